From an optimization exercise on the open Yosys and OpenROAD flow, aimed at small area, a short achievable clock period and few clock cycles per item; shortcuts taken in it are not production practice.
Where RTL was checked, it was by simulation tests only, not by an equivalence proof against the original.
Order is by start time. A run may have started before the one above it ended, and the first run may already hold edits.
The series may have gaps, and a smaller design here may also do less where the tests do not look.
Function not checked in runs 6, 9, 13, 14, 16, 24 and 34: the RTL went through the layout flow alone.

**design/flow/config.mk**
```make
export PLATFORM = sky130hd
export DESIGN_NAME = alu_exec_top
export DESIGN_NICKNAME = alu_exec_top
export VERILOG_FILES = /design/flow/design.v
export SDC_FILE = /design/flow/constraint.sdc
export NUM_CORES = 4
export LEC_CHECK = 0
export CAP_MARGIN = 20
export CELL_PAD_IN_SITES_DETAIL_PLACEMENT = 2
export CELL_PAD_IN_SITES_GLOBAL_PLACEMENT = 4
export CORE_MARGIN = 2
export CORE_UTILIZATION = 25
export PLACE_DENSITY = 0.5
export SLEW_MARGIN = 20
```
**design/flow/design.v**
```verilog
package alu_pkg;
  localparam int XLEN       = 32;
  localparam int REG_ADDR_W = 5;
  localparam int NUM_REGS   = 32;
  localparam int                    APB_ADDR_W    = 12;
  localparam logic [APB_ADDR_W-1:0] ADDR_INSTR    = 12'h000;
  localparam logic [APB_ADDR_W-1:0] ADDR_REG_BASE = 12'h080;
  localparam logic [6:0] OPC_OP_IMM = 7'b0010011;
  localparam logic [6:0] OPC_OP     = 7'b0110011;
  localparam logic [6:0] OPC_LUI    = 7'b0110111;
  localparam logic [2:0] F3_ADD_SUB = 3'b000;
  localparam logic [2:0] F3_SLL     = 3'b001;
  localparam logic [2:0] F3_SLT     = 3'b010;
  localparam logic [2:0] F3_SLTU    = 3'b011;
  localparam logic [2:0] F3_XOR     = 3'b100;
  localparam logic [2:0] F3_SR      = 3'b101;
  localparam logic [2:0] F3_OR      = 3'b110;
  localparam logic [2:0] F3_AND     = 3'b111;
  localparam logic [6:0] F7_BASE = 7'b0000000;
  localparam logic [6:0] F7_ALT  = 7'b0100000;
  localparam int                  ALU_OP_W   = 4;
  localparam logic [ALU_OP_W-1:0] ALU_ADD    = 4'd0;
  localparam logic [ALU_OP_W-1:0] ALU_SUB    = 4'd1;
  localparam logic [ALU_OP_W-1:0] ALU_SLL    = 4'd2;
  localparam logic [ALU_OP_W-1:0] ALU_SLT    = 4'd3;
  localparam logic [ALU_OP_W-1:0] ALU_SLTU   = 4'd4;
  localparam logic [ALU_OP_W-1:0] ALU_XOR    = 4'd5;
  localparam logic [ALU_OP_W-1:0] ALU_OR     = 4'd6;
  localparam logic [ALU_OP_W-1:0] ALU_AND    = 4'd7;
  localparam logic [ALU_OP_W-1:0] ALU_SRL    = 4'd8;
  localparam logic [ALU_OP_W-1:0] ALU_SRA    = 4'd9;
  localparam logic [ALU_OP_W-1:0] ALU_PASS_B = 4'd10;
  typedef union packed {
    struct packed {
      logic [6:0] funct7;
      logic [4:0] rs2;
      logic [4:0] rs1;
      logic [2:0] funct3;
      logic [4:0] rd;
      logic [6:0] opcode;
    } r;
    struct packed {
      logic [11:0] imm12;
      logic [4:0]  rs1;
      logic [2:0]  funct3;
      logic [4:0]  rd;
      logic [6:0]  opcode;
    } i;
    struct packed {
      logic [19:0] imm20;
      logic [4:0]  rd;
      logic [6:0]  opcode;
    } u;
  } instr_u;
endpackage
`timescale 1ns/10ps
module alu_regfile (
  input  logic                           in_clk,
  input  logic                           in_rst,
  input  logic [alu_pkg::REG_ADDR_W-1:0] raddr_1_i,
  input  logic [alu_pkg::REG_ADDR_W-1:0] raddr_2_i,
  input  logic [alu_pkg::REG_ADDR_W-1:0] raddr_3_i,
  input  logic                           wb_en_i,
  input  logic [alu_pkg::REG_ADDR_W-1:0] wb_addr_i,
  input  logic [alu_pkg::XLEN-1:0]       wb_data_i,
  input  logic                           bus_en_i,
  input  logic [alu_pkg::REG_ADDR_W-1:0] bus_addr_i,
  input  logic [alu_pkg::XLEN-1:0]       bus_data_i,
  output logic [alu_pkg::XLEN-1:0]       rdata_1_o,
  output logic [alu_pkg::XLEN-1:0]       rdata_2_o,
  output logic [alu_pkg::XLEN-1:0]       rdata_3_o
);
  logic [alu_pkg::XLEN-1:0] regs [1:alu_pkg::NUM_REGS-1];
  always_ff @(posedge in_clk or negedge in_rst) begin
    if (!in_rst) begin
      for (int i = 1; i < alu_pkg::NUM_REGS; i++) begin
        regs[i] <= '0;
      end
    end else if (wb_en_i) begin
      if (wb_addr_i != '0) begin
        regs[wb_addr_i] <= wb_data_i;
      end
    end else if (bus_en_i && bus_addr_i != '0) begin
      regs[bus_addr_i] <= bus_data_i;
    end
  end
  assign rdata_1_o = (raddr_1_i == '0) ? '0 : regs[raddr_1_i];
  assign rdata_2_o = (raddr_2_i == '0) ? '0 : regs[raddr_2_i];
  assign rdata_3_o = (raddr_3_i == '0) ? '0 : regs[raddr_3_i];
endmodule
`timescale 1ns/10ps
module alu_decoder (
  input  alu_pkg::instr_u                instr_i,
  output logic [alu_pkg::ALU_OP_W-1:0]   alu_op_o,
  output logic [alu_pkg::REG_ADDR_W-1:0] rs1_o,
  output logic [alu_pkg::REG_ADDR_W-1:0] rs2_o,
  output logic [alu_pkg::REG_ADDR_W-1:0] rd_o,
  output logic [alu_pkg::XLEN-1:0]       imm_o,
  output logic                           use_imm_o,
  output logic                           illegal_o
);
  assign rs1_o = instr_i.r.rs1;
  assign rs2_o = instr_i.r.rs2;
  assign rd_o  = instr_i.r.rd;
  always_comb begin
    alu_op_o  = alu_pkg::ALU_ADD;
    imm_o     = '0;
    use_imm_o = 1'b0;
    illegal_o = 1'b1;
    case (instr_i.r.opcode)
      alu_pkg::OPC_LUI: begin
        alu_op_o  = alu_pkg::ALU_PASS_B;
        imm_o     = {instr_i.u.imm20, 12'b0};
        use_imm_o = 1'b1;
        illegal_o = 1'b0;
      end
      alu_pkg::OPC_OP_IMM: begin
        imm_o     = {{(alu_pkg::XLEN-12){instr_i.i.imm12[11]}}, instr_i.i.imm12};
        use_imm_o = 1'b1;
        illegal_o = 1'b0;
        case (instr_i.i.funct3)
          alu_pkg::F3_ADD_SUB: alu_op_o = alu_pkg::ALU_ADD;
          alu_pkg::F3_SLT:     alu_op_o = alu_pkg::ALU_SLT;
          alu_pkg::F3_SLTU:    alu_op_o = alu_pkg::ALU_SLTU;
          alu_pkg::F3_XOR:     alu_op_o = alu_pkg::ALU_XOR;
          alu_pkg::F3_OR:      alu_op_o = alu_pkg::ALU_OR;
          alu_pkg::F3_AND:     alu_op_o = alu_pkg::ALU_AND;
          alu_pkg::F3_SLL: begin
            alu_op_o  = alu_pkg::ALU_SLL;
            illegal_o = (instr_i.i.imm12[11:5] != alu_pkg::F7_BASE);
          end
          default: begin
            if (instr_i.i.imm12[11:5] == alu_pkg::F7_BASE) begin
              alu_op_o = alu_pkg::ALU_SRL;
            end else if (instr_i.i.imm12[11:5] == alu_pkg::F7_ALT) begin
              alu_op_o = alu_pkg::ALU_SRA;
            end else begin
              illegal_o = 1'b1;
            end
          end
        endcase
      end
      alu_pkg::OPC_OP: begin
        illegal_o = 1'b0;
        case ({instr_i.r.funct7, instr_i.r.funct3})
          {alu_pkg::F7_BASE, alu_pkg::F3_ADD_SUB}: alu_op_o = alu_pkg::ALU_ADD;
          {alu_pkg::F7_ALT, alu_pkg::F3_ADD_SUB}:  alu_op_o = alu_pkg::ALU_SUB;
          {alu_pkg::F7_BASE, alu_pkg::F3_SLL}:     alu_op_o = alu_pkg::ALU_SLL;
          {alu_pkg::F7_BASE, alu_pkg::F3_SLT}:     alu_op_o = alu_pkg::ALU_SLT;
          {alu_pkg::F7_BASE, alu_pkg::F3_SLTU}:    alu_op_o = alu_pkg::ALU_SLTU;
          default:                                 illegal_o = 1'b1;
        endcase
      end
      default: begin
        illegal_o = 1'b1;
      end
    endcase
  end
endmodule
`timescale 1ns/10ps
module alu_execute (
  input  logic                           in_clk,
  input  logic                           in_rst,
  input  logic                           issue_i,
  input  logic [alu_pkg::ALU_OP_W-1:0]   alu_op_i,
  input  logic [alu_pkg::REG_ADDR_W-1:0] rs1_i,
  input  logic [alu_pkg::REG_ADDR_W-1:0] rs2_i,
  input  logic [alu_pkg::REG_ADDR_W-1:0] rd_i,
  input  logic [alu_pkg::XLEN-1:0]       imm_i,
  input  logic                           use_imm_i,
  input  logic [alu_pkg::XLEN-1:0]       rdata_1_i,
  input  logic [alu_pkg::XLEN-1:0]       rdata_2_i,
  output logic [alu_pkg::REG_ADDR_W-1:0] raddr_1_o,
  output logic [alu_pkg::REG_ADDR_W-1:0] raddr_2_o,
  output logic                           wb_valid_o,
  output logic [alu_pkg::REG_ADDR_W-1:0] wb_addr_o,
  output logic [alu_pkg::XLEN-1:0]       wb_data_o
);
  logic                           op_valid;
  logic [alu_pkg::ALU_OP_W-1:0]   op_q;
  logic [alu_pkg::REG_ADDR_W-1:0] rd_q;
  logic [alu_pkg::XLEN-1:0]       opa_q;
  logic [alu_pkg::XLEN-1:0]       opb_q;
  logic [4:0]                     shamt;
  logic [alu_pkg::XLEN-1:0]       result;
  assign raddr_1_o = rs1_i;
  assign raddr_2_o = rs2_i;
  always_ff @(posedge in_clk or negedge in_rst) begin
    if (!in_rst) begin
      op_valid   <= 1'b0;
      wb_valid_o <= 1'b0;
    end else begin
      op_valid   <= issue_i;
      wb_valid_o <= op_valid;
    end
  end
  always_ff @(posedge in_clk) begin
    if (issue_i) begin
      op_q  <= alu_op_i;
      rd_q  <= rd_i;
      opa_q <= rdata_1_i;
      opb_q <= use_imm_i ? imm_i : rdata_2_i;
    end
  end
  assign shamt = opb_q[4:0];
  always_comb begin
    case (op_q)
      alu_pkg::ALU_ADD:    result = opa_q + opb_q;
      alu_pkg::ALU_SUB:    result = opa_q - opb_q;
      alu_pkg::ALU_SLL:    result = opa_q << shamt;
      alu_pkg::ALU_SLT:    result = {{(alu_pkg::XLEN-1){1'b0}}, $signed(opa_q) < $signed(opb_q)};
      alu_pkg::ALU_SLTU:   result = {{(alu_pkg::XLEN-1){1'b0}}, opa_q < opb_q};
      alu_pkg::ALU_XOR:    result = opa_q ^ opb_q;
      alu_pkg::ALU_OR:     result = opa_q | opb_q;
      alu_pkg::ALU_AND:    result = opa_q & opb_q;
      alu_pkg::ALU_SRL:    result = opa_q >> shamt;
      alu_pkg::ALU_SRA:    result = $unsigned($signed(opa_q) >>> shamt);
      alu_pkg::ALU_PASS_B: result = opb_q;
      default:             result = '0;
    endcase
  end
  always_ff @(posedge in_clk) begin
    if (op_valid) begin
      wb_addr_o <= rd_q;
      wb_data_o <= result;
    end
  end
endmodule
`timescale 1ns/10ps
module alu_apb_slave (
  input  logic                            in_clk,
  input  logic                            in_rst,
  input  logic [alu_pkg::APB_ADDR_W-1:0]  paddr_i,
  input  logic                            psel_i,
  input  logic                            penable_i,
  input  logic                            pwrite_i,
  input  logic [alu_pkg::XLEN-1:0]        pwdata_i,
  input  logic                            illegal_i,
  input  logic                            wb_valid_i,
  input  logic [alu_pkg::XLEN-1:0]        reg_rdata_i,
  output logic [alu_pkg::XLEN-1:0]        prdata_o,
  output logic                            pready_o,
  output logic                            pslverr_o,
  output logic                            issue_o,
  output logic                            reg_we_o,
  output logic [alu_pkg::REG_ADDR_W-1:0]  reg_addr_o,
  output logic [alu_pkg::XLEN-1:0]        reg_wdata_o
);
  logic                           access;
  logic                           instr_hit;
  logic                           reg_hit;
  logic                           instr_wr;
  logic                           reg_acc;
  logic                           bad_acc;
  logic                           busy;
  logic [alu_pkg::APB_ADDR_W-1:0] reg_offset;
  assign access = psel_i & penable_i;
  assign instr_hit  = (paddr_i == alu_pkg::ADDR_INSTR);
  assign reg_offset = paddr_i - alu_pkg::ADDR_REG_BASE;
  assign reg_hit    = (paddr_i >= alu_pkg::ADDR_REG_BASE) &&
                      (paddr_i <= alu_pkg::ADDR_REG_BASE + 4 * (alu_pkg::NUM_REGS - 1)) &&
                      (paddr_i[1:0] == 2'b00);
  assign instr_wr = access & instr_hit & pwrite_i;
  assign reg_acc  = access & reg_hit;
  assign bad_acc  = access & ~instr_wr & ~reg_acc;
  assign issue_o = instr_wr & ~illegal_i & ~busy;
  always_ff @(posedge in_clk or negedge in_rst) begin
    if (!in_rst) begin
      busy <= 1'b0;
    end else if (issue_o) begin
      busy <= 1'b1;
    end else if (wb_valid_i) begin
      busy <= 1'b0;
    end
  end
  assign pready_o  = reg_acc | bad_acc | (instr_wr & (illegal_i | wb_valid_i));
  assign pslverr_o = bad_acc | (instr_wr & illegal_i);
  assign reg_we_o    = reg_acc & pwrite_i;
  assign reg_addr_o  = reg_offset[alu_pkg::REG_ADDR_W+1:2];
  assign reg_wdata_o = pwdata_i;
  assign prdata_o    = (reg_acc & ~pwrite_i) ? reg_rdata_i : '0;
endmodule
`timescale 1ns/10ps
module alu_exec_top (
  input  logic                           in_clk,
  input  logic                           in_rst,
  input  logic [alu_pkg::APB_ADDR_W-1:0] paddr_i,
  input  logic                           psel_i,
  input  logic                           penable_i,
  input  logic                           pwrite_i,
  input  logic [alu_pkg::XLEN-1:0]       pwdata_i,
  output logic [alu_pkg::XLEN-1:0]       prdata_o,
  output logic                           pready_o,
  output logic                           pslverr_o
);
  logic                           illegal;
  logic                           issue;
  logic [alu_pkg::ALU_OP_W-1:0]   alu_op;
  logic [alu_pkg::REG_ADDR_W-1:0] rs1;
  logic [alu_pkg::REG_ADDR_W-1:0] rs2;
  logic [alu_pkg::REG_ADDR_W-1:0] rd;
  logic [alu_pkg::XLEN-1:0]       imm;
  logic                           use_imm;
  logic [alu_pkg::REG_ADDR_W-1:0] raddr_1;
  logic [alu_pkg::REG_ADDR_W-1:0] raddr_2;
  logic [alu_pkg::XLEN-1:0]       rdata_1;
  logic [alu_pkg::XLEN-1:0]       rdata_2;
  logic                           wb_valid;
  logic [alu_pkg::REG_ADDR_W-1:0] wb_addr;
  logic [alu_pkg::XLEN-1:0]       wb_data;
  logic                           reg_we;
  logic [alu_pkg::REG_ADDR_W-1:0] reg_addr;
  logic [alu_pkg::XLEN-1:0]       reg_wdata;
  logic [alu_pkg::XLEN-1:0]       reg_rdata;
  alu_apb_slave u_apb_slave (
    .in_clk      (in_clk),
    .in_rst      (in_rst),
    .paddr_i     (paddr_i),
    .psel_i      (psel_i),
    .penable_i   (penable_i),
    .pwrite_i    (pwrite_i),
    .pwdata_i    (pwdata_i),
    .illegal_i   (illegal),
    .wb_valid_i  (wb_valid),
    .reg_rdata_i (reg_rdata),
    .prdata_o    (prdata_o),
    .pready_o    (pready_o),
    .pslverr_o   (pslverr_o),
    .issue_o     (issue),
    .reg_we_o    (reg_we),
    .reg_addr_o  (reg_addr),
    .reg_wdata_o (reg_wdata)
  );
  alu_decoder u_decoder (
    .instr_i   (alu_pkg::instr_u'(pwdata_i)),
    .alu_op_o  (alu_op),
    .rs1_o     (rs1),
    .rs2_o     (rs2),
    .rd_o      (rd),
    .imm_o     (imm),
    .use_imm_o (use_imm),
    .illegal_o (illegal)
  );
  alu_execute u_execute (
    .in_clk     (in_clk),
    .in_rst     (in_rst),
    .issue_i    (issue),
    .alu_op_i   (alu_op),
    .rs1_i      (rs1),
    .rs2_i      (rs2),
    .rd_i       (rd),
    .imm_i      (imm),
    .use_imm_i  (use_imm),
    .rdata_1_i  (rdata_1),
    .rdata_2_i  (rdata_2),
    .raddr_1_o  (raddr_1),
    .raddr_2_o  (raddr_2),
    .wb_valid_o (wb_valid),
    .wb_addr_o  (wb_addr),
    .wb_data_o  (wb_data)
  );
  alu_regfile u_regfile (
    .in_clk     (in_clk),
    .in_rst     (in_rst),
    .raddr_1_i  (raddr_1),
    .raddr_2_i  (raddr_2),
    .raddr_3_i  (reg_addr),
    .wb_en_i    (wb_valid),
    .wb_addr_i  (wb_addr),
    .wb_data_i  (wb_data),
    .bus_en_i   (reg_we),
    .bus_addr_i (reg_addr),
    .bus_data_i (reg_wdata),
    .rdata_1_o  (rdata_1),
    .rdata_2_o  (rdata_2),
    .rdata_3_o  (reg_rdata)
  );
endmodule
```
**design/flow/constraint.sdc**
```tcl
create_clock -name core_clock -period 8.0 [get_ports {in_clk}]
set_input_delay 1.6000 -clock core_clock [delete_from_list [all_inputs] [get_ports {in_clk}]]
set_output_delay 1.6000 -clock core_clock [all_outputs]
set_load 0.01 [all_outputs]
```
**design/flow/run.sh**
```bash
#!/bin/bash
# synth_recipe.tcl (not shown) runs the flow's synth.tcl, then flattens the netlist and writes it again
# the make line also repeats each setting of config.mk as NAME=value (left out here)
make -C /OpenROAD-flow-scripts/flow DESIGN_CONFIG=/design/flow/config.mk WORK_HOME=/design/flow/orfs CLKGATE_MAP_FILE= SYNTH_SCRIPT=/design/flow/synth_recipe.tcl finish
```
==> summary.md, run 1 <==
| Metric | Value |
|---|---|
| CTS Hold Bufs | `0` |
| Minimum clock period | `7.72 ns` |
| Pre-antenna DRT Iters | `9` |
| Die ar. | `263,000 um^2` |
| Syn Inst Count | `7,376` |
| Setup TNS | `0 ns` |
| Final hold violations | `0` |
| Count leader, synth | `nand2_1` |
| ANT nets after route | `0` |
| Routed vias/inst | `6.93` |
| Fraction of layout cells with a size suffix above 1 | `12.2%` |
| Htree depth | `4` |
| Synth top area share | `38.4%` |
| Worst min path class | `reg -> reg` |
| Largest family of logic cells by synthesized area | `compound AO/OA/AOI/OAI gates` |
| Slew headroom | `14.3%` |
| Drt first-iter violations | `11,500` |
| Adder-cell share of the synthesized area | `2.07%` |
| Compound-Gate Fraction of Synth Area | `32.4%` |
| Share of the yosys chip area belonging to registers | `43.5%` |
| Clk Latency, worst-skew pair | `0.87 ns` |
| Syn nets | `7,531` |
| Endpoints failing setup | `0` |
| Synth Flop Type | `dfrtp_1` |
| Worst Setup Start Kind | `primary input` |
| Clock Tree Root | `clkbuf_16` |
| Fmax | `130 MHz` |
| CP Capture Type | `output port` |
| CTS Buf Count | `154` |
| Final Cycle Share | `96.4%` |
| Die span in y | `513 um` |
| First-pass GRT wire length | `742 mm` |
| Synth cell count leaders | `1,097 x nand2_1, 995 x dfrtp_1, 621 x o21ai_1` |
| Cell taking the most area after synthesis | `dfrtp_1` |
| Initial antenna violation count | `69` |
| Slew Viols, Final | `0` |
| Max-Cap Viols | `0` |
| Setup Fix Bufs, Post-CTS | `0` |
| Vias in the first global route | `73,600` |
| Met3 Use GR | `12.6%` |
| XOR/XNOR Fraction of Synth Area | `0.365%` |
| Worst-Margin Slew | `1.28 ns` |
| Tot GR Track Use | `41.8%` |
| # DRC | `0` |
| Status | `complete, no violations` |
| Post-Syn Area | `64,800 um^2` |
| Crit-path max FO | `14` |
| CP max-delay cell | `nor2_4` |
| Post-CTS sizing | `0` |
| Grt ovf | `0` |
| Storage element area | `28,200 um^2` |
| CP arrival | `6.12 ns` |
| Max incr delay on CP | `1.02 ns` |
| Largest net degree at the start of global routing | `128` |
| Finished Core Util | `30.0%` |
| Seq cells post-synth | `1,105` |
| Final cell count without fillers | `10,900` |
| CP Class | `in -> out` |
| CTS tree | `done` |
| Synth Warn # | `5` |
| Final #Nets | `7,484` |
| Multi-input logic area | `34,600 um^2` |
| RSZ-0062 raised after global routing | `false` |
| Wirelength per Cell | `52.1 um` |
| Hold_ws | `0.427 ns` |
| Clk sinks | `1,105` |
| Met2 GRT Util | `61.0%` |
| Clock slew at reported path FFs | `0.06 ns` |
| Ranking of synthesized cells by area | `dfrtp_1 38%, nand2_1 6.4%, a22oi_1 6.3%` |
| Cells after DPL | `10,600` |
| Vias | `75,200` |
| GR peak layer | `met2` |
| Die width | `513 um` |
| DRT Wirelength | `565 mm` |
| Simple-Gate Fraction of Synth Area | `14.1%` |
| Starting density of the core | `25.2%` |
| Met1 Use GR | `54.3%` |
| Critical path cell sequence | `clkdlybuf4s50_1 -> nand3b_1 -> nor2_4 -> buf_4 -> a22o_1 -> a221oi_1 -> nand3_1 -> nor3_1 -> buf_4 -> nor2_1 -> clkdlybuf4s50_1` |
| Dpl hpwl | `387 mm` |
| Async set or reset register ratio after synthesis | `90.0%` |
| Port Buf Inserts | `82` |
| Core ar. | `257,000 um^2` |
| # fillers | `28,400` |
| Layout area overhead | `19.4%` |
| Clock skew | `0.0852 ns` |
| Std cell rows | `186` |
| Placer Congestion | `0.976` |
| Io pins | `83` |
| Yosys cell types | `85` |
| Worst EP required | `6.40 ns` |
| Multiplexer share of the synthesized area | `2.48%` |
| Synthesized area per cell | `8.78 um^2` |
| Post-synth EDFFs | `110` |
| Clock tree buffer depth | `4` |
-- routing by layer --
metal	wire length, um	vias to the layer above
li1	-	28100
met4	40300	36
met3	56900	1825
met2	235000	5444
met5	296	-
met1	233000	39800
-- stage by stage --
stage / cell area [um^2] / setup WS, ns
after floorplan: 64800 / 1.98
after global placement: 72100 / 0.554
after detailed placement: 72300 / 0.524
after CTS: 77200 / 0.521
after global routing: 77300 / 0.334
final: 77300 / 0.284
-- worst paths after layout --
check | startpoint | end | slack [ns] | depth (start not counted)
max | paddr_i[2] | prdata_o[2] | 0.28 | 11
min | u_execute.rd_q[2]$_DFFE_PP_ | u_execute.wb_addr_o[2]$_DFFE_PP_ | 0.43 | 0
max reg2reg | u_execute.opa_q[14]$_SDFFCE_PN0P_ | u_execute.wb_data_o[31]$_DFFE_PP_ | 3.18 | 11
min reg2reg | u_execute.rd_q[2]$_DFFE_PP_ | u_execute.wb_addr_o[2]$_DFFE_PP_ | 0.43 | 0
max in group asynchronous | in_rst | u_regfile.regs[26][17]$_DFFE_PN0P_ | 5.54 | 2
min in group asynchronous | in_rst | u_regfile.regs[26][6]$_DFFE_PN0P_ | 0.81 | 1
-- cell type report --
cell class	instances	share of cell area (%)
Tap cell	3384	5.47
Clock inverter	47	0.629
Clock buffer	219	5.69
Multi-Input combinational cell	5453	44.7
Inverter	96	0.466
Timing Repair Buffer	519	6.46
Antenna cell	30	0.0971
Sequential cell	1105	36.5
-- worst max-delay path: cells and delay by family --
family	cells	cell delay (ns)
AND/OR/NAND/NOR	5	2.28
buffers and inverters	4	1.94
AO/OA/AOI/OAI	2	0.26
-- logic make-up (layout without fill, tap and decap cells) --
kind of cell             count (synthesis)  count (layout)
buffers and inverters                  818             881
multiplexers                           129             129
XOR/XNOR                                27              27
flip-flops                            1105            1105
other                                    0              30
adder cells (fa/ha/maj)                106             106
AND/OR/NAND/NOR                       2078            2078
AO/OA/AOI/OAI                         3113            3113
-- flip-flops by register name (all words and copies together), names as in the netlist --
register / flops
u_regfile.regs: 992
u_execute.opa_q: 32
u_execute.opb_q: 32
u_execute.wb_data_o: 32
u_execute.rd_q: 5
u_execute.wb_addr_o: 5
u_execute.op_q: 4
u_apb_slave.busy: 1
u_execute.op_valid: 1
u_execute.wb_valid_o: 1
-- layout by cell type, fill, tap and decap left out, types with 261 or more instances in the layout --
master / Yosys / final
o21ai_1: 621 / 621
o21ai_0: 609 / 609
dfrtp_1: 995 / 993
a221oi_1: 386 / 386
a22o_1: 366 / 366
nor2_1: 357 / 264
nand2_1: 1097 / 1087
buf_4: 1 / 369
a22oi_1: 546 / 546
a21oi_1: 261 / 261
Testbench counts, summed over its fixed seeds: cycles 79,098, transfers 24,504.
Power of run 1 is not shown: the default activity estimate is doubtful for this run.
==> inputs of run 2 (changes only) <==
==> design/flow/design.v (replaced) <==
package alu_pkg;
  localparam int XLEN       = 32;
  localparam int REG_ADDR_W = 5;
  localparam int NUM_REGS   = 32;
  localparam int                    APB_ADDR_W    = 12;
  localparam logic [APB_ADDR_W-1:0] ADDR_INSTR    = 12'h000;
  localparam logic [APB_ADDR_W-1:0] ADDR_REG_BASE = 12'h080;
  localparam logic [6:0] OPC_OP_IMM = 7'b0010011;
  localparam logic [6:0] OPC_OP     = 7'b0110011;
  localparam logic [6:0] OPC_LUI    = 7'b0110111;
  localparam logic [2:0] F3_ADD_SUB = 3'b000;
  localparam logic [2:0] F3_SLL     = 3'b001;
  localparam logic [2:0] F3_SLT     = 3'b010;
  localparam logic [2:0] F3_SLTU    = 3'b011;
  localparam logic [2:0] F3_XOR     = 3'b100;
  localparam logic [2:0] F3_SR      = 3'b101;
  localparam logic [2:0] F3_OR      = 3'b110;
  localparam logic [2:0] F3_AND     = 3'b111;
  localparam logic [6:0] F7_BASE = 7'b0000000;
  localparam logic [6:0] F7_ALT  = 7'b0100000;
  localparam int CTL_W     = 11;
  localparam int CTL_SUB   = 0;    
  localparam int CTL_ADD   = 1;    
  localparam int CTL_SLT   = 2;    
  localparam int CTL_SLTU  = 3;    
  localparam int CTL_XOR   = 4;    
  localparam int CTL_OR    = 5;    
  localparam int CTL_AND   = 6;    
  localparam int CTL_SLL   = 7;    
  localparam int CTL_SRL   = 8;    
  localparam int CTL_SRA   = 9;    
  localparam int CTL_PASSB = 10;   
endpackage
`timescale 1ns/10ps
module alu_regfile (
  input  logic                           in_clk,
  input  logic                           in_rst,
  input  logic [alu_pkg::REG_ADDR_W-1:0] raddr_i,
  input  logic                           we_i,
  input  logic [alu_pkg::REG_ADDR_W-1:0] waddr_i,
  input  logic [alu_pkg::XLEN-1:0]       wdata_i,
  output logic [alu_pkg::XLEN-1:0]       rdata_o
);
  localparam int N = alu_pkg::NUM_REGS;
  localparam int W = alu_pkg::XLEN;
  logic [W-1:0] regs [1:N-1];
  logic [N-1:1] valid;
  logic [N-1:1] wsel;
  logic [N-1:1] rsel;
  for (genvar i = 1; i < N; i++) begin : g_word
    assign wsel[i] = we_i && (waddr_i == i);
    assign rsel[i] = (raddr_i == i) && valid[i];
    always_ff @(posedge in_clk or negedge in_rst) begin
      if (!in_rst) begin
        valid[i] <= 1'b0;
      end else if (wsel[i]) begin
        valid[i] <= 1'b1;
      end
    end
    always_ff @(posedge in_clk) begin
      if (wsel[i]) begin
        regs[i] <= wdata_i;
      end
    end
  end
  always_comb begin
    rdata_o = '0;
    for (int i = 1; i < N; i++) begin
      rdata_o = rdata_o | ({W{rsel[i]}} & regs[i]);
    end
  end
endmodule
`timescale 1ns/10ps
module alu_decoder (
  input  logic [alu_pkg::XLEN-1:0] instr_i,
  output logic [alu_pkg::CTL_W-1:0] ctl_o,
  output logic                     use_imm_o,
  output logic                     lui_o,
  output logic                     illegal_o
);
  logic [6:0] opcode;
  logic [2:0] funct3;
  logic [6:0] funct7;
  assign opcode = instr_i[6:0];
  assign funct3 = instr_i[14:12];
  assign funct7 = instr_i[31:25];
  always_comb begin
    ctl_o     = '0;
    use_imm_o = 1'b0;
    lui_o     = 1'b0;
    illegal_o = 1'b1;
    case (opcode)
      alu_pkg::OPC_LUI: begin
        ctl_o[alu_pkg::CTL_PASSB] = 1'b1;
        use_imm_o   = 1'b1;
        lui_o       = 1'b1;
        illegal_o   = 1'b0;
      end
      alu_pkg::OPC_OP_IMM: begin
        use_imm_o = 1'b1;
        illegal_o = 1'b0;
        case (funct3)
          alu_pkg::F3_ADD_SUB: ctl_o[alu_pkg::CTL_ADD] = 1'b1;
          alu_pkg::F3_SLT:     begin ctl_o[alu_pkg::CTL_SLT]  = 1'b1; ctl_o[alu_pkg::CTL_SUB] = 1'b1; end
          alu_pkg::F3_SLTU:    begin ctl_o[alu_pkg::CTL_SLTU] = 1'b1; ctl_o[alu_pkg::CTL_SUB] = 1'b1; end
          alu_pkg::F3_XOR:     ctl_o[alu_pkg::CTL_XOR] = 1'b1;
          alu_pkg::F3_OR:      ctl_o[alu_pkg::CTL_OR]  = 1'b1;
          alu_pkg::F3_AND:     ctl_o[alu_pkg::CTL_AND] = 1'b1;
          alu_pkg::F3_SLL: begin
            ctl_o[alu_pkg::CTL_SLL] = 1'b1;
            illegal_o = (funct7 != alu_pkg::F7_BASE);
          end
          default: begin
            if (funct7 == alu_pkg::F7_BASE) begin
              ctl_o[alu_pkg::CTL_SRL] = 1'b1;
            end else if (funct7 == alu_pkg::F7_ALT) begin
              ctl_o[alu_pkg::CTL_SRA] = 1'b1;
            end else begin
              illegal_o = 1'b1;
            end
          end
        endcase
      end
      alu_pkg::OPC_OP: begin
        illegal_o = 1'b0;
        case ({funct7, funct3})
          {alu_pkg::F7_BASE, alu_pkg::F3_ADD_SUB}: ctl_o[alu_pkg::CTL_ADD] = 1'b1;
          {alu_pkg::F7_ALT,  alu_pkg::F3_ADD_SUB}: begin ctl_o[alu_pkg::CTL_ADD]  = 1'b1; ctl_o[alu_pkg::CTL_SUB] = 1'b1; end
          {alu_pkg::F7_BASE, alu_pkg::F3_SLL}:     ctl_o[alu_pkg::CTL_SLL] = 1'b1;
          {alu_pkg::F7_BASE, alu_pkg::F3_SLT}:     begin ctl_o[alu_pkg::CTL_SLT]  = 1'b1; ctl_o[alu_pkg::CTL_SUB] = 1'b1; end
          {alu_pkg::F7_BASE, alu_pkg::F3_SLTU}:    begin ctl_o[alu_pkg::CTL_SLTU] = 1'b1; ctl_o[alu_pkg::CTL_SUB] = 1'b1; end
          default:                                 illegal_o = 1'b1;
        endcase
      end
      default: begin
        illegal_o = 1'b1;
      end
    endcase
  end
endmodule
`timescale 1ns/10ps
module alu_execute (
  input  logic [alu_pkg::CTL_W-1:0] ctl_i,
  input  logic [alu_pkg::XLEN-1:0] opa_i,
  input  logic [alu_pkg::XLEN-1:0] opb_i,
  output logic [alu_pkg::XLEN-1:0] result_o
);
  localparam int W = alu_pkg::XLEN;
  logic [W-1:0] b_inv;
  logic [W:0]   sum;
  logic         ltu;
  logic         lts;
  logic [W-1:0] a_rev;
  logic [W-1:0] sh_in;
  logic [W-1:0] sh_out;
  logic [W-1:0] sh_rev;
  logic         fill;
  assign b_inv = opb_i ^ {W{ctl_i[alu_pkg::CTL_SUB]}};
  assign sum   = {1'b0, opa_i} + {1'b0, b_inv} + {{W{1'b0}}, ctl_i[alu_pkg::CTL_SUB]};
  assign ltu   = ~sum[W];
  assign lts   = (opa_i[W-1] ^ opb_i[W-1]) ? opa_i[W-1] : ltu;
  always_comb begin
    for (int i = 0; i < W; i++) a_rev[i] = opa_i[W-1-i];
  end
  assign sh_in  = ctl_i[alu_pkg::CTL_SLL] ? a_rev : opa_i;
  assign fill   = ctl_i[alu_pkg::CTL_SRA] & opa_i[W-1];
  assign sh_out = W'($signed({fill, sh_in}) >>> opb_i[4:0]);
  always_comb begin
    for (int i = 0; i < W; i++) sh_rev[i] = sh_out[W-1-i];
  end
  assign result_o = ({W{ctl_i[alu_pkg::CTL_ADD]}}               & sum[W-1:0])
                  | ({W{ctl_i[alu_pkg::CTL_SLT]}}               & {{(W-1){1'b0}}, lts})
                  | ({W{ctl_i[alu_pkg::CTL_SLTU]}}              & {{(W-1){1'b0}}, ltu})
                  | ({W{ctl_i[alu_pkg::CTL_XOR]}}              & (opa_i ^ opb_i))
                  | ({W{ctl_i[alu_pkg::CTL_OR]}}               & (opa_i | opb_i))
                  | ({W{ctl_i[alu_pkg::CTL_AND]}}              & (opa_i & opb_i))
                  | ({W{ctl_i[alu_pkg::CTL_SLL]}}               & sh_rev)
                  | ({W{ctl_i[alu_pkg::CTL_SRL] | ctl_i[alu_pkg::CTL_SRA]}}   & sh_out)
                  | ({W{ctl_i[alu_pkg::CTL_PASSB]}}             & opb_i);
endmodule
`timescale 1ns/10ps
module alu_apb_slave (
  input  logic                            in_clk,
  input  logic                            in_rst,
  input  logic [alu_pkg::APB_ADDR_W-1:0]  paddr_i,
  input  logic                            psel_i,
  input  logic                            penable_i,
  input  logic                            pwrite_i,
  input  logic [alu_pkg::XLEN-1:0]        pwdata_i,
  input  logic [alu_pkg::CTL_W-1:0]        ctl_i,
  input  logic                            use_imm_i,
  input  logic                            lui_i,
  input  logic                            illegal_i,
  output logic                            pready_o,
  output logic                            pslverr_o,
  output logic                            access_o,
  output logic [alu_pkg::REG_ADDR_W-1:0]  raddr_s_o,
  output logic [alu_pkg::REG_ADDR_W-1:0]  rs2_o,
  output logic [alu_pkg::REG_ADDR_W-1:0]  wreg_o,
  output logic                            bus_we_o,
  output logic                            alu_go_o,
  output logic [alu_pkg::CTL_W-1:0]        ctl_o,
  output logic                            use_imm_o,
  output logic                            lui_o
);
  logic setup;
  logic instr_hit;
  logic reg_hit;
  logic instr_ok;
  logic access_q;
  logic err_q;
  logic buswr_q;
  logic instr_q;
  assign setup = psel_i & ~penable_i;
  assign instr_hit = (paddr_i == alu_pkg::ADDR_INSTR);
  assign reg_hit   = (paddr_i[alu_pkg::APB_ADDR_W-1:7] == 5'b00001) && (paddr_i[1:0] == 2'b00);
  assign instr_ok  = instr_hit & pwrite_i & ~illegal_i;
  assign raddr_s_o = paddr_i[7] ? paddr_i[6:2] : pwdata_i[19:15];
  always_ff @(posedge in_clk or negedge in_rst) begin
    if (!in_rst) begin
      access_q <= 1'b0;
      alu_go_o <= 1'b0;
    end else begin
      access_q <= setup;
      alu_go_o <= access_q & instr_q;
    end
  end
  always_ff @(posedge in_clk) begin
    if (setup) begin
      err_q     <= ~(instr_ok | reg_hit);
      buswr_q   <= reg_hit & pwrite_i;
      instr_q   <= instr_ok & (pwdata_i[11:7] != '0);
      wreg_o    <= paddr_i[7] ? paddr_i[6:2] : pwdata_i[11:7];
      rs2_o     <= pwdata_i[24:20];
      ctl_o     <= ctl_i;
      use_imm_o <= use_imm_i;
      lui_o     <= lui_i;
    end
  end
  assign access_o  = access_q;
  assign pready_o  = access_q;
  assign pslverr_o = err_q;
  assign bus_we_o  = access_q & buswr_q;
endmodule
`timescale 1ns/10ps
module alu_exec_top (
  input  logic                           in_clk,
  input  logic                           in_rst,
  input  logic [alu_pkg::APB_ADDR_W-1:0] paddr_i,
  input  logic                           psel_i,
  input  logic                           penable_i,
  input  logic                           pwrite_i,
  input  logic [alu_pkg::XLEN-1:0]       pwdata_i,
  output logic [alu_pkg::XLEN-1:0]       prdata_o,
  output logic                           pready_o,
  output logic                           pslverr_o
);
  localparam int W = alu_pkg::XLEN;
  logic [alu_pkg::CTL_W-1:0]       dec_ctl;
  logic                           dec_use_imm;
  logic                           dec_lui;
  logic                           dec_illegal;
  logic [alu_pkg::CTL_W-1:0]       ctl;
  logic                           use_imm;
  logic                           lui;
  logic                           access;
  logic [alu_pkg::REG_ADDR_W-1:0] raddr_s;
  logic [alu_pkg::REG_ADDR_W-1:0] rs2;
  logic [alu_pkg::REG_ADDR_W-1:0] wreg;
  logic [alu_pkg::REG_ADDR_W-1:0] raddr;
  logic                           bus_we;
  logic                           alu_go;
  logic [W-1:0]                   rf_rdata;
  logic [W-1:0]                   port;
  logic [W-1:0]                   imm;
  logic [W-1:0]                   opa_q;
  logic [W-1:0]                   opb_q;
  logic [W-1:0]                   result;
  alu_decoder u_decoder (
    .instr_i   (pwdata_i),
    .ctl_o     (dec_ctl),
    .use_imm_o (dec_use_imm),
    .lui_o     (dec_lui),
    .illegal_o (dec_illegal)
  );
  alu_apb_slave u_apb_slave (
    .in_clk    (in_clk),
    .in_rst    (in_rst),
    .paddr_i   (paddr_i),
    .psel_i    (psel_i),
    .penable_i (penable_i),
    .pwrite_i  (pwrite_i),
    .pwdata_i  (pwdata_i),
    .ctl_i     (dec_ctl),
    .use_imm_i (dec_use_imm),
    .lui_i     (dec_lui),
    .illegal_i (dec_illegal),
    .pready_o  (pready_o),
    .pslverr_o (pslverr_o),
    .access_o  (access),
    .raddr_s_o (raddr_s),
    .rs2_o     (rs2),
    .wreg_o    (wreg),
    .bus_we_o  (bus_we),
    .alu_go_o  (alu_go),
    .ctl_o     (ctl),
    .use_imm_o (use_imm),
    .lui_o     (lui)
  );
  assign raddr = access ? rs2 : raddr_s;
  alu_regfile u_regfile (
    .in_clk  (in_clk),
    .in_rst  (in_rst),
    .raddr_i (raddr),
    .we_i    (alu_go | bus_we),
    .waddr_i (wreg),
    .wdata_i (alu_go ? result : pwdata_i),
    .rdata_o (rf_rdata)
  );
  assign port = (alu_go && raddr == wreg) ? result : rf_rdata;
  assign imm = lui ? {pwdata_i[31:12], 12'b0} : {{(W-12){pwdata_i[31]}}, pwdata_i[31:20]};
  always_ff @(posedge in_clk) begin
    if (!access) begin
      opa_q <= port;
    end
    opb_q <= use_imm ? imm : port;
  end
  assign prdata_o = opa_q;
  alu_execute u_execute (
    .ctl_i    (ctl),
    .opa_i    (opa_q),
    .opb_i    (opb_q),
    .result_o (result)
  );
endmodule
==> run 2 against run 1 <==
  * Via count fell by 54%
  * Area after synthesis decreased by 25%
  * Register-to-register slack got worse by 0.67 ns
  * Cell area decreased by 26%
  * Largest cell class is now flip-flops and latches
  * Hold slack better by 0.033 ns
  * Fmax increased by 12%
  * Final cell count down 43%
  * Worst setup slack improved by 0.82 ns
  * Still clean on timing, DRC and antenna
  * Critical path depth is 1 higher
  * Critical path type is now in -> reg
  * Non-clock buffer count decreased by 254
  * Synthesized cell count shrank 54%
==> summary.md, run 2 <==
| Metric | Value |
|---|---|
| # fillers | `19,900 (-30%)` |
| Storage element area | `33,000 um^2 (+17%)` |
| Crit-path max FO | `41 (+27)` |
| XOR/XNOR Fraction of Synth Area | `0.920% (+0.55 points)` |
| CP arrival | `7.40 ns (+1.28 ns)` |
| Minimum clock period | `6.89 ns (-0.822 ns)` |
| Clk sinks | `1,114 (+0.81%)` |
| Critical path startpoint | `paddr_i[7]` |
| Largest Register | `u_regfile.regs` |
| Worst Setup Start Kind | `primary input` |
| Yosys cell types | `86 (+1.2%)` |
| Post-Syn Area | `48,600 um^2 (-25%)` |
| Seq cells post-synth | `1,114 (+0.81%)` |
| DRT Wirelength | `259 mm (-54%)` |
| Compound-Gate Fraction of Synth Area | `12.7% (-20 points)` |
| Clk Latency, worst-skew pair | `0.79 ns (-0.08 ns)` |
| Routed vias/inst | `5.53 (-20%)` |
| Largest family of logic cells by synthesized area | `compound AO/OA/AOI/OAI gates` |
| Clock tree buffer depth | `3 (-1)` |
| Dpl hpwl | `165 mm (-57%)` |
| Slew headroom | `22.5% (+8.2 points)` |
| Largest regs | `u_regfile.regs (992), opa_q (32), opb_q (32)` |
| Cell taking the most area after synthesis | `edfxtp_1` |
| CP Capture Type | `flop` |
| Register-to-Register Path Depth | `12 (+1)` |
| CP Class | `in -> reg` |
| ANT nets after route | `0 (unchanged)` |
| Count leader, synth | `edfxtp_1` |
| Async set or reset register ratio after synthesis | `2.96% (-87 points)` |
| First-pass GRT wire length | `345 mm (-54%)` |
| # DRC | `0 (unchanged)` |
| Placer Congestion | `0.826 (-15%)` |
| Max reg flops | `992 (unchanged)` |
| Setup Fix Bufs, Post-CTS | `0 (unchanged)` |
| Multi-input logic area | `14,700 um^2 (-57%)` |
| CTS Buf Count | `134 (-13%)` |
| Layout area overhead | `18.5%` |
| Synthesized area per cell | `14.2 um^2 (+62%)` |
| Most frequent cells in the layout | `1,049 x edfxtp_1, 213 x and3_1, 207 x nand2_1` |
| Core ar. | `193,000 um^2 (-25%)` |
| Worst min path class | `reg -> reg` |
| Worst hold endpoint | `u_regfile.valid[1]$_DFFE_PN0P_` |
| Setup TNS | `0 ns (unchanged)` |
| Max-Cap Viols | `0 (unchanged)` |
| Slew Viols, Final | `0 (unchanged)` |
| Post-CTS sizing | `0 (unchanged)` |
| Ranking of synthesized cells by area | `edfxtp_1 65%, a22oi_1 3.1%, and3_1 2.8%` |
| Die span in y | `445 um (-13%)` |
| Synth cell count leaders | `1,049 x edfxtp_1, 215 x and3_1, 207 x nand2_1` |
| Die ar. | `198,000 um^2 (-25%)` |
| Hold path depth | `1 (+1)` |
| Die width | `445 um (-13%)` |
| Synth Warn # | `6 (+1)` |
| Clock slew at reported path FFs | `0.06 ns (about the same)` |
| FF-to-FF End | `u_regfile.regs[13][27]$_DFFE_PP_` |
| Pre-antenna DRT Iters | `7 (-2)` |
| Vias in the first global route | `36,000 (-51%)` |
| Share of the yosys chip area belonging to registers | `67.9% (+24 points)` |
| Tot GR Track Use | `25.9% (-16 points)` |
| Worst-Margin Slew | `1.13 ns (-0.149 ns)` |
| RR Startpoint | `u_apb_slave.ctl_o[0]$_DFFE_PP_` |
| Final hold violations | `0 (unchanged)` |
| Fmax | `145 MHz (+12%)` |
| Commonest non-fill, non-tap cell in the layout | `edfxtp_1` |
| Final Cycle Share | `86.2% (-10 points)` |
| Drt first-iter violations | `3,002 (-74%)` |
| Syn Inst Count | `3,409 (-54%)` |
| Fraction of layout cells with a size suffix above 1 | `16.4% (+4.2 points)` |
| Final #Nets | `3,732 (-50%)` |
| Wirelength per Cell | `41.6 um (-20%)` |
| Htree depth | `4 (unchanged)` |
| Port Buf Inserts | `82 (unchanged)` |
| Clock skew | `0.0401 ns (-0.0451 ns)` |
| Vias | `34,300 (-54%)` |
| CTS Hold Bufs | `0 (unchanged)` |
| RSZ-0062 raised after global routing | `false` |
| Starting density of the core | `25.2% (about the same)` |
| CTS tree | `done` |
| Synth top area share | `64.9% (+26 points)` |
| Largest net degree at the start of global routing | `42 (-67%)` |
| Status | `complete, no violations` |
| Std cell rows | `161 (-13%)` |
| Io pins | `83 (unchanged)` |
| Multiplexer share of the synthesized area | `3.56% (+1.1 points)` |
| Synth Flop Type | `edfxtp_1` |
| R2R Setup Slk | `2.51 ns (-0.67 ns)` |
| Syn nets | `3,554 (-53%)` |
| Simple-Gate Fraction of Synth Area | `9.66% (-4.5 points)` |
| Initial antenna violation count | `19 (-72%)` |
| Adder-cell share of the synthesized area | `2.49% (+0.42 points)` |
| Post-synth EDFFs | `1,049 (+850%)` |
| Grt ovf | `0 (unchanged)` |
| Hold path start | `u_regfile.valid[1]$_DFFE_PN0P_` |
| Worst EP required | `8.50 ns (+2.10 ns)` |
| Clock Tree Root | `clkbuf_16` |
| Endpoints failing setup | `0 (unchanged)` |
[run 2: critical path, stage by stage]
cell and delay [ns]:
clkdlybuf4s50_1 0.99, mux2i_1 0.53, o21a_1 0.58, nor3_2 0.11, buf_4 0.35, and3_1 0.28
a2111oi_0 0.95, nand3_1 0.14, or4_1 0.61, nor3b_1 0.88, buf_4 0.25, mux2i_1 0.06
[run 2: how the worst max path moves through the flow]
| stage | to | slack (ns) | cells past startpoint |
|---|---|---|---|
| after floorplan | u_regfile.regs[10][29]$_DFFE_PP_ | 3.23 | 13 |
| after global routing | opa_q[22]$_DFFE_PN_ | 1.02 | 12 |
| after global placement | opa_q[12]$_DFFE_PN_ | 0.39 | 11 |
| after detailed placement | opa_q[22]$_DFFE_PN_ | 0.41 | 12 |
| final | opa_q[22]$_DFFE_PN_ | 1.11 | 12 |
| after CTS | opa_q[22]$_DFFE_PN_ | 1.27 | 12 |
[run 2: stage by stage]
stage / utilization [%] / std cells / cell area (um^2) / setup slack [ns] / hold WS (ns)
3_5_place_dp: 27.7 / 5977 / 53400 / 0.410 / 0.448
4_1_cts: 29.8 / 6208 / 57500 / 1.27 / 0.462
3_3_place_gp: 27.7 / 5975 / 53400 / 0.388 / 0.448
5_1_grt: 29.8 / 6208 / 57500 / 1.02 / 0.478
2_1_floorplan: - / 3409 / 48600 / 3.23 / 0.430
6_report: 29.9 / 6213 / 57600 / 1.11 / 0.460
[run 2: layout make-up]
class | instances | share of cell area, %
clock buffer | 171 | 6.22
antenna | 5 | 0.0217
sequential | 1114 | 57.3
timing repair buffer | 265 | 3.87
multi-input combinational | 1985 | 25.6
clock inverter | 60 | 0.974
inverter | 87 | 0.567
tap | 2526 | 5.49
[run 2: layer usage]
metal / track usage (%) / vias to the layer above / share of wire [%]
met5: 0 / - / 0.0050
met4: 6.76 / 2 / 2.6
met3: 2.64 / 241 / 3.3
met2: 46.3 / 946 / 51
met1: 33.1 / 19100 / 43
li1: - / 14000 / -
[run 2: cells by family after synthesis]
family,after synthesis
multiplexers,121
AO/OA/AOI/OAI,815
buffers and inverters,310
XOR/XNOR,51
adder cells (fa/ha/maj),96
flip-flops,1114
AND/OR/NAND/NOR,902
Testbench counts for the RTL of run 2, summed over its fixed seeds: cycles 49,008, transfers 24,504.
Power of run 2 is not shown: the default activity estimate is doubtful for this run.
==> inputs of run 3 (changes only) <==
==> design/flow/config.mk (replaced) <==
export PLATFORM = sky130hd
export DESIGN_NAME = alu_exec_top
export DESIGN_NICKNAME = alu_exec_top
export VERILOG_FILES = /design/flow/design.v
export SDC_FILE = /design/flow/constraint.sdc
export NUM_CORES = 4
export LEC_CHECK = 0
export CAP_MARGIN = 20
export CELL_PAD_IN_SITES_DETAIL_PLACEMENT = 1
export CELL_PAD_IN_SITES_GLOBAL_PLACEMENT = 2
export CORE_MARGIN = 2
export CORE_UTILIZATION = 40
export PLACE_DENSITY = 0.6
export SETUP_SLACK_MARGIN = 4
export SLEW_MARGIN = 20
==> run 3 against run 2 <==
  * Synthesized cell count unchanged
  * Fmax grew 70%
  * Worst setup slack gained 2.8 ns
  * Die area fell by 37%
  * Via count is 6.4% higher
  * Critical path type unchanged
  * Highest routed layer unchanged
==> summary.md, run 3 <==
| Metric | Value |
|---|---|
| Slew Viols, Final | `0 (unchanged)` |
| # DRC | `0 (unchanged)` |
| Largest Register | `u_regfile.regs` |
| Final #Nets | `3,843 (+3.0%)` |
| Drt first-iter violations | `5,151 (+72%)` |
| Fmax | `247 MHz (+70%)` |
| Register-to-Register Path Depth | `8 (-4)` |
| Minimum clock period | `4.05 ns (-2.84 ns)` |
| Clock slew at reported path FFs | `0.06 ns (about the same)` |
| Final Cycle Share | `50.6% (-36 points)` |
| Post-synth EDFFs | `1,049 (unchanged)` |
| Worst min path class | `reg -> reg` |
| Yosys cell types | `86 (unchanged)` |
| RR Startpoint | `opa_q[1]$_DFFE_PN_` |
| Std cell rows | `127 (-21%)` |
| Htree depth | `3 (-1)` |
| Worst EP required | `8.47 ns (-0.03 ns)` |
| Core ar. | `120,000 um^2 (-38%)` |
| Synth Flop Type | `edfxtp_1` |
| Vias | `36,500 (+6.4%)` |
| Max-Cap Viols | `0 (unchanged)` |
| CP Class | `in -> reg` |
| Clk Latency, worst-skew pair | `0.80 ns (about the same)` |
| Wirelength per Cell | `44.0 um (+5.6%)` |
| FF-to-FF End | `u_regfile.regs[19][3]$_DFFE_PP_` |
| Largest net degree at the start of global routing | `48 (+14%)` |
| Ranking of synthesized cells by area | `edfxtp_1 65%, a22oi_1 3.1%, and3_1 2.8%` |
| R2R Setup Slk | `4.04 ns (+1.53 ns)` |
| Hold path start | `u_regfile.valid[12]$_DFFE_PN0P_` |
| Starting density of the core | `40.4% (+15 points)` |
| First-pass GRT wire length | `314 mm (-8.9%)` |
| Die ar. | `124,000 um^2 (-37%)` |
| Slew headroom | `16.4% (-6.1 points)` |
| Clock skew | `0.106 ns (+0.0655 ns)` |
| # fillers | `11,700 (-41%)` |
| Port Buf Inserts | `82 (unchanged)` |
| Commonest non-fill, non-tap cell in the layout | `edfxtp_1` |
| Worst hold endpoint | `u_regfile.valid[12]$_DFFE_PN0P_` |
| ANT nets after route | `0 (unchanged)` |
| CTS Buf Count | `116 (-13%)` |
| Status | `complete, no violations` |
| Layout area overhead | `22.3%` |
| Worst-Margin Slew | `1.25 ns (+0.116 ns)` |
| Hold path depth | `1 (unchanged)` |
| Share of the yosys chip area belonging to registers | `67.9% (unchanged)` |
| Synthesized area per cell | `14.2 um^2 (unchanged)` |
| Syn nets | `3,554 (unchanged)` |
| Setup TNS | `0 ns (unchanged)` |
| Synth cell count leaders | `1,049 x edfxtp_1, 215 x and3_1, 207 x nand2_1` |
| Max reg flops | `992 (unchanged)` |
| Grt ovf | `0 (unchanged)` |
| Clock tree buffer depth | `3 (unchanged)` |
| CP arrival | `4.52 ns (-2.88 ns)` |
| Synth Warn # | `6 (unchanged)` |
| Initial antenna violation count | `13 (-6)` |
| Routed vias/inst | `6.74 (+22%)` |
| Clk sinks | `1,114 (unchanged)` |
| Largest regs | `u_regfile.regs (992), opa_q (32), opb_q (32)` |
| Die span in y | `352 um (-21%)` |
| Die width | `352 um (-21%)` |
| Crit-path max FO | `7 (-83%)` |
| Placer Congestion | `0.940 (+14%)` |
| CP Capture Type | `flop` |
| Post-Syn Area | `48,600 um^2 (unchanged)` |
| Count leader, synth | `edfxtp_1` |
| CTS tree | `done` |
| Io pins | `83 (unchanged)` |
| RSZ-0062 raised after global routing | `true` |
| Final hold violations | `0 (unchanged)` |
| Clock Tree Root | `clkbuf_16` |
| Pre-antenna DRT Iters | `6 (-1)` |
| DRT Wirelength | `238 mm (-7.9%)` |
| Syn Inst Count | `3,409 (unchanged)` |
| Dpl hpwl | `140 mm (-15%)` |
| Critical path startpoint | `paddr_i[7]` |
| Vias in the first global route | `35,400 (-1.6%)` |
| Async set or reset register ratio after synthesis | `2.96% (unchanged)` |
| Worst Setup Start Kind | `primary input` |
| Synth top area share | `64.9% (unchanged)` |
| Most frequent cells in the layout | `1,049 x edfxtp_1, 207 x nand2_1, 203 x buf_4` |
| Endpoints failing setup | `0 (unchanged)` |
| Seq cells post-synth | `1,114 (unchanged)` |
| Fraction of layout cells with a size suffix above 1 | `23.7% (+7.3 points)` |
| Cell taking the most area after synthesis | `edfxtp_1` |
| Tot GR Track Use | `37.0% (+11 points)` |
==> run 3: layout make-up <==
| cell class | count | area (um^2) | share of cell area, % |
|---|---|---|---|
| inverter | 87 | 328 | 0.552 |
| antenna | 7 | 17.5 | 0.0295 |
| multi-input combinational | 2003 | 16400 | 27.6 |
| sequential | 1114 | 33000 | 55.5 |
| clock buffer | 143 | 3060 | 5.16 |
| tap | 1612 | 2020 | 3.40 |
| timing repair buffer | 376 | 3920 | 6.60 |
| clock inverter | 75 | 673 | 1.13 |
==> run 3: what timing repair did <==
action                                  4_1_cts  5_1_grt
setup buffers                                83       48
gates resized for setup                     315      131
pin swaps                                    75       55
hold buffers                                  0        0
endpoints found under the setup margin     1056      881
gates cloned                                 17       10
==> run 3: worst max-delay path by stage <==
stage,to,slack (ns),cells after the start
after floorplan,opa_q[9]$_DFFE_PN_,3.94,13
after global placement,opa_q[22]$_DFFE_PN_,1.03,11
after detailed placement,opa_q[22]$_DFFE_PN_,0.89,11
after CTS,u_regfile.regs[31][24]$_DFFE_PP_,3.90,14
after global routing,opa_q[5]$_DFFE_PN_,3.95,15
final,opa_q[23]$_DFFE_PN_,3.95,10
==> run 3: per-layer routing <==
| metal | vias to the layer above | wire, um | global-route usage (%) |
|---|---|---|---|
| met2 | 2328 | 108000 | 58.0 |
| li1 | 14300 | - | - |
| met4 | 10 | 13300 | 16.8 |
| met1 | 19400 | 92200 | 49.6 |
| met3 | 511 | 24300 | 7.72 |
| met5 | - | 67 | 0 |
==> run 3: cells by family after synthesis <==
kind of cell               count (synthesis)  synth area share, %
AOI/OAI and AO/OA                        815                 12.7
buffers and inverters                    310                 2.82
xor gates and xnor gates                  51                0.920
adders and majority gates                 96                 2.49
and+or+nand+nor                          902                 9.66
muxes                                    121                 3.56
DFF                                     1114                 67.9
==> run 3: per-stage QoR <==
| stage | util (%) | setup slack, ns | area, um^2 | instances | hold slack (ns) |
|---|---|---|---|---|---|
| 3_3_place_gp | 43.4 | 1.03 | 52100 | 5030 | 0.443 |
| 2_1_floorplan | - | 3.94 | 48900 | 3409 | 0.430 |
| 3_5_place_dp | 43.5 | 0.886 | 52200 | 5034 | 0.447 |
| 6_report | 49.4 | 3.95 | 59400 | 5417 | 0.477 |
| 5_1_grt | 49.4 | 3.95 | 59400 | 5411 | 0.487 |
| 4_1_cts | 48.4 | 3.90 | 58200 | 5352 | 0.470 |
==> run 3: critical path, cell delays in order <==
cell      delay, ns
buf_16         0.13
mux2_4         0.32
o21ai_4        0.30
nor3_4         0.12
buf_12         0.16
and2_4         0.17
a222oi_1       0.71
nand2_1        0.25
or3_4          0.44
mux2_2         0.29
Power of run 3 is not shown: the default activity estimate is doubtful for this run.
==> inputs of run 4 (changes only) <==
--- a/design/flow/config.mk
+++ b/design/flow/config.mk
@@ -13,3 +13,3 @@
 export PLACE_DENSITY = 0.6
-export SETUP_SLACK_MARGIN = 4
+export SETUP_SLACK_MARGIN = 5
 export SLEW_MARGIN = 20
==> run 4 against run 3 <==
  * Non-clock buffer count rose by 480
  * Synthesized cell count did not move
  * Fmax fell by 0.22%
  * Flip-flop and latch count did not move
  * Sequential share of layout area fell by 8.3 points
  * Worst setup slack got worse by 0.0089 ns
  * Cell area rose by 18%
  * Wire length rose by 15%
  * Clock skew fell by 0.022 ns
  * Register-to-register slack improved by 0.06 ns
  * Global-route usage rose by 5.5 points
  * First-iteration DRC count rose by 31%
  * Critical path type unchanged
  * Critical endpoint is now opa_q[12]$_DFFE_PN_
==> summary.md, run 4 <==
| Metric | Value |
|---|---|
| Status | `complete, no violations` |
| Setup crit end | `opa_q[12]$_DFFE_PN_` |
| Synth top area share | `64.9% (unchanged)` |
| Simple-Gate Fraction of Synth Area | `9.66% (unchanged)` |
| CP max-delay cell | `a222oi_1` |
| Endpoints failing setup | `0 (unchanged)` |
| # fillers | `11,100 (-5.2%)` |
| Most frequent cells in the layout | `1,049 x edfxtp_1, 356 x buf_4, 216 x buf_6` |
| Synthesized area per cell | `14.2 um^2 (unchanged)` |
| Final Cycle Share | `50.7% (+0.11 points)` |
| XOR/XNOR Fraction of Synth Area | `0.920% (unchanged)` |
| # DRC | `0 (unchanged)` |
| Clock slew at reported path FFs | `0.06 ns (about the same)` |
| Worst Setup Start Kind | `primary input` |
| Largest family of logic cells by synthesized area | `compound AO/OA/AOI/OAI gates` |
| Final hold violations | `0 (unchanged)` |
| Syn Inst Count | `3,409 (unchanged)` |
| CP Class | `in -> reg` |
| Routed vias/inst | `6.89 (+2.2%)` |
| Syn nets | `3,554 (unchanged)` |
| Layout area overhead | `43.7%` |
| Die ar. | `124,000 um^2 (unchanged)` |
| CP Capture Type | `flop` |
| RR Startpoint | `u_apb_slave.ctl_o[0]$_DFFE_PP_` |
| Worst-Margin Slew | `1.35 ns (+0.0977 ns)` |
| ANT nets after route | `0 (unchanged)` |
| Setup TNS | `0 ns (unchanged)` |
| Compound-Gate Fraction of Synth Area | `12.7% (unchanged)` |
| Io pins | `83 (unchanged)` |
| Seq cells post-synth | `1,114 (unchanged)` |
| Yosys cell types | `86 (unchanged)` |
| Largest Register | `u_regfile.regs` |
| Fmax | `246 MHz (-0.22%)` |
| Post-place setup slack | `1.23 ns (+0.345 ns)` |
| Core ar. | `120,000 um^2 (unchanged)` |
| Dpl hpwl | `139 mm (-0.84%)` |
| Worst EP required | `8.44 ns (-0.03 ns)` |
| Max-Cap Viols | `0 (unchanged)` |
| Starting density of the core | `40.4% (unchanged)` |
| Critical path startpoint | `paddr_i[7]` |
| Slew headroom | `9.87% (-6.5 points)` |
| Clk Latency, worst-skew pair | `0.78 ns (-0.02 ns)` |
| Pre-antenna DRT Iters | `6 (unchanged)` |
| Fraction of layout cells with a size suffix above 1 | `41.0% (+17 points)` |
| Minimum clock period | `4.06 ns (+0.00885 ns)` |
| Port Buf Inserts | `82 (unchanged)` |
| Placer Congestion | `0.963 (+2.4%)` |
| Register-to-Register Path Depth | `16 (+8)` |
| PnR worst setup slack | `3.94 ns (-0.00885 ns)` |
| Clock tree buffer depth | `3 (unchanged)` |
| Post-synth EDFFs | `1,049 (unchanged)` |
| Synth cell count leaders | `1,049 x edfxtp_1, 215 x and3_1, 207 x nand2_1` |
| Post-Syn Area | `48,600 um^2 (unchanged)` |
| Clock skew | `0.0835 ns (-0.0221 ns)` |
| Multiplexer share of the synthesized area | `3.56% (unchanged)` |
| Vias in the first global route | `39,800 (+12%)` |
| Crit-path max FO | `5 (-2)` |
| First-pass GRT wire length | `358 mm (+14%)` |
| Slew Viols, Final | `0 (unchanged)` |
| Largest net degree at the start of global routing | `70 (+46%)` |
| Commonest non-fill, non-tap cell in the layout | `edfxtp_1` |
| Drt first-iter violations | `6,753 (+31%)` |
| Final #Nets | `4,374 (+14%)` |
| DRT Wirelength | `274 mm (+15%)` |
| Die width | `352 um (unchanged)` |
| RSZ-0062 raised after global routing | `true` |
| CTS Hold Bufs | `0 (unchanged)` |
| Initial antenna violation count | `26 (+13)` |
| Worst min path class | `reg -> reg` |
| Htree depth | `3 (unchanged)` |
| Max incr delay on CP | `0.77 ns (+0.06 ns)` |
| FF-to-FF End | `u_regfile.regs[27][24]$_DFFE_PP_` |
| Synth Warn # | `6 (unchanged)` |
| Synth Flop Type | `edfxtp_1` |
| CTS Buf Count | `115 (-0.86%)` |
| CP arrival | `4.50 ns (-0.02 ns)` |
| Adder-cell share of the synthesized area | `2.49% (unchanged)` |
| Die span in y | `352 um (unchanged)` |
| Std cell rows | `127 (unchanged)` |
| Share of the yosys chip area belonging to registers | `67.9% (unchanged)` |
| Vias | `41,100 (+12%)` |
| Async set or reset register ratio after synthesis | `2.96% (unchanged)` |
| Tot GR Track Use | `42.5% (+5.5 points)` |
| Critical path cell sequence | `buf_16 -> mux2i_4 -> o21ai_4 -> buf_6 -> nor3_4 -> buf_12 -> and2_4 -> a222oi_1 -> nand3_1 -> or3_4 -> nor2_4 -> a21oi_2` |
| Wirelength per Cell | `46.0 um (+4.7%)` |
| R2R Setup Slk | `4.10 ns (+0.06 ns)` |
| Clock Tree Root | `clkbuf_16` |
| Cell taking the most area after synthesis | `edfxtp_1` |
| CTS tree | `done` |
| Clk sinks | `1,114 (unchanged)` |
| Ranking of synthesized cells by area | `edfxtp_1 65%, a22oi_1 3.1%, and3_1 2.8%` |
| Max reg flops | `992 (unchanged)` |
| Grt ovf | `0 (unchanged)` |
| Count leader, synth | `edfxtp_1` |
| Largest regs | `u_regfile.regs (992), opa_q (32), opb_q (32)` |
==> run 4: per-stage QoR <==
stage | hold WS (ns) | instance area, um^2 | instances | util, %
6_report | 0.468 | 69800 | 5956 | 58.1
5_1_grt | 0.480 | 69800 | 5949 | 58.1
4_1_cts | 0.466 | 66300 | 5785 | 55.2
3_5_place_dp | 0.447 | 52500 | 4994 | 43.7
3_3_place_gp | 0.443 | 52500 | 4993 | 43.7
2_1_floorplan | 0.430 | 50100 | 3409 | -
==> run 4: layout make-up <==
class / instances / area, um^2 / area share, %
flip-flops and latches: 1114 / 33000 / 47.2
clock inverters: 79 / 846 / 1.21
multi-input cells: 2055 / 20200 / 28.9
repair buffers: 856 / 10400 / 14.9
diodes: 12 / 30.0 / 0.0430
inverters: 87 / 337 / 0.482
clock buffers: 141 / 3000 / 4.29
well taps: 1612 / 2020 / 2.89
==> run 4: logic make-up after synthesis <==
family	count (synthesis)
AND/OR/NAND/NOR	902
multiplexers	121
buffers and inverters	310
XOR/XNOR	51
flip-flops	1114
adder cells (fa/ha/maj)	96
AO/OA/AOI/OAI	815
==> run 4: worst min-delay path by stage <==
stage	slack, ns	cells past startpoint	start	endpoint
global route	0.48	1	u_regfile.valid[5]$_DFFE_PN0P_	u_regfile.valid[5]$_DFFE_PN0P_
CTS	0.47	1	u_regfile.valid[12]$_DFFE_PN0P_	u_regfile.valid[12]$_DFFE_PN0P_
detailed placement	0.45	1	u_regfile.valid[9]$_DFFE_PN0P_	u_regfile.valid[9]$_DFFE_PN0P_
floorplan	0.43	1	u_regfile.valid[10]$_DFFE_PN0P_	u_regfile.valid[10]$_DFFE_PN0P_
finish	0.47	1	u_apb_slave.instr_q$_DFFE_PP_	u_apb_slave.alu_go_o$_DFF_PN0_
global placement	0.44	1	u_regfile.valid[19]$_DFFE_PN0P_	u_regfile.valid[19]$_DFFE_PN0P_
==> run 4: what timing repair did <==
action	4_1_cts	5_1_grt
pin swaps	272	204
endpoints found under the setup margin	1164	1652
setup buffers	476	141
gates resized for setup	963	356
cloned	95	17
==> run 4: per-layer routing <==
layer	global-route usage, %	wire (um)
met4	26.1	21200
met5	0.308	276
met1	54.5	97900
met3	11.2	34500
met2	64.6	120000
==> run 4: critical path: cells and delay by family <==
kind | cells | cell delay, ns
compound gates | 3 | 1.10
buf+inv | 3 | 0.42
mux | 1 | 0.19
simple gates | 5 | 1.16
Power of run 4 is not shown: the default activity estimate is doubtful for this run.
==> inputs of run 5 (changes only) <==
--- a/design/flow/config.mk
+++ b/design/flow/config.mk
@@ -12,4 +12,5 @@
 export CORE_UTILIZATION = 40
+export CTS_BUF_LIST = sky130_fd_sc_hd__clkbuf_8
 export PLACE_DENSITY = 0.6
-export SETUP_SLACK_MARGIN = 5
+export SETUP_SLACK_MARGIN = 4
 export SLEW_MARGIN = 20
==> run 5 against run 4 <==
  * Wire length shrank 14%
  * Flip-flop and latch count is the same
  * Final cell count shrank 7.9%
  * Register-to-register slack lost 0.07 ns
  * Cell area shrank 16%
  * Sequential share of layout area grew 9.2 points
  * Critical path type unchanged
==> summary.md, run 5 <==
| Metric | Value |
|---|---|
| CTS Buf Count | `184 (+60%)` |
| RR Startpoint | `u_apb_slave.ctl_o[0]$_DFFE_PP_` |
| Final Cycle Share | `50.8% (+0.12 points)` |
| CP bufs+invs | `1 (-2)` |
| Pre-antenna DRT Iters | `10 (+4)` |
| Count leader, synth | `edfxtp_1` |
| Storage element area | `33,000 um^2 (about the same)` |
| # DRC | `0 (unchanged)` |
| RSZ-0062 raised after global routing | `true` |
| Multi-input logic area | `16,200 um^2 (-20%)` |
| Cell taking the most area after synthesis | `edfxtp_1` |
| Final #Nets | `3,870 (-12%)` |
| Fmax | `246 MHz (-0.23%)` |
| Synth Flop Type | `edfxtp_1` |
| Layout area overhead | `20.2%` |
| Seq cells post-synth | `1,114 (unchanged)` |
| Hold path start | `u_regfile.valid[20]$_DFFE_PN0P_` |
| Finished Core Util | `48.6% (-9.5 points)` |
| Port Buf Inserts | `82 (unchanged)` |
| CP arrival | `4.88 ns (+0.38 ns)` |
| ANT nets after route | `0 (unchanged)` |
| Io pins | `83 (unchanged)` |
| Slew Viols, Final | `0 (unchanged)` |
| Worst EP required | `8.81 ns (+0.37 ns)` |
| Max-Cap Viols | `0 (unchanged)` |
| DRT Wirelength | `235 mm (-14%)` |
| Wirelength per Cell | `42.9 um (-6.8%)` |
| Clock Tree Root | `clkbuf_8` |
| Grt ovf | `0 (unchanged)` |
| Post-synth EDFFs | `1,049 (unchanged)` |
| Met3 Use GR | `8.79% (-2.5 points)` |
| Clock skew | `0.0675 ns (-0.0159 ns)` |
| Yosys cell types | `86 (unchanged)` |
| Largest regs | `u_regfile.regs (992), opa_q (32), opb_q (32)` |
| Routed vias/inst | `6.66 (-3.4%)` |
| Post-Syn Area | `48,600 um^2 (unchanged)` |
| Largest net degree at the start of global routing | `48 (-31%)` |
| Top delay family on crit path | `simple AND/OR/NAND/NOR gates` |
| Minimum clock period | `4.07 ns (+0.00923 ns)` |
| CTS tree | `done` |
| CP max-delay cell | `o31a_1` |
| Hold_ws | `0.464 ns (-0.00358 ns)` |
| Hold path depth | `1 (unchanged)` |
| First-pass GRT wire length | `311 mm (-13%)` |
| Dpl hpwl | `140 mm (+0.85%)` |
| Critical path cell sequence | `buf_8 -> mux2i_4 -> o21ai_2 -> and3_1 -> and3_1 -> a2111oi_4 -> and3_1 -> nand4_1 -> o31a_1 -> a21o_1` |
| Std cell rows | `127 (unchanged)` |
| Register-to-Register Path Depth | `14 (-2)` |
| CP Class | `in -> reg` |
| # fillers | `11,900 (+7.1%)` |
| Worst min path class | `reg -> reg` |
| Max incr delay on CP | `0.54 ns (-0.23 ns)` |
| Most Frequent Cell on Critical Path | `and3_1` |
| Clock tree buffer depth | `3 (unchanged)` |
| Slew headroom | `12.7% (+2.8 points)` |
| Syn nets | `3,554 (unchanged)` |
| Synth top area share | `64.9% (unchanged)` |
| Met1 Use GR | `48.1% (-6.4 points)` |
| Most frequent cells in the layout | `1,049 x edfxtp_1, 207 x nand2_1, 200 x and3_1` |
| Clock slew at reported path FFs | `0.06 ns (about the same)` |
| Vias | `36,500 (-11%)` |
| FF-to-FF End | `u_regfile.regs[22][24]$_DFFE_PP_` |
| Htree depth | `4 (+1)` |
| Clk sinks | `1,114 (unchanged)` |
| Clk Latency, worst-skew pair | `0.93 ns (+0.15 ns)` |
| CP Capture Type | `flop` |
| Placer Congestion | `0.940 (-2.4%)` |
| Worst Setup Start Kind | `primary input` |
| Async set or reset register ratio after synthesis | `2.96% (unchanged)` |
| Largest Register | `u_regfile.regs` |
| Max reg flops | `992 (unchanged)` |
| Synthesized area per cell | `14.2 um^2 (unchanged)` |
| Fraction of layout cells with a size suffix above 1 | `23.1% (-18 points)` |
| Commonest non-fill, non-tap cell in the layout | `edfxtp_1` |
| Setup TNS | `0 ns (unchanged)` |
| Starting density of the core | `40.4% (unchanged)` |
| Synth Warn # | `6 (unchanged)` |
| Crit-path max FO | `11 (+6)` |
| Final hold violations | `0 (unchanged)` |
| Core ar. | `120,000 um^2 (unchanged)` |
| Status | `complete, no violations` |
| Die width | `352 um (unchanged)` |
| Vias in the first global route | `35,900 (-9.8%)` |
| R2R Setup Slk | `4.03 ns (-0.07 ns)` |
| Initial antenna violation count | `12 (-54%)` |
| Tot GR Track Use | `36.6% (-5.9 points)` |
| Die span in y | `352 um (unchanged)` |
| GR peak layer | `met2` |
| Met2 GRT Util | `57.6% (-7.1 points)` |
| Share of the yosys chip area belonging to registers | `67.9% (unchanged)` |
| Worst-Margin Slew | `1.30 ns (-0.0422 ns)` |
| Synth cell count leaders | `1,049 x edfxtp_1, 215 x and3_1, 207 x nand2_1` |
| Syn Inst Count | `3,409 (unchanged)` |
| Endpoints failing setup | `0 (unchanged)` |
| Ranking of synthesized cells by area | `edfxtp_1 65%, a22oi_1 3.1%, and3_1 2.8%` |
| Drt first-iter violations | `5,039 (-25%)` |
| Worst hold endpoint | `u_regfile.valid[20]$_DFFE_PN0P_` |
| Die ar. | `124,000 um^2 (unchanged)` |
## run 5: cell counts after synthesis
No cell type changed its count.
## run 5: repair_timing
item                                     CTS  global route
setup buffers                             73            21
resized for setup                        222           140
gates cloned                              11            12
endpoints found under the hold margin      0             0
endpoints found under the setup margin  1064           859
pin swaps                                 52            42
hold buffers                               0             0
## run 5: area by class of cell
type                            count  share of cell area (%)
Timing Repair Buffer              337                    5.92
Inverter                           87                   0.566
Multi-Input combinational cell   2001                    27.7
Clock buffer                      195                    4.60
Tap cell                         1612                    3.45
Antenna cell                       11                  0.0472
Clock inverter                    126                    1.22
Sequential cell                  1114                    56.5
## run 5: per-layer routing
layer / part of all wire, % / vias up / wire, um
met1: 39 / 19400 / 91500
met2: 46 / 2304 / 108000
met5: 0.014 / - / 34
met3: 10 / 507 / 23700
li1: - / 14300 / -
met4: 5.2 / 6 / 12300
## run 5: worst max path at each step
stage / start / end / cells after the start
floorplan: paddr_i[7] / opa_q[9]$_DFFE_PN_ / 13
global placement: paddr_i[7] / opa_q[22]$_DFFE_PN_ / 11
detailed placement: paddr_i[7] / opa_q[22]$_DFFE_PN_ / 11
CTS: u_apb_slave.ctl_o[0]$_DFFE_PP_ / u_regfile.regs[22][24]$_DFFE_PP_ / 11
global route: u_apb_slave.ctl_o[0]$_DFFE_PP_ / u_regfile.regs[22][24]$_DFFE_PP_ / 14
finish: paddr_i[7] / opb_q[7]$_DFF_P_ / 10
## run 5: logic make-up after synthesis
family          count (synthesis)  share of synthesized area (%)
flops                        1114                           67.9
simple gates                  902                           9.66
compound gates                815                           12.7
buf+inv                       310                           2.82
mux                           121                           3.56
fa+ha+maj                      96                           2.49
xor+xnor                       51                          0.920
## run 5: stage by stage
stage / area (um^2) / setup slack [ns] / cells
6_report: 58400 / 3.93 / 5483
5_1_grt: 58400 / 3.92 / 5474
4_1_cts: 57400 / 3.85 / 5439
3_5_place_dp: 52200 / 0.886 / 5034
3_3_place_gp: 52100 / 1.03 / 5030
2_1_floorplan: 48900 / 3.94 / 3409
Power of run 5 is not shown: the default activity estimate is doubtful for this run.
==> inputs of run 6 (changes only) <==
--- a/design/flow/design.v
+++ b/design/flow/design.v
@@ -35,9 +35,10 @@
 module alu_regfile (
-  input  logic                           in_clk,
-  input  logic                           in_rst,
-  input  logic [alu_pkg::REG_ADDR_W-1:0] raddr_i,
-  input  logic                           we_i,
-  input  logic [alu_pkg::REG_ADDR_W-1:0] waddr_i,
-  input  logic [alu_pkg::XLEN-1:0]       wdata_i,
-  output logic [alu_pkg::XLEN-1:0]       rdata_o
+  input  logic                         in_clk,
+  input  logic                         in_rst,
+  input  logic [alu_pkg::NUM_REGS-1:1] rsel_1_i,
+  input  logic [alu_pkg::NUM_REGS-1:1] rsel_2_i,
+  input  logic [alu_pkg::NUM_REGS-1:1] we_i,
+  input  logic [alu_pkg::XLEN-1:0]     wdata_i,
+  output logic [alu_pkg::XLEN-1:0]     rdata_1_o,
+  output logic [alu_pkg::XLEN-1:0]     rdata_2_o
 );
@@ -47,7 +48,3 @@
   logic [N-1:1] valid;
-  logic [N-1:1] wsel;
-  logic [N-1:1] rsel;
   for (genvar i = 1; i < N; i++) begin : g_word
-    assign wsel[i] = we_i && (waddr_i == i);
-    assign rsel[i] = (raddr_i == i) && valid[i];
     always_ff @(posedge in_clk or negedge in_rst) begin
@@ -55,3 +52,3 @@
         valid[i] <= 1'b0;
-      end else if (wsel[i]) begin
+      end else if (we_i[i]) begin
         valid[i] <= 1'b1;
@@ -60,3 +57,3 @@
     always_ff @(posedge in_clk) begin
-      if (wsel[i]) begin
+      if (we_i[i]) begin
         regs[i] <= wdata_i;
@@ -66,5 +63,7 @@
   always_comb begin
-    rdata_o = '0;
+    rdata_1_o = '0;
+    rdata_2_o = '0;
     for (int i = 1; i < N; i++) begin
-      rdata_o = rdata_o | ({W{rsel[i]}} & regs[i]);
+      rdata_1_o = rdata_1_o | ({W{rsel_1_i[i] & valid[i]}} & regs[i]);
+      rdata_2_o = rdata_2_o | ({W{rsel_2_i[i] & valid[i]}} & regs[i]);
     end
@@ -189,5 +188,3 @@
   input  logic [alu_pkg::XLEN-1:0]        pwdata_i,
-  input  logic [alu_pkg::CTL_W-1:0]        ctl_i,
-  input  logic                            use_imm_i,
-  input  logic                            lui_i,
+  input  logic [alu_pkg::CTL_W-1:0]       ctl_i,
   input  logic                            illegal_i,
@@ -195,13 +192,9 @@
   output logic                            pslverr_o,
-  output logic                            access_o,
-  output logic [alu_pkg::REG_ADDR_W-1:0]  raddr_s_o,
-  output logic [alu_pkg::REG_ADDR_W-1:0]  rs2_o,
+  output logic                            reg_win_o,
+  output logic [alu_pkg::REG_ADDR_W-1:0]  raddr_1_o,
+  output logic [alu_pkg::REG_ADDR_W-1:0]  raddr_2_o,
+  output logic                            wr_en_o,
   output logic [alu_pkg::REG_ADDR_W-1:0]  wreg_o,
-  output logic                            bus_we_o,
-  output logic                            alu_go_o,
-  output logic [alu_pkg::CTL_W-1:0]        ctl_o,
-  output logic                            use_imm_o,
-  output logic                            lui_o
+  output logic [alu_pkg::CTL_W-1:0]       ctl_o
 );
-  logic setup;
   logic instr_hit;
@@ -211,5 +204,4 @@
   logic err_q;
-  logic buswr_q;
-  logic instr_q;
-  assign setup = psel_i & ~penable_i;
+  logic wr_q;
+  assign reg_win_o = paddr_i[7];
   assign instr_hit = (paddr_i == alu_pkg::ADDR_INSTR);
@@ -217,3 +209,4 @@
   assign instr_ok  = instr_hit & pwrite_i & ~illegal_i;
-  assign raddr_s_o = paddr_i[7] ? paddr_i[6:2] : pwdata_i[19:15];
+  assign raddr_1_o = reg_win_o ? paddr_i[6:2] : pwdata_i[19:15];
+  assign raddr_2_o = pwdata_i[24:20];
   always_ff @(posedge in_clk or negedge in_rst) begin
@@ -221,6 +214,4 @@
       access_q <= 1'b0;
-      alu_go_o <= 1'b0;
     end else begin
-      access_q <= setup;
-      alu_go_o <= access_q & instr_q;
+      access_q <= psel_i & ~penable_i;
     end
@@ -228,17 +219,10 @@
   always_ff @(posedge in_clk) begin
-    if (setup) begin
-      err_q     <= ~(instr_ok | reg_hit);
-      buswr_q   <= reg_hit & pwrite_i;
-      instr_q   <= instr_ok & (pwdata_i[11:7] != '0);
-      wreg_o    <= paddr_i[7] ? paddr_i[6:2] : pwdata_i[11:7];
-      rs2_o     <= pwdata_i[24:20];
-      ctl_o     <= ctl_i;
-      use_imm_o <= use_imm_i;
-      lui_o     <= lui_i;
-    end
+    err_q  <= ~(instr_ok | reg_hit);
+    wr_q   <= (instr_ok & (pwdata_i[11:7] != '0)) | (reg_hit & pwrite_i);
+    wreg_o <= reg_win_o ? paddr_i[6:2] : pwdata_i[11:7];
+    ctl_o  <= reg_win_o ? alu_pkg::CTL_W'(1) << alu_pkg::CTL_PASSB : ctl_i;
   end
-  assign access_o  = access_q;
   assign pready_o  = access_q;
   assign pslverr_o = err_q;
-  assign bus_we_o  = access_q & buswr_q;
+  assign wr_en_o   = access_q & wr_q;
 endmodule
@@ -257,4 +241,5 @@
 );
+  localparam int N = alu_pkg::NUM_REGS;
   localparam int W = alu_pkg::XLEN;
-  logic [alu_pkg::CTL_W-1:0]       dec_ctl;
+  logic [alu_pkg::CTL_W-1:0]      dec_ctl;
   logic                           dec_use_imm;
@@ -262,15 +247,13 @@
   logic                           dec_illegal;
-  logic [alu_pkg::CTL_W-1:0]       ctl;
-  logic                           use_imm;
-  logic                           lui;
-  logic                           access;
-  logic [alu_pkg::REG_ADDR_W-1:0] raddr_s;
-  logic [alu_pkg::REG_ADDR_W-1:0] rs2;
+  logic [alu_pkg::CTL_W-1:0]      ctl;
+  logic                           reg_win;
+  logic [alu_pkg::REG_ADDR_W-1:0] raddr_1;
+  logic [alu_pkg::REG_ADDR_W-1:0] raddr_2;
+  logic [N-1:1]                   rsel_1;
+  logic [N-1:1]                   rsel_2;
+  logic [N-1:1]                   we;
+  logic                           wr_en;
   logic [alu_pkg::REG_ADDR_W-1:0] wreg;
-  logic [alu_pkg::REG_ADDR_W-1:0] raddr;
-  logic                           bus_we;
-  logic                           alu_go;
-  logic [W-1:0]                   rf_rdata;
-  logic [W-1:0]                   port;
-  logic [W-1:0]                   imm;
+  logic [W-1:0]                   rdata_1;
+  logic [W-1:0]                   rdata_2;
   logic [W-1:0]                   opa_q;
@@ -294,4 +277,2 @@
     .ctl_i     (dec_ctl),
-    .use_imm_i (dec_use_imm),
-    .lui_i     (dec_lui),
     .illegal_i (dec_illegal),
@@ -299,29 +280,35 @@
     .pslverr_o (pslverr_o),
-    .access_o  (access),
-    .raddr_s_o (raddr_s),
-    .rs2_o     (rs2),
+    .reg_win_o (reg_win),
+    .raddr_1_o (raddr_1),
+    .raddr_2_o (raddr_2),
+    .wr_en_o   (wr_en),
     .wreg_o    (wreg),
-    .bus_we_o  (bus_we),
-    .alu_go_o  (alu_go),
-    .ctl_o     (ctl),
-    .use_imm_o (use_imm),
-    .lui_o     (lui)
+    .ctl_o     (ctl)
   );
-  assign raddr = access ? rs2 : raddr_s;
+  for (genvar i = 1; i < N; i++) begin : g_sel
+    assign rsel_1[i] = (raddr_1 == i);
+    assign rsel_2[i] = (raddr_2 == i);
+    assign we[i]     = wr_en && (wreg == i);
+  end
   alu_regfile u_regfile (
-    .in_clk  (in_clk),
-    .in_rst  (in_rst),
-    .raddr_i (raddr),
-    .we_i    (alu_go | bus_we),
-    .waddr_i (wreg),
-    .wdata_i (alu_go ? result : pwdata_i),
-    .rdata_o (rf_rdata)
+    .in_clk    (in_clk),
+    .in_rst    (in_rst),
+    .rsel_1_i  (rsel_1),
+    .rsel_2_i  (rsel_2),
+    .we_i      (we),
+    .wdata_i   (result),
+    .rdata_1_o (rdata_1),
+    .rdata_2_o (rdata_2)
   );
-  assign port = (alu_go && raddr == wreg) ? result : rf_rdata;
-  assign imm = lui ? {pwdata_i[31:12], 12'b0} : {{(W-12){pwdata_i[31]}}, pwdata_i[31:20]};
   always_ff @(posedge in_clk) begin
-    if (!access) begin
-      opa_q <= port;
+    opa_q <= rdata_1;
+    if (reg_win) begin
+      opb_q <= pwdata_i;
+    end else if (dec_lui) begin
+      opb_q <= {pwdata_i[31:12], 12'b0};
+    end else if (dec_use_imm) begin
+      opb_q <= {{(W-12){pwdata_i[31]}}, pwdata_i[31:20]};
+    end else begin
+      opb_q <= rdata_2;
     end
-    opb_q <= use_imm ? imm : port;
   end
==> run 6 against run 5 <==
  * Still clean
  * Worst setup slack got worse by 0.019 ns
  * Core utilization decreased by 2.0 points
  * Clock skew increased by 0.0068 ns
  * Cell area increased by 1.7%
  * Fmax decreased by 0.46%
  * Flip-flop and latch count decreased by 8
  * Largest cell class unchanged
==> summary.md, run 6 <==
| Metric | Value |
|---|---|
| Max-Cap Viols | `0 (unchanged)` |
| Worst EP required | `8.85 ns (+0.04 ns)` |
| Clk Latency, worst-skew pair | `1.00 ns (+0.07 ns)` |
| Worst hold endpoint | `u_regfile.valid[14]$_DFFE_PN0P_` |
| Max reg flops | `992 (unchanged)` |
| Async set or reset register ratio after synthesis | `2.89% (-0.069 points)` |
| Synth cell count leaders | `992 x edfxtp_1, 522 x a22oi_1, 239 x clkbuf_1` |
| CTS Hold Bufs | `0 (unchanged)` |
| Most frequent cells in the layout | `992 x edfxtp_1, 522 x a22oi_1, 221 x a221oi_1` |
| Syn Inst Count | `3,891 (+14%)` |
| Layout area overhead | `15.6%` |
| Die width | `362 um (+2.8%)` |
| Drt first-iter violations | `9,464 (+88%)` |
| Fraction of layout cells with a size suffix above 1 | `17.7% (-5.5 points)` |
| RR Startpoint | `u_apb_slave.ctl_o[7]$_SDFF_PP0_` |
| Status | `complete, no violations` |
| First-pass GRT wire length | `394 mm (+27%)` |
| Final Cycle Share | `51.1% (+0.23 points)` |
| Placer Congestion | `0.958 (+1.8%)` |
| Initial antenna violation count | `16 (+4)` |
| Vias in the first global route | `43,800 (+22%)` |
| Clock tree buffer depth | `3 (unchanged)` |
| Ranking of synthesized cells by area | `edfxtp_1 58%, a22oi_1 7.6%, a221oi_1 3.8%` |
| Commonest non-fill, non-tap cell in the layout | `edfxtp_1` |
| Largest Register | `u_regfile.regs` |
| Synth top area share | `58.0% (-6.9 points)` |
| Htree depth | `4 (unchanged)` |
| Clock Tree Root | `clkbuf_8` |
| Register-to-Register Path Depth | `9 (-5)` |
| Cells after DPL | `5,481 (+8.9%)` |
| ANT nets after route | `0 (unchanged)` |
| # DRC | `0 (unchanged)` |
| Crit-path max FO | `25 (+14)` |
| Die ar. | `131,000 um^2 (+5.7%)` |
| RSZ-0062 raised after global routing | `true` |
| Worst min path class | `reg -> reg` |
| Clk sinks | `1,106 (-0.72%)` |
| Final cell count without fillers | `5,868 (+7.0%)` |
| Final hold violations | `0 (unchanged)` |
| Core ar. | `128,000 um^2 (+6.2%)` |
| PnR worst setup slack | `3.91 ns (-0.0188 ns)` |
| Worst Setup Start Kind | `primary input` |
| Starting density of the core | `40.3% (-0.15 points)` |
| Hold path depth | `1 (unchanged)` |
| Routed vias/inst | `7.81 (+17%)` |
| CP max-delay cell | `buf_4` |
| Share of the yosys chip area belonging to registers | `62.8% (-5.1 points)` |
| Clock slew at reported path FFs | `0.07 ns (about the same)` |
| Post-synth EDFFs | `992 (-5.4%)` |
| Syn nets | `4,036 (+14%)` |
| CTS Buf Count | `185 (+0.54%)` |
| Max incr delay on CP | `0.69 ns (+0.15 ns)` |
| Post-Syn Area | `51,400 um^2 (+5.8%)` |
| Slew headroom | `16.1% (+3.4 points)` |
| Synth Warn # | `6 (unchanged)` |
| Std cell rows | `131 (+3.1%)` |
| CP Class | `in -> reg` |
| Most Frequent Cell on Critical Path | `buf_4` |
| Final #Nets | `4,169 (+7.7%)` |
| Wirelength per Cell | `51.4 um (+20%)` |
| Tot GR Track Use | `44.8% (+8.2 points)` |
| Minimum clock period | `4.09 ns (+0.0188 ns)` |
| CTS tree | `done` |
| Dpl hpwl | `176 mm (+25%)` |
| Endpoints failing setup | `0 (unchanged)` |
| CP arrival | `4.93 ns (+0.05 ns)` |
| Synth Flop Type | `edfxtp_1` |
| Io pins | `83 (unchanged)` |
| DRT Wirelength | `301 mm (+28%)` |
| Critical path cell sequence | `clkdlybuf4s50_1 -> nor2b_2 -> and3_2 -> buf_4 -> a22o_1 -> a221oi_1 -> nand4_1 -> nor3_4 -> buf_4 -> o31ai_1` |
| Fmax | `245 MHz (-0.46%)` |
| Pre-antenna DRT Iters | `10 (unchanged)` |
| Clock skew | `0.0743 ns (+0.00679 ns)` |
| Seq cells post-synth | `1,106 (-0.72%)` |
| Hold path start | `u_regfile.valid[14]$_DFFE_PN0P_` |
| Largest net degree at the start of global routing | `48 (unchanged)` |
| R2R Setup Slk | `4.03 ns (about the same)` |
| Die span in y | `362 um (+2.8%)` |
| FF-to-FF End | `u_regfile.regs[16][25]$_DFFE_PP_` |
| Post-place setup slack | `2.28 ns (+1.39 ns)` |
| Count leader, synth | `edfxtp_1` |
| Grt ovf | `0 (unchanged)` |
| Slew Viols, Final | `0 (unchanged)` |
| Yosys cell types | `83 (-3.5%)` |
| Synthesized area per cell | `13.2 um^2 (-7.3%)` |
| Setup TNS | `0 ns (unchanged)` |
| Vias | `45,800 (+25%)` |
| Cell taking the most area after synthesis | `edfxtp_1` |
| Largest regs | `u_regfile.regs (992), opa_q (32), opb_q (32)` |
| Worst-Margin Slew | `1.26 ns (-0.0459 ns)` |
| Port Buf Inserts | `82 (unchanged)` |
| Fin area | `59,400 um^2 (+1.7%)` |
| Cell Area, Placed | `54,800 um^2 (+4.9%)` |
| CP Capture Type | `flop` |
[run 6: cells by family (layout without fill, tap and decap cells)]
family,after synthesis,count (layout),share of synthesized area (%)
other,0,17,0
buffers and inverters,422,719,3.44
adders and majority gates,96,96,2.35
and+or+nand+nor,776,776,7.70
xor gates and xnor gates,52,52,0.887
DFF,1106,1106,62.8
AOI/OAI and AO/OA,1355,1356,20.3
muxes,84,84,2.55
[run 6: worst max path at each step]
stage / endpoint / slack (ns) / start / depth (start not counted)
CTS: opb_q[30]$_DFF_P_ / 3.96 / pwdata_i[22] / 9
global placement: opb_q[30]$_DFF_P_ / 2.43 / pwdata_i[22] / 10
global route: u_regfile.regs[29][24]$_DFFE_PP_ / 3.87 / opb_q[2]$_DFF_P_ / 13
finish: opb_q[30]$_DFF_P_ / 3.91 / pwdata_i[23] / 10
floorplan: u_regfile.regs[10][27]$_DFFE_PP_ / 4.01 / opb_q[3]$_DFF_P_ / 13
detailed placement: opa_q[28]$_DFF_P_ / 2.28 / paddr_i[7] / 8
[run 6: metrics by stage]
step                      util, %  hold WS, ns
final                        46.6        0.495
after global routing         46.5        0.513
after CTS                    46.2        0.490
after detailed placement     43.0        0.465
after global placement       43.0        0.471
after floorplan                 -        0.446
[run 6: layout make-up]
cell class,instances,area (um^2)
fill,12800,68100
tap,1662,2080
clock buffer,202,2780
multi-input combinational,2364,18300
sequential,1106,32300
antenna,17,42.5
timing repair buffer,282,2630
clock inverter,150,940
inverter,85,320
[run 6: critical path: cells and delay by family]
family,cells,cell delay [ns]
AO/OA/AOI/OAI,3,0.52
buffers and inverters,3,1.42
AND/OR/NAND/NOR,4,1.32
[run 6: what timing repair did]
item,in CTS,in global routing
gates cloned,2,1
setup buffers,3,12
setup endpoints to repair,724,388
gates resized for setup,92,60
pin swaps,3,5
[run 6: per-layer routing]
| layer | up-vias | routed length, um | track usage, % |
|---|---|---|---|
| met3 | 1310 | 42900 | 16.4 |
| met2 | 4748 | 129000 | 66.3 |
| met1 | 23400 | 106000 | 55.3 |
| met4 | 12 | 23800 | 28.6 |
| li1 | 16400 | - | - |
| met5 | - | 196 | 0.740 |
Power of run 6 is not shown: the default activity estimate is doubtful for this run.
==> inputs of run 7 (changes only) <==
==> design/flow/design.v: back to that of run 2 <==
--- a/design/flow/config.mk
+++ b/design/flow/config.mk
@@ -13,4 +13,7 @@
 export CTS_BUF_LIST = sky130_fd_sc_hd__clkbuf_8
+export CTS_CLUSTER_DIAMETER = 50
+export CTS_CLUSTER_SIZE = 16
 export PLACE_DENSITY = 0.6
-export SETUP_SLACK_MARGIN = 4
+export SETUP_SLACK_MARGIN = 5
 export SLEW_MARGIN = 20
+export TNS_END_PERCENT = 5
==> run 7 against run 6 <==
  * Via count is 17% lower
  * Worst setup slack improved by 0.084 ns
  * Clock skew is 0.047 ns higher
  * Final cell count down 3.9%
  * Cell area rose by 4.9%
  * First-iteration DRC count down 38%
  * Global-route usage shrank 6.4 points
  * Wire length is 18% lower
  * Fmax increased by 2.1%
  * Die area down 5.4%
  * Sequential share of layout area shrank 1.4 points
  * Critical path depth rose by 4
  * Highest routed layer unchanged
  * Still clean on timing, DRC and antenna
==> summary.md, run 7 <==
| Metric | Value |
|---|---|
| Status | `complete, no violations` |
| Pre-antenna DRT Iters | `6 (-4)` |
| Synth Warn # | `6 (unchanged)` |
| Yosys cell types | `86 (+3.6%)` |
| Max reg flops | `992 (unchanged)` |
| Io pins | `83 (unchanged)` |
| Vias | `38,100 (-17%)` |
| Tot GR Track Use | `38.4% (-6.4 points)` |
| Seq cells post-synth | `1,114 (+0.72%)` |
| Grt ovf | `0 (unchanged)` |
| CP bufs+invs | `5 (+2)` |
| Wire length on met1 | `94.4 mm (-11%)` |
| Async set or reset register ratio after synthesis | `2.96% (+0.069 points)` |
| CTS tree | `done` |
| Worst min path class | `reg -> reg` |
| PnR worst setup slack | `4.00 ns (+0.0840 ns)` |
| Syn nets | `3,554 (-12%)` |
| Final hold violations | `0 (unchanged)` |
| DRT Wirelength | `248 mm (-18%)` |
| Die span in y | `352 um (-2.7%)` |
| Synth top area share | `64.9% (+6.9 points)` |
| Largest regs | `u_regfile.regs (992), opa_q (32), opb_q (32)` |
| Slew headroom | `18.5% (+2.4 points)` |
| Core ar. | `120,000 um^2 (-5.8%)` |
| Worst Setup Start Kind | `primary input` |
| CTS Buf Count | `114 (-38%)` |
| Die width | `352 um (-2.7%)` |
| Synthesized area per cell | `14.2 um^2 (+7.9%)` |
| Std cell rows | `127 (-3.1%)` |
| Die ar. | `124,000 um^2 (-5.4%)` |
| Layout area overhead | `28.3%` |
| Commonest non-fill, non-tap cell in the layout | `edfxtp_1` |
| Share of the yosys chip area belonging to registers | `67.9% (+5.1 points)` |
| Post-Syn Area | `48,600 um^2 (-5.4%)` |
| Placer Congestion | `0.962 (+0.46%)` |
| Drt first-iter violations | `5,897 (-38%)` |
| Port Buf Inserts | `82 (unchanged)` |
| Critical path startpoint | `paddr_i[7]` |
| Clock slew at reported path FFs | `0.08 ns (about the same)` |
| Max incr delay on CP | `0.62 ns (-0.07 ns)` |
| Vias in the first global route | `36,800 (-16%)` |
| Setup TNS | `0 ns (unchanged)` |
| Count leader, synth | `edfxtp_1` |
| Hold path start | `u_regfile.valid[18]$_DFFE_PN0P_` |
| CP Capture Type | `flop` |
| Fraction of layout cells with a size suffix above 1 | `32.2% (+15 points)` |
| Wirelength per Cell | `43.9 um (-15%)` |
| Clk sinks | `1,114 (+0.72%)` |
| Initial antenna violation count | `17 (+1)` |
| Clk Latency, worst-skew pair | `0.90 ns (-0.10 ns)` |
| Endpoints failing setup | `0 (unchanged)` |
| CP Class | `in -> reg` |
| Clock skew | `0.121 ns (+0.0467 ns)` |
| RSZ-0062 raised after global routing | `true` |
| WL met2 | `112 mm (-13%)` |
| Routed vias/inst | `6.75 (-14%)` |
| ANT nets after route | `0 (unchanged)` |
| Post-synth EDFFs | `1,049 (+5.7%)` |
| Final #Nets | `4,073 (-2.3%)` |
| Cell taking the most area after synthesis | `edfxtp_1` |
| Htree depth | `3 (-1)` |
| Most frequent cells in the layout | `1,049 x edfxtp_1, 314 x buf_4, 204 x nand2_1` |
| Clock Tree Root | `clkbuf_8` |
| Syn Inst Count | `3,409 (-12%)` |
| First-pass GRT wire length | `326 mm (-17%)` |
| # fillers | `11,600 (-9.2%)` |
| # DRC | `0 (unchanged)` |
| Crit-path max FO | `5 (-80%)` |
| RR Startpoint | `opa_q[13]$_DFFE_PN_` |
| Worst-Margin Slew | `1.22 ns (-0.0406 ns)` |
| Dpl hpwl | `143 mm (-19%)` |
| Storage element area | `33,000 um^2 (+2.2%)` |
| Post-place setup slack | `0.825 ns (-1.46 ns)` |
| Largest Register | `u_regfile.regs` |
| CP max-delay cell | `a222oi_1` |
| Top delay family on crit path | `simple AND/OR/NAND/NOR gates` |
| Synth cell count leaders | `1,049 x edfxtp_1, 215 x and3_1, 207 x nand2_1` |
| Largest net degree at the start of global routing | `41 (-15%)` |
| Final Cycle Share | `50.0% (-1.1 points)` |
| CP arrival | `4.65 ns (-0.28 ns)` |
| Worst EP required | `8.65 ns (-0.20 ns)` |
| Ranking of synthesized cells by area | `edfxtp_1 65%, a22oi_1 3.1%, and3_1 2.8%` |
| Metal3 WL | `24.6 mm (-43%)` |
| Max-Cap Viols | `0 (unchanged)` |
| Fmax | `250 MHz (+2.1%)` |
| Critical path cell sequence | `buf_16 -> mux2i_4 -> o21ai_4 -> buf_6 -> buf_6 -> and3_4 -> and2_4 -> buf_12 -> buf_16 -> a222oi_1 -> nand4_1 -> or3_4 -> mux2_4 -> a2bb2oi_2` |
| Starting density of the core | `40.4% (+0.15 points)` |
| Highest metal used | `met5` |
| Multi-input logic area | `17,500 um^2 (-4.5%)` |
| Slew Viols, Final | `0 (unchanged)` |
| Synth Flop Type | `edfxtp_1` |
| Clock tree buffer depth | `3 (unchanged)` |
| Minimum clock period | `4.00 ns (-0.0840 ns)` |
## run 7: changes by cell type in the layout (fill, tap and decap cells not counted), sizes merged, moves of 50 or more
cell | before | now
a22oi | 523 | 201
dfxtp | 82 | 32
buf | 199 | 517
a221oi | 222 | 87
clkbuf | 203 | 126
and3 | 69 | 217
a22o | 212 | 51
edfxtp | 992 | 1049
a2111oi | 3 | 63
## run 7: kinds of logic (layout without fill, tap and decap cells)
family,Yosys count,after routing,share of synthesized area (%)
AO/OA/AOI/OAI,815,826,12.7
XOR/XNOR,51,51,0.920
adder cells (fa/ha/maj),96,96,2.49
buffers and inverters,310,904,2.82
flip-flops,1114,1114,67.9
multiplexers,121,124,3.56
other,0,5,0
AND/OR/NAND/NOR,902,910,9.66
## run 7: cell type report
| class | instances | area share [%] |
|---|---|---|
| Timing Repair Buffer | 604 | 10.9 |
| Antenna cell | 5 | 0.0201 |
| Sequential cell | 1114 | 52.9 |
| Multi-Input combinational cell | 2007 | 28.1 |
| Tap cell | 1612 | 3.24 |
| Clock inverter | 99 | 1.80 |
| Clock buffer | 114 | 2.52 |
| Inverter | 87 | 0.530 |
## run 7: path summary, 6_finish.rpt
check                                                   to  slack, ns  cells after the start
min in group asynchronous  u_regfile.valid[20]$_DFFE_PN0P_       0.82                      1
setup / recovery                         opb_q[15]$_DFF_P_       4.00                     14
hold reg to reg            u_regfile.valid[18]$_DFFE_PN0P_       0.47                      1
hold / removal             u_regfile.valid[18]$_DFFE_PN0P_       0.47                      1
setup reg to reg           u_regfile.regs[29][9]$_DFFE_PP_       4.07                      7
max in group asynchronous   u_apb_slave.alu_go_o$_DFF_PN0_       6.51                      1
## run 7: stage by stage
stage,hold WS [ns],instances,utilization (%),instance area (um^2)
after floorplan,0.430,3409,-,49100
after global placement,0.447,5046,43.5,52300
after detailed placement,0.450,5049,43.6,52300
after CTS,0.468,5572,50.5,60600
after global routing,0.481,5639,51.9,62300
final,0.467,5642,51.9,62300
## run 7: layer usage
metal  vias up  GRT usage [%]
met5         -              0
met4         4           20.2
met3       619           6.60
met2      2681           60.4
met1     20000           51.2
li1      14700              -
## run 7: timing repair
action / in CTS / in global routing
hold buffers: 0 / 0
resized for setup: 618 / 166
setup endpoints to repair: 1272 / 1358
pin swaps: 202 / 47
gates cloned: 31 / 16
endpoints found under the hold margin: 0 / 0
setup buffers: 279 / 49
Testbench counts for the RTL of run 7, summed over its fixed seeds: cycles 49,008, transfers 24,504.
Power of run 7 is not shown: the default activity estimate is doubtful for this run.
==> inputs of run 8 (changes only) <==
--- a/design/flow/config.mk
+++ b/design/flow/config.mk
@@ -16,4 +16,4 @@
 export PLACE_DENSITY = 0.6
-export SETUP_SLACK_MARGIN = 5
+export SETUP_SLACK_MARGIN = 4.5
 export SLEW_MARGIN = 20
-export TNS_END_PERCENT = 5
+export TNS_END_PERCENT = 10
==> run 8 against run 7 <==
  * Final cell count is 1.2% lower
  * Fmax is 0.17% higher
  * Worst setup slack better by 0.0068 ns
  * Critical path depth is 1 lower
  * Still clean
  * Critical endpoint is now opa_q[6]$_DFFE_PN_
  * Via count is 1.6% lower
  * Count of clock-buffer cells in the layout is 5 lower
  * Global-route usage is 0.16 points higher
==> summary.md, run 8 <==
| Metric | Value |
|---|---|
| Status | `complete, no violations` |
| Post-Syn Area | `48,600 um^2 (unchanged)` |
| Tot GR Track Use | `38.6% (+0.16 points)` |
| Core ar. | `120,000 um^2 (unchanged)` |
| Synth Warn # | `6 (unchanged)` |
| Multi-input logic area | `17,100 um^2 (-2.0%)` |
| Starting density of the core | `40.4% (unchanged)` |
| Minimum clock period | `4.00 ns (-0.00684 ns)` |
| Worst EP required | `8.60 ns (-0.05 ns)` |
| Max reg flops | `992 (unchanged)` |
| Clock slew at reported path FFs | `0.09 ns (about the same)` |
| Async set or reset register ratio after synthesis | `2.96% (unchanged)` |
| Cell taking the most area after synthesis | `edfxtp_1` |
| Die ar. | `124,000 um^2 (unchanged)` |
| CP Capture Type | `flop` |
| Syn nets | `3,554 (unchanged)` |
| Synth Flop Type | `edfxtp_1` |
| Routed vias/inst | `6.72 (-0.35%)` |
| Initial antenna violation count | `13 (-4)` |
| Max-Cap Viols | `0 (unchanged)` |
| Clock tree buffer depth | `3 (unchanged)` |
| Fraction of layout cells with a size suffix above 1 | `29.6% (-2.6 points)` |
| Largest Register | `u_regfile.regs` |
| Io pins | `83 (unchanged)` |
| Final Cycle Share | `49.9% (-0.085 points)` |
| Worst-Margin Slew | `1.17 ns (-0.0522 ns)` |
| Htree depth | `3 (unchanged)` |
| Synth top area share | `64.9% (unchanged)` |
| CTS tree | `done` |
| Layout area overhead | `25.9%` |
| Slew Viols, Final | `0 (unchanged)` |
| Placer Congestion | `0.971 (+0.97%)` |
| Seq cells post-synth | `1,114 (unchanged)` |
| ANT nets after route | `0 (unchanged)` |
| Clock skew | `0.122 ns (+0.00147 ns)` |
| Most frequent cells in the layout | `1,049 x edfxtp_1, 300 x buf_4, 202 x nand2_1` |
| DRT Wirelength | `246 mm (-0.87%)` |
| Dpl hpwl | `145 mm (+0.96%)` |
| Clk Latency, worst-skew pair | `0.89 ns (about the same)` |
| Crit-path max FO | `19 (+14)` |
| Slew headroom | `22.1% (+3.6 points)` |
| Drt first-iter violations | `5,808 (-1.5%)` |
| Commonest non-fill, non-tap cell in the layout | `edfxtp_1` |
| RSZ-0062 raised after global routing | `true` |
| Worst Setup Start Kind | `primary input` |
| Synth cell count leaders | `1,049 x edfxtp_1, 215 x and3_1, 207 x nand2_1` |
| Final hold violations | `0 (unchanged)` |
| Endpoints failing setup | `0 (unchanged)` |
| Clk sinks | `1,114 (unchanged)` |
| Post-synth EDFFs | `1,049 (unchanged)` |
| Count leader, synth | `edfxtp_1` |
| Synthesized area per cell | `14.2 um^2 (unchanged)` |
| Largest net degree at the start of global routing | `47 (+15%)` |
| Port Buf Inserts | `82 (unchanged)` |
| Setup TNS | `0 ns (unchanged)` |
| Share of the yosys chip area belonging to registers | `67.9% (unchanged)` |
| Worst min path class | `reg -> reg` |
| Pre-antenna DRT Iters | `6 (unchanged)` |
| Clock Tree Root | `clkbuf_8` |
| CP arrival | `4.59 ns (-0.06 ns)` |
| CTS Buf Count | `109 (-4.4%)` |
| # fillers | `11,700 (+0.65%)` |
| # DRC | `0 (unchanged)` |
| Die span in y | `352 um (unchanged)` |
| Ranking of synthesized cells by area | `edfxtp_1 65%, a22oi_1 3.1%, and3_1 2.8%` |
| Grt ovf | `0 (unchanged)` |
| CP Class | `in -> reg` |
| Largest regs | `u_regfile.regs (992), opa_q (32), opb_q (32)` |
| Die width | `352 um (unchanged)` |
| Vias in the first global route | `36,900 (+0.098%)` |
| Storage element area | `33,000 um^2 (about the same)` |
| Vias | `37,500 (-1.6%)` |
| Fmax | `250 MHz (+0.17%)` |
| Wirelength per Cell | `44.1 um (+0.34%)` |
| Syn Inst Count | `3,409 (unchanged)` |
| Std cell rows | `127 (unchanged)` |
| Final #Nets | `4,008 (-1.6%)` |
| CTS Hold Bufs | `0 (unchanged)` |
| First-pass GRT wire length | `328 mm (+0.40%)` |
| Yosys cell types | `86 (unchanged)` |
## run 8: cell count changes in the layout (fill, tap and decap cells not counted), sizes merged
cell / change
buf: -52
clkinvlp: +3
bufinv: -2
clkinv: -13
mux2: -1
o21a: +1
bufbuf: +4
o21ai: +1
inv: +5
and2: -4
diode: +4
a21oi: -1
clkbuf: -13
## run 8: final timing paths
kind | startpoint | end | slack, ns | cells after the start
worst max-delay path | paddr_i[7] | opa_q[6]$_DFFE_PN_ | 4.00 | 13
worst min-delay path | u_regfile.valid[24]$_DFFE_PN0P_ | u_regfile.valid[24]$_DFFE_PN0P_ | 0.48 | 1
worst max register to register | opb_q[0]$_DFF_P_ | u_regfile.regs[7][18]$_DFFE_PP_ | 4.11 | 11
worst min register to register | u_regfile.valid[24]$_DFFE_PN0P_ | u_regfile.valid[24]$_DFFE_PN0P_ | 0.48 | 1
max in group asynchronous | in_rst | u_apb_slave.alu_go_o$_DFF_PN0_ | 6.45 | 1
min in group asynchronous | in_rst | u_regfile.valid[31]$_DFFE_PN0P_ | 0.84 | 1
## run 8: stage by stage
stage	instances	area [um^2]	setup slack, ns	util [%]	hold WS (ns)
after detailed placement	5041	52200	0.989	43.5	0.445
after CTS	5512	60100	4.07	50.0	0.466
after floorplan	3409	48900	3.94	-	0.430
after global routing	5567	61100	3.97	50.9	0.474
after global placement	5036	52200	0.358	43.4	0.442
final	5574	61100	4.00	50.9	0.476
## run 8: layer usage
layer | vias to the layer above | part of all wire (%) | global-route usage [%]
met5 | - | 0.0053 | 0
met4 | 2 | 5.8 | 18.2
met3 | 547 | 10 | 7.76
met2 | 2581 | 45 | 60.2
met1 | 19800 | 39 | 51.9
li1 | 14600 | - | -
## run 8: layout make-up
cell class / count / area share (%)
Sequential cell: 1114 / 54.0
Inverter: 87 / 0.536
Timing Repair Buffer: 548 / 9.90
Antenna cell: 9 / 0.0368
Clock inverter: 92 / 1.77
Multi-Input combinational cell: 2003 / 28.0
Clock buffer: 109 / 2.45
Tap cell: 1612 / 3.30
## run 8: repair_timing
action | CTS | global route
resized for setup | 570 | 101
setup endpoints to repair | 1088 | 1080
gates cloned | 33 | 6
setup buffers | 237 | 47
pin swaps | 163 | 42
## run 8: cell families (layout without fill, tap and decap cells)
group / Yosys count / in the layout / synth area share, %
flops: 1114 / 1114 / 67.9
simple gates: 902 / 906 / 9.66
compound gates: 815 / 827 / 12.7
buf+inv: 310 / 836 / 2.82
mux: 121 / 123 / 3.56
fa+ha+maj: 96 / 96 / 2.49
xor+xnor: 51 / 51 / 0.920
other cells: 0 / 9 / 0
## run 8: critical path, cell delays in order
cell and delay [ns]:
buf_16 0.13, mux2_4 0.23, o21ai_4 0.09, buf_4 0.17, buf_4 0.13, and3_2 0.32
and2_4 0.24, buf_6 0.20, a22o_1 0.26, a221oi_1 0.23, nand4_1 0.35, nor4bb_4 0.49
a21oi_1 0.12
Power of run 8 is not shown: the default activity estimate is doubtful for this run.
==> inputs of run 9 (changes only) <==
--- a/design/flow/design.v
+++ b/design/flow/design.v
@@ -143,5 +143,5 @@
   input  logic [alu_pkg::CTL_W-1:0] ctl_i,
-  input  logic [alu_pkg::XLEN-1:0] opa_i,
-  input  logic [alu_pkg::XLEN-1:0] opb_i,
-  output logic [alu_pkg::XLEN-1:0] result_o
+  input  logic [alu_pkg::XLEN-1:0]  opa_i,
+  input  logic [alu_pkg::XLEN-1:0]  opb_i,
+  output logic [alu_pkg::XLEN-1:0]  result_o
 );
@@ -152,6 +152,4 @@
   logic         lts;
-  logic [W-1:0] a_rev;
-  logic [W-1:0] sh_in;
-  logic [W-1:0] sh_out;
-  logic [W-1:0] sh_rev;
+  logic [W-1:0] shl;
+  logic [W-1:0] shr;
   logic         fill;
@@ -161,20 +159,14 @@
   assign lts   = (opa_i[W-1] ^ opb_i[W-1]) ? opa_i[W-1] : ltu;
-  always_comb begin
-    for (int i = 0; i < W; i++) a_rev[i] = opa_i[W-1-i];
-  end
-  assign sh_in  = ctl_i[alu_pkg::CTL_SLL] ? a_rev : opa_i;
-  assign fill   = ctl_i[alu_pkg::CTL_SRA] & opa_i[W-1];
-  assign sh_out = W'($signed({fill, sh_in}) >>> opb_i[4:0]);
-  always_comb begin
-    for (int i = 0; i < W; i++) sh_rev[i] = sh_out[W-1-i];
-  end
-  assign result_o = ({W{ctl_i[alu_pkg::CTL_ADD]}}               & sum[W-1:0])
-                  | ({W{ctl_i[alu_pkg::CTL_SLT]}}               & {{(W-1){1'b0}}, lts})
-                  | ({W{ctl_i[alu_pkg::CTL_SLTU]}}              & {{(W-1){1'b0}}, ltu})
-                  | ({W{ctl_i[alu_pkg::CTL_XOR]}}              & (opa_i ^ opb_i))
-                  | ({W{ctl_i[alu_pkg::CTL_OR]}}               & (opa_i | opb_i))
-                  | ({W{ctl_i[alu_pkg::CTL_AND]}}              & (opa_i & opb_i))
-                  | ({W{ctl_i[alu_pkg::CTL_SLL]}}               & sh_rev)
-                  | ({W{ctl_i[alu_pkg::CTL_SRL] | ctl_i[alu_pkg::CTL_SRA]}}   & sh_out)
-                  | ({W{ctl_i[alu_pkg::CTL_PASSB]}}             & opb_i);
+  assign fill = ctl_i[alu_pkg::CTL_SRA] & opa_i[W-1];
+  assign shl  = opa_i << opb_i[4:0];
+  assign shr  = W'($signed({fill, opa_i}) >>> opb_i[4:0]);
+  assign result_o = ({W{ctl_i[alu_pkg::CTL_ADD]}}   & sum[W-1:0])
+                  | ({W{ctl_i[alu_pkg::CTL_SLT]}}   & {{(W-1){1'b0}}, lts})
+                  | ({W{ctl_i[alu_pkg::CTL_SLTU]}}  & {{(W-1){1'b0}}, ltu})
+                  | ({W{ctl_i[alu_pkg::CTL_XOR]}}   & (opa_i ^ opb_i))
+                  | ({W{ctl_i[alu_pkg::CTL_OR]}}    & (opa_i | opb_i))
+                  | ({W{ctl_i[alu_pkg::CTL_AND]}}   & (opa_i & opb_i))
+                  | ({W{ctl_i[alu_pkg::CTL_SLL]}}   & shl)
+                  | ({W{ctl_i[alu_pkg::CTL_SRL] | ctl_i[alu_pkg::CTL_SRA]}} & shr)
+                  | ({W{ctl_i[alu_pkg::CTL_PASSB]}} & opb_i);
 endmodule
@@ -228,12 +220,10 @@
   always_ff @(posedge in_clk) begin
-    if (setup) begin
-      err_q     <= ~(instr_ok | reg_hit);
-      buswr_q   <= reg_hit & pwrite_i;
-      instr_q   <= instr_ok & (pwdata_i[11:7] != '0);
-      wreg_o    <= paddr_i[7] ? paddr_i[6:2] : pwdata_i[11:7];
-      rs2_o     <= pwdata_i[24:20];
-      ctl_o     <= ctl_i;
-      use_imm_o <= use_imm_i;
-      lui_o     <= lui_i;
-    end
+    err_q     <= ~(instr_ok | reg_hit);
+    buswr_q   <= reg_hit & pwrite_i;
+    instr_q   <= instr_ok & (pwdata_i[11:7] != '0);
+    wreg_o    <= paddr_i[7] ? paddr_i[6:2] : pwdata_i[11:7];
+    rs2_o     <= pwdata_i[24:20];
+    ctl_o     <= ctl_i;
+    use_imm_o <= use_imm_i;
+    lui_o     <= lui_i;
   end
--- a/design/flow/config.mk
+++ b/design/flow/config.mk
@@ -16,4 +16,3 @@
 export PLACE_DENSITY = 0.6
-export SETUP_SLACK_MARGIN = 4.5
+export SETUP_SLACK_MARGIN = 4
 export SLEW_MARGIN = 20
-export TNS_END_PERCENT = 10
==> run 9 against run 8 <==
  * Still clean on timing, DRC and antenna
  * Cell area shrank 3.5%
  * Flip-flop and latch count is the same
  * Synthesized cell count grew 3.4%
  * Hold slack lost 0.028 ns
  * Area after synthesis grew 0.41%
  * Fmax shrank 2.5%
  * Register-to-register slack lost 0.10 ns
  * Via count shrank 0.89%
  * Core utilization shrank 2.3 points
  * Highest routed layer unchanged
==> summary.md, run 9 <==
| Metric | Value |
|---|---|
| Register-to-Register Path Depth | `12 (+1)` |
| Synth cell count leaders | `1,024 x edfxtp_1, 328 x a22oi_1, 189 x nand2_1` |
| Starting density of the core | `40.2% (-0.26 points)` |
| Async set or reset register ratio after synthesis | `2.96% (unchanged)` |
| Yosys cell types | `85 (-1.2%)` |
| Synth Warn # | `5 (-1)` |
| Wirelength per Cell | `44.1 um (about the same)` |
| Largest regs | `u_regfile.regs (992), opa_q (32), opb_q (32)` |
| Finished Core Util | `48.6% (-2.3 points)` |
| Setup TNS | `0 ns (unchanged)` |
| Compound-Gate Fraction of Synth Area | `13.4% (+0.71 points)` |
| Clk Latency, worst-skew pair | `0.86 ns (-0.03 ns)` |
| Std cell rows | `128 (+0.79%)` |
| DRT Wirelength | `246 mm (+0.17%)` |
| Synth top area share | `63.1% (-1.8 points)` |
| Post-synth EDFFs | `1,024 (-2.4%)` |
| Drt first-iter violations | `4,755 (-18%)` |
| CP Capture Type | `flop` |
| Slew Viols, Final | `0 (unchanged)` |
| Final Cycle Share | `51.2% (+1.3 points)` |
| Synth Flop Type | `edfxtp_1` |
| XOR/XNOR Fraction of Synth Area | `0.898% (-0.022 points)` |
| Vias | `37,100 (-0.89%)` |
| Fmax | `244 MHz (-2.5%)` |
| Largest net degree at the start of global routing | `57 (+21%)` |
| Vias in the first global route | `36,900 (+0.12%)` |
| Initial antenna violation count | `13 (unchanged)` |
| Routed vias/inst | `6.65 (-1.1%)` |
| Adder-cell share of the synthesized area | `2.50% (+0.015 points)` |
| Crit-path max FO | `7 (-12)` |
| Synthesized area per cell | `13.8 um^2 (-2.9%)` |
| Port Buf Inserts | `82 (unchanged)` |
| Cell depth of the worst setup path | `12 (-1)` |
| Clock slew at reported path FFs | `0.08 ns (about the same)` |
| Status | `complete, no violations` |
| RSZ-0062 raised after global routing | `true` |
| Final hold violations | `0 (unchanged)` |
| Die width | `353 um (+0.20%)` |
| Simple-Gate Fraction of Synth Area | `9.54% (-0.11 points)` |
| PnR worst setup slack | `3.90 ns (-0.101 ns)` |
| CTS Hold Bufs | `0 (unchanged)` |
| Layout area overhead | `21.0%` |
| CP bufs+invs | `3 (-1)` |
| Seq cells post-synth | `1,114 (unchanged)` |
| Post-Syn Area | `48,800 um^2 (+0.41%)` |
| Die span in y | `353 um (+0.20%)` |
| Worst EP required | `8.69 ns (+0.09 ns)` |
| Endpoints failing setup | `0 (unchanged)` |
| Pre-antenna DRT Iters | `5 (-1)` |
| Post-place setup slack | `1.11 ns (+0.120 ns)` |
| Die ar. | `125,000 um^2 (+0.41%)` |
| Most frequent cells in the layout | `1,024 x edfxtp_1, 314 x a22oi_1, 256 x buf_4` |
| Multiplexer share of the synthesized area | `3.88% (+0.32 points)` |
| Critical path cell sequence | `dlygate4sd2_1 -> mux2i_4 -> o21a_4 -> nor3_4 -> buf_6 -> buf_4 -> nand3_1 -> nand4_1 -> nor3_2 -> nand4_1 -> o22a_1 -> a21bo_1` |
| # DRC | `0 (unchanged)` |
| Slew headroom | `17.1% (-5.0 points)` |
| Largest family of logic cells by synthesized area | `compound AO/OA/AOI/OAI gates` |
| Worst-Margin Slew | `1.23 ns (+0.0647 ns)` |
| CTS tree | `done` |
| CP arrival | `4.79 ns (+0.20 ns)` |
| CTS Buf Count | `115 (+5.5%)` |
| Largest Register | `u_regfile.regs` |
| Core ar. | `121,000 um^2 (+1.1%)` |
| Commonest non-fill, non-tap cell in the layout | `edfxtp_1` |
| Count leader, synth | `edfxtp_1` |
| Clock tree buffer depth | `3 (unchanged)` |
| # fillers | `12,000 (+2.5%)` |
| Worst min path class | `reg -> reg` |
| Final #Nets | `4,000 (-0.20%)` |
| Most Frequent Cell on Critical Path | `nand4_1` |
| Hold path depth | `1 (unchanged)` |
| Htree depth | `3 (unchanged)` |
| Worst Setup Start Kind | `primary input` |
| Tot GR Track Use | `38.5% (-0.12 points)` |
| CP Class | `in -> reg` |
| Max-Cap Viols | `0 (unchanged)` |
| Max reg flops | `992 (unchanged)` |
| Top delay family on crit path | `simple AND/OR/NAND/NOR gates` |
| Ranking of synthesized cells by area | `edfxtp_1 63%, a22oi_1 5.0%, ha_1 2.5%` |
| ANT nets after route | `0 (unchanged)` |
| Io pins | `83 (unchanged)` |
| Cell taking the most area after synthesis | `edfxtp_1` |
| First-pass GRT wire length | `327 mm (-0.13%)` |
| Placer Congestion | `0.988 (+1.7%)` |
| Syn Inst Count | `3,524 (+3.4%)` |
| Share of the yosys chip area belonging to registers | `67.1% (-0.79 points)` |
| Syn nets | `3,670 (+3.3%)` |
| Clock skew | `0.0753 ns (-0.0471 ns)` |
| Clock Tree Root | `clkbuf_8` |
| Minimum clock period | `4.10 ns (+0.101 ns)` |
| Dpl hpwl | `148 mm (+2.1%)` |
| Fraction of layout cells with a size suffix above 1 | `24.3% (-5.3 points)` |
| CP max-delay cell | `nand4_1` |
| Max incr delay on CP | `0.46 ns (-0.03 ns)` |
| Clk sinks | `1,114 (unchanged)` |
| Grt ovf | `0 (unchanged)` |
==> run 9: cell count changes after synthesis, moves of 14 or more <==
cell and change:
a222oi_1 -14, nand3_1 +31, dfxtp_1 +25, nor2_1 +30, and3_1 -44, nand2_1 -18, a22oi_1 +127, a221oi_1 -50
mux2i_1 +37, edfxtp_1 -25, nand4_1 -21, nor4_1 +15, a22o_1 -21
==> run 9: cell type report <==
class | count | area (um^2) | share of cell area (%)
clock buffers | 115 | 1580 | 2.68
repair buffers | 421 | 4160 | 7.04
clock inverters | 104 | 1130 | 1.91
inverters | 94 | 357 | 0.604
flip-flops and latches | 1114 | 32700 | 55.5
diodes | 4 | 10.0 | 0.0170
well taps | 1625 | 2030 | 3.45
multi-input cells | 2108 | 17000 | 28.8
==> run 9: cells by family (layout without fill, tap and decap cells) <==
logic type      Yosys count  after routing
fa+ha+maj                97             97
other cells               0              4
flops                  1114           1114
buf+inv                 321            734
simple gates            904            907
compound gates          890            901
xor+xnor                 50             50
mux                     148            153
==> run 9: stage by stage <==
step	hold WS [ns]	std cells	instance area, um^2
after floorplan	0.419	3524	48900
after global placement	0.432	5164	52400
after detailed placement	0.431	5165	52500
after CTS	0.449	5555	58300
after global routing	0.468	5582	59000
final	0.448	5585	59000
==> run 9: worst paths after layout <==
check | startpoint | slack (ns) | end
max reg2reg | u_apb_slave.ctl_o[0]$_DFF_P_ | 4.01 | u_regfile.regs[4][28]$_DFFE_PP_
min | u_apb_slave.instr_q$_DFF_P_ | 0.45 | u_apb_slave.alu_go_o$_DFF_PN0_
min reg2reg | u_apb_slave.instr_q$_DFF_P_ | 0.45 | u_apb_slave.alu_go_o$_DFF_PN0_
min in group asynchronous | in_rst | 0.83 | u_regfile.valid[2]$_DFFE_PN0P_
max | pwdata_i[16] | 3.90 | opb_q[6]$_DFF_P_
max in group asynchronous | in_rst | 6.50 | u_apb_slave.access_q$_DFF_PN0_
==> run 9: what timing repair did <==
item | in CTS | in global routing
gates cloned | 18 | 4
pin swaps | 84 | 41
endpoints found under the setup margin | 978 | 694
setup buffers | 153 | 21
resized for setup | 334 | 88
==> run 9: per-layer routing <==
layer | routed length (um) | track usage (%) | part of all wire, % | vias to the layer above
met3 | 19800 | 6.43 | 8.0 | 550
met4 | 17400 | 21.5 | 7.1 | 4
li1 | - | - | - | 14700
met5 | 31 | 0 | 0.013 | -
met2 | 115000 | 62.8 | 47 | 2074
met1 | 93800 | 48.8 | 38 | 19800
==> run 9: worst reg2reg max path, stage by stage (launching register included) <==
cell	delay [ns]
dfxtp_4	0.36
buf_12	0.16
xor2_1	0.21
ha_1	0.46
nand3_4	0.24
nor4_4	0.71
o211a_4	0.37
o211ai_1	0.19
buf_4	0.20
a21o_1	0.14
o311a_1	0.36
a21oi_2	0.23
buf_12	0.21
Power of run 9 is not shown: the default activity estimate is doubtful for this run.
==> inputs of run 10 (changes only) <==
==> design/flow/design.v: back to that of run 2 <==
==> design/flow/flow/run.sh (new file) <==
#!/bin/bash
# The standard layout, with the resizer free to change a cell's footprint
# (the platform's config.mk restricts it to same-size swaps otherwise)
set -euo pipefail
bash standard.sh MATCH_CELL_FOOTPRINT=0 finish > make_finish.log 2>&1
==> design/flow/standard.sh (new file) <==
#!/bin/bash
# synth_recipe.tcl (not shown) runs the flow's synth.tcl, then flattens the netlist and writes it again
# the make line also repeats each setting of config.mk as NAME=value (left out here)
make -C /OpenROAD-flow-scripts/flow DESIGN_CONFIG=/design/flow/config.mk WORK_HOME=/design/flow/orfs CLKGATE_MAP_FILE= SYNTH_SCRIPT=/design/flow/synth_recipe.tcl "${@:-finish}"
removed: design/flow/run.sh
==> run 10 against run 9 <==
  * Flip-flop and latch count did not move
  * Wire length decreased by 4.3%
  * Fmax decreased by 0.20%
  * Area after synthesis shrank 0.41%
  * Core utilization hardly changed
  * Non-clock buffer count is 22 lower
  * Via count down 3.2%
  * Register-to-register slack barely moved
  * Final cell count down 2.7%
  * Worst setup slack got worse by 0.0080 ns
  * Cell area is 1.0% lower
  * Largest cell class unchanged
==> summary.md, run 10 <==
| Metric | Value |
|---|---|
| Status | `complete, no violations` |
| Largest net degree at the start of global routing | `49 (-14%)` |
| Clock skew | `0.110 ns (+0.0349 ns)` |
| Io pins | `83 (unchanged)` |
| Async set or reset register ratio after synthesis | `2.96% (unchanged)` |
| Die span in y | `352 um (-0.20%)` |
| Synth top area share | `64.9% (+1.8 points)` |
| Cell taking the most area after synthesis | `edfxtp_1` |
| Final cell count without fillers | `5,433 (-2.7%)` |
| Hold path start | `u_regfile.valid[6]$_DFFE_PN0P_` |
| Simple-Gate Fraction of Synth Area | `9.66% (+0.11 points)` |
| Layout area overhead | `20.3%` |
| Register-to-Register Path Depth | `9 (-3)` |
| Vias in the first global route | `35,400 (-4.0%)` |
| R2R Setup Slk | `4.00 ns (about the same)` |
| Grt ovf | `0 (unchanged)` |
| # DRC | `0 (unchanged)` |
| Clk sinks | `1,114 (unchanged)` |
| Adder-cell share of the synthesized area | `2.49% (-0.015 points)` |
| Std cell rows | `127 (-0.78%)` |
| Dpl hpwl | `140 mm (-5.2%)` |
| Drt first-iter violations | `5,381 (+13%)` |
| Worst Setup Start Kind | `primary input` |
| CP arrival | `4.69 ns (-0.10 ns)` |
| RR Startpoint | `opa_q[31]$_DFFE_PN_` |
| Routed vias/inst | `6.62 (-0.50%)` |
| Commonest non-fill, non-tap cell in the layout | `edfxtp_1` |
| Minimum clock period | `4.10 ns (+0.00804 ns)` |
| Syn Inst Count | `3,409 (-3.3%)` |
| Tot GR Track Use | `36.4% (-2.0 points)` |
| CP Class | `in -> reg` |
| Clk Latency, worst-skew pair | `0.93 ns (+0.07 ns)` |
| Vias | `36,000 (-3.2%)` |
| Final #Nets | `3,862 (-3.5%)` |
| CP Capture Type | `flop` |
| Synth Flop Type | `edfxtp_1` |
| Cells after DPL | `5,044 (-2.3%)` |
| DRT Wirelength | `236 mm (-4.3%)` |
| Worst hold endpoint | `u_regfile.valid[6]$_DFFE_PN0P_` |
| Synth Warn # | `6 (+1)` |
| Yosys cell types | `86 (+1.2%)` |
| Worst EP required | `8.58 ns (-0.11 ns)` |
| Max reg flops | `992 (unchanged)` |
| Crit-path max FO | `8 (+1)` |
| Final Cycle Share | `51.3% (+0.10 points)` |
| Wirelength per Cell | `43.4 um (-1.6%)` |
| CTS tree | `done` |
| Endpoints failing setup | `0 (unchanged)` |
| Die ar. | `124,000 um^2 (-0.41%)` |
| Clock tree buffer depth | `3 (unchanged)` |
| Largest Register | `u_regfile.regs` |
| Pre-antenna DRT Iters | `8 (+3)` |
| Largest regs | `u_regfile.regs (992), opa_q (32), opb_q (32)` |
| CTS Buf Count | `114 (-0.87%)` |
| Critical path cell sequence | `buf_16 -> buf_6 -> mux2_4 -> o21ai_4 -> nor3_4 -> clkbuf_16 -> and2_4 -> buf_6 -> a22oi_2 -> nand4_1 -> or3_4 -> mux2_4` |
| Hold path depth | `1 (unchanged)` |
| First-pass GRT wire length | `310 mm (-5.2%)` |
| Clock Tree Root | `clkbuf_8` |
| Fmax | `244 MHz (-0.20%)` |
| XOR/XNOR Fraction of Synth Area | `0.920% (+0.022 points)` |
| Placer Congestion | `0.957 (-3.1%)` |
| Count leader, synth | `edfxtp_1` |
| # fillers | `11,700 (-2.2%)` |
| Clock slew at reported path FFs | `0.08 ns (about the same)` |
| Setup TNS | `0 ns (unchanged)` |
| Cell Area, Placed | `52,200 um^2 (-0.55%)` |
| Core ar. | `120,000 um^2 (-1.0%)` |
| Slew headroom | `30.1% (+13 points)` |
| Multiplexer share of the synthesized area | `3.56% (-0.32 points)` |
| Compound-Gate Fraction of Synth Area | `12.7% (-0.71 points)` |
| Port Buf Inserts | `82 (unchanged)` |
| Starting density of the core | `40.4% (+0.26 points)` |
| Slew Viols, Final | `0 (unchanged)` |
| RSZ-0062 raised after global routing | `true` |
| Seq cells post-synth | `1,114 (unchanged)` |
| Die width | `352 um (-0.20%)` |
| Largest family of logic cells by synthesized area | `compound AO/OA/AOI/OAI gates` |
| FF-to-FF End | `u_regfile.regs[1][30]$_DFFE_PP_` |
| Htree depth | `3 (unchanged)` |
| ANT nets after route | `0 (unchanged)` |
| Synth cell count leaders | `1,049 x edfxtp_1, 215 x and3_1, 207 x nand2_1` |
| Share of the yosys chip area belonging to registers | `67.9% (+0.79 points)` |
| Post-synth EDFFs | `1,049 (+2.4%)` |
| Max incr delay on CP | `0.60 ns (+0.14 ns)` |
| Most frequent cells in the layout | `1,049 x edfxtp_1, 227 x buf_4, 207 x nand2_1` |
| CP max-delay cell | `or3_4` |
| Ranking of synthesized cells by area | `edfxtp_1 65%, a22oi_1 3.1%, and3_1 2.8%` |
| Fraction of layout cells with a size suffix above 1 | `24.5% (+0.14 points)` |
| Fin area | `58,400 um^2 (-1.0%)` |
| Initial antenna violation count | `16 (+3)` |
| Worst-Margin Slew | `1.05 ns (-0.182 ns)` |
| Final hold violations | `0 (unchanged)` |
| Worst min path class | `reg -> reg` |
| Synthesized area per cell | `14.2 um^2 (+2.9%)` |
| Post-Syn Area | `48,600 um^2 (-0.41%)` |
| Syn nets | `3,554 (-3.2%)` |
| Max-Cap Viols | `0 (unchanged)` |
## run 10: cell types whose count changed after synthesis, moves of 25 or more
cell / change
nor2_1: -30
mux2i_1: -37
edfxtp_1: +25
a22oi_1: -127
dfxtp_1: -25
and3_1: +44
a221oi_1: +50
nand3_1: -31
## run 10: metrics by stage
step	util (%)	hold slack (ns)	setup slack, ns
finish	48.6	0.476	3.90
global route	48.6	0.488	3.93
CTS	47.5	0.470	3.87
detailed placement	43.5	0.447	0.670
global placement	43.5	0.443	0.535
floorplan	-	0.430	3.94
## run 10: critical path: cells and delay by family
family          cells  cell delay (ns)
simple gates        4             1.41
buf+inv             4             0.59
compound gates      2             0.45
mux                 2             0.59
## run 10: repair_timing
| item | CTS | global route |
|---|---|---|
| hold buffers | 0 | 0 |
| gates cloned | 16 | 7 |
| setup buffers | 92 | 53 |
| pin swaps | 58 | 62 |
| gates resized for setup | 252 | 159 |
| endpoints found under the setup margin | 1061 | 908 |
## run 10: kinds of logic (layout without fill, tap and decap cells)
| kind of cell | after synthesis | after routing |
|---|---|---|
| compound gates | 815 | 824 |
| fa+ha+maj | 96 | 96 |
| simple gates | 902 | 909 |
| other cells | 0 | 6 |
| buf+inv | 310 | 700 |
| xor+xnor | 51 | 51 |
| mux | 121 | 121 |
| flops | 1114 | 1114 |
## run 10: worst max-delay path by stage
stage / from / end / slack (ns) / depth (start not counted)
CTS: u_apb_slave.ctl_o[0]$_DFFE_PP_ / u_regfile.regs[9][25]$_DFFE_PP_ / 3.87 / 13
detailed placement: paddr_i[7] / opb_q[2]$_DFF_P_ / 0.67 / 11
global route: paddr_i[7] / opa_q[9]$_DFFE_PN_ / 3.93 / 15
floorplan: paddr_i[7] / opa_q[9]$_DFFE_PN_ / 3.94 / 13
finish: paddr_i[7] / opa_q[15]$_DFFE_PN_ / 3.90 / 12
global placement: paddr_i[7] / opb_q[2]$_DFF_P_ / 0.54 / 11
## run 10: metal layers
metal  vias to the layer above  GRT usage, %  wire length [um]
li1                      14300             -                 -
met1                     19200          49.4             94200
met5                         -             0                55
met3                       458          6.09             20700
met2                      2047          58.2            109000
met4                         8          15.2             11700
## run 10: layout make-up
cell class	count	area [um^2]	share of cell area, %
flip-flops and latches	1114	33000	56.4
well taps	1612	2020	3.45
clock inverters	100	1230	2.10
clock buffers	114	1570	2.69
inverters	87	330	0.565
multi-input cells	2001	16300	27.9
diodes	6	15.0	0.0257
repair buffers	399	4000	6.85
Testbench counts for the RTL of run 10, summed over its fixed seeds: cycles 49,008, transfers 24,504.
Power of run 10 is not shown: the default activity estimate is doubtful for this run.
==> inputs of run 11 (changes only) <==
==> design/flow/run.sh (new file) <==
#!/bin/bash
# synth_recipe.tcl (not shown) runs the flow's synth.tcl, then flattens the netlist and writes it again
# the make line also repeats each setting of config.mk as NAME=value (left out here)
make -C /OpenROAD-flow-scripts/flow DESIGN_CONFIG=/design/flow/config.mk WORK_HOME=/design/flow/orfs CLKGATE_MAP_FILE= SYNTH_SCRIPT=/design/flow/synth_recipe.tcl finish
removed: design/flow/flow/run.sh
removed: design/flow/standard.sh
==> run 11 against run 10 <==
  * Critical path depth is 1 lower
  * Register-to-register slack better by 0.07 ns
  * Global-route usage is essentially flat
  * Count of clock-buffer cells in the layout is 1 lower
  * First-iteration DRC count is 7.0% lower
  * Non-clock buffer count is 55 lower
  * Final cell count decreased by 0.99%
  * Fmax is 1.2% higher
  * Cell area shrank 1.9%
  * Die area is the same
  * Flip-flop and latch count stayed put
  * Via count hardly changed
  * Largest cell class unchanged
==> summary.md, run 11 <==
| Metric | Value |
|---|---|
| Drt first-iter violations | `5,006 (-7.0%)` |
| Cell taking the most area after synthesis | `edfxtp_1` |
| Die ar. | `124,000 um^2 (unchanged)` |
| Synthesized area per cell | `14.2 um^2 (unchanged)` |
| Largest net degree at the start of global routing | `48 (-2.0%)` |
| Syn nets | `3,554 (unchanged)` |
| Worst Setup Start Kind | `primary input` |
| # DRC | `0 (unchanged)` |
| Multi-input logic area | `16,100 um^2 (-1.2%)` |
| Most frequent cells in the layout | `1,049 x edfxtp_1, 207 x nand2_1, 198 x a22oi_1` |
| Clk Latency, worst-skew pair | `0.90 ns (-0.03 ns)` |
| DRT Wirelength | `234 mm (-0.74%)` |
| Met1 Use GR | `49.0% (-0.39 points)` |
| Slew headroom | `23.8% (-6.3 points)` |
| Setup TNS | `0 ns (unchanged)` |
| Status | `complete, no violations` |
| Met3 Use GR | `6.66% (+0.57 points)` |
| RSZ-0062 raised after global routing | `true` |
| Initial antenna violation count | `19 (+3)` |
| Share of the yosys chip area belonging to registers | `67.9% (unchanged)` |
| Synth Warn # | `6 (unchanged)` |
| # fillers | `11,900 (+1.5%)` |
| RR Startpoint | `u_apb_slave.ctl_o[0]$_DFFE_PP_` |
| Endpoints failing setup | `0 (unchanged)` |
| Storage element area | `33,000 um^2 (about the same)` |
| CP max-delay cell | `o31a_1` |
| Tot GR Track Use | `36.4% (-0.047 points)` |
| Met2 GRT Util | `57.6% (-0.61 points)` |
| Fmax | `247 MHz (+1.2%)` |
| Synth top area share | `64.9% (unchanged)` |
| Layout area overhead | `18.0%` |
| Vias in the first global route | `35,100 (-0.96%)` |
| Std cell rows | `127 (unchanged)` |
| Clock Tree Root | `clkbuf_8` |
| CTS Buf Count | `113 (-0.88%)` |
| Commonest non-fill, non-tap cell in the layout | `edfxtp_1` |
| CTS Hold Bufs | `0 (unchanged)` |
| Register-to-Register Path Depth | `17 (+8)` |
| R2R Setup Slk | `4.07 ns (+0.07 ns)` |
| Die width | `352 um (unchanged)` |
| GR peak layer | `met2` |
| Starting density of the core | `40.4% (unchanged)` |
| Hold path start | `u_regfile.valid[23]$_DFFE_PN0P_` |
| Final #Nets | `3,809 (-1.4%)` |
| Grt ovf | `0 (unchanged)` |
| Worst min path class | `reg -> reg` |
| Final cell count without fillers | `5,379 (-0.99%)` |
| Critical path cell sequence | `buf_12 -> mux2i_4 -> o21ai_4 -> nor3_4 -> buf_4 -> and2_4 -> a2111oi_2 -> and3_1 -> nand4_1 -> o31a_1 -> a21o_1` |
| First-pass GRT wire length | `309 mm (-0.23%)` |
| Io pins | `83 (unchanged)` |
| Worst hold endpoint | `u_regfile.valid[23]$_DFFE_PN0P_` |
| Largest Register | `u_regfile.regs` |
| FF-to-FF End | `u_regfile.regs[4][31]$_DFFE_PP_` |
| Largest regs | `u_regfile.regs (992), opa_q (32), opb_q (32)` |
| Routed vias/inst | `6.68 (+0.91%)` |
| Minimum clock period | `4.05 ns (-0.0492 ns)` |
| Vias | `35,900 (-0.089%)` |
| Max-Cap Viols | `0 (unchanged)` |
| CP Capture Type | `flop` |
| Cells after DPL | `5,034 (-0.20%)` |
| Worst-Margin Slew | `1.14 ns (+0.0908 ns)` |
| Port Buf Inserts | `82 (unchanged)` |
| Fraction of layout cells with a size suffix above 1 | `22.9% (-1.6 points)` |
| Crit-path max FO | `28 (+20)` |
| Slew Viols, Final | `0 (unchanged)` |
| Syn Inst Count | `3,409 (unchanged)` |
| Post-Syn Area | `48,600 um^2 (unchanged)` |
| Htree depth | `3 (unchanged)` |
| Clock tree buffer depth | `3 (unchanged)` |
| CTS tree | `done` |
| Synth Flop Type | `edfxtp_1` |
| Max incr delay on CP | `0.54 ns (-0.06 ns)` |
| Seq cells post-synth | `1,114 (unchanged)` |
| Final Cycle Share | `50.7% (-0.62 points)` |
| Clk sinks | `1,114 (unchanged)` |
| Clock slew at reported path FFs | `0.09 ns (about the same)` |
| Post-synth EDFFs | `1,049 (unchanged)` |
| CP Class | `in -> reg` |
| Placer Congestion | `0.940 (-1.7%)` |
| Max reg flops | `992 (unchanged)` |
| Hold_ws | `0.473 ns (-0.00260 ns)` |
| Pre-antenna DRT Iters | `6 (-2)` |
| Count leader, synth | `edfxtp_1` |
| ANT nets after route | `0 (unchanged)` |
| Final hold violations | `0 (unchanged)` |
| Async set or reset register ratio after synthesis | `2.96% (unchanged)` |
| Dpl hpwl | `140 mm (+0.32%)` |
| Yosys cell types | `86 (unchanged)` |
| Core ar. | `120,000 um^2 (unchanged)` |
| Ranking of synthesized cells by area | `edfxtp_1 65%, a22oi_1 3.1%, and3_1 2.8%` |
| Clock skew | `0.102 ns (-0.00784 ns)` |
| Die span in y | `352 um (unchanged)` |
| Synth cell count leaders | `1,049 x edfxtp_1, 215 x and3_1, 207 x nand2_1` |
| Wirelength per Cell | `43.5 um (+0.26%)` |
| Hold path depth | `1 (unchanged)` |
| CP arrival | `4.85 ns (+0.16 ns)` |
| Worst EP required | `8.79 ns (+0.21 ns)` |
-- run 11: cell counts after synthesis --
Identical to the previous run, type by type.
-- run 11: per-stage QoR --
| step | worst slack (ns) | cell area, um^2 | utilization, % |
|---|---|---|---|
| global route | 3.95 | 57300 | 47.7 |
| global placement | 1.03 | 52100 | 43.4 |
| detailed placement | 0.886 | 52200 | 43.5 |
| floorplan | 3.94 | 48900 | - |
| finish | 3.95 | 57300 | 47.7 |
| CTS | 3.92 | 56500 | 47.0 |
-- run 11: what timing repair did --
item | 4_1_cts | 5_1_grt
gates cloned | 15 | 7
setup endpoints to repair | 1060 | 895
gates resized for setup | 247 | 93
pin swaps | 53 | 40
setup buffers | 61 | 44
-- run 11: routing by layer --
metal | routed length (um) | part of all wire [%]
met1 | 92700 | 40
met5 | 107 | 0.046
met3 | 21500 | 9.2
met4 | 12700 | 5.4
met2 | 107000 | 46
-- run 11: layout make-up --
type / count / share of cell area, %
Inverter: 87 / 0.576
Timing Repair Buffer: 344 / 5.84
Clock buffer: 113 / 2.71
Antenna cell: 7 / 0.0306
Multi-Input combinational cell: 2004 / 28.1
Clock inverter: 98 / 1.70
Sequential cell: 1114 / 57.5
Tap cell: 1612 / 3.52
-- run 11: cell families (layout without fill, tap and decap cells) --
group	count (synthesis)	in the layout	synth area share (%)
adders and majority gates	96	96	2.49
DFF	1114	1114	67.9
other	0	7	0
muxes	121	121	3.56
AOI/OAI and AO/OA	815	825	12.7
xor gates and xnor gates	51	51	0.920
and+or+nand+nor	902	911	9.66
buffers and inverters	310	642	2.82
-- run 11: critical path: cells and delay by family --
| kind | cells | cell delay (ns) |
|---|---|---|
| mux | 1 | 0.23 |
| simple gates | 4 | 1.00 |
| buf+inv | 2 | 0.44 |
| compound gates | 4 | 1.52 |
-- run 11: how the worst max path moves through the flow --
stage | startpoint | end | slack, ns | depth (start not counted)
2_1_floorplan | paddr_i[7] | opa_q[9]$_DFFE_PN_ | 3.94 | 13
3_3_place_gp | paddr_i[7] | opa_q[22]$_DFFE_PN_ | 1.03 | 11
3_5_place_dp | paddr_i[7] | opa_q[22]$_DFFE_PN_ | 0.89 | 11
4_1_cts | opa_q[0]$_DFFE_PN_ | u_regfile.regs[18][24]$_DFFE_PP_ | 3.92 | 12
5_1_grt | paddr_i[7] | opb_q[13]$_DFF_P_ | 3.95 | 13
6_report | paddr_i[7] | opb_q[7]$_DFF_P_ | 3.95 | 11
Power of run 11 is not shown: the default activity estimate is doubtful for this run.
==> inputs of run 12 (changes only) <==
--- a/design/flow/config.mk
+++ b/design/flow/config.mk
@@ -11,3 +11,3 @@
 export CORE_MARGIN = 2
-export CORE_UTILIZATION = 40
+export CORE_UTILIZATION = 60
 export CTS_BUF_LIST = sky130_fd_sc_hd__clkbuf_8
@@ -15,3 +15,3 @@
 export CTS_CLUSTER_SIZE = 16
-export PLACE_DENSITY = 0.6
+export PLACE_DENSITY = 0.7
 export SETUP_SLACK_MARGIN = 4
==> run 12 against run 11 <==
  * The run now fails in global routing (5_1_grt)
  * Synthesized cell count stayed put
  * Area after synthesis stayed put
==> summary.md, run 12 <==
| Metric | Value |
|---|---|
| Syn nets | `3,554 (unchanged)` |
| Simple-Gate Fraction of Synth Area | `9.66% (unchanged)` |
| Synthesized area per cell | `14.2 um^2 (unchanged)` |
| Adder-cell share of the synthesized area | `2.49% (unchanged)` |
| Count leader, synth | `edfxtp_1` |
| Synth Warn # | `6 (unchanged)` |
| CTS Hold Bufs | `0 (unchanged)` |
| Tot GR Track Use | `94.6%` |
| Htree depth | `3 (unchanged)` |
| Seq cells post-synth | `1,114 (unchanged)` |
| CTS Buf Count | `91 (-19%)` |
| Stop Error | `[ERROR GRT-0232] Routing congestion too high. Check the congestion heatmap in the GUI.` |
| Largest net degree at the start of global routing | `61` |
| Largest family of logic cells by synthesized area | `compound AO/OA/AOI/OAI gates` |
| Synth top area share | `64.9% (unchanged)` |
| Yosys cell types | `86 (unchanged)` |
| Clk sinks | `1,114 (unchanged)` |
| Synth Flop Type | `edfxtp_1` |
| Ranking of synthesized cells by area | `edfxtp_1 65%, a22oi_1 3.1%, and3_1 2.8%` |
| Die width | `288 um (-18%)` |
| Cell Area, Placed | `51,300 um^2 (-1.9%)` |
| Post-synth EDFFs | `1,049 (unchanged)` |
| Die span in y | `288 um (-18%)` |
| Failed at | `global routing (5_1_grt)` |
| Std cell rows | `104 (-18%)` |
| Starting density of the core | `60.5% (+20 points)` |
| Multiplexer share of the synthesized area | `3.56% (unchanged)` |
| Cell taking the most area after synthesis | `edfxtp_1` |
| Synth cell count leaders | `1,049 x edfxtp_1, 215 x and3_1, 207 x nand2_1` |
| Syn Inst Count | `3,409 (unchanged)` |
| Status | `aborted with a tool error` |
| XOR/XNOR Fraction of Synth Area | `0.920% (unchanged)` |
| Placer Congestion | `0.988 (+5.1%)` |
| Share of the yosys chip area belonging to registers | `67.9% (unchanged)` |
| Post-Syn Area | `48,600 um^2 (unchanged)` |
| Io pins | `83 (unchanged)` |
| Compound-Gate Fraction of Synth Area | `12.7% (unchanged)` |
| Port Buf Inserts | `82 (unchanged)` |
| Worst ep type | `register data pin` |
| Grt ovf | `1,620` |
| Pin ending the worst setup path after global-route repair | `opb_q[30]$_DFF_P_/D` |
| Dpl hpwl | `132 mm (-6.1%)` |
| Async set or reset register ratio after synthesis | `2.96% (unchanged)` |
| Clock tree buffer depth | `3 (unchanged)` |
| Clock Tree Root | `clkbuf_8` |
## run 12: worst max path at each step
| stage | endpoint | slack, ns | depth (start not counted) |
|---|---|---|---|
| after CTS | u_regfile.regs[28][24]$_DFFE_PP_ | 3.80 | 11 |
| after global placement | opb_q[20]$_DFF_P_ | 1.01 | 12 |
| after detailed placement | opb_q[20]$_DFF_P_ | 0.68 | 12 |
| after floorplan | opa_q[9]$_DFFE_PN_ | 3.94 | 13 |
## run 12: cell families after synthesis
kind of cell	after synthesis
compound gates	815
xor+xnor	51
fa+ha+maj	96
buf+inv	310
flops	1114
mux	121
simple gates	902
## run 12: through the flow
step | utilization [%] | instances | setup WS (ns)
CTS | 70.8 | 4802 | 3.80
detailed placement | 63.8 | 4458 | 0.679
global placement | 63.8 | 4455 | 1.01
floorplan | - | 3409 | 3.94
## run 12: metal layers
metal	overflow	track usage, %
met5	29	76.1
met4	524	95.6
met3	190	89.3
met2	737	101
met1	140	93.7
## run 12: what timing repair did
action / CTS
endpoints found under the setup margin: 1056
resized for setup: 450
cloned: 25
setup buffers: 163
pin swaps: 114
==> inputs of run 13 (changes only) <==
--- a/design/flow/design.v
+++ b/design/flow/design.v
@@ -35,9 +35,10 @@
 module alu_regfile (
-  input  logic                           in_clk,
-  input  logic                           in_rst,
-  input  logic [alu_pkg::REG_ADDR_W-1:0] raddr_i,
-  input  logic                           we_i,
-  input  logic [alu_pkg::REG_ADDR_W-1:0] waddr_i,
-  input  logic [alu_pkg::XLEN-1:0]       wdata_i,
-  output logic [alu_pkg::XLEN-1:0]       rdata_o
+  input  logic                         in_clk,
+  input  logic                         in_rst,
+  input  logic [alu_pkg::NUM_REGS-1:1] rsel_1_i,
+  input  logic [alu_pkg::NUM_REGS-1:1] rsel_2_i,
+  input  logic [alu_pkg::NUM_REGS-1:1] we_i,
+  input  logic [alu_pkg::XLEN-1:0]     wdata_i,
+  output logic [alu_pkg::XLEN-1:0]     rdata_1_o,
+  output logic [alu_pkg::XLEN-1:0]     rdata_2_o
 );
@@ -47,7 +48,3 @@
   logic [N-1:1] valid;
-  logic [N-1:1] wsel;
-  logic [N-1:1] rsel;
   for (genvar i = 1; i < N; i++) begin : g_word
-    assign wsel[i] = we_i && (waddr_i == i);
-    assign rsel[i] = (raddr_i == i) && valid[i];
     always_ff @(posedge in_clk or negedge in_rst) begin
@@ -55,3 +52,3 @@
         valid[i] <= 1'b0;
-      end else if (wsel[i]) begin
+      end else if (we_i[i]) begin
         valid[i] <= 1'b1;
@@ -60,3 +57,3 @@
     always_ff @(posedge in_clk) begin
-      if (wsel[i]) begin
+      if (we_i[i]) begin
         regs[i] <= wdata_i;
@@ -66,5 +63,7 @@
   always_comb begin
-    rdata_o = '0;
+    rdata_1_o = '0;
+    rdata_2_o = '0;
     for (int i = 1; i < N; i++) begin
-      rdata_o = rdata_o | ({W{rsel[i]}} & regs[i]);
+      rdata_1_o = rdata_1_o | ({W{rsel_1_i[i] & valid[i]}} & regs[i]);
+      rdata_2_o = rdata_2_o | ({W{rsel_2_i[i] & valid[i]}} & regs[i]);
     end
@@ -143,5 +142,5 @@
   input  logic [alu_pkg::CTL_W-1:0] ctl_i,
-  input  logic [alu_pkg::XLEN-1:0] opa_i,
-  input  logic [alu_pkg::XLEN-1:0] opb_i,
-  output logic [alu_pkg::XLEN-1:0] result_o
+  input  logic [alu_pkg::XLEN-1:0]  opa_i,
+  input  logic [alu_pkg::XLEN-1:0]  opb_i,
+  output logic [alu_pkg::XLEN-1:0]  result_o
 );
@@ -152,6 +151,4 @@
   logic         lts;
-  logic [W-1:0] a_rev;
-  logic [W-1:0] sh_in;
-  logic [W-1:0] sh_out;
-  logic [W-1:0] sh_rev;
+  logic [W-1:0] shl;
+  logic [W-1:0] shr;
   logic         fill;
@@ -161,20 +158,14 @@
   assign lts   = (opa_i[W-1] ^ opb_i[W-1]) ? opa_i[W-1] : ltu;
-  always_comb begin
-    for (int i = 0; i < W; i++) a_rev[i] = opa_i[W-1-i];
-  end
-  assign sh_in  = ctl_i[alu_pkg::CTL_SLL] ? a_rev : opa_i;
-  assign fill   = ctl_i[alu_pkg::CTL_SRA] & opa_i[W-1];
-  assign sh_out = W'($signed({fill, sh_in}) >>> opb_i[4:0]);
-  always_comb begin
-    for (int i = 0; i < W; i++) sh_rev[i] = sh_out[W-1-i];
-  end
-  assign result_o = ({W{ctl_i[alu_pkg::CTL_ADD]}}               & sum[W-1:0])
-                  | ({W{ctl_i[alu_pkg::CTL_SLT]}}               & {{(W-1){1'b0}}, lts})
-                  | ({W{ctl_i[alu_pkg::CTL_SLTU]}}              & {{(W-1){1'b0}}, ltu})
-                  | ({W{ctl_i[alu_pkg::CTL_XOR]}}              & (opa_i ^ opb_i))
-                  | ({W{ctl_i[alu_pkg::CTL_OR]}}               & (opa_i | opb_i))
-                  | ({W{ctl_i[alu_pkg::CTL_AND]}}              & (opa_i & opb_i))
-                  | ({W{ctl_i[alu_pkg::CTL_SLL]}}               & sh_rev)
-                  | ({W{ctl_i[alu_pkg::CTL_SRL] | ctl_i[alu_pkg::CTL_SRA]}}   & sh_out)
-                  | ({W{ctl_i[alu_pkg::CTL_PASSB]}}             & opb_i);
+  assign fill = ctl_i[alu_pkg::CTL_SRA] & opa_i[W-1];
+  assign shl  = opa_i << opb_i[4:0];
+  assign shr  = W'($signed({fill, opa_i}) >>> opb_i[4:0]);
+  assign result_o = ({W{ctl_i[alu_pkg::CTL_ADD]}}   & sum[W-1:0])
+                  | ({W{ctl_i[alu_pkg::CTL_SLT]}}   & {{(W-1){1'b0}}, lts})
+                  | ({W{ctl_i[alu_pkg::CTL_SLTU]}}  & {{(W-1){1'b0}}, ltu})
+                  | ({W{ctl_i[alu_pkg::CTL_XOR]}}   & (opa_i ^ opb_i))
+                  | ({W{ctl_i[alu_pkg::CTL_OR]}}    & (opa_i | opb_i))
+                  | ({W{ctl_i[alu_pkg::CTL_AND]}}   & (opa_i & opb_i))
+                  | ({W{ctl_i[alu_pkg::CTL_SLL]}}   & shl)
+                  | ({W{ctl_i[alu_pkg::CTL_SRL] | ctl_i[alu_pkg::CTL_SRA]}} & shr)
+                  | ({W{ctl_i[alu_pkg::CTL_PASSB]}} & opb_i);
 endmodule
@@ -189,5 +180,3 @@
   input  logic [alu_pkg::XLEN-1:0]        pwdata_i,
-  input  logic [alu_pkg::CTL_W-1:0]        ctl_i,
-  input  logic                            use_imm_i,
-  input  logic                            lui_i,
+  input  logic [alu_pkg::CTL_W-1:0]       ctl_i,
   input  logic                            illegal_i,
@@ -195,13 +184,9 @@
   output logic                            pslverr_o,
-  output logic                            access_o,
-  output logic [alu_pkg::REG_ADDR_W-1:0]  raddr_s_o,
-  output logic [alu_pkg::REG_ADDR_W-1:0]  rs2_o,
+  output logic                            reg_win_o,
+  output logic [alu_pkg::REG_ADDR_W-1:0]  raddr_1_o,
+  output logic [alu_pkg::REG_ADDR_W-1:0]  raddr_2_o,
+  output logic                            wr_en_o,
   output logic [alu_pkg::REG_ADDR_W-1:0]  wreg_o,
-  output logic                            bus_we_o,
-  output logic                            alu_go_o,
-  output logic [alu_pkg::CTL_W-1:0]        ctl_o,
-  output logic                            use_imm_o,
-  output logic                            lui_o
+  output logic [alu_pkg::CTL_W-1:0]       ctl_o
 );
-  logic setup;
   logic instr_hit;
@@ -211,5 +196,4 @@
   logic err_q;
-  logic buswr_q;
-  logic instr_q;
-  assign setup = psel_i & ~penable_i;
+  logic wr_q;
+  assign reg_win_o = paddr_i[7];
   assign instr_hit = (paddr_i == alu_pkg::ADDR_INSTR);
@@ -217,3 +201,4 @@
   assign instr_ok  = instr_hit & pwrite_i & ~illegal_i;
-  assign raddr_s_o = paddr_i[7] ? paddr_i[6:2] : pwdata_i[19:15];
+  assign raddr_1_o = reg_win_o ? paddr_i[6:2] : pwdata_i[19:15];
+  assign raddr_2_o = pwdata_i[24:20];
   always_ff @(posedge in_clk or negedge in_rst) begin
@@ -221,6 +206,4 @@
       access_q <= 1'b0;
-      alu_go_o <= 1'b0;
     end else begin
-      access_q <= setup;
-      alu_go_o <= access_q & instr_q;
+      access_q <= psel_i & ~penable_i;
     end
@@ -228,17 +211,10 @@
   always_ff @(posedge in_clk) begin
-    if (setup) begin
-      err_q     <= ~(instr_ok | reg_hit);
-      buswr_q   <= reg_hit & pwrite_i;
-      instr_q   <= instr_ok & (pwdata_i[11:7] != '0);
-      wreg_o    <= paddr_i[7] ? paddr_i[6:2] : pwdata_i[11:7];
-      rs2_o     <= pwdata_i[24:20];
-      ctl_o     <= ctl_i;
-      use_imm_o <= use_imm_i;
-      lui_o     <= lui_i;
-    end
+    err_q  <= ~(instr_ok | reg_hit);
+    wr_q   <= (instr_ok & (pwdata_i[11:7] != '0)) | (reg_hit & pwrite_i);
+    wreg_o <= reg_win_o ? paddr_i[6:2] : pwdata_i[11:7];
+    ctl_o  <= reg_win_o ? alu_pkg::CTL_W'(1) << alu_pkg::CTL_PASSB : ctl_i;
   end
-  assign access_o  = access_q;
   assign pready_o  = access_q;
   assign pslverr_o = err_q;
-  assign bus_we_o  = access_q & buswr_q;
+  assign wr_en_o   = access_q & wr_q;
 endmodule
@@ -257,4 +233,5 @@
 );
+  localparam int N = alu_pkg::NUM_REGS;
   localparam int W = alu_pkg::XLEN;
-  logic [alu_pkg::CTL_W-1:0]       dec_ctl;
+  logic [alu_pkg::CTL_W-1:0]      dec_ctl;
   logic                           dec_use_imm;
@@ -262,15 +239,13 @@
   logic                           dec_illegal;
-  logic [alu_pkg::CTL_W-1:0]       ctl;
-  logic                           use_imm;
-  logic                           lui;
-  logic                           access;
-  logic [alu_pkg::REG_ADDR_W-1:0] raddr_s;
-  logic [alu_pkg::REG_ADDR_W-1:0] rs2;
+  logic [alu_pkg::CTL_W-1:0]      ctl;
+  logic                           reg_win;
+  logic [alu_pkg::REG_ADDR_W-1:0] raddr_1;
+  logic [alu_pkg::REG_ADDR_W-1:0] raddr_2;
+  logic [N-1:1]                   rsel_1;
+  logic [N-1:1]                   rsel_2;
+  logic [N-1:1]                   we;
+  logic                           wr_en;
   logic [alu_pkg::REG_ADDR_W-1:0] wreg;
-  logic [alu_pkg::REG_ADDR_W-1:0] raddr;
-  logic                           bus_we;
-  logic                           alu_go;
-  logic [W-1:0]                   rf_rdata;
-  logic [W-1:0]                   port;
-  logic [W-1:0]                   imm;
+  logic [W-1:0]                   rdata_1;
+  logic [W-1:0]                   rdata_2;
   logic [W-1:0]                   opa_q;
@@ -294,4 +269,2 @@
     .ctl_i     (dec_ctl),
-    .use_imm_i (dec_use_imm),
-    .lui_i     (dec_lui),
     .illegal_i (dec_illegal),
@@ -299,29 +272,35 @@
     .pslverr_o (pslverr_o),
-    .access_o  (access),
-    .raddr_s_o (raddr_s),
-    .rs2_o     (rs2),
+    .reg_win_o (reg_win),
+    .raddr_1_o (raddr_1),
+    .raddr_2_o (raddr_2),
+    .wr_en_o   (wr_en),
     .wreg_o    (wreg),
-    .bus_we_o  (bus_we),
-    .alu_go_o  (alu_go),
-    .ctl_o     (ctl),
-    .use_imm_o (use_imm),
-    .lui_o     (lui)
+    .ctl_o     (ctl)
   );
-  assign raddr = access ? rs2 : raddr_s;
+  for (genvar i = 1; i < N; i++) begin : g_sel
+    assign rsel_1[i] = (raddr_1 == i);
+    assign rsel_2[i] = (raddr_2 == i);
+    assign we[i]     = wr_en && (wreg == i);
+  end
   alu_regfile u_regfile (
-    .in_clk  (in_clk),
-    .in_rst  (in_rst),
-    .raddr_i (raddr),
-    .we_i    (alu_go | bus_we),
-    .waddr_i (wreg),
-    .wdata_i (alu_go ? result : pwdata_i),
-    .rdata_o (rf_rdata)
+    .in_clk    (in_clk),
+    .in_rst    (in_rst),
+    .rsel_1_i  (rsel_1),
+    .rsel_2_i  (rsel_2),
+    .we_i      (we),
+    .wdata_i   (result),
+    .rdata_1_o (rdata_1),
+    .rdata_2_o (rdata_2)
   );
-  assign port = (alu_go && raddr == wreg) ? result : rf_rdata;
-  assign imm = lui ? {pwdata_i[31:12], 12'b0} : {{(W-12){pwdata_i[31]}}, pwdata_i[31:20]};
   always_ff @(posedge in_clk) begin
-    if (!access) begin
-      opa_q <= port;
+    opa_q <= rdata_1;
+    if (reg_win) begin
+      opb_q <= pwdata_i;
+    end else if (dec_lui) begin
+      opb_q <= {pwdata_i[31:12], 12'b0};
+    end else if (dec_use_imm) begin
+      opb_q <= {{(W-12){pwdata_i[31]}}, pwdata_i[31:20]};
+    end else begin
+      opb_q <= rdata_2;
     end
-    opb_q <= use_imm ? imm : port;
   end
--- a/design/flow/config.mk
+++ b/design/flow/config.mk
@@ -11,3 +11,3 @@
 export CORE_MARGIN = 2
-export CORE_UTILIZATION = 60
+export CORE_UTILIZATION = 40
 export CTS_BUF_LIST = sky130_fd_sc_hd__clkbuf_8
@@ -15,3 +15,3 @@
 export CTS_CLUSTER_SIZE = 16
-export PLACE_DENSITY = 0.7
+export PLACE_DENSITY = 0.6
 export SETUP_SLACK_MARGIN = 4
==> run 13 against run 12 <==
  * The run now finishes clean
  * Area after synthesis grew 7.8%
  * Synthesized cell count up 16%
==> summary.md, run 13 <==
| Metric | Value |
|---|---|
| Finished Core Util | `45.7%` |
| CTS Hold Bufs | `0 (unchanged)` |
| Pre-antenna DRT Iters | `9` |
| Yosys cell types | `77 (-10%)` |
| Core ar. | `130,000 um^2` |
| Post-Syn Area | `52,400 um^2 (+7.8%)` |
| Syn Inst Count | `3,967 (+16%)` |
| CTS tree | `done` |
| Clock slew at reported path FFs | `0.08 ns` |
| Routed vias/inst | `7.86` |
| Starting density of the core | `40.4% (-20 points)` |
| Slew Viols, Final | `0` |
| CP Class | `in -> reg` |
| Die span in y | `366 um (+27%)` |
| Synth Warn # | `5 (-1)` |
| Minimum clock period | `4.11 ns` |
| Worst-Margin Slew | `1.23 ns` |
| Placer Congestion | `0.982 (-0.58%)` |
| ANT nets after route | `0` |
| CP arrival | `4.90 ns` |
| CP Capture Type | `flop` |
| Critical path cell sequence | `clkdlybuf4s50_1 -> nand2_1 -> o21ai_1 -> and3_2 -> buf_4 -> a22oi_1 -> nand3_1 -> or4_1` |
| Layout area overhead | `13.2%` |
| Die width | `366 um (+27%)` |
| CTS Buf Count | `131 (+44%)` |
| Cell taking the most area after synthesis | `edfxtp_1` |
| Tot GR Track Use | `44.3%` |
| Clock Tree Root | `clkbuf_8` |
| Ranking of synthesized cells by area | `edfxtp_1 57%, a22oi_1 7.2%, a221oi_1 4.1%` |
| Drt first-iter violations | `9,842` |
| Endpoints failing setup | `0` |
| Setup TNS | `0 ns` |
| Max reg flops | `992` |
| Largest regs | `u_regfile.regs (992), opa_q (32), opb_q (32)` |
| Synth cell count leaders | `992 x edfxtp_1, 500 x a22oi_1, 244 x a221oi_1` |
| Die ar. | `134,000 um^2` |
| First-pass GRT wire length | `403 mm` |
| CP max-delay cell | `and3_2` |
| # fillers | `13,000` |
| # DRC | `0` |
| Worst EP required | `8.80 ns` |
| Worst Setup Start Kind | `primary input` |
| Largest Register | `u_regfile.regs` |
| Clk sinks | `1,106 (-0.72%)` |
| Syn nets | `4,113 (+16%)` |
| Dpl hpwl | `181 mm (+38%)` |
| Most frequent cells in the layout | `992 x edfxtp_1, 499 x a22oi_1, 243 x a221oi_1` |
| Vias in the first global route | `44,700` |
| Max incr delay on CP | `0.95 ns` |
| Crit-path max FO | `15` |
| Io pins | `83 (unchanged)` |
| Wirelength per Cell | `52.4 um` |
| Commonest non-fill, non-tap cell in the layout | `edfxtp_1` |
| Post-synth EDFFs | `992 (-5.4%)` |
| RSZ-0062 raised after global routing | `true` |
| Final Cycle Share | `51.3%` |
| Slew headroom | `18.1%` |
| Async set or reset register ratio after synthesis | `2.89% (-0.069 points)` |
| Worst min path class | `reg -> reg` |
| Final #Nets | `4,183` |
| Max-Cap Viols | `0` |
| Clock tree buffer depth | `3 (unchanged)` |
| Synth Flop Type | `edfxtp_1` |
| Grt ovf | `0` |
| Synth top area share | `56.9% (-8.0 points)` |
| Clk Latency, worst-skew pair | `0.93 ns` |
| Fmax | `244 MHz` |
| Initial antenna violation count | `22` |
| Synthesized area per cell | `13.2 um^2 (-7.4%)` |
| Htree depth | `4 (+1)` |
| Vias | `46,300` |
| Share of the yosys chip area belonging to registers | `61.6% (-6.3 points)` |
| DRT Wirelength | `309 mm` |
| Final hold violations | `0` |
| Largest net degree at the start of global routing | `55` |
| Seq cells post-synth | `1,106 (-0.72%)` |
| Std cell rows | `132 (+27%)` |
| Port Buf Inserts | `82 (unchanged)` |
| Fraction of layout cells with a size suffix above 1 | `17.4%` |
| Count leader, synth | `edfxtp_1` |
| Clock skew | `0.0649 ns` |
| Status | `complete, no violations` |
run 13: worst paths after layout:
check                                           startpoint                              end  slack (ns)  depth (start not counted)
max                                           pwdata_i[17]                 opa_q[8]$_DFF_P_        3.89                          8
min                        u_regfile.valid[14]$_DFFE_PN0P_  u_regfile.valid[14]$_DFFE_PN0P_        0.51                          1
max reg2reg                               opa_q[7]$_DFF_P_  u_regfile.regs[31][9]$_DFFE_PP_        4.00                          9
min reg2reg                u_regfile.valid[14]$_DFFE_PN0P_  u_regfile.valid[14]$_DFFE_PN0P_        0.51                          1
max in group asynchronous                           in_rst   u_regfile.valid[6]$_DFFE_PN0P_        6.52                          2
min in group asynchronous                           in_rst  u_regfile.valid[10]$_DFFE_PN0P_        1.12                          2
run 13: layout make-up:
class                           instances  area [um^2]  share of cell area, %
Antenna cell                            7         17.5                 0.0296
Clock buffer                          136         1870                   3.16
Clock inverter                         98          871                   1.47
Inverter                               83          313                  0.528
Multi-Input combinational cell       2438        19200                   32.4
Sequential cell                      1106        32300                   54.5
Tap cell                             1742         2180                   3.68
Timing Repair Buffer                  277         2530                   4.26
run 13: per-stage QoR:
stage	hold WS [ns]	area (um^2)	worst slack, ns	std cells
after floorplan	0.446	52400	4.00	3967
after global placement	0.471	55600	1.82	5626
after detailed placement	0.467	55700	2.27	5629
after CTS	0.489	58800	3.89	5866
after global routing	0.523	59200	3.98	5882
final	0.508	59300	3.89	5887
run 13: critical path: cells and delay by family:
| kind | cells | cell delay (ns) |
|---|---|---|
| simple gates | 4 | 1.51 |
| buf+inv | 2 | 1.00 |
| compound gates | 2 | 0.76 |
run 13: kinds of logic (layout without fill, tap and decap cells):
kind of cell / after synthesis / after routing / synth area share (%)
and+or+nand+nor: 785 / 790 / 7.83
adders and majority gates: 97 / 97 / 2.33
AOI/OAI and AO/OA: 1387 / 1387 / 20.3
DFF: 1106 / 1106 / 61.6
other: 0 / 7 / 0
xor gates and xnor gates: 49 / 49 / 0.820
buffers and inverters: 428 / 594 / 3.67
muxes: 115 / 115 / 3.46
run 13: timing repair:
action | 4_1_cts | 5_1_grt
gates resized for setup | 99 | 66
setup endpoints to repair | 761 | 335
setup buffers | 3 | 6
pin swaps | 5 | 8
gates cloned | 0 | 5
run 13: per-layer routing:
layer,up-vias,GRT usage [%],part of all wire [%]
li1,16600,-,-
met1,23400,54.5,34
met2,4862,65.3,42
met3,1434,14.9,15
met4,14,31.2,8.8
met5,-,0,0.035
Power of run 13 is not shown: the default activity estimate is doubtful for this run.
==> inputs of run 14 (changes only) <==
--- a/design/flow/design.v
+++ b/design/flow/design.v
@@ -147,3 +147,2 @@
   localparam int W = alu_pkg::XLEN;
-  logic [W-1:0] b_inv;
   logic [W:0]   sum;
@@ -154,6 +153,5 @@
   logic         fill;
-  assign b_inv = opb_i ^ {W{ctl_i[alu_pkg::CTL_SUB]}};
-  assign sum   = {1'b0, opa_i} + {1'b0, b_inv} + {{W{1'b0}}, ctl_i[alu_pkg::CTL_SUB]};
+  assign sum   = {1'b0, opa_i} + {1'b0, opb_i} + {{W{1'b0}}, ctl_i[alu_pkg::CTL_SUB]};
   assign ltu   = ~sum[W];
-  assign lts   = (opa_i[W-1] ^ opb_i[W-1]) ? opa_i[W-1] : ltu;
+  assign lts   = (opa_i[W-1] ^ ~opb_i[W-1]) ? opa_i[W-1] : ltu;
   assign fill = ctl_i[alu_pkg::CTL_SRA] & opa_i[W-1];
@@ -250,2 +248,3 @@
   logic [W-1:0]                   rdata_2;
+  logic [W-1:0]                   opb;
   logic [W-1:0]                   opa_q;
@@ -294,14 +293,17 @@
   );
-  always_ff @(posedge in_clk) begin
-    opa_q <= rdata_1;
+  always_comb begin
     if (reg_win) begin
-      opb_q <= pwdata_i;
+      opb = pwdata_i;
     end else if (dec_lui) begin
-      opb_q <= {pwdata_i[31:12], 12'b0};
+      opb = {pwdata_i[31:12], 12'b0};
     end else if (dec_use_imm) begin
-      opb_q <= {{(W-12){pwdata_i[31]}}, pwdata_i[31:20]};
+      opb = {{(W-12){pwdata_i[31]}}, pwdata_i[31:20]};
     end else begin
-      opb_q <= rdata_2;
+      opb = rdata_2;
     end
   end
+  always_ff @(posedge in_clk) begin
+    opa_q <= rdata_1;
+    opb_q <= opb ^ {W{dec_ctl[alu_pkg::CTL_SUB] & ~reg_win}};
+  end
   assign prdata_o = opa_q;
==> design/flow/flow/run.sh (new file) <==
#!/bin/bash
# The standard layout with extra ORFS settings on make's command line
set -euo pipefail
bash standard.sh MATCH_CELL_FOOTPRINT=0 finish > make_finish.log 2>&1
==> design/flow/standard.sh (new file) <==
#!/bin/bash
# synth_recipe.tcl (not shown) runs the flow's synth.tcl, then flattens the netlist and writes it again
# the make line also repeats each setting of config.mk as NAME=value (left out here)
make -C /OpenROAD-flow-scripts/flow DESIGN_CONFIG=/design/flow/config.mk WORK_HOME=/design/flow/orfs CLKGATE_MAP_FILE= SYNTH_SCRIPT=/design/flow/synth_recipe.tcl "${@:-finish}"
removed: design/flow/run.sh
==> run 14 against run 13 <==
  * Hold slack gained 0.024 ns
  * First-iteration DRC count rose by 2.6%
  * Clock skew increased by 0.0060 ns
  * Wire length increased by 0.90%
  * Worst setup slack worse by 0.038 ns
  * Non-clock buffer count increased by 28
  * Count of clock-buffer cells in the layout is 13 lower
  * Cell area is 0.46% higher
  * Synthesized cell count down 1.9%
  * Critical endpoint is now opa_q[17]$_DFF_P_
  * Largest cell class unchanged
==> summary.md, run 14 <==
| Metric | Value |
|---|---|
| Final Cycle Share | `51.8% (+0.48 points)` |
| Tot GR Track Use | `45.7% (+1.4 points)` |
| Syn nets | `4,009 (-2.5%)` |
| Core ar. | `129,000 um^2 (-0.13%)` |
| Share of the yosys chip area belonging to registers | `61.8% (+0.26 points)` |
| Final hold violations | `0 (unchanged)` |
| Simple-Gate Fraction of Synth Area | `7.71% (-0.12 points)` |
| Port Buf Inserts | `82 (unchanged)` |
| Htree depth | `3 (-1)` |
| Most frequent cells in the layout | `992 x edfxtp_1, 330 x a22oi_1, 310 x a22o_1` |
| Count leader, synth | `edfxtp_1` |
| Io pins | `83 (unchanged)` |
| XOR/XNOR Fraction of Synth Area | `0.806% (-0.013 points)` |
| Final #Nets | `4,096 (-2.1%)` |
| Setup TNS | `0 ns (unchanged)` |
| Synth Warn # | `5 (unchanged)` |
| Final cell count without fillers | `5,835 (-0.88%)` |
| Adder-cell share of the synthesized area | `1.64% (-0.70 points)` |
| Starting density of the core | `40.3% (-0.12 points)` |
| DRT Wirelength | `311 mm (+0.90%)` |
| Minimum clock period | `4.14 ns (+0.0383 ns)` |
| Multiplexer share of the synthesized area | `3.68% (+0.22 points)` |
| Cells after DPL | `5,557 (-1.3%)` |
| CTS Hold Bufs | `0 (unchanged)` |
| Setup crit end | `opa_q[17]$_DFF_P_` |
| Storage element area | `32,300 um^2 (about the same)` |
| Max reg flops | `992 (unchanged)` |
| RSZ-0062 raised after global routing | `true` |
| Largest regs | `u_regfile.regs (992), opa_q (32), opb_q (32)` |
| Clk Latency, worst-skew pair | `0.92 ns (about the same)` |
| Die span in y | `365 um (-0.21%)` |
| Die ar. | `133,000 um^2 (-0.41%)` |
| Post-Syn Area | `52,100 um^2 (-0.42%)` |
| Compound-Gate Fraction of Synth Area | `20.5% (+0.21 points)` |
| CTS Buf Count | `121 (-7.6%)` |
| Critical path startpoint | `pwdata_i[15]` |
| Clock Tree Root | `clkbuf_8` |
| Initial antenna violation count | `24 (+9.1%)` |
| Fraction of layout cells with a size suffix above 1 | `19.1% (+1.7 points)` |
| Std cell rows | `132 (unchanged)` |
| Hold_ws | `0.532 ns (+0.0244 ns)` |
| Drt first-iter violations | `10,100 (+2.6%)` |
| Slew Viols, Final | `0 (unchanged)` |
| Synth Flop Type | `edfxtp_1` |
| Synthesized area per cell | `13.4 um^2 (+1.5%)` |
| Worst Setup Start Kind | `primary input` |
| Pre-antenna DRT Iters | `10 (+1)` |
| Worst-Margin Slew | `1.40 ns (+0.174 ns)` |
| Fmax | `241 MHz (-0.92%)` |
| Crit-path max FO | `12 (-3)` |
| CP Class | `in -> reg` |
| First-pass GRT wire length | `406 mm (+0.92%)` |
| Die width | `365 um (-0.21%)` |
| CP Capture Type | `flop` |
| # DRC | `0 (unchanged)` |
| Layout area overhead | `14.2%` |
| Register-to-Register Path Depth | `14 (+5)` |
| RR Startpoint | `opb_q[4]$_DFF_P_` |
| Vias | `46,000 (-0.51%)` |
| FF-to-FF End | `u_regfile.regs[22][0]$_DFFE_PP_` |
| Grt ovf | `0 (unchanged)` |
| Placer Congestion | `1.00 (+1.9%)` |
| Clock tree buffer depth | `3 (unchanged)` |
| Largest net degree at the start of global routing | `53 (-3.6%)` |
| Slew headroom | `6.52% (-12 points)` |
| R2R Setup Slk | `3.96 ns (-0.04 ns)` |
| Dpl hpwl | `185 mm (+1.8%)` |
| Wirelength per Cell | `53.4 um (+1.8%)` |
| Worst min path class | `reg -> reg` |
| Largest family of logic cells by synthesized area | `compound AO/OA/AOI/OAI gates` |
| Ranking of synthesized cells by area | `edfxtp_1 57%, a22o_1 5.2%, a221oi_1 5.1%` |
| Routed vias/inst | `7.89 (+0.38%)` |
| Async set or reset register ratio after synthesis | `2.89% (unchanged)` |
| Finished Core Util | `46.0% (+0.27 points)` |
| Max-Cap Viols | `0 (unchanged)` |
| Clock slew at reported path FFs | `0.09 ns (about the same)` |
| Cell taking the most area after synthesis | `edfxtp_1` |
| Yosys cell types | `79 (+2.6%)` |
| Vias in the first global route | `43,900 (-1.9%)` |
| Largest Register | `u_regfile.regs` |
| CTS tree | `done` |
| Status | `complete, no violations` |
| CP arrival | `4.87 ns (-0.03 ns)` |
| Clock skew | `0.0709 ns (+0.00598 ns)` |
| Post-synth EDFFs | `992 (unchanged)` |
| Synth top area share | `57.1% (+0.24 points)` |
| Endpoints failing setup | `0 (unchanged)` |
| Multi-input logic area | `19,000 um^2 (-0.83%)` |
| Synth cell count leaders | `992 x edfxtp_1, 330 x a22oi_1, 310 x a22o_1` |
| Commonest non-fill, non-tap cell in the layout | `edfxtp_1` |
| # fillers | `13,000 (-0.53%)` |
| ANT nets after route | `0 (unchanged)` |
| Worst EP required | `8.73 ns (-0.07 ns)` |
| Syn Inst Count | `3,893 (-1.9%)` |
| Seq cells post-synth | `1,106 (unchanged)` |
| Clk sinks | `1,106 (unchanged)` |
[run 14: cell count changes in the layout (fill, tap and decap cells not counted), moves of 18 or more]
cell,previous run,this run
nand2_1,122,152
ha_1,96,65
nand4_1,118,138
o31ai_1,22,4
or4_1,27,8
a221oi_1,243,305
a21oi_1,90,63
a22oi_1,499,330
a22o_1,225,310
nand3_1,131,77
buf_4,168,186
[run 14: cell families after synthesis]
logic type / count (synthesis)
fa+ha+maj: 67
buf+inv: 433
mux: 115
flops: 1106
compound gates: 1341
simple gates: 783
xor+xnor: 48
[run 14: worst min path at each step]
stage | from | end | depth (start not counted) | slack, ns
after floorplan | u_regfile.valid[10]$_DFFE_PN0P_ | u_regfile.valid[10]$_DFFE_PN0P_ | 1 | 0.45
final | u_regfile.valid[19]$_DFFE_PN0P_ | u_regfile.valid[19]$_DFFE_PN0P_ | 1 | 0.53
after CTS | u_regfile.valid[28]$_DFFE_PN0P_ | u_regfile.valid[28]$_DFFE_PN0P_ | 1 | 0.50
after global placement | u_regfile.valid[1]$_DFFE_PN0P_ | u_regfile.valid[1]$_DFFE_PN0P_ | 1 | 0.47
after global routing | u_regfile.valid[1]$_DFFE_PN0P_ | u_regfile.valid[1]$_DFFE_PN0P_ | 1 | 0.54
after detailed placement | u_regfile.valid[1]$_DFFE_PN0P_ | u_regfile.valid[1]$_DFFE_PN0P_ | 1 | 0.47
[run 14: repair_timing]
item	CTS	global route
setup buffers	22	13
setup endpoints to repair	721	447
resized for setup	120	54
pin swaps	15	13
gates cloned	5	1
[run 14: final cells by class]
class                      instances  share of cell area (%)
multi-input combinational       2358                    32.0
clock inverter                   103                    1.86
sequential                      1106                    54.2
timing repair inverter             1                 0.00841
antenna                           10                  0.0420
timing repair buffer             305                    4.80
tap                             1742                    3.66
clock buffer                     123                    2.84
inverter                          87                   0.565
[run 14: worst max-delay path, cell delays in order]
cell and delay [ns]:
clkdlybuf4s50_1 0.57, inv_1 0.11, o32a_1 0.42, nor2_1 0.35
and3_4 0.51, buf_4 0.44, a22o_1 0.22, a221oi_1 0.06
nand4_1 0.15, or3_1 0.40
[run 14: routing by layer]
metal  up-vias  global-route usage [%]  routed length (um)
li1      16400                       -                   -
met1     23400                    57.0              109000
met2      4833                    66.5              129000
met3      1415                    16.4               45400
met4        18                    30.8               26700
met5         -                   0.254                 474
[run 14: metrics by stage]
step | instance area [um^2] | worst slack, ns
final | 59500 | 3.86
after detailed placement | 55600 | 1.67
after global routing | 59500 | 3.94
after global placement | 55500 | 1.17
after CTS | 59100 | 4.00
after floorplan | 52200 | 4.02
Power of run 14 is not shown: the default activity estimate is doubtful for this run.
==> inputs of run 15 (changes only) <==
==> design/flow/design.v: back to that of run 2 <==
==> design/flow/flow/run.sh (replaced) <==
#!/bin/bash
# The standard layout with extra ORFS settings on make's command line
set -euo pipefail
bash standard.sh 'BUFFER_PORTS_ARGS=-buffer_cell sky130_fd_sc_hd__buf_4' finish > make_finish.log 2>&1
==> run 15 against run 14 <==
  * Die area decreased by 6.8%
  * Highest routed layer unchanged
  * Area after synthesis decreased by 6.9%
  * Worst setup slack improved by 0.0034 ns
  * Critical path type unchanged
  * Register-to-register slack improved by 0.03 ns
  * First-iteration DRC count decreased by 46%
==> summary.md, run 15 <==
| Metric | Value |
|---|---|
| Final hold violations | `0 (unchanged)` |
| Synth top area share | `64.9% (+7.7 points)` |
| ANT nets after route | `0 (unchanged)` |
| Clock Tree Root | `clkbuf_8` |
| Endpoints failing setup | `0 (unchanged)` |
| Max incr delay on CP | `0.72 ns (+0.15 ns)` |
| Yosys cell types | `86 (+8.9%)` |
| Fmax | `242 MHz (about the same)` |
| Std cell rows | `127 (-3.8%)` |
| Crit-path max FO | `32 (+20)` |
| Clock tree buffer depth | `3 (unchanged)` |
| Status | `complete, no violations` |
| Metal3 WL | `22.3 mm (-51%)` |
| Die width | `352 um (-3.5%)` |
| Layout area overhead | `19.6%` |
| CTS Buf Count | `109 (-9.9%)` |
| Fraction of layout cells with a size suffix above 1 | `26.1% (+7.0 points)` |
| Largest Register | `u_regfile.regs` |
| Vias in the first global route | `35,400 (-19%)` |
| Htree depth | `3 (unchanged)` |
| Die ar. | `124,000 um^2 (-6.8%)` |
| Initial antenna violation count | `25 (+4.2%)` |
| Cell taking the most area after synthesis | `edfxtp_1` |
| Top delay family on crit path | `compound AO/OA/AOI/OAI gates` |
| Routed vias/inst | `6.72 (-15%)` |
| Post-synth EDFFs | `1,049 (+5.7%)` |
| Seq cells post-synth | `1,114 (+0.72%)` |
| Synth Warn # | `6 (+1)` |
| CP Capture Type | `flop` |
| Share of the yosys chip area belonging to registers | `67.9% (+6.1 points)` |
| Starting density of the core | `40.4% (+0.16 points)` |
| Setup TNS | `0 ns (unchanged)` |
| # DRC | `0 (unchanged)` |
| Synth cell count leaders | `1,049 x edfxtp_1, 215 x and3_1, 207 x nand2_1` |
| Port Buf Inserts | `82 (unchanged)` |
| Worst min path class | `reg -> reg` |
| Clk Latency, worst-skew pair | `0.85 ns (-0.07 ns)` |
| Core ar. | `120,000 um^2 (-7.2%)` |
| CP bufs+invs | `4 (+1)` |
| WL met2 | `112 mm (-14%)` |
| RSZ-0062 raised after global routing | `true` |
| Drt first-iter violations | `5,413 (-46%)` |
| # fillers | `11,800 (-8.9%)` |
| Minimum clock period | `4.14 ns (-0.00339 ns)` |
| RR Startpoint | `opa_q[3]$_DFFE_PN_` |
| Wirelength per Cell | `43.7 um (-18%)` |
| Largest regs | `u_regfile.regs (992), opa_q (32), opb_q (32)` |
| Final #Nets | `3,859 (-5.8%)` |
| Cell depth of the worst setup path | `13 (+3)` |
| Grt ovf | `0 (unchanged)` |
| CP arrival | `4.80 ns (-0.07 ns)` |
| Synthesized area per cell | `14.2 um^2 (+6.4%)` |
| Critical path cell sequence | `buf_16 -> buf_8 -> mux2i_4 -> o21ai_4 -> buf_6 -> nor4_2 -> and3_2 -> buf_12 -> a222oi_1 -> nand2_1 -> or3_4 -> mux2_4 -> a2bb2oi_2` |
| Slew headroom | `18.9% (+12 points)` |
| CP Class | `in -> reg` |
| Async set or reset register ratio after synthesis | `2.96% (+0.069 points)` |
| Max reg flops | `992 (unchanged)` |
| Highest metal used | `met5` |
| R2R Setup Slk | `3.99 ns (+0.03 ns)` |
| Register-to-Register Path Depth | `8 (-6)` |
| Pre-antenna DRT Iters | `6 (-4)` |
| Clk sinks | `1,114 (+0.72%)` |
| Max-Cap Viols | `0 (unchanged)` |
| Most frequent cells in the layout | `1,049 x edfxtp_1, 301 x buf_4, 207 x nand2_1` |
| Worst-Margin Slew | `1.21 ns (-0.190 ns)` |
| Count leader, synth | `edfxtp_1` |
| Worst EP required | `8.66 ns (-0.07 ns)` |
| First-pass GRT wire length | `312 mm (-23%)` |
| Placer Congestion | `0.975 (-2.6%)` |
| Hold path depth | `1 (unchanged)` |
| Clock slew at reported path FFs | `0.09 ns (about the same)` |
| Hold path start | `u_regfile.valid[25]$_DFFE_PN0P_` |
| FF-to-FF End | `u_regfile.regs[6][4]$_DFFE_PP_` |
| Dpl hpwl | `139 mm (-24%)` |
| Ranking of synthesized cells by area | `edfxtp_1 65%, a22oi_1 3.1%, and3_1 2.8%` |
| Die span in y | `352 um (-3.5%)` |
| Slew Viols, Final | `0 (unchanged)` |
| Syn nets | `3,554 (-11%)` |
| Vias | `36,500 (-21%)` |
| Worst Setup Start Kind | `primary input` |
| Post-Syn Area | `48,600 um^2 (-6.9%)` |
| Wire length on met1 | `91.1 mm (-17%)` |
| Synth Flop Type | `edfxtp_1` |
| Commonest non-fill, non-tap cell in the layout | `edfxtp_1` |
| DRT Wirelength | `237 mm (-24%)` |
| Io pins | `83 (unchanged)` |
| Tot GR Track Use | `36.7% (-9.0 points)` |
| Syn Inst Count | `3,409 (-12%)` |
| Worst hold endpoint | `u_regfile.valid[25]$_DFFE_PN0P_` |
| Largest net degree at the start of global routing | `54 (+1.9%)` |
| Clock skew | `0.0626 ns (-0.00832 ns)` |
| CTS tree | `done` |
| CP max-delay cell | `a222oi_1` |
| Final Cycle Share | `51.8% (about the same)` |
## run 15: cell types whose count changed in the layout (fill, tap and decap cells not counted), sizes merged, moves of 74 or more
cell           change
a221oi           -237
a22o             -259
a22oi            -129
and3             +142
buf              +169
clkdlybuf4s50     -74
nand4             -74
## run 15: final cells by class
class / count / area, um^2 / area share [%]
clock buffer: 112 / 1540 / 2.66
antenna: 13 / 32.5 / 0.0560
inverter: 87 / 328 / 0.565
clock inverter: 89 / 1040 / 1.80
timing repair buffer: 401 / 3900 / 6.72
sequential: 1114 / 33000 / 56.8
multi-input combinational: 2001 / 16200 / 27.9
tap: 1612 / 2020 / 3.47
## run 15: logic make-up (layout without fill, tap and decap cells)
logic type | after synthesis | after routing | synth area share, %
xor gates and xnor gates | 51 | 51 | 0.920
adders and majority gates | 96 | 96 | 2.49
muxes | 121 | 124 | 3.56
DFF | 1114 | 1114 | 67.9
and+or+nand+nor | 902 | 909 | 9.66
AOI/OAI and AO/OA | 815 | 821 | 12.7
buffers and inverters | 310 | 689 | 2.82
other | 0 | 13 | 0
## run 15: worst max-delay path by stage
stage,startpoint,end
final,paddr_i[7],opb_q[23]$_DFF_P_
after floorplan,paddr_i[7],opa_q[9]$_DFFE_PN_
after CTS,paddr_i[7],opb_q[23]$_DFF_P_
after detailed placement,paddr_i[7],opb_q[0]$_DFF_P_
after global placement,paddr_i[7],opb_q[13]$_DFF_P_
after global routing,paddr_i[7],opa_q[4]$_DFFE_PN_
## run 15: metal layers
| metal | global-route usage, % | vias up |
|---|---|---|
| met5 | 0 | - |
| met4 | 14.8 | 10 |
| met3 | 6.18 | 508 |
| met2 | 60.3 | 2257 |
| met1 | 48.5 | 19500 |
| li1 | - | 14300 |
## run 15: what timing repair did
item,CTS,global route
hold endpoints to repair,0,0
endpoints found under the setup margin,1056,812
setup buffers,101,53
pin swaps,56,61
hold buffers,0,0
gates resized for setup,250,135
gates cloned,18,10
## run 15: metrics by stage
step	hold WS [ns]	instances	utilization (%)	worst slack, ns	cell area (um^2)
global placement	0.443	5028	43.2	1.34	51900
floorplan	0.430	3409	-	3.94	48900
global route	0.495	5422	48.3	3.86	58000
CTS	0.468	5353	47.3	3.90	56900
detailed placement	0.447	5033	43.3	1.73	52000
finish	0.472	5429	48.3	3.86	58100
Testbench counts for the RTL of run 15, summed over its fixed seeds: cycles 49,008, transfers 24,504.
Power of run 15 is not shown: the default activity estimate is doubtful for this run.
==> inputs of run 16 (changes only) <==
==> design/flow/design.v: back to that of run 14 <==
==> run 16 against run 15 <==
  * The layout now fails its checks (max-slew violations)
  * Register-to-register slack lost 0.09 ns
  * Largest cell class unchanged
  * Count of clock-buffer cells in the layout increased by 27
  * Flip-flop and latch count decreased by 8
  * First-iteration DRC count rose by 90%
  * Core utilization shrank 2.8 points
==> summary.md, run 16 <==
| Metric | Value |
|---|---|
| Core ar. | `129,000 um^2 (+7.8%)` |
| Syn nets | `4,009 (+13%)` |
| Commonest non-fill, non-tap cell in the layout | `edfxtp_1` |
| Share of the yosys chip area belonging to registers | `61.8% (-6.1 points)` |
| Final hold violations | `0 (unchanged)` |
| Std cell rows | `132 (+3.9%)` |
| Clock slew at reported path FFs | `0.08 ns (about the same)` |
| Syn Inst Count | `3,893 (+14%)` |
| Starting density of the core | `40.3% (-0.16 points)` |
| Placer Congestion | `1.01 (+4.1%)` |
| Setup TNS | `0 ns (unchanged)` |
| Storage element area | `32,300 um^2 (-2.2%)` |
| Status | `failed layout checks` |
| Yosys cell types | `79 (-8.1%)` |
| Vias in the first global route | `44,000 (+24%)` |
| Worst Setup Start Kind | `primary input` |
| Largest Register | `u_regfile.regs` |
| Register-to-Register Path Depth | `9 (+1)` |
| Max-Cap Viols | `0 (unchanged)` |
| Grt ovf | `0 (unchanged)` |
| Worst min path class | `reg -> reg` |
| Final #Nets | `4,086 (+5.9%)` |
| CP arrival | `4.99 ns (+0.19 ns)` |
| Largest regs | `u_regfile.regs (992), opa_q (32), opb_q (32)` |
| Clock skew | `0.0701 ns (+0.00751 ns)` |
| Slew headroom | `-3.82% (-23 points)` |
| Clock tree buffer depth | `3 (unchanged)` |
| Worst-Margin Slew | `1.56 ns (+0.345 ns)` |
| RSZ-0062 raised after global routing | `true` |
| Multi-input logic area | `18,800 um^2 (+16%)` |
| Crit-path max FO | `11 (-66%)` |
| Fraction of layout cells with a size suffix above 1 | `20.2% (-5.9 points)` |
| Minimum clock period | `4.20 ns (+0.0640 ns)` |
| Synth Warn # | `5 (-1)` |
| Tot GR Track Use | `45.6% (+8.9 points)` |
| R2R Setup Slk | `3.90 ns (-0.09 ns)` |
| # fillers | `13,000 (+10%)` |
| Layout area overhead | `13.1%` |
| ANT nets after route | `0 (unchanged)` |
| Htree depth | `4 (+1)` |
| CTS Buf Count | `130 (+19%)` |
| Dpl hpwl | `186 mm (+34%)` |
| Async set or reset register ratio after synthesis | `2.89% (-0.069 points)` |
| Clk Latency, worst-skew pair | `0.95 ns (+0.10 ns)` |
| CTS tree | `done` |
| Layout Check Fails | `max-slew violations` |
| FF-to-FF End | `u_regfile.regs[8][6]$_DFFE_PP_` |
| Ranking of synthesized cells by area | `edfxtp_1 57%, a22o_1 5.2%, a221oi_1 5.1%` |
| Routed vias/inst | `7.92 (+18%)` |
| Worst EP required | `8.78 ns (+0.12 ns)` |
| Cell Area, Placed | `55,400 um^2 (+6.5%)` |
| Drt first-iter violations | `10,300 (+90%)` |
| Seq cells post-synth | `1,106 (-0.72%)` |
| Initial antenna violation count | `26 (+4.0%)` |
| Synthesized area per cell | `13.4 um^2 (-6.0%)` |
| DRT Wirelength | `313 mm (+32%)` |
| RR Startpoint | `opb_q[0]$_DFF_P_` |
| Cell taking the most area after synthesis | `edfxtp_1` |
| Clk sinks | `1,106 (-0.72%)` |
| Port Buf Inserts | `82 (unchanged)` |
| CP Class | `in -> reg` |
| Vias | `46,200 (+27%)` |
| Synth top area share | `57.1% (-7.7 points)` |
| Critical path startpoint | `pwdata_i[23]` |
| Pre-antenna DRT Iters | `10 (+4)` |
| First-pass GRT wire length | `404 mm (+29%)` |
| Largest net degree at the start of global routing | `59 (+9.3%)` |
| Final Cycle Share | `52.6% (+0.80 points)` |
| Clock Tree Root | `clkbuf_8` |
| Most frequent cells in the layout | `992 x edfxtp_1, 330 x a22oi_1, 310 x a22o_1` |
| Endpoints failing setup | `0 (unchanged)` |
| Count leader, synth | `edfxtp_1` |
| Setup crit end | `opb_q[1]$_DFF_P_` |
| Synth Flop Type | `edfxtp_1` |
| Post-Syn Area | `52,100 um^2 (+7.4%)` |
| # DRC | `0 (unchanged)` |
| Fin area | `59,000 um^2 (+1.6%)` |
| Wirelength per Cell | `53.6 um (+23%)` |
| Slew Viols, Final | `2 (+2)` |
| Synth cell count leaders | `992 x edfxtp_1, 330 x a22oi_1, 310 x a22o_1` |
| Die span in y | `365 um (+3.6%)` |
| Max reg flops | `992 (unchanged)` |
| Fmax | `238 MHz (-1.5%)` |
| Post-synth EDFFs | `992 (-5.4%)` |
| Io pins | `83 (unchanged)` |
| Die ar. | `133,000 um^2 (+7.3%)` |
| CP Capture Type | `flop` |
| Die width | `365 um (+3.6%)` |
[run 16: cell types whose count changed in the layout (fill, tap and decap cells not counted), sizes merged, moves of 58 or more]
cell	previous run	this run
a2111oi	63	5
a21oi	133	70
a221oi	87	324
a22o	51	310
a22oi	201	330
and3	218	74
buf	392	287
nand4	64	138
[run 16: area by class of cell]
type	instances	area share [%]
sequential	1106	54.7
multi-input combinational	2357	31.9
timing repair buffer	287	4.11
tap	1742	3.70
clock buffer	139	3.24
clock inverter	99	1.71
inverter	87	0.573
antenna	15	0.0637
timing repair inverter	1	0.00849
[run 16: how the worst min path moves through the flow]
| stage | cells past startpoint | from | end | slack (ns) |
|---|---|---|---|---|
| 6_report | 1 | u_regfile.valid[15]$_DFFE_PN0P_ | u_regfile.valid[15]$_DFFE_PN0P_ | 0.54 |
| 5_1_grt | 1 | u_regfile.valid[23]$_DFFE_PN0P_ | u_regfile.valid[23]$_DFFE_PN0P_ | 0.56 |
| 4_1_cts | 1 | u_regfile.valid[17]$_DFFE_PN0P_ | u_regfile.valid[17]$_DFFE_PN0P_ | 0.53 |
| 3_5_place_dp | 1 | u_regfile.valid[17]$_DFFE_PN0P_ | u_regfile.valid[17]$_DFFE_PN0P_ | 0.50 |
| 3_3_place_gp | 1 | u_regfile.valid[23]$_DFFE_PN0P_ | u_regfile.valid[23]$_DFFE_PN0P_ | 0.51 |
| 2_1_floorplan | 1 | u_regfile.valid[10]$_DFFE_PN0P_ | u_regfile.valid[10]$_DFFE_PN0P_ | 0.45 |
[run 16: stage by stage]
stage / worst slack, ns / hold WS, ns / cells / utilization [%]
final: 3.80 / 0.538 / 5833 / 45.5
after global routing: 3.83 / 0.557 / 5819 / 45.5
after CTS: 3.91 / 0.525 / 5807 / 45.2
after detailed placement: 2.59 / 0.503 / 5560 / 42.8
after global placement: 2.06 / 0.513 / 5556 / 42.7
after floorplan: 4.02 / 0.446 / 3893 / -
[run 16: what timing repair did]
action                                 4_1_cts  5_1_grt
setup endpoints to repair                  809      621
gates resized for setup                     45       44
pin swaps                                    3        6
hold buffers                                 0        0
cloned                                       2        2
setup buffers                                7        9
endpoints found under the hold margin        0        0
[run 16: metal layers]
layer	track usage (%)	part of all wire (%)
met1	56.5	35
met2	66.8	42
met3	16.2	14
met4	31.2	8.8
met5	0.508	0.15
[run 16: critical path, cell delays in order]
cell	delay (ns)
buf_4	0.14
nor2b_1	0.52
and3_2	0.83
buf_4	0.40
a22o_1	0.20
a221oi_1	0.06
nand4_1	0.37
o221ai_1	0.34
xnor2_1	0.22
mux2_2	0.28
[run 16: kinds of logic after synthesis]
logic type / share of synthesized area (%)
compound gates: 20.5
xor+xnor: 0.806
fa+ha+maj: 1.64
buf+inv: 3.80
flops: 61.8
mux: 3.68
simple gates: 7.71
Power of run 16 is not shown: the default activity estimate is doubtful for this run.
==> inputs of run 17 (changes only) <==
==> design/flow/design.v: back to that of run 2 <==
==> design/flow/run.sh (new file) <==
#!/bin/bash
# synth_recipe.tcl (not shown) runs the flow's synth.tcl, then flattens the netlist and writes it again
# the make line also repeats each setting of config.mk as NAME=value (left out here)
make -C /OpenROAD-flow-scripts/flow DESIGN_CONFIG=/design/flow/config.mk WORK_HOME=/design/flow/orfs CLKGATE_MAP_FILE= SYNTH_SCRIPT=/design/flow/synth_recipe.tcl finish
--- a/design/flow/config.mk
+++ b/design/flow/config.mk
@@ -7,2 +7,3 @@
 export LEC_CHECK = 0
+export ABC_AREA = 1
 export CAP_MARGIN = 20
removed: design/flow/flow/run.sh
removed: design/flow/standard.sh
==> run 17 against run 16 <==
  * The run now finishes clean
  * Critical path depth grew 7
  * Cell area shrank 0.15%
  * Area after synthesis shrank 1.5%
  * Critical path type unchanged
==> summary.md, run 17 <==
| Metric | Value |
|---|---|
| Async set or reset register ratio after synthesis | `2.96% (+0.069 points)` |
| # DRC | `0 (unchanged)` |
| Fraction of layout cells with a size suffix above 1 | `12.3% (-7.9 points)` |
| Crit-path max FO | `12 (+1)` |
| Synth Flop Type | `edfxtp_1` |
| Clk Latency, worst-skew pair | `0.89 ns (-0.06 ns)` |
| Post-Syn Area | `51,400 um^2 (-1.5%)` |
| Seq cells post-synth | `1,114 (+0.72%)` |
| Final cell count without fillers | `6,971 (+20%)` |
| Tot GR Track Use | `37.8% (-7.9 points)` |
| Die span in y | `362 um (-0.72%)` |
| Std cell rows | `131 (-0.76%)` |
| WL met2 | `115 mm (-11%)` |
| CTS Hold Bufs | `0 (unchanged)` |
| Io pins | `83 (unchanged)` |
| CTS Buf Count | `119 (-8.5%)` |
| Final Cycle Share | `49.9% (-2.7 points)` |
| CP Class | `in -> reg` |
| Vias | `42,200 (-8.7%)` |
| Final #Nets | `5,346 (+31%)` |
| Hold path start | `u_apb_slave.instr_q$_DFFE_PP_` |
| Routed vias/inst | `6.05 (-24%)` |
| Syn nets | `5,144 (+28%)` |
| Synth top area share | `61.3% (+4.2 points)` |
| Cells after DPL | `6,685 (+20%)` |
| Fmax | `251 MHz (+5.4%)` |
| Minimum clock period | `3.99 ns (-0.215 ns)` |
| Final hold violations | `0 (unchanged)` |
| Pre-antenna DRT Iters | `6 (-4)` |
| Clock tree buffer depth | `3 (unchanged)` |
| Wire length on met1 | `99.9 mm (-8.6%)` |
| Grt ovf | `0 (unchanged)` |
| Slew headroom | `21.7% (+26 points)` |
| Synthesized area per cell | `10.3 um^2 (-23%)` |
| RR Startpoint | `u_apb_slave.ctl_o[0]$_DFFE_PP_` |
| Post-synth EDFFs | `1,049 (+5.7%)` |
| Worst EP required | `8.58 ns (-0.20 ns)` |
| Highest metal used | `met5` |
| Worst-Margin Slew | `1.17 ns (-0.387 ns)` |
| Storage element area | `33,000 um^2 (+2.2%)` |
| Vias in the first global route | `40,700 (-7.5%)` |
| Metal3 WL | `18.8 mm (-58%)` |
| Largest regs | `u_regfile.regs (992), opa_q (32), opb_q (32)` |
| Cell taking the most area after synthesis | `edfxtp_1` |
| ANT nets after route | `0 (unchanged)` |
| # fillers | `14,000 (+7.4%)` |
| Setup TNS | `0 ns (unchanged)` |
| Yosys cell types | `55 (-30%)` |
| DRT Wirelength | `251 mm (-20%)` |
| Drt first-iter violations | `5,156 (-50%)` |
| Slew Viols, Final | `0 (-2)` |
| Port Buf Inserts | `82 (unchanged)` |
| Critical path startpoint | `pwdata_i[15]` |
| Max-Cap Viols | `0 (unchanged)` |
| Die ar. | `131,000 um^2 (-1.4%)` |
| CTS tree | `done` |
| Synth Warn # | `6 (+1)` |
| Starting density of the core | `40.3% (about the same)` |
| First-pass GRT wire length | `340 mm (-16%)` |
| CP Capture Type | `flop` |
| Placer Congestion | `0.980 (-3.4%)` |
| Largest Register | `u_regfile.regs` |
| RSZ-0062 raised after global routing | `true` |
| Synth cell count leaders | `1,309 x nand2_1, 1,049 x edfxtp_1, 994 x nand3_1` |
| Largest net degree at the start of global routing | `55 (-6.8%)` |
| Syn Inst Count | `4,999 (+28%)` |
| Wirelength per Cell | `36.0 um (-33%)` |
| Count leader, synth | `nand2_1` |
| Clock Tree Root | `clkbuf_8` |
| Worst min path class | `reg -> reg` |
| Initial antenna violation count | `12 (-54%)` |
| Clock skew | `0.0766 ns (+0.00647 ns)` |
| Die width | `362 um (-0.72%)` |
| Htree depth | `3 (-1)` |
| Layout area overhead | `14.6%` |
| CP arrival | `4.57 ns (-0.42 ns)` |
| Clk sinks | `1,114 (+0.72%)` |
| Most frequent cells in the layout | `1,305 x nand2_1, 1,049 x edfxtp_1, 982 x nand3_1` |
| Ranking of synthesized cells by area | `edfxtp_1 61%, nand3_1 9.7%, nand2_1 9.6%` |
| Multi-input logic area | `17,100 um^2 (-9.2%)` |
| Core ar. | `128,000 um^2 (-1.5%)` |
| Status | `complete, no violations` |
| Worst Setup Start Kind | `primary input` |
| Clock slew at reported path FFs | `0.09 ns (about the same)` |
| Max reg flops | `992 (unchanged)` |
| Dpl hpwl | `154 mm (-17%)` |
| Commonest non-fill, non-tap cell in the layout | `nand2_1` |
| Share of the yosys chip area belonging to registers | `64.2% (+2.3 points)` |
| Endpoints failing setup | `0 (unchanged)` |
==> run 17: cell types whose count changed after synthesis, sizes merged, moves of 50 or more <==
cell,before,now
mux4,60,0
edfxtp,992,1049
nand2,153,1321
inv,85,274
a22o,310,0
nor2,154,495
clkbuf,170,90
a22oi,330,0
a221oi,324,17
nand4,138,75
nand3,77,995
and3,74,1
dfxtp,82,32
==> run 17: kinds of logic (layout without fill, tap and decap cells) <==
family,after synthesis,after routing,synth area share [%]
AND/OR/NAND/NOR,2951,2953,25.0
AO/OA/AOI/OAI,295,295,3.60
buffers and inverters,509,811,4.26
flip-flops,1114,1114,64.2
adder cells (fa/ha/maj),96,96,2.35
XOR/XNOR,34,34,0.580
other,0,6,0
==> run 17: final timing paths <==
check | to | slack, ns | cells past startpoint
setup / recovery | opa_q[25]$_DFFE_PN_ | 4.01 | 17
min in group asynchronous | u_regfile.valid[26]$_DFFE_PN0P_ | 0.85 | 1
max in group asynchronous | u_apb_slave.alu_go_o$_DFF_PN0_ | 6.47 | 1
hold reg to reg | u_apb_slave.alu_go_o$_DFF_PN0_ | 0.45 | 2
hold / removal | u_apb_slave.alu_go_o$_DFF_PN0_ | 0.45 | 2
setup reg to reg | u_regfile.regs[26][26]$_DFFE_PP_ | 4.20 | 14
==> run 17: area by class of cell <==
type	count	area share [%]
diodes	6	0.0255
repair buffers	308	4.66
inverters	279	1.95
clock inverters	104	2.05
flip-flops and latches	1114	56.0
clock buffers	119	2.78
well taps	1662	3.53
multi-input cells	3378	29.0
repair inverters	1	0.0128
==> run 17: per-layer routing <==
| metal | vias to the layer above | GRT usage (%) |
|---|---|---|
| met3 | 532 | 5.70 |
| met4 | 8 | 21.0 |
| met1 | 21800 | 48.8 |
| met2 | 2049 | 61.0 |
| met5 | - | 0 |
| li1 | 17800 | - |
==> run 17: critical path, cell delays in order <==
cell and delay [ns]:
clkdlybuf4s50_1 0.55, nand2_1 0.08, nand2_1 0.10, o21ai_4 0.08, buf_12 0.16, nand2_4 0.14, nor2_1 0.06, buf_4 0.26
nand2_2 0.15, clkinvlp_4 0.19, buf_4 0.25, buf_12 0.17, nand2_1 0.06, nand4_1 0.08, nor2_1 0.18, nand3_2 0.22
and2_1 0.21
==> run 17: per-stage QoR <==
stage	hold slack [ns]	cell area [um^2]	worst slack, ns	util, %
floorplan	0.413	51400	4.17	-
global placement	0.439	55100	2.12	43.2
detailed placement	0.442	55100	2.00	43.2
CTS	0.453	58500	4.00	45.9
global route	0.494	58900	3.94	46.2
finish	0.450	58900	4.01	46.2
==> run 17: timing repair <==
item	in CTS	in global routing
endpoints found under the hold margin	0	0
setup buffers	43	11
cloned	3	0
endpoints found under the setup margin	426	496
pin swaps	14	8
gates resized for setup	61	66
Testbench counts for the RTL of run 17, summed over its fixed seeds: cycles 49,008, transfers 24,504.
Power of run 17 is not shown: the default activity estimate is doubtful for this run.
==> inputs of run 18 (changes only) <==
--- a/design/flow/config.mk
+++ b/design/flow/config.mk
@@ -7,3 +7,2 @@
 export LEC_CHECK = 0
-export ABC_AREA = 1
 export CAP_MARGIN = 20
@@ -16,3 +15,3 @@
 export CTS_CLUSTER_SIZE = 16
-export PLACE_DENSITY = 0.6
+export PLACE_DENSITY = 0.72
 export SETUP_SLACK_MARGIN = 4
==> run 18 against run 17 <==
  * Still clean on timing, DRC and antenna
  * Die area decreased by 5.4%
  * Fmax decreased by 5.9%
  * Synthesized cell count decreased by 32%
  * Flip-flop and latch count unchanged
  * Critical path type unchanged
  * Largest cell class unchanged
==> summary.md, run 18 <==
| Metric | Value |
|---|---|
| Final #Nets | `3,862 (-28%)` |
| Worst-Margin Slew | `1.18 ns (+0.0139 ns)` |
| Worst EP required | `8.63 ns (+0.05 ns)` |
| Post-Syn Area | `48,600 um^2 (-5.5%)` |
| Largest net degree at the start of global routing | `57 (+3.6%)` |
| Synth Flop Type | `edfxtp_1` |
| Syn nets | `3,554 (-31%)` |
| Synth cell count leaders | `1,049 x edfxtp_1, 215 x and3_1, 207 x nand2_1` |
| Max-Cap Viols | `0 (unchanged)` |
| Slew Viols, Final | `0 (unchanged)` |
| RSZ-0062 raised after global routing | `true` |
| First-pass GRT wire length | `297 mm (-13%)` |
| Std cell rows | `127 (-3.1%)` |
| CP bufs+invs | `6 (unchanged)` |
| Worst Setup Start Kind | `primary input` |
| CP max-delay cell | `a222oi_1` |
| Synthesized area per cell | `14.2 um^2 (+39%)` |
| Synth Warn # | `6 (unchanged)` |
| Setup TNS | `0 ns (unchanged)` |
| Synth top area share | `64.9% (+3.6 points)` |
| Die span in y | `352 um (-2.7%)` |
| Starting density of the core | `40.4% (+0.14 points)` |
| Async set or reset register ratio after synthesis | `2.96% (unchanged)` |
| Commonest non-fill, non-tap cell in the layout | `edfxtp_1` |
| CP Class | `in -> reg` |
| Slew headroom | `20.2% (-1.5 points)` |
| CP Capture Type | `flop` |
| Ranking of synthesized cells by area | `edfxtp_1 65%, a22oi_1 3.1%, and3_1 2.8%` |
| Tot GR Track Use | `34.3% (-3.5 points)` |
| # DRC | `0 (unchanged)` |
| Drt first-iter violations | `5,912 (+15%)` |
| CTS Hold Bufs | `0 (unchanged)` |
| Die width | `352 um (-2.7%)` |
| Top delay family on crit path | `compound AO/OA/AOI/OAI gates` |
| Placer Congestion | `0.963 (-1.8%)` |
| Clock tree buffer depth | `3 (unchanged)` |
| Routed vias/inst | `6.76 (+12%)` |
| Port Buf Inserts | `82 (unchanged)` |
| Worst min path class | `reg -> reg` |
| Minimum clock period | `4.24 ns (+0.251 ns)` |
| Max reg flops | `992 (unchanged)` |
| Hold_ws | `0.481 ns (+0.0308 ns)` |
| Clk Latency, worst-skew pair | `0.82 ns (-0.07 ns)` |
| Largest regs | `u_regfile.regs (992), opa_q (32), opb_q (32)` |
| Cell taking the most area after synthesis | `edfxtp_1` |
| Vias | `36,600 (-13%)` |
| Htree depth | `3 (unchanged)` |
| Max incr delay on CP | `0.88 ns (+0.33 ns)` |
| Status | `complete, no violations` |
| Largest Register | `u_regfile.regs` |
| CP arrival | `4.87 ns (+0.30 ns)` |
| Die ar. | `124,000 um^2 (-5.4%)` |
| Fmax | `236 MHz (-5.9%)` |
| Yosys cell types | `86 (+56%)` |
| Clk sinks | `1,114 (unchanged)` |
| Clock slew at reported path FFs | `0.10 ns (about the same)` |
| Vias in the first global route | `36,200 (-11%)` |
| Endpoints failing setup | `0 (unchanged)` |
| Clock skew | `0.0607 ns (-0.0159 ns)` |
| Most frequent cells in the layout | `1,049 x edfxtp_1, 221 x buf_4, 206 x nand2_1` |
| Layout area overhead | `20.5%` |
| Share of the yosys chip area belonging to registers | `67.9% (+3.7 points)` |
| ANT nets after route | `0 (unchanged)` |
| CTS Buf Count | `104 (-13%)` |
| Wirelength per Cell | `41.0 um (+14%)` |
| Core ar. | `120,000 um^2 (-5.8%)` |
| DRT Wirelength | `222 mm (-11%)` |
| Final Cycle Share | `53.0% (+3.1 points)` |
| Fraction of layout cells with a size suffix above 1 | `24.9% (+13 points)` |
| Clock Tree Root | `clkbuf_8` |
| Critical path cell sequence | `buf_12 -> buf_12 -> mux2_4 -> o21ai_4 -> buf_6 -> buf_6 -> and3_4 -> buf_6 -> and2_4 -> buf_12 -> a222oi_1 -> nand4_1 -> nor3_2 -> mux2i_1 -> a2bb2oi_1` |
| Final hold violations | `0 (unchanged)` |
| CTS tree | `done` |
| Dpl hpwl | `129 mm (-16%)` |
| Initial antenna violation count | `9 (-3)` |
| Crit-path max FO | `5 (-7)` |
| Io pins | `83 (unchanged)` |
| Post-synth EDFFs | `1,049 (unchanged)` |
| Grt ovf | `0 (unchanged)` |
| Pre-antenna DRT Iters | `9 (+3)` |
| Count leader, synth | `edfxtp_1` |
| Seq cells post-synth | `1,114 (unchanged)` |
| Syn Inst Count | `3,409 (-32%)` |
-- run 18: changes by cell type in the layout (fill, tap and decap cells not counted), moves of 38 or more --
| cell | change |
|---|---|
| a221oi_1 | +40 |
| a222oi_1 | +45 |
| a22o_1 | +51 |
| a22oi_1 | +188 |
| and3_1 | +193 |
| buf_12 | +42 |
| inv_1 | -160 |
| nand2_1 | -1099 |
| nand3_1 | -894 |
| nor2_1 | -303 |
| nor2_4 | -38 |
-- run 18: kinds of logic (layout without fill, tap and decap cells) --
logic type,after synthesis,count (layout),synth area share (%)
other,0,7,0
buffers and inverters,310,682,2.82
AO/OA/AOI/OAI,815,820,12.7
multiplexers,121,121,3.56
flip-flops,1114,1114,67.9
AND/OR/NAND/NOR,902,910,9.66
adder cells (fa/ha/maj),96,96,2.49
XOR/XNOR,51,51,0.920
-- run 18: worst paths after layout --
| kind | startpoint | to | slack [ns] | depth (start not counted) |
|---|---|---|---|---|
| setup reg to reg | opa_q[25]$_DFFE_PN_ | u_regfile.regs[11][7]$_DFFE_PP_ | 4.00 | 7 |
| setup / recovery | paddr_i[7] | opb_q[16]$_DFF_P_ | 3.76 | 15 |
| hold / removal | u_regfile.valid[2]$_DFFE_PN0P_ | u_regfile.valid[2]$_DFFE_PN0P_ | 0.48 | 1 |
| max in group asynchronous | in_rst | u_apb_slave.alu_go_o$_DFF_PN0_ | 6.51 | 1 |
| hold reg to reg | u_regfile.valid[2]$_DFFE_PN0P_ | u_regfile.valid[2]$_DFFE_PN0P_ | 0.48 | 1 |
| min in group asynchronous | in_rst | u_regfile.valid[14]$_DFFE_PN0P_ | 0.89 | 1 |
-- run 18: final cells by class --
type	instances	area [um^2]
clock buffer	107	1470
sequential	1114	33000
clock inverter	76	785
fill	11800	61600
antenna	7	17.5
tap	1612	2020
multi-input combinational	1998	16400
timing repair buffer	412	4460
inverter	87	327
-- run 18: worst reg2reg max path: cells and delay by family, from the launching register on --
family,cells,cell delay (ns)
AOI/OAI and AO/OA,3,1.12
muxes,3,1.60
DFF,1,0.67
buffers and inverters,1,0.30
-- run 18: repair_timing --
action / CTS / global route
cloned: 19 / 11
hold endpoints to repair: 0 / 0
pin swaps: 77 / 70
setup buffers: 123 / 48
resized for setup: 320 / 146
setup endpoints to repair: 1056 / 862
-- run 18: metrics by stage --
stage / cell area [um^2] / utilization, % / worst slack, ns / std cells
6_report: 58500 / 48.7 / 3.76 / 5413
4_1_cts: 57100 / 47.5 / 3.92 / 5347
5_1_grt: 58500 / 48.7 / 3.84 / 5408
2_1_floorplan: 48900 / - / 3.94 / 3409
3_5_place_dp: 52000 / 43.3 / 1.36 / 5022
3_3_place_gp: 52000 / 43.3 / 1.32 / 5020
-- run 18: metal layers --
| metal | global-route usage (%) | share of wire (%) | vias up |
|---|---|---|---|
| met5 | 0 | 0.0059 | - |
| met1 | 42.9 | 35 | 18800 |
| li1 | - | - | 14200 |
| met3 | 6.24 | 12 | 686 |
| met2 | 55.3 | 46 | 2860 |
| met4 | 20.8 | 7.6 | 2 |
Power of run 18 is not shown: the default activity estimate is doubtful for this run.
==> inputs of run 19 (changes only) <==
==> design/flow/flow/run.sh (new file) <==
#!/bin/bash
# The standard layout, with the register file flops placed bit-sliced on
# the floorplan before global placement (flow/place_regs.tcl)
set -euo pipefail
R=orfs/results/sky130hd/alu_exec_top/base
bash standard.sh synth floorplan > make_floorplan.log 2>&1
ODB=$R/2_floorplan.odb openroad -no_init -exit flow/place_regs.tcl > place_regs.log 2>&1
bash standard.sh finish > make_finish.log 2>&1
==> design/flow/flow/place_regs.tcl (new file) <==
# Bit-sliced placement of the register file flops, done on the floorplan
# before global placement. The 31 words of each bit sit in one block of two
# flop columns, with a free column between them for the bit's read logic;
# the 32 blocks form an 8 x 4 array in the middle of the core. Flop columns
# sit between the tap cells (every 13.8 um across alternate rows), so the
# flops land on legal sites. They are marked FIRM so placement keeps them.
set odb $::env(ODB)
read_db $odb
set blk [ord::get_db_block]

set rows {}
foreach r [$blk getRows] { lappend rows [list [lindex [$r getOrigin] 1] [$r getOrient]] }
set rows [lsort -integer -index 0 $rows]
set nrows [llength $rows]

# Tap x positions (all rows together), to find the flop columns between them
set tapx {}
foreach inst [$blk getInsts] {
  if {[string match *tap* [[$inst getMaster] getName]]} {
    lappend tapx [lindex [$inst getLocation] 0]
  }
}
set tapx [lsort -integer -unique $tapx]
set site 460
set fw 11040
set cols {}
for {set i 0} {$i < [llength $tapx] - 1} {incr i} {
  set x0 [expr {[lindex $tapx $i] + $site}]
  set x1 [lindex $tapx [expr {$i + 1}]]
  if {$x1 - $x0 >= $fw} { lappend cols $x0 }
}
set ncols [llength $cols]
puts "flop columns: $ncols, rows: $nrows"

set nbx [expr {$ncols / 3}]
if {$nbx > 8} { set nbx 8 }
set nby [expr {(32 + $nbx - 1) / $nbx}]
set band 16
set gap 1
set total [expr {$nby * $band + ($nby - 1) * $gap}]
set row0 [expr {($nrows - $total) / 2}]
set col0 [expr {($ncols - 3 * $nbx) / 2}]
puts "blocks $nbx x $nby, first row $row0, first column $col0"

set placed 0
foreach inst [$blk getInsts] {
  set n [$inst getName]
  if {![regexp {regs\\\[(\d+)\\\]\\\[(\d+)\\\]} $n -> w b]} continue
  set bx [expr {$b % $nbx}]
  set by [expr {$b / $nbx}]
  set idx [expr {$w - 1}]
  set c [expr {$col0 + 3 * $bx + ($idx / $band == 0 ? 0 : 2)}]
  set r [expr {$row0 + $by * ($band + $gap) + $idx % $band}]
  set rowinfo [lindex $rows $r]
  $inst setOrient [lindex $rowinfo 1]
  $inst setLocation [lindex $cols $c] [lindex $rowinfo 0]
  $inst setPlacementStatus FIRM
  incr placed
}
puts "placed $placed register file flops"
write_db $odb
==> design/flow/standard.sh (new file) <==
#!/bin/bash
# synth_recipe.tcl (not shown) runs the flow's synth.tcl, then flattens the netlist and writes it again
# the make line also repeats each setting of config.mk as NAME=value (left out here)
make -C /OpenROAD-flow-scripts/flow DESIGN_CONFIG=/design/flow/config.mk WORK_HOME=/design/flow/orfs CLKGATE_MAP_FILE= SYNTH_SCRIPT=/design/flow/synth_recipe.tcl "${@:-finish}"
--- a/design/flow/config.mk
+++ b/design/flow/config.mk
@@ -15,3 +15,3 @@
 export CTS_CLUSTER_SIZE = 16
-export PLACE_DENSITY = 0.72
+export PLACE_DENSITY = 0.6
 export SETUP_SLACK_MARGIN = 4
removed: design/flow/run.sh
==> run 19 against run 18 <==
  * The flow now stops in detailed placement (3_5_place_dp)
  * Area after synthesis is the same
  * Synthesized cell count is the same
==> summary.md, run 19 <==
| Metric | Value |
|---|---|
| Synth Flop Type | `edfxtp_1` |
| Placer Congestion | `0.973 (+1.1%)` |
| Synthesized area per cell | `14.2 um^2 (unchanged)` |
| Largest family of logic cells by synthesized area | `compound AO/OA/AOI/OAI gates` |
| Seq cells post-synth | `1,114 (unchanged)` |
| Die span in y | `352 um (unchanged)` |
| XOR/XNOR Fraction of Synth Area | `0.920% (unchanged)` |
| Post-Syn Area | `48,600 um^2 (unchanged)` |
| Simple-Gate Fraction of Synth Area | `9.66% (unchanged)` |
| Syn nets | `3,554 (unchanged)` |
| Std cell rows | `127 (unchanged)` |
| Adder-cell share of the synthesized area | `2.49% (unchanged)` |
| Synth top area share | `64.9% (unchanged)` |
| Ranking of synthesized cells by area | `edfxtp_1 65%, a22oi_1 3.1%, and3_1 2.8%` |
| Cell taking the most area after synthesis | `edfxtp_1` |
| Status | `aborted with a tool error` |
| Yosys cell types | `86 (unchanged)` |
| Failed at | `detailed placement (3_5_place_dp)` |
| Count leader, synth | `edfxtp_1` |
| Port Buf Inserts | `82 (unchanged)` |
| Share of the yosys chip area belonging to registers | `67.9% (unchanged)` |
| Stop Error | `[ERROR DPL-0033] detailed placement checks failed during check placement.` |
| Post-synth EDFFs | `1,049 (unchanged)` |
| Io pins | `83 (unchanged)` |
| Syn Inst Count | `3,409 (unchanged)` |
| Multiplexer share of the synthesized area | `3.56% (unchanged)` |
| Synth Warn # | `6 (unchanged)` |
| Synth cell count leaders | `1,049 x edfxtp_1, 215 x and3_1, 207 x nand2_1` |
| Starting density of the core | `40.4% (unchanged)` |
| Async set or reset register ratio after synthesis | `2.96% (unchanged)` |
| Compound-Gate Fraction of Synth Area | `12.7% (unchanged)` |
| Dpl hpwl | `146 mm (+13%)` |
| Die width | `352 um (unchanged)` |
-- run 19: cell counts after synthesis --
No cell type changed its count.
-- run 19: stage by stage --
step	cell area [um^2]	setup WS, ns	std cells
floorplan	48900	3.94	3409
global placement	51900	1.56	5003
-- run 19: cell families after synthesis --
family          Yosys count
fa+ha+maj                96
compound gates          815
simple gates            902
mux                     121
buf+inv                 310
flops                  1114
xor+xnor                 51
-- run 19: worst max path at each step --
stage	end	slack (ns)	startpoint	cells past startpoint
global placement	opb_q[27]$_DFF_P_	1.56	paddr_i[7]	10
floorplan	opa_q[9]$_DFFE_PN_	3.94	paddr_i[7]	13
==> inputs of run 20 (changes only) <==
--- a/design/flow/flow/place_regs.tcl
+++ b/design/flow/flow/place_regs.tcl
@@ -4,3 +4,4 @@
 # the 32 blocks form an 8 x 4 array in the middle of the core. Flop columns
-# sit between the tap cells (every 13.8 um across alternate rows), so the
+# sit between the tap cells (every 13.8 um across alternate rows), a site
+# clear of them on each side for the placement padding, so the
 # flops land on legal sites. They are marked FIRM so placement keeps them.
@@ -27,5 +28,5 @@
 for {set i 0} {$i < [llength $tapx] - 1} {incr i} {
-  set x0 [expr {[lindex $tapx $i] + $site}]
+  set x0 [expr {[lindex $tapx $i] + 2 * $site}]
   set x1 [lindex $tapx [expr {$i + 1}]]
-  if {$x1 - $x0 >= $fw} { lappend cols $x0 }
+  if {$x1 - $x0 >= $fw + $site} { lappend cols $x0 }
 }
==> run 20 against run 19 <==
  * The flow again stops in detailed placement (3_5_place_dp)
  * Synthesized cell count unchanged
  * Area after synthesis is the same
==> summary.md, run 20 <==
| Metric | Value |
|---|---|
| Status | `aborted with a tool error` |
| Failed at | `detailed placement (3_5_place_dp)` |
| Stop Error | `[ERROR DPL-0033] detailed placement checks failed during check placement.` |
| Io pins | `83 (unchanged)` |
| Port Buf Inserts | `82 (unchanged)` |
| Die width | `352 um (unchanged)` |
| Die span in y | `352 um (unchanged)` |
| Std cell rows | `127 (unchanged)` |
| Synth cell count leaders | `1,049 x edfxtp_1, 215 x and3_1, 207 x nand2_1` |
| Ranking of synthesized cells by area | `edfxtp_1 65%, a22oi_1 3.1%, and3_1 2.8%` |
| Placer Congestion | `0.994 (+2.1%)` |
| Starting density of the core | `40.4% (unchanged)` |
| Dpl hpwl | `148 mm (+1.8%)` |
| Syn nets | `3,554 (unchanged)` |
| Synthesized area per cell | `14.2 um^2 (unchanged)` |
| Async set or reset register ratio after synthesis | `2.96% (unchanged)` |
| Cell taking the most area after synthesis | `edfxtp_1` |
| Syn Inst Count | `3,409 (unchanged)` |
| Yosys cell types | `86 (unchanged)` |
| Post-Syn Area | `48,600 um^2 (unchanged)` |
| Post-synth EDFFs | `1,049 (unchanged)` |
| Synth Flop Type | `edfxtp_1` |
| Share of the yosys chip area belonging to registers | `67.9% (unchanged)` |
| Synth top area share | `64.9% (unchanged)` |
| Count leader, synth | `edfxtp_1` |
| Synth Warn # | `6 (unchanged)` |
| Seq cells post-synth | `1,114 (unchanged)` |
[run 20: cell counts after synthesis]
No cell type changed its count.
[run 20: worst min path at each step]
stage | to | slack, ns | depth (start not counted)
2_1_floorplan | u_regfile.valid[10]$_DFFE_PN0P_ | 0.43 | 1
3_3_place_gp | u_regfile.valid[19]$_DFFE_PN0P_ | 0.44 | 1
[run 20: stage by stage]
stage / hold slack, ns / area, um^2 / setup slack [ns] / std cells
3_3_place_gp: 0.443 / 52100 / 1.79 / 5019
2_1_floorplan: 0.430 / 48900 / 3.94 / 3409
[run 20: cells by family after synthesis]
| logic type | synth area share (%) |
|---|---|
| muxes | 3.56 |
| AOI/OAI and AO/OA | 12.7 |
| buffers and inverters | 2.82 |
| adders and majority gates | 2.49 |
| DFF | 67.9 |
| xor gates and xnor gates | 0.920 |
| and+or+nand+nor | 9.66 |
==> inputs of run 21 (changes only) <==
--- a/design/flow/flow/place_regs.tcl
+++ b/design/flow/flow/place_regs.tcl
@@ -4,3 +4,3 @@
 # the 32 blocks form an 8 x 4 array in the middle of the core. Flop columns
-# sit between the tap cells (every 13.8 um across alternate rows), a site
+# sit between the tap cells (every 13.8 um across alternate rows), two sites
 # clear of them on each side for the placement padding, so the
@@ -28,5 +28,5 @@
 for {set i 0} {$i < [llength $tapx] - 1} {incr i} {
-  set x0 [expr {[lindex $tapx $i] + 2 * $site}]
+  set x0 [expr {[lindex $tapx $i] + 3 * $site}]
   set x1 [lindex $tapx [expr {$i + 1}]]
-  if {$x1 - $x0 >= $fw + $site} { lappend cols $x0 }
+  if {$x1 - $x0 >= $fw + 2 * $site} { lappend cols $x0 }
 }
==> run 21 against run 20 <==
  * Area after synthesis is the same
  * Synthesized cell count stayed put
  * Now clean on timing, DRC and antenna
==> summary.md, run 21 <==
| Metric | Value |
|---|---|
| Status | `complete, no violations` |
| Storage element area | `33,000 um^2` |
| Cell taking the most area after synthesis | `edfxtp_1` |
| FF-to-FF End | `opb_q[7]$_DFF_P_` |
| WL met2 | `89.7 mm` |
| Ranking of synthesized cells by area | `edfxtp_1 65%, a22oi_1 3.1%, and3_1 2.8%` |
| Syn Inst Count | `3,409 (unchanged)` |
| Worst EP required | `8.70 ns` |
| Wire length on met1 | `84.2 mm` |
| Metal3 WL | `54.6 mm` |
| Multiplexer share of the synthesized area | `3.56% (unchanged)` |
| Die width | `352 um (unchanged)` |
| Max reg flops | `992` |
| # DRC | `0` |
| Most frequent cells in the layout | `1,049 x edfxtp_1, 205 x nand2_1, 201 x and3_1` |
| Multi-input logic area | `16,400 um^2` |
| Fraction of layout cells with a size suffix above 1 | `22.0%` |
| Vias | `40,500` |
| Largest Register | `u_regfile.regs` |
| Starting density of the core | `40.4% (unchanged)` |
| Hold path depth | `1` |
| # fillers | `12,100` |
| Post-place setup slack | `1.28 ns` |
| Grt ovf | `0` |
| Post-synth EDFFs | `1,049 (unchanged)` |
| Std cell rows | `127 (unchanged)` |
| Seq cells post-synth | `1,114 (unchanged)` |
| Worst min path class | `reg -> reg` |
| Clock slew at reported path FFs | `0.09 ns` |
| Slew headroom | `11.2%` |
| DRT Wirelength | `249 mm` |
| Compound-Gate Fraction of Synth Area | `12.7% (unchanged)` |
| Synth Flop Type | `edfxtp_1` |
| Final hold violations | `0` |
| Yosys cell types | `86 (unchanged)` |
| Final #Nets | `3,789` |
| CP arrival | `4.95 ns` |
| XOR/XNOR Fraction of Synth Area | `0.920% (unchanged)` |
| Placer Congestion | `0.966 (-2.8%)` |
| Worst Setup Start Kind | `flop` |
| CTS Hold Bufs | `0` |
| Die span in y | `352 um (unchanged)` |
| Htree depth | `3` |
| Worst hold endpoint | `u_regfile.valid[8]$_DFFE_PN0P_` |
| Setup TNS | `0 ns` |
| Dpl hpwl | `146 mm (-1.2%)` |
| Post-Syn Area | `48,600 um^2 (unchanged)` |
| CTS Buf Count | `97` |
| Final Cycle Share | `53.1%` |
| Worst-Margin Slew | `1.32 ns` |
| Cells after DPL | `5,017` |
| PnR worst setup slack | `3.75 ns` |
| Syn nets | `3,554 (unchanged)` |
| CP Class | `reg -> reg` |
| RR Startpoint | `opb_q[3]$_DFF_P_` |
| Slew Viols, Final | `0` |
| RSZ-0062 raised after global routing | `true` |
| Drt first-iter violations | `9,883` |
| Synthesized area per cell | `14.2 um^2 (unchanged)` |
| Endpoints failing setup | `0` |
| Final cell count without fillers | `5,413` |
| Pre-antenna DRT Iters | `13` |
| Simple-Gate Fraction of Synth Area | `9.66% (unchanged)` |
| Clk sinks | `1,114` |
| Die ar. | `124,000 um^2` |
| Async set or reset register ratio after synthesis | `2.96% (unchanged)` |
| Count leader, synth | `edfxtp_1` |
| Hold path start | `u_regfile.valid[8]$_DFFE_PN0P_` |
| Synth top area share | `64.9% (unchanged)` |
| Layout area overhead | `17.9%` |
| Initial antenna violation count | `31` |
| Synth Warn # | `6 (unchanged)` |
| Synth cell count leaders | `1,049 x edfxtp_1, 215 x and3_1, 207 x nand2_1` |
| R2R Setup Slk | `3.75 ns` |
| Register-to-Register Path Depth | `10` |
| ANT nets after route | `0` |
| Routed vias/inst | `7.47` |
| CTS tree | `done` |
| Wirelength per Cell | `45.9 um` |
| Largest net degree at the start of global routing | `60` |
| Core ar. | `120,000 um^2` |
| Tot GR Track Use | `38.3%` |
| Share of the yosys chip area belonging to registers | `67.9% (unchanged)` |
| Port Buf Inserts | `82 (unchanged)` |
| Clock Tree Root | `clkbuf_8` |
| Clock tree buffer depth | `3` |
| Highest metal used | `met5` |
| Max-Cap Viols | `0` |
| Io pins | `83 (unchanged)` |
| First-pass GRT wire length | `313 mm` |
| Crit-path max FO | `36` |
| Largest regs | `u_regfile.regs (992), opa_q (32), opb_q (32)` |
| Adder-cell share of the synthesized area | `2.49% (unchanged)` |
| Vias in the first global route | `34,200` |
| Minimum clock period | `4.25 ns` |
| Commonest non-fill, non-tap cell in the layout | `edfxtp_1` |
| Fmax | `235 MHz` |
| Clock skew | `0.0854 ns` |
| Largest family of logic cells by synthesized area | `compound AO/OA/AOI/OAI gates` |
| Clk Latency, worst-skew pair | `0.84 ns` |
| CP Capture Type | `flop` |
-- run 21: cell counts after synthesis --
No cell type changed its count.
-- run 21: final cells by class --
class / count / share of cell area (%)
clock inverters: 71 / 1.16
well taps: 1612 / 3.52
diodes: 82 / 0.358
multi-input cells: 2015 / 28.6
inverters: 87 / 0.573
clock buffers: 103 / 2.48
repair buffers: 329 / 5.72
flip-flops and latches: 1114 / 57.6
-- run 21: critical path, stage by stage, from the launching register on --
cell	delay, ns
dfxtp_1	0.85
buf_4	0.52
inv_2	0.32
nand2_1	0.32
o22ai_1	0.15
a21oi_2	0.50
a21oi_1	0.13
o21ai_0	0.51
nand3_2	0.39
o31a_1	0.24
a21o_1	0.19
-- run 21: cell families after synthesis --
kind of cell	count (synthesis)
adder cells (fa/ha/maj)	96
AO/OA/AOI/OAI	815
multiplexers	121
XOR/XNOR	51
buffers and inverters	310
AND/OR/NAND/NOR	902
flip-flops	1114
-- run 21: repair_timing --
item	CTS	global route
cloned	21	9
pin swaps	43	41
setup buffers	75	34
resized for setup	222	137
endpoints found under the setup margin	1056	989
-- run 21: routing by layer --
| layer | GRT usage [%] | vias to the layer above |
|---|---|---|
| li1 | - | 14200 |
| met1 | 48.3 | 19200 |
| met2 | 47.7 | 5660 |
| met3 | 26.1 | 1296 |
| met4 | 21.2 | 36 |
| met5 | 3.65 | - |
-- run 21: worst max-delay path by stage --
stage	slack [ns]	end	from
floorplan	3.94	opa_q[9]$_DFFE_PN_	paddr_i[7]
global placement	1.34	opa_q[6]$_DFFE_PN_	paddr_i[7]
detailed placement	1.28	opa_q[6]$_DFFE_PN_	paddr_i[7]
CTS	3.90	u_regfile.regs[23][30]$_DFFE_PP_	opa_q[1]$_DFFE_PN_
global route	3.83	u_regfile.regs[18][16]$_DFFE_PP_	u_apb_slave.ctl_o[0]$_DFFE_PP_
finish	3.75	opb_q[7]$_DFF_P_	opb_q[3]$_DFF_P_
-- run 21: through the flow --
step / hold WS (ns) / cell area, um^2 / util (%)
6_report: 0.467 / 57200 / 47.7
3_3_place_gp: 0.444 / 52000 / 43.3
4_1_cts: 0.472 / 56000 / 46.6
5_1_grt: 0.494 / 57100 / 47.5
2_1_floorplan: 0.430 / 48900 / -
3_5_place_dp: 0.448 / 52000 / 43.3
Power of run 21 is not shown: the default activity estimate is doubtful for this run.
==> inputs of run 22 (changes only) <==
==> design/flow/run.sh (new file) <==
#!/bin/bash
# synth_recipe.tcl (not shown) runs the flow's synth.tcl, then flattens the netlist and writes it again
# the make line also repeats each setting of config.mk as NAME=value (left out here)
make -C /OpenROAD-flow-scripts/flow DESIGN_CONFIG=/design/flow/config.mk WORK_HOME=/design/flow/orfs CLKGATE_MAP_FILE= SYNTH_SCRIPT=/design/flow/synth_recipe.tcl finish
--- a/design/flow/config.mk
+++ b/design/flow/config.mk
@@ -11,3 +11,3 @@
 export CORE_MARGIN = 2
-export CORE_UTILIZATION = 40
+export CORE_UTILIZATION = 47
 export CTS_BUF_LIST = sky130_fd_sc_hd__clkbuf_8
@@ -15,3 +15,3 @@
 export CTS_CLUSTER_SIZE = 16
-export PLACE_DENSITY = 0.6
+export PLACE_DENSITY = 0.65
 export SETUP_SLACK_MARGIN = 4
removed: design/flow/flow/run.sh
removed: design/flow/flow/place_regs.tcl
removed: design/flow/standard.sh
==> run 22 against run 21 <==
  * Global-route usage up 2.9 points
  * Still clean on timing, DRC and antenna
  * Worst setup slack improved by 0.16 ns
  * First-iteration DRC count is 36% lower
  * Area after synthesis unchanged
  * Clock skew fell by 0.021 ns
  * Via count is 9.6% lower
  * Sequential share of layout area up 0.63 points
  * Synthesized cell count unchanged
  * Count of clock-buffer cells in the layout increased by 4
  * Largest cell class unchanged
  * Wire length down 11%
==> summary.md, run 22 <==
| Metric | Value |
|---|---|
| Status | `complete, no violations` |
| Layout area overhead | `16.6%` |
| Tot GR Track Use | `41.2% (+2.9 points)` |
| Syn nets | `3,554 (unchanged)` |
| Final hold violations | `0 (unchanged)` |
| CTS tree | `done` |
| Clock tree buffer depth | `3 (unchanged)` |
| Cell taking the most area after synthesis | `edfxtp_1` |
| Placer Congestion | `0.965 (-0.12%)` |
| Syn Inst Count | `3,409 (unchanged)` |
| First-pass GRT wire length | `300 mm (-4.2%)` |
| Slew Viols, Final | `0 (unchanged)` |
| Hold_ws | `0.471 ns (+0.00415 ns)` |
| Post-Syn Area | `48,600 um^2 (unchanged)` |
| Final #Nets | `3,777 (-0.32%)` |
| Pre-antenna DRT Iters | `7 (-6)` |
| Max-Cap Viols | `0 (unchanged)` |
| Vias | `36,600 (-9.6%)` |
| Count leader, synth | `edfxtp_1` |
| Vias in the first global route | `35,700 (+4.4%)` |
| Final Cycle Share | `51.1% (-2.0 points)` |
| CP arrival | `4.62 ns (-0.33 ns)` |
| Ranking of synthesized cells by area | `edfxtp_1 65%, a22oi_1 3.1%, and3_1 2.8%` |
| Largest regs | `u_regfile.regs (992), opa_q (32), opb_q (32)` |
| Worst min path class | `reg -> reg` |
| CP Capture Type | `flop` |
| Core ar. | `102,000 um^2 (-15%)` |
| Starting density of the core | `47.5% (+7.1 points)` |
| Fmax | `245 MHz (+3.9%)` |
| Die span in y | `325 um (-7.7%)` |
| Slew headroom | `20.5% (+9.3 points)` |
| CTS Hold Bufs | `0 (unchanged)` |
| Largest Register | `u_regfile.regs` |
| Wirelength per Cell | `43.7 um (-4.8%)` |
| Clock slew at reported path FFs | `0.09 ns (about the same)` |
| Clk Latency, worst-skew pair | `0.81 ns (-0.03 ns)` |
| Fraction of layout cells with a size suffix above 1 | `22.1% (+0.14 points)` |
| Die ar. | `106,000 um^2 (-15%)` |
| Commonest non-fill, non-tap cell in the layout | `edfxtp_1` |
| Grt ovf | `0 (unchanged)` |
| Routed vias/inst | `7.18 (-3.9%)` |
| CTS Buf Count | `102 (+5.2%)` |
| Initial antenna violation count | `15 (-52%)` |
| Cell Area, Placed | `51,700 um^2 (-0.63%)` |
| # DRC | `0 (unchanged)` |
| Cells after DPL | `4,773 (-4.9%)` |
| Clock Tree Root | `clkbuf_8` |
| Max reg flops | `992 (unchanged)` |
| Htree depth | `3 (unchanged)` |
| Synthesized area per cell | `14.2 um^2 (unchanged)` |
| DRT Wirelength | `223 mm (-11%)` |
| Dpl hpwl | `134 mm (-8.4%)` |
| Minimum clock period | `4.09 ns (-0.161 ns)` |
| Seq cells post-synth | `1,114 (unchanged)` |
| Clk sinks | `1,114 (unchanged)` |
| CP Class | `reg -> reg` |
| Worst EP required | `8.53 ns (-0.17 ns)` |
| Synth top area share | `64.9% (unchanged)` |
| Share of the yosys chip area belonging to registers | `67.9% (unchanged)` |
| Endpoints failing setup | `0 (unchanged)` |
| Final cell count without fillers | `5,089 (-6.0%)` |
| Fin area | `56,600 um^2 (-1.1%)` |
| Drt first-iter violations | `6,345 (-36%)` |
| Crit-path max FO | `16 (-56%)` |
| Synth Flop Type | `edfxtp_1` |
| Async set or reset register ratio after synthesis | `2.96% (unchanged)` |
| Synth cell count leaders | `1,049 x edfxtp_1, 215 x and3_1, 207 x nand2_1` |
| Setup TNS | `0 ns (unchanged)` |
| Most frequent cells in the layout | `1,049 x edfxtp_1, 207 x nand2_1, 198 x and3_1` |
| ANT nets after route | `0 (unchanged)` |
| Worst-Margin Slew | `1.19 ns (-0.125 ns)` |
| Yosys cell types | `86 (unchanged)` |
| Synth Warn # | `6 (unchanged)` |
| RSZ-0062 raised after global routing | `true` |
| Port Buf Inserts | `82 (unchanged)` |
| Worst Setup Start Kind | `flop` |
| Die width | `325 um (-7.7%)` |
| Largest net degree at the start of global routing | `48 (-20%)` |
| Io pins | `83 (unchanged)` |
| Clock skew | `0.0647 ns (-0.0207 ns)` |
| Std cell rows | `117 (-7.9%)` |
| Post-synth EDFFs | `1,049 (unchanged)` |
==> run 22: what timing repair did <==
action | 4_1_cts | 5_1_grt
gates cloned | 13 | 4
setup endpoints to repair | 1059 | 717
hold endpoints to repair | 0 | 0
pin swaps | 49 | 32
resized for setup | 269 | 103
setup buffers | 73 | 33
==> run 22: per-layer routing <==
metal	part of all wire [%]	global-route usage [%]	up-vias
li1	-	-	14100
met3	12	9.63	639
met1	36	53.1	19000
met2	45	64.3	2839
met5	0.027	0	-
met4	6.8	23.4	10
==> run 22: worst max-delay path: stages, from the launching register on <==
cell and delay, ns:
edfxtp_1 0.66, mux4_2 0.62, mux2_2 0.30, mux2i_1 0.44
o21ai_0 0.31, a221oi_1 0.49, o21ai_0 0.30, nor3_4 0.28
buf_12 0.16, a21oi_4 0.07, buf_12 0.21
==> run 22: kinds of logic after synthesis <==
logic type	synth area share, %
buffers and inverters	2.82
AOI/OAI and AO/OA	12.7
xor gates and xnor gates	0.920
DFF	67.9
and+or+nand+nor	9.66
muxes	3.56
adders and majority gates	2.49
==> run 22: worst paths after layout <==
path / start / cells past startpoint / to / slack, ns
setup reg to reg: opa_q[31]$_DFFE_PN_ / 10 / u_regfile.regs[5][26]$_DFFE_PP_ / 3.91
hold reg to reg: u_regfile.valid[9]$_DFFE_PN0P_ / 1 / u_regfile.valid[9]$_DFFE_PN0P_ / 0.47
max in group asynchronous: in_rst / 1 / u_apb_slave.access_q$_DFF_PN0_ / 6.45
min in group asynchronous: in_rst / 1 / u_regfile.valid[20]$_DFFE_PN0P_ / 0.90
setup / recovery: opa_q[31]$_DFFE_PN_ / 10 / u_regfile.regs[5][26]$_DFFE_PP_ / 3.91
hold / removal: u_regfile.valid[9]$_DFFE_PN0P_ / 1 / u_regfile.valid[9]$_DFFE_PN0P_ / 0.47
==> run 22: area by class of cell <==
type                       instances  area (um^2)
sequential                      1114        33000
clock inverter                    79          759
multi-input combinational       2002        16100
clock buffer                     107         1470
antenna                            7         17.5
fill                            9829        45500
timing repair buffer             325         3220
inverter                          87          330
tap                             1368         1710
==> run 22: per-stage QoR <==
step	setup WS [ns]	utilization (%)
2_1_floorplan	3.94	-
3_3_place_gp	1.24	50.6
3_5_place_dp	1.11	50.6
4_1_cts	3.99	54.6
5_1_grt	3.91	55.4
6_report	3.91	55.4
Power of run 22 is not shown: the default activity estimate is doubtful for this run.
==> inputs of run 23 (changes only) <==
--- a/design/flow/config.mk
+++ b/design/flow/config.mk
@@ -18 +18,2 @@
 export SLEW_MARGIN = 20
+export TNS_END_PERCENT = 20
==> run 23 against run 22 <==
  * Critical path depth increased by 1
  * Still clean on timing, DRC and antenna
  * Core utilization decreased by 0.35 points
  * Highest routed layer unchanged
  * Count of clock-buffer cells in the layout decreased by 7
  * Global-route usage decreased by 0.59 points
  * Cell area decreased by 0.63%
==> summary.md, run 23 <==
| Metric | Value |
|---|---|
| DRT Wirelength | `219 mm (-1.7%)` |
| Endpoints failing setup | `0 (unchanged)` |
| CTS Buf Count | `97 (-4.9%)` |
| CP max-delay cell | `a2111oi_0` |
| Clock tree buffer depth | `3 (unchanged)` |
| CP Class | `in -> reg` |
| Max incr delay on CP | `0.93 ns (+0.27 ns)` |
| Minimum clock period | `4.19 ns (+0.103 ns)` |
| Vias | `36,100 (-1.2%)` |
| CTS tree | `done` |
| Synth Warn # | `6 (unchanged)` |
| Clock slew at reported path FFs | `0.10 ns (about the same)` |
| Drt first-iter violations | `5,290 (-17%)` |
| Pre-antenna DRT Iters | `8 (+1)` |
| Fmax | `239 MHz (-2.4%)` |
| Register-to-Register Path Depth | `9 (-1)` |
| R2R Setup Slk | `3.83 ns (-0.08 ns)` |
| Syn Inst Count | `3,409 (unchanged)` |
| First-pass GRT wire length | `297 mm (-0.83%)` |
| Final #Nets | `3,766 (-0.29%)` |
| # DRC | `0 (unchanged)` |
| Ranking of synthesized cells by area | `edfxtp_1 65%, a22oi_1 3.1%, and3_1 2.8%` |
| Synthesized area per cell | `14.2 um^2 (unchanged)` |
| Tot GR Track Use | `40.6% (-0.59 points)` |
| ANT nets after route | `0 (unchanged)` |
| Critical path cell sequence | `clkdlybuf4s15_2 -> mux2_4 -> o21ai_4 -> nor3_2 -> buf_8 -> and2_4 -> a2111oi_0 -> nand4_1 -> or3_4 -> o31a_1 -> mux2_2` |
| Routed vias/inst | `7.14 (-0.65%)` |
| Worst EP required | `8.68 ns (+0.15 ns)` |
| Final hold violations | `0 (unchanged)` |
| Async set or reset register ratio after synthesis | `2.96% (unchanged)` |
| Port Buf Inserts | `82 (unchanged)` |
| Commonest non-fill, non-tap cell in the layout | `edfxtp_1` |
| Share of the yosys chip area belonging to registers | `67.9% (unchanged)` |
| Setup TNS | `0 ns (unchanged)` |
| Synth Flop Type | `edfxtp_1` |
| Placer Congestion | `1.01 (+4.6%)` |
| Largest net degree at the start of global routing | `44 (-8.3%)` |
| Status | `complete, no violations` |
| Slew Viols, Final | `0 (unchanged)` |
| Fraction of layout cells with a size suffix above 1 | `21.3% (-0.83 points)` |
| Yosys cell types | `86 (unchanged)` |
| Syn nets | `3,554 (unchanged)` |
| CP arrival | `4.87 ns (+0.25 ns)` |
| Die width | `325 um (unchanged)` |
| Final Cycle Share | `52.4% (+1.3 points)` |
| Crit-path max FO | `39 (+23)` |
| CP Capture Type | `flop` |
| Hold path depth | `1 (unchanged)` |
| RSZ-0062 raised after global routing | `true` |
| Die ar. | `106,000 um^2 (unchanged)` |
| Die span in y | `325 um (unchanged)` |
| Worst Setup Start Kind | `primary input` |
| Synth cell count leaders | `1,049 x edfxtp_1, 215 x and3_1, 207 x nand2_1` |
| Post-Syn Area | `48,600 um^2 (unchanged)` |
| Max-Cap Viols | `0 (unchanged)` |
| Seq cells post-synth | `1,114 (unchanged)` |
| Post-place setup slack | `0.919 ns (-0.195 ns)` |
| Max reg flops | `992 (unchanged)` |
| Synth top area share | `64.9% (unchanged)` |
| RR Startpoint | `opa_q[5]$_DFFE_PN_` |
| Worst-Margin Slew | `1.19 ns (-0.00674 ns)` |
| Count leader, synth | `edfxtp_1` |
| Clock Tree Root | `clkbuf_8` |
| Layout area overhead | `15.9%` |
| Std cell rows | `117 (unchanged)` |
| Setup crit end | `opb_q[31]$_DFF_P_` |
| Slew headroom | `20.1% (-0.39 points)` |
| PnR worst setup slack | `3.81 ns (-0.103 ns)` |
| Most frequent cells in the layout | `1,049 x edfxtp_1, 206 x nand2_1, 199 x and3_1` |
| Clk sinks | `1,114 (unchanged)` |
| Wirelength per Cell | `43.2 um (-1.2%)` |
| Starting density of the core | `47.5% (unchanged)` |
| Worst min path class | `reg -> reg` |
| FF-to-FF End | `u_regfile.regs[3][8]$_DFFE_PP_` |
| Clk Latency, worst-skew pair | `0.79 ns (-0.02 ns)` |
| Cell taking the most area after synthesis | `edfxtp_1` |
| Largest Register | `u_regfile.regs` |
| Cell Area, Placed | `51,700 um^2 (about the same)` |
| Post-synth EDFFs | `1,049 (unchanged)` |
| Initial antenna violation count | `19 (+4)` |
| Dpl hpwl | `133 mm (-0.83%)` |
| Critical path startpoint | `paddr_i[3]` |
| Fin area | `56,300 um^2 (-0.63%)` |
| Hold_ws | `0.463 ns (-0.00793 ns)` |
| Io pins | `83 (unchanged)` |
| Core ar. | `102,000 um^2 (unchanged)` |
| Grt ovf | `0 (unchanged)` |
| Vias in the first global route | `36,000 (+0.65%)` |
| Largest regs | `u_regfile.regs (992), opa_q (32), opb_q (32)` |
| Htree depth | `3 (unchanged)` |
| Clock skew | `0.0536 ns (-0.0111 ns)` |
[run 23: cell type report]
class	count	area (um^2)
Sequential cell	1114	33000
Multi-Input combinational cell	1997	16000
Fill cell	9691	45900
Tap cell	1368	1710
Clock inverter	67	619
Clock buffer	100	1380
Inverter	87	330
Antenna cell	4	10.0
Timing Repair Buffer	324	3210
[run 23: cells by family after synthesis]
group,Yosys count,synth area share (%)
AO/OA/AOI/OAI,815,12.7
XOR/XNOR,51,0.920
adder cells (fa/ha/maj),96,2.49
buffers and inverters,310,2.82
flip-flops,1114,67.9
multiplexers,121,3.56
AND/OR/NAND/NOR,902,9.66
[run 23: critical path, delay by kind of cell]
kind	cells	cell delay, ns
AO/OA/AOI/OAI	3	1.33
buffers and inverters	2	0.46
multiplexers	2	0.56
AND/OR/NAND/NOR	4	0.89
[run 23: how the worst min path moves through the flow]
stage / from / end / slack, ns
3_5_place_dp: u_regfile.valid[27]$_DFFE_PN0P_ / u_regfile.valid[27]$_DFFE_PN0P_ / 0.45
4_1_cts: u_apb_slave.instr_q$_DFFE_PP_ / u_apb_slave.alu_go_o$_DFF_PN0_ / 0.47
5_1_grt: u_regfile.valid[17]$_DFFE_PN0P_ / u_regfile.valid[17]$_DFFE_PN0P_ / 0.49
3_3_place_gp: u_regfile.valid[7]$_DFFE_PN0P_ / u_regfile.valid[7]$_DFFE_PN0P_ / 0.44
6_report: u_apb_slave.instr_q$_DFFE_PP_ / u_apb_slave.alu_go_o$_DFF_PN0_ / 0.46
2_1_floorplan: u_regfile.valid[10]$_DFFE_PN0P_ / u_regfile.valid[10]$_DFFE_PN0P_ / 0.43
[run 23: metrics by stage]
step	cells	utilization [%]
after detailed placement	4788	50.6
after floorplan	3409	-
after global placement	4786	50.5
final	5061	55.1
after global routing	5059	55.1
after CTS	5037	54.5
[run 23: metal layers]
| metal | GRT usage, % | wire, um |
|---|---|---|
| met5 | 0 | 104 |
| met4 | 23.3 | 15400 |
| met3 | 8.76 | 24900 |
| met2 | 65.5 | 102000 |
| met1 | 50.9 | 76800 |
[run 23: repair_timing]
item,4_1_cts,5_1_grt
hold buffers,0,0
setup endpoints to repair,1057,1023
pin swaps,58,23
setup buffers,71,17
resized for setup,314,85
gates cloned,11,3
Power of run 23 is not shown: the default activity estimate is doubtful for this run.
==> inputs of run 24 (changes only) <==
--- a/design/flow/design.v
+++ b/design/flow/design.v
@@ -49,5 +49,6 @@
   logic [N-1:1] rsel;
+  logic         fwd;
   for (genvar i = 1; i < N; i++) begin : g_word
     assign wsel[i] = we_i && (waddr_i == i);
-    assign rsel[i] = (raddr_i == i) && valid[i];
+    assign rsel[i] = (raddr_i == i) && valid[i] && !wsel[i];
     always_ff @(posedge in_clk or negedge in_rst) begin
@@ -65,4 +66,5 @@
   end
+  assign fwd = we_i && (raddr_i == waddr_i) && (raddr_i != '0);
   always_comb begin
-    rdata_o = '0;
+    rdata_o = {W{fwd}} & wdata_i;
     for (int i = 1; i < N; i++) begin
@@ -189,3 +191,3 @@
   input  logic [alu_pkg::XLEN-1:0]        pwdata_i,
-  input  logic [alu_pkg::CTL_W-1:0]        ctl_i,
+  input  logic [alu_pkg::CTL_W-1:0]       ctl_i,
   input  logic                            use_imm_i,
@@ -199,5 +201,5 @@
   output logic [alu_pkg::REG_ADDR_W-1:0]  wreg_o,
-  output logic                            bus_we_o,
+  output logic                            bus_wr_o,
   output logic                            alu_go_o,
-  output logic [alu_pkg::CTL_W-1:0]        ctl_o,
+  output logic [alu_pkg::CTL_W-1:0]       ctl_o,
   output logic                            use_imm_o,
@@ -205,3 +207,2 @@
 );
-  logic setup;
   logic instr_hit;
@@ -213,3 +214,2 @@
   logic instr_q;
-  assign setup = psel_i & ~penable_i;
   assign instr_hit = (paddr_i == alu_pkg::ADDR_INSTR);
@@ -223,3 +223,3 @@
     end else begin
-      access_q <= setup;
+      access_q <= psel_i & ~penable_i;
       alu_go_o <= access_q & instr_q;
@@ -228,12 +228,10 @@
   always_ff @(posedge in_clk) begin
-    if (setup) begin
-      err_q     <= ~(instr_ok | reg_hit);
-      buswr_q   <= reg_hit & pwrite_i;
-      instr_q   <= instr_ok & (pwdata_i[11:7] != '0);
-      wreg_o    <= paddr_i[7] ? paddr_i[6:2] : pwdata_i[11:7];
-      rs2_o     <= pwdata_i[24:20];
-      ctl_o     <= ctl_i;
-      use_imm_o <= use_imm_i;
-      lui_o     <= lui_i;
-    end
+    err_q     <= ~(instr_ok | reg_hit);
+    buswr_q   <= reg_hit & pwrite_i;
+    instr_q   <= instr_ok & (pwdata_i[11:7] != '0);
+    wreg_o    <= paddr_i[7] ? paddr_i[6:2] : pwdata_i[11:7];
+    rs2_o     <= pwdata_i[24:20];
+    ctl_o     <= ctl_i;
+    use_imm_o <= use_imm_i;
+    lui_o     <= lui_i;
   end
@@ -242,3 +240,3 @@
   assign pslverr_o = err_q;
-  assign bus_we_o  = access_q & buswr_q;
+  assign bus_wr_o  = access_q & buswr_q;
 endmodule
@@ -258,3 +256,3 @@
   localparam int W = alu_pkg::XLEN;
-  logic [alu_pkg::CTL_W-1:0]       dec_ctl;
+  logic [alu_pkg::CTL_W-1:0]      dec_ctl;
   logic                           dec_use_imm;
@@ -262,3 +260,3 @@
   logic                           dec_illegal;
-  logic [alu_pkg::CTL_W-1:0]       ctl;
+  logic [alu_pkg::CTL_W-1:0]      ctl;
   logic                           use_imm;
@@ -270,5 +268,4 @@
   logic [alu_pkg::REG_ADDR_W-1:0] raddr;
-  logic                           bus_we;
+  logic                           bus_wr;
   logic                           alu_go;
-  logic [W-1:0]                   rf_rdata;
   logic [W-1:0]                   port;
@@ -276,4 +273,9 @@
   logic [W-1:0]                   opa_q;
+  logic                           byp_q;
+  logic [W-1:0]                   opa;
   logic [W-1:0]                   opb_q;
   logic [W-1:0]                   result;
+  logic                           wb_pend_q;
+  logic [alu_pkg::REG_ADDR_W-1:0] wb_addr_q;
+  logic [W-1:0]                   wb_data_q;
   alu_decoder u_decoder (
@@ -303,3 +305,3 @@
     .wreg_o    (wreg),
-    .bus_we_o  (bus_we),
+    .bus_wr_o  (bus_wr),
     .alu_go_o  (alu_go),
@@ -314,8 +316,7 @@
     .raddr_i (raddr),
-    .we_i    (alu_go | bus_we),
-    .waddr_i (wreg),
-    .wdata_i (alu_go ? result : pwdata_i),
-    .rdata_o (rf_rdata)
+    .we_i    (wb_pend_q),
+    .waddr_i (wb_addr_q),
+    .wdata_i (wb_data_q),
+    .rdata_o (port)
   );
-  assign port = (alu_go && raddr == wreg) ? result : rf_rdata;
   assign imm = lui ? {pwdata_i[31:12], 12'b0} : {{(W-12){pwdata_i[31]}}, pwdata_i[31:20]};
@@ -324,2 +325,3 @@
       opa_q <= port;
+      byp_q <= alu_go && (raddr == wreg);
     end
@@ -327,6 +329,7 @@
   end
-  assign prdata_o = opa_q;
+  assign opa = byp_q ? wb_data_q : opa_q;
+  assign prdata_o = opa;
   alu_execute u_execute (
     .ctl_i    (ctl),
-    .opa_i    (opa_q),
+    .opa_i    (opa),
     .opb_i    (opb_q),
@@ -334,2 +337,15 @@
   );
+  always_ff @(posedge in_clk or negedge in_rst) begin
+    if (!in_rst) begin
+      wb_pend_q <= 1'b0;
+    end else begin
+      wb_pend_q <= alu_go | bus_wr;
+    end
+  end
+  always_ff @(posedge in_clk) begin
+    if (alu_go || bus_wr) begin
+      wb_addr_q <= wreg;
+      wb_data_q <= alu_go ? result : pwdata_i;
+    end
+  end
 endmodule
--- a/design/flow/config.mk
+++ b/design/flow/config.mk
@@ -18,2 +18 @@
 export SLEW_MARGIN = 20
-export TNS_END_PERCENT = 20
==> run 24 against run 23 <==
  * Area after synthesis grew 2.1%
  * Worst setup slack better by 0.14 ns
  * Sequential share of layout area shrank 0.54 points
  * Cell area grew 3.8%
  * Flip-flop and latch count up 39
  * Count of clock-buffer cells in the layout up 21
  * First-iteration DRC count decreased by 0.45%
  * Non-clock buffer count is 51 higher
  * Hold slack better by 0.0011 ns
  * Critical endpoint is now opb_q[1]$_DFF_P_
  * Highest routed layer unchanged
==> summary.md, run 24 <==
| Metric | Value |
|---|---|
| Status | `complete, no violations` |
| Synth top area share | `64.3% (-0.56 points)` |
| Post-synth EDFFs | `1,062 (+1.2%)` |
| Worst min path class | `reg -> reg` |
| Dpl hpwl | `122 mm (-8.0%)` |
| Htree depth | `3 (unchanged)` |
| Count leader, synth | `edfxtp_1` |
| DRT Wirelength | `210 mm (-4.0%)` |
| CTS Buf Count | `114 (+18%)` |
| Minimum clock period | `4.05 ns (-0.137 ns)` |
| Largest net degree at the start of global routing | `64 (+45%)` |
| Layout area overhead | `17.8%` |
| Initial antenna violation count | `11 (-8)` |
| Finished Core Util | `55.6% (+0.56 points)` |
| Starting density of the core | `47.2% (-0.28 points)` |
| Synth Warn # | `6 (unchanged)` |
| Multi-input logic area | `16,000 um^2 (-0.52%)` |
| Vias | `35,300 (-2.3%)` |
| Final #Nets | `3,720 (-1.2%)` |
| Seq cells post-synth | `1,153 (+3.5%)` |
| Syn nets | `3,439 (-3.2%)` |
| CTS tree | `done` |
| Endpoints failing setup | `0 (unchanged)` |
| CP Capture Type | `flop` |
| Die width | `329 um (+1.0%)` |
| Final hold violations | `0 (unchanged)` |
| Yosys cell types | `83 (-3.5%)` |
| Largest Register | `u_regfile.regs` |
| CP Class | `in -> reg` |
| Cell taking the most area after synthesis | `edfxtp_1` |
| Slew Viols, Final | `0 (unchanged)` |
| Share of the yosys chip area belonging to registers | `68.3% (+0.44 points)` |
| Fmax | `247 MHz (+3.4%)` |
| Clk Latency, worst-skew pair | `0.87 ns (+0.08 ns)` |
| Wirelength per Cell | `41.4 um (-4.2%)` |
| Clk sinks | `1,153 (+3.5%)` |
| Final Cycle Share | `50.7% (-1.7 points)` |
| CTS Hold Bufs | `0 (unchanged)` |
| Die span in y | `329 um (+1.0%)` |
| Placer Congestion | `0.898 (-11%)` |
| Fraction of layout cells with a size suffix above 1 | `23.7% (+2.4 points)` |
| Setup TNS | `0 ns (unchanged)` |
| Grt ovf | `0 (unchanged)` |
| Synthesized area per cell | `15.1 um^2 (+5.7%)` |
| Max-Cap Viols | `0 (unchanged)` |
| Worst Setup Start Kind | `primary input` |
| Pre-antenna DRT Iters | `6 (-2)` |
| Hold_ws | `0.464 ns (+0.00112 ns)` |
| Post-Syn Area | `49,600 um^2 (+2.1%)` |
| Die ar. | `108,000 um^2 (+2.1%)` |
| # fillers | `9,843 (+1.6%)` |
| Commonest non-fill, non-tap cell in the layout | `edfxtp_1` |
| Vias in the first global route | `34,900 (-2.9%)` |
| Synth cell count leaders | `1,062 x edfxtp_1, 207 x a221oi_1, 168 x a22o_1` |
| Most frequent cells in the layout | `1,062 x edfxtp_1, 206 x buf_4, 182 x a221oi_1` |
| ANT nets after route | `0 (unchanged)` |
| Std cell rows | `119 (+1.7%)` |
| Worst-Margin Slew | `1.08 ns (-0.107 ns)` |
| RSZ-0062 raised after global routing | `true` |
| Core ar. | `105,000 um^2 (+2.7%)` |
| Worst EP required | `8.69 ns (about the same)` |
| Max reg flops | `992 (unchanged)` |
| Clock skew | `0.0730 ns (+0.0194 ns)` |
| Crit-path max FO | `6 (-85%)` |
| Synth Flop Type | `edfxtp_1` |
| Storage element area | `33,900 um^2 (+2.8%)` |
| Clock slew at reported path FFs | `0.09 ns (about the same)` |
| Syn Inst Count | `3,294 (-3.4%)` |
| First-pass GRT wire length | `286 mm (-3.6%)` |
| CP arrival | `4.75 ns (-0.12 ns)` |
| Routed vias/inst | `6.96 (-2.5%)` |
| Io pins | `83 (unchanged)` |
| Drt first-iter violations | `5,266 (-0.45%)` |
| Ranking of synthesized cells by area | `edfxtp_1 64%, a221oi_1 3.7%, a22o_1 3.0%` |
| Port Buf Inserts | `82 (unchanged)` |
| Slew headroom | `27.3% (+7.2 points)` |
| Tot GR Track Use | `38.5% (-2.1 points)` |
| Clock Tree Root | `clkbuf_8` |
| Clock tree buffer depth | `3 (unchanged)` |
| Async set or reset register ratio after synthesis | `2.95% (-0.013 points)` |
| # DRC | `0 (unchanged)` |
[run 24: cell count changes in the layout (fill, tap and decap cells not counted), moves of 22 or more]
cell,delta
and3_1,-191
a22o_1,+117
a221oi_1,+108
a22oi_1,-68
nand2_1,-55
nand3_1,-55
o21a_1,+32
clkdlybuf4s50_1,-31
buf_4,+29
dlygate4sd2_1,+27
and2_4,-22
[run 24: worst paths after layout]
path | startpoint | to | slack, ns | cells past startpoint
max | paddr_i[6] | opb_q[1]$_DFF_P_ | 3.95 | 12
min | u_apb_slave.instr_q$_DFF_P_ | u_apb_slave.alu_go_o$_DFF_PN0_ | 0.46 | 1
max reg2reg | byp_q$_DFFE_PN_ | wb_data_q[26]$_DFFE_PP_ | 3.98 | 18
min reg2reg | u_apb_slave.instr_q$_DFF_P_ | u_apb_slave.alu_go_o$_DFF_PN0_ | 0.46 | 1
max in group asynchronous | in_rst | u_apb_slave.alu_go_o$_DFF_PN0_ | 6.49 | 1
min in group asynchronous | in_rst | u_regfile.valid[28]$_DFFE_PN0P_ | 0.87 | 1
[run 24: kinds of logic (layout without fill, tap and decap cells)]
| logic type | Yosys count | in the layout | share of synthesized area, % |
|---|---|---|---|
| multiplexers | 177 | 177 | 5.00 |
| XOR/XNOR | 65 | 65 | 1.15 |
| adder cells (fa/ha/maj) | 96 | 96 | 2.44 |
| other | 0 | 6 | 0 |
| buffers and inverters | 311 | 687 | 2.65 |
| AO/OA/AOI/OAI | 921 | 923 | 14.5 |
| flip-flops | 1153 | 1153 | 68.3 |
| AND/OR/NAND/NOR | 571 | 573 | 5.97 |
[run 24: final cells by class]
type                            count  share of cell area [%]
Clock inverter                     94                    1.75
Antenna cell                        6                  0.0257
Tap cell                         1391                    2.98
Inverter                           97                   0.636
Timing Repair Buffer              375                    6.38
Clock buffer                      121                    2.85
Sequential cell                  1153                    58.0
Multi-Input combinational cell   1834                    27.3
[run 24: timing repair]
action | 4_1_cts | 5_1_grt
pin swaps | 28 | 34
setup buffers | 107 | 36
endpoints found under the hold margin | 0 | 0
endpoints found under the setup margin | 128 | 89
gates cloned | 8 | 3
gates resized for setup | 266 | 116
[run 24: critical path: stages]
cell,delay [ns]
clkdlybuf4s50_1,0.54
mux2i_4,0.14
o21ai_4,0.36
or3_4,0.29
nor2b_4,0.06
buf_12,0.15
buf_4,0.14
buf_4,0.13
a221oi_1,0.36
nand4_1,0.34
a211o_4,0.42
o21a_1,0.17
[run 24: layer usage]
metal | vias up | global-route usage [%] | part of all wire (%)
li1 | 14000 | - | -
met1 | 18400 | 50.9 | 37
met2 | 2346 | 62.0 | 47
met3 | 500 | 5.77 | 9.8
met4 | 2 | 19.7 | 6.0
met5 | - | 0 | 0.0038
[run 24: through the flow]
stage | area [um^2] | instances | setup WS (ns)
final | 58400 | 5071 | 3.95
after global routing | 58400 | 5067 | 3.88
after CTS | 57600 | 5026 | 3.85
after detailed placement | 52800 | 4696 | 1.30
after global placement | 52700 | 4695 | 1.36
after floorplan | 49700 | 3294 | 4.02
Power of run 24 is not shown: the default activity estimate is doubtful for this run.
==> inputs of run 25 (changes only) <==
--- a/design/flow/design.v
+++ b/design/flow/design.v
@@ -322,10 +322,10 @@
   assign imm = lui ? {pwdata_i[31:12], 12'b0} : {{(W-12){pwdata_i[31]}}, pwdata_i[31:20]};
+  assign opa = byp_q ? wb_data_q : opa_q;
   always_ff @(posedge in_clk) begin
     if (!access) begin
-      opa_q <= port;
       byp_q <= alu_go && (raddr == wreg);
     end
+    opa_q <= access ? opa : port;
     opb_q <= use_imm ? imm : port;
   end
-  assign opa = byp_q ? wb_data_q : opa_q;
   assign prdata_o = opa;
@@ -333,3 +333,3 @@
     .ctl_i    (ctl),
-    .opa_i    (opa),
+    .opa_i    (opa_q),
     .opb_i    (opb_q),
==> run 25 against run 24 <==
  * Core utilization decreased by 0.17 points
  * Final cell count decreased by 1.0%
  * Via count decreased by 0.12%
  * Wire length increased by 2.3%
  * Synthesized cell count decreased by 1.2%
  * Global-route usage increased by 1.2 points
  * Register-to-register slack got worse by 0.08 ns
  * Cell area decreased by 1.8%
  * Critical path type is now reg -> out
  * First-iteration DRC count increased by 10%
  * Clock skew decreased by 0.027 ns
  * Still clean on timing, DRC and antenna
  * Highest routed layer unchanged
  * Critical path depth decreased by 9
==> summary.md, run 25 <==
| Metric | Value |
|---|---|
| Die ar. | `107,000 um^2 (-1.5%)` |
| Clock tree buffer depth | `3 (unchanged)` |
| Worst EP required | `6.40 ns (-2.29 ns)` |
| Routed vias/inst | `7.02 (+0.90%)` |
| Critical path cell sequence | `clkbuf_16 -> o21ai_2 -> clkdlybuf4s50_1` |
| PnR worst setup slack | `3.77 ns (-0.181 ns)` |
| Post-place setup slack | `1.54 ns (+0.239 ns)` |
| Layout area overhead | `17.3%` |
| Synth top area share | `63.3% (-0.99 points)` |
| Max reg flops | `992 (unchanged)` |
| XOR/XNOR Fraction of Synth Area | `1.06% (-0.090 points)` |
| Cell taking the most area after synthesis | `edfxtp_1` |
| Syn nets | `3,399 (-1.2%)` |
| Worst-Margin Slew | `1.19 ns (+0.108 ns)` |
| Worst Setup Start Kind | `flop` |
| Hold_ws | `0.442 ns (-0.0220 ns)` |
| Simple-Gate Fraction of Synth Area | `6.43% (+0.46 points)` |
| Die span in y | `326 um (-0.74%)` |
| Ranking of synthesized cells by area | `edfxtp_1 63%, dfxtp_1 3.6%, a221oi_1 3.4%` |
| Grt ovf | `0 (unchanged)` |
| Synth Warn # | `6 (unchanged)` |
| Worst min path class | `reg -> reg` |
| Seq cells post-synth | `1,153 (unchanged)` |
| Htree depth | `3 (unchanged)` |
| Io pins | `83 (unchanged)` |
| Top delay family on crit path | `buffers and inverters` |
| Vias | `35,300 (-0.12%)` |
| Clock skew | `0.0456 ns (-0.0274 ns)` |
| Crit-path max FO | `64 (+58)` |
| Yosys cell types | `98 (+18%)` |
| Syn Inst Count | `3,254 (-1.2%)` |
| Synth cell count leaders | `1,030 x edfxtp_1, 188 x a221oi_1, 162 x a22o_1` |
| Clock slew at reported path FFs | `0.08 ns (about the same)` |
| CP arrival | `2.63 ns (-2.12 ns)` |
| Most frequent cells in the layout | `1,030 x edfxtp_1, 193 x buf_4, 170 x a221oi_1` |
| CTS Hold Bufs | `0 (unchanged)` |
| Endpoints failing setup | `0 (unchanged)` |
| Post-synth EDFFs | `1,030 (-3.0%)` |
| Fmax | `236 MHz (-4.3%)` |
| Max-Cap Viols | `0 (unchanged)` |
| Port Buf Inserts | `82 (unchanged)` |
| Vias in the first global route | `34,400 (-1.5%)` |
| DRT Wirelength | `215 mm (+2.3%)` |
| First-pass GRT wire length | `291 mm (+1.5%)` |
| Slew headroom | `20.9% (-6.4 points)` |
| Final cell count without fillers | `5,020 (-1.0%)` |
| CP bufs+invs | `2 (-2)` |
| Adder-cell share of the synthesized area | `2.47% (+0.037 points)` |
| Die width | `326 um (-0.74%)` |
| Drt first-iter violations | `5,792 (+10%)` |
| Final hold violations | `0 (unchanged)` |
| Dpl hpwl | `122 mm (-0.57%)` |
| Largest Register | `u_regfile.regs` |
| CP Capture Type | `output port` |
| Starting density of the core | `47.3% (about the same)` |
| CP max-delay cell | `clkdlybuf4s50_1` |
| Synth Flop Type | `edfxtp_1` |
| Post-Syn Area | `48,900 um^2 (-1.5%)` |
| Count leader, synth | `edfxtp_1` |
| Wirelength per Cell | `42.8 um (+3.4%)` |
| # fillers | `9,722 (-1.2%)` |
| CTS tree | `done` |
| Multiplexer share of the synthesized area | `3.45% (-1.6 points)` |
| Core ar. | `103,000 um^2 (-1.5%)` |
| RSZ-0062 raised after global routing | `true` |
| # DRC | `0 (unchanged)` |
| Clock Tree Root | `clkbuf_8` |
| ANT nets after route | `0 (unchanged)` |
| Async set or reset register ratio after synthesis | `2.95% (unchanged)` |
| Std cell rows | `118 (-0.84%)` |
| Placer Congestion | `0.935 (+4.2%)` |
| Max incr delay on CP | `0.63 ns (+0.09 ns)` |
| Final Cycle Share | `52.9% (+2.3 points)` |
| CP Class | `reg -> out` |
| Fraction of layout cells with a size suffix above 1 | `22.6% (-1.1 points)` |
| Initial antenna violation count | `16 (+5)` |
| Minimum clock period | `4.23 ns (+0.181 ns)` |
| Slew Viols, Final | `0 (unchanged)` |
| Multi-input logic area | `15,200 um^2 (-5.1%)` |
| Clk Latency, worst-skew pair | `0.84 ns (-0.03 ns)` |
| Clk sinks | `1,153 (unchanged)` |
| CTS Buf Count | `115 (+0.88%)` |
| Largest family of logic cells by synthesized area | `compound AO/OA/AOI/OAI gates` |
| Compound-Gate Fraction of Synth Area | `15.1% (+0.68 points)` |
| Status | `complete, no violations` |
| Tot GR Track Use | `39.7% (+1.2 points)` |
| Synthesized area per cell | `15.0 um^2 (-0.28%)` |
| Commonest non-fill, non-tap cell in the layout | `edfxtp_1` |
| Storage element area | `33,600 um^2 (-0.87%)` |
| Cells after DPL | `4,652 (-0.94%)` |
| Largest net degree at the start of global routing | `65 (+1.6%)` |
| Share of the yosys chip area belonging to registers | `68.7% (+0.38 points)` |
| Final #Nets | `3,684 (-0.97%)` |
| Pre-antenna DRT Iters | `8 (+2)` |
| Setup TNS | `0 ns (unchanged)` |
==> run 25: changes by cell type in the layout (fill, tap and decap cells not counted), moves of 16 or more <==
cell and change:
inv_2 -21, nor2_1 +28, mux2i_4 -20, mux2i_1 -25
mux4_2 -20, dlygate4sd2_1 -18, edfxtp_1 -32, clkdlybuf4s50_1 +28
mux2_2 +19, dfxtp_1 +16
==> run 25: cell families (layout without fill, tap and decap cells) <==
logic type	after synthesis	in the layout
DFF	1153	1153
AOI/OAI and AO/OA	945	945
and+or+nand+nor	588	594
buffers and inverters	293	670
muxes	120	120
adders and majority gates	96	96
xor gates and xnor gates	59	59
other	0	3
==> run 25: routing by layer <==
layer	routed length [um]	GRT usage [%]
met1	85300	56.5
met2	93000	58.3
met3	27200	11.5
met4	9220	14.2
met5	79	0
==> run 25: area by class of cell <==
class / instances / share of cell area, %
antenna: 3 / 0.0131
clock buffer: 118 / 2.83
clock inverter: 97 / 1.98
inverter: 92 / 0.609
multi-input combinational: 1814 / 26.4
sequential: 1153 / 58.6
tap: 1380 / 3.01
timing repair buffer: 363 / 6.50
==> run 25: worst paths after layout <==
| kind | start | to | slack (ns) | cells past startpoint |
|---|---|---|---|---|
| max | byp_q$_DFFE_PN_ | prdata_o[2] | 3.77 | 3 |
| min | u_apb_slave.instr_q$_DFF_P_ | u_apb_slave.alu_go_o$_DFF_PN0_ | 0.44 | 1 |
| max reg2reg | wb_addr_q[2]$_DFFE_PP_ | opa_q[27]$_DFF_P_ | 3.90 | 11 |
| min reg2reg | u_apb_slave.instr_q$_DFF_P_ | u_apb_slave.alu_go_o$_DFF_PN0_ | 0.44 | 1 |
| max in group asynchronous | in_rst | u_apb_slave.access_q$_DFF_PN0_ | 6.45 | 1 |
| min in group asynchronous | in_rst | u_regfile.valid[26]$_DFFE_PN0P_ | 0.89 | 1 |
==> run 25: timing repair <==
action | CTS | global route
endpoints found under the setup margin | 116 | 82
cloned | 8 | 2
gates resized for setup | 216 | 68
setup buffers | 127 | 13
pin swaps | 40 | 22
==> run 25: metrics by stage <==
stage / util [%] / area, um^2
6_report: 55.5 / 57300
5_1_grt: 55.5 / 57300
4_1_cts: 55.0 / 56900
3_5_place_dp: 50.3 / 52000
3_3_place_gp: 50.2 / 51900
2_1_floorplan: - / 48900
Testbench counts for the RTL of run 25, summed over its fixed seeds: cycles 49,008, transfers 24,504.
Power of run 25 is not shown: the default activity estimate is doubtful for this run.
==> inputs of run 26 (changes only) <==
==> design/flow/flow/run.sh (new file) <==
#!/bin/bash
# The standard layout with extra ORFS settings on make's command line
set -euo pipefail
bash standard.sh 'BUFFER_PORTS_ARGS=-buffer_cell sky130_fd_sc_hd__buf_4' finish > make_finish.log 2>&1
==> design/flow/standard.sh (new file) <==
#!/bin/bash
# synth_recipe.tcl (not shown) runs the flow's synth.tcl, then flattens the netlist and writes it again
# the make line also repeats each setting of config.mk as NAME=value (left out here)
make -C /OpenROAD-flow-scripts/flow DESIGN_CONFIG=/design/flow/config.mk WORK_HOME=/design/flow/orfs CLKGATE_MAP_FILE= SYNTH_SCRIPT=/design/flow/synth_recipe.tcl "${@:-finish}"
removed: design/flow/run.sh
==> run 26 against run 25 <==
  * Critical endpoint is now opa_q[6]$_DFF_P_
  * First-iteration DRC count up 1.9%
  * Global-route usage fell by 1.3 points
  * Core utilization is 1.7 points lower
  * Die area did not move
  * Critical path depth up 10
  * Cell area shrank 3.0%
  * Highest routed layer is now met4
  * Sequential share of layout area up 1.8 points
==> summary.md, run 26 <==
| Metric | Value |
|---|---|
| Io pins | `83 (unchanged)` |
| Placer Congestion | `0.950 (+1.6%)` |
| Die span in y | `326 um (unchanged)` |
| Largest net degree at the start of global routing | `64 (-1.5%)` |
| Core ar. | `103,000 um^2 (unchanged)` |
| Clock tree buffer depth | `3 (unchanged)` |
| Syn Inst Count | `3,254 (unchanged)` |
| Seq cells post-synth | `1,153 (unchanged)` |
| Synth top area share | `63.3% (unchanged)` |
| Synth Flop Type | `edfxtp_1` |
| Hold path depth | `1 (unchanged)` |
| Cell Area, Placed | `51,600 um^2 (-0.70%)` |
| Fraction of layout cells with a size suffix above 1 | `21.4% (-1.2 points)` |
| Syn nets | `3,399 (unchanged)` |
| Share of the yosys chip area belonging to registers | `68.7% (unchanged)` |
| Worst Setup Start Kind | `primary input` |
| Max-Cap Viols | `0 (unchanged)` |
| Register-to-Register Path Depth | `11 (unchanged)` |
| Vias | `34,600 (-1.9%)` |
| Routed vias/inst | `7.03 (+0.14%)` |
| Final Cycle Share | `50.7% (-2.3 points)` |
| Crit-path max FO | `29 (-55%)` |
| RSZ-0062 raised after global routing | `true` |
| Most frequent cells in the layout | `1,030 x edfxtp_1, 207 x buf_4, 172 x a221oi_1` |
| # DRC | `0 (unchanged)` |
| Layout area overhead | `13.8%` |
| Wirelength per Cell | `42.4 um (-1.0%)` |
| First-pass GRT wire length | `281 mm (-3.2%)` |
| Clock skew | `0.0551 ns (+0.00943 ns)` |
| Max incr delay on CP | `0.41 ns (-0.22 ns)` |
| Slew headroom | `17.7% (-3.2 points)` |
| Grt ovf | `0 (unchanged)` |
| Drt first-iter violations | `5,900 (+1.9%)` |
| Worst EP required | `8.72 ns (+2.32 ns)` |
| Initial antenna violation count | `8 (-8)` |
| Post-synth EDFFs | `1,030 (unchanged)` |
| CP Class | `in -> reg` |
| CP arrival | `4.77 ns (+2.14 ns)` |
| Status | `complete, no violations` |
| Final hold violations | `0 (unchanged)` |
| Clk sinks | `1,153 (unchanged)` |
| Top delay family on crit path | `compound AO/OA/AOI/OAI gates` |
| Pre-antenna DRT Iters | `6 (-2)` |
| Fin area | `55,600 um^2 (-3.0%)` |
| Minimum clock period | `4.05 ns (-0.183 ns)` |
| Async set or reset register ratio after synthesis | `2.95% (unchanged)` |
| Port Buf Inserts | `82 (unchanged)` |
| Clock slew at reported path FFs | `0.10 ns (+0.02 ns)` |
| Critical path cell sequence | `buf_4 -> mux2i_4 -> o21ai_4 -> buf_4 -> buf_4 -> nor4b_2 -> nor2b_4 -> buf_8 -> a22o_1 -> a221oi_1 -> nand4_1 -> a211o_1 -> mux2_2` |
| Largest Register | `u_regfile.regs` |
| Htree depth | `3 (unchanged)` |
| Setup TNS | `0 ns (unchanged)` |
| Synthesized area per cell | `15.0 um^2 (unchanged)` |
| Ranking of synthesized cells by area | `edfxtp_1 63%, dfxtp_1 3.6%, a221oi_1 3.4%` |
| Count leader, synth | `edfxtp_1` |
| Synth cell count leaders | `1,030 x edfxtp_1, 188 x a221oi_1, 162 x a22o_1` |
| Fmax | `247 MHz (+4.5%)` |
| DRT Wirelength | `208 mm (-3.0%)` |
| Worst-Margin Slew | `1.22 ns (+0.0347 ns)` |
| Final #Nets | `3,593 (-2.5%)` |
| Storage element area | `33,600 um^2 (about the same)` |
| Multi-input logic area | `15,000 um^2 (-1.3%)` |
| # fillers | `9,787 (+0.67%)` |
| Commonest non-fill, non-tap cell in the layout | `edfxtp_1` |
| Post-Syn Area | `48,900 um^2 (unchanged)` |
| Max reg flops | `992 (unchanged)` |
| Endpoints failing setup | `0 (unchanged)` |
| Synth Warn # | `6 (unchanged)` |
| CP bufs+invs | `4 (+2)` |
| Die ar. | `107,000 um^2 (unchanged)` |
| Vias in the first global route | `33,500 (-2.7%)` |
| Cell depth of the worst setup path | `13 (+10)` |
| Dpl hpwl | `120 mm (-1.5%)` |
| Clk Latency, worst-skew pair | `0.83 ns (about the same)` |
| Die width | `326 um (unchanged)` |
| CP Capture Type | `flop` |
| Std cell rows | `118 (unchanged)` |
| Most Frequent Cell on Critical Path | `buf_4` |
| Clock Tree Root | `clkbuf_8` |
| Yosys cell types | `98 (unchanged)` |
| Worst min path class | `reg -> reg` |
| CTS Buf Count | `111 (-3.5%)` |
| Cell taking the most area after synthesis | `edfxtp_1` |
| Tot GR Track Use | `38.5% (-1.3 points)` |
| Starting density of the core | `47.3% (unchanged)` |
| Slew Viols, Final | `0 (unchanged)` |
| ANT nets after route | `0 (unchanged)` |
| CP max-delay cell | `a211o_1` |
| CTS tree | `done` |
run 26: cell counts after synthesis:
No cell type changed its count.
run 26: what timing repair did:
item / 4_1_cts / 5_1_grt
pin swaps: 12 / 15
resized for setup: 138 / 74
hold endpoints to repair: 0 / 0
setup buffers: 39 / 28
setup endpoints to repair: 110 / 71
hold buffers: 0 / 0
gates cloned: 4 / 2
run 26: final cells by class:
type / count / area share (%)
flip-flops and latches: 1153 / 60.4
inverters: 92 / 0.621
multi-input cells: 1813 / 26.9
diodes: 2 / 0.00900
well taps: 1380 / 3.11
clock buffers: 113 / 2.80
repair buffers: 277 / 4.71
clock inverters: 89 / 1.46
run 26: kinds of logic after synthesis:
| kind of cell | synth area share (%) |
|---|---|
| simple gates | 6.43 |
| xor+xnor | 1.06 |
| buf+inv | 2.74 |
| mux | 3.45 |
| flops | 68.7 |
| compound gates | 15.1 |
| fa+ha+maj | 2.47 |
run 26: worst paths after layout:
path	slack, ns	endpoint	start
worst max-delay path	3.95	opa_q[6]$_DFF_P_	paddr_i[7]
worst min-delay path	0.47	u_apb_slave.alu_go_o$_DFF_PN0_	u_apb_slave.instr_q$_DFF_P_
worst max register to register	4.07	opa_q[6]$_DFF_P_	wb_addr_q[0]$_DFFE_PP_
worst min register to register	0.47	u_apb_slave.alu_go_o$_DFF_PN0_	u_apb_slave.instr_q$_DFF_P_
max in group asynchronous	6.83	u_apb_slave.alu_go_o$_DFF_PN0_	in_rst
min in group asynchronous	0.74	u_regfile.valid[12]$_DFFE_PN0P_	in_rst
run 26: per-layer routing:
metal  wire, um  up-vias  GRT usage (%)
li1           -    13600              -
met1      85200    18300           56.4
met2      91100     2330           57.3
met3      24000      350           8.25
met4       7970        0           12.6
met5          0        -              0
run 26: stage by stage:
stage	hold slack [ns]	setup slack [ns]	util, %	std cells
global placement	0.422	2.12	49.9	4640
floorplan	0.419	4.04	-	3254
global route	0.480	3.93	53.8	4918
detailed placement	0.445	2.17	49.9	4642
finish	0.466	3.95	53.8	4919
CTS	0.472	3.78	53.2	4887
Power of run 26 is not shown: the default activity estimate is doubtful for this run.
==> inputs of run 27 (changes only) <==
==> design/flow/flow/run.sh (replaced) <==
#!/bin/bash
# The standard layout with extra ORFS settings on make's command line
set -euo pipefail
bash standard.sh 'BUFFER_PORTS_ARGS=-buffer_cell sky130_fd_sc_hd__buf_4' MATCH_CELL_FOOTPRINT=0 finish > make_finish.log 2>&1
==> run 27 against run 26 <==
  * Wire length about the same
  * Non-clock buffer count decreased by 14
  * Area after synthesis unchanged
  * Global-route usage about the same
  * Sequential share of layout area increased by 0.30 points
  * Flip-flop and latch count unchanged
  * First-iteration DRC count increased by 2.2%
  * Final cell count decreased by 0.28%
  * Largest cell class unchanged
  * Highest routed layer unchanged
==> summary.md, run 27 <==
| Metric | Value |
|---|---|
| Commonest non-fill, non-tap cell in the layout | `edfxtp_1` |
| Endpoints failing setup | `0 (unchanged)` |
| Port Buf Inserts | `82 (unchanged)` |
| Core ar. | `103,000 um^2 (unchanged)` |
| Count leader, synth | `edfxtp_1` |
| Worst-Margin Slew | `1.05 ns (-0.168 ns)` |
| Synth top area share | `63.3% (unchanged)` |
| Seq cells post-synth | `1,153 (unchanged)` |
| Wirelength per Cell | `42.5 um (+0.30%)` |
| Syn Inst Count | `3,254 (unchanged)` |
| RSZ-0062 raised after global routing | `true` |
| Starting density of the core | `47.3% (unchanged)` |
| ANT nets after route | `0 (unchanged)` |
| Clock Tree Root | `clkbuf_8` |
| Layout area overhead | `13.3%` |
| Post-synth EDFFs | `1,030 (unchanged)` |
| CP Capture Type | `flop` |
| CTS tree | `done` |
| Fraction of layout cells with a size suffix above 1 | `20.9% (-0.50 points)` |
| Largest net degree at the start of global routing | `64 (unchanged)` |
| Synth cell count leaders | `1,030 x edfxtp_1, 188 x a221oi_1, 162 x a22o_1` |
| Synth Flop Type | `edfxtp_1` |
| Htree depth | `3 (unchanged)` |
| Placer Congestion | `0.950 (unchanged)` |
| Tot GR Track Use | `38.4% (about the same)` |
| Slew Viols, Final | `0 (unchanged)` |
| Fmax | `245 MHz (-0.81%)` |
| Share of the yosys chip area belonging to registers | `68.7% (unchanged)` |
| Clk Latency, worst-skew pair | `0.83 ns (about the same)` |
| Die ar. | `107,000 um^2 (unchanged)` |
| # fillers | `9,817 (+0.31%)` |
| Post-Syn Area | `48,900 um^2 (unchanged)` |
| Status | `complete, no violations` |
| Routed vias/inst | `7.07 (+0.53%)` |
| Worst EP required | `8.75 ns (+0.03 ns)` |
| Final #Nets | `3,578 (-0.42%)` |
| Final cell count without fillers | `4,905 (-0.28%)` |
| Async set or reset register ratio after synthesis | `2.95% (unchanged)` |
| Synthesized area per cell | `15.0 um^2 (unchanged)` |
| Syn nets | `3,399 (unchanged)` |
| Max-Cap Viols | `0 (unchanged)` |
| Clk sinks | `1,153 (unchanged)` |
| Max reg flops | `992 (unchanged)` |
| Crit-path max FO | `15 (-48%)` |
| CTS Buf Count | `112 (+0.90%)` |
| Die span in y | `326 um (unchanged)` |
| Minimum clock period | `4.09 ns (+0.0329 ns)` |
| Dpl hpwl | `120 mm (about the same)` |
| RR Startpoint | `wb_addr_q[1]$_DFFE_PP_` |
| Most frequent cells in the layout | `1,030 x edfxtp_1, 201 x buf_4, 173 x a221oi_1` |
| Final hold violations | `0 (unchanged)` |
| Drt first-iter violations | `6,028 (+2.2%)` |
| Die width | `326 um (unchanged)` |
| Initial antenna violation count | `11 (+3)` |
| Final Cycle Share | `51.1% (+0.41 points)` |
| Slew headroom | `29.1% (+11 points)` |
| Setup TNS | `0 ns (unchanged)` |
| Worst Setup Start Kind | `primary input` |
| Hold path start | `u_regfile.valid[24]$_DFFE_PN0P_` |
| Clock skew | `0.0603 ns (+0.00518 ns)` |
| Cells after DPL | `4,642 (unchanged)` |
| Io pins | `83 (unchanged)` |
| DRT Wirelength | `208 mm (about the same)` |
| Pre-antenna DRT Iters | `6 (unchanged)` |
| Largest Register | `u_regfile.regs` |
| Critical path startpoint | `paddr_i[7]` |
| Worst min path class | `reg -> reg` |
| First-pass GRT wire length | `282 mm (about the same)` |
| CP arrival | `4.84 ns (+0.07 ns)` |
| CP Class | `in -> reg` |
| Vias | `34,700 (+0.24%)` |
| Cell taking the most area after synthesis | `edfxtp_1` |
| Vias in the first global route | `33,500 (+0.075%)` |
| Std cell rows | `118 (unchanged)` |
| Grt ovf | `0 (unchanged)` |
| Clock tree buffer depth | `3 (unchanged)` |
| Clock slew at reported path FFs | `0.08 ns (-0.02 ns)` |
| # DRC | `0 (unchanged)` |
| Yosys cell types | `98 (unchanged)` |
| Ranking of synthesized cells by area | `edfxtp_1 63%, dfxtp_1 3.6%, a221oi_1 3.4%` |
| Synth Warn # | `6 (unchanged)` |
run 27: cell counts after synthesis:
No cell type changed its count.
run 27: metrics by stage:
stage	area (um^2)	setup slack, ns	hold slack, ns	utilization (%)
2_1_floorplan	48900	4.04	0.419	-
3_3_place_gp	51600	2.12	0.422	49.9
3_5_place_dp	51600	2.07	0.445	49.9
4_1_cts	55000	3.89	0.469	53.2
5_1_grt	55300	3.98	0.477	53.5
6_report	55300	3.91	0.466	53.5
run 27: per-layer routing:
layer | part of all wire [%] | vias up | wire [um] | global-route usage, %
met2 | 44 | 2414 | 90800 | 57.3
met1 | 40 | 18400 | 84300 | 56.7
met3 | 12 | 365 | 25400 | 7.69
met5 | 0 | - | 0 | 0
li1 | - | 13500 | - | -
met4 | 3.8 | 0 | 7860 | 12.5
run 27: area by class of cell:
type / count / area (um^2) / share of cell area [%]
sequential: 1153 / 33600 / 60.7
multi-input combinational: 1811 / 14900 / 26.9
timing repair buffer: 263 / 2420 / 4.38
tap: 1380 / 1730 / 3.12
clock buffer: 115 / 1580 / 2.86
clock inverter: 87 / 791 / 1.43
inverter: 92 / 345 / 0.624
antenna: 4 / 10.0 / 0.0181
run 27: cells by family (layout without fill, tap and decap cells):
logic type | after synthesis | in the layout | synth area share (%)
buffers and inverters | 293 | 557 | 2.74
adder cells (fa/ha/maj) | 96 | 96 | 2.47
XOR/XNOR | 59 | 59 | 1.06
other | 0 | 4 | 0
AND/OR/NAND/NOR | 588 | 591 | 6.43
AO/OA/AOI/OAI | 945 | 945 | 15.1
flip-flops | 1153 | 1153 | 68.7
multiplexers | 120 | 120 | 3.45
run 27: repair_timing:
action	CTS	global route
hold buffers	0	0
pin swaps	11	10
gates resized for setup	143	57
setup buffers	42	11
setup endpoints to repair	109	66
cloned	2	2
run 27: critical path, cell delays in order:
cell      delay, ns
buf_6          0.15
mux2i_4        0.22
o21a_2         0.28
nor3_4         0.66
and4b_4        0.51
buf_4          0.41
a22o_1         0.20
a221oi_1       0.05
nand4_1        0.17
a211o_1        0.33
mux2_2         0.22
run 27: final timing paths:
check                      slack, ns                               to  depth (start not counted)
setup reg to reg                4.04                opa_q[16]$_DFF_P_                         10
max in group asynchronous       6.82   u_apb_slave.access_q$_DFF_PN0_                          1
hold / removal                  0.47  u_regfile.valid[24]$_DFFE_PN0P_                          1
hold reg to reg                 0.47  u_regfile.valid[24]$_DFFE_PN0P_                          1
min in group asynchronous       0.74  u_regfile.valid[12]$_DFFE_PN0P_                          1
setup / recovery                3.91                opa_q[14]$_DFF_P_                         11
Power of run 27 is not shown: the default activity estimate is doubtful for this run.
==> inputs of run 28 (changes only) <==
==> design/flow/flow/run.sh (replaced) <==
#!/bin/bash
# The standard layout with extra ORFS settings on make's command line
set -euo pipefail
bash standard.sh 'BUFFER_PORTS_ARGS=-buffer_cell sky130_fd_sc_hd__buf_2' finish > make_finish.log 2>&1
==> run 28 against run 27 <==
  * Fmax grew 1.0%
  * Sequential share of layout area is 0.31 points lower
  * Largest cell class unchanged
  * Flip-flop and latch count unchanged
  * Register-to-register slack worse by 0.06 ns
  * Core utilization is 0.27 points higher
  * Via count increased by 0.67%
  * Count of clock-buffer cells in the layout is 8 higher
  * Final cell count up 0.71%
  * Worst setup slack improved by 0.041 ns
  * Critical path depth grew 1
  * Die area is the same
  * Critical path type unchanged
==> summary.md, run 28 <==
| Metric | Value |
|---|---|
| Vias in the first global route | `33,600 (+0.33%)` |
| Crit-path max FO | `18 (+3)` |
| Post-Syn Area | `48,900 um^2 (unchanged)` |
| CTS tree | `done` |
| Final #Nets | `3,607 (+0.81%)` |
| Layout area overhead | `13.8%` |
| Initial antenna violation count | `8 (-3)` |
| Status | `complete, no violations` |
| Yosys cell types | `98 (unchanged)` |
| Endpoints failing setup | `0 (unchanged)` |
| Final Cycle Share | `50.5% (-0.52 points)` |
| ANT nets after route | `0 (unchanged)` |
| CP max-delay cell | `nor3_4` |
| Synth top area share | `63.3% (unchanged)` |
| RR Startpoint | `wb_addr_q[4]$_DFFE_PP_` |
| CP bufs+invs | `3 (+1)` |
| Max incr delay on CP | `0.85 ns (+0.19 ns)` |
| Port Buf Inserts | `82 (unchanged)` |
| # DRC | `0 (unchanged)` |
| CP Class | `in -> reg` |
| Most frequent cells in the layout | `1,030 x edfxtp_1, 180 x a221oi_1, 162 x a22o_1` |
| Ranking of synthesized cells by area | `edfxtp_1 63%, dfxtp_1 3.6%, a221oi_1 3.4%` |
| CP arrival | `4.82 ns (-0.02 ns)` |
| Drt first-iter violations | `5,747 (-4.7%)` |
| Clk Latency, worst-skew pair | `0.86 ns (+0.03 ns)` |
| First-pass GRT wire length | `285 mm (+1.2%)` |
| Critical path startpoint | `paddr_i[7]` |
| Commonest non-fill, non-tap cell in the layout | `edfxtp_1` |
| Clock skew | `0.0710 ns (+0.0107 ns)` |
| Slew headroom | `23.1% (-6.0 points)` |
| Async set or reset register ratio after synthesis | `2.95% (unchanged)` |
| Syn Inst Count | `3,254 (unchanged)` |
| Most Frequent Cell on Critical Path | `buf_6` |
| Std cell rows | `118 (unchanged)` |
| DRT Wirelength | `212 mm (+1.9%)` |
| Wirelength per Cell | `43.0 um (+1.2%)` |
| Synth cell count leaders | `1,030 x edfxtp_1, 188 x a221oi_1, 162 x a22o_1` |
| Synthesized area per cell | `15.0 um^2 (unchanged)` |
| Synth Flop Type | `edfxtp_1` |
| Clk sinks | `1,153 (unchanged)` |
| Fraction of layout cells with a size suffix above 1 | `21.6% (+0.69 points)` |
| Minimum clock period | `4.04 ns (-0.0413 ns)` |
| Io pins | `83 (unchanged)` |
| Fmax | `247 MHz (+1.0%)` |
| Seq cells post-synth | `1,153 (unchanged)` |
| CP Capture Type | `flop` |
| Dpl hpwl | `122 mm (+1.6%)` |
| Max reg flops | `992 (unchanged)` |
| Final hold violations | `0 (unchanged)` |
| Clock slew at reported path FFs | `0.08 ns (about the same)` |
| Worst-Margin Slew | `1.15 ns (+0.0925 ns)` |
| Clock tree buffer depth | `3 (unchanged)` |
| Cell Area, Placed | `51,500 um^2 (-0.24%)` |
| Synth Warn # | `6 (unchanged)` |
| Top delay family on crit path | `simple AND/OR/NAND/NOR gates` |
| Critical path cell sequence | `buf_6 -> mux2i_2 -> o21ai_2 -> nand3_1 -> buf_6 -> nor3_4 -> buf_12 -> a22o_1 -> a221oi_1 -> nand4_1 -> a211o_1 -> mux2_2` |
| Grt ovf | `0 (unchanged)` |
| Placer Congestion | `0.946 (-0.51%)` |
| Count leader, synth | `edfxtp_1` |
| CTS Buf Count | `116 (+3.6%)` |
| Die span in y | `326 um (unchanged)` |
| Share of the yosys chip area belonging to registers | `68.7% (unchanged)` |
| Worst Setup Start Kind | `primary input` |
| Largest Register | `u_regfile.regs` |
| Die width | `326 um (unchanged)` |
| RSZ-0062 raised after global routing | `true` |
| Max-Cap Viols | `0 (unchanged)` |
| Worst min path class | `reg -> reg` |
| Starting density of the core | `47.3% (unchanged)` |
| Syn nets | `3,399 (unchanged)` |
| Fin area | `55,600 um^2 (+0.51%)` |
| Slew Viols, Final | `0 (unchanged)` |
| Htree depth | `3 (unchanged)` |
| Pre-antenna DRT Iters | `6 (unchanged)` |
| Largest net degree at the start of global routing | `64 (unchanged)` |
| Core ar. | `103,000 um^2 (unchanged)` |
| Clock Tree Root | `clkbuf_8` |
| Routed vias/inst | `7.07 (about the same)` |
| Setup TNS | `0 ns (unchanged)` |
| Worst EP required | `8.77 ns (+0.02 ns)` |
| Vias | `34,900 (+0.67%)` |
| Tot GR Track Use | `39.0% (+0.57 points)` |
| Die ar. | `107,000 um^2 (unchanged)` |
| Post-synth EDFFs | `1,030 (unchanged)` |
| Hold path start | `u_apb_slave.instr_q$_DFF_P_` |
| Cell taking the most area after synthesis | `edfxtp_1` |
| # fillers | `9,825 (+0.081%)` |
[run 28: cell counts after synthesis]
No cell type changed its count.
[run 28: area by class of cell]
class / instances / area (um^2) / share of cell area, %
inverters: 92 / 345 / 0.621
clock buffers: 123 / 1690 / 3.04
clock inverters: 89 / 947 / 1.70
multi-input cells: 1812 / 14800 / 26.7
diodes: 4 / 10.0 / 0.0180
flip-flops and latches: 1153 / 33600 / 60.4
well taps: 1380 / 1730 / 3.10
repair buffers: 287 / 2470 / 4.45
[run 28: timing repair]
action,4_1_cts,5_1_grt
pin swaps,15,13
cloned,2,3
hold buffers,0,0
setup endpoints to repair,105,48
resized for setup,144,47
hold endpoints to repair,0,0
setup buffers,58,13
[run 28: path summary, 6_finish.rpt]
path,end,slack [ns],cells after the start
min in group asynchronous,u_regfile.valid[2]$_DFFE_PN0P_,0.90,1
max reg2reg,opa_q[15]$_DFF_P_,3.98,10
max in group asynchronous,u_apb_slave.access_q$_DFF_PN0_,6.40,1
max,opa_q[24]$_DFF_P_,3.96,12
min,u_apb_slave.alu_go_o$_DFF_PN0_,0.45,1
min reg2reg,u_apb_slave.alu_go_o$_DFF_PN0_,0.45,1
[run 28: cells by family after synthesis]
kind of cell	after synthesis	synth area share, %
compound gates	945	15.1
flops	1153	68.7
simple gates	588	6.43
buf+inv	293	2.74
fa+ha+maj	96	2.47
mux	120	3.45
xor+xnor	59	1.06
[run 28: metrics by stage]
step,instances,setup slack (ns),hold slack [ns],util (%)
after floorplan,3254,4.04,0.419,-
after global placement,4645,2.10,0.425,49.8
after detailed placement,4647,2.15,0.439,49.8
after CTS,4919,3.97,0.457,53.5
after global routing,4937,3.96,0.470,53.8
final,4940,3.96,0.453,53.8
[run 28: metal layers]
layer | global-route usage [%] | up-vias | share of wire [%]
li1 | - | 13600 | -
met1 | 56.4 | 18500 | 40
met2 | 58.3 | 2379 | 44
met3 | 8.32 | 435 | 11
met4 | 14.2 | 4 | 4.5
met5 | 0 | - | 0.010
Power of run 28 is not shown: the default activity estimate is doubtful for this run.
==> inputs of run 29 (changes only) <==
==> design/flow/flow/run.sh (replaced) <==
#!/bin/bash
# The standard layout with extra ORFS settings on make's command line
set -euo pipefail
bash standard.sh 'BUFFER_PORTS_ARGS=-buffer_cell sky130_fd_sc_hd__buf_4' finish > make_finish.log 2>&1
--- a/design/flow/config.mk
+++ b/design/flow/config.mk
@@ -12,5 +12,5 @@
 export CORE_UTILIZATION = 47
-export CTS_BUF_LIST = sky130_fd_sc_hd__clkbuf_8
-export CTS_CLUSTER_DIAMETER = 50
-export CTS_CLUSTER_SIZE = 16
+export CTS_BUF_LIST = sky130_fd_sc_hd__clkbuf_4
+export CTS_CLUSTER_DIAMETER = 40
+export CTS_CLUSTER_SIZE = 10
 export PLACE_DENSITY = 0.65
==> run 29 against run 28 <==
  * Cell area is 0.40% higher
  * Fmax down 0.21%
  * Via count grew 0.74%
  * Critical path type unchanged
  * Critical endpoint is now opa_q[10]$_DFF_P_
==> summary.md, run 29 <==
| Metric | Value |
|---|---|
| Max incr delay on CP | `0.44 ns (-0.41 ns)` |
| Largest Register | `u_regfile.regs` |
| Synth Warn # | `6 (unchanged)` |
| CP Capture Type | `flop` |
| Yosys cell types | `98 (unchanged)` |
| Wirelength per Cell | `41.7 um (-3.0%)` |
| Most frequent cells in the layout | `1,030 x edfxtp_1, 211 x buf_4, 202 x clkbuf_4` |
| Fmax | `247 MHz (-0.21%)` |
| Htree depth | `4 (+1)` |
| Crit-path max FO | `32 (+14)` |
| Clock slew at reported path FFs | `0.12 ns (+0.04 ns)` |
| Post-Syn Area | `48,900 um^2 (unchanged)` |
| Worst Setup Start Kind | `primary input` |
| Starting density of the core | `47.3% (unchanged)` |
| Worst EP required | `9.00 ns (+0.23 ns)` |
| Cells after DPL | `4,642 (-0.11%)` |
| Minimum clock period | `4.05 ns (+0.00861 ns)` |
| Clock skew | `0.121 ns (+0.0499 ns)` |
| Post-synth EDFFs | `1,030 (unchanged)` |
| Final cell count without fillers | `5,005 (+1.3%)` |
| Tot GR Track Use | `38.8% (-0.24 points)` |
| Cell Area, Placed | `51,600 um^2 (+0.23%)` |
| Post-place setup slack | `2.17 ns (+0.0204 ns)` |
| Initial antenna violation count | `10 (+2)` |
| CP arrival | `5.05 ns (+0.23 ns)` |
| Largest net degree at the start of global routing | `64 (unchanged)` |
| Synth cell count leaders | `1,030 x edfxtp_1, 188 x a221oi_1, 162 x a22o_1` |
| Vias | `35,200 (+0.74%)` |
| Drt first-iter violations | `5,770 (+0.40%)` |
| Synthesized area per cell | `15.0 um^2 (unchanged)` |
| Max-Cap Viols | `0 (unchanged)` |
| Vias in the first global route | `34,500 (+2.6%)` |
| Final hold violations | `0 (unchanged)` |
| Port Buf Inserts | `82 (unchanged)` |
| Ranking of synthesized cells by area | `edfxtp_1 63%, dfxtp_1 3.6%, a221oi_1 3.4%` |
| Status | `complete, no violations` |
| Critical path cell sequence | `buf_4 -> mux2i_2 -> o21ai_4 -> nor2_1 -> and4b_2 -> buf_4 -> a22o_1 -> a221oi_2 -> nand4_1 -> a211o_1 -> mux2_2` |
| Die width | `326 um (unchanged)` |
| Dpl hpwl | `120 mm (-1.5%)` |
| ANT nets after route | `0 (unchanged)` |
| Endpoints failing setup | `0 (unchanged)` |
| CTS Buf Count | `163 (+41%)` |
| Top delay family on crit path | `compound AO/OA/AOI/OAI gates` |
| CTS Hold Bufs | `0 (unchanged)` |
| Setup TNS | `0 ns (unchanged)` |
| Synth Flop Type | `edfxtp_1` |
| Synth top area share | `63.3% (unchanged)` |
| Layout area overhead | `14.3%` |
| PnR worst setup slack | `3.95 ns (-0.00861 ns)` |
| Final #Nets | `3,655 (+1.3%)` |
| Clock tree buffer depth | `3 (unchanged)` |
| Die span in y | `326 um (unchanged)` |
| Std cell rows | `118 (unchanged)` |
| Syn Inst Count | `3,254 (unchanged)` |
| Slew Viols, Final | `0 (unchanged)` |
| Worst min path class | `in -> async` |
| Grt ovf | `0 (unchanged)` |
| CP Class | `in -> reg` |
| Max reg flops | `992 (unchanged)` |
| Placer Congestion | `0.950 (+0.51%)` |
| Clk Latency, worst-skew pair | `1.15 ns (+0.29 ns)` |
| Pre-antenna DRT Iters | `6 (unchanged)` |
| Commonest non-fill, non-tap cell in the layout | `edfxtp_1` |
| Final Cycle Share | `50.7% (+0.11 points)` |
| Clock Tree Root | `clkbuf_4` |
| Seq cells post-synth | `1,153 (unchanged)` |
| Die ar. | `107,000 um^2 (unchanged)` |
| RSZ-0062 raised after global routing | `true` |
| CTS tree | `done` |
| # DRC | `0 (unchanged)` |
| Async set or reset register ratio after synthesis | `2.95% (unchanged)` |
| Share of the yosys chip area belonging to registers | `68.7% (unchanged)` |
| CP bufs+invs | `2 (-1)` |
| # fillers | `9,886 (+0.62%)` |
| Count leader, synth | `edfxtp_1` |
| Io pins | `83 (unchanged)` |
| Routed vias/inst | `7.03 (-0.57%)` |
| Cell taking the most area after synthesis | `edfxtp_1` |
| CP max-delay cell | `a211o_1` |
| Syn nets | `3,399 (unchanged)` |
| Clk sinks | `1,153 (unchanged)` |
| Worst-Margin Slew | `1.05 ns (-0.0938 ns)` |
| Fin area | `55,800 um^2 (+0.40%)` |
| First-pass GRT wire length | `283 mm (-0.59%)` |
| DRT Wirelength | `209 mm (-1.7%)` |
| Slew headroom | `29.2% (+6.1 points)` |
| Fraction of layout cells with a size suffix above 1 | `24.1% (+2.5 points)` |
| Core ar. | `103,000 um^2 (unchanged)` |
| Most Frequent Cell on Critical Path | `buf_4` |
run 29: repair_timing:
action	CTS	global route
resized for setup	215	67
setup buffers	48	28
cloned	6	1
setup endpoints to repair	116	75
hold endpoints to repair	0	0
pin swaps	7	8
run 29: cell families after synthesis:
kind of cell | synth area share [%]
adders and majority gates | 2.47
DFF | 68.7
and+or+nand+nor | 6.43
xor gates and xnor gates | 1.06
buffers and inverters | 2.74
AOI/OAI and AO/OA | 15.1
muxes | 3.45
run 29: final cells by class:
type | count | area (um^2) | area share, %
clock inverter | 71 | 749 | 1.34
timing repair buffer | 292 | 2850 | 5.11
sequential | 1153 | 33600 | 60.2
multi-input combinational | 1808 | 15000 | 26.9
clock buffer | 202 | 1520 | 2.72
antenna | 7 | 17.5 | 0.0314
inverter | 92 | 349 | 0.625
tap | 1380 | 1730 | 3.09
run 29: final timing paths:
kind	startpoint	end	slack (ns)	cells past startpoint
max	paddr_i[7]	opa_q[10]$_DFF_P_	3.95	11
min in group core_clock	u_regfile.valid[9]$_DFFE_PN0P_	u_regfile.valid[9]$_DFFE_PN0P_	0.47	1
min reg2reg	u_regfile.valid[9]$_DFFE_PN0P_	u_regfile.valid[9]$_DFFE_PN0P_	0.47	1
min	in_rst	u_regfile.valid[28]$_DFFE_PN0P_	0.41	1
max reg2reg	u_apb_slave.ctl_o[0]$_DFF_P_	wb_data_q[27]$_DFFE_PP_	4.06	13
max in group asynchronous	in_rst	u_apb_slave.access_q$_DFF_PN0_	7.08	1
run 29: layer usage:
layer	global-route usage (%)	part of all wire, %
met5	0	0.013
met4	14.7	4.1
met3	9.32	12
met2	57.0	43
met1	56.0	41
run 29: per-stage QoR:
stage	hold WS (ns)	utilization, %
after CTS	0.340	53.4
after global placement	0.422	49.9
after detailed placement	0.445	49.9
after global routing	0.412	54.0
final	0.413	54.0
after floorplan	0.419	-
Power of run 29 is not shown: the default activity estimate is doubtful for this run.
==> inputs of run 30 (changes only) <==
--- a/design/flow/config.mk
+++ b/design/flow/config.mk
@@ -12,5 +12,5 @@
 export CORE_UTILIZATION = 47
-export CTS_BUF_LIST = sky130_fd_sc_hd__clkbuf_4
-export CTS_CLUSTER_DIAMETER = 40
-export CTS_CLUSTER_SIZE = 10
+export CTS_BUF_LIST = sky130_fd_sc_hd__clkbuf_8
+export CTS_CLUSTER_DIAMETER = 45
+export CTS_CLUSTER_SIZE = 20
 export PLACE_DENSITY = 0.65
==> run 30 against run 29 <==
  * Wire length rose by 0.33%
  * Critical path type is now reg -> reg
  * Synthesized cell count did not move
  * Global-route usage barely moved
  * Fmax fell by 0.22%
==> summary.md, run 30 <==
| Metric | Value |
|---|---|
| Status | `complete, no violations` |
| # DRC | `0 (unchanged)` |
| Synth top area share | `63.3% (unchanged)` |
| Io pins | `83 (unchanged)` |
| Worst Setup Start Kind | `flop` |
| Placer Congestion | `0.950 (unchanged)` |
| RR Startpoint | `opb_q[3]$_DFF_P_` |
| Grt ovf | `0 (unchanged)` |
| DRT Wirelength | `209 mm (+0.33%)` |
| Max incr delay on CP | `0.54 ns (+0.10 ns)` |
| First-pass GRT wire length | `282 mm (-0.32%)` |
| Max-Cap Viols | `0 (unchanged)` |
| Clock skew | `0.0490 ns (-0.0718 ns)` |
| Die width | `326 um (unchanged)` |
| Htree depth | `4 (unchanged)` |
| Seq cells post-synth | `1,153 (unchanged)` |
| GR peak layer | `met1` |
| # fillers | `9,809 (-0.78%)` |
| CP Capture Type | `flop` |
| Count leader, synth | `edfxtp_1` |
| CP max-delay cell | `or4b_1` |
| Most frequent cells in the layout | `1,030 x edfxtp_1, 219 x buf_4, 176 x a221oi_1` |
| CTS Hold Bufs | `0 (unchanged)` |
| Die span in y | `326 um (unchanged)` |
| Endpoints failing setup | `0 (unchanged)` |
| Synth cell count leaders | `1,030 x edfxtp_1, 188 x a221oi_1, 162 x a22o_1` |
| Fmax | `246 MHz (-0.22%)` |
| Core ar. | `103,000 um^2 (unchanged)` |
| Ranking of synthesized cells by area | `edfxtp_1 63%, dfxtp_1 3.6%, a221oi_1 3.4%` |
| Worst EP required | `8.61 ns (-0.39 ns)` |
| Largest net degree at the start of global routing | `64 (unchanged)` |
| CP arrival | `4.67 ns (-0.38 ns)` |
| Setup TNS | `0 ns (unchanged)` |
| Initial antenna violation count | `16 (+6)` |
| Final Cycle Share | `50.8% (+0.11 points)` |
| Clk sinks | `1,153 (unchanged)` |
| Critical path cell sequence | `buf_4 -> xor2_1 -> ha_1 -> o21ai_2 -> a21boi_1 -> o31ai_2 -> nand3_1 -> nand3_2 -> a21oi_1 -> or4b_1 -> a31oi_4` |
| Clock tree buffer depth | `3 (unchanged)` |
| Final hold violations | `0 (unchanged)` |
| Met1 Use GR | `56.5% (+0.55 points)` |
| CP Class | `reg -> reg` |
| Syn Inst Count | `3,254 (unchanged)` |
| Register-to-Register Path Depth | `11 (-2)` |
| Top delay family on crit path | `compound AO/OA/AOI/OAI gates` |
| Slew Viols, Final | `0 (unchanged)` |
| ANT nets after route | `0 (unchanged)` |
| Crit-path max FO | `43 (+34%)` |
| Storage element area | `33,600 um^2 (about the same)` |
| Vias | `35,000 (-0.53%)` |
| Layout area overhead | `14.9%` |
| Cell taking the most area after synthesis | `edfxtp_1` |
| Starting density of the core | `47.3% (unchanged)` |
| Hold path start | `u_apb_slave.wreg_o[0]$_DFF_P_` |
| Share of the yosys chip area belonging to registers | `68.7% (unchanged)` |
| Syn nets | `3,399 (unchanged)` |
| Synth Flop Type | `edfxtp_1` |
| Post-Syn Area | `48,900 um^2 (unchanged)` |
| Clock Tree Root | `clkbuf_8` |
| Slew headroom | `28.6% (-0.59 points)` |
| Cell depth of the worst setup path | `11 (unchanged)` |
| CP bufs+invs | `1 (-1)` |
| CTS tree | `done` |
| Post-synth EDFFs | `1,030 (unchanged)` |
| Met2 GRT Util | `56.3% (-0.69 points)` |
| Yosys cell types | `98 (unchanged)` |
| Hold path depth | `0` |
| Final #Nets | `3,616 (-1.1%)` |
| Max reg flops | `992 (unchanged)` |
| Minimum clock period | `4.06 ns (+0.00879 ns)` |
| Fraction of layout cells with a size suffix above 1 | `22.2% (-1.9 points)` |
| Tot GR Track Use | `38.7% (about the same)` |
| Worst min path class | `reg -> reg` |
| Largest Register | `u_regfile.regs` |
| Synth Warn # | `6 (unchanged)` |
| Port Buf Inserts | `82 (unchanged)` |
| Wirelength per Cell | `42.2 um (+1.3%)` |
| Clk Latency, worst-skew pair | `0.87 ns (-0.28 ns)` |
| Vias in the first global route | `34,000 (-1.5%)` |
| FF-to-FF End | `wb_data_q[0]$_DFFE_PP_` |
| Routed vias/inst | `7.05 (+0.39%)` |
| R2R Setup Slk | `3.94 ns (-0.12 ns)` |
| Dpl hpwl | `120 mm (unchanged)` |
| Die ar. | `107,000 um^2 (unchanged)` |
| RSZ-0062 raised after global routing | `true` |
| Pre-antenna DRT Iters | `6 (unchanged)` |
| Met3 Use GR | `8.78% (-0.53 points)` |
| Std cell rows | `118 (unchanged)` |
| Synthesized area per cell | `15.0 um^2 (unchanged)` |
| Drt first-iter violations | `6,172 (+7.0%)` |
| CTS Buf Count | `131 (-20%)` |
| Worst hold endpoint | `wb_addr_q[0]$_DFFE_PP_` |
| Multi-input logic area | `14,800 um^2 (-1.3%)` |
| Worst-Margin Slew | `1.06 ns (+0.00879 ns)` |
| Commonest non-fill, non-tap cell in the layout | `edfxtp_1` |
| Clock slew at reported path FFs | `0.09 ns (-0.03 ns)` |
| Async set or reset register ratio after synthesis | `2.95% (unchanged)` |
[run 30: final cells by class]
type | instances | share of cell area, %
diodes | 1 | 0.00446
clock buffers | 138 | 3.38
clock inverters | 102 | 1.95
inverters | 92 | 0.615
multi-input cells | 1811 | 26.5
flip-flops and latches | 1153 | 59.8
well taps | 1380 | 3.08
repair buffers | 282 | 4.68
[run 30: worst reg2reg max path, stage by stage, from the launching register on]
cell and delay [ns]:
dfxtp_1 0.37, buf_4 0.47, xor2_1 0.15, ha_1 0.44, o21ai_2 0.20, a21boi_1 0.17
o31ai_2 0.42, nand3_1 0.27, nand3_2 0.27, a21oi_1 0.16, or4b_1 0.54, a31oi_4 0.38
[run 30: worst max-delay path by stage]
stage / to / from
6_report: wb_data_q[0]$_DFFE_PP_ / opb_q[3]$_DFF_P_
5_1_grt: opa_q[16]$_DFF_P_ / wb_addr_q[1]$_DFFE_PP_
4_1_cts: wb_data_q[0]$_DFFE_PP_ / opb_q[2]$_DFF_P_
3_5_place_dp: opa_q[13]$_DFF_P_ / paddr_i[7]
3_3_place_gp: opa_q[13]$_DFF_P_ / paddr_i[7]
2_1_floorplan: opa_q[22]$_DFF_P_ / wb_addr_q[3]$_DFFE_PP_
[run 30: routing by layer]
metal	routed length, um	share of wire [%]
met4	9200	4.4
met1	85000	41
met2	90400	43
met5	47	0.022
met3	24700	12
[run 30: stage by stage]
stage               util, %  setup slack (ns)  hold slack (ns)  cell area [um^2]  cells
finish                 54.3              3.94            0.465             56100   4959
global route           54.3              3.92            0.467             56100   4959
CTS                    53.8              3.89            0.468             55600   4929
detailed placement     49.9              2.17            0.445             51600   4642
global placement       49.9              2.12            0.422             51600   4640
floorplan                 -              4.04            0.419             48900   3254
[run 30: logic make-up (layout without fill, tap and decap cells)]
kind of cell	count (synthesis)	count (layout)	synth area share [%]
compound gates	945	945	15.1
fa+ha+maj	96	96	2.47
simple gates	588	591	6.43
other cells	0	1	0
xor+xnor	59	59	1.06
buf+inv	293	614	2.74
flops	1153	1153	68.7
mux	120	120	3.45
[run 30: timing repair]
| item | CTS | global route |
|---|---|---|
| cloned | 3 | 1 |
| hold endpoints to repair | 0 | 0 |
| gates resized for setup | 127 | 72 |
| setup buffers | 44 | 28 |
| endpoints found under the setup margin | 109 | 75 |
| pin swaps | 11 | 8 |
Power of run 30 is not shown: the default activity estimate is doubtful for this run.
==> inputs of run 31 (changes only) <==
--- a/design/flow/design.v
+++ b/design/flow/design.v
@@ -324,5 +324,3 @@
   always_ff @(posedge in_clk) begin
-    if (!access) begin
-      byp_q <= alu_go && (raddr == wreg);
-    end
+    byp_q <= alu_go && (raddr == wreg);
     opa_q <= access ? opa : port;
@@ -345,6 +343,4 @@
   always_ff @(posedge in_clk) begin
-    if (alu_go || bus_wr) begin
-      wb_addr_q <= wreg;
-      wb_data_q <= alu_go ? result : pwdata_i;
-    end
+    wb_addr_q <= wreg;
+    wb_data_q <= alu_go ? result : pwdata_i;
   end
--- a/design/flow/config.mk
+++ b/design/flow/config.mk
@@ -13,4 +13,4 @@
 export CTS_BUF_LIST = sky130_fd_sc_hd__clkbuf_8
-export CTS_CLUSTER_DIAMETER = 45
-export CTS_CLUSTER_SIZE = 20
+export CTS_CLUSTER_DIAMETER = 50
+export CTS_CLUSTER_SIZE = 16
 export PLACE_DENSITY = 0.65
==> run 31 against run 30 <==
  * Still clean on timing, DRC and antenna
  * Wire length shrank 3.8%
  * Synthesized cell count grew 0.80%
  * Fmax shrank 2.3%
==> summary.md, run 31 <==
| Metric | Value |
|---|---|
| Final cell count without fillers | `4,931 (-0.56%)` |
| Routed vias/inst | `6.92 (-1.9%)` |
| Clock skew | `0.0567 ns (+0.00770 ns)` |
| Status | `complete, no violations` |
| Tot GR Track Use | `37.2% (-1.5 points)` |
| Initial antenna violation count | `5 (-11)` |
| CP Class | `in -> reg` |
| CP bufs+invs | `5 (+4)` |
| Synth Flop Type | `edfxtp_1` |
| Setup crit end | `opa_q[26]$_DFF_P_` |
| Std cell rows | `118 (unchanged)` |
| Post-synth EDFFs | `992 (-3.7%)` |
| Setup TNS | `0 ns (unchanged)` |
| Most frequent cells in the layout | `992 x edfxtp_1, 204 x buf_4, 184 x nand2_1` |
| Post-Syn Area | `49,100 um^2 (+0.41%)` |
| Endpoints failing setup | `0 (unchanged)` |
| Cell Area, Placed | `51,500 um^2 (-0.17%)` |
| Fin area | `55,300 um^2 (-1.5%)` |
| Pre-antenna DRT Iters | `6 (unchanged)` |
| Grt ovf | `0 (unchanged)` |
| Register-to-Register Path Depth | `11 (unchanged)` |
| Synth cell count leaders | `992 x edfxtp_1, 185 x nand2_1, 164 x a22o_1` |
| Max reg flops | `992 (unchanged)` |
| Fmax | `241 MHz (-2.3%)` |
| Die ar. | `107,000 um^2 (+0.40%)` |
| Wirelength per Cell | `40.9 um (-3.3%)` |
| Max incr delay on CP | `0.64 ns (+0.10 ns)` |
| Crit-path max FO | `13 (-70%)` |
| Final hold violations | `0 (unchanged)` |
| Port Buf Inserts | `82 (unchanged)` |
| Fraction of layout cells with a size suffix above 1 | `22.0% (-0.22 points)` |
| Yosys cell types | `96 (-2.0%)` |
| Seq cells post-synth | `1,153 (unchanged)` |
| CP max-delay cell | `a221oi_1` |
| FF-to-FF End | `opa_q[26]$_DFF_P_` |
| Worst min path class | `reg -> reg` |
| Syn nets | `3,425 (+0.76%)` |
| Io pins | `83 (unchanged)` |
| Most Frequent Cell on Critical Path | `buf_4` |
| Synth Warn # | `6 (unchanged)` |
| Cell taking the most area after synthesis | `edfxtp_1` |
| CTS Hold Bufs | `0 (unchanged)` |
| Clock tree buffer depth | `3 (unchanged)` |
| Hold path depth | `0 (unchanged)` |
| Worst Setup Start Kind | `primary input` |
| CTS tree | `done` |
| CTS Buf Count | `116 (-11%)` |
| CP arrival | `4.89 ns (+0.22 ns)` |
| Multi-input logic area | `14,900 um^2 (+0.26%)` |
| Clk sinks | `1,153 (unchanged)` |
| Post-place setup slack | `2.45 ns (+0.287 ns)` |
| Critical path cell sequence | `buf_6 -> mux2i_4 -> o21a_4 -> buf_4 -> buf_4 -> nor4b_4 -> buf_4 -> nor2b_4 -> buf_4 -> a221oi_1 -> nand4_1 -> a211o_1 -> mux2_2` |
| Share of the yosys chip area belonging to registers | `67.6% (-1.1 points)` |
| Worst-Margin Slew | `1.19 ns (+0.125 ns)` |
| Async set or reset register ratio after synthesis | `2.95% (unchanged)` |
| Starting density of the core | `47.4% (+0.12 points)` |
| Final #Nets | `3,596 (-0.55%)` |
| # fillers | `9,867 (+0.59%)` |
| Max-Cap Viols | `0 (unchanged)` |
| Largest Register | `u_regfile.regs` |
| CP Capture Type | `flop` |
| Htree depth | `3 (-1)` |
| Largest net degree at the start of global routing | `64 (unchanged)` |
| Placer Congestion | `0.903 (-5.0%)` |
| Clk Latency, worst-skew pair | `0.85 ns (-0.02 ns)` |
| ANT nets after route | `0 (unchanged)` |
| Commonest non-fill, non-tap cell in the layout | `edfxtp_1` |
| DRT Wirelength | `201 mm (-3.8%)` |
| Layout area overhead | `12.7%` |
| Top delay family on crit path | `compound AO/OA/AOI/OAI gates` |
| Cells after DPL | `4,649 (+0.15%)` |
| Die span in y | `327 um (+0.20%)` |
| PnR worst setup slack | `3.84 ns (-0.0964 ns)` |
| Vias | `34,100 (-2.5%)` |
| RR Startpoint | `wb_pend_q$_DFF_PN0_` |
| Final Cycle Share | `52.0% (+1.2 points)` |
| Critical path startpoint | `paddr_i[7]` |
| RSZ-0062 raised after global routing | `true` |
| # DRC | `0 (unchanged)` |
| Minimum clock period | `4.16 ns (+0.0964 ns)` |
| First-pass GRT wire length | `275 mm (-2.6%)` |
| Clock Tree Root | `clkbuf_8` |
| Synth top area share | `60.7% (-2.6 points)` |
| Slew headroom | `21.0% (-7.6 points)` |
| Synthesized area per cell | `15.0 um^2 (-0.39%)` |
| Drt first-iter violations | `5,287 (-14%)` |
| Slew Viols, Final | `0 (unchanged)` |
| Syn Inst Count | `3,280 (+0.80%)` |
| Cell depth of the worst setup path | `13 (+2)` |
| Vias in the first global route | `33,600 (-1.1%)` |
| Ranking of synthesized cells by area | `edfxtp_1 61%, dfxtp_1 5.2%, a22o_1 2.9%` |
| Dpl hpwl | `117 mm (-2.4%)` |
| Worst EP required | `8.73 ns (+0.12 ns)` |
| Clock slew at reported path FFs | `0.07 ns (-0.02 ns)` |
| Core ar. | `103,000 um^2 (+0.14%)` |
| Die width | `327 um (+0.20%)` |
| Count leader, synth | `edfxtp_1` |
| R2R Setup Slk | `3.98 ns (+0.04 ns)` |
| Storage element area | `33,200 um^2 (-1.1%)` |
run 31: repair_timing:
item	4_1_cts	5_1_grt
endpoints found under the setup margin	95	62
gates cloned	3	0
pin swaps	13	4
setup buffers	52	8
gates resized for setup	105	28
run 31: layout make-up:
type / instances / area share [%]
Inverter: 96 / 0.654
Multi-Input combinational cell: 1820 / 26.9
Clock buffer: 121 / 3.01
Timing Repair Buffer: 264 / 4.28
Sequential cell: 1153 / 60.1
Tap cell: 1380 / 3.12
Antenna cell: 1 / 0.00453
Clock inverter: 96 / 1.91
run 31: worst min path at each step:
stage | to | startpoint
finish | wb_addr_q[3]$_DFF_P_ | u_apb_slave.wreg_o[3]$_DFF_P_
global route | wb_addr_q[4]$_DFF_P_ | u_apb_slave.wreg_o[4]$_DFF_P_
CTS | wb_addr_q[3]$_DFF_P_ | u_apb_slave.wreg_o[3]$_DFF_P_
detailed placement | wb_addr_q[3]$_DFF_P_ | u_apb_slave.wreg_o[3]$_DFF_P_
global placement | wb_addr_q[0]$_DFF_P_ | u_apb_slave.wreg_o[0]$_DFF_P_
floorplan | wb_addr_q[0]$_DFF_P_ | u_apb_slave.wreg_o[0]$_DFF_P_
run 31: per-stage QoR:
stage	utilization (%)	hold WS (ns)
after floorplan	-	0.350
after global routing	53.4	0.396
after CTS	53.2	0.384
after detailed placement	49.8	0.368
after global placement	49.7	0.371
final	53.4	0.381
run 31: routing by layer:
| layer | track usage, % | share of wire [%] | vias up |
|---|---|---|---|
| met5 | 1.51 | 0.11 | - |
| met4 | 11.9 | 3.8 | 2 |
| met3 | 7.24 | 10 | 394 |
| met2 | 57.3 | 45 | 2177 |
| met1 | 53.3 | 41 | 18000 |
| li1 | - | - | 13500 |
run 31: logic make-up (layout without fill, tap and decap cells):
kind of cell	Yosys count	after routing	share of synthesized area [%]
AOI/OAI and AO/OA	921	922	15.2
and+or+nand+nor	615	617	6.76
xor gates and xnor gates	62	62	1.11
buffers and inverters	310	577	3.23
adders and majority gates	96	96	2.46
DFF	1153	1153	67.6
other	0	1	0
muxes	123	123	3.65
Testbench counts for the RTL of run 31, summed over its fixed seeds: cycles 49,008, transfers 24,504.
Power of run 31 is not shown: the default activity estimate is doubtful for this run.
==> inputs of run 32 (changes only) <==
--- a/design/flow/config.mk
+++ b/design/flow/config.mk
@@ -18 +18,2 @@
 export SLEW_MARGIN = 20
+export SYNTH_HIERARCHICAL = 1
==> run 32 against run 31 <==
  * Clock skew increased by 0.067 ns
  * Hold slack got worse by 0.011 ns
  * Critical path depth decreased by 1
  * First-iteration DRC count increased by 31%
  * Area after synthesis increased by 7.9%
  * Flip-flop and latch count increased by 1
  * Synthesized cell count increased by 17%
  * Wire length increased by 25%
  * Final cell count increased by 14%
  * Count of clock-buffer cells in the layout decreased by 2
  * Sequential share of layout area decreased by 5.9 points
  * Die area increased by 7.8%
==> summary.md, run 32 <==
| Metric | Value |
|---|---|
| Layout area overhead | `15.8%` |
| Starting density of the core | `47.3% (-0.14 points)` |
| Io pins | `83 (unchanged)` |
| Yosys cell types | `88 (-8.3%)` |
| Initial antenna violation count | `17 (+12)` |
| CP Class | `in -> reg` |
| Setup TNS | `0 ns (unchanged)` |
| Die ar. | `115,000 um^2 (+7.8%)` |
| Clk sinks | `1,154 (+0.087%)` |
| Dpl hpwl | `149 mm (+28%)` |
| Finished Core Util | `54.7% (+1.3 points)` |
| RR Startpoint | `wb_addr_q[2]$_DFF_P_` |
| Port Buf Inserts | `82 (unchanged)` |
| Share of the yosys chip area belonging to registers | `62.7% (-4.9 points)` |
| Core ar. | `112,000 um^2 (+8.3%)` |
| Wirelength per Cell | `44.9 um (+9.9%)` |
| Grt ovf | `0 (unchanged)` |
| Vias | `42,200 (+24%)` |
| Synth top area share | `56.3% (-4.5 points)` |
| Final Cycle Share | `52.5% (+0.51 points)` |
| GR peak layer | `met2` |
| Clock tree buffer depth | `3 (unchanged)` |
| Ranking of synthesized cells by area | `edfxtp_1 56%, dfxtp_1 4.8%, o2111ai_1 4.7%` |
| # DRC | `0 (unchanged)` |
| Fraction of layout cells with a size suffix above 1 | `24.6% (+2.6 points)` |
| FF-to-FF End | `opa_q[24]$_DFF_P_` |
| Synth Flop Type | `edfxtp_1` |
| Largest net degree at the start of global routing | `80 (+25%)` |
| Fin area | `61,300 um^2 (+11%)` |
| Drt first-iter violations | `6,901 (+31%)` |
| CTS Buf Count | `118 (+1.7%)` |
| Htree depth | `3 (unchanged)` |
| # fillers | `10,900 (+10%)` |
| Clock Tree Root | `clkbuf_8` |
| Std cell rows | `123 (+4.2%)` |
| Post-Syn Area | `52,900 um^2 (+7.9%)` |
| CTS tree | `done` |
| DRT Wirelength | `252 mm (+25%)` |
| Max-Cap Viols | `0 (unchanged)` |
| Cell Area, Placed | `55,900 um^2 (+8.5%)` |
| Commonest non-fill, non-tap cell in the layout | `edfxtp_1` |
| Routed vias/inst | `7.50 (+8.4%)` |
| Synth Warn # | `12 (+6)` |
| ANT nets after route | `0 (unchanged)` |
| Die width | `340 um (+3.8%)` |
| Met1 Use GR | `57.6% (+4.2 points)` |
| Max reg flops | `992 (unchanged)` |
| Die span in y | `340 um (+3.8%)` |
| Setup crit end | `opa_q[27]$_DFF_P_` |
| Async set or reset register ratio after synthesis | `2.95% (about the same)` |
| Synth cell count leaders | `992 x edfxtp_1, 285 x o2111ai_1, 258 x clkbuf_1` |
| Status | `complete, no violations` |
| Vias in the first global route | `40,100 (+19%)` |
| Final #Nets | `4,158 (+16%)` |
| Max incr delay on CP | `0.58 ns (-0.06 ns)` |
| Minimum clock period | `4.20 ns (+0.0408 ns)` |
| Slew headroom | `10.1% (-11 points)` |
| Met3 Use GR | `11.9% (+4.6 points)` |
| Register-to-Register Path Depth | `7 (-4)` |
| Fmax | `238 MHz (-0.97%)` |
| Pre-antenna DRT Iters | `9 (+3)` |
| CP max-delay cell | `a2111o_1` |
| Clk Latency, worst-skew pair | `0.91 ns (+0.06 ns)` |
| Largest Register | `u_regfile.regs` |
| First-pass GRT wire length | `335 mm (+22%)` |
| Slew Viols, Final | `0 (unchanged)` |
| CP Capture Type | `flop` |
| Critical path cell sequence | `clkbuf_16 -> nand2_2 -> o21ai_4 -> mux2_4 -> buf_4 -> and3_2 -> buf_12 -> o2111a_1 -> a2111oi_4 -> nand4_1 -> a2111o_1 -> mux2_2` |
| CP arrival | `4.91 ns (+0.02 ns)` |
| Crit-path max FO | `9 (-4)` |
| Met2 GRT Util | `60.5% (+3.2 points)` |
| Clock skew | `0.124 ns (+0.0669 ns)` |
| Worst Setup Start Kind | `primary input` |
| Critical path startpoint | `paddr_i[7]` |
| Count leader, synth | `edfxtp_1` |
| Tot GR Track Use | `41.7% (+4.5 points)` |
| Final hold violations | `0 (unchanged)` |
| Endpoints failing setup | `0 (unchanged)` |
| Worst min path class | `reg -> reg` |
| Worst-Margin Slew | `1.34 ns (+0.154 ns)` |
| Most frequent cells in the layout | `992 x edfxtp_1, 327 x buf_4, 277 x o2111ai_1` |
| R2R Setup Slk | `3.82 ns (-0.16 ns)` |
| Syn nets | `3,979 (+16%)` |
| RSZ-0062 raised after global routing | `true` |
| Cell taking the most area after synthesis | `edfxtp_1` |
| Post-synth EDFFs | `992 (unchanged)` |
| Syn Inst Count | `3,834 (+17%)` |
| Hold path depth | `0 (unchanged)` |
| Synthesized area per cell | `13.8 um^2 (-7.7%)` |
| CTS Hold Bufs | `0 (unchanged)` |
| Placer Congestion | `0.949 (+5.1%)` |
| Clock slew at reported path FFs | `0.09 ns (+0.02 ns)` |
| Worst EP required | `8.71 ns (-0.02 ns)` |
| Seq cells post-synth | `1,154 (+0.087%)` |
## run 32: cell count changes after synthesis, sizes merged, moves of 96 or more
cell / delta
a22o: -108
o2111ai: +268
a221oi: -130
inv: +96
o2111a: +199
clkbuf: +167
## run 32: logic make-up (layout without fill, tap and decap cells)
logic type,count (synthesis),in the layout,share of synthesized area [%]
compound gates,1191,1191,19.1
flops,1154,1154,62.7
simple gates,581,587,5.88
buf+inv,548,814,4.10
mux,204,210,4.88
fa+ha+maj,96,96,2.28
xor+xnor,60,60,0.993
other cells,0,8,0
## run 32: area by class of cell
class	instances	area, um^2	share of cell area [%]
antenna	8	20.0	0.0327
timing repair buffer	404	3790	6.19
inverter	191	724	1.18
multi-input combinational	2144	19000	30.9
tap	1500	1880	3.06
clock buffer	119	1640	2.67
clock inverter	100	1050	1.72
sequential	1154	33200	54.2
## run 32: how the worst min path moves through the flow
stage                                       start                   end  slack (ns)
floorplan           u_apb_slave.wreg_o[0]$_DFF_P_  wb_addr_q[0]$_DFF_P_        0.35
global placement    u_apb_slave.wreg_o[2]$_DFF_P_  wb_addr_q[2]$_DFF_P_        0.36
detailed placement  u_apb_slave.wreg_o[3]$_DFF_P_  wb_addr_q[3]$_DFF_P_        0.36
CTS                 u_apb_slave.wreg_o[3]$_DFF_P_  wb_addr_q[3]$_DFF_P_        0.38
global route        u_apb_slave.wreg_o[0]$_DFF_P_  wb_addr_q[0]$_DFF_P_        0.38
finish              u_apb_slave.wreg_o[3]$_DFF_P_  wb_addr_q[3]$_DFF_P_        0.37
## run 32: what timing repair did
action	in CTS	in global routing
pin swaps	35	54
endpoints found under the hold margin	0	0
gates resized for setup	185	116
cloned	10	13
endpoints found under the setup margin	90	64
setup buffers	75	59
## run 32: stage by stage
stage               setup slack, ns  hold slack [ns]  cells
finish                         3.80            0.370   5620
global route                   3.91            0.379   5615
CTS                            3.98            0.377   5539
detailed placement             1.86            0.359   5235
global placement               1.61            0.359   5235
floorplan                      3.72            0.349   3834
## run 32: per-module statistics from Yosys (local to each module, per instance)
| module | times used | cells |
|---|---|---|
| alu_apb_slave | 1 | 68 |
| alu_decoder | 1 | 43 |
| alu_exec_top | 1 | 342 |
| alu_execute | 1 | 939 |
| alu_regfile | 1 | 2442 |
## run 32: metal layers
layer,share of wire (%),vias to the layer above
li1,-,16100
met1,38,21800
met2,42,3521
met3,14,676
met4,5.9,6
met5,0.053,-
## run 32: critical path, delay by kind of cell
family | cells | cell delay, ns
compound gates | 4 | 1.20
buf+inv | 3 | 0.53
simple gates | 3 | 0.89
mux | 2 | 0.66
Power of run 32 is not shown: the default activity estimate is doubtful for this run.
==> inputs of run 33 (changes only) <==
--- a/design/flow/design.v
+++ b/design/flow/design.v
@@ -324,3 +324,5 @@
   always_ff @(posedge in_clk) begin
-    byp_q <= alu_go && (raddr == wreg);
+    if (!access) begin
+      byp_q <= alu_go && (raddr == wreg);
+    end
     opa_q <= access ? opa : port;
@@ -343,4 +345,6 @@
   always_ff @(posedge in_clk) begin
-    wb_addr_q <= wreg;
-    wb_data_q <= alu_go ? result : pwdata_i;
+    if (alu_go || bus_wr) begin
+      wb_addr_q <= wreg;
+      wb_data_q <= alu_go ? result : pwdata_i;
+    end
   end
--- a/design/flow/config.mk
+++ b/design/flow/config.mk
@@ -11,3 +11,3 @@
 export CORE_MARGIN = 2
-export CORE_UTILIZATION = 47
+export CORE_UTILIZATION = 52
 export CTS_BUF_LIST = sky130_fd_sc_hd__clkbuf_8
@@ -15,5 +15,4 @@
 export CTS_CLUSTER_SIZE = 16
-export PLACE_DENSITY = 0.65
+export PLACE_DENSITY = 0.68
 export SETUP_SLACK_MARGIN = 4
 export SLEW_MARGIN = 20
-export SYNTH_HIERARCHICAL = 1
==> run 33 against run 32 <==
  * Core utilization up 4.7 points
  * Critical path depth fell by 9
  * Fmax grew 2.9%
  * Largest cell class unchanged
  * Highest routed layer unchanged
==> summary.md, run 33 <==
| Metric | Value |
|---|---|
| Minimum clock period | `4.08 ns (-0.117 ns)` |
| Share of the yosys chip area belonging to registers | `68.7% (+6.0 points)` |
| Syn Inst Count | `3,254 (-15%)` |
| Core ar. | `93,200 um^2 (-17%)` |
| Synth cell count leaders | `1,030 x edfxtp_1, 188 x a221oi_1, 162 x a22o_1` |
| Die width | `311 um (-8.6%)` |
| Syn nets | `3,399 (-15%)` |
| Yosys cell types | `98 (+11%)` |
| Largest Register | `u_regfile.regs` |
| Crit-path max FO | `8 (-1)` |
| Clock tree buffer depth | `3 (unchanged)` |
| Synth Warn # | `6 (-6)` |
| Grt ovf | `0 (unchanged)` |
| Layout area overhead | `13.3%` |
| Die span in y | `311 um (-8.6%)` |
| ANT nets after route | `0 (unchanged)` |
| Htree depth | `3 (unchanged)` |
| CP arrival | `2.48 ns (-2.43 ns)` |
| Initial antenna violation count | `6 (-11)` |
| Tot GR Track Use | `42.3% (+0.61 points)` |
| CTS Hold Bufs | `0 (unchanged)` |
| # DRC | `0 (unchanged)` |
| Pre-antenna DRT Iters | `6 (-3)` |
| Critical path cell sequence | `inv_1 -> o21ai_0 -> buf_4` |
| First-pass GRT wire length | `282 mm (-16%)` |
| Worst EP required | `6.40 ns (-2.31 ns)` |
| CP max-delay cell | `dfxtp_1` |
| Met1 Use GR | `59.0% (+1.5 points)` |
| Max-Cap Viols | `0 (unchanged)` |
| Worst min path class | `reg -> reg` |
| Slew headroom | `21.7% (+12 points)` |
| Std cell rows | `112 (-8.9%)` |
| Worst-Margin Slew | `1.17 ns (-0.174 ns)` |
| Vias | `35,300 (-16%)` |
| Dpl hpwl | `116 mm (-22%)` |
| Status | `complete, no violations` |
| Setup TNS | `0 ns (unchanged)` |
| Hold path depth | `0 (unchanged)` |
| CTS Buf Count | `109 (-7.6%)` |
| Seq cells post-synth | `1,153 (-0.087%)` |
| Vias in the first global route | `34,700 (-14%)` |
| Port Buf Inserts | `82 (unchanged)` |
| DRT Wirelength | `207 mm (-18%)` |
| Ranking of synthesized cells by area | `edfxtp_1 63%, dfxtp_1 3.6%, a221oi_1 3.4%` |
| Met2 GRT Util | `61.9% (+1.4 points)` |
| R2R Setup Slk | `4.00 ns (+0.18 ns)` |
| GR peak layer | `met2` |
| Final hold violations | `0 (unchanged)` |
| CTS tree | `done` |
| Drt first-iter violations | `6,109 (-11%)` |
| CP bufs+invs | `2 (-1)` |
| Starting density of the core | `52.4% (+5.2 points)` |
| Synth top area share | `63.3% (+7.0 points)` |
| Final Cycle Share | `51.0% (-1.5 points)` |
| Io pins | `83 (unchanged)` |
| Clk Latency, worst-skew pair | `0.85 ns (-0.06 ns)` |
| # fillers | `8,604 (-21%)` |
| Most frequent cells in the layout | `1,030 x edfxtp_1, 211 x buf_4, 183 x a221oi_1` |
| Clk sinks | `1,153 (-0.087%)` |
| Die ar. | `96,400 um^2 (-16%)` |
| Largest net degree at the start of global routing | `65 (-19%)` |
| FF-to-FF End | `opa_q[14]$_DFF_P_` |
| Fraction of layout cells with a size suffix above 1 | `21.1% (-3.5 points)` |
| Top delay family on crit path | `flip-flops` |
| RSZ-0062 raised after global routing | `true` |
| Worst hold endpoint | `wb_addr_q[1]$_DFFE_PP_` |
| Wirelength per Cell | `43.2 um (-3.8%)` |
| Register-to-Register Path Depth | `9 (+2)` |
| Commonest non-fill, non-tap cell in the layout | `edfxtp_1` |
| CP Capture Type | `output port` |
| Hold_ws | `0.467 ns (+0.0968 ns)` |
| Final #Nets | `3,594 (-14%)` |
| Met3 Use GR | `11.4% (-0.50 points)` |
| Placer Congestion | `0.962 (+1.4%)` |
| Count leader, synth | `edfxtp_1` |
| Synthesized area per cell | `15.0 um^2 (+8.7%)` |
| Clock skew | `0.0493 ns (-0.0744 ns)` |
| Post-Syn Area | `48,900 um^2 (-7.7%)` |
| Clock slew at reported path FFs | `0.09 ns (about the same)` |
| Clock Tree Root | `clkbuf_8` |
| Worst Setup Start Kind | `flop` |
| Routed vias/inst | `7.37 (-1.7%)` |
| RR Startpoint | `wb_addr_q[3]$_DFFE_PP_` |
| Fmax | `245 MHz (+2.9%)` |
| Synth Flop Type | `edfxtp_1` |
| Endpoints failing setup | `0 (unchanged)` |
| Post-synth EDFFs | `1,030 (+3.8%)` |
| Async set or reset register ratio after synthesis | `2.95% (about the same)` |
| Max incr delay on CP | `0.66 ns (+0.08 ns)` |
| CP Class | `reg -> out` |
| Slew Viols, Final | `0 (unchanged)` |
| Cell taking the most area after synthesis | `edfxtp_1` |
| Hold path start | `u_apb_slave.wreg_o[1]$_DFF_P_` |
| Max reg flops | `992 (unchanged)` |
==> run 33: what timing repair did <==
item                       in CTS  in global routing
cloned                          5                  1
setup buffers                  57                 26
resized for setup             123                 57
setup endpoints to repair     107                 80
pin swaps                      10                 11
==> run 33: stage by stage <==
| stage | cells | utilization, % | cell area [um^2] | setup slack (ns) |
|---|---|---|---|---|
| floorplan | 3254 | - | 48900 | 4.04 |
| CTS | 4761 | 58.8 | 54800 | 3.97 |
| global placement | 4502 | 55.1 | 51300 | 2.41 |
| detailed placement | 4503 | 55.1 | 51300 | 2.45 |
| global route | 4789 | 59.4 | 55300 | 3.95 |
| finish | 4790 | 59.4 | 55300 | 3.92 |
==> run 33: area by class of cell <==
class,instances,area (um^2),area share [%]
Timing Repair Buffer,280,2590,4.69
Inverter,92,345,0.624
Antenna cell,2,5.00,0.00904
Multi-Input combinational cell,1813,14900,26.9
Sequential cell,1153,33600,60.7
Clock inverter,87,882,1.59
Clock buffer,109,1500,2.71
Tap cell,1254,1570,2.84
==> run 33: metal layers <==
layer	share of wire, %	vias up
met1	38	18200
met5	0.029	-
met4	5.5	10
met2	43	2964
li1	-	13600
met3	13	573
==> run 33: kinds of logic (layout without fill, tap and decap cells) <==
family                   Yosys count  after routing  synth area share [%]
adder cells (fa/ha/maj)           96             96                  2.47
flip-flops                      1153           1153                  68.7
other                              0              2                     0
AO/OA/AOI/OAI                    945            945                  15.1
AND/OR/NAND/NOR                  588            593                  6.43
buffers and inverters            293            568                  2.74
XOR/XNOR                          59             59                  1.06
multiplexers                     120            120                  3.45
==> run 33: worst max path at each step <==
stage | from | end | slack (ns) | cells after the start
floorplan | wb_addr_q[3]$_DFFE_PP_ | opa_q[22]$_DFF_P_ | 4.04 | 11
global placement | paddr_i[7] | opb_q[8]$_DFF_P_ | 2.41 | 10
finish | opa_q[2]$_DFF_P_ | prdata_o[2] | 3.92 | 3
global route | byp_q$_DFFE_PN_ | prdata_o[27] | 3.95 | 4
CTS | paddr_i[7] | opa_q[25]$_DFF_P_ | 3.97 | 12
detailed placement | paddr_i[7] | opa_q[13]$_DFF_P_ | 2.45 | 10
Testbench counts for the RTL of run 33, summed over its fixed seeds: cycles 49,008, transfers 24,504.
Power of run 33 is not shown: the default activity estimate is doubtful for this run.
==> inputs of run 34 (changes only) <==
--- a/design/flow/design.v
+++ b/design/flow/design.v
@@ -37,3 +37,3 @@
   input  logic                           in_rst,
-  input  logic [alu_pkg::REG_ADDR_W-1:0] raddr_i,
+  input  logic [alu_pkg::NUM_REGS-1:1]   rsel_i,
   input  logic                           we_i,
@@ -52,3 +52,3 @@
     assign wsel[i] = we_i && (waddr_i == i);
-    assign rsel[i] = (raddr_i == i) && valid[i] && !wsel[i];
+    assign rsel[i] = rsel_i[i] && valid[i] && !wsel[i];
     always_ff @(posedge in_clk or negedge in_rst) begin
@@ -66,3 +66,3 @@
   end
-  assign fwd = we_i && (raddr_i == waddr_i) && (raddr_i != '0);
+  assign fwd = |(rsel_i & wsel);
   always_comb begin
@@ -198,3 +198,2 @@
   output logic                            access_o,
-  output logic [alu_pkg::REG_ADDR_W-1:0]  raddr_s_o,
   output logic [alu_pkg::REG_ADDR_W-1:0]  rs2_o,
@@ -217,3 +216,2 @@
   assign instr_ok  = instr_hit & pwrite_i & ~illegal_i;
-  assign raddr_s_o = paddr_i[7] ? paddr_i[6:2] : pwdata_i[19:15];
   always_ff @(posedge in_clk or negedge in_rst) begin
@@ -255,2 +253,3 @@
 );
+  localparam int N = alu_pkg::NUM_REGS;
   localparam int W = alu_pkg::XLEN;
@@ -264,6 +263,6 @@
   logic                           access;
-  logic [alu_pkg::REG_ADDR_W-1:0] raddr_s;
   logic [alu_pkg::REG_ADDR_W-1:0] rs2;
   logic [alu_pkg::REG_ADDR_W-1:0] wreg;
-  logic [alu_pkg::REG_ADDR_W-1:0] raddr;
+  logic [N-1:1]                   rsel;
+  logic [N-1:1]                   wrsel;
   logic                           bus_wr;
@@ -302,3 +301,2 @@
     .access_o  (access),
-    .raddr_s_o (raddr_s),
     .rs2_o     (rs2),
@@ -311,3 +309,8 @@
   );
-  assign raddr = access ? rs2 : raddr_s;
+  for (genvar i = 1; i < N; i++) begin : g_rsel
+    assign rsel[i] = access     ? (rs2 == i)
+                   : paddr_i[7] ? (paddr_i[6:2] == i)
+                   :              (pwdata_i[19:15] == i);
+    assign wrsel[i] = (wreg == i);
+  end
   alu_regfile u_regfile (
@@ -315,3 +318,3 @@
     .in_rst  (in_rst),
-    .raddr_i (raddr),
+    .rsel_i  (rsel),
     .we_i    (wb_pend_q),
@@ -325,3 +328,3 @@
     if (!access) begin
-      byp_q <= alu_go && (raddr == wreg);
+      byp_q <= alu_go && |(rsel & wrsel);
     end
--- a/design/flow/config.mk
+++ b/design/flow/config.mk
@@ -11,3 +11,3 @@
 export CORE_MARGIN = 2
-export CORE_UTILIZATION = 52
+export CORE_UTILIZATION = 47
 export CTS_BUF_LIST = sky130_fd_sc_hd__clkbuf_8
@@ -15,3 +15,3 @@
 export CTS_CLUSTER_SIZE = 16
-export PLACE_DENSITY = 0.68
+export PLACE_DENSITY = 0.65
 export SETUP_SLACK_MARGIN = 4
==> run 34 against run 33 <==
  * Still clean
  * Wire length grew 4.1%
  * Clock skew rose by 0.049 ns
  * Synthesized cell count grew 3.4%
  * Die area increased by 11%
  * Hold slack worse by 0.021 ns
  * Area after synthesis grew 0.44%
  * Flip-flop and latch count is the same
  * Cell area is 2.9% higher
  * Register-to-register slack improved by 0.05 ns
  * Global-route usage is 3.0 points lower
  * Core utilization down 4.4 points
  * Critical path depth up 8
==> summary.md, run 34 <==
| Metric | Value |
|---|---|
| Layout area overhead | `16.1%` |
| Routed vias/inst | `7.06 (-4.3%)` |
| Clk sinks | `1,153 (unchanged)` |
| CTS Hold Bufs | `0 (unchanged)` |
| Max-Cap Viols | `0 (unchanged)` |
| Synth Flop Type | `edfxtp_1` |
| Worst min path class | `reg -> reg` |
| RSZ-0062 raised after global routing | `true` |
| Dpl hpwl | `119 mm (+2.1%)` |
| Max reg flops | `992 (unchanged)` |
| Post-synth EDFFs | `1,030 (unchanged)` |
| Ranking of synthesized cells by area | `edfxtp_1 63%, dfxtp_1 3.6%, a22oi_1 3.2%` |
| CTS tree | `done` |
| Seq cells post-synth | `1,153 (unchanged)` |
| # DRC | `0 (unchanged)` |
| Die ar. | `107,000 um^2 (+11%)` |
| Final hold violations | `0 (unchanged)` |
| Core ar. | `103,000 um^2 (+11%)` |
| Pre-antenna DRT Iters | `6 (unchanged)` |
| Top delay family on crit path | `compound AO/OA/AOI/OAI gates` |
| Synthesized area per cell | `14.6 um^2 (-2.9%)` |
| Clock slew at reported path FFs | `0.08 ns (about the same)` |
| Yosys cell types | `92 (-6.1%)` |
| Worst EP required | `8.68 ns (+2.28 ns)` |
| Die width | `327 um (+5.3%)` |
| CP arrival | `4.72 ns (+2.24 ns)` |
| Fmax | `247 MHz (+1.0%)` |
| Synth cell count leaders | `1,030 x edfxtp_1, 208 x a22oi_1, 162 x nand2_1` |
| Htree depth | `3 (unchanged)` |
| Clk Latency, worst-skew pair | `0.89 ns (+0.04 ns)` |
| Io pins | `83 (unchanged)` |
| Tot GR Track Use | `39.3% (-3.0 points)` |
| Grt ovf | `0 (unchanged)` |
| Post-place setup slack | `2.03 ns (-0.424 ns)` |
| Largest Register | `u_regfile.regs` |
| Share of the yosys chip area belonging to registers | `68.4% (-0.30 points)` |
| Clock Tree Root | `clkbuf_8` |
| Placer Congestion | `0.940 (-2.3%)` |
| Synth top area share | `63.0% (-0.28 points)` |
| CP Class | `in -> reg` |
| Worst-Margin Slew | `1.10 ns (-0.0645 ns)` |
| Synth Warn # | `6 (unchanged)` |
| Syn nets | `3,510 (+3.3%)` |
| Minimum clock period | `4.04 ns (-0.0409 ns)` |
| Count leader, synth | `edfxtp_1` |
| ANT nets after route | `0 (unchanged)` |
| CP Capture Type | `flop` |
| Largest net degree at the start of global routing | `66 (+1.5%)` |
| Vias in the first global route | `34,900 (+0.80%)` |
| Clock skew | `0.0978 ns (+0.0486 ns)` |
| Cell taking the most area after synthesis | `edfxtp_1` |
| Max incr delay on CP | `0.92 ns (+0.26 ns)` |
| Hold_ws | `0.445 ns (-0.0212 ns)` |
| Critical path cell sequence | `buf_16 -> mux2i_4 -> o21a_4 -> buf_6 -> nor4b_2 -> a22o_1 -> a222oi_1 -> nand4_1 -> a2111oi_4 -> buf_4 -> a21oi_1` |
| DRT Wirelength | `215 mm (+4.1%)` |
| Final #Nets | `3,770 (+4.9%)` |
| Async set or reset register ratio after synthesis | `2.95% (unchanged)` |
| # fillers | `9,780 (+14%)` |
| Wirelength per Cell | `42.3 um (-2.1%)` |
| Final Cycle Share | `50.5% (-0.51 points)` |
| CTS Buf Count | `113 (+3.7%)` |
| First-pass GRT wire length | `289 mm (+2.4%)` |
| Slew Viols, Final | `0 (unchanged)` |
| Initial antenna violation count | `9 (+3)` |
| Setup TNS | `0 ns (unchanged)` |
| Post-Syn Area | `49,100 um^2 (+0.44%)` |
| Slew headroom | `25.8% (+4.1 points)` |
| Drt first-iter violations | `6,128 (+0.31%)` |
| CP bufs+invs | `3 (+1)` |
| Status | `complete, no violations` |
| Std cell rows | `118 (+5.4%)` |
| Starting density of the core | `47.4% (-5.0 points)` |
| Commonest non-fill, non-tap cell in the layout | `edfxtp_1` |
| Die span in y | `327 um (+5.3%)` |
| Crit-path max FO | `9 (+1)` |
| Fraction of layout cells with a size suffix above 1 | `22.1% (+0.98 points)` |
| Endpoints failing setup | `0 (unchanged)` |
| PnR worst setup slack | `3.96 ns (+0.0409 ns)` |
| Syn Inst Count | `3,365 (+3.4%)` |
| CP max-delay cell | `a222oi_1` |
| Clock tree buffer depth | `3 (unchanged)` |
| Port Buf Inserts | `82 (unchanged)` |
| Worst Setup Start Kind | `primary input` |
| Most frequent cells in the layout | `1,030 x edfxtp_1, 269 x buf_4, 208 x a22oi_1` |
| Vias | `36,000 (+1.9%)` |
## run 34: logic make-up (layout without fill, tap and decap cells)
group | Yosys count | count (layout) | share of synthesized area (%)
compound gates | 981 | 985 | 15.3
xor+xnor | 50 | 50 | 0.892
fa+ha+maj | 96 | 96 | 2.46
buf+inv | 325 | 662 | 2.87
flops | 1153 | 1153 | 68.4
mux | 103 | 103 | 3.10
other cells | 0 | 5 | 0
simple gates | 657 | 663 | 6.93
## run 34: area by class of cell
| cell class | count | area, um^2 | share of cell area, % |
|---|---|---|---|
| Sequential cell | 1153 | 33600 | 59.0 |
| Multi-Input combinational cell | 1897 | 15200 | 26.8 |
| Timing Repair Buffer | 364 | 3580 | 6.29 |
| Tap cell | 1380 | 1730 | 3.03 |
| Clock buffer | 114 | 1570 | 2.76 |
| Clock inverter | 88 | 885 | 1.55 |
| Inverter | 96 | 363 | 0.637 |
| Antenna cell | 5 | 12.5 | 0.0220 |
## run 34: what timing repair did
| action | 4_1_cts | 5_1_grt |
|---|---|---|
| pin swaps | 53 | 44 |
| endpoints found under the setup margin | 105 | 78 |
| setup buffers | 114 | 52 |
| gates resized for setup | 171 | 74 |
| cloned | 9 | 6 |
## run 34: stage by stage
step | area [um^2] | utilization (%) | cells
6_report | 56900 | 55.0 | 5097
5_1_grt | 56900 | 55.0 | 5094
4_1_cts | 56000 | 54.1 | 5034
3_5_place_dp | 51500 | 49.8 | 4709
3_3_place_gp | 51400 | 49.7 | 4704
2_1_floorplan | 49100 | - | 3365
## run 34: routing by layer
| layer | up-vias | routed length, um | global-route usage [%] |
|---|---|---|---|
| li1 | 14100 | - | - |
| met1 | 18800 | 79800 | 51.6 |
| met2 | 2515 | 99100 | 62.3 |
| met3 | 551 | 22900 | 7.77 |
| met4 | 4 | 13600 | 20.3 |
| met5 | - | 21 | 0 |
## run 34: path summary, 6_finish.rpt
check / to / slack, ns / start / depth (start not counted)
min in group asynchronous: u_regfile.valid[24]$_DFFE_PN0P_ / 0.75 / in_rst / 1
max: opa_q[2]$_DFF_P_ / 3.96 / paddr_i[7] / 11
max in group asynchronous: u_apb_slave.access_q$_DFF_PN0_ / 6.78 / in_rst / 1
max reg2reg: opa_q[28]$_DFF_P_ / 4.05 / wb_addr_q[4]$_DFFE_PP_ / 11
min reg2reg: u_apb_slave.alu_go_o$_DFF_PN0_ / 0.45 / u_apb_slave.instr_q$_DFF_P_ / 1
min: u_apb_slave.alu_go_o$_DFF_PN0_ / 0.45 / u_apb_slave.instr_q$_DFF_P_ / 1
Power of run 34 is not shown: the default activity estimate is doubtful for this run.
==> inputs of run 35 (changes only) <==
--- a/design/flow/design.v
+++ b/design/flow/design.v
@@ -37,3 +37,3 @@
   input  logic                           in_rst,
-  input  logic [alu_pkg::NUM_REGS-1:1]   rsel_i,
+  input  logic [alu_pkg::REG_ADDR_W-1:0] raddr_i,
   input  logic                           we_i,
@@ -52,3 +52,3 @@
     assign wsel[i] = we_i && (waddr_i == i);
-    assign rsel[i] = rsel_i[i] && valid[i] && !wsel[i];
+    assign rsel[i] = (raddr_i == i) && valid[i] && !wsel[i];
     always_ff @(posedge in_clk or negedge in_rst) begin
@@ -66,3 +66,3 @@
   end
-  assign fwd = |(rsel_i & wsel);
+  assign fwd = we_i && (raddr_i == waddr_i) && (raddr_i != '0);
   always_comb begin
@@ -198,2 +198,3 @@
   output logic                            access_o,
+  output logic [alu_pkg::REG_ADDR_W-1:0]  raddr_s_o,
   output logic [alu_pkg::REG_ADDR_W-1:0]  rs2_o,
@@ -216,2 +217,3 @@
   assign instr_ok  = instr_hit & pwrite_i & ~illegal_i;
+  assign raddr_s_o = paddr_i[7] ? paddr_i[6:2] : pwdata_i[19:15];
   always_ff @(posedge in_clk or negedge in_rst) begin
@@ -253,3 +255,2 @@
 );
-  localparam int N = alu_pkg::NUM_REGS;
   localparam int W = alu_pkg::XLEN;
@@ -263,6 +264,6 @@
   logic                           access;
+  logic [alu_pkg::REG_ADDR_W-1:0] raddr_s;
   logic [alu_pkg::REG_ADDR_W-1:0] rs2;
   logic [alu_pkg::REG_ADDR_W-1:0] wreg;
-  logic [N-1:1]                   rsel;
-  logic [N-1:1]                   wrsel;
+  logic [alu_pkg::REG_ADDR_W-1:0] raddr;
   logic                           bus_wr;
@@ -301,2 +302,3 @@
     .access_o  (access),
+    .raddr_s_o (raddr_s),
     .rs2_o     (rs2),
@@ -309,8 +311,3 @@
   );
-  for (genvar i = 1; i < N; i++) begin : g_rsel
-    assign rsel[i] = access     ? (rs2 == i)
-                   : paddr_i[7] ? (paddr_i[6:2] == i)
-                   :              (pwdata_i[19:15] == i);
-    assign wrsel[i] = (wreg == i);
-  end
+  assign raddr = access ? rs2 : raddr_s;
   alu_regfile u_regfile (
@@ -318,3 +315,3 @@
     .in_rst  (in_rst),
-    .rsel_i  (rsel),
+    .raddr_i (raddr),
     .we_i    (wb_pend_q),
@@ -328,3 +325,3 @@
     if (!access) begin
-      byp_q <= alu_go && |(rsel & wrsel);
+      byp_q <= alu_go && (raddr == wreg);
     end
--- a/design/flow/config.mk
+++ b/design/flow/config.mk
@@ -16,3 +16,3 @@
 export PLACE_DENSITY = 0.65
-export SETUP_SLACK_MARGIN = 4
+export SETUP_SLACK_MARGIN = 4.3
 export SLEW_MARGIN = 20
==> run 35 against run 34 <==
  * First-iteration DRC count rose by 4.1%
  * Worst setup slack gained 0.19 ns
  * Sequential share of layout area shrank 1.6 points
  * Die area down 0.43%
  * Wire length up 3.5%
==> summary.md, run 35 <==
| Metric | Value |
|---|---|
| Drt first-iter violations | `6,379 (+4.1%)` |
| Status | `complete, no violations` |
| Most frequent cells in the layout | `1,030 x edfxtp_1, 290 x buf_4, 162 x a22o_1` |
| Dpl hpwl | `118 mm (-0.42%)` |
| Clock skew | `0.0721 ns (-0.0257 ns)` |
| First-pass GRT wire length | `295 mm (+1.8%)` |
| Crit-path max FO | `16 (+7)` |
| Worst min path class | `reg -> reg` |
| Synth top area share | `63.3% (+0.28 points)` |
| Fmax | `260 MHz (+4.9%)` |
| Slew headroom | `23.6% (-2.2 points)` |
| Async set or reset register ratio after synthesis | `2.95% (unchanged)` |
| CTS tree | `done` |
| Max reg flops | `992 (unchanged)` |
| # DRC | `0 (unchanged)` |
| Core ar. | `103,000 um^2 (-0.14%)` |
| Layout area overhead | `19.9%` |
| Fraction of layout cells with a size suffix above 1 | `27.9% (+5.8 points)` |
| Placer Congestion | `0.938 (-0.21%)` |
| Worst EP required | `6.40 ns (-2.28 ns)` |
| Max-Cap Viols | `0 (unchanged)` |
| Slew Viols, Final | `0 (unchanged)` |
| Clk Latency, worst-skew pair | `0.85 ns (-0.04 ns)` |
| Final hold violations | `0 (unchanged)` |
| Routed vias/inst | `7.15 (+1.3%)` |
| Syn nets | `3,399 (-3.2%)` |
| Largest net degree at the start of global routing | `65 (-1.5%)` |
| Finished Core Util | `56.7% (+1.7 points)` |
| Post-synth EDFFs | `1,030 (unchanged)` |
| Largest Register | `u_regfile.regs` |
| Wirelength per Cell | `44.0 um (+4.1%)` |
| CP bufs+invs | `3 (unchanged)` |
| Top delay family on crit path | `buffers and inverters` |
| CP Class | `reg -> out` |
| Ranking of synthesized cells by area | `edfxtp_1 63%, dfxtp_1 3.6%, a221oi_1 3.4%` |
| Tot GR Track Use | `40.3% (+1.0 points)` |
| Worst-Margin Slew | `1.14 ns (+0.0414 ns)` |
| Grt ovf | `0 (unchanged)` |
| Std cell rows | `118 (unchanged)` |
| Yosys cell types | `98 (+6.5%)` |
| Cell taking the most area after synthesis | `edfxtp_1` |
| Minimum clock period | `3.85 ns (-0.189 ns)` |
| Setup TNS | `0 ns (unchanged)` |
| Synthesized area per cell | `15.0 um^2 (+3.0%)` |
| Synth Flop Type | `edfxtp_1` |
| PnR worst setup slack | `4.15 ns (+0.189 ns)` |
| Clock tree buffer depth | `3 (unchanged)` |
| Synth cell count leaders | `1,030 x edfxtp_1, 188 x a221oi_1, 162 x a22o_1` |
| Worst Setup Start Kind | `flop` |
| Final cell count without fillers | `5,070 (-0.53%)` |
| Count leader, synth | `edfxtp_1` |
| Endpoints failing setup | `0 (unchanged)` |
| CP arrival | `2.25 ns (-2.47 ns)` |
| Initial antenna violation count | `15 (+6)` |
| Io pins | `83 (unchanged)` |
| Die span in y | `326 um (-0.22%)` |
| DRT Wirelength | `223 mm (+3.5%)` |
| Syn Inst Count | `3,254 (-3.3%)` |
| Port Buf Inserts | `82 (unchanged)` |
| Htree depth | `3 (unchanged)` |
| ANT nets after route | `0 (unchanged)` |
| Clk sinks | `1,153 (unchanged)` |
| CP max-delay cell | `o21ai_1` |
| CP Capture Type | `output port` |
| Clock slew at reported path FFs | `0.09 ns (about the same)` |
| Share of the yosys chip area belonging to registers | `68.7% (+0.30 points)` |
| Cells after DPL | `4,634 (-1.6%)` |
| Die width | `326 um (-0.22%)` |
| Post-place setup slack | `2.33 ns (+0.300 ns)` |
| CTS Hold Bufs | `0 (unchanged)` |
| Die ar. | `107,000 um^2 (-0.43%)` |
| Final Cycle Share | `48.1% (-2.4 points)` |
| Pre-antenna DRT Iters | `6 (unchanged)` |
| Max incr delay on CP | `0.41 ns (-0.51 ns)` |
| Commonest non-fill, non-tap cell in the layout | `edfxtp_1` |
| Final #Nets | `3,731 (-1.0%)` |
| Synth Warn # | `6 (unchanged)` |
| Critical path cell sequence | `buf_6 -> buf_16 -> o21ai_1 -> buf_4` |
| Post-Syn Area | `48,900 um^2 (-0.44%)` |
| RSZ-0062 raised after global routing | `true` |
| Vias | `36,300 (+0.77%)` |
| Starting density of the core | `47.3% (-0.14 points)` |
| Clock Tree Root | `clkbuf_8` |
| CTS Buf Count | `117 (+3.5%)` |
| Seq cells post-synth | `1,153 (unchanged)` |
| Vias in the first global route | `34,600 (-0.98%)` |
[run 35: cell count changes after synthesis, sizes merged, moves of 18 or more]
cell,change
and2,-18
nand3,-20
a211o,+23
a22o,+24
a22oi,-86
mux2,+34
a21oi,-59
a221oi,+54
o21a,+28
a2111oi,-27
[run 35: logic make-up (layout without fill, tap and decap cells)]
group | count (synthesis) | in the layout | share of synthesized area, %
compound gates | 945 | 945 | 15.1
other cells | 0 | 8 | 0
flops | 1153 | 1153 | 68.7
fa+ha+maj | 96 | 96 | 2.47
mux | 120 | 120 | 3.45
xor+xnor | 59 | 59 | 1.06
simple gates | 588 | 594 | 6.43
buf+inv | 293 | 715 | 2.74
[run 35: repair_timing]
item,in CTS,in global routing
pin swaps,60,48
gates resized for setup,250,147
setup buffers,127,63
gates cloned,12,11
setup endpoints to repair,117,98
[run 35: stage by stage]
| stage | hold WS, ns | cell area, um^2 |
|---|---|---|
| global route | 0.464 | 58600 |
| finish | 0.447 | 58600 |
| CTS | 0.452 | 57100 |
| floorplan | 0.419 | 49500 |
| detailed placement | 0.439 | 51900 |
| global placement | 0.440 | 51900 |
[run 35: worst reg2reg max path, delay by kind of cell (launching register included)]
kind / cells / cell delay (ns)
flops: 1 / 0.55
mux: 1 / 0.29
buf+inv: 3 / 0.81
simple gates: 4 / 1.03
compound gates: 2 / 0.95
[run 35: area by class of cell]
class                           count  area (um^2)
Sequential cell                  1153        33600
Tap cell                         1380         1730
Multi-Input combinational cell   1814        15800
Timing Repair Buffer              408         4320
Clock inverter                     96         1110
Antenna cell                        8         20.0
Inverter                           92          347
Fill cell                        9589        44800
Clock buffer                      119         1640
[run 35: metal layers]
layer,share of wire [%],up-vias,track usage [%]
met5,0.048,-,0
met4,5.1,16,16.0
li1,-,13900,-
met2,43,2691,58.5
met3,13,539,10.8
met1,39,19100,57.9
[run 35: worst paths after layout]
path / from / to / slack [ns] / cells after the start
min in group asynchronous: in_rst / u_regfile.valid[14]$_DFFE_PN0P_ / 0.72 / 1
hold / removal: u_apb_slave.instr_q$_DFF_P_ / u_apb_slave.alu_go_o$_DFF_PN0_ / 0.45 / 1
setup / recovery: byp_q$_DFFE_PN_ / prdata_o[2] / 4.15 / 4
max in group asynchronous: in_rst / u_regfile.valid[7]$_DFFE_PN0P_ / 6.84 / 1
hold reg to reg: u_apb_slave.instr_q$_DFF_P_ / u_apb_slave.alu_go_o$_DFF_PN0_ / 0.45 / 1
setup reg to reg: wb_addr_q[4]$_DFFE_PP_ / opa_q[16]$_DFF_P_ / 4.23 / 10
Testbench counts for the RTL of run 35, summed over its fixed seeds: cycles 49,008, transfers 24,504.
Power of run 35 is not shown: the default activity estimate is doubtful for this run.
==> inputs of run 36 (changes only) <==
--- a/design/flow/config.mk
+++ b/design/flow/config.mk
@@ -7,2 +7,3 @@
 export LEC_CHECK = 0
+export ABC_AREA = 1
 export CAP_MARGIN = 20
@@ -16,3 +17,3 @@
 export PLACE_DENSITY = 0.65
-export SETUP_SLACK_MARGIN = 4.3
+export SETUP_SLACK_MARGIN = 4
 export SLEW_MARGIN = 20
==> run 36 against run 35 <==
  * Final cell count grew 43%
  * Sequential share of layout area decreased by 1.6 points
  * Global-route usage is 3.2 points higher
  * Count of clock-buffer cells in the layout up 3
  * Synthesized cell count rose by 69%
  * Still clean on timing, DRC and antenna
  * Via count up 30%
  * Non-clock buffer count is 126 lower
  * Register-to-register slack lost 0.22 ns
  * Cell area grew 2.8%
  * Wire length up 16%
  * Fmax decreased by 5.5%
  * Critical path type unchanged
==> summary.md, run 36 <==
| Metric | Value |
|---|---|
| ANT nets after route | `0 (unchanged)` |
| Fmax | `245 MHz (-5.5%)` |
| Layout area overhead | `11.4%` |
| CP arrival | `2.48 ns (+0.23 ns)` |
| Share of the yosys chip area belonging to registers | `62.1% (-6.6 points)` |
| Worst min path class | `reg -> reg` |
| Synth Flop Type | `edfxtp_1` |
| Clock skew | `0.0948 ns (+0.0226 ns)` |
| Hold path start | `u_apb_slave.instr_q$_DFF_P_` |
| CP Class | `reg -> out` |
| Starting density of the core | `47.4% (+0.092 points)` |
| Pre-antenna DRT Iters | `7 (+1)` |
| RR Startpoint | `u_apb_slave.access_q$_DFF_PN0_` |
| Endpoints failing setup | `0 (unchanged)` |
| Clk Latency, worst-skew pair | `0.89 ns (+0.04 ns)` |
| Synth cell count leaders | `1,410 x nand2_1, 1,324 x nand3_1, 1,030 x edfxtp_1` |
| Async set or reset register ratio after synthesis | `2.95% (unchanged)` |
| Drt first-iter violations | `7,794 (+22%)` |
| # fillers | `12,700 (+32%)` |
| Post-synth EDFFs | `1,030 (unchanged)` |
| Minimum clock period | `4.08 ns (+0.225 ns)` |
| Largest net degree at the start of global routing | `65 (unchanged)` |
| Die span in y | `343 um (+5.2%)` |
| Dpl hpwl | `156 mm (+32%)` |
| CTS Buf Count | `117 (unchanged)` |
| Std cell rows | `124 (+5.1%)` |
| Most frequent cells in the layout | `1,409 x nand2_1, 1,323 x nand3_1, 1,030 x edfxtp_1` |
| Clk sinks | `1,153 (unchanged)` |
| Tot GR Track Use | `43.5% (+3.2 points)` |
| Synth top area share | `57.2% (-6.1 points)` |
| Vias | `47,200 (+30%)` |
| CTS tree | `done` |
| Count leader, synth | `nand2_1` |
| Fraction of layout cells with a size suffix above 1 | `11.2% (-17 points)` |
| DRT Wirelength | `259 mm (+16%)` |
| Cell taking the most area after synthesis | `edfxtp_1` |
| Slew headroom | `19.8% (-3.8 points)` |
| Synthesized area per cell | `9.84 um^2 (-34%)` |
| Final #Nets | `5,753 (+54%)` |
| CP Capture Type | `output port` |
| Placer Congestion | `0.995 (+6.2%)` |
| Slew Viols, Final | `0 (unchanged)` |
| Crit-path max FO | `5 (-11)` |
| Wirelength per Cell | `35.8 um (-19%)` |
| Setup TNS | `0 ns (unchanged)` |
| Clock Tree Root | `clkbuf_8` |
| RSZ-0062 raised after global routing | `true` |
| Clock slew at reported path FFs | `0.09 ns (about the same)` |
| Final hold violations | `0 (unchanged)` |
| Syn Inst Count | `5,498 (+69%)` |
| Max reg flops | `992 (unchanged)` |
| Seq cells post-synth | `1,153 (unchanged)` |
| CTS Hold Bufs | `0 (unchanged)` |
| Routed vias/inst | `6.52 (-8.8%)` |
| Critical path startpoint | `opa_q[8]$_DFF_P_` |
| Worst EP required | `6.40 ns (about the same)` |
| Max-Cap Viols | `0 (unchanged)` |
| Vias in the first global route | `46,400 (+34%)` |
| First-pass GRT wire length | `357 mm (+21%)` |
| # DRC | `0 (unchanged)` |
| Post-Syn Area | `54,100 um^2 (+11%)` |
| Grt ovf | `0 (unchanged)` |
| Io pins | `83 (unchanged)` |
| Die ar. | `118,000 um^2 (+11%)` |
| Final Cycle Share | `51.0% (+2.8 points)` |
| Yosys cell types | `52 (-47%)` |
| Commonest non-fill, non-tap cell in the layout | `nand2_1` |
| Clock tree buffer depth | `3 (unchanged)` |
| Port Buf Inserts | `82 (unchanged)` |
| Worst-Margin Slew | `1.20 ns (+0.0601 ns)` |
| Status | `complete, no violations` |
| Syn nets | `5,643 (+66%)` |
| Ranking of synthesized cells by area | `edfxtp_1 57%, nand3_1 12%, nand2_1 9.8%` |
| Synth Warn # | `6 (unchanged)` |
| Worst Setup Start Kind | `flop` |
| Initial antenna violation count | `7 (-8)` |
| Core ar. | `114,000 um^2 (+10%)` |
| Htree depth | `3 (unchanged)` |
| Largest Register | `u_regfile.regs` |
| Die width | `343 um (+5.2%)` |
==> run 36: cell types whose count changed after synthesis, sizes merged, moves of 53 or more <==
cell / before / now
nor2: 150 / 540
nand3: 40 / 1328
a221oi: 201 / 5
a22oi: 122 / 0
nand2: 163 / 1427
buf: 90 / 188
mux2: 53 / 0
inv: 89 / 280
a22o: 162 / 0
==> run 36: area by class of cell <==
class                           count  area [um^2]  area share, %
Antenna cell                       13         32.5         0.0540
Clock buffer                      122         1680           2.79
Clock inverter                     99         1070           1.77
Inverter                          285         1090           1.82
Multi-Input combinational cell   3769        18400           30.5
Sequential cell                  1153        33600           55.7
Tap cell                         1512         1890           3.14
Timing Repair Buffer              282         2530           4.21
==> run 36: cell families after synthesis <==
kind of cell	share of synthesized area, %
xor gates and xnor gates	0.615
adders and majority gates	2.23
AOI/OAI and AO/OA	2.33
buffers and inverters	4.64
and+or+nand+nor	28.1
DFF	62.1
==> run 36: worst paths after layout <==
path	to	slack, ns	depth (start not counted)
worst max-delay path	prdata_o[8]	3.92	3
worst min-delay path	u_apb_slave.alu_go_o$_DFF_PN0_	0.41	2
worst max register to register	opa_q[13]$_DFF_P_	4.01	15
worst min register to register	u_apb_slave.alu_go_o$_DFF_PN0_	0.41	2
max in group asynchronous	u_apb_slave.access_q$_DFF_PN0_	6.93	1
min in group asynchronous	u_regfile.valid[18]$_DFFE_PN0P_	0.68	1
==> run 36: worst max-delay path: stages (launching register included) <==
cell	delay, ns
dfxtp_1	0.68
inv_1	0.13
o21ai_1	0.58
buf_4	0.25
==> run 36: metrics by stage <==
step	setup slack (ns)	area (um^2)	util [%]	std cells	hold WS [ns]
finish	3.92	60200	52.7	7235	0.407
global route	3.93	60200	52.7	7223	0.442
CTS	3.98	60000	52.6	7210	0.404
detailed placement	2.94	56700	49.7	6948	0.422
global placement	3.04	56600	49.6	6942	0.400
floorplan	4.83	54100	-	5498	0.396
==> run 36: timing repair <==
action                     4_1_cts  5_1_grt
cloned                           4        1
setup buffers                   37       11
gates resized for setup         52       19
setup endpoints to repair       96       46
pin swaps                       17        4
==> run 36: per-layer routing <==
layer	wire [um]	GRT usage (%)
met1	98400	59.3
met2	111000	64.5
met3	34800	11.9
met4	14500	21.1
met5	11	0
Power of run 36 is not shown: the default activity estimate is doubtful for this run.
==> inputs of run 37 (changes only) <==
--- a/design/flow/design.v
+++ b/design/flow/design.v
@@ -324,5 +324,3 @@
   always_ff @(posedge in_clk) begin
-    if (!access) begin
-      byp_q <= alu_go && (raddr == wreg);
-    end
+    byp_q <= alu_go && (raddr == wreg);
     opa_q <= access ? opa : port;
@@ -345,6 +343,4 @@
   always_ff @(posedge in_clk) begin
-    if (alu_go || bus_wr) begin
-      wb_addr_q <= wreg;
-      wb_data_q <= alu_go ? result : pwdata_i;
-    end
+    wb_addr_q <= wreg;
+    wb_data_q <= alu_go ? result : pwdata_i;
   end
--- a/design/flow/config.mk
+++ b/design/flow/config.mk
@@ -7,3 +7,2 @@
 export LEC_CHECK = 0
-export ABC_AREA = 1
 export CAP_MARGIN = 20
@@ -12,3 +11,3 @@
 export CORE_MARGIN = 2
-export CORE_UTILIZATION = 47
+export CORE_UTILIZATION = 52
 export CTS_BUF_LIST = sky130_fd_sc_hd__clkbuf_8
@@ -16,3 +15,3 @@
 export CTS_CLUSTER_SIZE = 16
-export PLACE_DENSITY = 0.65
+export PLACE_DENSITY = 0.68
 export SETUP_SLACK_MARGIN = 4
==> run 37 against run 36 <==
  * Non-clock buffer count fell by 18
  * Critical path type is now in -> reg
  * Count of clock-buffer cells in the layout fell by 13
  * Wire length fell by 24%
  * Area after synthesis fell by 9.3%
  * Highest routed layer unchanged
  * Flip-flop and latch count did not move
  * Via count fell by 27%
==> summary.md, run 37 <==
| Metric | Value |
|---|---|
| Most frequent cells in the layout | `992 x edfxtp_1, 201 x buf_4, 184 x nand2_1` |
| Largest net degree at the start of global routing | `65 (unchanged)` |
| R2R Setup Slk | `3.97 ns (-0.04 ns)` |
| Post-Syn Area | `49,100 um^2 (-9.3%)` |
| CTS Buf Count | `109 (-6.8%)` |
| Die width | `311 um (-9.3%)` |
| Clock Tree Root | `clkbuf_8` |
| Synth Warn # | `6 (unchanged)` |
| Synth top area share | `60.7% (+3.5 points)` |
| CP Capture Type | `flop` |
| Share of the yosys chip area belonging to registers | `67.6% (+5.6 points)` |
| Worst-Margin Slew | `1.16 ns (-0.0437 ns)` |
| Ranking of synthesized cells by area | `edfxtp_1 61%, dfxtp_1 5.2%, a22o_1 2.9%` |
| Starting density of the core | `52.5% (+5.1 points)` |
| Commonest non-fill, non-tap cell in the layout | `edfxtp_1` |
| Post-synth EDFFs | `992 (-3.7%)` |
| Critical path startpoint | `paddr_i[7]` |
| First-pass GRT wire length | `270 mm (-24%)` |
| Clock skew | `0.0464 ns (-0.0484 ns)` |
| Routed vias/inst | `7.21 (+11%)` |
| Worst EP required | `8.71 ns (+2.31 ns)` |
| Wirelength per Cell | `41.1 um (+15%)` |
| FF-to-FF End | `wb_data_q[31]$_DFF_P_` |
| Clock tree buffer depth | `3 (unchanged)` |
| Setup TNS | `0 ns (unchanged)` |
| Slew Viols, Final | `0 (unchanged)` |
| CP Class | `in -> reg` |
| Grt ovf | `0 (unchanged)` |
| Core ar. | `93,500 um^2 (-18%)` |
| Worst Setup Start Kind | `primary input` |
| Syn Inst Count | `3,280 (-40%)` |
| Largest Register | `u_regfile.regs` |
| Crit-path max FO | `13 (+8)` |
| Syn nets | `3,425 (-39%)` |
| Post-place setup slack | `2.22 ns (-0.721 ns)` |
| Status | `complete, no violations` |
| Fraction of layout cells with a size suffix above 1 | `21.8% (+11 points)` |
| Vias in the first global route | `33,900 (-27%)` |
| RR Startpoint | `opb_q[3]$_DFF_P_` |
| Final Cycle Share | `51.0% (about the same)` |
| Initial antenna violation count | `13 (+6)` |
| Synth Flop Type | `edfxtp_1` |
| Die ar. | `96,800 um^2 (-18%)` |
| Vias | `34,500 (-27%)` |
| Clk Latency, worst-skew pair | `0.84 ns (-0.05 ns)` |
| Async set or reset register ratio after synthesis | `2.95% (unchanged)` |
| Setup crit end | `opa_q[27]$_DFF_P_` |
| Yosys cell types | `96 (+85%)` |
| CTS tree | `done` |
| Die span in y | `311 um (-9.3%)` |
| Seq cells post-synth | `1,153 (unchanged)` |
| Io pins | `83 (unchanged)` |
| PnR worst setup slack | `3.92 ns (-0.00289 ns)` |
| Register-to-Register Path Depth | `12 (-3)` |
| Pre-antenna DRT Iters | `8 (+1)` |
| DRT Wirelength | `197 mm (-24%)` |
| Std cell rows | `112 (-9.7%)` |
| Max reg flops | `992 (unchanged)` |
| CP arrival | `4.79 ns (+2.31 ns)` |
| Synthesized area per cell | `15.0 um^2 (+52%)` |
| Minimum clock period | `4.08 ns (+0.00289 ns)` |
| RSZ-0062 raised after global routing | `true` |
| Clock slew at reported path FFs | `0.09 ns (about the same)` |
| Endpoints failing setup | `0 (unchanged)` |
| Placer Congestion | `0.931 (-6.5%)` |
| Count leader, synth | `edfxtp_1` |
| Htree depth | `3 (unchanged)` |
| # DRC | `0 (unchanged)` |
| Slew headroom | `21.9% (+2.1 points)` |
| Dpl hpwl | `114 mm (-27%)` |
| Layout area overhead | `12.0%` |
| Fmax | `245 MHz (about the same)` |
| Worst min path class | `reg -> reg` |
| Cell taking the most area after synthesis | `edfxtp_1` |
| Max-Cap Viols | `0 (unchanged)` |
| Tot GR Track Use | `40.0% (-3.5 points)` |
| Final hold violations | `0 (unchanged)` |
| Synth cell count leaders | `992 x edfxtp_1, 185 x nand2_1, 164 x a22o_1` |
| Port Buf Inserts | `82 (unchanged)` |
| Clk sinks | `1,153 (unchanged)` |
| Drt first-iter violations | `5,862 (-25%)` |
| ANT nets after route | `0 (unchanged)` |
| Hold path depth | `0 (-2)` |
| Final #Nets | `3,589 (-38%)` |
==> run 37: worst max-delay path: stages <==
cell      delay, ns
buf_8          0.16
mux2i_4        0.33
o21a_4         0.25
buf_4          0.15
nor4b_2        0.04
buf_4          0.22
nor2b_4        0.21
buf_4          0.28
a222oi_1       0.64
nand4_1        0.20
a211o_1        0.38
mux2_2         0.28
==> run 37: cell type report <==
class                      count  area (um^2)
antenna                        2         5.00
clock buffer                 109         1500
clock inverter                89          840
fill                        8777        38500
inverter                      96          360
multi-input combinational   1820        15000
sequential                  1153        33200
tap                         1254         1570
timing repair buffer         264         2490
==> run 37: cells by family (layout without fill, tap and decap cells) <==
logic type      after synthesis  after routing  share of synthesized area (%)
flops                      1153           1153                           67.6
compound gates              921            921                           15.2
simple gates                615            618                           6.76
buf+inv                     310            558                           3.23
mux                         123            123                           3.65
fa+ha+maj                    96             96                           2.46
xor+xnor                     62             62                           1.11
other cells                   0              2                              0
==> run 37: per-stage QoR <==
stage / utilization [%] / cells / cell area, um^2 / hold slack (ns)
2_1_floorplan: - / 3280 / 49100 / 0.350
3_3_place_gp: 54.9 / 4522 / 51300 / 0.363
3_5_place_dp: 55.0 / 4527 / 51400 / 0.361
4_1_cts: 58.5 / 4774 / 54700 / 0.373
5_1_grt: 58.8 / 4786 / 54900 / 0.381
6_report: 58.8 / 4787 / 54900 / 0.370
==> run 37: how the worst min path moves through the flow <==
stage                                       start                   end  slack [ns]
floorplan           u_apb_slave.wreg_o[0]$_DFF_P_  wb_addr_q[0]$_DFF_P_        0.35
global placement    u_apb_slave.wreg_o[3]$_DFF_P_  wb_addr_q[3]$_DFF_P_        0.36
detailed placement  u_apb_slave.wreg_o[2]$_DFF_P_  wb_addr_q[2]$_DFF_P_        0.36
CTS                 u_apb_slave.wreg_o[2]$_DFF_P_  wb_addr_q[2]$_DFF_P_        0.37
global route        u_apb_slave.wreg_o[2]$_DFF_P_  wb_addr_q[2]$_DFF_P_        0.38
finish              u_apb_slave.wreg_o[2]$_DFF_P_  wb_addr_q[2]$_DFF_P_        0.37
==> run 37: routing by layer <==
layer | wire, um | track usage, % | share of wire, % | up-vias
li1 | - | - | - | 13500
met1 | 75500 | 55.6 | 38 | 17900
met2 | 87500 | 60.3 | 44 | 2579
met3 | 24400 | 10.1 | 12 | 477
met4 | 9310 | 16.8 | 4.7 | 10
met5 | 62 | 0 | 0.031 | -
==> run 37: what timing repair did <==
| action | 4_1_cts | 5_1_grt |
|---|---|---|
| setup endpoints to repair | 94 | 55 |
| pin swaps | 15 | 14 |
| hold buffers | 0 | 0 |
| gates resized for setup | 111 | 42 |
| cloned | 3 | 0 |
| setup buffers | 46 | 11 |
Testbench counts for the RTL of run 37, summed over its fixed seeds: cycles 49,008, transfers 24,504.
Power of run 37 is not shown: the default activity estimate is doubtful for this run.
==> inputs of run 38 (changes only) <==
--- a/design/flow/config.mk
+++ b/design/flow/config.mk
@@ -11,3 +11,3 @@
 export CORE_MARGIN = 2
-export CORE_UTILIZATION = 52
+export CORE_UTILIZATION = 47
 export CTS_BUF_LIST = sky130_fd_sc_hd__clkbuf_8
@@ -15,4 +15,4 @@
 export CTS_CLUSTER_SIZE = 16
-export PLACE_DENSITY = 0.68
-export SETUP_SLACK_MARGIN = 4
+export PLACE_DENSITY = 0.65
+export SETUP_SLACK_MARGIN = 4.3
 export SLEW_MARGIN = 20
==> run 38 against run 37 <==
  * Still clean
  * Flip-flop and latch count did not move
  * Register-to-register slack improved by 0.35 ns
  * Cell area is 5.5% higher
  * Core utilization is 2.8 points lower
  * Final cell count is 5.2% higher
==> summary.md, run 38 <==
| Metric | Value |
|---|---|
| Status | `complete, no violations` |
| Max incr delay on CP | `0.41 ns (-0.23 ns)` |
| Initial antenna violation count | `15 (+2)` |
| Critical path startpoint | `paddr_i[7]` |
| Worst min path class | `reg -> reg` |
| CTS Buf Count | `116 (+6.4%)` |
| CP max-delay cell | `a2111oi_4` |
| Clock Tree Root | `clkbuf_8` |
| Clock slew at reported path FFs | `0.09 ns (about the same)` |
| Clock skew | `0.0629 ns (+0.0165 ns)` |
| Syn nets | `3,425 (unchanged)` |
| Crit-path max FO | `23 (+10)` |
| Setup TNS | `0 ns (unchanged)` |
| CTS Hold Bufs | `0 (unchanged)` |
| Synth Flop Type | `edfxtp_1` |
| Std cell rows | `118 (+5.4%)` |
| Die width | `327 um (+5.1%)` |
| Layout area overhead | `18.1%` |
| Die span in y | `327 um (+5.1%)` |
| Hold path start | `u_apb_slave.wreg_o[4]$_DFF_P_` |
| First-pass GRT wire length | `291 mm (+7.5%)` |
| Io pins | `83 (unchanged)` |
| Endpoints failing setup | `0 (unchanged)` |
| ANT nets after route | `0 (unchanged)` |
| CP Class | `in -> reg` |
| Syn Inst Count | `3,280 (unchanged)` |
| Max-Cap Viols | `0 (unchanged)` |
| RR Startpoint | `wb_pend_q$_DFF_PN0_` |
| Synth top area share | `60.7% (unchanged)` |
| Placer Congestion | `0.943 (+1.3%)` |
| Fraction of layout cells with a size suffix above 1 | `28.5% (+6.7 points)` |
| Worst EP required | `8.72 ns (about the same)` |
| Slew Viols, Final | `0 (unchanged)` |
| Async set or reset register ratio after synthesis | `2.95% (unchanged)` |
| Grt ovf | `0 (unchanged)` |
| Clock tree buffer depth | `3 (unchanged)` |
| Count leader, synth | `edfxtp_1` |
| Final hold violations | `0 (unchanged)` |
| Dpl hpwl | `122 mm (+6.7%)` |
| Final Cycle Share | `48.1% (-2.9 points)` |
| Largest net degree at the start of global routing | `61 (-6.2%)` |
| Share of the yosys chip area belonging to registers | `67.6% (unchanged)` |
| Clk sinks | `1,153 (unchanged)` |
| Port Buf Inserts | `82 (unchanged)` |
| Worst-Margin Slew | `0.998 ns (-0.161 ns)` |
| Drt first-iter violations | `5,836 (-0.44%)` |
| Ranking of synthesized cells by area | `edfxtp_1 61%, dfxtp_1 5.2%, a22o_1 2.9%` |
| Max reg flops | `992 (unchanged)` |
| Post-synth EDFFs | `992 (unchanged)` |
| Critical path cell sequence | `buf_16 -> mux2i_4 -> o21a_4 -> nor2_1 -> nor4b_4 -> buf_4 -> buf_8 -> a22oi_1 -> o2111ai_2 -> a2111oi_4 -> nand3_2 -> mux2_2` |
| Synth Warn # | `6 (unchanged)` |
| Yosys cell types | `96 (unchanged)` |
| Cell taking the most area after synthesis | `edfxtp_1` |
| Worst Setup Start Kind | `primary input` |
| Synth cell count leaders | `992 x edfxtp_1, 185 x nand2_1, 164 x a22o_1` |
| Largest Register | `u_regfile.regs` |
| Tot GR Track Use | `39.7% (-0.34 points)` |
| Htree depth | `3 (unchanged)` |
| Most frequent cells in the layout | `992 x edfxtp_1, 248 x buf_4, 181 x nand2_1` |
| Post-Syn Area | `49,100 um^2 (unchanged)` |
| Final #Nets | `3,696 (+3.0%)` |
| # fillers | `9,699 (+11%)` |
| Starting density of the core | `47.4% (-5.1 points)` |
| Commonest non-fill, non-tap cell in the layout | `edfxtp_1` |
| CP arrival | `4.56 ns (-0.23 ns)` |
| Seq cells post-synth | `1,153 (unchanged)` |
| RSZ-0062 raised after global routing | `true` |
| Routed vias/inst | `7.06 (-2.1%)` |
| Vias | `35,600 (+3.0%)` |
| CP Capture Type | `flop` |
| CTS tree | `done` |
| Wirelength per Cell | `42.9 um (+4.2%)` |
| Fmax | `260 MHz (+6.1%)` |
| Vias in the first global route | `35,000 (+3.4%)` |
| Pre-antenna DRT Iters | `6 (-2)` |
| Slew headroom | `33.4% (+12 points)` |
| # DRC | `0 (unchanged)` |
| Synthesized area per cell | `15.0 um^2 (unchanged)` |
| Minimum clock period | `3.85 ns (-0.234 ns)` |
| Die ar. | `107,000 um^2 (+10%)` |
| Clk Latency, worst-skew pair | `0.85 ns (about the same)` |
| DRT Wirelength | `216 mm (+9.7%)` |
| Core ar. | `103,000 um^2 (+11%)` |
==> run 38: changes by cell type in the layout (fill, tap and decap cells not counted), moves of 9 or more <==
| cell | previous run | this run |
|---|---|---|
| buf_4 | 201 | 248 |
| o21ai_4 | 4 | 14 |
| o21ai_2 | 0 | 17 |
| clkbuf_8 | 111 | 120 |
| a22oi_1 | 125 | 113 |
| a221oi_1 | 149 | 83 |
| dfxtp_4 | 1 | 14 |
| a221oi_2 | 47 | 106 |
| dfxtp_1 | 108 | 91 |
| buf_12 | 21 | 56 |
| o21ai_0 | 101 | 73 |
| a22oi_2 | 1 | 13 |
==> run 38: repair_timing <==
| item | CTS | global route |
|---|---|---|
| setup buffers | 119 | 25 |
| gates resized for setup | 315 | 102 |
| endpoints found under the setup margin | 118 | 85 |
| hold endpoints to repair | 0 | 0 |
| pin swaps | 44 | 47 |
| cloned | 11 | 5 |
==> run 38: worst paths after layout <==
| kind | cells past startpoint | slack, ns | endpoint |
|---|---|---|---|
| worst min register to register | 0 | 0.37 | wb_addr_q[4]$_DFF_P_ |
| worst max register to register | 10 | 4.32 | opa_q[22]$_DFF_P_ |
| worst max-delay path | 12 | 4.15 | opa_q[0]$_DFF_P_ |
| min in group asynchronous | 1 | 0.73 | u_regfile.valid[20]$_DFFE_PN0P_ |
| max in group asynchronous | 1 | 6.86 | u_apb_slave.access_q$_DFF_PN0_ |
| worst min-delay path | 0 | 0.37 | wb_addr_q[4]$_DFF_P_ |
==> run 38: routing by layer <==
layer  track usage [%]  vias to the layer above  share of wire [%]
met5                 0                        -              0.025
met4              17.5                        8                5.0
met3              8.54                      511                 12
met2              59.5                     2652                 44
met1              55.9                    18600                 39
li1                  -                    13800                  -
==> run 38: cell type report <==
class                      count  area [um^2]  share of cell area, %
clock inverter                94          895                   1.54
antenna                        9         22.5                 0.0389
sequential                  1153        33300                   57.4
tap                         1380         1730                   2.98
inverter                      96          360                  0.622
multi-input combinational   1821        16000                   27.7
timing repair buffer         363         3970                   6.85
clock buffer                 120         1650                   2.85
==> run 38: cell families (layout without fill, tap and decap cells) <==
group                    Yosys count  after routing  synth area share, %
AND/OR/NAND/NOR                  615            616                 6.76
adder cells (fa/ha/maj)           96             96                 2.46
other                              0              9                    0
AO/OA/AOI/OAI                    921            924                 15.2
XOR/XNOR                          62             62                 1.11
flip-flops                      1153           1153                 67.6
multiplexers                     123            123                 3.65
buffers and inverters            310            673                 3.23
==> run 38: worst max-delay path, delay by kind of cell <==
| kind | cells | cell delay (ns) |
|---|---|---|
| compound gates | 4 | 1.12 |
| mux | 2 | 0.68 |
| simple gates | 3 | 0.59 |
| buf+inv | 3 | 0.53 |
==> run 38: stage by stage <==
| step | instance area (um^2) | util [%] | instances | setup slack [ns] | hold slack [ns] |
|---|---|---|---|---|---|
| 2_1_floorplan | 49700 | - | 3280 | 4.11 | 0.350 |
| 6_report | 57900 | 56.0 | 5036 | 4.15 | 0.366 |
| 5_1_grt | 57900 | 56.0 | 5030 | 4.20 | 0.372 |
| 4_1_cts | 57100 | 55.2 | 4997 | 4.18 | 0.366 |
| 3_5_place_dp | 51900 | 50.2 | 4653 | 2.34 | 0.360 |
| 3_3_place_gp | 51900 | 50.2 | 4653 | 2.43 | 0.363 |
Power of run 38 is not shown: the default activity estimate is doubtful for this run.

re-timing with driven ports:
No port has a modelled driver above. Below, the same layouts with a new extraction and two added sets of constraints. Step 1: set_driving_cell puts a clkbuf_16 on in_clk and a buf_2 on each other input, an assumption about the parent block. Step 2 adds t to the input delays and takes it off the output delays; t is the mean of the earliest and latest rising clock arrival at the registers after step 1. Input paths then give back, and output paths get back, about the clock's delay inside the block. a / b / c = no drivers / after step 1 / after step 2; a / b = the first two.
run	shift t [ns]	slack for setup (ns)	hold WS [ns]	worst setup path at the end
run 1	0.921	0.284 / 0.146 / 0.146	0.427 / 0.427 / 0.427	input to output
run 2	0.860	1.106 / 1.171 / 0.311	0.460 / 0.460 / 0.460	input to register
run 3	0.833	3.951 / 3.837 / 3.004	0.477 / 0.477 / 0.477	input to register
run 4	0.813	3.942 / 3.897 / 3.084	0.468 / 0.468 / 0.468	input to register
run 5	0.972	3.933 / 3.939 / 2.967	0.464 / 0.464 / 0.464	input to register
run 6	1.029	3.914 / 3.933 / 2.917	0.495 / 0.495 / 0.495	input to register
run 7	0.922	3.998 / 3.894 / 2.972	0.467 / 0.467 / 0.467	input to register
run 8	0.893	4.005 / 3.902 / 3.009	0.476 / 0.476 / 0.476	input to register
run 9	0.897	3.904 / 3.950 / 3.053	0.448 / 0.448 / 0.448	input to register
run 10	0.946	3.896 / 3.894 / 2.948	0.476 / 0.476 / 0.476	input to register
run 11	0.927	3.945 / 3.935 / 3.008	0.473 / 0.473 / 0.473	input to register
run 13	0.978	3.894 / 3.883 / 2.969	0.508 / 0.508 / 0.508	input to register
run 14	0.964	3.856 / 3.885 / 2.951	0.532 / 0.532 / 0.532	input to register
run 15	0.896	3.860 / 3.874 / 2.978	0.472 / 0.472 / 0.472	input to register
run 16	0.988	3.796 / 3.830 / 2.842	0.538 / 0.538 / 0.538	input to register
run 17	0.931	4.011 / 3.959 / 3.132	0.450 / 0.450 / 0.450	input to register
run 18	0.857	3.760 / 3.778 / 2.922	0.481 / 0.481 / 0.481	input to register
run 21	0.871	3.750 / 3.750 / 2.953	0.467 / 0.467 / 0.467	input to register
run 22	0.848	3.911 / 3.911 / 3.108	0.471 / 0.471 / 0.471	input to register
run 23	0.825	3.809 / 3.817 / 2.992	0.463 / 0.463 / 0.463	input to register
run 24	0.905	3.946 / 3.892 / 3.085	0.464 / 0.464 / 0.464	input to register
run 25	0.893	3.765 / 3.686 / 2.967	0.442 / 0.442 / 0.442	input to register
run 26	0.867	3.948 / 3.983 / 3.116	0.466 / 0.466 / 0.466	input to register
run 27	0.867	3.915 / 3.942 / 3.075	0.466 / 0.466 / 0.466	input to register
run 28	0.895	3.956 / 3.950 / 3.097	0.453 / 0.453 / 0.453	input to register
run 29	1.162	3.948 / 3.886 / 2.823	0.413 / 0.379 / 0.472	input to register
run 30	0.910	3.939 / 3.939 / 3.060	0.465 / 0.465 / 0.465	input to register
run 31	0.897	3.842 / 3.872 / 2.976	0.381 / 0.381 / 0.381	input to register
run 32	0.927	3.802 / 3.762 / 2.835	0.370 / 0.370 / 0.370	input to register
run 33	0.891	3.919 / 3.848 / 3.090	0.467 / 0.467 / 0.467	input to register
run 34	0.910	3.960 / 3.942 / 3.032	0.445 / 0.445 / 0.445	input to register
run 35	0.885	4.148 / 4.070 / 3.184	0.447 / 0.447 / 0.447	input to register
run 36	0.919	3.923 / 3.847 / 3.290	0.407 / 0.407 / 0.407	input to register
run 37	0.887	3.920 / 3.935 / 3.048	0.370 / 0.370 / 0.370	input to register
run 38	0.902	4.153 / 4.126 / 3.224	0.366 / 0.366 / 0.366	input to register
The setup slack of run 29, which loses most, moves by -0.062 ns with the drivers and by -1.125 ns with both steps.
